Context: an optimization exercise on an open-source flow, tuned for a short achievable clock period, few clock cycles and low power. The choices shown serve that exercise and are no tape-out recipe.
RTL that was checked went through simulation tests only; none was proved equivalent to the original.
The runs stand in the order in which they began. Some may have run side by side, so a run need not build on the results above it, and the first need not be the original design.
The series may have gaps, and a smaller design here may also do less where the tests do not look.
The RTL of runs 1, 10, 14 to 16, 25 to 28, 30 and 34 to 36 was laid out without a check of its function.
Power is estimated from default activity; no workload was simulated.

==> design.v <==
package mac_pkg;
  localparam int DEF_DATA_W = 18;
  localparam int DEF_LANES = 2;
  localparam int DEF_ACC_W = 48;
  localparam int DEF_LEN_W = 10;
  localparam int DEF_FRAC_BITS = 8;
  localparam int DEF_OUT_W = 18;
endpackage
module mac_lane_sum (
  input  logic clk,
  input  logic [35:0] a_i,
  input  logic [35:0] b_i,
  output logic [47:0] s_o,
  output logic [47:0] c_o
);
  logic one0_0, two0_0, neg0_0;
  logic [18:0] pp0_0;
  logic one0_1, two0_1, neg0_1;
  logic [18:0] pp0_1;
  logic one0_2, two0_2, neg0_2;
  logic [18:0] pp0_2;
  logic one0_3, two0_3, neg0_3;
  logic [18:0] pp0_3;
  logic one0_4, two0_4, neg0_4;
  logic [18:0] pp0_4;
  logic one0_5, two0_5, neg0_5;
  logic [18:0] pp0_5;
  logic one0_6, two0_6, neg0_6;
  logic [18:0] pp0_6;
  logic one0_7, two0_7, neg0_7;
  logic [18:0] pp0_7;
  logic one0_8, two0_8, neg0_8;
  logic [18:0] pp0_8;
  logic one1_0, two1_0, neg1_0;
  logic [18:0] pp1_0;
  logic one1_1, two1_1, neg1_1;
  logic [18:0] pp1_1;
  logic one1_2, two1_2, neg1_2;
  logic [18:0] pp1_2;
  logic one1_3, two1_3, neg1_3;
  logic [18:0] pp1_3;
  logic one1_4, two1_4, neg1_4;
  logic [18:0] pp1_4;
  logic one1_5, two1_5, neg1_5;
  logic [18:0] pp1_5;
  logic one1_6, two1_6, neg1_6;
  logic [18:0] pp1_6;
  logic one1_7, two1_7, neg1_7;
  logic [18:0] pp1_7;
  logic one1_8, two1_8, neg1_8;
  logic [18:0] pp1_8;
  logic s1;
  logic c2;
  logic s3;
  logic c4;
  logic s5;
  logic c6;
  logic s7;
  logic c8;
  logic s9;
  logic c10;
  logic s11;
  logic c12;
  logic s13;
  logic c14;
  logic s15;
  logic c16;
  logic s17;
  logic c18;
  logic s19;
  logic c20;
  logic s21;
  logic c22;
  logic s23;
  logic c24;
  logic s25;
  logic c26;
  logic s27;
  logic c28;
  logic s29;
  logic c30;
  logic s31;
  logic c32;
  logic s33;
  logic c34;
  logic s35;
  logic c36;
  logic s37;
  logic c38;
  logic s39;
  logic c40;
  logic s41;
  logic c42;
  logic s43;
  logic c44;
  logic s45;
  logic c46;
  logic s47;
  logic c48;
  logic s49;
  logic c50;
  logic s51;
  logic c52;
  logic s53;
  logic c54;
  logic s55;
  logic c56;
  logic s57;
  logic c58;
  logic s59;
  logic c60;
  logic s61;
  logic c62;
  logic s63;
  logic c64;
  logic s65;
  logic c66;
  logic s67;
  logic c68;
  logic s69;
  logic c70;
  logic s71;
  logic c72;
  logic s73;
  logic c74;
  logic s75;
  logic c76;
  logic s77;
  logic c78;
  logic s79;
  logic c80;
  logic s81;
  logic c82;
  logic s83;
  logic c84;
  logic s85;
  logic c86;
  logic s87;
  logic c88;
  logic s89;
  logic c90;
  logic s91;
  logic c92;
  logic s93;
  logic c94;
  logic s95;
  logic c96;
  logic s97;
  logic c98;
  logic s99;
  logic c100;
  logic s101;
  logic c102;
  logic s103;
  logic c104;
  logic s105;
  logic c106;
  logic s107;
  logic c108;
  logic s109;
  logic c110;
  logic s111;
  logic c112;
  logic s113;
  logic c114;
  logic s115;
  logic c116;
  logic s117;
  logic c118;
  logic s119;
  logic c120;
  logic s121;
  logic c122;
  logic s123;
  logic c124;
  logic s125;
  logic c126;
  logic s127;
  logic c128;
  logic s129;
  logic c130;
  logic s131;
  logic c132;
  logic s133;
  logic c134;
  logic s135;
  logic c136;
  logic s137;
  logic c138;
  logic s139;
  logic c140;
  logic s141;
  logic c142;
  logic s143;
  logic c144;
  logic s145;
  logic c146;
  logic s147;
  logic c148;
  logic s149;
  logic c150;
  logic s151;
  logic c152;
  logic s153;
  logic c154;
  logic s155;
  logic c156;
  logic s157;
  logic c158;
  logic s159;
  logic c160;
  logic s161;
  logic c162;
  logic s163;
  logic c164;
  logic s165;
  logic c166;
  logic s167;
  logic c168;
  logic s169;
  logic c170;
  logic s171;
  logic c172;
  logic s173;
  logic c174;
  logic s175;
  logic c176;
  logic s177;
  logic c178;
  logic s179;
  logic c180;
  logic s181;
  logic c182;
  logic s183;
  logic c184;
  logic s185;
  logic c186;
  logic s187;
  logic c188;
  logic s189;
  logic c190;
  logic s191;
  logic c192;
  logic s193;
  logic c194;
  logic s195;
  logic c196;
  logic s197;
  logic c198;
  logic s199;
  logic c200;
  logic s201;
  logic c202;
  logic s203;
  logic c204;
  logic s205;
  logic c206;
  logic s207;
  logic c208;
  logic s209;
  logic c210;
  logic s211;
  logic c212;
  logic s213;
  logic c214;
  logic s215;
  logic c216;
  logic s217;
  logic c218;
  logic s219;
  logic c220;
  logic s221;
  logic c222;
  logic s223;
  logic c224;
  logic s225;
  logic c226;
  logic s227;
  logic c228;
  logic s229;
  logic c230;
  logic s231;
  logic c232;
  logic s233;
  logic c234;
  logic s235;
  logic c236;
  logic s237;
  logic c238;
  logic s239;
  logic c240;
  logic s241;
  logic c242;
  logic s243;
  logic c244;
  logic s245;
  logic c246;
  logic s247;
  logic c248;
  logic s249;
  logic c250;
  logic s251;
  logic c252;
  logic s253;
  logic c254;
  logic s255;
  logic c256;
  logic s257;
  logic c258;
  logic s259;
  logic c260;
  logic s261;
  logic c262;
  logic s263;
  logic c264;
  logic s265;
  logic c266;
  logic s267;
  logic c268;
  logic s269;
  logic c270;
  logic s271;
  logic c272;
  logic s273;
  logic c274;
  logic s275;
  logic c276;
  logic s277;
  logic c278;
  logic s279;
  logic c280;
  logic s281;
  logic c282;
  logic s283;
  logic c284;
  logic s285;
  logic c286;
  logic s287;
  logic c288;
  logic s289;
  logic c290;
  logic s291;
  logic c292;
  logic s293;
  logic c294;
  logic s295;
  logic c296;
  logic s297;
  logic c298;
  logic s299;
  logic c300;
  logic s301;
  logic c302;
  logic s303;
  logic c304;
  logic s305;
  logic c306;
  logic s307;
  logic c308;
  logic s309;
  logic c310;
  logic s311;
  logic c312;
  logic s313;
  logic c314;
  logic s315;
  logic c316;
  logic s317;
  logic c318;
  logic s319;
  logic c320;
  logic s321;
  logic c322;
  logic s323;
  logic c324;
  logic s325;
  logic c326;
  logic s327;
  logic c328;
  logic s329;
  logic c330;
  logic s331;
  logic c332;
  logic s333;
  logic c334;
  logic s335;
  logic c336;
  logic s337;
  logic c338;
  logic s339;
  logic c340;
  logic s341;
  logic c342;
  logic s343;
  logic c344;
  logic s345;
  logic c346;
  logic s347;
  logic c348;
  logic s349;
  logic c350;
  logic s351;
  logic c352;
  logic s353;
  logic c354;
  logic s355;
  logic c356;
  logic s357;
  logic c358;
  logic s359;
  logic c360;
  logic s361;
  logic c362;
  logic s363;
  logic c364;
  logic s365;
  logic c366;
  logic s367;
  logic c368;
  logic s369;
  logic c370;
  logic [179:0] t1_q;
  logic s371;
  logic c372;
  logic s373;
  logic c374;
  logic s375;
  logic c376;
  logic s377;
  logic c378;
  logic s379;
  logic c380;
  logic s381;
  logic c382;
  logic s383;
  logic c384;
  logic s385;
  logic c386;
  logic s387;
  logic c388;
  logic s389;
  logic c390;
  logic s391;
  logic c392;
  logic s393;
  logic c394;
  logic s395;
  logic c396;
  logic s397;
  logic c398;
  logic s399;
  logic c400;
  logic s401;
  logic c402;
  logic s403;
  logic c404;
  logic s405;
  logic c406;
  logic s407;
  logic c408;
  logic s409;
  logic c410;
  logic s411;
  logic c412;
  logic s413;
  logic c414;
  logic s415;
  logic c416;
  logic s417;
  logic c418;
  logic s419;
  logic c420;
  logic s421;
  logic c422;
  logic s423;
  logic c424;
  logic s425;
  logic c426;
  logic s427;
  logic c428;
  logic s429;
  logic c430;
  logic s431;
  logic c432;
  logic s433;
  logic c434;
  logic s435;
  logic c436;
  logic s437;
  logic c438;
  logic s439;
  logic c440;
  logic s441;
  logic c442;
  logic s443;
  logic c444;
  logic s445;
  logic c446;
  logic s447;
  logic c448;
  logic s449;
  logic c450;
  logic s451;
  logic c452;
  logic s453;
  logic c454;
  logic s455;
  logic c456;
  logic s457;
  logic c458;
  logic s459;
  logic c460;
  logic s461;
  logic c462;
  logic s463;
  logic c464;
  logic s465;
  logic c466;
  logic s467;
  logic c468;
  logic s469;
  logic c470;
  logic s471;
  logic c472;
  logic s473;
  logic c474;
  logic s475;
  logic c476;
  logic s477;
  logic c478;
  logic s479;
  logic c480;
  logic s481;
  logic c482;
  logic s483;
  logic c484;
  logic s485;
  logic c486;
  logic s487;
  logic c488;
  logic s489;
  logic c490;
  logic s491;
  logic c492;
  logic s493;
  logic c494;
  logic s495;
  logic c496;
  logic s497;
  logic c498;
  logic s499;
  logic c500;
  logic s501;
  logic c502;
  logic s503;
  logic c504;
  logic s505;
  logic c506;
  logic s507;
  logic c508;
  logic s509;
  logic c510;
  logic s511;
  logic c512;
  logic s513;
  logic c514;
  logic s515;
  logic c516;
  logic s517;
  logic c518;
  logic s519;
  logic c520;
  logic s521;
  logic c522;
  logic s523;
  logic c524;
  logic s525;
  logic c526;
  logic s527;
  logic c528;
  logic s529;
  logic c530;
  logic s531;
  logic c532;
  logic s533;
  logic c534;
  logic s535;
  logic c536;
  logic s537;
  logic c538;
  logic s539;
  logic c540;
  logic s541;
  logic c542;
  logic s543;
  logic c544;
  logic s545;
  logic c546;
  logic s547;
  logic c548;
  logic s549;
  logic c550;
  logic s551;
  logic c552;
  logic s553;
  logic c554;
  logic s555;
  logic c556;
  logic s557;
  logic c558;
  logic s559;
  logic c560;
  logic s561;
  logic c562;
  logic s563;
  logic c564;
  logic s565;
  logic c566;
  logic s567;
  logic c568;
  logic s569;
  logic c570;
  logic s571;
  logic c572;
  logic s573;
  logic c574;
  logic [81:0] t2_q;
  logic s575;
  logic c576;
  logic s577;
  logic c578;
  logic s579;
  logic c580;
  logic s581;
  logic c582;
  logic s583;
  logic c584;
  logic s585;
  logic c586;
  logic s587;
  logic c588;
  logic s589;
  logic c590;
  logic s591;
  logic c592;
  logic s593;
  logic c594;
  logic s595;
  logic c596;
  logic s597;
  logic c598;
  logic s599;
  logic c600;
  logic s601;
  logic c602;
  logic s603;
  logic c604;
  logic s605;
  logic c606;
  logic s607;
  logic c608;
  logic s609;
  logic c610;
  logic s611;
  logic c612;
  logic s613;
  logic c614;
  logic s615;
  logic c616;
  logic s617;
  logic c618;
  logic s619;
  logic c620;
  logic s621;
  logic c622;
  logic s623;
  logic c624;
  logic s625;
  logic c626;
  logic s627;
  logic c628;
  logic s629;
  logic c630;
  logic s631;
  logic c632;
  logic s633;
  logic c634;
  logic s635;
  logic c636;
  logic s637;
  logic c638;
  logic s639;
  logic c640;
  logic s641;
  logic c642;
  logic s643;
  logic c644;
  logic s645;
  logic c646;
  logic [64:0] t3_q;
  assign one0_0 = b_i[0] ^ 1'b0;
  assign two0_0 = b_i[1] & ~b_i[0];
  assign neg0_0 = b_i[1];
  assign pp0_0[0] = (one0_0 & a_i[0]) ^ neg0_0;
  assign pp0_0[1] = ((one0_0 & a_i[1]) | (two0_0 & a_i[0])) ^ neg0_0;
  assign pp0_0[2] = ((one0_0 & a_i[2]) | (two0_0 & a_i[1])) ^ neg0_0;
  assign pp0_0[3] = ((one0_0 & a_i[3]) | (two0_0 & a_i[2])) ^ neg0_0;
  assign pp0_0[4] = ((one0_0 & a_i[4]) | (two0_0 & a_i[3])) ^ neg0_0;
  assign pp0_0[5] = ((one0_0 & a_i[5]) | (two0_0 & a_i[4])) ^ neg0_0;
  assign pp0_0[6] = ((one0_0 & a_i[6]) | (two0_0 & a_i[5])) ^ neg0_0;
  assign pp0_0[7] = ((one0_0 & a_i[7]) | (two0_0 & a_i[6])) ^ neg0_0;
  assign pp0_0[8] = ((one0_0 & a_i[8]) | (two0_0 & a_i[7])) ^ neg0_0;
  assign pp0_0[9] = ((one0_0 & a_i[9]) | (two0_0 & a_i[8])) ^ neg0_0;
  assign pp0_0[10] = ((one0_0 & a_i[10]) | (two0_0 & a_i[9])) ^ neg0_0;
  assign pp0_0[11] = ((one0_0 & a_i[11]) | (two0_0 & a_i[10])) ^ neg0_0;
  assign pp0_0[12] = ((one0_0 & a_i[12]) | (two0_0 & a_i[11])) ^ neg0_0;
  assign pp0_0[13] = ((one0_0 & a_i[13]) | (two0_0 & a_i[12])) ^ neg0_0;
  assign pp0_0[14] = ((one0_0 & a_i[14]) | (two0_0 & a_i[13])) ^ neg0_0;
  assign pp0_0[15] = ((one0_0 & a_i[15]) | (two0_0 & a_i[14])) ^ neg0_0;
  assign pp0_0[16] = ((one0_0 & a_i[16]) | (two0_0 & a_i[15])) ^ neg0_0;
  assign pp0_0[17] = ((one0_0 & a_i[17]) | (two0_0 & a_i[16])) ^ neg0_0;
  assign pp0_0[18] = ((one0_0 & a_i[17]) | (two0_0 & a_i[17])) ^ neg0_0;
  assign one0_1 = b_i[2] ^ b_i[1];
  assign two0_1 = (b_i[3] & ~b_i[2] & ~b_i[1]) | (~b_i[3] & b_i[2] & b_i[1]);
  assign neg0_1 = b_i[3];
  assign pp0_1[0] = (one0_1 & a_i[0]) ^ neg0_1;
  assign pp0_1[1] = ((one0_1 & a_i[1]) | (two0_1 & a_i[0])) ^ neg0_1;
  assign pp0_1[2] = ((one0_1 & a_i[2]) | (two0_1 & a_i[1])) ^ neg0_1;
  assign pp0_1[3] = ((one0_1 & a_i[3]) | (two0_1 & a_i[2])) ^ neg0_1;
  assign pp0_1[4] = ((one0_1 & a_i[4]) | (two0_1 & a_i[3])) ^ neg0_1;
  assign pp0_1[5] = ((one0_1 & a_i[5]) | (two0_1 & a_i[4])) ^ neg0_1;
  assign pp0_1[6] = ((one0_1 & a_i[6]) | (two0_1 & a_i[5])) ^ neg0_1;
  assign pp0_1[7] = ((one0_1 & a_i[7]) | (two0_1 & a_i[6])) ^ neg0_1;
  assign pp0_1[8] = ((one0_1 & a_i[8]) | (two0_1 & a_i[7])) ^ neg0_1;
  assign pp0_1[9] = ((one0_1 & a_i[9]) | (two0_1 & a_i[8])) ^ neg0_1;
  assign pp0_1[10] = ((one0_1 & a_i[10]) | (two0_1 & a_i[9])) ^ neg0_1;
  assign pp0_1[11] = ((one0_1 & a_i[11]) | (two0_1 & a_i[10])) ^ neg0_1;
  assign pp0_1[12] = ((one0_1 & a_i[12]) | (two0_1 & a_i[11])) ^ neg0_1;
  assign pp0_1[13] = ((one0_1 & a_i[13]) | (two0_1 & a_i[12])) ^ neg0_1;
  assign pp0_1[14] = ((one0_1 & a_i[14]) | (two0_1 & a_i[13])) ^ neg0_1;
  assign pp0_1[15] = ((one0_1 & a_i[15]) | (two0_1 & a_i[14])) ^ neg0_1;
  assign pp0_1[16] = ((one0_1 & a_i[16]) | (two0_1 & a_i[15])) ^ neg0_1;
  assign pp0_1[17] = ((one0_1 & a_i[17]) | (two0_1 & a_i[16])) ^ neg0_1;
  assign pp0_1[18] = ((one0_1 & a_i[17]) | (two0_1 & a_i[17])) ^ neg0_1;
  assign one0_2 = b_i[4] ^ b_i[3];
  assign two0_2 = (b_i[5] & ~b_i[4] & ~b_i[3]) | (~b_i[5] & b_i[4] & b_i[3]);
  assign neg0_2 = b_i[5];
  assign pp0_2[0] = (one0_2 & a_i[0]) ^ neg0_2;
  assign pp0_2[1] = ((one0_2 & a_i[1]) | (two0_2 & a_i[0])) ^ neg0_2;
  assign pp0_2[2] = ((one0_2 & a_i[2]) | (two0_2 & a_i[1])) ^ neg0_2;
  assign pp0_2[3] = ((one0_2 & a_i[3]) | (two0_2 & a_i[2])) ^ neg0_2;
  assign pp0_2[4] = ((one0_2 & a_i[4]) | (two0_2 & a_i[3])) ^ neg0_2;
  assign pp0_2[5] = ((one0_2 & a_i[5]) | (two0_2 & a_i[4])) ^ neg0_2;
  assign pp0_2[6] = ((one0_2 & a_i[6]) | (two0_2 & a_i[5])) ^ neg0_2;
  assign pp0_2[7] = ((one0_2 & a_i[7]) | (two0_2 & a_i[6])) ^ neg0_2;
  assign pp0_2[8] = ((one0_2 & a_i[8]) | (two0_2 & a_i[7])) ^ neg0_2;
  assign pp0_2[9] = ((one0_2 & a_i[9]) | (two0_2 & a_i[8])) ^ neg0_2;
  assign pp0_2[10] = ((one0_2 & a_i[10]) | (two0_2 & a_i[9])) ^ neg0_2;
  assign pp0_2[11] = ((one0_2 & a_i[11]) | (two0_2 & a_i[10])) ^ neg0_2;
  assign pp0_2[12] = ((one0_2 & a_i[12]) | (two0_2 & a_i[11])) ^ neg0_2;
  assign pp0_2[13] = ((one0_2 & a_i[13]) | (two0_2 & a_i[12])) ^ neg0_2;
  assign pp0_2[14] = ((one0_2 & a_i[14]) | (two0_2 & a_i[13])) ^ neg0_2;
  assign pp0_2[15] = ((one0_2 & a_i[15]) | (two0_2 & a_i[14])) ^ neg0_2;
  assign pp0_2[16] = ((one0_2 & a_i[16]) | (two0_2 & a_i[15])) ^ neg0_2;
  assign pp0_2[17] = ((one0_2 & a_i[17]) | (two0_2 & a_i[16])) ^ neg0_2;
  assign pp0_2[18] = ((one0_2 & a_i[17]) | (two0_2 & a_i[17])) ^ neg0_2;
  assign one0_3 = b_i[6] ^ b_i[5];
  assign two0_3 = (b_i[7] & ~b_i[6] & ~b_i[5]) | (~b_i[7] & b_i[6] & b_i[5]);
  assign neg0_3 = b_i[7];
  assign pp0_3[0] = (one0_3 & a_i[0]) ^ neg0_3;
  assign pp0_3[1] = ((one0_3 & a_i[1]) | (two0_3 & a_i[0])) ^ neg0_3;
  assign pp0_3[2] = ((one0_3 & a_i[2]) | (two0_3 & a_i[1])) ^ neg0_3;
  assign pp0_3[3] = ((one0_3 & a_i[3]) | (two0_3 & a_i[2])) ^ neg0_3;
  assign pp0_3[4] = ((one0_3 & a_i[4]) | (two0_3 & a_i[3])) ^ neg0_3;
  assign pp0_3[5] = ((one0_3 & a_i[5]) | (two0_3 & a_i[4])) ^ neg0_3;
  assign pp0_3[6] = ((one0_3 & a_i[6]) | (two0_3 & a_i[5])) ^ neg0_3;
  assign pp0_3[7] = ((one0_3 & a_i[7]) | (two0_3 & a_i[6])) ^ neg0_3;
  assign pp0_3[8] = ((one0_3 & a_i[8]) | (two0_3 & a_i[7])) ^ neg0_3;
  assign pp0_3[9] = ((one0_3 & a_i[9]) | (two0_3 & a_i[8])) ^ neg0_3;
  assign pp0_3[10] = ((one0_3 & a_i[10]) | (two0_3 & a_i[9])) ^ neg0_3;
  assign pp0_3[11] = ((one0_3 & a_i[11]) | (two0_3 & a_i[10])) ^ neg0_3;
  assign pp0_3[12] = ((one0_3 & a_i[12]) | (two0_3 & a_i[11])) ^ neg0_3;
  assign pp0_3[13] = ((one0_3 & a_i[13]) | (two0_3 & a_i[12])) ^ neg0_3;
  assign pp0_3[14] = ((one0_3 & a_i[14]) | (two0_3 & a_i[13])) ^ neg0_3;
  assign pp0_3[15] = ((one0_3 & a_i[15]) | (two0_3 & a_i[14])) ^ neg0_3;
  assign pp0_3[16] = ((one0_3 & a_i[16]) | (two0_3 & a_i[15])) ^ neg0_3;
  assign pp0_3[17] = ((one0_3 & a_i[17]) | (two0_3 & a_i[16])) ^ neg0_3;
  assign pp0_3[18] = ((one0_3 & a_i[17]) | (two0_3 & a_i[17])) ^ neg0_3;
  assign one0_4 = b_i[8] ^ b_i[7];
  assign two0_4 = (b_i[9] & ~b_i[8] & ~b_i[7]) | (~b_i[9] & b_i[8] & b_i[7]);
  assign neg0_4 = b_i[9];
  assign pp0_4[0] = (one0_4 & a_i[0]) ^ neg0_4;
  assign pp0_4[1] = ((one0_4 & a_i[1]) | (two0_4 & a_i[0])) ^ neg0_4;
  assign pp0_4[2] = ((one0_4 & a_i[2]) | (two0_4 & a_i[1])) ^ neg0_4;
  assign pp0_4[3] = ((one0_4 & a_i[3]) | (two0_4 & a_i[2])) ^ neg0_4;
  assign pp0_4[4] = ((one0_4 & a_i[4]) | (two0_4 & a_i[3])) ^ neg0_4;
  assign pp0_4[5] = ((one0_4 & a_i[5]) | (two0_4 & a_i[4])) ^ neg0_4;
  assign pp0_4[6] = ((one0_4 & a_i[6]) | (two0_4 & a_i[5])) ^ neg0_4;
  assign pp0_4[7] = ((one0_4 & a_i[7]) | (two0_4 & a_i[6])) ^ neg0_4;
  assign pp0_4[8] = ((one0_4 & a_i[8]) | (two0_4 & a_i[7])) ^ neg0_4;
  assign pp0_4[9] = ((one0_4 & a_i[9]) | (two0_4 & a_i[8])) ^ neg0_4;
  assign pp0_4[10] = ((one0_4 & a_i[10]) | (two0_4 & a_i[9])) ^ neg0_4;
  assign pp0_4[11] = ((one0_4 & a_i[11]) | (two0_4 & a_i[10])) ^ neg0_4;
  assign pp0_4[12] = ((one0_4 & a_i[12]) | (two0_4 & a_i[11])) ^ neg0_4;
  assign pp0_4[13] = ((one0_4 & a_i[13]) | (two0_4 & a_i[12])) ^ neg0_4;
  assign pp0_4[14] = ((one0_4 & a_i[14]) | (two0_4 & a_i[13])) ^ neg0_4;
  assign pp0_4[15] = ((one0_4 & a_i[15]) | (two0_4 & a_i[14])) ^ neg0_4;
  assign pp0_4[16] = ((one0_4 & a_i[16]) | (two0_4 & a_i[15])) ^ neg0_4;
  assign pp0_4[17] = ((one0_4 & a_i[17]) | (two0_4 & a_i[16])) ^ neg0_4;
  assign pp0_4[18] = ((one0_4 & a_i[17]) | (two0_4 & a_i[17])) ^ neg0_4;
  assign one0_5 = b_i[10] ^ b_i[9];
  assign two0_5 = (b_i[11] & ~b_i[10] & ~b_i[9]) | (~b_i[11] & b_i[10] & b_i[9]);
  assign neg0_5 = b_i[11];
  assign pp0_5[0] = (one0_5 & a_i[0]) ^ neg0_5;
  assign pp0_5[1] = ((one0_5 & a_i[1]) | (two0_5 & a_i[0])) ^ neg0_5;
  assign pp0_5[2] = ((one0_5 & a_i[2]) | (two0_5 & a_i[1])) ^ neg0_5;
  assign pp0_5[3] = ((one0_5 & a_i[3]) | (two0_5 & a_i[2])) ^ neg0_5;
  assign pp0_5[4] = ((one0_5 & a_i[4]) | (two0_5 & a_i[3])) ^ neg0_5;
  assign pp0_5[5] = ((one0_5 & a_i[5]) | (two0_5 & a_i[4])) ^ neg0_5;
  assign pp0_5[6] = ((one0_5 & a_i[6]) | (two0_5 & a_i[5])) ^ neg0_5;
  assign pp0_5[7] = ((one0_5 & a_i[7]) | (two0_5 & a_i[6])) ^ neg0_5;
  assign pp0_5[8] = ((one0_5 & a_i[8]) | (two0_5 & a_i[7])) ^ neg0_5;
  assign pp0_5[9] = ((one0_5 & a_i[9]) | (two0_5 & a_i[8])) ^ neg0_5;
  assign pp0_5[10] = ((one0_5 & a_i[10]) | (two0_5 & a_i[9])) ^ neg0_5;
  assign pp0_5[11] = ((one0_5 & a_i[11]) | (two0_5 & a_i[10])) ^ neg0_5;
  assign pp0_5[12] = ((one0_5 & a_i[12]) | (two0_5 & a_i[11])) ^ neg0_5;
  assign pp0_5[13] = ((one0_5 & a_i[13]) | (two0_5 & a_i[12])) ^ neg0_5;
  assign pp0_5[14] = ((one0_5 & a_i[14]) | (two0_5 & a_i[13])) ^ neg0_5;
  assign pp0_5[15] = ((one0_5 & a_i[15]) | (two0_5 & a_i[14])) ^ neg0_5;
  assign pp0_5[16] = ((one0_5 & a_i[16]) | (two0_5 & a_i[15])) ^ neg0_5;
  assign pp0_5[17] = ((one0_5 & a_i[17]) | (two0_5 & a_i[16])) ^ neg0_5;
  assign pp0_5[18] = ((one0_5 & a_i[17]) | (two0_5 & a_i[17])) ^ neg0_5;
  assign one0_6 = b_i[12] ^ b_i[11];
  assign two0_6 = (b_i[13] & ~b_i[12] & ~b_i[11]) | (~b_i[13] & b_i[12] & b_i[11]);
  assign neg0_6 = b_i[13];
  assign pp0_6[0] = (one0_6 & a_i[0]) ^ neg0_6;
  assign pp0_6[1] = ((one0_6 & a_i[1]) | (two0_6 & a_i[0])) ^ neg0_6;
  assign pp0_6[2] = ((one0_6 & a_i[2]) | (two0_6 & a_i[1])) ^ neg0_6;
  assign pp0_6[3] = ((one0_6 & a_i[3]) | (two0_6 & a_i[2])) ^ neg0_6;
  assign pp0_6[4] = ((one0_6 & a_i[4]) | (two0_6 & a_i[3])) ^ neg0_6;
  assign pp0_6[5] = ((one0_6 & a_i[5]) | (two0_6 & a_i[4])) ^ neg0_6;
  assign pp0_6[6] = ((one0_6 & a_i[6]) | (two0_6 & a_i[5])) ^ neg0_6;
  assign pp0_6[7] = ((one0_6 & a_i[7]) | (two0_6 & a_i[6])) ^ neg0_6;
  assign pp0_6[8] = ((one0_6 & a_i[8]) | (two0_6 & a_i[7])) ^ neg0_6;
  assign pp0_6[9] = ((one0_6 & a_i[9]) | (two0_6 & a_i[8])) ^ neg0_6;
  assign pp0_6[10] = ((one0_6 & a_i[10]) | (two0_6 & a_i[9])) ^ neg0_6;
  assign pp0_6[11] = ((one0_6 & a_i[11]) | (two0_6 & a_i[10])) ^ neg0_6;
  assign pp0_6[12] = ((one0_6 & a_i[12]) | (two0_6 & a_i[11])) ^ neg0_6;
  assign pp0_6[13] = ((one0_6 & a_i[13]) | (two0_6 & a_i[12])) ^ neg0_6;
  assign pp0_6[14] = ((one0_6 & a_i[14]) | (two0_6 & a_i[13])) ^ neg0_6;
  assign pp0_6[15] = ((one0_6 & a_i[15]) | (two0_6 & a_i[14])) ^ neg0_6;
  assign pp0_6[16] = ((one0_6 & a_i[16]) | (two0_6 & a_i[15])) ^ neg0_6;
  assign pp0_6[17] = ((one0_6 & a_i[17]) | (two0_6 & a_i[16])) ^ neg0_6;
  assign pp0_6[18] = ((one0_6 & a_i[17]) | (two0_6 & a_i[17])) ^ neg0_6;
  assign one0_7 = b_i[14] ^ b_i[13];
  assign two0_7 = (b_i[15] & ~b_i[14] & ~b_i[13]) | (~b_i[15] & b_i[14] & b_i[13]);
  assign neg0_7 = b_i[15];
  assign pp0_7[0] = (one0_7 & a_i[0]) ^ neg0_7;
  assign pp0_7[1] = ((one0_7 & a_i[1]) | (two0_7 & a_i[0])) ^ neg0_7;
  assign pp0_7[2] = ((one0_7 & a_i[2]) | (two0_7 & a_i[1])) ^ neg0_7;
  assign pp0_7[3] = ((one0_7 & a_i[3]) | (two0_7 & a_i[2])) ^ neg0_7;
  assign pp0_7[4] = ((one0_7 & a_i[4]) | (two0_7 & a_i[3])) ^ neg0_7;
  assign pp0_7[5] = ((one0_7 & a_i[5]) | (two0_7 & a_i[4])) ^ neg0_7;
  assign pp0_7[6] = ((one0_7 & a_i[6]) | (two0_7 & a_i[5])) ^ neg0_7;
  assign pp0_7[7] = ((one0_7 & a_i[7]) | (two0_7 & a_i[6])) ^ neg0_7;
  assign pp0_7[8] = ((one0_7 & a_i[8]) | (two0_7 & a_i[7])) ^ neg0_7;
  assign pp0_7[9] = ((one0_7 & a_i[9]) | (two0_7 & a_i[8])) ^ neg0_7;
  assign pp0_7[10] = ((one0_7 & a_i[10]) | (two0_7 & a_i[9])) ^ neg0_7;
  assign pp0_7[11] = ((one0_7 & a_i[11]) | (two0_7 & a_i[10])) ^ neg0_7;
  assign pp0_7[12] = ((one0_7 & a_i[12]) | (two0_7 & a_i[11])) ^ neg0_7;
  assign pp0_7[13] = ((one0_7 & a_i[13]) | (two0_7 & a_i[12])) ^ neg0_7;
  assign pp0_7[14] = ((one0_7 & a_i[14]) | (two0_7 & a_i[13])) ^ neg0_7;
  assign pp0_7[15] = ((one0_7 & a_i[15]) | (two0_7 & a_i[14])) ^ neg0_7;
  assign pp0_7[16] = ((one0_7 & a_i[16]) | (two0_7 & a_i[15])) ^ neg0_7;
  assign pp0_7[17] = ((one0_7 & a_i[17]) | (two0_7 & a_i[16])) ^ neg0_7;
  assign pp0_7[18] = ((one0_7 & a_i[17]) | (two0_7 & a_i[17])) ^ neg0_7;
  assign one0_8 = b_i[16] ^ b_i[15];
  assign two0_8 = (b_i[17] & ~b_i[16] & ~b_i[15]) | (~b_i[17] & b_i[16] & b_i[15]);
  assign neg0_8 = b_i[17];
  assign pp0_8[0] = (one0_8 & a_i[0]) ^ neg0_8;
  assign pp0_8[1] = ((one0_8 & a_i[1]) | (two0_8 & a_i[0])) ^ neg0_8;
  assign pp0_8[2] = ((one0_8 & a_i[2]) | (two0_8 & a_i[1])) ^ neg0_8;
  assign pp0_8[3] = ((one0_8 & a_i[3]) | (two0_8 & a_i[2])) ^ neg0_8;
  assign pp0_8[4] = ((one0_8 & a_i[4]) | (two0_8 & a_i[3])) ^ neg0_8;
  assign pp0_8[5] = ((one0_8 & a_i[5]) | (two0_8 & a_i[4])) ^ neg0_8;
  assign pp0_8[6] = ((one0_8 & a_i[6]) | (two0_8 & a_i[5])) ^ neg0_8;
  assign pp0_8[7] = ((one0_8 & a_i[7]) | (two0_8 & a_i[6])) ^ neg0_8;
  assign pp0_8[8] = ((one0_8 & a_i[8]) | (two0_8 & a_i[7])) ^ neg0_8;
  assign pp0_8[9] = ((one0_8 & a_i[9]) | (two0_8 & a_i[8])) ^ neg0_8;
  assign pp0_8[10] = ((one0_8 & a_i[10]) | (two0_8 & a_i[9])) ^ neg0_8;
  assign pp0_8[11] = ((one0_8 & a_i[11]) | (two0_8 & a_i[10])) ^ neg0_8;
  assign pp0_8[12] = ((one0_8 & a_i[12]) | (two0_8 & a_i[11])) ^ neg0_8;
  assign pp0_8[13] = ((one0_8 & a_i[13]) | (two0_8 & a_i[12])) ^ neg0_8;
  assign pp0_8[14] = ((one0_8 & a_i[14]) | (two0_8 & a_i[13])) ^ neg0_8;
  assign pp0_8[15] = ((one0_8 & a_i[15]) | (two0_8 & a_i[14])) ^ neg0_8;
  assign pp0_8[16] = ((one0_8 & a_i[16]) | (two0_8 & a_i[15])) ^ neg0_8;
  assign pp0_8[17] = ((one0_8 & a_i[17]) | (two0_8 & a_i[16])) ^ neg0_8;
  assign pp0_8[18] = ((one0_8 & a_i[17]) | (two0_8 & a_i[17])) ^ neg0_8;
  assign one1_0 = b_i[18] ^ 1'b0;
  assign two1_0 = b_i[19] & ~b_i[18];
  assign neg1_0 = b_i[19];
  assign pp1_0[0] = (one1_0 & a_i[18]) ^ neg1_0;
  assign pp1_0[1] = ((one1_0 & a_i[19]) | (two1_0 & a_i[18])) ^ neg1_0;
  assign pp1_0[2] = ((one1_0 & a_i[20]) | (two1_0 & a_i[19])) ^ neg1_0;
  assign pp1_0[3] = ((one1_0 & a_i[21]) | (two1_0 & a_i[20])) ^ neg1_0;
  assign pp1_0[4] = ((one1_0 & a_i[22]) | (two1_0 & a_i[21])) ^ neg1_0;
  assign pp1_0[5] = ((one1_0 & a_i[23]) | (two1_0 & a_i[22])) ^ neg1_0;
  assign pp1_0[6] = ((one1_0 & a_i[24]) | (two1_0 & a_i[23])) ^ neg1_0;
  assign pp1_0[7] = ((one1_0 & a_i[25]) | (two1_0 & a_i[24])) ^ neg1_0;
  assign pp1_0[8] = ((one1_0 & a_i[26]) | (two1_0 & a_i[25])) ^ neg1_0;
  assign pp1_0[9] = ((one1_0 & a_i[27]) | (two1_0 & a_i[26])) ^ neg1_0;
  assign pp1_0[10] = ((one1_0 & a_i[28]) | (two1_0 & a_i[27])) ^ neg1_0;
  assign pp1_0[11] = ((one1_0 & a_i[29]) | (two1_0 & a_i[28])) ^ neg1_0;
  assign pp1_0[12] = ((one1_0 & a_i[30]) | (two1_0 & a_i[29])) ^ neg1_0;
  assign pp1_0[13] = ((one1_0 & a_i[31]) | (two1_0 & a_i[30])) ^ neg1_0;
  assign pp1_0[14] = ((one1_0 & a_i[32]) | (two1_0 & a_i[31])) ^ neg1_0;
  assign pp1_0[15] = ((one1_0 & a_i[33]) | (two1_0 & a_i[32])) ^ neg1_0;
  assign pp1_0[16] = ((one1_0 & a_i[34]) | (two1_0 & a_i[33])) ^ neg1_0;
  assign pp1_0[17] = ((one1_0 & a_i[35]) | (two1_0 & a_i[34])) ^ neg1_0;
  assign pp1_0[18] = ((one1_0 & a_i[35]) | (two1_0 & a_i[35])) ^ neg1_0;
  assign one1_1 = b_i[20] ^ b_i[19];
  assign two1_1 = (b_i[21] & ~b_i[20] & ~b_i[19]) | (~b_i[21] & b_i[20] & b_i[19]);
  assign neg1_1 = b_i[21];
  assign pp1_1[0] = (one1_1 & a_i[18]) ^ neg1_1;
  assign pp1_1[1] = ((one1_1 & a_i[19]) | (two1_1 & a_i[18])) ^ neg1_1;
  assign pp1_1[2] = ((one1_1 & a_i[20]) | (two1_1 & a_i[19])) ^ neg1_1;
  assign pp1_1[3] = ((one1_1 & a_i[21]) | (two1_1 & a_i[20])) ^ neg1_1;
  assign pp1_1[4] = ((one1_1 & a_i[22]) | (two1_1 & a_i[21])) ^ neg1_1;
  assign pp1_1[5] = ((one1_1 & a_i[23]) | (two1_1 & a_i[22])) ^ neg1_1;
  assign pp1_1[6] = ((one1_1 & a_i[24]) | (two1_1 & a_i[23])) ^ neg1_1;
  assign pp1_1[7] = ((one1_1 & a_i[25]) | (two1_1 & a_i[24])) ^ neg1_1;
  assign pp1_1[8] = ((one1_1 & a_i[26]) | (two1_1 & a_i[25])) ^ neg1_1;
  assign pp1_1[9] = ((one1_1 & a_i[27]) | (two1_1 & a_i[26])) ^ neg1_1;
  assign pp1_1[10] = ((one1_1 & a_i[28]) | (two1_1 & a_i[27])) ^ neg1_1;
  assign pp1_1[11] = ((one1_1 & a_i[29]) | (two1_1 & a_i[28])) ^ neg1_1;
  assign pp1_1[12] = ((one1_1 & a_i[30]) | (two1_1 & a_i[29])) ^ neg1_1;
  assign pp1_1[13] = ((one1_1 & a_i[31]) | (two1_1 & a_i[30])) ^ neg1_1;
  assign pp1_1[14] = ((one1_1 & a_i[32]) | (two1_1 & a_i[31])) ^ neg1_1;
  assign pp1_1[15] = ((one1_1 & a_i[33]) | (two1_1 & a_i[32])) ^ neg1_1;
  assign pp1_1[16] = ((one1_1 & a_i[34]) | (two1_1 & a_i[33])) ^ neg1_1;
  assign pp1_1[17] = ((one1_1 & a_i[35]) | (two1_1 & a_i[34])) ^ neg1_1;
  assign pp1_1[18] = ((one1_1 & a_i[35]) | (two1_1 & a_i[35])) ^ neg1_1;
  assign one1_2 = b_i[22] ^ b_i[21];
  assign two1_2 = (b_i[23] & ~b_i[22] & ~b_i[21]) | (~b_i[23] & b_i[22] & b_i[21]);
  assign neg1_2 = b_i[23];
  assign pp1_2[0] = (one1_2 & a_i[18]) ^ neg1_2;
  assign pp1_2[1] = ((one1_2 & a_i[19]) | (two1_2 & a_i[18])) ^ neg1_2;
  assign pp1_2[2] = ((one1_2 & a_i[20]) | (two1_2 & a_i[19])) ^ neg1_2;
  assign pp1_2[3] = ((one1_2 & a_i[21]) | (two1_2 & a_i[20])) ^ neg1_2;
  assign pp1_2[4] = ((one1_2 & a_i[22]) | (two1_2 & a_i[21])) ^ neg1_2;
  assign pp1_2[5] = ((one1_2 & a_i[23]) | (two1_2 & a_i[22])) ^ neg1_2;
  assign pp1_2[6] = ((one1_2 & a_i[24]) | (two1_2 & a_i[23])) ^ neg1_2;
  assign pp1_2[7] = ((one1_2 & a_i[25]) | (two1_2 & a_i[24])) ^ neg1_2;
  assign pp1_2[8] = ((one1_2 & a_i[26]) | (two1_2 & a_i[25])) ^ neg1_2;
  assign pp1_2[9] = ((one1_2 & a_i[27]) | (two1_2 & a_i[26])) ^ neg1_2;
  assign pp1_2[10] = ((one1_2 & a_i[28]) | (two1_2 & a_i[27])) ^ neg1_2;
  assign pp1_2[11] = ((one1_2 & a_i[29]) | (two1_2 & a_i[28])) ^ neg1_2;
  assign pp1_2[12] = ((one1_2 & a_i[30]) | (two1_2 & a_i[29])) ^ neg1_2;
  assign pp1_2[13] = ((one1_2 & a_i[31]) | (two1_2 & a_i[30])) ^ neg1_2;
  assign pp1_2[14] = ((one1_2 & a_i[32]) | (two1_2 & a_i[31])) ^ neg1_2;
  assign pp1_2[15] = ((one1_2 & a_i[33]) | (two1_2 & a_i[32])) ^ neg1_2;
  assign pp1_2[16] = ((one1_2 & a_i[34]) | (two1_2 & a_i[33])) ^ neg1_2;
  assign pp1_2[17] = ((one1_2 & a_i[35]) | (two1_2 & a_i[34])) ^ neg1_2;
  assign pp1_2[18] = ((one1_2 & a_i[35]) | (two1_2 & a_i[35])) ^ neg1_2;
  assign one1_3 = b_i[24] ^ b_i[23];
  assign two1_3 = (b_i[25] & ~b_i[24] & ~b_i[23]) | (~b_i[25] & b_i[24] & b_i[23]);
  assign neg1_3 = b_i[25];
  assign pp1_3[0] = (one1_3 & a_i[18]) ^ neg1_3;
  assign pp1_3[1] = ((one1_3 & a_i[19]) | (two1_3 & a_i[18])) ^ neg1_3;
  assign pp1_3[2] = ((one1_3 & a_i[20]) | (two1_3 & a_i[19])) ^ neg1_3;
  assign pp1_3[3] = ((one1_3 & a_i[21]) | (two1_3 & a_i[20])) ^ neg1_3;
  assign pp1_3[4] = ((one1_3 & a_i[22]) | (two1_3 & a_i[21])) ^ neg1_3;
  assign pp1_3[5] = ((one1_3 & a_i[23]) | (two1_3 & a_i[22])) ^ neg1_3;
  assign pp1_3[6] = ((one1_3 & a_i[24]) | (two1_3 & a_i[23])) ^ neg1_3;
  assign pp1_3[7] = ((one1_3 & a_i[25]) | (two1_3 & a_i[24])) ^ neg1_3;
  assign pp1_3[8] = ((one1_3 & a_i[26]) | (two1_3 & a_i[25])) ^ neg1_3;
  assign pp1_3[9] = ((one1_3 & a_i[27]) | (two1_3 & a_i[26])) ^ neg1_3;
  assign pp1_3[10] = ((one1_3 & a_i[28]) | (two1_3 & a_i[27])) ^ neg1_3;
  assign pp1_3[11] = ((one1_3 & a_i[29]) | (two1_3 & a_i[28])) ^ neg1_3;
  assign pp1_3[12] = ((one1_3 & a_i[30]) | (two1_3 & a_i[29])) ^ neg1_3;
  assign pp1_3[13] = ((one1_3 & a_i[31]) | (two1_3 & a_i[30])) ^ neg1_3;
  assign pp1_3[14] = ((one1_3 & a_i[32]) | (two1_3 & a_i[31])) ^ neg1_3;
  assign pp1_3[15] = ((one1_3 & a_i[33]) | (two1_3 & a_i[32])) ^ neg1_3;
  assign pp1_3[16] = ((one1_3 & a_i[34]) | (two1_3 & a_i[33])) ^ neg1_3;
  assign pp1_3[17] = ((one1_3 & a_i[35]) | (two1_3 & a_i[34])) ^ neg1_3;
  assign pp1_3[18] = ((one1_3 & a_i[35]) | (two1_3 & a_i[35])) ^ neg1_3;
  assign one1_4 = b_i[26] ^ b_i[25];
  assign two1_4 = (b_i[27] & ~b_i[26] & ~b_i[25]) | (~b_i[27] & b_i[26] & b_i[25]);
  assign neg1_4 = b_i[27];
  assign pp1_4[0] = (one1_4 & a_i[18]) ^ neg1_4;
  assign pp1_4[1] = ((one1_4 & a_i[19]) | (two1_4 & a_i[18])) ^ neg1_4;
  assign pp1_4[2] = ((one1_4 & a_i[20]) | (two1_4 & a_i[19])) ^ neg1_4;
  assign pp1_4[3] = ((one1_4 & a_i[21]) | (two1_4 & a_i[20])) ^ neg1_4;
  assign pp1_4[4] = ((one1_4 & a_i[22]) | (two1_4 & a_i[21])) ^ neg1_4;
  assign pp1_4[5] = ((one1_4 & a_i[23]) | (two1_4 & a_i[22])) ^ neg1_4;
  assign pp1_4[6] = ((one1_4 & a_i[24]) | (two1_4 & a_i[23])) ^ neg1_4;
  assign pp1_4[7] = ((one1_4 & a_i[25]) | (two1_4 & a_i[24])) ^ neg1_4;
  assign pp1_4[8] = ((one1_4 & a_i[26]) | (two1_4 & a_i[25])) ^ neg1_4;
  assign pp1_4[9] = ((one1_4 & a_i[27]) | (two1_4 & a_i[26])) ^ neg1_4;
  assign pp1_4[10] = ((one1_4 & a_i[28]) | (two1_4 & a_i[27])) ^ neg1_4;
  assign pp1_4[11] = ((one1_4 & a_i[29]) | (two1_4 & a_i[28])) ^ neg1_4;
  assign pp1_4[12] = ((one1_4 & a_i[30]) | (two1_4 & a_i[29])) ^ neg1_4;
  assign pp1_4[13] = ((one1_4 & a_i[31]) | (two1_4 & a_i[30])) ^ neg1_4;
  assign pp1_4[14] = ((one1_4 & a_i[32]) | (two1_4 & a_i[31])) ^ neg1_4;
  assign pp1_4[15] = ((one1_4 & a_i[33]) | (two1_4 & a_i[32])) ^ neg1_4;
  assign pp1_4[16] = ((one1_4 & a_i[34]) | (two1_4 & a_i[33])) ^ neg1_4;
  assign pp1_4[17] = ((one1_4 & a_i[35]) | (two1_4 & a_i[34])) ^ neg1_4;
  assign pp1_4[18] = ((one1_4 & a_i[35]) | (two1_4 & a_i[35])) ^ neg1_4;
  assign one1_5 = b_i[28] ^ b_i[27];
  assign two1_5 = (b_i[29] & ~b_i[28] & ~b_i[27]) | (~b_i[29] & b_i[28] & b_i[27]);
  assign neg1_5 = b_i[29];
  assign pp1_5[0] = (one1_5 & a_i[18]) ^ neg1_5;
  assign pp1_5[1] = ((one1_5 & a_i[19]) | (two1_5 & a_i[18])) ^ neg1_5;
  assign pp1_5[2] = ((one1_5 & a_i[20]) | (two1_5 & a_i[19])) ^ neg1_5;
  assign pp1_5[3] = ((one1_5 & a_i[21]) | (two1_5 & a_i[20])) ^ neg1_5;
  assign pp1_5[4] = ((one1_5 & a_i[22]) | (two1_5 & a_i[21])) ^ neg1_5;
  assign pp1_5[5] = ((one1_5 & a_i[23]) | (two1_5 & a_i[22])) ^ neg1_5;
  assign pp1_5[6] = ((one1_5 & a_i[24]) | (two1_5 & a_i[23])) ^ neg1_5;
  assign pp1_5[7] = ((one1_5 & a_i[25]) | (two1_5 & a_i[24])) ^ neg1_5;
  assign pp1_5[8] = ((one1_5 & a_i[26]) | (two1_5 & a_i[25])) ^ neg1_5;
  assign pp1_5[9] = ((one1_5 & a_i[27]) | (two1_5 & a_i[26])) ^ neg1_5;
  assign pp1_5[10] = ((one1_5 & a_i[28]) | (two1_5 & a_i[27])) ^ neg1_5;
  assign pp1_5[11] = ((one1_5 & a_i[29]) | (two1_5 & a_i[28])) ^ neg1_5;
  assign pp1_5[12] = ((one1_5 & a_i[30]) | (two1_5 & a_i[29])) ^ neg1_5;
  assign pp1_5[13] = ((one1_5 & a_i[31]) | (two1_5 & a_i[30])) ^ neg1_5;
  assign pp1_5[14] = ((one1_5 & a_i[32]) | (two1_5 & a_i[31])) ^ neg1_5;
  assign pp1_5[15] = ((one1_5 & a_i[33]) | (two1_5 & a_i[32])) ^ neg1_5;
  assign pp1_5[16] = ((one1_5 & a_i[34]) | (two1_5 & a_i[33])) ^ neg1_5;
  assign pp1_5[17] = ((one1_5 & a_i[35]) | (two1_5 & a_i[34])) ^ neg1_5;
  assign pp1_5[18] = ((one1_5 & a_i[35]) | (two1_5 & a_i[35])) ^ neg1_5;
  assign one1_6 = b_i[30] ^ b_i[29];
  assign two1_6 = (b_i[31] & ~b_i[30] & ~b_i[29]) | (~b_i[31] & b_i[30] & b_i[29]);
  assign neg1_6 = b_i[31];
  assign pp1_6[0] = (one1_6 & a_i[18]) ^ neg1_6;
  assign pp1_6[1] = ((one1_6 & a_i[19]) | (two1_6 & a_i[18])) ^ neg1_6;
  assign pp1_6[2] = ((one1_6 & a_i[20]) | (two1_6 & a_i[19])) ^ neg1_6;
  assign pp1_6[3] = ((one1_6 & a_i[21]) | (two1_6 & a_i[20])) ^ neg1_6;
  assign pp1_6[4] = ((one1_6 & a_i[22]) | (two1_6 & a_i[21])) ^ neg1_6;
  assign pp1_6[5] = ((one1_6 & a_i[23]) | (two1_6 & a_i[22])) ^ neg1_6;
  assign pp1_6[6] = ((one1_6 & a_i[24]) | (two1_6 & a_i[23])) ^ neg1_6;
  assign pp1_6[7] = ((one1_6 & a_i[25]) | (two1_6 & a_i[24])) ^ neg1_6;
  assign pp1_6[8] = ((one1_6 & a_i[26]) | (two1_6 & a_i[25])) ^ neg1_6;
  assign pp1_6[9] = ((one1_6 & a_i[27]) | (two1_6 & a_i[26])) ^ neg1_6;
  assign pp1_6[10] = ((one1_6 & a_i[28]) | (two1_6 & a_i[27])) ^ neg1_6;
  assign pp1_6[11] = ((one1_6 & a_i[29]) | (two1_6 & a_i[28])) ^ neg1_6;
  assign pp1_6[12] = ((one1_6 & a_i[30]) | (two1_6 & a_i[29])) ^ neg1_6;
  assign pp1_6[13] = ((one1_6 & a_i[31]) | (two1_6 & a_i[30])) ^ neg1_6;
  assign pp1_6[14] = ((one1_6 & a_i[32]) | (two1_6 & a_i[31])) ^ neg1_6;
  assign pp1_6[15] = ((one1_6 & a_i[33]) | (two1_6 & a_i[32])) ^ neg1_6;
  assign pp1_6[16] = ((one1_6 & a_i[34]) | (two1_6 & a_i[33])) ^ neg1_6;
  assign pp1_6[17] = ((one1_6 & a_i[35]) | (two1_6 & a_i[34])) ^ neg1_6;
  assign pp1_6[18] = ((one1_6 & a_i[35]) | (two1_6 & a_i[35])) ^ neg1_6;
  assign one1_7 = b_i[32] ^ b_i[31];
  assign two1_7 = (b_i[33] & ~b_i[32] & ~b_i[31]) | (~b_i[33] & b_i[32] & b_i[31]);
  assign neg1_7 = b_i[33];
  assign pp1_7[0] = (one1_7 & a_i[18]) ^ neg1_7;
  assign pp1_7[1] = ((one1_7 & a_i[19]) | (two1_7 & a_i[18])) ^ neg1_7;
  assign pp1_7[2] = ((one1_7 & a_i[20]) | (two1_7 & a_i[19])) ^ neg1_7;
  assign pp1_7[3] = ((one1_7 & a_i[21]) | (two1_7 & a_i[20])) ^ neg1_7;
  assign pp1_7[4] = ((one1_7 & a_i[22]) | (two1_7 & a_i[21])) ^ neg1_7;
  assign pp1_7[5] = ((one1_7 & a_i[23]) | (two1_7 & a_i[22])) ^ neg1_7;
  assign pp1_7[6] = ((one1_7 & a_i[24]) | (two1_7 & a_i[23])) ^ neg1_7;
  assign pp1_7[7] = ((one1_7 & a_i[25]) | (two1_7 & a_i[24])) ^ neg1_7;
  assign pp1_7[8] = ((one1_7 & a_i[26]) | (two1_7 & a_i[25])) ^ neg1_7;
  assign pp1_7[9] = ((one1_7 & a_i[27]) | (two1_7 & a_i[26])) ^ neg1_7;
  assign pp1_7[10] = ((one1_7 & a_i[28]) | (two1_7 & a_i[27])) ^ neg1_7;
  assign pp1_7[11] = ((one1_7 & a_i[29]) | (two1_7 & a_i[28])) ^ neg1_7;
  assign pp1_7[12] = ((one1_7 & a_i[30]) | (two1_7 & a_i[29])) ^ neg1_7;
  assign pp1_7[13] = ((one1_7 & a_i[31]) | (two1_7 & a_i[30])) ^ neg1_7;
  assign pp1_7[14] = ((one1_7 & a_i[32]) | (two1_7 & a_i[31])) ^ neg1_7;
  assign pp1_7[15] = ((one1_7 & a_i[33]) | (two1_7 & a_i[32])) ^ neg1_7;
  assign pp1_7[16] = ((one1_7 & a_i[34]) | (two1_7 & a_i[33])) ^ neg1_7;
  assign pp1_7[17] = ((one1_7 & a_i[35]) | (two1_7 & a_i[34])) ^ neg1_7;
  assign pp1_7[18] = ((one1_7 & a_i[35]) | (two1_7 & a_i[35])) ^ neg1_7;
  assign one1_8 = b_i[34] ^ b_i[33];
  assign two1_8 = (b_i[35] & ~b_i[34] & ~b_i[33]) | (~b_i[35] & b_i[34] & b_i[33]);
  assign neg1_8 = b_i[35];
  assign pp1_8[0] = (one1_8 & a_i[18]) ^ neg1_8;
  assign pp1_8[1] = ((one1_8 & a_i[19]) | (two1_8 & a_i[18])) ^ neg1_8;
  assign pp1_8[2] = ((one1_8 & a_i[20]) | (two1_8 & a_i[19])) ^ neg1_8;
  assign pp1_8[3] = ((one1_8 & a_i[21]) | (two1_8 & a_i[20])) ^ neg1_8;
  assign pp1_8[4] = ((one1_8 & a_i[22]) | (two1_8 & a_i[21])) ^ neg1_8;
  assign pp1_8[5] = ((one1_8 & a_i[23]) | (two1_8 & a_i[22])) ^ neg1_8;
  assign pp1_8[6] = ((one1_8 & a_i[24]) | (two1_8 & a_i[23])) ^ neg1_8;
  assign pp1_8[7] = ((one1_8 & a_i[25]) | (two1_8 & a_i[24])) ^ neg1_8;
  assign pp1_8[8] = ((one1_8 & a_i[26]) | (two1_8 & a_i[25])) ^ neg1_8;
  assign pp1_8[9] = ((one1_8 & a_i[27]) | (two1_8 & a_i[26])) ^ neg1_8;
  assign pp1_8[10] = ((one1_8 & a_i[28]) | (two1_8 & a_i[27])) ^ neg1_8;
  assign pp1_8[11] = ((one1_8 & a_i[29]) | (two1_8 & a_i[28])) ^ neg1_8;
  assign pp1_8[12] = ((one1_8 & a_i[30]) | (two1_8 & a_i[29])) ^ neg1_8;
  assign pp1_8[13] = ((one1_8 & a_i[31]) | (two1_8 & a_i[30])) ^ neg1_8;
  assign pp1_8[14] = ((one1_8 & a_i[32]) | (two1_8 & a_i[31])) ^ neg1_8;
  assign pp1_8[15] = ((one1_8 & a_i[33]) | (two1_8 & a_i[32])) ^ neg1_8;
  assign pp1_8[16] = ((one1_8 & a_i[34]) | (two1_8 & a_i[33])) ^ neg1_8;
  assign pp1_8[17] = ((one1_8 & a_i[35]) | (two1_8 & a_i[34])) ^ neg1_8;
  assign pp1_8[18] = ((one1_8 & a_i[35]) | (two1_8 & a_i[35])) ^ neg1_8;
  assign s1 = pp0_0[0] ^ neg0_0 ^ pp1_0[0];
  assign c2 = (pp0_0[0] & neg0_0) | (pp0_0[0] & pp1_0[0]) | (neg0_0 & pp1_0[0]);
  assign s3 = pp0_0[2] ^ pp0_1[0] ^ neg0_1;
  assign c4 = (pp0_0[2] & pp0_1[0]) | (pp0_0[2] & neg0_1) | (pp0_1[0] & neg0_1);
  assign s5 = pp1_0[2] ^ pp1_1[0] ^ neg1_1;
  assign c6 = (pp1_0[2] & pp1_1[0]) | (pp1_0[2] & neg1_1) | (pp1_1[0] & neg1_1);
  assign s7 = pp0_0[3] ^ pp0_1[1] ^ pp1_0[3];
  assign c8 = (pp0_0[3] & pp0_1[1]) | (pp0_0[3] & pp1_0[3]) | (pp0_1[1] & pp1_0[3]);
  assign s9 = pp0_0[4] ^ pp0_1[2] ^ pp0_2[0];
  assign c10 = (pp0_0[4] & pp0_1[2]) | (pp0_0[4] & pp0_2[0]) | (pp0_1[2] & pp0_2[0]);
  assign s11 = neg0_2 ^ pp1_0[4] ^ pp1_1[2];
  assign c12 = (neg0_2 & pp1_0[4]) | (neg0_2 & pp1_1[2]) | (pp1_0[4] & pp1_1[2]);
  assign s13 = pp0_0[5] ^ pp0_1[3] ^ pp0_2[1];
  assign c14 = (pp0_0[5] & pp0_1[3]) | (pp0_0[5] & pp0_2[1]) | (pp0_1[3] & pp0_2[1]);
  assign s15 = pp1_0[5] ^ pp1_1[3] ^ pp1_2[1];
  assign c16 = (pp1_0[5] & pp1_1[3]) | (pp1_0[5] & pp1_2[1]) | (pp1_1[3] & pp1_2[1]);
  assign s17 = pp0_0[6] ^ pp0_1[4] ^ pp0_2[2];
  assign c18 = (pp0_0[6] & pp0_1[4]) | (pp0_0[6] & pp0_2[2]) | (pp0_1[4] & pp0_2[2]);
  assign s19 = pp0_3[0] ^ neg0_3 ^ pp1_0[6];
  assign c20 = (pp0_3[0] & neg0_3) | (pp0_3[0] & pp1_0[6]) | (neg0_3 & pp1_0[6]);
  assign s21 = pp1_1[4] ^ pp1_2[2] ^ pp1_3[0];
  assign c22 = (pp1_1[4] & pp1_2[2]) | (pp1_1[4] & pp1_3[0]) | (pp1_2[2] & pp1_3[0]);
  assign s23 = pp0_0[7] ^ pp0_1[5] ^ pp0_2[3];
  assign c24 = (pp0_0[7] & pp0_1[5]) | (pp0_0[7] & pp0_2[3]) | (pp0_1[5] & pp0_2[3]);
  assign s25 = pp0_3[1] ^ pp1_0[7] ^ pp1_1[5];
  assign c26 = (pp0_3[1] & pp1_0[7]) | (pp0_3[1] & pp1_1[5]) | (pp1_0[7] & pp1_1[5]);
  assign s27 = pp0_0[8] ^ pp0_1[6] ^ pp0_2[4];
  assign c28 = (pp0_0[8] & pp0_1[6]) | (pp0_0[8] & pp0_2[4]) | (pp0_1[6] & pp0_2[4]);
  assign s29 = pp0_3[2] ^ pp0_4[0] ^ neg0_4;
  assign c30 = (pp0_3[2] & pp0_4[0]) | (pp0_3[2] & neg0_4) | (pp0_4[0] & neg0_4);
  assign s31 = pp1_0[8] ^ pp1_1[6] ^ pp1_2[4];
  assign c32 = (pp1_0[8] & pp1_1[6]) | (pp1_0[8] & pp1_2[4]) | (pp1_1[6] & pp1_2[4]);
  assign s33 = pp1_3[2] ^ pp1_4[0] ^ neg1_4;
  assign c34 = (pp1_3[2] & pp1_4[0]) | (pp1_3[2] & neg1_4) | (pp1_4[0] & neg1_4);
  assign s35 = pp0_0[9] ^ pp0_1[7] ^ pp0_2[5];
  assign c36 = (pp0_0[9] & pp0_1[7]) | (pp0_0[9] & pp0_2[5]) | (pp0_1[7] & pp0_2[5]);
  assign s37 = pp0_3[3] ^ pp0_4[1] ^ pp1_0[9];
  assign c38 = (pp0_3[3] & pp0_4[1]) | (pp0_3[3] & pp1_0[9]) | (pp0_4[1] & pp1_0[9]);
  assign s39 = pp1_1[7] ^ pp1_2[5] ^ pp1_3[3];
  assign c40 = (pp1_1[7] & pp1_2[5]) | (pp1_1[7] & pp1_3[3]) | (pp1_2[5] & pp1_3[3]);
  assign s41 = pp0_0[10] ^ pp0_1[8] ^ pp0_2[6];
  assign c42 = (pp0_0[10] & pp0_1[8]) | (pp0_0[10] & pp0_2[6]) | (pp0_1[8] & pp0_2[6]);
  assign s43 = pp0_3[4] ^ pp0_4[2] ^ pp0_5[0];
  assign c44 = (pp0_3[4] & pp0_4[2]) | (pp0_3[4] & pp0_5[0]) | (pp0_4[2] & pp0_5[0]);
  assign s45 = neg0_5 ^ pp1_0[10] ^ pp1_1[8];
  assign c46 = (neg0_5 & pp1_0[10]) | (neg0_5 & pp1_1[8]) | (pp1_0[10] & pp1_1[8]);
  assign s47 = pp1_2[6] ^ pp1_3[4] ^ pp1_4[2];
  assign c48 = (pp1_2[6] & pp1_3[4]) | (pp1_2[6] & pp1_4[2]) | (pp1_3[4] & pp1_4[2]);
  assign s49 = pp0_0[11] ^ pp0_1[9] ^ pp0_2[7];
  assign c50 = (pp0_0[11] & pp0_1[9]) | (pp0_0[11] & pp0_2[7]) | (pp0_1[9] & pp0_2[7]);
  assign s51 = pp0_3[5] ^ pp0_4[3] ^ pp0_5[1];
  assign c52 = (pp0_3[5] & pp0_4[3]) | (pp0_3[5] & pp0_5[1]) | (pp0_4[3] & pp0_5[1]);
  assign s53 = pp1_0[11] ^ pp1_1[9] ^ pp1_2[7];
  assign c54 = (pp1_0[11] & pp1_1[9]) | (pp1_0[11] & pp1_2[7]) | (pp1_1[9] & pp1_2[7]);
  assign s55 = pp1_3[5] ^ pp1_4[3] ^ pp1_5[1];
  assign c56 = (pp1_3[5] & pp1_4[3]) | (pp1_3[5] & pp1_5[1]) | (pp1_4[3] & pp1_5[1]);
  assign s57 = pp0_0[12] ^ pp0_1[10] ^ pp0_2[8];
  assign c58 = (pp0_0[12] & pp0_1[10]) | (pp0_0[12] & pp0_2[8]) | (pp0_1[10] & pp0_2[8]);
  assign s59 = pp0_3[6] ^ pp0_4[4] ^ pp0_5[2];
  assign c60 = (pp0_3[6] & pp0_4[4]) | (pp0_3[6] & pp0_5[2]) | (pp0_4[4] & pp0_5[2]);
  assign s61 = pp0_6[0] ^ neg0_6 ^ pp1_0[12];
  assign c62 = (pp0_6[0] & neg0_6) | (pp0_6[0] & pp1_0[12]) | (neg0_6 & pp1_0[12]);
  assign s63 = pp1_1[10] ^ pp1_2[8] ^ pp1_3[6];
  assign c64 = (pp1_1[10] & pp1_2[8]) | (pp1_1[10] & pp1_3[6]) | (pp1_2[8] & pp1_3[6]);
  assign s65 = pp1_4[4] ^ pp1_5[2] ^ pp1_6[0];
  assign c66 = (pp1_4[4] & pp1_5[2]) | (pp1_4[4] & pp1_6[0]) | (pp1_5[2] & pp1_6[0]);
  assign s67 = pp0_0[13] ^ pp0_1[11] ^ pp0_2[9];
  assign c68 = (pp0_0[13] & pp0_1[11]) | (pp0_0[13] & pp0_2[9]) | (pp0_1[11] & pp0_2[9]);
  assign s69 = pp0_3[7] ^ pp0_4[5] ^ pp0_5[3];
  assign c70 = (pp0_3[7] & pp0_4[5]) | (pp0_3[7] & pp0_5[3]) | (pp0_4[5] & pp0_5[3]);
  assign s71 = pp0_6[1] ^ pp1_0[13] ^ pp1_1[11];
  assign c72 = (pp0_6[1] & pp1_0[13]) | (pp0_6[1] & pp1_1[11]) | (pp1_0[13] & pp1_1[11]);
  assign s73 = pp1_2[9] ^ pp1_3[7] ^ pp1_4[5];
  assign c74 = (pp1_2[9] & pp1_3[7]) | (pp1_2[9] & pp1_4[5]) | (pp1_3[7] & pp1_4[5]);
  assign s75 = pp0_0[14] ^ pp0_1[12] ^ pp0_2[10];
  assign c76 = (pp0_0[14] & pp0_1[12]) | (pp0_0[14] & pp0_2[10]) | (pp0_1[12] & pp0_2[10]);
  assign s77 = pp0_3[8] ^ pp0_4[6] ^ pp0_5[4];
  assign c78 = (pp0_3[8] & pp0_4[6]) | (pp0_3[8] & pp0_5[4]) | (pp0_4[6] & pp0_5[4]);
  assign s79 = pp0_6[2] ^ pp0_7[0] ^ neg0_7;
  assign c80 = (pp0_6[2] & pp0_7[0]) | (pp0_6[2] & neg0_7) | (pp0_7[0] & neg0_7);
  assign s81 = pp1_0[14] ^ pp1_1[12] ^ pp1_2[10];
  assign c82 = (pp1_0[14] & pp1_1[12]) | (pp1_0[14] & pp1_2[10]) | (pp1_1[12] & pp1_2[10]);
  assign s83 = pp1_3[8] ^ pp1_4[6] ^ pp1_5[4];
  assign c84 = (pp1_3[8] & pp1_4[6]) | (pp1_3[8] & pp1_5[4]) | (pp1_4[6] & pp1_5[4]);
  assign s85 = pp1_6[2] ^ pp1_7[0] ^ neg1_7;
  assign c86 = (pp1_6[2] & pp1_7[0]) | (pp1_6[2] & neg1_7) | (pp1_7[0] & neg1_7);
  assign s87 = pp0_0[15] ^ pp0_1[13] ^ pp0_2[11];
  assign c88 = (pp0_0[15] & pp0_1[13]) | (pp0_0[15] & pp0_2[11]) | (pp0_1[13] & pp0_2[11]);
  assign s89 = pp0_3[9] ^ pp0_4[7] ^ pp0_5[5];
  assign c90 = (pp0_3[9] & pp0_4[7]) | (pp0_3[9] & pp0_5[5]) | (pp0_4[7] & pp0_5[5]);
  assign s91 = pp0_6[3] ^ pp0_7[1] ^ pp1_0[15];
  assign c92 = (pp0_6[3] & pp0_7[1]) | (pp0_6[3] & pp1_0[15]) | (pp0_7[1] & pp1_0[15]);
  assign s93 = pp1_1[13] ^ pp1_2[11] ^ pp1_3[9];
  assign c94 = (pp1_1[13] & pp1_2[11]) | (pp1_1[13] & pp1_3[9]) | (pp1_2[11] & pp1_3[9]);
  assign s95 = pp1_4[7] ^ pp1_5[5] ^ pp1_6[3];
  assign c96 = (pp1_4[7] & pp1_5[5]) | (pp1_4[7] & pp1_6[3]) | (pp1_5[5] & pp1_6[3]);
  assign s97 = pp0_0[16] ^ pp0_1[14] ^ pp0_2[12];
  assign c98 = (pp0_0[16] & pp0_1[14]) | (pp0_0[16] & pp0_2[12]) | (pp0_1[14] & pp0_2[12]);
  assign s99 = pp0_3[10] ^ pp0_4[8] ^ pp0_5[6];
  assign c100 = (pp0_3[10] & pp0_4[8]) | (pp0_3[10] & pp0_5[6]) | (pp0_4[8] & pp0_5[6]);
  assign s101 = pp0_6[4] ^ pp0_7[2] ^ pp0_8[0];
  assign c102 = (pp0_6[4] & pp0_7[2]) | (pp0_6[4] & pp0_8[0]) | (pp0_7[2] & pp0_8[0]);
  assign s103 = neg0_8 ^ pp1_0[16] ^ pp1_1[14];
  assign c104 = (neg0_8 & pp1_0[16]) | (neg0_8 & pp1_1[14]) | (pp1_0[16] & pp1_1[14]);
  assign s105 = pp1_2[12] ^ pp1_3[10] ^ pp1_4[8];
  assign c106 = (pp1_2[12] & pp1_3[10]) | (pp1_2[12] & pp1_4[8]) | (pp1_3[10] & pp1_4[8]);
  assign s107 = pp1_5[6] ^ pp1_6[4] ^ pp1_7[2];
  assign c108 = (pp1_5[6] & pp1_6[4]) | (pp1_5[6] & pp1_7[2]) | (pp1_6[4] & pp1_7[2]);
  assign s109 = pp0_0[17] ^ pp0_1[15] ^ pp0_2[13];
  assign c110 = (pp0_0[17] & pp0_1[15]) | (pp0_0[17] & pp0_2[13]) | (pp0_1[15] & pp0_2[13]);
  assign s111 = pp0_3[11] ^ pp0_4[9] ^ pp0_5[7];
  assign c112 = (pp0_3[11] & pp0_4[9]) | (pp0_3[11] & pp0_5[7]) | (pp0_4[9] & pp0_5[7]);
  assign s113 = pp0_6[5] ^ pp0_7[3] ^ pp0_8[1];
  assign c114 = (pp0_6[5] & pp0_7[3]) | (pp0_6[5] & pp0_8[1]) | (pp0_7[3] & pp0_8[1]);
  assign s115 = pp1_0[17] ^ pp1_1[15] ^ pp1_2[13];
  assign c116 = (pp1_0[17] & pp1_1[15]) | (pp1_0[17] & pp1_2[13]) | (pp1_1[15] & pp1_2[13]);
  assign s117 = pp1_3[11] ^ pp1_4[9] ^ pp1_5[7];
  assign c118 = (pp1_3[11] & pp1_4[9]) | (pp1_3[11] & pp1_5[7]) | (pp1_4[9] & pp1_5[7]);
  assign s119 = pp1_6[5] ^ pp1_7[3] ^ pp1_8[1];
  assign c120 = (pp1_6[5] & pp1_7[3]) | (pp1_6[5] & pp1_8[1]) | (pp1_7[3] & pp1_8[1]);
  assign s121 = ~pp0_0[18] ^ pp0_1[16] ^ pp0_2[14];
  assign c122 = (~pp0_0[18] & pp0_1[16]) | (~pp0_0[18] & pp0_2[14]) | (pp0_1[16] & pp0_2[14]);
  assign s123 = pp0_3[12] ^ pp0_4[10] ^ pp0_5[8];
  assign c124 = (pp0_3[12] & pp0_4[10]) | (pp0_3[12] & pp0_5[8]) | (pp0_4[10] & pp0_5[8]);
  assign s125 = pp0_6[6] ^ pp0_7[4] ^ pp0_8[2];
  assign c126 = (pp0_6[6] & pp0_7[4]) | (pp0_6[6] & pp0_8[2]) | (pp0_7[4] & pp0_8[2]);
  assign s127 = ~pp1_0[18] ^ pp1_1[16] ^ pp1_2[14];
  assign c128 = (~pp1_0[18] & pp1_1[16]) | (~pp1_0[18] & pp1_2[14]) | (pp1_1[16] & pp1_2[14]);
  assign s129 = pp1_3[12] ^ pp1_4[10] ^ pp1_5[8];
  assign c130 = (pp1_3[12] & pp1_4[10]) | (pp1_3[12] & pp1_5[8]) | (pp1_4[10] & pp1_5[8]);
  assign s131 = pp1_6[6] ^ pp1_7[4] ^ pp1_8[2];
  assign c132 = (pp1_6[6] & pp1_7[4]) | (pp1_6[6] & pp1_8[2]) | (pp1_7[4] & pp1_8[2]);
  assign s133 = pp0_1[17] ^ pp0_2[15] ^ pp0_3[13];
  assign c134 = (pp0_1[17] & pp0_2[15]) | (pp0_1[17] & pp0_3[13]) | (pp0_2[15] & pp0_3[13]);
  assign s135 = pp0_4[11] ^ pp0_5[9] ^ pp0_6[7];
  assign c136 = (pp0_4[11] & pp0_5[9]) | (pp0_4[11] & pp0_6[7]) | (pp0_5[9] & pp0_6[7]);
  assign s137 = pp0_7[5] ^ pp0_8[3] ^ pp1_1[17];
  assign c138 = (pp0_7[5] & pp0_8[3]) | (pp0_7[5] & pp1_1[17]) | (pp0_8[3] & pp1_1[17]);
  assign s139 = pp1_2[15] ^ pp1_3[13] ^ pp1_4[11];
  assign c140 = (pp1_2[15] & pp1_3[13]) | (pp1_2[15] & pp1_4[11]) | (pp1_3[13] & pp1_4[11]);
  assign s141 = pp1_5[9] ^ pp1_6[7] ^ pp1_7[5];
  assign c142 = (pp1_5[9] & pp1_6[7]) | (pp1_5[9] & pp1_7[5]) | (pp1_6[7] & pp1_7[5]);
  assign s143 = ~pp0_1[18] ^ pp0_2[16] ^ pp0_3[14];
  assign c144 = (~pp0_1[18] & pp0_2[16]) | (~pp0_1[18] & pp0_3[14]) | (pp0_2[16] & pp0_3[14]);
  assign s145 = pp0_4[12] ^ pp0_5[10] ^ pp0_6[8];
  assign c146 = (pp0_4[12] & pp0_5[10]) | (pp0_4[12] & pp0_6[8]) | (pp0_5[10] & pp0_6[8]);
  assign s147 = pp0_7[6] ^ pp0_8[4] ^ ~pp1_1[18];
  assign c148 = (pp0_7[6] & pp0_8[4]) | (pp0_7[6] & ~pp1_1[18]) | (pp0_8[4] & ~pp1_1[18]);
  assign s149 = pp1_2[16] ^ pp1_3[14] ^ pp1_4[12];
  assign c150 = (pp1_2[16] & pp1_3[14]) | (pp1_2[16] & pp1_4[12]) | (pp1_3[14] & pp1_4[12]);
  assign s151 = pp1_5[10] ^ pp1_6[8] ^ pp1_7[6];
  assign c152 = (pp1_5[10] & pp1_6[8]) | (pp1_5[10] & pp1_7[6]) | (pp1_6[8] & pp1_7[6]);
  assign s153 = pp0_2[17] ^ pp0_3[15] ^ pp0_4[13];
  assign c154 = (pp0_2[17] & pp0_3[15]) | (pp0_2[17] & pp0_4[13]) | (pp0_3[15] & pp0_4[13]);
  assign s155 = pp0_5[11] ^ pp0_6[9] ^ pp0_7[7];
  assign c156 = (pp0_5[11] & pp0_6[9]) | (pp0_5[11] & pp0_7[7]) | (pp0_6[9] & pp0_7[7]);
  assign s157 = pp0_8[5] ^ pp1_2[17] ^ pp1_3[15];
  assign c158 = (pp0_8[5] & pp1_2[17]) | (pp0_8[5] & pp1_3[15]) | (pp1_2[17] & pp1_3[15]);
  assign s159 = pp1_4[13] ^ pp1_5[11] ^ pp1_6[9];
  assign c160 = (pp1_4[13] & pp1_5[11]) | (pp1_4[13] & pp1_6[9]) | (pp1_5[11] & pp1_6[9]);
  assign s161 = ~pp0_2[18] ^ pp0_3[16] ^ pp0_4[14];
  assign c162 = (~pp0_2[18] & pp0_3[16]) | (~pp0_2[18] & pp0_4[14]) | (pp0_3[16] & pp0_4[14]);
  assign s163 = pp0_5[12] ^ pp0_6[10] ^ pp0_7[8];
  assign c164 = (pp0_5[12] & pp0_6[10]) | (pp0_5[12] & pp0_7[8]) | (pp0_6[10] & pp0_7[8]);
  assign s165 = pp0_8[6] ^ ~pp1_2[18] ^ pp1_3[16];
  assign c166 = (pp0_8[6] & ~pp1_2[18]) | (pp0_8[6] & pp1_3[16]) | (~pp1_2[18] & pp1_3[16]);
  assign s167 = pp1_4[14] ^ pp1_5[12] ^ pp1_6[10];
  assign c168 = (pp1_4[14] & pp1_5[12]) | (pp1_4[14] & pp1_6[10]) | (pp1_5[12] & pp1_6[10]);
  assign s169 = ~(pp1_7[8] ^ pp1_8[6]);
  assign c170 = pp1_7[8] | pp1_8[6];
  assign s171 = pp0_3[17] ^ pp0_4[15] ^ pp0_5[13];
  assign c172 = (pp0_3[17] & pp0_4[15]) | (pp0_3[17] & pp0_5[13]) | (pp0_4[15] & pp0_5[13]);
  assign s173 = pp0_6[11] ^ pp0_7[9] ^ pp0_8[7];
  assign c174 = (pp0_6[11] & pp0_7[9]) | (pp0_6[11] & pp0_8[7]) | (pp0_7[9] & pp0_8[7]);
  assign s175 = pp1_3[17] ^ pp1_4[15] ^ pp1_5[13];
  assign c176 = (pp1_3[17] & pp1_4[15]) | (pp1_3[17] & pp1_5[13]) | (pp1_4[15] & pp1_5[13]);
  assign s177 = pp1_6[11] ^ pp1_7[9] ^ pp1_8[7];
  assign c178 = (pp1_6[11] & pp1_7[9]) | (pp1_6[11] & pp1_8[7]) | (pp1_7[9] & pp1_8[7]);
  assign s179 = ~pp0_3[18] ^ pp0_4[16] ^ pp0_5[14];
  assign c180 = (~pp0_3[18] & pp0_4[16]) | (~pp0_3[18] & pp0_5[14]) | (pp0_4[16] & pp0_5[14]);
  assign s181 = pp0_6[12] ^ pp0_7[10] ^ pp0_8[8];
  assign c182 = (pp0_6[12] & pp0_7[10]) | (pp0_6[12] & pp0_8[8]) | (pp0_7[10] & pp0_8[8]);
  assign s183 = ~pp1_3[18] ^ pp1_4[16] ^ pp1_5[14];
  assign c184 = (~pp1_3[18] & pp1_4[16]) | (~pp1_3[18] & pp1_5[14]) | (pp1_4[16] & pp1_5[14]);
  assign s185 = pp1_6[12] ^ pp1_7[10] ^ pp1_8[8];
  assign c186 = (pp1_6[12] & pp1_7[10]) | (pp1_6[12] & pp1_8[8]) | (pp1_7[10] & pp1_8[8]);
  assign s187 = pp0_4[17] ^ pp0_5[15] ^ pp0_6[13];
  assign c188 = (pp0_4[17] & pp0_5[15]) | (pp0_4[17] & pp0_6[13]) | (pp0_5[15] & pp0_6[13]);
  assign s189 = pp0_7[11] ^ pp0_8[9] ^ pp1_4[17];
  assign c190 = (pp0_7[11] & pp0_8[9]) | (pp0_7[11] & pp1_4[17]) | (pp0_8[9] & pp1_4[17]);
  assign s191 = pp1_5[15] ^ pp1_6[13] ^ pp1_7[11];
  assign c192 = (pp1_5[15] & pp1_6[13]) | (pp1_5[15] & pp1_7[11]) | (pp1_6[13] & pp1_7[11]);
  assign s193 = ~pp0_4[18] ^ pp0_5[16] ^ pp0_6[14];
  assign c194 = (~pp0_4[18] & pp0_5[16]) | (~pp0_4[18] & pp0_6[14]) | (pp0_5[16] & pp0_6[14]);
  assign s195 = pp0_7[12] ^ pp0_8[10] ^ ~pp1_4[18];
  assign c196 = (pp0_7[12] & pp0_8[10]) | (pp0_7[12] & ~pp1_4[18]) | (pp0_8[10] & ~pp1_4[18]);
  assign s197 = pp1_5[16] ^ pp1_6[14] ^ pp1_7[12];
  assign c198 = (pp1_5[16] & pp1_6[14]) | (pp1_5[16] & pp1_7[12]) | (pp1_6[14] & pp1_7[12]);
  assign s199 = pp0_5[17] ^ pp0_6[15] ^ pp0_7[13];
  assign c200 = (pp0_5[17] & pp0_6[15]) | (pp0_5[17] & pp0_7[13]) | (pp0_6[15] & pp0_7[13]);
  assign s201 = pp0_8[11] ^ pp1_5[17] ^ pp1_6[15];
  assign c202 = (pp0_8[11] & pp1_5[17]) | (pp0_8[11] & pp1_6[15]) | (pp1_5[17] & pp1_6[15]);
  assign s203 = ~pp0_5[18] ^ pp0_6[16] ^ pp0_7[14];
  assign c204 = (~pp0_5[18] & pp0_6[16]) | (~pp0_5[18] & pp0_7[14]) | (pp0_6[16] & pp0_7[14]);
  assign s205 = pp0_8[12] ^ ~pp1_5[18] ^ pp1_6[16];
  assign c206 = (pp0_8[12] & ~pp1_5[18]) | (pp0_8[12] & pp1_6[16]) | (~pp1_5[18] & pp1_6[16]);
  assign s207 = ~(pp1_7[14] ^ pp1_8[12]);
  assign c208 = pp1_7[14] | pp1_8[12];
  assign s209 = pp0_6[17] ^ pp0_7[15] ^ pp0_8[13];
  assign c210 = (pp0_6[17] & pp0_7[15]) | (pp0_6[17] & pp0_8[13]) | (pp0_7[15] & pp0_8[13]);
  assign s211 = pp1_6[17] ^ pp1_7[15] ^ pp1_8[13];
  assign c212 = (pp1_6[17] & pp1_7[15]) | (pp1_6[17] & pp1_8[13]) | (pp1_7[15] & pp1_8[13]);
  assign s213 = ~pp0_6[18] ^ pp0_7[16] ^ pp0_8[14];
  assign c214 = (~pp0_6[18] & pp0_7[16]) | (~pp0_6[18] & pp0_8[14]) | (pp0_7[16] & pp0_8[14]);
  assign s215 = ~pp1_6[18] ^ pp1_7[16] ^ pp1_8[14];
  assign c216 = (~pp1_6[18] & pp1_7[16]) | (~pp1_6[18] & pp1_8[14]) | (pp1_7[16] & pp1_8[14]);
  assign s217 = pp0_7[17] ^ pp0_8[15] ^ pp1_7[17];
  assign c218 = (pp0_7[17] & pp0_8[15]) | (pp0_7[17] & pp1_7[17]) | (pp0_8[15] & pp1_7[17]);
  assign s219 = ~pp0_7[18] ^ pp0_8[16] ^ ~pp1_7[18];
  assign c220 = (~pp0_7[18] & pp0_8[16]) | (~pp0_7[18] & ~pp1_7[18]) | (pp0_8[16] & ~pp1_7[18]);
  assign s221 = ~(~pp0_8[18] ^ ~pp1_8[18]);
  assign c222 = ~pp0_8[18] | ~pp1_8[18];
  assign s223 = c2 ^ pp0_0[1] ^ pp1_0[1];
  assign c224 = (c2 & pp0_0[1]) | (c2 & pp1_0[1]) | (pp0_0[1] & pp1_0[1]);
  assign s225 = c4 ^ c6 ^ s7;
  assign c226 = (c4 & c6) | (c4 & s7) | (c6 & s7);
  assign s227 = c8 ^ s9 ^ s11;
  assign c228 = (c8 & s9) | (c8 & s11) | (s9 & s11);
  assign s229 = c10 ^ c12 ^ s13;
  assign c230 = (c10 & c12) | (c10 & s13) | (c12 & s13);
  assign s231 = c14 ^ c16 ^ s17;
  assign c232 = (c14 & c16) | (c14 & s17) | (c16 & s17);
  assign s233 = s19 ^ s21 ^ neg1_3;
  assign c234 = (s19 & s21) | (s19 & neg1_3) | (s21 & neg1_3);
  assign s235 = c18 ^ c20 ^ c22;
  assign c236 = (c18 & c20) | (c18 & c22) | (c20 & c22);
  assign s237 = s23 ^ s25 ^ pp1_2[3];
  assign c238 = (s23 & s25) | (s23 & pp1_2[3]) | (s25 & pp1_2[3]);
  assign s239 = c24 ^ c26 ^ s27;
  assign c240 = (c24 & c26) | (c24 & s27) | (c26 & s27);
  assign s241 = s29 ^ s31 ^ s33;
  assign c242 = (s29 & s31) | (s29 & s33) | (s31 & s33);
  assign s243 = c28 ^ c30 ^ c32;
  assign c244 = (c28 & c30) | (c28 & c32) | (c30 & c32);
  assign s245 = c34 ^ s35 ^ s37;
  assign c246 = (c34 & s35) | (c34 & s37) | (s35 & s37);
  assign s247 = c36 ^ c38 ^ c40;
  assign c248 = (c36 & c38) | (c36 & c40) | (c38 & c40);
  assign s249 = s41 ^ s43 ^ s45;
  assign c250 = (s41 & s43) | (s41 & s45) | (s43 & s45);
  assign s251 = s47 ^ pp1_5[0] ^ neg1_5;
  assign c252 = (s47 & pp1_5[0]) | (s47 & neg1_5) | (pp1_5[0] & neg1_5);
  assign s253 = c42 ^ c44 ^ c46;
  assign c254 = (c42 & c44) | (c42 & c46) | (c44 & c46);
  assign s255 = c48 ^ s49 ^ s51;
  assign c256 = (c48 & s49) | (c48 & s51) | (s49 & s51);
  assign s257 = c50 ^ c52 ^ c54;
  assign c258 = (c50 & c52) | (c50 & c54) | (c52 & c54);
  assign s259 = c56 ^ s57 ^ s59;
  assign c260 = (c56 & s57) | (c56 & s59) | (s57 & s59);
  assign s261 = s61 ^ s63 ^ s65;
  assign c262 = (s61 & s63) | (s61 & s65) | (s63 & s65);
  assign s263 = c58 ^ c60 ^ c62;
  assign c264 = (c58 & c60) | (c58 & c62) | (c60 & c62);
  assign s265 = c64 ^ c66 ^ s67;
  assign c266 = (c64 & c66) | (c64 & s67) | (c66 & s67);
  assign s267 = s69 ^ s71 ^ s73;
  assign c268 = (s69 & s71) | (s69 & s73) | (s71 & s73);
  assign s269 = c68 ^ c70 ^ c72;
  assign c270 = (c68 & c70) | (c68 & c72) | (c70 & c72);
  assign s271 = c74 ^ s75 ^ s77;
  assign c272 = (c74 & s75) | (c74 & s77) | (s75 & s77);
  assign s273 = s79 ^ s81 ^ s83;
  assign c274 = (s79 & s81) | (s79 & s83) | (s81 & s83);
  assign s275 = c76 ^ c78 ^ c80;
  assign c276 = (c76 & c78) | (c76 & c80) | (c78 & c80);
  assign s277 = c82 ^ c84 ^ c86;
  assign c278 = (c82 & c84) | (c82 & c86) | (c84 & c86);
  assign s279 = s87 ^ s89 ^ s91;
  assign c280 = (s87 & s89) | (s87 & s91) | (s89 & s91);
  assign s281 = s93 ^ s95 ^ pp1_7[1];
  assign c282 = (s93 & s95) | (s93 & pp1_7[1]) | (s95 & pp1_7[1]);
  assign s283 = c88 ^ c90 ^ c92;
  assign c284 = (c88 & c90) | (c88 & c92) | (c90 & c92);
  assign s285 = c94 ^ c96 ^ s97;
  assign c286 = (c94 & c96) | (c94 & s97) | (c96 & s97);
  assign s287 = s99 ^ s101 ^ s103;
  assign c288 = (s99 & s101) | (s99 & s103) | (s101 & s103);
  assign s289 = s105 ^ s107 ^ pp1_8[0];
  assign c290 = (s105 & s107) | (s105 & pp1_8[0]) | (s107 & pp1_8[0]);
  assign s291 = c98 ^ c100 ^ c102;
  assign c292 = (c98 & c100) | (c98 & c102) | (c100 & c102);
  assign s293 = c104 ^ c106 ^ c108;
  assign c294 = (c104 & c106) | (c104 & c108) | (c106 & c108);
  assign s295 = s109 ^ s111 ^ s113;
  assign c296 = (s109 & s111) | (s109 & s113) | (s111 & s113);
  assign s297 = s115 ^ s117 ^ s119;
  assign c298 = (s115 & s117) | (s115 & s119) | (s117 & s119);
  assign s299 = c110 ^ c112 ^ c114;
  assign c300 = (c110 & c112) | (c110 & c114) | (c112 & c114);
  assign s301 = c116 ^ c118 ^ c120;
  assign c302 = (c116 & c118) | (c116 & c120) | (c118 & c120);
  assign s303 = s121 ^ s123 ^ s125;
  assign c304 = (s121 & s123) | (s121 & s125) | (s123 & s125);
  assign s305 = s127 ^ s129 ^ s131;
  assign c306 = (s127 & s129) | (s127 & s131) | (s129 & s131);
  assign s307 = c122 ^ c124 ^ c126;
  assign c308 = (c122 & c124) | (c122 & c126) | (c124 & c126);
  assign s309 = c128 ^ c130 ^ c132;
  assign c310 = (c128 & c130) | (c128 & c132) | (c130 & c132);
  assign s311 = s133 ^ s135 ^ s137;
  assign c312 = (s133 & s135) | (s133 & s137) | (s135 & s137);
  assign s313 = s139 ^ s141 ^ pp1_8[3];
  assign c314 = (s139 & s141) | (s139 & pp1_8[3]) | (s141 & pp1_8[3]);
  assign s315 = c134 ^ c136 ^ c138;
  assign c316 = (c134 & c136) | (c134 & c138) | (c136 & c138);
  assign s317 = c140 ^ c142 ^ s143;
  assign c318 = (c140 & c142) | (c140 & s143) | (c142 & s143);
  assign s319 = s145 ^ s147 ^ s149;
  assign c320 = (s145 & s147) | (s145 & s149) | (s147 & s149);
  assign s321 = ~(s151 ^ pp1_8[4]);
  assign c322 = s151 | pp1_8[4];
  assign s323 = c144 ^ c146 ^ c148;
  assign c324 = (c144 & c146) | (c144 & c148) | (c146 & c148);
  assign s325 = c150 ^ c152 ^ s153;
  assign c326 = (c150 & c152) | (c150 & s153) | (c152 & s153);
  assign s327 = s155 ^ s157 ^ s159;
  assign c328 = (s155 & s157) | (s155 & s159) | (s157 & s159);
  assign s329 = c154 ^ c156 ^ c158;
  assign c330 = (c154 & c156) | (c154 & c158) | (c156 & c158);
  assign s331 = c160 ^ s161 ^ s163;
  assign c332 = (c160 & s161) | (c160 & s163) | (s161 & s163);
  assign s333 = s165 ^ s167 ^ s169;
  assign c334 = (s165 & s167) | (s165 & s169) | (s167 & s169);
  assign s335 = c162 ^ c164 ^ c166;
  assign c336 = (c162 & c164) | (c162 & c166) | (c164 & c166);
  assign s337 = c168 ^ c170 ^ s171;
  assign c338 = (c168 & c170) | (c168 & s171) | (c170 & s171);
  assign s339 = s173 ^ s175 ^ s177;
  assign c340 = (s173 & s175) | (s173 & s177) | (s175 & s177);
  assign s341 = c172 ^ c174 ^ c176;
  assign c342 = (c172 & c174) | (c172 & c176) | (c174 & c176);
  assign s343 = c178 ^ s179 ^ s181;
  assign c344 = (c178 & s179) | (c178 & s181) | (s179 & s181);
  assign s345 = ~(s183 ^ s185);
  assign c346 = s183 | s185;
  assign s347 = c180 ^ c182 ^ c184;
  assign c348 = (c180 & c182) | (c180 & c184) | (c182 & c184);
  assign s349 = c186 ^ s187 ^ s189;
  assign c350 = (c186 & s187) | (c186 & s189) | (s187 & s189);
  assign s351 = c188 ^ c190 ^ c192;
  assign c352 = (c188 & c190) | (c188 & c192) | (c190 & c192);
  assign s353 = s193 ^ s195 ^ s197;
  assign c354 = (s193 & s195) | (s193 & s197) | (s195 & s197);
  assign s355 = c194 ^ c196 ^ c198;
  assign c356 = (c194 & c196) | (c194 & c198) | (c196 & c198);
  assign s357 = s199 ^ s201 ^ pp1_7[13];
  assign c358 = (s199 & s201) | (s199 & pp1_7[13]) | (s201 & pp1_7[13]);
  assign s359 = c200 ^ c202 ^ s203;
  assign c360 = (c200 & c202) | (c200 & s203) | (c202 & s203);
  assign s361 = c204 ^ c206 ^ c208;
  assign c362 = (c204 & c206) | (c204 & c208) | (c206 & c208);
  assign s363 = c210 ^ c212 ^ s213;
  assign c364 = (c210 & c212) | (c210 & s213) | (c212 & s213);
  assign s365 = c214 ^ c216 ^ s217;
  assign c366 = (c214 & c216) | (c214 & s217) | (c216 & s217);
  assign s367 = c218 ^ s219 ^ pp1_8[16];
  assign c368 = (c218 & s219) | (c218 & pp1_8[16]) | (s219 & pp1_8[16]);
  assign s369 = c220 ^ pp0_8[17] ^ pp1_8[17];
  assign c370 = (c220 & pp0_8[17]) | (c220 & pp1_8[17]) | (pp0_8[17] & pp1_8[17]);
  assign s371 = t1_q[3] ^ t1_q[4] ^ t1_q[5];
  assign c372 = (t1_q[3] & t1_q[4]) | (t1_q[3] & t1_q[5]) | (t1_q[4] & t1_q[5]);
  assign s373 = t1_q[8] ^ t1_q[9] ^ t1_q[10];
  assign c374 = (t1_q[8] & t1_q[9]) | (t1_q[8] & t1_q[10]) | (t1_q[9] & t1_q[10]);
  assign s375 = t1_q[12] ^ t1_q[13] ^ t1_q[14];
  assign c376 = (t1_q[12] & t1_q[13]) | (t1_q[12] & t1_q[14]) | (t1_q[13] & t1_q[14]);
  assign s377 = t1_q[15] ^ t1_q[16] ^ t1_q[17];
  assign c378 = (t1_q[15] & t1_q[16]) | (t1_q[15] & t1_q[17]) | (t1_q[16] & t1_q[17]);
  assign s379 = t1_q[18] ^ t1_q[19] ^ t1_q[20];
  assign c380 = (t1_q[18] & t1_q[19]) | (t1_q[18] & t1_q[20]) | (t1_q[19] & t1_q[20]);
  assign s381 = t1_q[23] ^ t1_q[24] ^ t1_q[25];
  assign c382 = (t1_q[23] & t1_q[24]) | (t1_q[23] & t1_q[25]) | (t1_q[24] & t1_q[25]);
  assign s383 = t1_q[27] ^ t1_q[28] ^ t1_q[29];
  assign c384 = (t1_q[27] & t1_q[28]) | (t1_q[27] & t1_q[29]) | (t1_q[28] & t1_q[29]);
  assign s385 = t1_q[30] ^ t1_q[31] ^ t1_q[32];
  assign c386 = (t1_q[30] & t1_q[31]) | (t1_q[30] & t1_q[32]) | (t1_q[31] & t1_q[32]);
  assign s387 = t1_q[33] ^ t1_q[34] ^ t1_q[35];
  assign c388 = (t1_q[33] & t1_q[34]) | (t1_q[33] & t1_q[35]) | (t1_q[34] & t1_q[35]);
  assign s389 = t1_q[38] ^ t1_q[39] ^ t1_q[40];
  assign c390 = (t1_q[38] & t1_q[39]) | (t1_q[38] & t1_q[40]) | (t1_q[39] & t1_q[40]);
  assign s391 = t1_q[41] ^ t1_q[42] ^ t1_q[43];
  assign c392 = (t1_q[41] & t1_q[42]) | (t1_q[41] & t1_q[43]) | (t1_q[42] & t1_q[43]);
  assign s393 = t1_q[45] ^ t1_q[46] ^ t1_q[47];
  assign c394 = (t1_q[45] & t1_q[46]) | (t1_q[45] & t1_q[47]) | (t1_q[46] & t1_q[47]);
  assign s395 = t1_q[48] ^ t1_q[49] ^ t1_q[50];
  assign c396 = (t1_q[48] & t1_q[49]) | (t1_q[48] & t1_q[50]) | (t1_q[49] & t1_q[50]);
  assign s397 = t1_q[51] ^ t1_q[52] ^ t1_q[53];
  assign c398 = (t1_q[51] & t1_q[52]) | (t1_q[51] & t1_q[53]) | (t1_q[52] & t1_q[53]);
  assign s399 = t1_q[54] ^ t1_q[55] ^ t1_q[56];
  assign c400 = (t1_q[54] & t1_q[55]) | (t1_q[54] & t1_q[56]) | (t1_q[55] & t1_q[56]);
  assign s401 = t1_q[59] ^ t1_q[60] ^ t1_q[61];
  assign c402 = (t1_q[59] & t1_q[60]) | (t1_q[59] & t1_q[61]) | (t1_q[60] & t1_q[61]);
  assign s403 = t1_q[62] ^ t1_q[63] ^ t1_q[64];
  assign c404 = (t1_q[62] & t1_q[63]) | (t1_q[62] & t1_q[64]) | (t1_q[63] & t1_q[64]);
  assign s405 = t1_q[66] ^ t1_q[67] ^ t1_q[68];
  assign c406 = (t1_q[66] & t1_q[67]) | (t1_q[66] & t1_q[68]) | (t1_q[67] & t1_q[68]);
  assign s407 = t1_q[69] ^ t1_q[70] ^ t1_q[71];
  assign c408 = (t1_q[69] & t1_q[70]) | (t1_q[69] & t1_q[71]) | (t1_q[70] & t1_q[71]);
  assign s409 = t1_q[73] ^ t1_q[74] ^ t1_q[75];
  assign c410 = (t1_q[73] & t1_q[74]) | (t1_q[73] & t1_q[75]) | (t1_q[74] & t1_q[75]);
  assign s411 = t1_q[76] ^ t1_q[77] ^ t1_q[78];
  assign c412 = (t1_q[76] & t1_q[77]) | (t1_q[76] & t1_q[78]) | (t1_q[77] & t1_q[78]);
  assign s413 = t1_q[79] ^ t1_q[80] ^ t1_q[81];
  assign c414 = (t1_q[79] & t1_q[80]) | (t1_q[79] & t1_q[81]) | (t1_q[80] & t1_q[81]);
  assign s415 = t1_q[82] ^ t1_q[83] ^ t1_q[84];
  assign c416 = (t1_q[82] & t1_q[83]) | (t1_q[82] & t1_q[84]) | (t1_q[83] & t1_q[84]);
  assign s417 = t1_q[85] ^ t1_q[86] ^ t1_q[87];
  assign c418 = (t1_q[85] & t1_q[86]) | (t1_q[85] & t1_q[87]) | (t1_q[86] & t1_q[87]);
  assign s419 = t1_q[90] ^ t1_q[91] ^ t1_q[92];
  assign c420 = (t1_q[90] & t1_q[91]) | (t1_q[90] & t1_q[92]) | (t1_q[91] & t1_q[92]);
  assign s421 = t1_q[93] ^ t1_q[94] ^ t1_q[95];
  assign c422 = (t1_q[93] & t1_q[94]) | (t1_q[93] & t1_q[95]) | (t1_q[94] & t1_q[95]);
  assign s423 = t1_q[98] ^ t1_q[99] ^ t1_q[100];
  assign c424 = (t1_q[98] & t1_q[99]) | (t1_q[98] & t1_q[100]) | (t1_q[99] & t1_q[100]);
  assign s425 = t1_q[101] ^ t1_q[102] ^ t1_q[103];
  assign c426 = (t1_q[101] & t1_q[102]) | (t1_q[101] & t1_q[103]) | (t1_q[102] & t1_q[103]);
  assign s427 = ~(t1_q[104] ^ t1_q[105]);
  assign c428 = t1_q[104] | t1_q[105];
  assign s429 = t1_q[106] ^ t1_q[107] ^ t1_q[108];
  assign c430 = (t1_q[106] & t1_q[107]) | (t1_q[106] & t1_q[108]) | (t1_q[107] & t1_q[108]);
  assign s431 = t1_q[109] ^ t1_q[110] ^ t1_q[111];
  assign c432 = (t1_q[109] & t1_q[110]) | (t1_q[109] & t1_q[111]) | (t1_q[110] & t1_q[111]);
  assign s433 = t1_q[114] ^ t1_q[115] ^ t1_q[116];
  assign c434 = (t1_q[114] & t1_q[115]) | (t1_q[114] & t1_q[116]) | (t1_q[115] & t1_q[116]);
  assign s435 = t1_q[117] ^ t1_q[118] ^ t1_q[119];
  assign c436 = (t1_q[117] & t1_q[118]) | (t1_q[117] & t1_q[119]) | (t1_q[118] & t1_q[119]);
  assign s437 = t1_q[120] ^ t1_q[121] ^ t1_q[122];
  assign c438 = (t1_q[120] & t1_q[121]) | (t1_q[120] & t1_q[122]) | (t1_q[121] & t1_q[122]);
  assign s439 = t1_q[123] ^ t1_q[124] ^ t1_q[125];
  assign c440 = (t1_q[123] & t1_q[124]) | (t1_q[123] & t1_q[125]) | (t1_q[124] & t1_q[125]);
  assign s441 = t1_q[126] ^ t1_q[127] ^ t1_q[128];
  assign c442 = (t1_q[126] & t1_q[127]) | (t1_q[126] & t1_q[128]) | (t1_q[127] & t1_q[128]);
  assign s443 = t1_q[129] ^ t1_q[130] ^ t1_q[131];
  assign c444 = (t1_q[129] & t1_q[130]) | (t1_q[129] & t1_q[131]) | (t1_q[130] & t1_q[131]);
  assign s445 = t1_q[132] ^ t1_q[133] ^ t1_q[134];
  assign c446 = (t1_q[132] & t1_q[133]) | (t1_q[132] & t1_q[134]) | (t1_q[133] & t1_q[134]);
  assign s447 = t1_q[135] ^ t1_q[136] ^ t1_q[137];
  assign c448 = (t1_q[135] & t1_q[136]) | (t1_q[135] & t1_q[137]) | (t1_q[136] & t1_q[137]);
  assign s449 = t1_q[138] ^ t1_q[139] ^ t1_q[140];
  assign c450 = (t1_q[138] & t1_q[139]) | (t1_q[138] & t1_q[140]) | (t1_q[139] & t1_q[140]);
  assign s451 = t1_q[141] ^ t1_q[142] ^ t1_q[143];
  assign c452 = (t1_q[141] & t1_q[142]) | (t1_q[141] & t1_q[143]) | (t1_q[142] & t1_q[143]);
  assign s453 = t1_q[144] ^ t1_q[145] ^ t1_q[146];
  assign c454 = (t1_q[144] & t1_q[145]) | (t1_q[144] & t1_q[146]) | (t1_q[145] & t1_q[146]);
  assign s455 = t1_q[148] ^ t1_q[149] ^ t1_q[150];
  assign c456 = (t1_q[148] & t1_q[149]) | (t1_q[148] & t1_q[150]) | (t1_q[149] & t1_q[150]);
  assign s457 = ~(t1_q[151] ^ t1_q[152]);
  assign c458 = t1_q[151] | t1_q[152];
  assign s459 = t1_q[153] ^ t1_q[154] ^ t1_q[155];
  assign c460 = (t1_q[153] & t1_q[154]) | (t1_q[153] & t1_q[155]) | (t1_q[154] & t1_q[155]);
  assign s461 = t1_q[158] ^ t1_q[159] ^ t1_q[160];
  assign c462 = (t1_q[158] & t1_q[159]) | (t1_q[158] & t1_q[160]) | (t1_q[159] & t1_q[160]);
  assign s463 = t1_q[163] ^ t1_q[164] ^ t1_q[165];
  assign c464 = (t1_q[163] & t1_q[164]) | (t1_q[163] & t1_q[165]) | (t1_q[164] & t1_q[165]);
  assign s465 = t1_q[167] ^ t1_q[168] ^ t1_q[169];
  assign c466 = (t1_q[167] & t1_q[168]) | (t1_q[167] & t1_q[169]) | (t1_q[168] & t1_q[169]);
  assign s467 = t1_q[170] ^ t1_q[171] ^ t1_q[172];
  assign c468 = (t1_q[170] & t1_q[171]) | (t1_q[170] & t1_q[172]) | (t1_q[171] & t1_q[172]);
  assign s469 = ~(t1_q[173] ^ t1_q[174]);
  assign c470 = t1_q[173] | t1_q[174];
  assign s471 = c372 ^ t1_q[6] ^ t1_q[7];
  assign c472 = (c372 & t1_q[6]) | (c372 & t1_q[7]) | (t1_q[6] & t1_q[7]);
  assign s473 = c378 ^ s379 ^ t1_q[21];
  assign c474 = (c378 & s379) | (c378 & t1_q[21]) | (s379 & t1_q[21]);
  assign s475 = c380 ^ s381 ^ t1_q[26];
  assign c476 = (c380 & s381) | (c380 & t1_q[26]) | (s381 & t1_q[26]);
  assign s477 = c382 ^ s383 ^ s385;
  assign c478 = (c382 & s383) | (c382 & s385) | (s383 & s385);
  assign s479 = c384 ^ c386 ^ s387;
  assign c480 = (c384 & c386) | (c384 & s387) | (c386 & s387);
  assign s481 = c388 ^ s389 ^ s391;
  assign c482 = (c388 & s389) | (c388 & s391) | (s389 & s391);
  assign s483 = c390 ^ c392 ^ s393;
  assign c484 = (c390 & c392) | (c390 & s393) | (c392 & s393);
  assign s485 = c394 ^ c396 ^ s397;
  assign c486 = (c394 & c396) | (c394 & s397) | (c396 & s397);
  assign s487 = s399 ^ t1_q[57] ^ t1_q[58];
  assign c488 = (s399 & t1_q[57]) | (s399 & t1_q[58]) | (t1_q[57] & t1_q[58]);
  assign s489 = c398 ^ c400 ^ s401;
  assign c490 = (c398 & c400) | (c398 & s401) | (c400 & s401);
  assign s491 = c402 ^ c404 ^ s405;
  assign c492 = (c402 & c404) | (c402 & s405) | (c404 & s405);
  assign s493 = c406 ^ c408 ^ s409;
  assign c494 = (c406 & c408) | (c406 & s409) | (c408 & s409);
  assign s495 = c410 ^ c412 ^ c414;
  assign c496 = (c410 & c412) | (c410 & c414) | (c412 & c414);
  assign s497 = s415 ^ s417 ^ t1_q[88];
  assign c498 = (s415 & s417) | (s415 & t1_q[88]) | (s417 & t1_q[88]);
  assign s499 = c416 ^ c418 ^ s419;
  assign c500 = (c416 & c418) | (c416 & s419) | (c418 & s419);
  assign s501 = s421 ^ t1_q[96] ^ t1_q[97];
  assign c502 = (s421 & t1_q[96]) | (s421 & t1_q[97]) | (t1_q[96] & t1_q[97]);
  assign s503 = c420 ^ c422 ^ s423;
  assign c504 = (c420 & c422) | (c420 & s423) | (c422 & s423);
  assign s505 = c424 ^ c426 ^ c428;
  assign c506 = (c424 & c426) | (c424 & c428) | (c426 & c428);
  assign s507 = s429 ^ s431 ^ t1_q[112];
  assign c508 = (s429 & s431) | (s429 & t1_q[112]) | (s431 & t1_q[112]);
  assign s509 = c430 ^ c432 ^ s433;
  assign c510 = (c430 & c432) | (c430 & s433) | (c432 & s433);
  assign s511 = c434 ^ c436 ^ c438;
  assign c512 = (c434 & c436) | (c434 & c438) | (c436 & c438);
  assign s513 = c440 ^ c442 ^ s443;
  assign c514 = (c440 & c442) | (c440 & s443) | (c442 & s443);
  assign s515 = c444 ^ c446 ^ s447;
  assign c516 = (c444 & c446) | (c444 & s447) | (c446 & s447);
  assign s517 = c448 ^ c450 ^ s451;
  assign c518 = (c448 & c450) | (c448 & s451) | (c450 & s451);
  assign s519 = c452 ^ c454 ^ s455;
  assign c520 = (c452 & c454) | (c452 & s455) | (c454 & s455);
  assign s521 = c456 ^ c458 ^ s459;
  assign c522 = (c456 & c458) | (c456 & s459) | (c458 & s459);
  assign s523 = c460 ^ s461 ^ t1_q[161];
  assign c524 = (c460 & s461) | (c460 & t1_q[161]) | (s461 & t1_q[161]);
  assign s525 = c462 ^ s463 ^ t1_q[166];
  assign c526 = (c462 & s463) | (c462 & t1_q[166]) | (s463 & t1_q[166]);
  assign s527 = ~(c464 ^ s465);
  assign c528 = c464 | s465;
  assign s529 = c470 ^ t1_q[175] ^ t1_q[176];
  assign c530 = (c470 & t1_q[175]) | (c470 & t1_q[176]) | (t1_q[175] & t1_q[176]);
  assign s531 = c472 ^ s373 ^ t1_q[11];
  assign c532 = (c472 & s373) | (c472 & t1_q[11]) | (s373 & t1_q[11]);
  assign s533 = c478 ^ s479 ^ t1_q[36];
  assign c534 = (c478 & s479) | (c478 & t1_q[36]) | (s479 & t1_q[36]);
  assign s535 = c480 ^ s481 ^ t1_q[44];
  assign c536 = (c480 & s481) | (c480 & t1_q[44]) | (s481 & t1_q[44]);
  assign s537 = c482 ^ s483 ^ s395;
  assign c538 = (c482 & s483) | (c482 & s395) | (s483 & s395);
  assign s539 = c484 ^ s485 ^ s487;
  assign c540 = (c484 & s485) | (c484 & s487) | (s485 & s487);
  assign s541 = c486 ^ c488 ^ s489;
  assign c542 = (c486 & c488) | (c486 & s489) | (c488 & s489);
  assign s543 = c490 ^ s491 ^ s407;
  assign c544 = (c490 & s491) | (c490 & s407) | (s491 & s407);
  assign s545 = c492 ^ s493 ^ s411;
  assign c546 = (c492 & s493) | (c492 & s411) | (s493 & s411);
  assign s547 = c494 ^ s495 ^ s497;
  assign c548 = (c494 & s495) | (c494 & s497) | (s495 & s497);
  assign s549 = c496 ^ c498 ^ s499;
  assign c550 = (c496 & c498) | (c496 & s499) | (c498 & s499);
  assign s551 = c500 ^ c502 ^ s503;
  assign c552 = (c500 & c502) | (c500 & s503) | (c502 & s503);
  assign s553 = c504 ^ s505 ^ s507;
  assign c554 = (c504 & s505) | (c504 & s507) | (s505 & s507);
  assign s555 = c506 ^ c508 ^ s509;
  assign c556 = (c506 & c508) | (c506 & s509) | (c508 & s509);
  assign s557 = c510 ^ s511 ^ s439;
  assign c558 = (c510 & s511) | (c510 & s439) | (s511 & s439);
  assign s559 = c512 ^ s513 ^ s445;
  assign c560 = (c512 & s513) | (c512 & s445) | (s513 & s445);
  assign s561 = c514 ^ s515 ^ s449;
  assign c562 = (c514 & s515) | (c514 & s449) | (s515 & s449);
  assign s563 = c516 ^ s517 ^ s453;
  assign c564 = (c516 & s517) | (c516 & s453) | (s517 & s453);
  assign s565 = c518 ^ s519 ^ s457;
  assign c566 = (c518 & s519) | (c518 & s457) | (s519 & s457);
  assign s567 = c520 ^ s521 ^ t1_q[156];
  assign c568 = (c520 & s521) | (c520 & t1_q[156]) | (s521 & t1_q[156]);
  assign s569 = c522 ^ s523 ^ t1_q[162];
  assign c570 = (c522 & s523) | (c522 & t1_q[162]) | (s523 & t1_q[162]);
  assign s571 = c528 ^ c466 ^ s467;
  assign c572 = (c528 & c466) | (c528 & s467) | (c466 & s467);
  assign s573 = c530 ^ t1_q[177] ^ t1_q[178];
  assign c574 = (c530 & t1_q[177]) | (c530 & t1_q[178]) | (t1_q[177] & t1_q[178]);
  assign s575 = t2_q[6] ^ t2_q[7] ^ t2_q[8];
  assign c576 = (t2_q[6] & t2_q[7]) | (t2_q[6] & t2_q[8]) | (t2_q[7] & t2_q[8]);
  assign s577 = t2_q[25] ^ t2_q[26] ^ t2_q[27];
  assign c578 = (t2_q[25] & t2_q[26]) | (t2_q[25] & t2_q[27]) | (t2_q[26] & t2_q[27]);
  assign s579 = t2_q[29] ^ t2_q[30] ^ t2_q[31];
  assign c580 = (t2_q[29] & t2_q[30]) | (t2_q[29] & t2_q[31]) | (t2_q[30] & t2_q[31]);
  assign s581 = t2_q[32] ^ t2_q[33] ^ t2_q[34];
  assign c582 = (t2_q[32] & t2_q[33]) | (t2_q[32] & t2_q[34]) | (t2_q[33] & t2_q[34]);
  assign s583 = t2_q[35] ^ t2_q[36] ^ t2_q[37];
  assign c584 = (t2_q[35] & t2_q[36]) | (t2_q[35] & t2_q[37]) | (t2_q[36] & t2_q[37]);
  assign s585 = t2_q[38] ^ t2_q[39] ^ t2_q[40];
  assign c586 = (t2_q[38] & t2_q[39]) | (t2_q[38] & t2_q[40]) | (t2_q[39] & t2_q[40]);
  assign s587 = t2_q[41] ^ t2_q[42] ^ t2_q[43];
  assign c588 = (t2_q[41] & t2_q[42]) | (t2_q[41] & t2_q[43]) | (t2_q[42] & t2_q[43]);
  assign s589 = t2_q[45] ^ t2_q[46] ^ t2_q[47];
  assign c590 = (t2_q[45] & t2_q[46]) | (t2_q[45] & t2_q[47]) | (t2_q[46] & t2_q[47]);
  assign s591 = t2_q[48] ^ t2_q[49] ^ t2_q[50];
  assign c592 = (t2_q[48] & t2_q[49]) | (t2_q[48] & t2_q[50]) | (t2_q[49] & t2_q[50]);
  assign s593 = t2_q[52] ^ t2_q[53] ^ t2_q[54];
  assign c594 = (t2_q[52] & t2_q[53]) | (t2_q[52] & t2_q[54]) | (t2_q[53] & t2_q[54]);
  assign s595 = t2_q[59] ^ t2_q[60] ^ t2_q[61];
  assign c596 = (t2_q[59] & t2_q[60]) | (t2_q[59] & t2_q[61]) | (t2_q[60] & t2_q[61]);
  assign s597 = t2_q[64] ^ t2_q[65] ^ t2_q[66];
  assign c598 = (t2_q[64] & t2_q[65]) | (t2_q[64] & t2_q[66]) | (t2_q[65] & t2_q[66]);
  assign s599 = t2_q[69] ^ t2_q[70] ^ t2_q[71];
  assign c600 = (t2_q[69] & t2_q[70]) | (t2_q[69] & t2_q[71]) | (t2_q[70] & t2_q[71]);
  assign s601 = t2_q[75] ^ t2_q[76] ^ t2_q[77];
  assign c602 = (t2_q[75] & t2_q[76]) | (t2_q[75] & t2_q[77]) | (t2_q[76] & t2_q[77]);
  assign s603 = c576 ^ t2_q[9];
  assign c604 = c576 & t2_q[9];
  assign s605 = t2_q[11] ^ t2_q[12];
  assign c606 = t2_q[11] & t2_q[12];
  assign s607 = t2_q[13] ^ t2_q[14];
  assign c608 = t2_q[13] & t2_q[14];
  assign s609 = t2_q[15] ^ t2_q[16];
  assign c610 = t2_q[15] & t2_q[16];
  assign s611 = t2_q[17] ^ t2_q[18];
  assign c612 = t2_q[17] & t2_q[18];
  assign s613 = t2_q[19] ^ t2_q[20];
  assign c614 = t2_q[19] & t2_q[20];
  assign s615 = t2_q[21] ^ t2_q[22];
  assign c616 = t2_q[21] & t2_q[22];
  assign s617 = t2_q[23] ^ t2_q[24];
  assign c618 = t2_q[23] & t2_q[24];
  assign s619 = s577 ^ t2_q[28];
  assign c620 = s577 & t2_q[28];
  assign s621 = c578 ^ s579;
  assign c622 = c578 & s579;
  assign s623 = c580 ^ s581;
  assign c624 = c580 & s581;
  assign s625 = c582 ^ s583;
  assign c626 = c582 & s583;
  assign s627 = c584 ^ s585;
  assign c628 = c584 & s585;
  assign s629 = c586 ^ s587 ^ t2_q[44];
  assign c630 = (c586 & s587) | (c586 & t2_q[44]) | (s587 & t2_q[44]);
  assign s631 = c588 ^ s589;
  assign c632 = c588 & s589;
  assign s633 = c590 ^ s591 ^ t2_q[51];
  assign c634 = (c590 & s591) | (c590 & t2_q[51]) | (s591 & t2_q[51]);
  assign s635 = c592 ^ s593;
  assign c636 = c592 & s593;
  assign s637 = c594 ^ t2_q[55] ^ t2_q[56];
  assign c638 = (c594 & t2_q[55]) | (c594 & t2_q[56]) | (t2_q[55] & t2_q[56]);
  assign s639 = t2_q[57] ^ t2_q[58];
  assign c640 = t2_q[57] & t2_q[58];
  assign s641 = c596 ^ t2_q[62];
  assign c642 = c596 & t2_q[62];
  assign s643 = c598 ^ t2_q[67];
  assign c644 = c598 & t2_q[67];
  assign s645 = c600 ^ t2_q[72];
  assign c646 = c600 & t2_q[72];
  always_ff @(posedge clk) begin
    t1_q[0] <= s1;
    t1_q[1] <= neg1_0;
    t1_q[2] <= s223;
    t1_q[3] <= c224;
    t1_q[4] <= s3;
    t1_q[5] <= s5;
    t1_q[6] <= s225;
    t1_q[7] <= pp1_1[1];
    t1_q[8] <= c226;
    t1_q[9] <= s227;
    t1_q[10] <= pp1_2[0];
    t1_q[11] <= neg1_2;
    t1_q[12] <= c228;
    t1_q[13] <= s229;
    t1_q[14] <= s15;
    t1_q[15] <= c230;
    t1_q[16] <= s231;
    t1_q[17] <= s233;
    t1_q[18] <= c232;
    t1_q[19] <= c234;
    t1_q[20] <= s235;
    t1_q[21] <= s237;
    t1_q[22] <= pp1_3[1];
    t1_q[23] <= c236;
    t1_q[24] <= c238;
    t1_q[25] <= s239;
    t1_q[26] <= s241;
    t1_q[27] <= c240;
    t1_q[28] <= c242;
    t1_q[29] <= s243;
    t1_q[30] <= s245;
    t1_q[31] <= s39;
    t1_q[32] <= pp1_4[1];
    t1_q[33] <= c244;
    t1_q[34] <= c246;
    t1_q[35] <= s247;
    t1_q[36] <= s249;
    t1_q[37] <= s251;
    t1_q[38] <= c248;
    t1_q[39] <= c250;
    t1_q[40] <= c252;
    t1_q[41] <= s253;
    t1_q[42] <= s255;
    t1_q[43] <= s53;
    t1_q[44] <= s55;
    t1_q[45] <= c254;
    t1_q[46] <= c256;
    t1_q[47] <= s257;
    t1_q[48] <= s259;
    t1_q[49] <= s261;
    t1_q[50] <= neg1_6;
    t1_q[51] <= c258;
    t1_q[52] <= c260;
    t1_q[53] <= c262;
    t1_q[54] <= s263;
    t1_q[55] <= s265;
    t1_q[56] <= s267;
    t1_q[57] <= pp1_5[3];
    t1_q[58] <= pp1_6[1];
    t1_q[59] <= c264;
    t1_q[60] <= c266;
    t1_q[61] <= c268;
    t1_q[62] <= s269;
    t1_q[63] <= s271;
    t1_q[64] <= s273;
    t1_q[65] <= s85;
    t1_q[66] <= c270;
    t1_q[67] <= c272;
    t1_q[68] <= c274;
    t1_q[69] <= s275;
    t1_q[70] <= s277;
    t1_q[71] <= s279;
    t1_q[72] <= s281;
    t1_q[73] <= c276;
    t1_q[74] <= c278;
    t1_q[75] <= c280;
    t1_q[76] <= c282;
    t1_q[77] <= s283;
    t1_q[78] <= s285;
    t1_q[79] <= s287;
    t1_q[80] <= s289;
    t1_q[81] <= neg1_8;
    t1_q[82] <= c284;
    t1_q[83] <= c286;
    t1_q[84] <= c288;
    t1_q[85] <= c290;
    t1_q[86] <= s291;
    t1_q[87] <= s293;
    t1_q[88] <= s295;
    t1_q[89] <= s297;
    t1_q[90] <= c292;
    t1_q[91] <= c294;
    t1_q[92] <= c296;
    t1_q[93] <= c298;
    t1_q[94] <= s299;
    t1_q[95] <= s301;
    t1_q[96] <= s303;
    t1_q[97] <= s305;
    t1_q[98] <= c300;
    t1_q[99] <= c302;
    t1_q[100] <= c304;
    t1_q[101] <= c306;
    t1_q[102] <= s307;
    t1_q[103] <= s309;
    t1_q[104] <= s311;
    t1_q[105] <= s313;
    t1_q[106] <= c308;
    t1_q[107] <= c310;
    t1_q[108] <= c312;
    t1_q[109] <= c314;
    t1_q[110] <= s315;
    t1_q[111] <= s317;
    t1_q[112] <= s319;
    t1_q[113] <= s321;
    t1_q[114] <= c316;
    t1_q[115] <= c318;
    t1_q[116] <= c320;
    t1_q[117] <= c322;
    t1_q[118] <= s323;
    t1_q[119] <= s325;
    t1_q[120] <= s327;
    t1_q[121] <= pp1_7[7];
    t1_q[122] <= pp1_8[5];
    t1_q[123] <= c324;
    t1_q[124] <= c326;
    t1_q[125] <= c328;
    t1_q[126] <= s329;
    t1_q[127] <= s331;
    t1_q[128] <= s333;
    t1_q[129] <= c330;
    t1_q[130] <= c332;
    t1_q[131] <= c334;
    t1_q[132] <= s335;
    t1_q[133] <= s337;
    t1_q[134] <= s339;
    t1_q[135] <= c336;
    t1_q[136] <= c338;
    t1_q[137] <= c340;
    t1_q[138] <= s341;
    t1_q[139] <= s343;
    t1_q[140] <= s345;
    t1_q[141] <= c342;
    t1_q[142] <= c344;
    t1_q[143] <= c346;
    t1_q[144] <= s347;
    t1_q[145] <= s349;
    t1_q[146] <= s191;
    t1_q[147] <= pp1_8[9];
    t1_q[148] <= c348;
    t1_q[149] <= c350;
    t1_q[150] <= s351;
    t1_q[151] <= s353;
    t1_q[152] <= pp1_8[10];
    t1_q[153] <= c352;
    t1_q[154] <= c354;
    t1_q[155] <= s355;
    t1_q[156] <= s357;
    t1_q[157] <= pp1_8[11];
    t1_q[158] <= c356;
    t1_q[159] <= c358;
    t1_q[160] <= s359;
    t1_q[161] <= s205;
    t1_q[162] <= s207;
    t1_q[163] <= c360;
    t1_q[164] <= s361;
    t1_q[165] <= s209;
    t1_q[166] <= s211;
    t1_q[167] <= c362;
    t1_q[168] <= s363;
    t1_q[169] <= s215;
    t1_q[170] <= c364;
    t1_q[171] <= s365;
    t1_q[172] <= pp1_8[15];
    t1_q[173] <= c366;
    t1_q[174] <= s367;
    t1_q[175] <= c368;
    t1_q[176] <= s369;
    t1_q[177] <= c370;
    t1_q[178] <= s221;
    t1_q[179] <= c222;
    t2_q[0] <= t1_q[0];
    t2_q[1] <= t1_q[1];
    t2_q[2] <= t1_q[2];
    t2_q[3] <= s371;
    t2_q[4] <= s471;
    t2_q[5] <= s531;
    t2_q[6] <= c532;
    t2_q[7] <= c374;
    t2_q[8] <= s375;
    t2_q[9] <= c376;
    t2_q[10] <= s377;
    t2_q[11] <= s473;
    t2_q[12] <= t1_q[22];
    t2_q[13] <= c474;
    t2_q[14] <= s475;
    t2_q[15] <= c476;
    t2_q[16] <= s477;
    t2_q[17] <= s533;
    t2_q[18] <= t1_q[37];
    t2_q[19] <= c534;
    t2_q[20] <= s535;
    t2_q[21] <= c536;
    t2_q[22] <= s537;
    t2_q[23] <= c538;
    t2_q[24] <= s539;
    t2_q[25] <= c540;
    t2_q[26] <= s541;
    t2_q[27] <= s403;
    t2_q[28] <= t1_q[65];
    t2_q[29] <= c542;
    t2_q[30] <= s543;
    t2_q[31] <= t1_q[72];
    t2_q[32] <= c544;
    t2_q[33] <= s545;
    t2_q[34] <= s413;
    t2_q[35] <= c546;
    t2_q[36] <= s547;
    t2_q[37] <= t1_q[89];
    t2_q[38] <= c548;
    t2_q[39] <= s549;
    t2_q[40] <= s501;
    t2_q[41] <= c550;
    t2_q[42] <= s551;
    t2_q[43] <= s425;
    t2_q[44] <= s427;
    t2_q[45] <= c552;
    t2_q[46] <= s553;
    t2_q[47] <= t1_q[113];
    t2_q[48] <= c554;
    t2_q[49] <= s555;
    t2_q[50] <= s435;
    t2_q[51] <= s437;
    t2_q[52] <= c556;
    t2_q[53] <= s557;
    t2_q[54] <= s441;
    t2_q[55] <= c558;
    t2_q[56] <= s559;
    t2_q[57] <= c560;
    t2_q[58] <= s561;
    t2_q[59] <= c562;
    t2_q[60] <= s563;
    t2_q[61] <= t1_q[147];
    t2_q[62] <= c564;
    t2_q[63] <= s565;
    t2_q[64] <= c566;
    t2_q[65] <= s567;
    t2_q[66] <= t1_q[157];
    t2_q[67] <= c568;
    t2_q[68] <= s569;
    t2_q[69] <= c570;
    t2_q[70] <= c524;
    t2_q[71] <= s525;
    t2_q[72] <= c526;
    t2_q[73] <= s527;
    t2_q[74] <= s571;
    t2_q[75] <= c572;
    t2_q[76] <= c468;
    t2_q[77] <= s469;
    t2_q[78] <= s529;
    t2_q[79] <= s573;
    t2_q[80] <= c574;
    t2_q[81] <= t1_q[179];
    t3_q[0] <= t2_q[0];
    t3_q[1] <= t2_q[1];
    t3_q[2] <= t2_q[2];
    t3_q[3] <= t2_q[3];
    t3_q[4] <= t2_q[4];
    t3_q[5] <= t2_q[5];
    t3_q[6] <= s575;
    t3_q[7] <= s603;
    t3_q[8] <= t2_q[10];
    t3_q[9] <= s605;
    t3_q[10] <= c604;
    t3_q[11] <= s607;
    t3_q[12] <= c606;
    t3_q[13] <= s609;
    t3_q[14] <= c608;
    t3_q[15] <= s611;
    t3_q[16] <= c610;
    t3_q[17] <= s613;
    t3_q[18] <= c612;
    t3_q[19] <= s615;
    t3_q[20] <= c614;
    t3_q[21] <= s617;
    t3_q[22] <= c616;
    t3_q[23] <= s619;
    t3_q[24] <= c618;
    t3_q[25] <= s621;
    t3_q[26] <= c620;
    t3_q[27] <= s623;
    t3_q[28] <= c622;
    t3_q[29] <= s625;
    t3_q[30] <= c624;
    t3_q[31] <= s627;
    t3_q[32] <= c626;
    t3_q[33] <= s629;
    t3_q[34] <= c628;
    t3_q[35] <= s631;
    t3_q[36] <= c630;
    t3_q[37] <= s633;
    t3_q[38] <= c632;
    t3_q[39] <= s635;
    t3_q[40] <= c634;
    t3_q[41] <= s637;
    t3_q[42] <= c636;
    t3_q[43] <= s639;
    t3_q[44] <= c638;
    t3_q[45] <= s595;
    t3_q[46] <= c640;
    t3_q[47] <= s641;
    t3_q[48] <= t2_q[63];
    t3_q[49] <= s597;
    t3_q[50] <= c642;
    t3_q[51] <= s643;
    t3_q[52] <= t2_q[68];
    t3_q[53] <= s599;
    t3_q[54] <= c644;
    t3_q[55] <= s645;
    t3_q[56] <= t2_q[73];
    t3_q[57] <= t2_q[74];
    t3_q[58] <= c646;
    t3_q[59] <= s601;
    t3_q[60] <= c602;
    t3_q[61] <= t2_q[78];
    t3_q[62] <= t2_q[79];
    t3_q[63] <= t2_q[80];
    t3_q[64] <= t2_q[81];
  end
  assign s_o[0] = t3_q[0];
  assign c_o[0] = t3_q[1];
  assign s_o[1] = t3_q[2];
  assign c_o[1] = 1'b0;
  assign s_o[2] = t3_q[3];
  assign c_o[2] = 1'b0;
  assign s_o[3] = t3_q[4];
  assign c_o[3] = 1'b0;
  assign s_o[4] = t3_q[5];
  assign c_o[4] = 1'b0;
  assign s_o[5] = t3_q[6];
  assign c_o[5] = 1'b0;
  assign s_o[6] = t3_q[7];
  assign c_o[6] = t3_q[8];
  assign s_o[7] = t3_q[9];
  assign c_o[7] = t3_q[10];
  assign s_o[8] = t3_q[11];
  assign c_o[8] = t3_q[12];
  assign s_o[9] = t3_q[13];
  assign c_o[9] = t3_q[14];
  assign s_o[10] = t3_q[15];
  assign c_o[10] = t3_q[16];
  assign s_o[11] = t3_q[17];
  assign c_o[11] = t3_q[18];
  assign s_o[12] = t3_q[19];
  assign c_o[12] = t3_q[20];
  assign s_o[13] = t3_q[21];
  assign c_o[13] = t3_q[22];
  assign s_o[14] = t3_q[23];
  assign c_o[14] = t3_q[24];
  assign s_o[15] = t3_q[25];
  assign c_o[15] = t3_q[26];
  assign s_o[16] = t3_q[27];
  assign c_o[16] = t3_q[28];
  assign s_o[17] = t3_q[29];
  assign c_o[17] = t3_q[30];
  assign s_o[18] = t3_q[31];
  assign c_o[18] = t3_q[32];
  assign s_o[19] = t3_q[33];
  assign c_o[19] = t3_q[34];
  assign s_o[20] = t3_q[35];
  assign c_o[20] = t3_q[36];
  assign s_o[21] = t3_q[37];
  assign c_o[21] = t3_q[38];
  assign s_o[22] = t3_q[39];
  assign c_o[22] = t3_q[40];
  assign s_o[23] = t3_q[41];
  assign c_o[23] = t3_q[42];
  assign s_o[24] = t3_q[43];
  assign c_o[24] = t3_q[44];
  assign s_o[25] = t3_q[45];
  assign c_o[25] = t3_q[46];
  assign s_o[26] = t3_q[47];
  assign c_o[26] = t3_q[48];
  assign s_o[27] = t3_q[49];
  assign c_o[27] = t3_q[50];
  assign s_o[28] = t3_q[51];
  assign c_o[28] = t3_q[52];
  assign s_o[29] = t3_q[53];
  assign c_o[29] = t3_q[54];
  assign s_o[30] = t3_q[55];
  assign c_o[30] = t3_q[56];
  assign s_o[31] = t3_q[57];
  assign c_o[31] = t3_q[58];
  assign s_o[32] = t3_q[59];
  assign c_o[32] = 1'b0;
  assign s_o[33] = t3_q[60];
  assign c_o[33] = t3_q[61];
  assign s_o[34] = t3_q[62];
  assign c_o[34] = 1'b0;
  assign s_o[35] = t3_q[63];
  assign c_o[35] = t3_q[64];
  assign s_o[36] = 1'b1;
  assign c_o[36] = 1'b0;
  assign s_o[37] = 1'b1;
  assign c_o[37] = 1'b0;
  assign s_o[38] = 1'b1;
  assign c_o[38] = 1'b0;
  assign s_o[39] = 1'b1;
  assign c_o[39] = 1'b0;
  assign s_o[40] = 1'b1;
  assign c_o[40] = 1'b0;
  assign s_o[41] = 1'b1;
  assign c_o[41] = 1'b0;
  assign s_o[42] = 1'b1;
  assign c_o[42] = 1'b0;
  assign s_o[43] = 1'b1;
  assign c_o[43] = 1'b0;
  assign s_o[44] = 1'b1;
  assign c_o[44] = 1'b0;
  assign s_o[45] = 1'b1;
  assign c_o[45] = 1'b0;
  assign s_o[46] = 1'b1;
  assign c_o[46] = 1'b0;
  assign s_o[47] = 1'b1;
  assign c_o[47] = 1'b0;
endmodule
module mac_vector_engine (
  input logic clk,
  input logic reset_n,
  input logic start,
  input logic clear,
  input logic [9:0] vec_len,
  input logic signed [47:0] bias,
  input logic in_valid,
  input logic [35:0] in_a,
  input logic [35:0] in_b,
  input logic out_ready,
  output logic busy,
  output logic in_ready,
  output logic out_valid,
  output logic signed [17:0] out_data,
  output logic signed [47:0] out_acc,
  output logic acc_overflow
);
  localparam int NST = 3;    
  localparam int HOLD = 5;  
  logic busy_q, ir_q, pv_q, inf_q, ov_q;
  logic [9:0] plen_q, rem_q;
  logic [$clog2(HOLD+1)-1:0] hc_q;
  logic [47:0] bias_q;
  logic res_done;
  wire cur = rem_q != '0;
  wire pl0 = plen_q == 10'd0, pl1 = plen_q == 10'd1, pl2 = plen_q == 10'd2;
  wire r1 = rem_q == 10'd1, r2 = rem_q == 10'd2;
  wire pseudo = !cur && pv_q && pl0 && !inf_q;   
  wire [9:0] rem_m1 = (cur ? rem_q : plen_q) - 10'd1;
  wire blast_t = cur ? r1 : pl1;                 
  wire hc_hi = hc_q > 1;
  wire take = in_valid && ir_q;
  wire pop = ov_q && out_ready;
  wire accept = start && !busy_q;               
  wire vl0 = vec_len == 10'd0, vl1 = vec_len == 10'd1;
  wire infn = inf_q && !pop;
  wire consume = (take && !cur) || pseudo;      
  wire bfirst = consume;
  wire blast = pseudo || (take && blast_t);
  wire ir_t = cur ? (r1 ? (pv_q ? (!pl0 && !pl1) : (accept && !vl0 && !vl1)) : !(r2 && infn))
                  : (!pl1 && !(pl2 && infn));
  wire ir_n = cur ? !(r1 && infn)
                  : (pv_q ? (!pseudo && !pl0 && !(pl1 && infn)) : (accept && !vl0 && !(vl1 && infn)));
  always_ff @(posedge clk or negedge reset_n) begin
    if (!reset_n) begin
      busy_q <= 1'b0;
      ir_q <= 1'b0;
      pv_q <= 1'b0;
      inf_q <= 1'b0;
      ov_q <= 1'b0;
      rem_q <= '0;
      hc_q <= '0;
    end else begin
      busy_q <= !clear && (accept || pv_q || hc_hi);
      ir_q <= !clear && (take ? ir_t : ir_n);
      pv_q <= !clear && (accept || (pv_q && !consume));
      inf_q <= !clear && (blast || infn);
      ov_q <= !clear && (res_done || (ov_q && !pop));
      rem_q <= clear ? '0 : take ? rem_m1 : rem_q;
      hc_q <= clear ? '0 : consume ? HOLD[$clog2(HOLD+1)-1:0] : hc_q - {{($clog2(HOLD+1)-1){1'b0}}, hc_q != '0};
    end
  end
  always_ff @(posedge clk) begin
    if (!busy_q) begin
      plen_q <= vec_len;
      bias_q <= bias;
    end
  end
  logic [35:0] a_q, b_q;
  logic rb_q;
  always_ff @(posedge clk) begin
    a_q <= in_a;
    b_q <= in_b;
    rb_q <= take;
  end
  wire [35:0] a_g = rb_q ? a_q : '0;
  logic [NST:0] vp_q;
  logic [NST:0] fp_q, lp_q;
  always_ff @(posedge clk or negedge reset_n) begin
    if (!reset_n) vp_q <= '0;
    else if (clear) vp_q <= '0;
    else vp_q <= {vp_q[NST-1:0], take || pseudo};
  end
  always_ff @(posedge clk) begin
    fp_q <= {fp_q[NST-1:0], bfirst};
    lp_q <= {lp_q[NST-1:0], blast};
  end
  wire va_q = vp_q[NST], fa_q = fp_q[NST], la_q = lp_q[NST];
  logic [2-1:0] vk_q, fk_q, lk_q;
  always_ff @(posedge clk or negedge reset_n) begin
    if (!reset_n) vk_q <= '0;
    else if (clear) vk_q <= '0;
    else vk_q <= {vk_q, va_q};
  end
  always_ff @(posedge clk) begin
    fk_q <= {fk_q, fa_q};
    lk_q <= {lk_q, la_q};
  end
  wire [47:0] s_t, c_t;
  mac_lane_sum u_sum (.clk(clk), .a_i(a_g), .b_i(b_q), .s_o(s_t), .c_o(c_t));
  logic [47:0] res_q;
  logic ovf_q, rovf_q;
  wire [15:0] s0 = s_t[15:0];
  wire [15:0] c0 = c_t[15:0];
  wire v0 = va_q, f0 = fa_q, l0 = la_q;
  logic [15:0] acc0_q;
  wire [15:0] x0 = (v0 && f0) ? bias_q[15:0] : acc0_q;
  wire [15:0] p0 = x0 ^ s0 ^ c0;
  wire [16:0] g0 = {(x0 & s0) | (x0 & c0) | (s0 & c0), 1'b0};
  wire [16:0] y0 = {1'b0, p0} + {1'b0, g0[15:0]};
  logic cg1_q, ca1_q;
  always_ff @(posedge clk) begin
    cg1_q <= g0[16];
    ca1_q <= y0[16];
  end
  always_ff @(posedge clk) begin
    acc0_q <= y0[15:0];
    if (v0 && l0) res_q[15:0] <= y0[15:0];
  end
  logic [15:0] sd1_q [1];
  logic [15:0] cd1_q [1];
  always_ff @(posedge clk) begin
    sd1_q[0] <= s_t[31:16];
    cd1_q[0] <= c_t[31:16];
  end
  wire [15:0] s1 = sd1_q[0];
  wire [15:0] c1 = cd1_q[0];
  wire v1 = vk_q[0], f1 = fk_q[0], l1 = lk_q[0];
  logic [15:0] acc1_q;
  wire [15:0] x1 = (v1 && f1) ? bias_q[31:16] : acc1_q;
  wire [15:0] p1 = x1 ^ s1 ^ c1;
  wire [16:0] g1 = {(x1 & s1) | (x1 & c1) | (s1 & c1), 1'b0};
  wire [16:0] y1 = {1'b0, p1} + {1'b0, g1[15:1], cg1_q} + 17'(ca1_q);
  logic cg2_q, ca2_q;
  always_ff @(posedge clk) begin
    cg2_q <= g1[16];
    ca2_q <= y1[16];
  end
  always_ff @(posedge clk) begin
    acc1_q <= y1[15:0];
    if (v1 && l1) res_q[31:16] <= y1[15:0];
  end
  logic [15:0] sd2_q [2];
  logic [15:0] cd2_q [2];
  always_ff @(posedge clk) begin
    sd2_q[0] <= s_t[47:32];
    cd2_q[0] <= c_t[47:32];
    sd2_q[1] <= sd2_q[0];
    cd2_q[1] <= cd2_q[0];
  end
  wire [15:0] s2 = sd2_q[1];
  wire [15:0] c2 = cd2_q[1];
  wire v2 = vk_q[1], f2 = fk_q[1], l2 = lk_q[1];
  logic [15:0] acc2_q;
  wire [15:0] x2 = (v2 && f2) ? bias_q[47:32] : acc2_q;
  wire [15:0] p2 = x2 ^ s2 ^ c2;
  wire [16:0] g2 = {(x2 & s2) | (x2 & c2) | (s2 & c2), 1'b0};
  wire [16:0] y2 = {1'b0, p2} + {1'b0, g2[15:1], cg2_q} + 17'(ca2_q);
  always_ff @(posedge clk) begin
    acc2_q <= y2[15:0];
    if (v2 && l2) res_q[47:32] <= y2[15:0];
  end
  wire ovf_step = (x2[15] ^ y2[15]) & (x2[15] ^ x2[14]);
  wire ovf_new = ((v2 && f2) ? 1'b0 : ovf_q) | ovf_step;
  always_ff @(posedge clk) begin
    ovf_q <= ovf_new;
    if (v2 && l2) rovf_q <= ovf_new;
  end
  assign res_done = v2 && l2;
  assign busy = busy_q;
  assign in_ready = ir_q;
  assign out_valid = ov_q;
  assign out_acc = res_q;
  assign out_data = res_q[25:8];
  assign acc_overflow = rovf_q;
endmodule
==> run.sh <==
#!/bin/bash
# synth_recipe.tcl (not shown) runs the flow's synth.tcl, then flattens the netlist and writes it again
# the make line also repeats each setting of config.mk as NAME=value (left out here)
make -C /OpenROAD-flow-scripts/flow DESIGN_CONFIG=/design/flow/config.mk WORK_HOME=/design/flow/orfs CLKGATE_MAP_FILE= SYNTH_SCRIPT=/design/flow/synth_recipe.tcl finish
==> config.mk <==
export PLATFORM = sky130hd
export DESIGN_NAME = mac_vector_engine
export DESIGN_NICKNAME = mac_vector_engine
export VERILOG_FILES = /design/flow/design.v
export SDC_FILE = /design/flow/constraint.sdc
export NUM_CORES = 4
export LEC_CHECK = 0
export ABC_CLOCK_PERIOD_IN_PS = 2500
export CAP_MARGIN = 20
export CORE_MARGIN = 2
export CORE_UTILIZATION = 40
export SETUP_SLACK_MARGIN = 4.0
export SLEW_MARGIN = 20
==> constraint.sdc <==
create_clock -name core_clock -period 7.0 [get_ports {clk}]
set_input_delay 1.4000 -clock core_clock [delete_from_list [all_inputs] [get_ports {clk}]]
set_output_delay 1.4000 -clock core_clock [all_outputs]
set_load 0.01 [all_outputs]
==> results of run 1 <==
-- kinds of logic (layout without fill, tap and decap cells) --
family	count (synthesis)	count (layout)	synth area share, %
AOI/OAI and AO/OA	1230	1230	17.9
xor gates and xnor gates	101	101	2.17
adders and majority gates	635	635	23.9
buffers and inverters	894	882	8.48
DFF	640	640	34.3
muxes	60	60	1.53
and+or+nand+nor	1145	1146	11.8
-- area by class of cell --
class | instances | area [sq um]
fill | 9547 | 54000
multi-input combinational | 3172 | 24200
sequential | 640 | 14100
timing repair buffer | 322 | 3240
clock buffer | 98 | 2200
tap | 1368 | 1710
inverter | 421 | 1600
clock inverter | 41 | 347
-- timing repair --
action	in CTS	in global routing
setup buffers	29	29
setup endpoints to repair	239	140
pin swaps	30	48
gates cloned	1	1
hold endpoints to repair	0	0
resized for setup	153	146
-- layout by cell type (no fill, tap or decap), drive strengths merged, types with 8 or more instances in the layout --
cell | synthesis | routed
xor2 | 19 | 19
and2 | 58 | 59
xnor2 | 82 | 82
fa | 319 | 319
mux2 | 20 | 20
or3 | 8 | 8
a21oi | 457 | 457
a221oi | 19 | 19
o22ai | 186 | 186
nand2b | 9 | 9
clkinv | 2 | 23
dfxtp | 509 | 509
nand3 | 49 | 49
o21ai | 311 | 311
maj3 | 234 | 234
nand2 | 565 | 565
and3 | 8 | 8
dlygate4sd2 | 0 | 24
dfrtp | 24 | 24
a211oi | 10 | 10
a31oi | 22 | 22
buf | 97 | 116
o221ai | 65 | 65
nor2b | 21 | 21
a311oi | 30 | 30
a21o | 8 | 8
nor3 | 35 | 35
mux2i | 40 | 40
clkdlybuf4s50 | 0 | 180
clkbuf | 376 | 99
a22oi | 21 | 21
ha | 82 | 82
o31ai | 10 | 10
inv | 419 | 432
nand3b | 8 | 8
nor3b | 10 | 10
nor2 | 356 | 356
edfxtp | 107 | 107
o311a | 11 | 11
o211ai | 30 | 30
-- metal layers --
| metal | part of all wire, % | track usage [%] | up-vias | wire length (um) |
|---|---|---|---|---|
| met5 | 0.0077 | 0 | - | 9 |
| met4 | 2.0 | 5.40 | 2 | 2320 |
| met3 | 7.7 | 3.18 | 143 | 8900 |
| met2 | 43 | 33.0 | 1203 | 50600 |
| met1 | 47 | 32.7 | 15989 | 54500 |
| li1 | - | - | 15762 | - |
-- worst max-delay path, delay by kind of cell, from the launching register on --
family          cells  cell delay, ns
compound gates      6            1.46
fa+ha+maj           3            1.07
flops               1            0.44
simple gates        2            0.16
buf+inv             2            0.11
mux                 1            0.09
-- final timing paths --
check | startpoint | to | cells after the start
setup / recovery | vk_q[0]$_DFF_PN0_ | ca2_q$_DFF_P_ | 14
hold / removal | lp_q[1]$_DFF_P_ | lp_q[2]$_DFF_P_ | 0
setup reg to reg | vk_q[0]$_DFF_PN0_ | ca2_q$_DFF_P_ | 14
hold reg to reg | lp_q[1]$_DFF_P_ | lp_q[2]$_DFF_P_ | 0
max in group asynchronous | reset_n | vk_q[0]$_DFF_PN0_ | 2
min in group asynchronous | reset_n | rem_q[8]$_DFFE_PN0P_ | 2
-- through the flow --
stage	area (sq um)	power (mW)	hold slack (ns)
6_report	47400	22.6	0.317
2_1_floorplan	41000	13.7	0.310
5_1_grt	47400	24.4	0.316
4_1_cts	46600	22.1	0.322
3_5_place_dp	43300	17.4	0.312
3_3_place_gp	43300	17.1	0.310
-- state kept, by name, indices dropped and copies added (netlist names), 16 cells and up --
signal	cells
u_sum.t2_q	82
acc2_q	16
b_q	36
cd1_q	16
res_q	48
sd1_q	16
acc0_q	16
bias_q	48
acc1_q	16
a_q	36
u_sum.t1_q	180
u_sum.t3_q	65
-- power groups by stage --
stage	Sequential, mW	Clock (mW)	Combinational, mW
floorplan	6.04	0	7.66
global placement	6.30	0	10.8
finish	6.27	3.99	12.3
detailed placement	6.32	0	11.0
CTS	6.26	4.11	11.7
global route	6.41	4.25	13.8
==> results.py, run 1 <==
metrics = {
    "global_route": {
        "grt_overflow_total": 0,
        "antenna_found_initial": 1,
        "grt_max_degree": 108,
        "grt_usage_pct": 21.9,
        "grt_pass1_wl_um": 179000,
        "grt_pass1_vias": 29829,
    },
    "sta": {
        "setup_viol": 0,
        "post-route-min-period_ns": 3.44,
        "finalCritPeriodShare_pct": 49.2,
        "final-max-slew-violation-count": 0,
        "rsz0062_at_grt": "true",
        "hold_viol": 0,
        "fin_tns_setup_ns": 0,
        "worstMarginPinSlew_ns": 1.02,
        "setup_slack_ns": 3.56,
        "skew_ns": 0.0234,
        "relSlewSlack_pct": 32.0,
        "max_freq_mhz": 290,
    },
    "cts": {
        "cts-root-buf": "clkbuf_16",
        "clock_path_buffers": 3,
        "htree_levels": 3,
        "cts_tree": "done",
        "insertion_delay_ns": 0.64,
        "clk_pin_slew_ns": 0.06,
        "cts.sinks": 640,
        "cts_made_buffers": 75,
        "cts_hold_buffers": 0,
    },
    "layout": {
        "diodes": 0,
        "drive_gt1_share_pct": 10.2,
        "final_util_pct": 46.7,
        "area_growth_pct": 16.1,
        "finalNetCount": 5169,
        "fin_cells": 6062,
    },
    "route": {
        "routedWlPerCell_um": 19.2,
        "avgViaCountPerCell": 5.46,
        "firstDrtPassIters": 6,
        "antenna_left": 0,
        "drc": 0,
        "drt_iter0_drc": 3314,
        "vias": 33099,
        "drt_wl_total_um": 116000,
    },
    "hold_path": {
        "hold_path.class": "reg -> reg",
    },
    "pwr": {
        "switching_power_mw": 9.37,
        "switching_share_pct": 41.5,
        "seq_power_share_pct": 27.8,
        "intPower_mw": 13.2,
        "p_clk_share_pct": 17.7,
        "p_per_area_nw_per_um2": 476,
        "p_leak_nw": 19.1,
        "comb_power_share_pct": 54.5,
        "ir_drop_uv": 342,
    },
    "setup_path": {
        "start_kind": "register",
        "rrSetupSlack_ns": 3.56,
        "worstPathCellList": "nand2_8, mux2i_1, fa_1, inv_1, fa_2, inv_2, fa_2, nor2b_1, o21a_1, o21ai_2, a211oi_2, o31a_1, a221o_1, a21o_1",
        "critPathSlowestCell": "fa_1",
        "crit_path_max_incr_delay_ns": 0.49,
        "crit_required_ns": 7.53,
        "crit_arrival_ns": 3.97,
        "crit_fanout": 4,
        "critPathKind": "reg -> reg",
        "crit_top_cell": "fa_2",
        "cp-end-kind": "register",
    },
    "yosys": {
        "syn_inst": 4705,
        "synth_edf_count": 107,
        "yosys.area.top_type": "dfxtp_1",
        "synth_commonest_cells": "nand2_1 (565), dfxtp_1 (509), a21oi_1 (457)",
        "yosysMostFrequentCell": "nand2_1",
        "synth.net_count": 5242,
        "ys_types": 76,
        "synth_warnings": 6,
        "syn-cell-area_sq_um": 40800,
        "syn-mean-instance-area_sq_um": 8.68,
        "async_flop_share_pct": 3.75,
        "yosysTopAreaCellShare_pct": 25.0,
        "seq_area_frac_synth_pct": 34.3,
        "synth_area_leaders": "dfxtp_1 (25%), fa_1 (16%), edfxtp_1 (7.9%)",
        "ys_ff_latch": 640,
        "synth_ff_type": "dfxtp_1",
    },
    "die": {
        "design.core.area_sq_um": 101000,
        "initial_core_util_pct": 40.3,
        "fp.dieArea_sq_um": 105000,
        "die_x_um": 324,
        "ios": 206,
        "fp.dieH_um": 324,
        "rows": 117,
    },
    "place": {
        "dp.cells": 5863,
        "portBuffers": 205,
        "hpwl_um": 79800,
        "routabilityCongestion": 0.872,
        "dp_slack_ns": 3.14,
    },
    "job": {
        "max-cap-violations": 0,
    },
    "outcome": {
        "status": "complete, no violations",
    },
}
--- run 2: outline of the changes from run 1 ---
design.v: 2345 -> 2554 lines; modules unchanged: 0
  mac_lane_sum: edited, 2160 -> 1960 lines, shown in part
  mac_vector_engine: edited, 177 -> 586 lines, not shown
==> module mac_lane_sum, changes in run 2, first 47 of 2061 lines <==
@@ -3,3 +3,5 @@
   input  logic [35:0] a_i,
-  input  logic [35:0] b_i,
+  input  logic [17:0] one_i,
+  input  logic [17:0] two_i,
+  input  logic [17:0] neg_i,
   output logic [47:0] s_o,
@@ -7,37 +9,19 @@
 );
-  logic one0_0, two0_0, neg0_0;
   logic [18:0] pp0_0;
-  logic one0_1, two0_1, neg0_1;
   logic [18:0] pp0_1;
-  logic one0_2, two0_2, neg0_2;
   logic [18:0] pp0_2;
-  logic one0_3, two0_3, neg0_3;
   logic [18:0] pp0_3;
-  logic one0_4, two0_4, neg0_4;
   logic [18:0] pp0_4;
-  logic one0_5, two0_5, neg0_5;
   logic [18:0] pp0_5;
-  logic one0_6, two0_6, neg0_6;
   logic [18:0] pp0_6;
-  logic one0_7, two0_7, neg0_7;
   logic [18:0] pp0_7;
-  logic one0_8, two0_8, neg0_8;
   logic [18:0] pp0_8;
-  logic one1_0, two1_0, neg1_0;
   logic [18:0] pp1_0;
-  logic one1_1, two1_1, neg1_1;
   logic [18:0] pp1_1;
-  logic one1_2, two1_2, neg1_2;
   logic [18:0] pp1_2;
-  logic one1_3, two1_3, neg1_3;
   logic [18:0] pp1_3;
-  logic one1_4, two1_4, neg1_4;
   logic [18:0] pp1_4;
-  logic one1_5, two1_5, neg1_5;
   logic [18:0] pp1_5;
-  logic one1_6, two1_6, neg1_6;
   logic [18:0] pp1_6;
-  logic one1_7, two1_7, neg1_7;
   logic [18:0] pp1_7;
-  logic one1_8, two1_8, neg1_8;
   logic [18:0] pp1_8;
@@ -413,3 +397,2 @@
   logic c370;
--- a/config.mk
+++ b/config.mk
@@ -7,3 +7,3 @@
 export LEC_CHECK = 0
-export ABC_CLOCK_PERIOD_IN_PS = 2500
+export ABC_CLOCK_PERIOD_IN_PS = 2900
 export CAP_MARGIN = 20
@@ -11,3 +11,3 @@
 export CORE_UTILIZATION = 40
-export SETUP_SLACK_MARGIN = 4.0
+export SETUP_SLACK_MARGIN = 4.1
 export SLEW_MARGIN = 20
==> run 2 against run 1 <==
  * Total power fell by 11%
  * Largest cell class unchanged
  * Combinational power fell by 7%
  * Still clean
  * Worst hold slack better by 0.0057 ns
  * Critical endpoint is now acc2_q[15]$_DFF_P_
==> results.py, run 2 <==
metrics = {
    "sta": {
        "post-route-min-period_ns": 2.96,
        "final-max-slew-violation-count": 0,
        "rsz0062_at_grt": "true",
        "worstMarginPinSlew_ns": 0.945,
        "relSlewSlack_pct": 36.8,
        "setup_slack_ns": 4.04,
        "max_freq_mhz": 338,
        "skew_ns": 0.0617,
        "setup_viol": 0,
        "finalCritPeriodShare_pct": 42.2,
        "fin_tns_setup_ns": 0,
        "hold_viol": 0,
    },
    "global_route": {
        "antenna_found_initial": 3,
        "use_met3_pct": 3.43,
        "met2_usage_pct": 32.9,
        "use_met1_pct": 26.8,
        "grt_pass1_vias": 21497,
        "grt_pass1_wl_um": 122000,
        "grt_overflow_total": 0,
        "grt_usage_pct": 19.9,
        "grt_max_degree": 59,
        "top_usage_layer": "met2",
    },
    "setup_path": {
        "critPathSlowestCell": "fa_1",
        "crit_buf_inv": 0,
        "reg2reg_to": "acc2_q[15]$_DFF_P_",
        "critPathKind": "reg -> reg",
        "cp-end-kind": "register",
        "crit_fanout": 3,
        "crit_arrival_ns": 3.46,
        "r2r-start": "c2[1]$_DFF_P_",
        "crit_required_ns": 7.50,
    },
    "pwr": {
        "switching_share_pct": 41.3,
        "p_clk_share_pct": 15.7,
        "switching_power_mw": 8.28,
        "comb_power_share_pct": 57.0,
        "ir_drop_uv": 296,
        "p_per_area_nw_per_um2": 572,
        "intPower_mw": 11.8,
        "power_leader": "combinational logic",
        "p_leak_nw": 14.1,
        "pg_comb_mw": 11.4,
        "p_seq_mw": 5.48,
        "p_clk_mw": 3.15,
        "seq_power_share_pct": 27.3,
    },
    "route": {
        "wl_met3_um": 5030,
        "firstDrtPassIters": 5,
        "drt_wl_total_um": 76900,
        "wl_met1_um": 33800,
        "routedWlPerCell_um": 20.3,
        "antenna_left": 0,
        "highest_layer": "met5",
        "vias": 19679,
        "avgViaCountPerCell": 5.21,
        "dr_wl_met2_um": 36400,
        "drt_iter0_drc": 1599,
        "drc": 0,
    },
    "hold_path": {
        "whs_path_depth": 0,
        "min_to": "s2[2]$_DFF_P_",
        "hold_start": "sd2_q[0][2]$_DFF_P_",
        "hold_path.class": "reg -> reg",
    },
    "yosys": {
        "synth_area_leaders": "dfxtp_1 (26%), fa_1 (21%), edfxtp_1 (11%)",
        "ys_types": 67,
        "yosysTopAreaCellShare_pct": 25.9,
        "seq_area_frac_synth_pct": 38.4,
        "ys_ff_latch": 518,
        "yosysMostFrequentCell": "dfxtp_1",
        "synth_warnings": 6,
        "synth_ff_type": "dfxtp_1",
        "async_flop_share_pct": 4.25,
        "synth.net_count": 3220,
        "synth_edf_count": 107,
    },
    "layout": {
        "largest_reg_flops": 133,
        "drive_gt1_share_pct": 11.0,
        "largestRegisters": "u_sum.t1_q x133, u_sum.t2_q x65",
        "finalNetCount": 3296,
        "largest_register": "u_sum.t1_q",
        "final_util_pct": 47.1,
        "n_fill_cell": 6737,
        "area_growth_pct": 16.7,
        "layout_common_cells": "inv_1 (329), fa_1 (313), dfxtp_1 (310)",
    },
    "place": {
        "portBuffers": 205,
        "hpwl_um": 55500,
        "dp_slack_ns": 3.68,
        "routabilityCongestion": 0.869,
    },
    "job": {
        "max-cap-violations": 0,
    },
    "cts": {
        "cts_tree": "done",
        "cts.sinks": 518,
        "clock_path_buffers": 3,
        "cts_hold_buffers": 0,
        "cts.repair.resized": 165,
        "insertion_delay_ns": 0.65,
        "htree_levels": 2,
        "cts-root-buf": "clkbuf_16",
        "cts_made_buffers": 56,
        "clk_pin_slew_ns": 0.06,
    },
    "die": {
        "fp.dieH_um": 278,
        "ios": 206,
        "rows": 100,
        "initial_core_util_pct": 40.4,
        "fp.dieArea_sq_um": 77300,
        "design.core.area_sq_um": 74400,
    },
    "outcome": {
        "status": "complete, no violations",
    },
}
[run 2: cell count changes in the layout (fill, tap and decap cells not counted), sizes merged, moves of 77 or more]
cell   before  now
nor2      356   49
a22oi      21  309
xor2       19  225
dfxtp     509  389
maj3      234    0
nand2     565   68
xnor2      82  168
o22ai     186    1
inv       432  335
buf       116   39
a21oi     457   45
o21ai     311   67
[run 2: how the worst max path moves through the flow]
stage	depth (start not counted)	from	to	slack, ns
5_1_grt	9	c2[1]$_DFF_P_	rovf_q$_DFFE_PP_	3.92
4_1_cts	9	acc2_q[1]$_DFF_P_	acc2_q[15]$_DFF_P_	3.93
6_report	9	c2[1]$_DFF_P_	acc2_q[15]$_DFF_P_	4.04
3_5_place_dp	11	sd1_q[0][0]$_DFF_P_	res_q[30]$_DFFE_PP_	3.68
3_3_place_gp	6	in_valid	ir_q$_DFF_PN0_	2.83
2_1_floorplan	8	neg_q[14]$_DFF_P_	u_sum.t1_q[95]$_DFF_P_	4.09
[run 2: logic make-up (layout without fill, tap and decap cells)]
group           after synthesis  count (layout)  share of synthesized area (%)
fa+ha+maj                   399             399                           24.6
flops                       518             518                           38.4
simple gates                261             261                           4.61
other cells                   0               2                              0
mux                          47              47                           1.74
buf+inv                     557             680                           7.20
xor+xnor                    393             393                           11.5
compound gates              510             510                           12.0
[run 2: stage by stage]
stage          std cells  cell area [sq um]  power [mW]  hold WS [ns]
5_1_grt             3777              35100        22.1         0.328
2_1_floorplan       2685              30100        13.0         0.310
3_5_place_dp        3653              32500        16.2         0.312
3_3_place_gp        3653              32600        15.9         0.311
4_1_cts             3768              34800        19.9         0.324
6_report            3779              35100        20.0         0.322
[run 2: layout make-up]
cell class / instances / area [sq um] / area share, %
diodes: 2 / 5.00 / 0.0143
clock buffers: 86 / 1730 / 4.94
clock inverters: 19 / 307 / 0.874
inverters: 332 / 1250 / 3.55
multi-input cells: 1610 / 16600 / 47.2
flip-flops and latches: 518 / 11700 / 33.4
well taps: 969 / 1210 / 3.46
repair buffers: 243 / 2290 / 6.53
Testbench counts for the RTL of run 2, summed over its fixed seeds: cycles 12,350.
==> inputs of run 3 (changes only) <==
--- a/config.mk
+++ b/config.mk
@@ -10,3 +10,3 @@
 export CORE_MARGIN = 2
-export CORE_UTILIZATION = 40
+export CORE_UTILIZATION = 60
 export SETUP_SLACK_MARGIN = 4.1
==> run 3 against run 2 <==
  * Critical endpoint is now res_q[24]$_DFFE_PP_
  * Via count rose by 1.7%
  * Combinational power barely moved
  * Core utilization rose by 22 points
  * Critical path depth rose by 2
  * Highest routed layer is now met4
  * Sequential share of layout area rose by 0.26 points
  * Clock power fell by 7.0%
  * Total power barely moved
  * Flip-flop and latch count did not move
==> results.py, run 3 <==
metrics = {
    "route": {
        "drt_wl_total_um": 72200,
        "avgViaCountPerCell": 5.74,
        "dr_wl_met2_um": 33200,
        "routedWlPerCell_um": 20.7,
        "wl_met3_um": 6440,
        "drc": 0,
        "firstDrtPassIters": 6,
        "highest_layer": "met4",
        "wl_met1_um": 30600,
        "vias": 20016,
        "drt_iter0_drc": 1752,
        "antenna_left": 0,
    },
    "yosys": {
        "yosys.area.top_type": "dfxtp_1",
        "ys_ff_latch": 518,
        "yosysMostFrequentCell": "dfxtp_1",
        "syn_inst": 2685,
        "yosysTopAreaCellShare_pct": 25.9,
        "synth_edf_count": 107,
        "async_flop_share_pct": 4.25,
        "seq_area_frac_synth_pct": 38.4,
        "synth_area_leaders": "dfxtp_1 (26%), fa_1 (21%), edfxtp_1 (11%)",
        "ys_types": 67,
        "synth_ff_type": "dfxtp_1",
        "synth.net_count": 3220,
        "syn-cell-area_sq_um": 30100,
        "synth_warnings": 6,
    },
    "die": {
        "ios": 206,
        "initial_core_util_pct": 60.4,
        "die_x_um": 228,
        "design.core.area_sq_um": 49800,
        "rows": 82,
        "fp.dieArea_sq_um": 51900,
        "fp.dieH_um": 228,
    },
    "cts": {
        "cts-root-buf": "clkbuf_16",
        "cts.sinks": 518,
        "cts_made_buffers": 54,
        "clk_pin_slew_ns": 0.06,
        "insertion_delay_ns": 0.61,
        "htree_levels": 2,
        "cts_tree": "done",
        "cts_hold_buffers": 0,
        "clock_path_buffers": 3,
    },
    "layout": {
        "largest_reg_flops": 133,
        "n_fill_cell": 3704,
        "largestRegisters": "u_sum.t1_q x133, u_sum.t2_q x65",
        "largest_register": "u_sum.t1_q",
        "layout_common_cells": "inv_1 (326), fa_1 (313), dfxtp_1 (309)",
        "final_util_pct": 69.6,
        "drive_gt1_share_pct": 11.6,
        "finalNetCount": 3304,
        "area_growth_pct": 15.2,
    },
    "pwr": {
        "power_leader": "combinational logic",
        "comb_power_share_pct": 58.1,
        "p_leak_nw": 14.1,
        "seq_power_share_pct": 27.3,
        "intPower_mw": 11.8,
        "switching_power_mw": 8.29,
        "p_clk_mw": 2.93,
        "p_per_area_nw_per_um2": 580,
        "ir_drop_uv": 317,
        "switching_share_pct": 41.3,
        "pg_comb_mw": 11.7,
        "p_seq_mw": 5.47,
        "p_clk_share_pct": 14.6,
    },
    "setup_path": {
        "start_kind": "register",
        "crit_required_ns": 7.36,
        "path_delay_family": "adder cells",
        "crit_path_max_incr_delay_ns": 0.55,
        "crit_arrival_ns": 3.29,
        "crit_buf_inv": 1,
        "critPathSlowestCell": "fa_1",
        "cp-end-kind": "register",
        "crit_fanout": 4,
        "crit_top_cell": "fa_2",
        "critPathKind": "reg -> reg",
    },
    "hold_path": {
        "hold_path.class": "reg -> reg",
    },
    "sta": {
        "final-max-slew-violation-count": 0,
        "rsz0062_at_grt": "true",
        "fin_tns_setup_ns": 0,
        "max_freq_mhz": 341,
        "hold_viol": 0,
        "setup_viol": 0,
        "post-route-min-period_ns": 2.93,
        "finalCritPeriodShare_pct": 41.9,
        "relSlewSlack_pct": 30.5,
        "worstMarginPinSlew_ns": 1.04,
        "skew_ns": 0.0240,
    },
    "global_route": {
        "use_met1_pct": 38.5,
        "grt_pass1_vias": 20876,
        "met2_usage_pct": 44.8,
        "grt_pass1_wl_um": 115000,
        "antenna_found_initial": 0,
        "grt_max_degree": 59,
        "grt_usage_pct": 28.0,
        "top_usage_layer": "met2",
        "use_met3_pct": 5.95,
        "grt_overflow_total": 0,
    },
    "outcome": {
        "status": "complete, no violations",
    },
    "place": {
        "portBuffers": 205,
        "routabilityCongestion": 0.910,
        "hpwl_um": 52200,
    },
    "job": {
        "max-cap-violations": 0,
    },
}
-- run 3: kinds of logic after synthesis --
logic type,after synthesis,synth area share [%]
buffers and inverters,557,7.20
DFF,518,38.4
AOI/OAI and AO/OA,510,12.0
adders and majority gates,399,24.6
xor gates and xnor gates,393,11.5
and+or+nand+nor,261,4.61
muxes,47,1.74
-- run 3: cell type report --
class | count | area, sq um | share of cell area (%)
multi-input cells | 1610 | 16600 | 48.0
flip-flops and latches | 518 | 11700 | 33.7
inverters | 332 | 1250 | 3.60
well taps | 672 | 841 | 2.43
clock buffers | 81 | 1650 | 4.76
clock inverters | 20 | 225 | 0.650
repair buffers | 253 | 2370 | 6.85
diodes | 1 | 2.50 | 0.00723
-- run 3: final timing paths --
check | slack, ns | to | cells after the start | startpoint
worst max register to register | 4.07 | res_q[24]$_DFFE_PP_ | 11 | sd1_q[0][0]$_DFF_P_
worst max-delay path | 4.07 | res_q[24]$_DFFE_PP_ | 11 | sd1_q[0][0]$_DFF_P_
min in group asynchronous | 0.77 | ov_q$_DFF_PN0_ | 1 | reset_n
max in group asynchronous | 5.84 | rem_q[2]$_DFFE_PN0P_ | 1 | reset_n
worst min register to register | 0.32 | cd1_q[0][2]$_DFF_P_ | 0 | u_sum.t2_q[32]$_DFF_P_
worst min-delay path | 0.32 | cd1_q[0][2]$_DFF_P_ | 0 | u_sum.t2_q[32]$_DFF_P_
-- run 3: timing repair --
item / 4_1_cts / 5_1_grt
resized for setup: 144 / 66
setup endpoints to repair: 158 / 78
setup buffers: 12 / 15
pin swaps: 14 / 30
-- run 3: per-stage QoR --
step / instances / hold WS [ns] / worst slack [ns] / total power [mW] / instance area (sq um)
3_3_place_gp: 3358 / 0.311 / 3.48 / 15.7 / 32200
4_1_cts: 3471 / 0.323 / 4.04 / 19.4 / 34300
5_1_grt: 3486 / 0.332 / 3.96 / 21.9 / 34600
3_5_place_dp: 3358 / 0.312 / 3.49 / 16.0 / 32200
2_1_floorplan: 2685 / 0.310 / 4.09 / 13.0 / 30100
6_report: 3487 / 0.322 / 4.07 / 20.1 / 34600
==> inputs of run 4 (changes only) <==
--- a/config.mk
+++ b/config.mk
@@ -11,2 +11,3 @@
 export CORE_UTILIZATION = 60
+export CTS_BUF_LIST = sky130_fd_sc_hd__clkbuf_4
 export SETUP_SLACK_MARGIN = 4.1
==> run 4 against run 3 <==
  * Critical endpoint is now acc2_q[13]$_DFF_P_
  * Core utilization fell by 0.63 points
  * Critical path depth is 1 lower
  * Die area is the same
  * Highest routed layer is now met5
  * Final cell count grew 3.9%
  * Cell area is 0.90% lower
==> results.py, run 4 <==
metrics = {
    "cts": {
        "cts.sinks": 518,
        "cts_hold_buffers": 0,
        "cts-root-buf": "clkbuf_4",
        "cts_tree": "done",
        "cts_made_buffers": 133,
        "htree_levels": 4,
        "clock_path_buffers": 3,
        "clk_pin_slew_ns": 0.06,
        "insertion_delay_ns": 0.98,
    },
    "die": {
        "rows": 82,
        "design.core.area_sq_um": 49800,
        "initial_core_util_pct": 60.4,
        "ios": 206,
        "fp.dieArea_sq_um": 51900,
        "fp.dieH_um": 228,
        "die_x_um": 228,
    },
    "place": {
        "portBuffers": 205,
        "routabilityCongestion": 0.910,
        "hpwl_um": 52200,
        "place_area_sq_um": 32200,
    },
    "sta": {
        "max_freq_mhz": 328,
        "fin_tns_setup_ns": 0,
        "hold_ws_ns": 0.305,
        "final-max-slew-violation-count": 0,
        "skew_ns": 0.0605,
        "relSlewSlack_pct": 35.4,
        "setup_viol": 0,
        "hold_viol": 0,
        "rsz0062_at_grt": "true",
        "finalCritPeriodShare_pct": 43.5,
        "post-route-min-period_ns": 3.05,
        "worstMarginPinSlew_ns": 0.967,
    },
    "route": {
        "routedWlPerCell_um": 20.1,
        "antenna_left": 0,
        "drt_iter0_drc": 1702,
        "drt_wl_total_um": 73000,
        "avgViaCountPerCell": 5.65,
        "drc": 0,
        "vias": 20463,
        "firstDrtPassIters": 6,
    },
    "hold_path": {
        "hold_path.class": "reg -> reg",
        "hold_start": "u_sum.t2_q[63]$_DFF_P_",
        "whs_path_depth": 0,
        "min_to": "sd2_q[0][3]$_DFF_P_",
    },
    "pwr": {
        "ir_drop_uv": 301,
        "p_per_area_nw_per_um2": 577,
        "p_leak_nw": 14.1,
        "p_total_mw": 19.8,
    },
    "global_route": {
        "antenna_found_initial": 3,
        "grt_overflow_total": 0,
        "grt_pass1_wl_um": 116000,
        "grt_max_degree": 59,
        "grt_usage_pct": 28.7,
        "grt_pass1_vias": 21435,
    },
    "layout": {
        "largestRegisters": "u_sum.t1_q x133, u_sum.t2_q x65",
        "area_growth_pct": 14.2,
        "final_util_pct": 69.0,
        "layout_commonest_cell": "inv_1",
        "drive_gt1_share_pct": 17.7,
        "seq_area_sq_um": 11700,
        "layout_common_cells": "inv_1 (327), fa_1 (314), dfxtp_1 (310)",
        "largest_reg_flops": 133,
        "multiInputGateArea_sq_um": 16700,
        "n_fill_cell": 3779,
        "finalNetCount": 3383,
        "largest_register": "u_sum.t1_q",
        "final_area_sq_um": 34300,
    },
    "setup_path": {
        "rrSetupSlack_ns": 3.95,
        "crit_path_start": "s2[1]$_DFF_P_",
        "crit_required_ns": 7.82,
        "start_kind": "register",
        "r2r-start": "s2[1]$_DFF_P_",
        "crit_arrival_ns": 3.87,
        "reg2reg_depth": 10,
        "critPathSlowestCell": "fa_1",
        "cp-endpoint": "acc2_q[13]$_DFF_P_",
        "crit_path_max_incr_delay_ns": 0.50,
        "crit_fanout": 2,
        "critPathKind": "reg -> reg",
        "reg2reg_to": "acc2_q[13]$_DFF_P_",
        "cp-end-kind": "register",
        "worstPathCellList": "fa_1, ha_1, nor2b_4, o31a_1, a211o_1, o41ai_4, buf_4, o21ai_4, xnor2_2, mux2_4",
    },
    "yosys": {
        "synth_ff_type": "dfxtp_1",
        "yosysTopAreaCellShare_pct": 25.9,
        "ys_types": 67,
        "synth.net_count": 3220,
        "synth_warnings": 6,
        "synth_edf_count": 107,
        "yosysMostFrequentCell": "dfxtp_1",
        "syn-cell-area_sq_um": 30100,
        "syn_inst": 2685,
        "ys_ff_latch": 518,
        "synth_commonest_cells": "dfxtp_1 (389), inv_1 (332), fa_1 (319)",
        "async_flop_share_pct": 4.25,
        "seq_area_frac_synth_pct": 38.4,
        "yosys.area.top_type": "dfxtp_1",
        "syn-mean-instance-area_sq_um": 11.2,
        "synth_area_leaders": "dfxtp_1 (26%), fa_1 (21%), edfxtp_1 (11%)",
    },
    "outcome": {
        "status": "complete, no violations",
    },
    "job": {
        "max-cap-violations": 0,
    },
}
==> run 4: cell counts after synthesis <==
No cell type changed its count.
==> run 4: layout make-up <==
cell class	count	share of cell area [%]
Clock buffer	199	4.35
Multi-Input combinational cell	1610	48.6
Clock inverter	38	0.930
Antenna cell	2	0.0146
Tap cell	672	2.45
Sequential cell	518	34.0
Inverter	332	3.63
Timing Repair Buffer	253	6.06
==> run 4: through the flow <==
step	std cells	worst slack [ns]
after detailed placement	3358	3.49
final	3624	3.95
after global placement	3358	3.48
after CTS	3609	3.94
after floorplan	2685	4.09
after global routing	3624	3.87
==> run 4: kinds of logic (layout without fill, tap and decap cells) <==
group | count (synthesis) | count (layout) | share of synthesized area, %
and+or+nand+nor | 261 | 261 | 4.61
muxes | 47 | 47 | 1.74
buffers and inverters | 557 | 822 | 7.20
xor gates and xnor gates | 393 | 393 | 11.5
DFF | 518 | 518 | 38.4
AOI/OAI and AO/OA | 510 | 510 | 12.0
adders and majority gates | 399 | 399 | 24.6
other | 0 | 2 | 0
==> run 4: routing by layer <==
metal	track usage (%)	wire (um)	share of wire, %
met5	0	11	0.015
met4	9.31	1450	2.0
met3	8.64	6630	9.1
met2	44.9	34000	47
met1	38.4	30900	42
==> run 4: power breakdown <==
part	internal, mW	switching, mW
clock network	1.49	1.24
logic	5.35	6.23
registers	4.63	0.831
total	11.5	8.30
==> run 4: what timing repair did <==
action	4_1_cts	5_1_grt
pin swaps	16	27
endpoints found under the hold margin	0	0
setup endpoints to repair	175	142
setup buffers	14	13
gates resized for setup	379	64
==> run 4: worst max-delay path, delay by kind of cell, from the launching register on <==
kind | cells | cell delay, ns
compound gates | 4 | 0.99
fa+ha+maj | 2 | 0.82
flops | 1 | 0.32
mux | 1 | 0.28
buf+inv | 1 | 0.20
xor+xnor | 1 | 0.18
simple gates | 1 | 0.13
==> inputs of run 5 (changes only) <==
--- a/config.mk
+++ b/config.mk
@@ -11,3 +11,5 @@
 export CORE_UTILIZATION = 60
-export CTS_BUF_LIST = sky130_fd_sc_hd__clkbuf_4
+export CTS_BUF_LIST = sky130_fd_sc_hd__clkbuf_8 sky130_fd_sc_hd__clkbuf_16
+export CTS_CLUSTER_DIAMETER = 50
+export CTS_CLUSTER_SIZE = 25
 export SETUP_SLACK_MARGIN = 4.1
==> run 5 against run 4 <==
  * Sequential share of layout area shrank 0.21 points
  * Cell area grew 0.69%
  * Critical path type unchanged
  * Flip-flop and latch count is the same
==> results.py, run 5 <==
metrics = {
    "setup_path": {
        "start_kind": "register",
        "crit_required_ns": 7.34,
        "reg2reg_to": "rovf_q$_DFFE_PP_",
        "crit_fanout": 3,
        "cp-end-kind": "register",
        "r2r-start": "c2[1]$_DFF_P_",
        "rrSetupSlack_ns": 4.04,
        "reg2reg_depth": 9,
        "critPathKind": "reg -> reg",
    },
    "yosys": {
        "syn_inst": 2685,
        "ys_types": 67,
        "synth_warnings": 6,
        "yosysMostFrequentCell": "dfxtp_1",
        "syn-cell-area_sq_um": 30100,
        "synth_area_leaders": "dfxtp_1 (26%), fa_1 (21%), edfxtp_1 (11%)",
        "synth_edf_count": 107,
        "seq_area_frac_synth_pct": 38.4,
        "ys_ff_latch": 518,
        "synth.net_count": 3220,
        "yosysTopAreaCellShare_pct": 25.9,
        "yosys.area.top_type": "dfxtp_1",
        "async_flop_share_pct": 4.25,
        "synth_commonest_cells": "dfxtp_1 (389), inv_1 (332), fa_1 (319)",
        "syn-mean-instance-area_sq_um": 11.2,
        "synth_ff_type": "dfxtp_1",
    },
    "layout": {
        "multiInputGateArea_sq_um": 16700,
        "drive_gt1_share_pct": 11.7,
        "final_area_sq_um": 34500,
        "n_fill_cell": 3684,
        "seq_area_sq_um": 11700,
        "largest_register": "u_sum.t1_q",
        "layout_commonest_cell": "inv_1",
        "largest_reg_flops": 133,
        "fin_cells": 3474,
        "finalNetCount": 3298,
        "layout_common_cells": "inv_1 (332), fa_1 (313), a22oi_1 (309)",
        "final_util_pct": 69.4,
        "largestRegisters": "u_sum.t1_q x133, u_sum.t2_q x65",
        "diodes": 0,
    },
    "sta": {
        "hold_viol": 0,
        "rsz0062_at_grt": "true",
        "relSlewSlack_pct": 28.5,
        "post-route-min-period_ns": 2.96,
        "skew_ns": 0.0352,
        "setup_viol": 0,
        "setup_slack_ns": 4.04,
        "max_freq_mhz": 338,
        "hold_ws_ns": 0.324,
        "finalCritPeriodShare_pct": 42.3,
        "fin_tns_setup_ns": 0,
    },
    "cts": {
        "cts_tree": "done",
        "cts_made_buffers": 49,
        "cts-root-buf": "clkbuf_16",
        "cts.sinks": 518,
        "htree_levels": 2,
        "insertion_delay_ns": 0.62,
        "clk_pin_slew_ns": 0.08,
        "clock_path_buffers": 3,
    },
    "global_route": {
        "grt_pass1_wl_um": 115000,
        "grt_max_degree": 59,
        "grt_overflow_total": 0,
        "grt_usage_pct": 28.0,
    },
    "place": {
        "dp.cells": 3358,
        "hpwl_um": 52200,
        "place_area_sq_um": 32200,
        "routabilityCongestion": 0.910,
        "dp_slack_ns": 3.49,
        "portBuffers": 205,
    },
    "pwr": {
        "comb_power_share_pct": 58.8,
        "pg_comb_mw": 11.8,
        "power_leader": "combinational logic",
        "p_clk_mw": 2.80,
        "p_clk_share_pct": 14.0,
        "p_leak_nw": 14.0,
        "p_per_area_nw_per_um2": 581,
        "intPower_mw": 11.6,
        "p_total_mw": 20.1,
        "seq_power_share_pct": 27.3,
        "ir_drop_uv": 364,
        "switching_power_mw": 8.43,
        "switching_share_pct": 42.0,
    },
    "die": {
        "initial_core_util_pct": 60.4,
        "ios": 206,
        "fp.dieArea_sq_um": 51900,
        "rows": 82,
        "design.core.area_sq_um": 49800,
        "die_x_um": 228,
        "fp.dieH_um": 228,
    },
    "route": {
        "routedWlPerCell_um": 20.8,
        "drt_iter0_drc": 1882,
        "vias": 19999,
        "drc": 0,
        "antenna_left": 0,
        "drt_wl_total_um": 72200,
        "avgViaCountPerCell": 5.76,
        "firstDrtPassIters": 8,
    },
    "hold_path": {
        "whs_path_depth": 0,
        "min_to": "cd1_q[0][13]$_DFF_P_",
        "hold_start": "u_sum.t2_q[54]$_DFF_P_",
        "hold_path.class": "reg -> reg",
    },
    "outcome": {
        "status": "complete, no violations",
    },
    "job": {
        "max-cap-violations": 0,
    },
}
run 5: cell counts after synthesis:
Identical to the previous run, type by type.
run 5: what timing repair did:
item / 4_1_cts / 5_1_grt
setup endpoints to repair: 168 / 81
pin swaps: 21 / 38
setup buffers: 14 / 12
gates resized for setup: 151 / 84
hold buffers: 0 / 0
run 5: per-layer routing:
| metal | global-route usage [%] | wire length (um) | share of wire, % | vias to the layer above |
|---|---|---|---|---|
| met1 | 38.5 | 30500 | 42 | 9888 |
| met3 | 5.99 | 6580 | 9.1 | 148 |
| met4 | 8.68 | 1780 | 2.5 | 0 |
| li1 | - | - | - | 8997 |
| met2 | 44.7 | 33300 | 46 | 966 |
| met5 | 0 | 0 | 0 | - |
run 5: worst max path at each step:
stage                                   to  cells past startpoint  slack [ns]               from
floorplan           u_sum.t1_q[95]$_DFF_P_                      8        4.09  neg_q[14]$_DFF_P_
global placement      rem_q[3]$_DFFE_PN0P_                      7        3.48           in_valid
detailed placement    rem_q[3]$_DFFE_PN0P_                      7        3.49           in_valid
CTS                     acc2_q[13]$_DFF_P_                      9        3.94  acc2_q[1]$_DFF_P_
global route              rovf_q$_DFFE_PP_                      9        3.94      c2[1]$_DFF_P_
finish                    rovf_q$_DFFE_PP_                      9        4.04      c2[1]$_DFF_P_
run 5: cells by family after synthesis:
family,count (synthesis),synth area share (%)
AOI/OAI and AO/OA,510,12.0
adders and majority gates,399,24.6
and+or+nand+nor,261,4.61
DFF,518,38.4
xor gates and xnor gates,393,11.5
buffers and inverters,557,7.20
muxes,47,1.74
run 5: cell type report:
cell class / count / share of cell area (%)
Sequential cell: 518 / 33.8
Tap cell: 672 / 2.43
Inverter: 332 / 3.61
Clock inverter: 38 / 1.32
Multi-Input combinational cell: 1610 / 48.3
Clock buffer: 52 / 3.70
Timing Repair Buffer: 252 / 6.85
run 5: critical path, cell delays in order (launching register included):
cell     delay, ns
dfxtp_2       0.32
fa_2          0.61
ha_4          0.21
nor2b_4       0.12
o31a_1        0.26
a211o_1       0.33
o41ai_4       0.40
o21ai_2       0.15
mux2i_1       0.21
nand2_1       0.09
==> inputs of run 6 (changes only) <==
==> config.mk (replaced) <==
export PLATFORM = sky130hd
export DESIGN_NAME = mac_vector_engine
export DESIGN_NICKNAME = mac_vector_engine
export VERILOG_FILES = /design/flow/design.v
export SDC_FILE = /design/flow/constraint.sdc
export NUM_CORES = 4
export LEC_CHECK = 0
export ABC_CLOCK_PERIOD_IN_PS = 2600
export CAP_MARGIN = 20
export CORE_MARGIN = 2
export CORE_UTILIZATION = 60
export CTS_BUF_LIST = sky130_fd_sc_hd__clkbuf_16
export CTS_CLUSTER_DIAMETER = 80
export CTS_CLUSTER_SIZE = 40
export SETUP_SLACK_MARGIN = 4.4
export SLEW_MARGIN = 20
==> run 6 against run 5 <==
  * Cell area grew 9.2%
  * Via count grew 9.2%
  * Die area is the same
  * Clock skew shrank 0.0054 ns
  * Synthesized area is the same
  * Flip-flop and latch count is the same
  * Combinational power grew 17%
  * Largest power group unchanged
  * Sequential power shrank 2%
  * Clock-buffer cell count shrank 26
  * Still clean
  * Critical path depth is the same
  * Global-route usage grew 1.0 points
==> results.py, run 6 <==
metrics = {
    "layout": {
        "buffers": 500,
        "largest_register": "u_sum.t1_q",
        "nMultiInputCombCells": 1610,
        "sh_seq_area_pct": 31.4,
        "final_util_pct": 75.8,
        "drive_gt1_share_pct": 28.9,
        "finalNetCount": 3523,
        "layout_common_cells": "inv_1 (307), dfxtp_1 (301), fa_1 (284)",
        "clock_buffers": 26,
        "largestClassByArea": "multi-input gates",
        "multiInputGateArea_sq_um": 18000,
        "inverters": 332,
        "largest_reg_flops": 133,
    },
    "cts": {
        "cts-root-buf": "clkbuf_16",
        "cts_tree": "done",
        "htree_levels": 1,
        "cts_made_buffers": 26,
        "insertion_delay_ns": 0.63,
        "cts_hold_buffers": 0,
    },
    "place": {
        "routabilityCongestion": 0.891,
        "hpwl_um": 53300,
    },
    "setup_path": {
        "critPathSlowestCell": "fa_1",
        "cp-end-kind": "register",
        "crit_required_ns": 7.36,
        "path_depth": 9,
        "worstPathCellList": "fa_1, ha_1, nor2b_4, o31a_1, a211o_1, o41ai_4, o21ai_2, mux2i_2, nand2_1",
        "path_delay_family": "compound AO/OA/AOI/OAI gates",
        "critPathKind": "reg -> reg",
        "crit_path_max_incr_delay_ns": 0.49,
        "start_kind": "register",
        "crit_fanout": 3,
        "crit_buf_inv": 0,
    },
    "sta": {
        "hold_viol": 0,
        "finalCritPeriodShare_pct": 42.6,
        "relSlewSlack_pct": 32.3,
        "rsz0062_at_grt": "true",
        "skew_ns": 0.0298,
        "setup_viol": 0,
        "fin_tns_setup_ns": 0,
        "max_freq_mhz": 335,
    },
    "pwr": {
        "p_leak_nw": 15.2,
        "ir_drop_uv": 382,
    },
    "hold_path": {
        "whs_path_depth": 0,
    },
    "yosys": {
        "ys_ff_latch": 518,
        "synth_edf_count": 107,
        "seq_area_frac_synth_pct": 38.4,
        "synth_commonest_cells": "dfxtp_1 (389), inv_1 (332), fa_1 (319)",
        "ys_types": 67,
        "yosysTopAreaCellShare_pct": 25.9,
        "synth_area_leaders": "dfxtp_1 (26%), fa_1 (21%), edfxtp_1 (11%)",
        "synth.net_count": 3220,
        "syn-cell-area_sq_um": 30100,
        "synth_warnings": 6,
        "syn_inst": 2685,
        "yosys.area.top_type": "dfxtp_1",
    },
    "outcome": {
        "status": "complete, no violations",
    },
    "die": {
        "rows": 82,
        "n_tap_cell": 672,
        "die_x_um": 228,
        "fp.dieArea_sq_um": 51900,
    },
    "route": {
        "drt_iter0_drc": 2171,
        "drt_wl_total_um": 88000,
        "firstDrtPassIters": 6,
        "vias": 21833,
    },
    "global_route": {
        "grt_max_degree": 59,
        "grt_overflow_total": 0,
        "use_met1_pct": 39.9,
        "met2_usage_pct": 47.8,
        "grt_usage_pct": 29.0,
        "use_met3_pct": 6.04,
    },
    "job": {
        "max-cap-violations": 0,
    },
}
run 6: path summary, 6_finish.rpt:
path | startpoint | endpoint | slack (ns)
worst max-delay path | s2[1]$_DFF_P_ | rovf_q$_DFFE_PP_ | 4.02
max in group asynchronous | reset_n | ir_q$_DFF_PN0_ | 5.80
worst min register to register | u_sum.t2_q[27]$_DFF_P_ | sd1_q[0][0]$_DFF_P_ | 0.33
worst max register to register | s2[1]$_DFF_P_ | rovf_q$_DFFE_PP_ | 4.02
worst min-delay path | u_sum.t2_q[27]$_DFF_P_ | sd1_q[0][0]$_DFF_P_ | 0.33
min in group asynchronous | reset_n | ov_q$_DFF_PN0_ | 0.77
run 6: kinds of logic (layout without fill, tap and decap cells):
group | after synthesis | in the layout | share of synthesized area [%]
multiplexers | 47 | 47 | 1.74
other | 0 | 2 | 0
flip-flops | 518 | 518 | 38.4
adder cells (fa/ha/maj) | 399 | 399 | 24.6
buffers and inverters | 557 | 880 | 7.20
AO/OA/AOI/OAI | 510 | 510 | 12.0
AND/OR/NAND/NOR | 261 | 261 | 4.61
XOR/XNOR | 393 | 393 | 11.5
run 6: repair_timing:
item / in CTS / in global routing
resized for setup: 494 / 377
setup buffers: 59 / 221
pin swaps: 42 / 176
endpoints found under the setup margin: 232 / 151
cloned: 0 / 1
run 6: through the flow:
stage | instance area (sq um) | power [mW] | std cells | hold WS, ns
after floorplan | 30400 | 13.1 | 2685 | 0.310
after global placement | 32200 | 15.8 | 3351 | 0.310
after detailed placement | 32200 | 16.3 | 3351 | 0.312
after CTS | 34000 | 19.2 | 3458 | 0.333
after global routing | 37700 | 22.8 | 3681 | 0.335
final | 37700 | 21.2 | 3682 | 0.330
run 6: power breakdown:
part	switching (mW)	total, mW	internal, mW	leakage [nW]
Combinational	7.29	13.8	6.55	10.1
Clock	1.16	1.95	0.787	0.475
Sequential	0.730	5.36	4.63	4.64
run 6: routing by layer:
layer	vias to the layer above	routed length (um)
met5	-	55
met4	8	4600
met3	339	8960
met2	1277	40900
met1	10783	33400
li1	9426	-
==> inputs of run 7 (changes only) <==
--- a/config.mk
+++ b/config.mk
@@ -7,3 +7,3 @@
 export LEC_CHECK = 0
-export ABC_CLOCK_PERIOD_IN_PS = 2600
+export ABC_CLOCK_PERIOD_IN_PS = 2900
 export CAP_MARGIN = 20
@@ -14,3 +14,3 @@
 export CTS_CLUSTER_SIZE = 40
-export SETUP_SLACK_MARGIN = 4.4
+export SETUP_SLACK_MARGIN = 4.1
 export SLEW_MARGIN = 20
==> run 7 against run 6 <==
  * Critical path type unchanged
  * Die area did not move
  * Register-to-register slack got worse by 0.04 ns
  * Largest cell class unchanged
  * Combinational power fell by 17%
  * Still clean
  * Largest power group unchanged
  * Critical path depth rose by 1
  * Clock-buffer cell count rose by 2
  * Clock skew rose by 0.011 ns
==> results.py, run 7 <==
metrics = {
    "pwr": {
        "p_leak_nw": 13.7,
        "p_total_mw": 19.1,
        "p_seq_mw": 5.45,
        "pg_comb_mw": 11.5,
        "p_clk_share_pct": 11.0,
        "switching_share_pct": 43.4,
        "seq_power_share_pct": 28.6,
        "comb_power_share_pct": 60.4,
        "intPower_mw": 10.8,
        "switching_power_mw": 8.28,
        "ir_drop_uv": 286,
        "power_leader": "combinational logic",
    },
    "sta": {
        "rsz0062_at_grt": "true",
        "setup_viol": 0,
        "fin_tns_setup_ns": 0,
        "hold_ws_ns": 0.337,
        "hold_viol": 0,
        "max_freq_mhz": 331,
        "finalCritPeriodShare_pct": 43.2,
        "skew_ns": 0.0408,
        "relSlewSlack_pct": 34.9,
        "setup_slack_ns": 3.97,
    },
    "place": {
        "hpwl_um": 52200,
        "dp.cells": 3358,
        "place_area_sq_um": 32200,
        "routabilityCongestion": 0.910,
    },
    "cts": {
        "insertion_delay_ns": 0.64,
        "cts_made_buffers": 28,
        "cts_tree": "done",
        "cts.sinks": 518,
    },
    "die": {
        "fp.dieArea_sq_um": 51900,
        "initial_core_util_pct": 60.4,
        "die_x_um": 228,
        "rows": 82,
    },
    "yosys": {
        "seq_area_frac_synth_pct": 38.4,
        "yosys.area.top_type": "dfxtp_1",
        "synth_edf_count": 107,
        "yosysTopAreaCellShare_pct": 25.9,
        "syn_inst": 2685,
        "synth_commonest_cells": "dfxtp_1 (389), inv_1 (332), fa_1 (319)",
        "synth_warnings": 6,
        "ys_ff_latch": 518,
        "synth.net_count": 3220,
    },
    "outcome": {
        "status": "complete, no violations",
    },
    "job": {
        "max-cap-violations": 0,
    },
    "layout": {
        "final_area_sq_um": 33900,
        "finalNetCount": 3279,
        "multiInputGateArea_sq_um": 16600,
        "largest_register": "u_sum.t1_q",
        "largest_reg_flops": 133,
        "layout_common_cells": "inv_1 (327), fa_1 (315), dfxtp_1 (310)",
        "fin_cells": 3439,
        "drive_gt1_share_pct": 10.4,
    },
    "setup_path": {
        "crit_fanout": 2,
        "critPathKind": "reg -> reg",
        "start_kind": "register",
        "worstPathCellList": "fa_1, ha_1, nor2b_4, o31a_1, a211o_1, o41ai_4, buf_4, o21ai_4, xnor2_2, mux2_2",
        "critPathSlowestCell": "fa_1",
        "r2r-start": "s2[1]$_DFF_P_",
        "crit_path_max_incr_delay_ns": 0.50,
        "reg2reg_to": "acc2_q[13]$_DFF_P_",
        "crit_path_start": "s2[1]$_DFF_P_",
        "crit_buf_inv": 1,
    },
    "global_route": {
        "grt_overflow_total": 0,
        "grt_usage_pct": 27.6,
        "grt_max_degree": 59,
    },
    "route": {
        "drt_iter0_drc": 1669,
        "vias": 19639,
        "drt_wl_total_um": 71300,
    },
    "hold_path": {
        "min_to": "cd1_q[0][7]$_DFF_P_",
        "whs_path_depth": 0,
    },
}
-- run 7: changes by cell type in the layout (fill, tap and decap cells not counted), sizes merged --
cell | before | now
buf | 360 | 50
clkdlybuf4s15 | 0 | 1
clkbuf | 32 | 29
dlymetal6s2s | 0 | 1
dlygate4sd2 | 0 | 67
clkinv | 7 | 11
clkinvlp | 2 | 0
diode | 2 | 1
-- run 7: worst max-delay path by stage --
stage / slack, ns / cells after the start / endpoint
final: 3.97 / 10 / acc2_q[13]$_DFF_P_
after global routing: 3.89 / 10 / acc2_q[13]$_DFF_P_
after CTS: 4.00 / 11 / res_q[30]$_DFFE_PP_
after detailed placement: 3.49 / 7 / rem_q[3]$_DFFE_PN0P_
after global placement: 3.48 / 7 / rem_q[3]$_DFFE_PN0P_
after floorplan: 4.09 / 8 / u_sum.t1_q[95]$_DFF_P_
-- run 7: layout make-up --
cell class	instances	area share [%]
Tap cell	672	2.48
Multi-Input combinational cell	1610	49.0
Antenna cell	1	0.00738
Sequential cell	518	34.5
Clock buffer	28	2.07
Clock inverter	24	1.39
Timing Repair Buffer	254	6.90
Inverter	332	3.68
-- run 7: timing repair --
item                       4_1_cts  5_1_grt
pin swaps                       16       24
setup endpoints to repair      179       70
gates resized for setup        171       63
setup buffers                   15       13
hold buffers                     0        0
-- run 7: routing by layer --
metal	up-vias	routed length, um	GRT usage, %
met5	-	0	0
met4	0	1160	5.78
met3	91	6030	4.90
met2	844	33500	45.2
met1	9764	30600	38.8
li1	8940	-	-
-- run 7: worst reg2reg max path: stages, from the launching register on --
cell,delay (ns)
dfxtp_2,0.34
fa_1,0.50
ha_1,0.32
nor2b_4,0.13
o31a_1,0.25
a211o_1,0.33
o41ai_4,0.37
buf_4,0.20
o21ai_4,0.06
xnor2_2,0.16
mux2_2,0.26
-- run 7: logic make-up after synthesis --
family                   synth area share [%]
buffers and inverters                    7.20
flip-flops                               38.4
AO/OA/AOI/OAI                            12.0
adder cells (fa/ha/maj)                  24.6
XOR/XNOR                                 11.5
AND/OR/NAND/NOR                          4.61
multiplexers                             1.74
==> run 8: too many edits to list; what changed since run 7 <==
design.v: 2554 -> 2563 lines; modules unchanged: 0
  mac_lane_sum: edited, 1960 -> 1967 lines, not shown
  mac_vector_engine: edited, 586 -> 588 lines, not shown
--- a/config.mk
+++ b/config.mk
@@ -12,4 +12,4 @@
 export CTS_BUF_LIST = sky130_fd_sc_hd__clkbuf_16
-export CTS_CLUSTER_DIAMETER = 80
-export CTS_CLUSTER_SIZE = 40
+export CTS_CLUSTER_DIAMETER = 60
+export CTS_CLUSTER_SIZE = 50
 export SETUP_SLACK_MARGIN = 4.1
==> run 8 against run 7 <==
  * Largest cell class unchanged
  * Synthesized cell count rose by 8.6%
  * Flip-flop and latch count rose by 5
  * Largest power group unchanged
  * Clock skew grew 0.0068 ns
  * Global-route usage is 1.1 points higher
  * Register-to-register slack improved by 0.05 ns
==> results.py, run 8 <==
metrics = {
    "sta": {
        "finalCritPeriodShare_pct": 42.4,
        "max_freq_mhz": 337,
        "worstMarginPinSlew_ns": 0.985,
        "fin_tns_setup_ns": 0,
        "relSlewSlack_pct": 33.8,
        "post-route-min-period_ns": 2.97,
        "hold_viol": 0,
        "setup_viol": 0,
        "skew_ns": 0.0476,
        "rsz0062_at_grt": "true",
    },
    "cts": {
        "cts_hold_buffers": 0,
        "cts_tree": "done",
        "clock_path_buffers": 3,
        "post_cts_buffers": 8,
        "cts-root-buf": "clkbuf_16",
        "cts.repair.resized": 165,
        "insertion_delay_ns": 0.62,
        "cts.sinks": 523,
        "cts_made_buffers": 41,
    },
    "global_route": {
        "use_met3_pct": 5.82,
        "met2_usage_pct": 44.8,
        "grt_max_degree": 98,
        "top_usage_layer": "met2",
        "grt_pass1_wl_um": 121000,
        "use_met1_pct": 40.3,
        "grt_usage_pct": 28.7,
        "grt_overflow_total": 0,
    },
    "place": {
        "dp.cells": 3586,
        "hpwl_um": 55500,
        "routabilityCongestion": 0.917,
        "portBuffers": 205,
    },
    "yosys": {
        "yosys.area_share.simple_pct": 9.15,
        "synth.net_count": 3461,
        "seq_area_frac_synth_pct": 36.8,
        "synth_compound_area_share_pct": 11.5,
        "syn_inst": 2915,
        "synth_comb_area_leader": "adder cells",
        "synth_edf_count": 107,
        "yosys.area_share.xor_xnor_pct": 10.8,
        "synth-adder-area-share_pct": 23.8,
        "synth_mux_area_share_pct": 1.82,
        "synth_warnings": 6,
        "ys_ff_latch": 523,
        "yosysTopAreaCellShare_pct": 24.9,
        "syn-mean-instance-area_sq_um": 10.9,
        "synth_commonest_cells": "dfxtp_1 (394), fa_1 (319), a22oi_1 (308)",
        "yosys.area.top_type": "dfxtp_1",
    },
    "pwr": {
        "power_leader": "combinational logic",
        "p_clk_share_pct": 21.9,
        "seq_power_share_pct": 36.4,
        "p_per_area_nw_per_um2": 331,
        "switching_share_pct": 38.6,
        "p_leak_nw": 14.2,
        "pg_comb_mw": 4.94,
        "comb_power_share_pct": 41.8,
        "intPower_mw": 7.26,
        "switching_power_mw": 4.56,
        "ir_drop_uv": 208,
        "p_seq_mw": 4.30,
    },
    "route": {
        "drt_iter0_drc": 1481,
        "drt_wl_total_um": 77500,
        "avgViaCountPerCell": 5.76,
        "wl_met3_um": 6830,
        "wl_met1_um": 33400,
        "vias": 21189,
        "dr_wl_met2_um": 34900,
        "highest_layer": "met5",
    },
    "layout": {
        "flops_and_latches": 523,
        "finalNetCount": 3504,
        "drive_gt1_share_pct": 9.70,
        "sh_seq_area_pct": 33.1,
        "clock_buffers": 42,
        "clk_share_pct": 4.41,
        "nMultiInputCombCells": 1891,
        "multiInputGateArea_sq_um": 18300,
        "diodes": 0,
        "inverters": 260,
        "largestClassByArea": "multi-input gates",
        "fin_cells": 3678,
        "largest_register": "u_sum.t1_q",
        "layout_common_cells": "fa_1 (313), dfxtp_1 (313), a22oi_1 (308)",
        "multi_input_area_share_pct": 51.1,
        "nonClkBufAreaFrac_pct": 6.21,
        "largest_reg_flops": 133,
        "buffers": 241,
    },
    "setup_path": {
        "critPathKind": "reg -> reg",
        "path_delay_family": "adder cells",
        "start_kind": "register",
        "worstPathCellList": "fa_1, inv_2, fa_2, fa_2, nor2b_1, o21a_1, o21ai_2, a21oi_4, o41ai_2, xnor2_2, mux2_4",
        "critPathSlowestCell": "fa_1",
        "crit_buf_inv": 1,
        "crit_required_ns": 7.52,
        "crit_fanout": 3,
        "crit_path_max_incr_delay_ns": 0.55,
    },
    "job": {
        "max-cap-violations": 0,
    },
    "die": {
        "fp.dieH_um": 234,
        "initial_core_util_pct": 60.5,
        "die_x_um": 234,
        "rows": 84,
        "n_tap_cell": 688,
        "fp.dieArea_sq_um": 54600,
    },
    "outcome": {
        "status": "complete, no violations",
    },
}
-- run 8: cell types whose count changed after synthesis, sizes merged, moves of 7 or more --
cell / previous run / this run
nor2: 49 / 62
and3: 38 / 7
clkbuf: 153 / 174
nand3b: 17 / 0
nand2: 68 / 99
and2: 4 / 158
xnor2: 168 / 155
nand2b: 22 / 8
inv: 332 / 260
xor2: 225 / 236
a21o: 13 / 20
nor2b: 14 / 141
ha: 80 / 91
-- run 8: worst register-to-register path, stage by stage, from the launching register on --
cell     delay [ns]
dfxtp_2        0.34
fa_1           0.55
inv_2          0.04
fa_2           0.35
fa_2           0.36
nor2b_1        0.14
o21a_1         0.20
o21ai_2        0.10
a21oi_4        0.22
o41ai_2        0.11
xnor2_2        0.18
mux2_4         0.28
-- run 8: metrics by stage --
step / hold slack [ns] / util (%) / power (mW) / worst slack (ns) / instance area, sq um
2_1_floorplan: 0.310 / - / 7.63 / 4.09 / 31700
3_3_place_gp: 0.310 / 64.5 / 8.82 / 3.50 / 33700
3_5_place_dp: 0.312 / 64.5 / 9.00 / 3.58 / 33700
4_1_cts: 0.314 / 67.8 / 11.7 / 4.06 / 35500
5_1_grt: 0.312 / 68.3 / 12.7 / 3.93 / 35800
6_report: 0.314 / 68.3 / 11.8 / 4.03 / 35800
-- run 8: final timing paths --
| path | start | end | slack (ns) | cells after the start |
|---|---|---|---|---|
| setup / recovery | sd1_q[0][0]$_DFF_P_ | acc1_q[12]$_DFF_P_ | 4.03 | 11 |
| hold / removal | sd2_q[0][2]$_DFF_P_ | sd2_q[1][2]$_DFF_P_ | 0.31 | 0 |
| setup reg to reg | sd1_q[0][0]$_DFF_P_ | acc1_q[12]$_DFF_P_ | 4.03 | 11 |
| hold reg to reg | sd2_q[0][2]$_DFF_P_ | sd2_q[1][2]$_DFF_P_ | 0.31 | 0 |
| max in group asynchronous | reset_n | rem_q[6]$_DFFE_PN0P_ | 5.90 | 1 |
| min in group asynchronous | reset_n | lp_q[1]$_DFF_PN0_ | 0.73 | 1 |
Testbench counts for the RTL of run 8, summed over its fixed seeds: cycles 12,350.
==> inputs of run 9 (changes only) <==
--- a/config.mk
+++ b/config.mk
@@ -12,4 +12,4 @@
 export CTS_BUF_LIST = sky130_fd_sc_hd__clkbuf_16
-export CTS_CLUSTER_DIAMETER = 60
-export CTS_CLUSTER_SIZE = 50
+export CTS_CLUSTER_DIAMETER = 80
+export CTS_CLUSTER_SIZE = 40
 export SETUP_SLACK_MARGIN = 4.1
==> run 9 against run 8 <==
  * Worst setup slack worse by 0.031 ns
  * Clock power is 15% lower
  * Critical endpoint unchanged
  * Core utilization fell by 0.74 points
  * Clock skew decreased by 0.020 ns
  * Synthesized cell count did not move
  * Final cell count shrank 0.54%
  * Synthesized area unchanged
  * Largest power group unchanged
  * Non-clock buffer count fell by 3
  * Worst hold slack improved by 0.018 ns
  * Clock-buffer cell count shrank 11
  * Total power shrank 3.7%
  * Sequential share of layout area grew 0.43 points
==> results.py, run 9 <==
metrics = {
    "cts": {
        "cts-root-buf": "clkbuf_16",
        "cts_hold_buffers": 0,
        "post_cts_buffers": 5,
        "cts.repair.resized": 167,
        "cts_tree": "done",
        "cts.sinks": 523,
        "insertion_delay_ns": 0.65,
        "clock_path_buffers": 3,
    },
    "die": {
        "die_x_um": 234,
        "fp.dieArea_sq_um": 54600,
        "initial_core_util_pct": 60.5,
    },
    "pwr": {
        "p_leak_nw": 14.0,
        "intPower_mw": 6.95,
        "switching_power_mw": 4.45,
        "seq_power_share_pct": 37.7,
        "p_total_mw": 11.4,
    },
    "yosys": {
        "syn_inst": 2915,
        "yosysTopAreaCellShare_pct": 24.9,
        "synth_commonest_cells": "dfxtp_1 (394), fa_1 (319), a22oi_1 (308)",
        "synth.net_count": 3461,
        "ys_ff_latch": 523,
        "yosys.area.top_type": "dfxtp_1",
        "synth_warnings": 6,
        "seq_area_frac_synth_pct": 36.8,
        "synth_edf_count": 107,
        "syn-mean-instance-area_sq_um": 10.9,
    },
    "route": {
        "avgViaCountPerCell": 5.78,
        "drt_wl_total_um": 76800,
        "drt_iter0_drc": 1691,
        "vias": 21143,
    },
    "sta": {
        "rsz0062_at_grt": "true",
        "fin_tns_setup_ns": 0,
        "setup_slack_ns": 4.00,
        "post-route-min-period_ns": 3.00,
        "hold_viol": 0,
        "finalCritPeriodShare_pct": 42.9,
        "worstMarginPinSlew_ns": 1.03,
        "max_freq_mhz": 333,
        "skew_ns": 0.0272,
        "relSlewSlack_pct": 30.9,
        "setup_viol": 0,
    },
    "place": {
        "routabilityCongestion": 0.917,
        "place_area_sq_um": 33700,
        "portBuffers": 205,
        "hpwl_um": 55500,
    },
    "layout": {
        "diodes": 0,
        "layout_common_cells": "dfxtp_1 (313), fa_1 (312), a22oi_1 (308)",
        "drive_gt1_share_pct": 9.16,
        "finalNetCount": 3491,
        "largest_register": "u_sum.t1_q",
    },
    "global_route": {
        "grt_overflow_total": 0,
        "grt_usage_pct": 28.2,
        "grt_max_degree": 98,
        "grt_pass1_wl_um": 120000,
    },
    "setup_path": {
        "start_kind": "register",
        "critPathSlowestCell": "fa_1",
        "reg2reg_depth": 11,
        "worstPathCellList": "fa_1, inv_2, fa_2, fa_2, nor2b_1, o21a_1, o21ai_4, a21oi_4, o41ai_2, xnor2_1, mux2_2",
        "path_delay_family": "adder cells",
        "r2r-start": "sd1_q[0][0]$_DFF_P_",
        "crit_required_ns": 7.54,
        "crit_path_max_incr_delay_ns": 0.55,
        "cp-endpoint": "acc1_q[12]$_DFF_P_",
        "reg2reg_to": "acc1_q[12]$_DFF_P_",
        "crit_path_start": "sd1_q[0][0]$_DFF_P_",
        "path_depth": 11,
        "rrSetupSlack_ns": 4.00,
        "crit_buf_inv": 1,
    },
    "outcome": {
        "status": "complete, no violations",
    },
    "job": {
        "max-cap-violations": 0,
    },
    "hold_path": {
        "hold_start": "sd2_q[0][4]$_DFF_P_",
    },
}
==> run 9: power groups by stage <==
stage | logic (mW) | clock network, mW | registers [mW]
4_1_cts | 4.75 | 2.24 | 4.29
3_3_place_gp | 4.49 | 0 | 4.33
5_1_grt | 5.55 | 2.35 | 4.35
6_report | 4.91 | 2.19 | 4.30
2_1_floorplan | 3.59 | 0 | 4.04
3_5_place_dp | 4.66 | 0 | 4.35
==> run 9: area by class of cell <==
cell class | instances | area, sq um | share of cell area, %
clock buffers | 31 | 776 | 2.19
flip-flops and latches | 523 | 11900 | 33.5
inverters | 260 | 980 | 2.77
well taps | 688 | 861 | 2.43
repair buffers | 238 | 2190 | 6.20
clock inverters | 27 | 429 | 1.21
multi-input cells | 1891 | 18300 | 51.6
==> run 9: routing by layer <==
layer / part of all wire (%) / track usage (%) / up-vias
li1: - / - / 9596
met1: 43 / 39.9 / 10316
met2: 45 / 44.2 / 1036
met3: 9.0 / 5.69 / 191
met4: 3.3 / 8.27 / 4
met5: 0.035 / 0 / -
==> run 9: worst min path at each step <==
stage | endpoint | depth (start not counted)
floorplan | c2[1]$_DFF_P_ | 0
global placement | sd1_q[0][3]$_DFF_P_ | 0
detailed placement | sd1_q[0][7]$_DFF_P_ | 0
CTS | sd2_q[1][4]$_DFF_P_ | 0
global route | sd2_q[1][4]$_DFF_P_ | 0
finish | sd2_q[1][4]$_DFF_P_ | 0
==> run 9: cells by family (layout without fill, tap and decap cells) <==
family / Yosys count / after routing / synth area share, %
compound gates: 513 / 513 / 11.5
xor+xnor: 391 / 391 / 10.8
fa+ha+maj: 410 / 410 / 23.8
buf+inv: 502 / 556 / 6.21
flops: 523 / 523 / 36.8
mux: 52 / 52 / 1.82
simple gates: 524 / 525 / 9.15
==> run 9: metrics by stage <==
stage / instances / utilization [%] / hold WS (ns)
floorplan: 2915 / - / 0.310
global placement: 3586 / 64.5 / 0.310
detailed placement: 3586 / 64.5 / 0.312
CTS: 3649 / 67.0 / 0.332
global route: 3658 / 67.6 / 0.337
finish: 3658 / 67.6 / 0.333
==> run 10: too many edits to list; what changed since run 9 <==
design.v: 2563 -> 2599 lines; modules unchanged: 1
  mac_vector_engine: edited, 588 -> 624 lines, not shown
==> run 10 against run 9 <==
  * Register-to-register slack gained 0.04 ns
  * First-iteration DRC count shrank 7.9%
  * Highest routed layer is now met4
  * Synthesized area grew 1.2%
  * Total power up 1.5%
  * Global-route usage shrank 1.4 points
  * Worst setup slack improved by 0.036 ns
  * Fmax rose by 1.2%
  * Cell area rose by 1.5%
  * Critical path depth is 7 higher
  * Core utilization grew 0.58 points
==> results.py, run 10 <==
metrics = {
    "outcome": {
        "status": "complete, no violations",
    },
    "place": {
        "hpwl_um": 52800,
        "portBuffers": 205,
        "routabilityCongestion": 0.907,
    },
    "layout": {
        "multiInputGateArea_sq_um": 18000,
        "drive_gt1_share_pct": 8.78,
        "diodes": 0,
        "layout_common_cells": "dfxtp_1 (347), fa_1 (315), a22oi_1 (308)",
        "seq_area_sq_um": 12500,
        "largestRegisters": "u_sum.t1_q x133, u_sum.t2_q x65",
        "final_util_pct": 68.2,
        "largest_register": "u_sum.t1_q",
    },
    "hold_path": {
        "min_to": "cd1_q[0][1]$_DFF_P_",
        "hold_start": "u_sum.t2_q[22]$_DFF_P_",
        "whs_path_depth": 0,
    },
    "route": {
        "avgViaCountPerCell": 5.67,
        "drt_wl_total_um": 74100,
        "vias": 20827,
        "drt_iter0_drc": 1558,
    },
    "setup_path": {
        "crit_buf_inv": 8,
        "reg2reg_depth": 18,
        "rrSetupSlack_ns": 4.03,
        "critPathSlowestCell": "dfxtp_4",
        "crit_path_max_incr_delay_ns": 0.37,
        "reg2reg_to": "acc3_q[6]$_DFF_P_",
        "path_delay_family": "adder cells",
        "r2r-start": "sd3_q[2][0]$_DFF_P_",
        "path_depth": 18,
        "start_kind": "register",
        "crit_required_ns": 7.58,
        "worstPathCellList": "buf_4, ha_4, inv_2, fa_2, fa_2, nor2b_2, o21ai_2, a21boi_2, buf_4, buf_6, buf_6, buf_6, buf_6, buf_6, o21ai_2, a21boi_1, nand2_1, nand2_1",
    },
    "cts": {
        "cts.sinks": 553,
        "clock_path_buffers": 3,
        "cts-root-buf": "clkbuf_16",
        "insertion_delay_ns": 0.66,
        "cts_tree": "done",
        "clk_pin_slew_ns": 0.11,
    },
    "yosys": {
        "synth.net_count": 3470,
        "yosysTopAreaCellShare_pct": 26.4,
        "synth-adder-area-share_pct": 23.6,
        "synth_warnings": 8,
        "syn_inst": 2921,
        "synth_mux_area_share_pct": 1.69,
        "yosys.area_share.simple_pct": 8.97,
        "synth_comb_area_leader": "adder cells",
        "yosys.area.top_type": "dfxtp_1",
        "seq_area_frac_synth_pct": 38.3,
        "synth_commonest_cells": "dfxtp_1 (422), fa_1 (321), a22oi_1 (308)",
        "syn-mean-instance-area_sq_um": 11.0,
        "yosys.area_share.xor_xnor_pct": 10.7,
    },
    "pwr": {
        "p_total_mw": 11.6,
        "p_leak_nw": 14.2,
    },
    "global_route": {
        "grt_overflow_total": 0,
        "use_met3_pct": 6.12,
        "top_usage_layer": "met2",
        "grt_usage_pct": 26.8,
        "met2_usage_pct": 42.0,
        "grt_max_degree": 135,
    },
    "die": {
        "initial_core_util_pct": 60.9,
        "die_x_um": 235,
        "fp.dieArea_sq_um": 55300,
    },
    "sta": {
        "rsz0062_at_grt": "true",
        "max_freq_mhz": 337,
        "relSlewSlack_pct": 30.0,
        "fin_tns_setup_ns": 0,
        "skew_ns": 0.0331,
        "setup_slack_ns": 4.03,
        "worstMarginPinSlew_ns": 1.05,
        "finalCritPeriodShare_pct": 42.4,
        "setup_viol": 0,
    },
    "job": {
        "max-cap-violations": 0,
    },
}
## run 10: changes by cell type in the layout (fill, tap and decap cells not counted), sizes merged, moves of 12 or more
cell	delta
buf	+14
xnor2	-12
a21o	-12
xor2	+12
dfxtp	+28
## run 10: what timing repair did
action | CTS | global route
setup buffers | 15 | 10
cloned | 1 | 0
endpoints found under the setup margin | 178 | 53
pin swaps | 11 | 19
resized for setup | 166 | 89
hold buffers | 0 | 0
endpoints found under the hold margin | 0 | 0
## run 10: power breakdown
part           internal, mW  leakage, nW  switching (mW)
clock network         0.918        0.535            1.23
registers              4.01         4.84           0.502
logic                  2.28         8.79            2.63
total                  7.21         14.2            4.36
## run 10: worst max-delay path by stage
| stage | endpoint | start | slack (ns) |
|---|---|---|---|
| global route | acc3_q[6]$_DFF_P_ | sd3_q[2][0]$_DFF_P_ | 3.92 |
| CTS | rem_q[8]$_DFFE_PN0P_ | rem_q[7]$_DFFE_PN0P_ | 4.03 |
| floorplan | u_sum.t1_q[56]$_DFF_P_ | neg_q[4]$_DFF_P_ | 4.04 |
| detailed placement | rem_q[5]$_DFFE_PN0P_ | in_valid | 3.41 |
| global placement | rem_q[5]$_DFFE_PN0P_ | in_valid | 3.50 |
| finish | acc3_q[6]$_DFF_P_ | sd3_q[2][0]$_DFF_P_ | 4.03 |
## run 10: layer usage
layer,part of all wire (%),up-vias
met5,0,-
met4,2.4,0
met3,8.9,157
met2,45,904
met1,44,10223
li1,-,9543
## run 10: layout make-up
type	count	share of cell area, %
inverter	275	2.88
clock buffer	28	1.95
multi-input combinational	1853	50.2
clock inverter	24	1.27
sequential	553	34.8
tap	688	2.40
timing repair buffer	252	6.50
## run 10: through the flow
step / std cells / hold slack (ns) / area [sq um]
3_3_place_gp: 3595 / 0.310 / 34200
2_1_floorplan: 2921 / 0.310 / 32100
4_1_cts: 3663 / 0.326 / 35500
3_5_place_dp: 3595 / 0.312 / 34100
6_report: 3673 / 0.318 / 35900
5_1_grt: 3673 / 0.328 / 35900
==> inputs of run 11 (changes only) <==
==> design.v: back to that of run 8 <==
--- a/config.mk
+++ b/config.mk
@@ -12,4 +12,5 @@
 export CTS_BUF_LIST = sky130_fd_sc_hd__clkbuf_16
-export CTS_CLUSTER_DIAMETER = 80
+export CTS_CLUSTER_DIAMETER = 60
 export CTS_CLUSTER_SIZE = 40
+export PLACE_DENSITY = 0.75
 export SETUP_SLACK_MARGIN = 4.1
==> run 11 against run 10 <==
  * Clock-buffer cell count up 13
  * Clock power up 16%
  * Worst hold slack better by 0.010 ns
  * Synthesized cell count down 0.21%
  * Combinational power about the same
  * Worst setup slack worse by 0.0028 ns
  * Non-clock buffer count down 15
  * Register-to-register slack about the same
  * Core utilization about the same
  * Final cell count about the same
  * Sequential power down 5.1%
  * Critical endpoint is now acc1_q[12]$_DFF_P_
  * Largest cell class unchanged
  * Largest power group unchanged
==> results.py, run 11 <==
metrics = {
    "outcome": {
        "status": "complete, no violations",
    },
    "die": {
        "die_x_um": 234,
        "initial_core_util_pct": 60.5,
        "fp.dieArea_sq_um": 54600,
    },
    "global_route": {
        "top_usage_layer": "met2",
        "grt_usage_pct": 28.7,
        "grt_overflow_total": 0,
        "grt_max_degree": 135,
    },
    "sta": {
        "relSlewSlack_pct": 31.4,
        "rsz0062_at_grt": "true",
        "worstMarginPinSlew_ns": 1.02,
        "fin_tns_setup_ns": 0,
        "skew_ns": 0.0280,
        "setup_viol": 0,
        "max_freq_mhz": 337,
    },
    "route": {
        "avgViaCountPerCell": 5.81,
        "wl_met3_um": 7480,
        "highest_layer": "met4",
        "wl_met1_um": 32300,
        "firstDrtPassIters": 8,
        "drt_wl_total_um": 77700,
        "drt_iter0_drc": 1694,
    },
    "cts": {
        "cts_hold_buffers": 0,
        "post_cts_buffers": 5,
        "cts.sinks": 523,
        "cts.repair.resized": 144,
        "insertion_delay_ns": 0.60,
        "clk_pin_slew_ns": 0.09,
        "cts_tree": "done",
        "clock_path_buffers": 3,
        "cts-root-buf": "clkbuf_16",
    },
    "setup_path": {
        "crit_path_start": "sd1_q[0][0]$_DFF_P_",
        "worstPathCellList": "fa_1, inv_1, fa_2, fa_2, nor2b_1, o21a_1, o21ai_2, a21oi_2, buf_6, o41ai_2, xnor2_1, mux2_2",
        "crit_required_ns": 7.48,
        "path_depth": 12,
        "rrSetupSlack_ns": 4.03,
        "crit_buf_inv": 2,
        "path_delay_family": "adder cells",
        "start_kind": "register",
        "crit_path_max_incr_delay_ns": 0.54,
        "reg2reg_depth": 12,
    },
    "place": {
        "dp.cells": 3585,
        "portBuffers": 205,
        "routabilityCongestion": 0.919,
        "hpwl_um": 55000,
    },
    "layout": {
        "fin_cells": 3672,
        "drive_gt1_share_pct": 9.25,
        "diodes": 0,
        "largest_register": "u_sum.t1_q",
        "layout_common_cells": "dfxtp_1 (315), fa_1 (314), a22oi_1 (308)",
        "largestRegisters": "u_sum.t1_q x133, u_sum.t2_q x65",
    },
    "pwr": {
        "intPower_mw": 7.20,
        "p_clk_mw": 2.49,
        "power_leader": "combinational logic",
        "comb_power_share_pct": 41.9,
        "seq_power_share_pct": 36.7,
        "pg_comb_mw": 4.88,
        "p_clk_share_pct": 21.4,
        "switching_share_pct": 38.2,
        "p_leak_nw": 14.2,
        "p_seq_mw": 4.28,
        "switching_power_mw": 4.45,
    },
    "yosys": {
        "seq_area_frac_synth_pct": 36.8,
        "synth.net_count": 3461,
        "synth_warnings": 6,
        "yosysTopAreaCellShare_pct": 24.9,
        "synth_commonest_cells": "dfxtp_1 (394), fa_1 (319), a22oi_1 (308)",
        "syn-mean-instance-area_sq_um": 10.9,
    },
    "hold_path": {
        "hold_start": "sd2_q[0][4]$_DFF_P_",
        "whs_path_depth": 0,
    },
    "job": {
        "max-cap-violations": 0,
    },
}
[run 11: cell count changes in the layout (fill, tap and decap cells not counted), sizes merged, moves of 7 or more]
cell	before	now
clkdlybuf4s50	133	140
clkbuf	28	41
inv	283	276
xnor2	143	155
buf	49	34
dlymetal6s2s	0	15
a21o	8	20
dlygate4sd2	70	47
xor2	248	236
dfxtp	422	394
[run 11: worst paths after layout]
path                                              to
worst max register to register    acc1_q[12]$_DFF_P_
worst min register to register   sd2_q[1][4]$_DFF_P_
worst min-delay path             sd2_q[1][4]$_DFF_P_
worst max-delay path              acc1_q[12]$_DFF_P_
max in group asynchronous          hc_q[1]$_DFF_PN0_
min in group asynchronous       rem_q[9]$_DFFE_PN0P_
[run 11: final cells by class]
type / instances / area, sq um / area share [%]
inverters: 260 / 980 / 2.74
well taps: 688 / 861 / 2.41
repair buffers: 237 / 2270 / 6.35
clock buffers: 41 / 1030 / 2.87
flip-flops and latches: 523 / 11900 / 33.3
clock inverters: 32 / 434 / 1.22
multi-input cells: 1891 / 18200 / 51.1
[run 11: metrics by stage]
| step | setup slack, ns | power [mW] | util, % | cell area [sq um] | hold slack, ns |
|---|---|---|---|---|---|
| global route | 3.91 | 12.5 | 68.2 | 35700 | 0.332 |
| floorplan | 4.09 | 7.63 | - | 31700 | 0.310 |
| global placement | 3.44 | 8.77 | 64.5 | 33700 | 0.311 |
| finish | 4.03 | 11.7 | 68.2 | 35700 | 0.328 |
| CTS | 4.05 | 11.6 | 67.5 | 35300 | 0.331 |
| detailed placement | 3.34 | 8.98 | 64.5 | 33700 | 0.312 |
[run 11: cell families after synthesis]
| group | share of synthesized area (%) |
|---|---|
| AO/OA/AOI/OAI | 11.5 |
| XOR/XNOR | 10.8 |
| adder cells (fa/ha/maj) | 23.8 |
| buffers and inverters | 6.21 |
| flip-flops | 36.8 |
| multiplexers | 1.82 |
| AND/OR/NAND/NOR | 9.15 |
Testbench counts for the RTL of run 11, summed over its fixed seeds: cycles 12,350.
==> inputs of run 12 (changes only) <==
--- a/config.mk
+++ b/config.mk
@@ -12,6 +12,5 @@
 export CTS_BUF_LIST = sky130_fd_sc_hd__clkbuf_16
-export CTS_CLUSTER_DIAMETER = 60
+export CTS_CLUSTER_DIAMETER = 80
 export CTS_CLUSTER_SIZE = 40
-export PLACE_DENSITY = 0.75
-export SETUP_SLACK_MARGIN = 4.1
+export SETUP_SLACK_MARGIN = 3.8
 export SLEW_MARGIN = 20
==> run 12 against run 11 <==
  * Critical path depth is 6 lower
  * Still clean
  * Global-route usage decreased by 0.80 points
  * Critical path type unchanged
  * Flip-flop and latch count is the same
  * Final cell count decreased by 0.82%
  * Synthesized area did not move
  * Synthesized cell count did not move
  * Clock-buffer cell count is 10 lower
  * Register-to-register slack worse by 0.20 ns
  * Largest power group unchanged
  * Critical endpoint is now u_sum.t1_q[56]$_DFF_P_
==> results.py, run 12 <==
metrics = {
    "outcome": {
        "status": "complete, no violations",
    },
    "sta": {
        "post-route-min-period_ns": 3.17,
        "setup_slack_ns": 3.83,
        "max_freq_mhz": 316,
        "fin_tns_setup_ns": 0,
        "rsz0062_at_grt": "false",
        "worstMarginPinSlew_ns": 1.05,
        "final-max-slew-violation-count": 0,
        "finalCritPeriodShare_pct": 45.3,
        "hold_viol": 0,
        "relSlewSlack_pct": 29.5,
        "setup_viol": 0,
        "skew_ns": 0.0320,
    },
    "cts": {
        "clock_path_buffers": 3,
        "cts_tree": "done",
        "insertion_delay_ns": 0.65,
        "cts.sinks": 523,
        "post_cts_buffers": 0,
        "clk_pin_slew_ns": 0.12,
        "cts-root-buf": "clkbuf_16",
        "htree_levels": 1,
    },
    "global_route": {
        "grt_pass1_vias": 21409,
        "grt_pass1_wl_um": 120000,
        "grt_max_degree": 132,
        "met2_usage_pct": 43.5,
        "top_usage_layer": "met2",
        "use_met3_pct": 5.31,
        "grt_overflow_total": 0,
        "use_met1_pct": 40.3,
        "grt_usage_pct": 27.9,
        "antenna_found_initial": 1,
    },
    "yosys": {
        "synth_commonest_cells": "dfxtp_1 (394), fa_1 (319), a22oi_1 (308)",
        "synth_ff_type": "dfxtp_1",
        "yosysTopAreaCellShare_pct": 24.9,
        "syn-mean-instance-area_sq_um": 10.9,
        "syn-cell-area_sq_um": 31700,
        "ys_ff_latch": 523,
        "seq_area_frac_synth_pct": 36.8,
        "yosys.area.top_type": "dfxtp_1",
        "yosysMostFrequentCell": "dfxtp_1",
        "async_flop_share_pct": 4.21,
        "synth_area_leaders": "dfxtp_1 (25%), fa_1 (20%), edfxtp_1 (10%)",
        "synth_edf_count": 107,
        "ys_types": 69,
        "synth.net_count": 3461,
        "synth_warnings": 6,
    },
    "route": {
        "highest_layer": "met4",
        "wl_met1_um": 33200,
        "routedWlPerCell_um": 20.6,
        "dr_wl_met2_um": 33600,
        "drt_iter0_drc": 1750,
        "drc": 0,
        "wl_met3_um": 6430,
        "vias": 20776,
        "drt_wl_total_um": 75100,
        "antenna_left": 0,
        "firstDrtPassIters": 6,
        "avgViaCountPerCell": 5.70,
    },
    "layout": {
        "layout_commonest_cell": "dfxtp_1",
        "largestRegisters": "u_sum.t1_q x133, u_sum.t2_q x65",
        "final_area_sq_um": 35200,
        "diodes": 0,
        "finalNetCount": 3476,
        "n_fill_cell": 3999,
        "drive_gt1_share_pct": 6.77,
        "largest_register": "u_sum.t1_q",
        "seq_area_sq_um": 11700,
        "area_growth_pct": 11.0,
        "largest_reg_flops": 133,
        "multiInputGateArea_sq_um": 18100,
        "final_util_pct": 67.2,
        "layout_common_cells": "dfxtp_1 (339), fa_1 (317), a22oi_1 (308)",
    },
    "pwr": {
        "intPower_mw": 6.88,
        "ir_drop_uv": 271,
        "p_total_mw": 11.2,
        "p_per_area_nw_per_um2": 320,
        "switching_power_mw": 4.37,
        "p_clk_share_pct": 20.1,
        "seq_power_share_pct": 38.0,
        "p_leak_nw": 13.8,
        "switching_share_pct": 38.9,
        "comb_power_share_pct": 41.9,
    },
    "setup_path": {
        "worstPathCellList": "a22oi_1, xnor2_1, fa_1, fa_1, fa_1, and2_1",
        "path_delay_family": "adder cells",
        "crit_top_cell": "fa_1",
        "crit_buf_inv": 0,
        "crit_path_max_incr_delay_ns": 0.86,
        "critPathSlowestCell": "dfxtp_1",
        "start_kind": "register",
        "crit_required_ns": 7.55,
    },
    "die": {
        "fp.dieH_um": 234,
        "die_x_um": 234,
        "fp.dieArea_sq_um": 54600,
        "initial_core_util_pct": 60.5,
        "ios": 206,
        "design.core.area_sq_um": 52300,
    },
    "place": {
        "hpwl_um": 55500,
        "portBuffers": 205,
        "dp_slack_ns": 3.55,
        "place_area_sq_um": 33700,
        "routabilityCongestion": 0.886,
    },
    "job": {
        "max-cap-violations": 0,
    },
}
-- run 12: cell counts after synthesis --
No cell type changed its count.
-- run 12: final timing paths --
check / startpoint / end / slack (ns) / depth (start not counted)
max in group asynchronous: reset_n / rem_q[3]$_DFFE_PN0P_ / 5.91 / 1
min in group asynchronous: reset_n / rem_q[6]$_DFFE_PN0P_ / 0.72 / 1
worst min-delay path: u_sum.t2_q[60]$_DFF_P_ / sd2_q[0][1]$_DFF_P_ / 0.33 / 0
worst max register to register: a_q[8]$_SDFF_PN0_ / u_sum.t1_q[56]$_DFF_P_ / 3.83 / 6
worst max-delay path: a_q[8]$_SDFF_PN0_ / u_sum.t1_q[56]$_DFF_P_ / 3.83 / 6
worst min register to register: u_sum.t2_q[60]$_DFF_P_ / sd2_q[0][1]$_DFF_P_ / 0.33 / 0
-- run 12: power by group through the flow --
stage	Combinational (mW)	Clock [mW]	Sequential (mW)
final	4.71	2.26	4.28
after global routing	5.35	2.42	4.35
after CTS	4.70	2.32	4.27
after detailed placement	4.67	0	4.33
after global placement	4.50	0	4.33
after floorplan	3.58	0	4.04
-- run 12: stage by stage --
step                      instances  hold slack [ns]
final                          3642            0.331
after global routing           3642            0.332
after CTS                      3642            0.331
after detailed placement       3586            0.312
after global placement         3586            0.311
after floorplan                2915            0.310
-- run 12: kinds of logic after synthesis --
family | share of synthesized area [%]
DFF | 36.8
AOI/OAI and AO/OA | 11.5
xor gates and xnor gates | 10.8
adders and majority gates | 23.8
buffers and inverters | 6.21
muxes | 1.82
and+or+nand+nor | 9.15
-- run 12: layout make-up --
type                       instances  area share (%)
timing repair buffer             225            6.24
sequential                       523            33.3
clock buffer                      31            2.21
inverter                         260            2.78
tap                              688            2.45
clock inverter                    25            1.54
multi-input combinational       1890            51.4
-- run 12: what timing repair did --
action,CTS,global route
setup endpoints to repair,7,53
cloned,0,0
pin swaps,0,3
resized for setup,4,59
hold buffers,0,0
==> inputs of run 13 (changes only) <==
--- a/config.mk
+++ b/config.mk
@@ -7,3 +7,3 @@
 export LEC_CHECK = 0
-export ABC_CLOCK_PERIOD_IN_PS = 2900
+export ABC_CLOCK_PERIOD_IN_PS = 3500
 export CAP_MARGIN = 20
@@ -14,3 +14,3 @@
 export CTS_CLUSTER_SIZE = 40
-export SETUP_SLACK_MARGIN = 3.8
+export SETUP_SLACK_MARGIN = 4.1
 export SLEW_MARGIN = 20
==> run 13 against run 12 <==
  * Worst setup slack gained 0.17 ns
  * Critical path type unchanged
  * Flip-flop and latch count unchanged
  * Sequential power about the same
  * Final cell count increased by 0.44%
  * Wire length rose by 2.2%
==> results.py, run 13 <==
metrics = {
    "global_route": {
        "antenna_found_initial": 2,
        "grt_pass1_vias": 21430,
        "grt_usage_pct": 28.2,
        "grt_max_degree": 98,
        "grt_pass1_wl_um": 120000,
        "grt_overflow_total": 0,
    },
    "setup_path": {
        "r2r-start": "sd1_q[0][0]$_DFF_P_",
        "crit_arrival_ns": 3.54,
        "rrSetupSlack_ns": 4.00,
        "crit_path_start": "sd1_q[0][0]$_DFF_P_",
        "reg2reg_depth": 11,
        "reg2reg_to": "acc1_q[12]$_DFF_P_",
        "start_kind": "register",
        "crit_required_ns": 7.54,
        "crit_fanout": 3,
        "cp-end-kind": "register",
    },
    "cts": {
        "clock_path_buffers": 3,
        "cts_made_buffers": 31,
        "cts.repair.resized": 167,
        "clk_pin_slew_ns": 0.11,
        "post_cts_buffers": 5,
        "cts-root-buf": "clkbuf_16",
        "cts_tree": "done",
        "htree_levels": 1,
        "insertion_delay_ns": 0.65,
        "cts_hold_buffers": 0,
        "cts.sinks": 523,
    },
    "layout": {
        "finalNetCount": 3491,
        "fin_cells": 3658,
        "n_fill_cell": 3988,
        "layout_common_cells": "dfxtp_1 (313), fa_1 (312), a22oi_1 (308)",
        "largest_register": "u_sum.t1_q",
        "largestRegisters": "u_sum.t1_q x133, u_sum.t2_q x65",
        "layout_commonest_cell": "dfxtp_1",
        "largest_reg_flops": 133,
        "diodes": 0,
        "drive_gt1_share_pct": 9.16,
        "area_growth_pct": 11.7,
    },
    "sta": {
        "finalCritPeriodShare_pct": 42.9,
        "fin_tns_setup_ns": 0,
        "post-route-min-period_ns": 3.00,
        "skew_ns": 0.0272,
        "hold_viol": 0,
        "setup_slack_ns": 4.00,
        "worstMarginPinSlew_ns": 1.03,
        "setup_viol": 0,
        "rsz0062_at_grt": "true",
        "max_freq_mhz": 333,
        "relSlewSlack_pct": 30.9,
        "final-max-slew-violation-count": 0,
    },
    "route": {
        "drc": 0,
        "drt_iter0_drc": 1691,
        "vias": 21143,
        "drt_wl_total_um": 76800,
        "firstDrtPassIters": 6,
        "antenna_left": 0,
        "routedWlPerCell_um": 21.0,
        "avgViaCountPerCell": 5.78,
    },
    "yosys": {
        "synth.net_count": 3461,
        "syn_inst": 2915,
        "ys_types": 69,
        "yosysMostFrequentCell": "dfxtp_1",
        "syn-cell-area_sq_um": 31700,
        "async_flop_share_pct": 4.21,
        "ys_ff_latch": 523,
        "synth_ff_type": "dfxtp_1",
        "synth_warnings": 6,
        "synth_mux_area_share_pct": 1.82,
        "synth_compound_area_share_pct": 11.5,
        "synth-adder-area-share_pct": 23.8,
        "yosys.area_share.simple_pct": 9.15,
        "yosysTopAreaCellShare_pct": 24.9,
        "syn-mean-instance-area_sq_um": 10.9,
        "synth_edf_count": 107,
        "yosys.area.top_type": "dfxtp_1",
        "synth_commonest_cells": "dfxtp_1 (394), fa_1 (319), a22oi_1 (308)",
        "synth_comb_area_leader": "adder cells",
        "yosys.area_share.xor_xnor_pct": 10.8,
        "synth_area_leaders": "dfxtp_1 (25%), fa_1 (20%), edfxtp_1 (10%)",
        "seq_area_frac_synth_pct": 36.8,
    },
    "die": {
        "initial_core_util_pct": 60.5,
        "die_x_um": 234,
        "design.core.area_sq_um": 52300,
        "fp.dieH_um": 234,
        "rows": 84,
        "ios": 206,
        "fp.dieArea_sq_um": 54600,
    },
    "hold_path": {
        "hold_start": "sd2_q[0][4]$_DFF_P_",
        "hold_path.class": "reg -> reg",
        "min_to": "sd2_q[1][4]$_DFF_P_",
        "whs_path_depth": 0,
    },
    "place": {
        "dp.cells": 3586,
        "routabilityCongestion": 0.917,
        "dp_slack_ns": 3.58,
        "hpwl_um": 55500,
        "portBuffers": 205,
    },
    "pwr": {
        "p_leak_nw": 14.0,
        "p_total_mw": 11.4,
        "ir_drop_uv": 248,
        "p_per_area_nw_per_um2": 322,
    },
    "outcome": {
        "status": "complete, no violations",
    },
    "job": {
        "max-cap-violations": 0,
    },
}
## run 13: cell counts after synthesis
No cell type changed its count.
## run 13: report_power, final
part / internal, mW / leakage (nW) / switching [mW]
combinational: 2.23 / 8.81 / 2.68
sequential: 3.77 / 4.60 / 0.522
clock: 0.940 / 0.577 / 1.25
## run 13: worst max-delay path by stage
stage                             end  slack [ns]
2_1_floorplan  u_sum.t1_q[86]$_DFF_P_        4.09
3_3_place_gp           ir_q$_DFF_PN0_        3.50
3_5_place_dp     rem_q[3]$_DFFE_PN0P_        3.58
4_1_cts            acc1_q[12]$_DFF_P_        4.02
5_1_grt            acc1_q[12]$_DFF_P_        3.93
6_report           acc1_q[12]$_DFF_P_        4.00
## run 13: cell families (layout without fill, tap and decap cells)
logic type	after synthesis	count (layout)
adders and majority gates	410	410
buffers and inverters	502	556
AOI/OAI and AO/OA	513	513
and+or+nand+nor	524	525
DFF	523	523
xor gates and xnor gates	391	391
muxes	52	52
## run 13: cell type report
class                      instances  area, sq um  area share, %
timing repair buffer             238         2190           6.20
sequential                       523        11900           33.5
clock inverter                    27          429           1.21
inverter                         260          980           2.77
clock buffer                      31          776           2.19
tap                              688          861           2.43
multi-input combinational       1891        18300           51.6
## run 13: per-stage QoR
stage / hold slack, ns / util (%) / cell area, sq um
final: 0.333 / 67.6 / 35400
after global routing: 0.337 / 67.6 / 35400
after CTS: 0.332 / 67.0 / 35100
after detailed placement: 0.312 / 64.5 / 33700
after global placement: 0.310 / 64.5 / 33700
after floorplan: 0.310 / - / 31700
## run 13: worst max-delay path, cell delays in order (launching register included)
cell	delay, ns
dfxtp_2	0.34
fa_1	0.55
inv_2	0.04
fa_2	0.37
fa_2	0.38
nor2b_1	0.14
o21a_1	0.20
o21ai_4	0.08
a21oi_4	0.23
o41ai_2	0.11
xnor2_1	0.19
mux2_2	0.29
## run 13: layer usage
metal,GRT usage [%],wire (um),up-vias
li1,-,-,9596
met1,39.9,33000,10316
met2,44.2,34200,1036
met3,5.69,6950,191
met4,8.27,2570,4
met5,0,27,-
==> inputs of run 14 (changes only) <==
--- a/design.v
+++ b/design.v
@@ -2015,6 +2015,6 @@
   wire blast = pseudo || (take && blast_t);
-  wire ir_t = cur ? (r1 ? (pv_q ? (!pl0 && !pl1) : (accept && !vl0 && !vl1)) : !(r2 && infn))
-                  : (!pl1 && !(pl2 && infn));
-  wire ir_n = cur ? !(r1 && infn)
-                  : (pv_q ? (!pseudo && !pl0 && !(pl1 && infn)) : (accept && !vl0 && !(vl1 && infn)));
+  wire nl_t = cur ? (r1 ? (pv_q ? pl1 : (accept && vl1)) : r2) : (!pl1 && pl2);
+  wire inf_t = blast_t || infn;
+  wire nl_n = cur ? r1 : (pv_q ? pl1 : (accept && vl1));
+  wire inf_n = pseudo || infn;
   always_ff @(posedge clk or negedge reset_n) begin
@@ -2030,3 +2030,3 @@
       busy_q <= !clear && (accept || pv_q || hc_hi);
-      ir_q <= !clear && (take ? ir_t : ir_n);
+      ir_q <= !clear && !(take ? (nl_t && inf_t) : (nl_n && inf_n));
       pv_q <= !clear && (accept || (pv_q && !consume));
--- a/config.mk
+++ b/config.mk
@@ -7,3 +7,3 @@
 export LEC_CHECK = 0
-export ABC_CLOCK_PERIOD_IN_PS = 3500
+export ABC_CLOCK_PERIOD_IN_PS = 2900
 export CAP_MARGIN = 20
@@ -14,3 +14,3 @@
 export CTS_CLUSTER_SIZE = 40
-export SETUP_SLACK_MARGIN = 4.1
+export SETUP_SLACK_MARGIN = 4.2
 export SLEW_MARGIN = 20
==> run 14 against run 13 <==
  * Fmax grew 0.13%
  * Clock-buffer cell count shrank 2
  * Total power shrank 1.8%
  * Core utilization grew 1.5 points
  * Worst hold slack lost 0.0076 ns
  * Critical endpoint is now res_q[46]$_DFFE_PP_
  * First-iteration DRC count shrank 3.1%
==> results.py, run 14 <==
metrics = {
    "route": {
        "drt_wl_total_um": 76600,
        "routedWlPerCell_um": 20.7,
        "drc": 0,
        "vias": 21060,
        "firstDrtPassIters": 7,
        "antenna_left": 0,
        "avgViaCountPerCell": 5.68,
    },
    "yosys": {
        "ys_ff_latch": 523,
        "synth_warnings": 6,
        "synth_edf_count": 107,
        "synth-adder-area-share_pct": 23.8,
        "synth_area_leaders": "dfxtp_1 (25%), fa_1 (20%), edfxtp_1 (10%)",
        "synth_compound_area_share_pct": 11.3,
        "synth_ff_type": "dfxtp_1",
        "yosys.area_share.xor_xnor_pct": 10.8,
        "ys_types": 61,
        "synth_commonest_cells": "dfxtp_1 (394), fa_1 (319), a22oi_1 (307)",
        "yosysMostFrequentCell": "dfxtp_1",
        "yosys.area_share.simple_pct": 9.49,
        "syn-mean-instance-area_sq_um": 10.8,
        "synth_mux_area_share_pct": 1.54,
        "synth_comb_area_leader": "adder cells",
        "syn_inst": 2923,
        "yosysTopAreaCellShare_pct": 24.9,
        "yosys.area.top_type": "dfxtp_1",
        "synth.net_count": 3469,
    },
    "sta": {
        "relSlewSlack_pct": 21.9,
        "rsz0062_at_grt": "true",
        "fin_tns_setup_ns": 0,
        "hold_ws_ns": 0.325,
        "hold_viol": 0,
        "setup_viol": 0,
        "setup_slack_ns": 4.00,
        "skew_ns": 0.0344,
        "max_freq_mhz": 334,
        "finalCritPeriodShare_pct": 42.8,
        "post-route-min-period_ns": 3.00,
    },
    "pwr": {
        "intPower_mw": 6.92,
        "switching_power_mw": 4.28,
        "seq_power_share_pct": 37.2,
        "ir_drop_uv": 243,
        "p_clk_share_pct": 19.1,
        "switching_share_pct": 38.2,
        "p_total_mw": 11.2,
        "p_leak_nw": 14.3,
        "p_per_area_nw_per_um2": 309,
        "comb_power_share_pct": 43.7,
    },
    "layout": {
        "nonClkBufAreaFrac_pct": 7.12,
        "n_fill_cell": 3904,
        "final_area_sq_um": 36200,
        "fin_cells": 3707,
        "finalNetCount": 3542,
        "layout_commonest_cell": "fa_1",
        "clock_buffers": 29,
        "layout_common_cells": "fa_1 (311), dfxtp_1 (306), a22oi_1 (305)",
        "inverters": 267,
        "flops_and_latches": 523,
        "largestRegisters": "u_sum.t1_q x133, u_sum.t2_q x65",
        "multiInputGateArea_sq_um": 18600,
        "largest_reg_flops": 133,
        "multi_input_area_share_pct": 51.4,
        "diodes": 0,
        "final_util_pct": 69.1,
        "seq_area_sq_um": 12000,
        "buffers": 283,
        "clk_share_pct": 3.25,
        "largest_register": "u_sum.t1_q",
    },
    "cts": {
        "clk_pin_slew_ns": 0.12,
        "cts_tree": "done",
        "cts_made_buffers": 29,
        "htree_levels": 1,
        "insertion_delay_ns": 0.65,
        "cts.sinks": 523,
        "cts-root-buf": "clkbuf_16",
        "clock_path_buffers": 3,
    },
    "global_route": {
        "use_met1_pct": 39.8,
        "top_usage_layer": "met2",
        "use_met3_pct": 4.93,
        "met2_usage_pct": 45.7,
        "grt_pass1_vias": 21462,
        "grt_max_degree": 100,
        "grt_overflow_total": 0,
        "grt_pass1_wl_um": 121000,
    },
    "place": {
        "place_area_sq_um": 33700,
        "routabilityCongestion": 0.888,
        "portBuffers": 205,
        "dp_slack_ns": 3.25,
        "dp.cells": 3593,
    },
    "die": {
        "fp.dieArea_sq_um": 54600,
        "n_tap_cell": 688,
        "die_x_um": 234,
        "ios": 206,
        "fp.dieH_um": 234,
        "design.core.area_sq_um": 52300,
        "rows": 84,
        "initial_core_util_pct": 60.4,
    },
    "setup_path": {
        "crit_path_start": "acc2_q[1]$_DFF_P_",
        "start_kind": "register",
        "crit_arrival_ns": 3.39,
        "crit_required_ns": 7.39,
    },
    "outcome": {
        "status": "complete, no violations",
    },
    "hold_path": {
        "hold_path.class": "reg -> reg",
    },
}
run 14: cell types whose count changed after synthesis, sizes merged, moves of 5 or more:
cell,change
a21o,-11
inv,+7
mux2,-7
nor2b,+7
nand2,+6
o21ai,-6
o31ai,+6
nand3,-5
run 14: what timing repair did:
item	in CTS	in global routing
hold buffers	0	0
setup endpoints to repair	214	106
gates resized for setup	273	143
pin swaps	28	53
setup buffers	19	41
run 14: power groups by stage:
| stage | Sequential (mW) | Combinational [mW] | Clock (mW) |
|---|---|---|---|
| after floorplan | 3.94 | 3.24 | 0 |
| after global placement | 4.22 | 4.15 | 0 |
| final | 4.16 | 4.89 | 2.14 |
| after global routing | 4.22 | 5.47 | 2.29 |
| after detailed placement | 4.22 | 4.27 | 0 |
| after CTS | 4.16 | 4.47 | 2.19 |
run 14: worst paths after layout:
path	depth (start not counted)	endpoint	slack, ns
max	10	res_q[46]$_DFFE_PP_	4.00
min	0	sd2_q[0][3]$_DFF_P_	0.32
min reg2reg	0	sd2_q[0][3]$_DFF_P_	0.32
max reg2reg	10	res_q[46]$_DFFE_PP_	4.00
min in group asynchronous	1	hc_q[0]$_DFF_PN0_	0.72
max in group asynchronous	1	rem_q[6]$_DFFE_PN0P_	5.89
run 14: routing by layer:
layer | part of all wire [%] | routed length, um | vias to the layer above
li1 | - | - | 9685
met1 | 44 | 33600 | 10366
met2 | 46 | 35500 | 858
met3 | 7.3 | 5590 | 151
met4 | 2.4 | 1850 | 0
met5 | 0 | 0 | -
run 14: critical path, cell delays in order, from the launching register on:
cell and delay [ns]:
dfxtp_2 0.34, fa_1 0.51, buf_4 0.16, fa_2 0.34, a211oi_2 0.24, o21ai_2 0.12
a2111oi_4 0.25, o21ai_2 0.15, a311oi_2 0.33, o21bai_1 0.13, xor2_1 0.17
run 14: kinds of logic (layout without fill, tap and decap cells):
kind of cell	Yosys count	count (layout)
AOI/OAI and AO/OA	506	506
xor gates and xnor gates	391	391
adders and majority gates	410	410
buffers and inverters	508	604
DFF	523	523
muxes	44	44
and+or+nand+nor	541	541
==> inputs of run 15 (changes only) <==
--- a/config.mk
+++ b/config.mk
@@ -12,5 +12,5 @@
 export CTS_BUF_LIST = sky130_fd_sc_hd__clkbuf_16
-export CTS_CLUSTER_DIAMETER = 80
+export CTS_CLUSTER_DIAMETER = 70
 export CTS_CLUSTER_SIZE = 40
-export SETUP_SLACK_MARGIN = 4.2
+export SETUP_SLACK_MARGIN = 4.1
 export SLEW_MARGIN = 20
==> run 15 against run 14 <==
  * Via count decreased by 0.19%
  * Clock skew up 0.011 ns
  * Clock-buffer cell count up 6
  * Wire length increased by 1.5%
  * Sequential share of layout area rose by 0.33 points
  * Global-route usage up 0.47 points
  * Flip-flop and latch count is the same
  * Largest cell class unchanged
==> results.py, run 15 <==
metrics = {
    "setup_path": {
        "crit_path_max_incr_delay_ns": 0.53,
        "crit_fanout": 2,
        "crit_buf_inv": 2,
        "rrSetupSlack_ns": 4.00,
        "crit_required_ns": 7.48,
        "cp-end-kind": "register",
        "crit_arrival_ns": 3.47,
        "critPathSlowestCell": "fa_1",
        "start_kind": "register",
        "worstPathCellList": "fa_1, inv_1, fa_2, fa_2, nor2b_2, o21ai_2, a21boi_2, buf_4, o21ai_4, nor2b_4, xnor2_2, mux2_4",
        "path_delay_family": "adder cells",
        "critPathKind": "reg -> reg",
        "crit_top_cell": "fa_2",
    },
    "route": {
        "firstDrtPassIters": 5,
        "drt_wl_total_um": 77700,
        "vias": 21021,
        "drc": 0,
        "antenna_left": 0,
        "routedWlPerCell_um": 21.1,
        "drt_iter0_drc": 1691,
        "avgViaCountPerCell": 5.72,
    },
    "place": {
        "routabilityCongestion": 0.895,
        "hpwl_um": 55400,
        "dp_slack_ns": 3.65,
        "dp.cells": 3595,
        "portBuffers": 205,
        "place_area_sq_um": 33700,
    },
    "layout": {
        "layout_common_cells": "fa_1 (314), dfxtp_1 (312), a22oi_1 (307)",
        "drive_gt1_share_pct": 9.54,
        "finalNetCount": 3507,
        "fin_cells": 3675,
        "diodes": 0,
        "final_area_sq_um": 35600,
        "largest_reg_flops": 133,
        "largest_register": "u_sum.t1_q",
        "largestRegisters": "u_sum.t1_q x133, u_sum.t2_q x65",
        "final_util_pct": 68.1,
        "layout_commonest_cell": "fa_1",
        "area_growth_pct": 12.7,
    },
    "yosys": {
        "synth.net_count": 3469,
        "synth_warnings": 6,
        "ys_ff_latch": 523,
        "ys_types": 61,
        "async_flop_share_pct": 4.21,
        "synth_commonest_cells": "dfxtp_1 (394), fa_1 (319), a22oi_1 (307)",
        "synth_edf_count": 107,
        "syn_inst": 2923,
        "yosysMostFrequentCell": "dfxtp_1",
        "synth_ff_type": "dfxtp_1",
        "yosysTopAreaCellShare_pct": 24.9,
        "seq_area_frac_synth_pct": 36.8,
        "synth_area_leaders": "dfxtp_1 (25%), fa_1 (20%), edfxtp_1 (10%)",
        "syn-mean-instance-area_sq_um": 10.8,
        "syn-cell-area_sq_um": 31600,
        "yosys.area.top_type": "dfxtp_1",
    },
    "die": {
        "rows": 84,
        "fp.dieH_um": 234,
        "initial_core_util_pct": 60.4,
        "die_x_um": 234,
        "ios": 206,
        "design.core.area_sq_um": 52300,
        "fp.dieArea_sq_um": 54600,
    },
    "sta": {
        "relSlewSlack_pct": 27.7,
        "max_freq_mhz": 334,
        "setup_slack_ns": 4.00,
        "hold_ws_ns": 0.331,
        "skew_ns": 0.0456,
        "rsz0062_at_grt": "true",
        "fin_tns_setup_ns": 0,
        "hold_viol": 0,
        "finalCritPeriodShare_pct": 42.8,
        "final-max-slew-violation-count": 0,
        "worstMarginPinSlew_ns": 1.08,
        "setup_viol": 0,
        "post-route-min-period_ns": 3.00,
    },
    "pwr": {
        "p_leak_nw": 14.1,
        "p_per_area_nw_per_um2": 310,
        "p_total_mw": 11.0,
        "ir_drop_uv": 230,
    },
    "cts": {
        "htree_levels": 2,
        "cts_hold_buffers": 0,
        "cts.sinks": 523,
        "cts-root-buf": "clkbuf_16",
        "insertion_delay_ns": 0.60,
        "cts_made_buffers": 34,
        "cts_tree": "done",
        "clk_pin_slew_ns": 0.10,
        "clock_path_buffers": 3,
    },
    "outcome": {
        "status": "complete, no violations",
    },
    "global_route": {
        "antenna_found_initial": 0,
        "grt_pass1_vias": 21481,
        "grt_overflow_total": 0,
        "grt_pass1_wl_um": 122000,
        "grt_max_degree": 129,
        "grt_usage_pct": 28.7,
    },
    "hold_path": {
        "hold_path.class": "reg -> reg",
    },
    "job": {
        "max-cap-violations": 0,
    },
}
[run 15: final timing paths]
path / startpoint / to / cells after the start
setup / recovery: sd1_q[0][0]$_DFF_P_ / acc1_q[6]$_DFF_P_ / 12
hold / removal: u_sum.t2_q[30]$_DFF_P_ / cd1_q[0][1]$_DFF_P_ / 0
setup reg to reg: sd1_q[0][0]$_DFF_P_ / acc1_q[6]$_DFF_P_ / 12
hold reg to reg: u_sum.t2_q[30]$_DFF_P_ / cd1_q[0][1]$_DFF_P_ / 0
max in group asynchronous: reset_n / rem_q[4]$_DFFE_PN0P_ / 2
min in group asynchronous: reset_n / lk_q[0]$_DFF_PN0_ / 1
[run 15: kinds of logic (layout without fill, tap and decap cells)]
logic type / count (synthesis) / after routing / share of synthesized area (%)
multiplexers: 44 / 44 / 1.54
flip-flops: 523 / 523 / 36.8
AND/OR/NAND/NOR: 541 / 541 / 9.49
AO/OA/AOI/OAI: 506 / 506 / 11.3
buffers and inverters: 508 / 572 / 6.28
XOR/XNOR: 391 / 391 / 10.8
adder cells (fa/ha/maj): 410 / 410 / 23.8
[run 15: power by group]
part	leakage, nW	total [mW]	switching (mW)	internal, mW
registers	4.61	4.17	0.471	3.70
clock network	0.610	2.29	1.21	1.08
logic	8.88	4.58	2.46	2.12
[run 15: final cells by class]
class,count,area [sq um]
fill,3947,16700
tap,688,861
sequential,523,11900
multi-input combinational,1892,18300
timing repair buffer,243,2280
clock inverter,27,403
clock buffer,35,876
inverter,267,1000
[run 15: what timing repair did]
item | CTS | global route
cloned | 0 | 0
resized for setup | 179 | 92
endpoints found under the hold margin | 0 | 0
pin swaps | 23 | 20
setup endpoints to repair | 190 | 70
setup buffers | 10 | 8
[run 15: routing by layer]
metal  vias up  track usage (%)  share of wire (%)  wire length, um
met4         0             8.80                2.4             1870
li1       9626                -                  -                -
met2       927             45.2                 46            35400
met1     10311             40.1                 44            33900
met5         -                0                  0                0
met3       157             5.99                8.4             6540
==> inputs of run 16 (changes only) <==
--- a/config.mk
+++ b/config.mk
@@ -12,4 +12,4 @@
 export CTS_BUF_LIST = sky130_fd_sc_hd__clkbuf_16
-export CTS_CLUSTER_DIAMETER = 70
-export CTS_CLUSTER_SIZE = 40
+export CTS_CLUSTER_DIAMETER = 80
+export CTS_CLUSTER_SIZE = 35
 export SETUP_SLACK_MARGIN = 4.1
==> run 16 against run 15 <==
  * Core utilization shrank 0.16 points
  * Die area is the same
  * Largest cell class unchanged
  * Wire length shrank 0.34%
==> results.py, run 16 <==
metrics = {
    "layout": {
        "final_area_sq_um": 35600,
        "layout_commonest_cell": "fa_1",
        "largest_reg_flops": 133,
        "final_util_pct": 67.9,
        "area_growth_pct": 12.4,
        "fin_cells": 3671,
        "largestRegisters": "u_sum.t1_q x133, u_sum.t2_q x65",
        "drive_gt1_share_pct": 9.82,
        "n_fill_cell": 3955,
        "layout_common_cells": "fa_1 (313), dfxtp_1 (311), a22oi_1 (307)",
        "diodes": 0,
    },
    "sta": {
        "finalCritPeriodShare_pct": 43.2,
        "setup_slack_ns": 3.98,
        "setup_viol": 0,
        "final-max-slew-violation-count": 0,
        "worstMarginPinSlew_ns": 1.09,
        "fin_tns_setup_ns": 0,
        "relSlewSlack_pct": 26.9,
        "max_freq_mhz": 331,
        "skew_ns": 0.0276,
    },
    "route": {
        "drt_wl_total_um": 77400,
        "antenna_left": 0,
        "firstDrtPassIters": 6,
        "vias": 21079,
        "avgViaCountPerCell": 5.74,
    },
    "cts": {
        "cts_hold_buffers": 0,
        "cts.sinks": 523,
        "insertion_delay_ns": 0.64,
        "cts-root-buf": "clkbuf_16",
        "htree_levels": 1,
        "clock_path_buffers": 3,
        "cts_made_buffers": 28,
        "clk_pin_slew_ns": 0.12,
    },
    "hold_path": {
        "min_to": "sd2_q[0][1]$_DFF_P_",
        "hold_path.class": "reg -> reg",
        "hold_start": "u_sum.t2_q[60]$_DFF_P_",
    },
    "yosys": {
        "yosysTopAreaCellShare_pct": 24.9,
        "syn_inst": 2923,
        "yosys.area.top_type": "dfxtp_1",
        "async_flop_share_pct": 4.21,
        "synth_ff_type": "dfxtp_1",
        "ys_ff_latch": 523,
        "syn-cell-area_sq_um": 31600,
        "syn-mean-instance-area_sq_um": 10.8,
        "ys_types": 61,
        "synth.net_count": 3469,
    },
    "die": {
        "die_x_um": 234,
        "design.core.area_sq_um": 52300,
        "ios": 206,
        "initial_core_util_pct": 60.4,
    },
    "global_route": {
        "antenna_found_initial": 0,
        "grt_pass1_vias": 21354,
        "grt_overflow_total": 0,
        "grt_pass1_wl_um": 121000,
    },
    "setup_path": {
        "r2r-start": "sd1_q[0][0]$_DFF_P_",
        "crit_fanout": 3,
        "critPathSlowestCell": "fa_1",
        "crit_arrival_ns": 3.54,
        "crit_required_ns": 7.52,
        "crit_path_max_incr_delay_ns": 0.53,
        "worstPathCellList": "fa_1, inv_1, fa_2, fa_2, nor2b_2, o21ai_2, a21boi_2, buf_4, o21ai_4, nor2b_4, xnor2_2, mux2_4",
        "start_kind": "register",
        "reg2reg_depth": 12,
        "rrSetupSlack_ns": 3.98,
    },
    "place": {
        "portBuffers": 205,
        "routabilityCongestion": 0.895,
        "place_area_sq_um": 33700,
        "dp_slack_ns": 3.65,
    },
    "outcome": {
        "status": "complete, no violations",
    },
    "job": {
        "max-cap-violations": 0,
    },
    "pwr": {
        "p_leak_nw": 14.0,
    },
}
run 16: timing repair:
action,CTS,global route
gates resized for setup,194,104
setup buffers,14,10
hold endpoints to repair,0,0
pin swaps,24,26
setup endpoints to repair,200,68
run 16: logic make-up after synthesis:
family          after synthesis  share of synthesized area [%]
buf+inv                     508                           6.28
xor+xnor                    391                           10.8
flops                       523                           36.8
fa+ha+maj                   410                           23.8
mux                          44                           1.54
simple gates                541                           9.49
compound gates              506                           11.3
run 16: how the worst max path moves through the flow:
stage,startpoint,endpoint,slack [ns],depth (start not counted)
4_1_cts,acc2_q[0]$_DFF_P_,res_q[46]$_DFFE_PP_,3.96,12
6_report,sd1_q[0][0]$_DFF_P_,acc1_q[6]$_DFF_P_,3.98,12
3_3_place_gp,vec_len[2],ir_q$_DFF_PN0_,3.74,7
3_5_place_dp,sd1_q[0][0]$_DFF_P_,ca2_q$_DFF_P_,3.65,11
5_1_grt,sd1_q[0][0]$_DFF_P_,acc1_q[12]$_DFF_P_,3.88,11
2_1_floorplan,one_q[5]$_DFF_P_,u_sum.t1_q[86]$_DFF_P_,4.09,9
run 16: final cells by class:
class | count | area share [%]
multi-input combinational | 1892 | 51.7
timing repair buffer | 249 | 6.46
clock inverter | 24 | 1.12
tap | 688 | 2.42
sequential | 523 | 33.5
inverter | 267 | 2.82
clock buffer | 28 | 1.97
run 16: per-layer routing:
layer / GRT usage, % / vias to the layer above / part of all wire, %
met5: 0 / - / 0
met4: 7.00 / 0 / 2.4
met3: 5.74 / 170 / 8.1
met2: 45.3 / 910 / 46
met1: 40.2 / 10376 / 44
li1: - / 9623 / -
run 16: through the flow:
| stage | hold WS [ns] | power, mW |
|---|---|---|
| detailed placement | 0.312 | 8.50 |
| global placement | 0.310 | 8.37 |
| global route | 0.340 | 11.6 |
| floorplan | 0.310 | 7.17 |
| CTS | 0.338 | 10.7 |
| finish | 0.335 | 10.9 |
run 16: power breakdown:
group          internal [mW]  switching (mW)  leakage (nW)
Sequential              3.70           0.470          4.61
Combinational           2.15            2.48          8.89
Clock                  0.876            1.18         0.524
==> run 17: too many edits to list; what changed since run 16 <==
design.v: 2563 -> 3041 lines; modules unchanged: 1
  mac_vector_engine: edited, 588 -> 1066 lines, not shown
--- a/config.mk
+++ b/config.mk
@@ -12,4 +12,4 @@
 export CTS_BUF_LIST = sky130_fd_sc_hd__clkbuf_16
-export CTS_CLUSTER_DIAMETER = 80
-export CTS_CLUSTER_SIZE = 35
+export CTS_CLUSTER_DIAMETER = 70
+export CTS_CLUSTER_SIZE = 40
 export SETUP_SLACK_MARGIN = 4.1
==> run 17 against run 16 <==
  * Critical endpoint is now u_sum.t1_q[56]$_DFF_P_
  * Still clean on timing, DRC and antenna
  * Clock power rose by 5%
  * Largest cell class unchanged
  * Critical path type unchanged
  * Cell area rose by 1.7%
  * Total power fell by 0.32%
  * Worst hold slack improved by 0.00051 ns
  * Register-to-register slack improved by 0.12 ns
  * Critical path depth fell by 5
==> results.py, run 17 <==
metrics = {
    "cts": {
        "cts-root-buf": "clkbuf_16",
        "insertion_delay_ns": 0.66,
        "clock_path_buffers": 3,
        "htree_levels": 1,
        "cts_hold_buffers": 0,
        "cts_made_buffers": 30,
        "cts.repair.resized": 146,
        "cts_tree": "done",
        "post_cts_buffers": 3,
        "cts.sinks": 531,
        "clk_pin_slew_ns": 0.10,
    },
    "yosys": {
        "synth-adder-area-share_pct": 22.1,
        "yosys.area_share.simple_pct": 10.5,
        "synth_edf_count": 107,
        "syn-cell-area_sq_um": 32800,
        "synth_mux_area_share_pct": 1.24,
        "yosys.area.top_type": "dfxtp_1",
        "synth_warnings": 4,
        "synth.net_count": 3645,
        "synth_comb_area_leader": "adder cells",
        "async_flop_share_pct": 4.14,
        "syn_inst": 3109,
        "yosysMostFrequentCell": "dfxtp_1",
        "yosys.area_share.xor_xnor_pct": 10.9,
        "synth_ff_type": "dfxtp_1",
        "yosysTopAreaCellShare_pct": 24.6,
        "ys_types": 79,
        "syn-mean-instance-area_sq_um": 10.5,
        "ys_ff_latch": 531,
        "synth_area_leaders": "dfxtp_1 (25%), fa_1 (18%), edfxtp_1 (9.8%)",
        "synth_compound_area_share_pct": 13.3,
    },
    "die": {
        "fp.dieArea_sq_um": 56500,
        "ios": 206,
        "fp.dieH_um": 238,
        "die_x_um": 238,
        "initial_core_util_pct": 60.8,
        "design.core.area_sq_um": 53900,
    },
    "sta": {
        "post-route-min-period_ns": 2.90,
        "fin_tns_setup_ns": 0,
        "finalCritPeriodShare_pct": 41.4,
        "max_freq_mhz": 345,
        "relSlewSlack_pct": 31.3,
        "rsz0062_at_grt": "false",
        "skew_ns": 0.0309,
        "hold_ws_ns": 0.335,
        "setup_viol": 0,
        "worstMarginPinSlew_ns": 1.03,
        "final-max-slew-violation-count": 0,
    },
    "route": {
        "drt_iter0_drc": 2222,
        "firstDrtPassIters": 8,
        "highest_layer": "met5",
        "dr_wl_met2_um": 35100,
        "avgViaCountPerCell": 5.85,
        "vias": 22425,
        "drc": 0,
        "drt_wl_total_um": 78300,
        "antenna_left": 0,
        "wl_met1_um": 34300,
        "wl_met3_um": 6750,
        "routedWlPerCell_um": 20.4,
    },
    "setup_path": {
        "crit_arrival_ns": 3.44,
        "cp-end-kind": "register",
        "start_kind": "register",
        "crit_required_ns": 7.54,
        "crit_fanout": 18,
        "critPathKind": "reg -> reg",
    },
    "layout": {
        "layout_common_cells": "dfxtp_1 (327), a22oi_1 (308), fa_1 (295)",
        "area_growth_pct": 10.4,
        "drive_gt1_share_pct": 6.98,
        "final_util_pct": 67.1,
        "largestRegisters": "u_sum.t1_q x133, u_sum.t2_q x65",
        "diodes": 0,
        "largest_reg_flops": 133,
        "final_area_sq_um": 36200,
        "largest_register": "u_sum.t1_q",
        "layout_commonest_cell": "dfxtp_1",
    },
    "pwr": {
        "seq_power_share_pct": 38.7,
        "ir_drop_uv": 240,
        "switching_power_mw": 4.09,
        "p_clk_share_pct": 20.0,
        "p_per_area_nw_per_um2": 299,
        "intPower_mw": 6.73,
        "switching_share_pct": 37.8,
        "p_leak_nw": 14.4,
        "comb_power_share_pct": 41.3,
        "p_total_mw": 10.8,
    },
    "place": {
        "portBuffers": 205,
        "place_area_sq_um": 34800,
        "routabilityCongestion": 0.932,
    },
    "global_route": {
        "use_met1_pct": 39.4,
        "grt_pass1_vias": 22884,
        "grt_max_degree": 135,
        "grt_overflow_total": 0,
        "grt_usage_pct": 27.9,
        "antenna_found_initial": 1,
        "top_usage_layer": "met2",
        "grt_pass1_wl_um": 126000,
        "use_met3_pct": 5.53,
        "met2_usage_pct": 43.7,
    },
    "hold_path": {
        "hold_path.class": "reg -> reg",
    },
    "outcome": {
        "status": "complete, no violations",
    },
    "job": {
        "max-cap-violations": 0,
    },
}
run 17: changes by cell type after synthesis, moves of 11 or more:
cell,change
ha_1,+12
nand2_1,+13
inv_1,-22
a21o_1,+18
o211ai_1,+12
clkbuf_1,+16
a21oi_1,+24
fa_1,-22
nor2_1,+11
run 17: worst paths after layout:
kind / slack (ns) / to / start / cells past startpoint
setup / recovery: 4.10 / u_sum.t1_q[56]$_DFF_P_ / two_q[15]$_DFF_P_ / 7
hold / removal: 0.34 / sd2_q[0][2]$_DFF_P_ / u_sum.t2_q[55]$_DFF_P_ / 0
setup reg to reg: 4.10 / u_sum.t1_q[56]$_DFF_P_ / two_q[15]$_DFF_P_ / 7
hold reg to reg: 0.34 / sd2_q[0][2]$_DFF_P_ / u_sum.t2_q[55]$_DFF_P_ / 0
max in group asynchronous: 5.90 / lk_q[1]$_DFF_PN0_ / reset_n / 1
min in group asynchronous: 0.71 / rem_q[2]$_DFFE_PN0P_ / reset_n / 1
run 17: power groups by stage:
stage	sequential, mW	clock (mW)	combinational (mW)
2_1_floorplan	3.99	0	3.30
3_3_place_gp	4.24	0	4.23
3_5_place_dp	4.25	0	4.38
4_1_cts	4.19	2.23	4.43
5_1_grt	4.25	2.33	5.05
6_report	4.19	2.16	4.47
run 17: critical path, cell delays in order, from the launching register on:
cell and delay (ns):
dfxtp_2 0.71, a22oi_1 0.19, xor2_1 0.20, fa_1 0.51, fa_1 0.53, inv_1 0.05
fa_1 0.42, and2_1 0.16
run 17: layout make-up:
class,count,area [sq um]
Inverter,246,923
Fill cell,4174,17800
Tap cell,696,871
Multi-Input combinational cell,2074,19000
Timing Repair Buffer,230,2150
Sequential cell,531,12000
Clock inverter,26,419
Clock buffer,30,751
run 17: through the flow:
| stage | setup slack (ns) | std cells |
|---|---|---|
| 2_1_floorplan | 4.05 | 3109 |
| 3_3_place_gp | 3.52 | 3772 |
| 3_5_place_dp | 3.47 | 3772 |
| 4_1_cts | 4.10 | 3831 |
| 5_1_grt | 4.10 | 3833 |
| 6_report | 4.10 | 3833 |
Testbench counts for the RTL of run 17, summed over its fixed seeds: cycles 12,350.
==> inputs of run 18 (changes only) <==
--- a/config.mk
+++ b/config.mk
@@ -14,3 +14,3 @@
 export CTS_CLUSTER_SIZE = 40
-export SETUP_SLACK_MARGIN = 4.1
+export SETUP_SLACK_MARGIN = 4.4
 export SLEW_MARGIN = 20
==> run 18 against run 17 <==
  * Die area stayed put
  * Global-route usage grew 1.7 points
  * Synthesized area unchanged
  * Fmax grew 2.7%
  * Wire length is 14% higher
  * Total power rose by 5.6%
  * Core utilization up 5.0 points
  * Sequential power about the same
  * Still clean on timing, DRC and antenna
  * Clock skew grew 0.0013 ns
==> results.py, run 18 <==
metrics = {
    "outcome": {
        "status": "complete, no violations",
    },
    "sta": {
        "post-route-min-period_ns": 2.83,
        "setup_viol": 0,
        "max_freq_mhz": 354,
        "final-max-slew-violation-count": 0,
        "rsz0062_at_grt": "true",
        "worstMarginPinSlew_ns": 1.01,
        "finalCritPeriodShare_pct": 40.4,
        "setup_slack_ns": 4.17,
        "relSlewSlack_pct": 32.9,
    },
    "yosys": {
        "synth_warnings": 4,
        "synth_mux_area_share_pct": 1.24,
        "yosys.area_share.simple_pct": 10.5,
        "yosys.area_share.xor_xnor_pct": 10.9,
        "synth_area_leaders": "dfxtp_1 (25%), fa_1 (18%), edfxtp_1 (9.8%)",
        "syn-cell-area_sq_um": 32800,
        "yosys.area.top_type": "dfxtp_1",
        "yosysTopAreaCellShare_pct": 24.6,
        "synth_edf_count": 107,
        "yosysMostFrequentCell": "dfxtp_1",
        "async_flop_share_pct": 4.14,
        "synth-adder-area-share_pct": 22.1,
        "synth_ff_type": "dfxtp_1",
        "ys_ff_latch": 531,
        "syn_inst": 3109,
        "synth_compound_area_share_pct": 13.3,
    },
    "place": {
        "portBuffers": 205,
        "dp.cells": 3774,
        "routabilityCongestion": 0.942,
    },
    "global_route": {
        "antenna_found_initial": 0,
        "grt_pass1_wl_um": 131000,
        "grt_pass1_vias": 23605,
    },
    "cts": {
        "cts-root-buf": "clkbuf_16",
        "insertion_delay_ns": 0.61,
        "cts_made_buffers": 35,
        "clock_path_buffers": 3,
        "cts_tree": "done",
        "clk_pin_slew_ns": 0.09,
    },
    "die": {
        "fp.dieArea_sq_um": 56500,
        "die_x_um": 238,
        "ios": 206,
        "design.core.area_sq_um": 53900,
        "initial_core_util_pct": 60.8,
    },
    "route": {
        "drt_wl_total_um": 89100,
        "routedWlPerCell_um": 22.1,
        "drc": 0,
        "antenna_left": 0,
        "drt_iter0_drc": 2422,
        "firstDrtPassIters": 6,
    },
    "setup_path": {
        "critPathKind": "reg -> reg",
        "crit_path_start": "two_q[4]$_DFF_P_",
        "start_kind": "register",
        "crit_arrival_ns": 3.32,
        "rrSetupSlack_ns": 4.17,
        "reg2reg_depth": 8,
        "crit_top_cell": "fa_1",
        "cp-end-kind": "register",
        "worstPathCellList": "clkbuf_4, a22oi_2, xnor2_1, fa_2, fa_1, inv_1, fa_1, nor2b_1",
        "reg2reg_to": "u_sum.t1_q[95]$_DFF_P_",
    },
    "layout": {
        "multiInputGateArea_sq_um": 19800,
        "n_fill_cell": 3833,
        "diodes": 0,
        "largest_register": "u_sum.t1_q",
        "area_growth_pct": 18.7,
        "largest_reg_flops": 133,
    },
    "hold_path": {
        "hold_start": "u_sum.t2_q[62]$_DFF_P_",
        "whs_path_depth": 0,
        "hold_path.class": "reg -> reg",
    },
    "pwr": {
        "ir_drop_uv": 234,
        "p_per_area_nw_per_um2": 294,
        "p_total_mw": 11.4,
    },
}
-- run 18: how the worst max path moves through the flow --
| stage | endpoint | slack, ns | depth (start not counted) |
|---|---|---|---|
| CTS | u_sum.t1_q[115]$_DFF_P_ | 4.28 | 8 |
| finish | u_sum.t1_q[95]$_DFF_P_ | 4.17 | 8 |
| global route | u_sum.t1_q[95]$_DFF_P_ | 4.11 | 8 |
| detailed placement | rem_q[3]$_DFFE_PN0P_ | 3.45 | 7 |
| floorplan | u_sum.t1_q[56]$_DFF_P_ | 4.34 | 9 |
| global placement | rem_q[6]$_DFFE_PN0P_ | 3.52 | 7 |
-- run 18: kinds of logic (layout without fill, tap and decap cells) --
logic type	count (synthesis)	after routing
and+or+nand+nor	619	619
xor gates and xnor gates	406	406
muxes	37	37
buffers and inverters	504	734
DFF	531	531
AOI/OAI and AO/OA	612	612
adders and majority gates	400	400
-- run 18: final cells by class --
class	instances	area share [%]
multi-input cells	2074	51.0
repair buffers	425	9.84
clock buffers	35	2.25
inverters	246	2.39
clock inverters	28	1.17
flip-flops and latches	531	31.1
well taps	696	2.24
-- run 18: layer usage --
| layer | vias up | GRT usage (%) | part of all wire (%) |
|---|---|---|---|
| li1 | 10768 | - | - |
| met3 | 347 | 5.99 | 9.6 |
| met1 | 11518 | 40.1 | 40 |
| met4 | 0 | 12.0 | 5.8 |
| met5 | - | 0 | 0 |
| met2 | 1323 | 46.4 | 44 |
-- run 18: through the flow --
step	area [sq um]	util, %
floorplan	33500	-
global placement	34900	64.7
detailed placement	34900	64.7
CTS	37100	68.7
global route	38900	72.1
finish	38900	72.1
-- run 18: power by group --
group	internal, mW	leakage [nW]	switching, mW	total [mW]
Clock	1.07	0.626	1.28	2.35
Sequential	3.75	4.68	0.412	4.16
Combinational	2.24	10.2	2.67	4.91
-- run 18: timing repair --
action                                 CTS  global route
endpoints found under the hold margin    0             0
setup endpoints to repair              214           151
setup buffers                           82           116
pin swaps                               24            75
cloned                                   0             0
gates resized for setup                477           205
==> inputs of run 19 (changes only) <==
--- a/config.mk
+++ b/config.mk
@@ -14,3 +14,3 @@
 export CTS_CLUSTER_SIZE = 40
-export SETUP_SLACK_MARGIN = 4.4
+export SETUP_SLACK_MARGIN = 4.3
 export SLEW_MARGIN = 20
==> run 19 against run 18 <==
  * Worst setup slack worse by 0.0061 ns
  * Synthesized area unchanged
  * Clock skew up 0.012 ns
  * Critical path type unchanged
  * First-iteration DRC count up 12%
  * Highest routed layer unchanged
  * Worst hold slack better by 0.00074 ns
  * Cell area up 0.76%
  * Flip-flop and latch count unchanged
  * Register-to-register slack about the same
  * Still clean
  * Largest power group unchanged
==> results.py, run 19 <==
metrics = {
    "yosys": {
        "synth_ff_type": "dfxtp_1",
        "yosys.area_share.xor_xnor_pct": 10.9,
        "async_flop_share_pct": 4.14,
        "synth_edf_count": 107,
        "yosysMostFrequentCell": "dfxtp_1",
        "syn_inst": 3109,
        "yosysTopAreaCellShare_pct": 24.6,
        "synth_compound_area_share_pct": 13.3,
        "synth_mux_area_share_pct": 1.24,
        "ys_ff_latch": 531,
        "synth_warnings": 4,
        "synth-adder-area-share_pct": 22.1,
        "synth_area_leaders": "dfxtp_1 (25%), fa_1 (18%), edfxtp_1 (9.8%)",
        "syn-cell-area_sq_um": 32800,
    },
    "hold_path": {
        "hold_start": "u_sum.vl_q$_DFF_P_",
        "hold_path.class": "reg -> reg",
        "whs_path_depth": 0,
    },
    "setup_path": {
        "cp-end-kind": "register",
        "reg2reg_depth": 8,
        "worstPathCellList": "buf_4, a22oi_1, xor2_1, fa_1, fa_1, inv_1, fa_2, and2_1",
        "cp-endpoint": "u_sum.t1_q[56]$_DFF_P_",
        "crit_buf_inv": 2,
        "rrSetupSlack_ns": 4.17,
        "path_depth": 8,
        "r2r-start": "a_q[2]$_SDFF_PN0_",
        "crit_arrival_ns": 3.41,
        "critPathKind": "reg -> reg",
        "crit_top_cell": "fa_1",
        "reg2reg_to": "u_sum.t1_q[56]$_DFF_P_",
        "crit_path_start": "a_q[2]$_SDFF_PN0_",
        "start_kind": "register",
    },
    "sta": {
        "worstMarginPinSlew_ns": 1.03,
        "final-max-slew-violation-count": 0,
        "rsz0062_at_grt": "true",
        "setup_viol": 0,
        "relSlewSlack_pct": 31.3,
        "setup_slack_ns": 4.17,
        "max_freq_mhz": 353,
        "post-route-min-period_ns": 2.83,
    },
    "global_route": {
        "grt_pass1_vias": 23408,
        "use_met3_pct": 5.49,
        "met2_usage_pct": 45.2,
        "antenna_found_initial": 1,
        "top_usage_layer": "met2",
        "grt_pass1_wl_um": 128000,
        "use_met1_pct": 38.9,
    },
    "cts": {
        "clk_pin_slew_ns": 0.11,
        "insertion_delay_ns": 0.67,
        "cts_tree": "done",
        "cts_made_buffers": 29,
        "cts-root-buf": "clkbuf_16",
        "clock_path_buffers": 3,
    },
    "layout": {
        "largest_register": "u_sum.t1_q",
        "largest_reg_flops": 133,
    },
    "pwr": {
        "p_per_area_nw_per_um2": 284,
        "ir_drop_uv": 270,
    },
    "route": {
        "dr_wl_met2_um": 39600,
        "antenna_left": 0,
        "drt_wl_total_um": 89800,
        "routedWlPerCell_um": 22.1,
        "highest_layer": "met4",
        "wl_met3_um": 8720,
        "firstDrtPassIters": 6,
    },
    "die": {
        "fp.dieArea_sq_um": 56500,
        "die_x_um": 238,
        "ios": 206,
        "design.core.area_sq_um": 53900,
    },
    "place": {
        "routabilityCongestion": 0.958,
        "portBuffers": 205,
        "hpwl_um": 56100,
    },
    "outcome": {
        "status": "complete, no violations",
    },
}
[run 19: cell types whose count changed in the layout (fill, tap and decap cells not counted), moves of 13 or more]
cell / change
buf_12: +14
a22oi_2: +13
fa_1: +18
buf_4: +30
a22oi_1: -13
fa_2: -18
clkdlybuf4s15_1: +14
clkbuf_2: +13
buf_2: -27
[run 19: kinds of logic after synthesis]
logic type,count (synthesis)
xor gates and xnor gates,406
muxes,37
and+or+nand+nor,619
buffers and inverters,504
AOI/OAI and AO/OA,612
DFF,531
adders and majority gates,400
[run 19: per-stage QoR]
stage	utilization (%)	hold slack, ns	cell area, sq um	std cells	power [mW]
after CTS	68.2	0.335	36800	3892	10.8
final	72.7	0.334	39200	4069	11.1
after detailed placement	64.5	0.312	34800	3772	8.61
after global routing	72.7	0.342	39200	4068	11.9
after global placement	64.5	0.311	34800	3772	8.49
after floorplan	-	0.310	33000	3109	7.31
[run 19: cell type report]
type / count / share of cell area [%]
inverter: 246 / 2.36
tap: 696 / 2.22
antenna: 1 / 0.00639
timing repair buffer: 467 / 11.1
clock buffer: 30 / 1.92
sequential: 531 / 30.9
clock inverter: 24 / 0.955
multi-input combinational: 2074 / 50.5
[run 19: worst reg2reg max path: cells and delay by family (launching register included)]
kind / cells / cell delay, ns
adder cells (fa/ha/maj): 3 / 1.57
XOR/XNOR: 1 / 0.22
flip-flops: 1 / 0.40
buffers and inverters: 2 / 0.24
AO/OA/AOI/OAI: 1 / 0.22
AND/OR/NAND/NOR: 1 / 0.11
[run 19: timing repair]
item / 4_1_cts / 5_1_grt
endpoints found under the setup margin: 190 / 139
setup buffers: 66 / 176
pin swaps: 16 / 103
resized for setup: 385 / 257
hold endpoints to repair: 0 / 0
[run 19: power breakdown]
| part | internal, mW | total (mW) | switching (mW) |
|---|---|---|---|
| clock network | 0.895 | 2.10 | 1.21 |
| logic | 2.23 | 4.91 | 2.68 |
| registers | 3.75 | 4.13 | 0.378 |
| total | 6.87 | 11.1 | 4.27 |
==> inputs of run 20 (changes only) <==
--- a/config.mk
+++ b/config.mk
@@ -14,3 +14,3 @@
 export CTS_CLUSTER_SIZE = 40
-export SETUP_SLACK_MARGIN = 4.3
+export SETUP_SLACK_MARGIN = 4.2
 export SLEW_MARGIN = 20
==> run 20 against run 19 <==
  * Synthesized cell count is the same
  * Core utilization shrank 5.0 points
  * Worst hold slack gained 0.0013 ns
  * Sequential share of layout area grew 2.2 points
  * Cell area shrank 6.9%
  * Synthesized area is the same
  * Combinational power shrank 8.4%
  * Clock-buffer cell count grew 2
  * First-iteration DRC count shrank 23%
  * Fmax grew 2.8%
  * Highest routed layer unchanged
  * Still clean on timing, DRC and antenna
  * Final cell count shrank 5.3%
  * Critical path depth shrank 7
==> results.py, run 20 <==
metrics = {
    "sta": {
        "setup_viol": 0,
        "hold_ws_ns": 0.335,
        "final-max-slew-violation-count": 0,
        "max_freq_mhz": 363,
        "rsz0062_at_grt": "true",
        "fin_tns_setup_ns": 0,
        "post-route-min-period_ns": 2.75,
        "relSlewSlack_pct": 31.4,
        "worstMarginPinSlew_ns": 1.03,
    },
    "place": {
        "portBuffers": 205,
        "routabilityCongestion": 0.946,
    },
    "setup_path": {
        "reg2reg_to": "u_sum.t1_q[86]$_DFF_P_",
        "reg2reg_depth": 7,
        "crit_buf_inv": 1,
        "rrSetupSlack_ns": 4.26,
        "path_depth": 1,
        "cp-end-kind": "output pin",
        "r2r-start": "one_q[14]$_DFF_P_",
        "crit_arrival_ns": 1.35,
        "crit_path_start": "res_q[2]$_DFFE_PP_",
        "cp-endpoint": "out_acc[2]",
        "critPathKind": "reg -> out",
        "start_kind": "register",
    },
    "route": {
        "antenna_left": 0,
        "drt_wl_total_um": 78400,
        "firstDrtPassIters": 6,
        "routedWlPerCell_um": 20.3,
    },
    "yosys": {
        "synth.net_count": 3645,
        "syn_inst": 3109,
        "synth-adder-area-share_pct": 22.1,
        "synth_compound_area_share_pct": 13.3,
        "syn-cell-area_sq_um": 32800,
        "synth_warnings": 4,
        "syn-mean-instance-area_sq_um": 10.5,
        "synth_edf_count": 107,
        "async_flop_share_pct": 4.14,
        "synth_mux_area_share_pct": 1.24,
        "yosysMostFrequentCell": "dfxtp_1",
        "synth_ff_type": "dfxtp_1",
        "synth_area_leaders": "dfxtp_1 (25%), fa_1 (18%), edfxtp_1 (9.8%)",
        "yosys.area_share.xor_xnor_pct": 10.9,
        "ys_ff_latch": 531,
    },
    "global_route": {
        "grt_pass1_vias": 23108,
        "grt_max_degree": 135,
        "antenna_found_initial": 1,
        "grt_pass1_wl_um": 126000,
    },
    "die": {
        "design.core.area_sq_um": 53900,
        "fp.dieArea_sq_um": 56500,
        "initial_core_util_pct": 60.8,
        "fp.dieH_um": 238,
        "ios": 206,
        "die_x_um": 238,
        "rows": 85,
    },
    "layout": {
        "final_util_pct": 67.7,
        "largest_register": "u_sum.t1_q",
        "diodes": 0,
        "finalNetCount": 3669,
        "n_fill_cell": 4165,
        "largest_reg_flops": 133,
    },
    "cts": {
        "clk_pin_slew_ns": 0.10,
        "insertion_delay_ns": 0.65,
        "clock_path_buffers": 3,
        "cts_tree": "done",
        "cts_made_buffers": 31,
        "cts-root-buf": "clkbuf_16",
    },
    "pwr": {
        "ir_drop_uv": 240,
        "p_per_area_nw_per_um2": 296,
    },
    "hold_path": {
        "hold_path.class": "reg -> reg",
        "whs_path_depth": 0,
        "hold_start": "u_sum.vl_q$_DFF_P_",
    },
    "outcome": {
        "status": "complete, no violations",
    },
}
[run 20: cell counts after synthesis]
No cell type changed its count.
[run 20: stage by stage]
step                      setup slack (ns)  total power, mW  instances  cell area [sq um]
after floorplan                       4.17             7.30       3109              32900
after global placement                3.50             8.46       3774              34800
after detailed placement              3.47             8.62       3774              34800
after CTS                             4.18             10.8       3836              36100
after global routing                  4.17             11.6       3854              36500
final                                 4.25             10.8       3854              36500
[run 20: worst reg2reg max path: cells and delay by family, from the launching register on]
family / cells / cell delay, ns
AND/OR/NAND/NOR: 1 / 0.05
AO/OA/AOI/OAI: 1 / 0.20
buffers and inverters: 1 / 0.05
adder cells (fa/ha/maj): 3 / 1.60
flip-flops: 1 / 0.55
XOR/XNOR: 1 / 0.18
[run 20: final cells by class]
type / count / area, sq um / area share [%]
tap: 696 / 871 / 2.39
clock inverter: 26 / 377 / 1.03
clock buffer: 32 / 801 / 2.19
sequential: 531 / 12100 / 33.1
inverter: 246 / 923 / 2.53
timing repair buffer: 249 / 2330 / 6.38
multi-input combinational: 2074 / 19100 / 52.4
[run 20: power by group]
part	leakage, nW	total, mW	internal (mW)	switching (mW)
clock network	0.565	2.14	0.937	1.20
logic	9.22	4.50	2.03	2.47
registers	4.68	4.18	3.75	0.431
[run 20: what timing repair did]
action,4_1_cts,5_1_grt
setup buffers,4,18
gates resized for setup,194,70
hold buffers,0,0
pin swaps,3,13
setup endpoints to repair,174,88
hold endpoints to repair,0,0
[run 20: layer usage]
metal  vias to the layer above  global-route usage [%]  wire length, um  part of all wire [%]
met5                         -                       0                0                     0
met4                         0                    7.95             1950                   2.5
met3                       156                    5.82             6560                   8.4
met2                      1011                    44.0            35300                    45
met1                     10967                    39.5            34600                    44
li1                      10400                       -                -                     -
[run 20: kinds of logic after synthesis]
| family | after synthesis |
|---|---|
| AO/OA/AOI/OAI | 612 |
| XOR/XNOR | 406 |
| adder cells (fa/ha/maj) | 400 |
| buffers and inverters | 504 |
| flip-flops | 531 |
| multiplexers | 37 |
| AND/OR/NAND/NOR | 619 |
## Run 21: large edit since run 20, in outline
design.v: 3041 -> 2830 lines; modules unchanged: 1
  mac_vector_engine: edited, 1066 -> 855 lines, not shown
--- a/config.mk
+++ b/config.mk
@@ -14,3 +14,3 @@
 export CTS_CLUSTER_SIZE = 40
-export SETUP_SLACK_MARGIN = 4.2
+export SETUP_SLACK_MARGIN = 4.25
 export SLEW_MARGIN = 20
==> run 21 against run 20 <==
  * Die area down 3.2%
  * Global-route usage rose by 1.0 points
  * Flip-flop and latch count decreased by 18
  * Worst setup slack got worse by 0.064 ns
  * Fmax fell by 2.3%
  * Synthesized cell count decreased by 4.1%
  * Register-to-register slack worse by 0.08 ns
  * Total power is essentially flat
  * Sequential power is 2% lower
  * Sequential share of layout area fell by 1.2 points
  * Still clean
  * Non-clock buffer count is 66 higher
  * Highest routed layer is now met5
==> results.py, run 21 <==
metrics = {
    "outcome": {
        "status": "complete, no violations",
    },
    "route": {
        "drt_wl_total_um": 83300,
        "avgViaCountPerCell": 5.83,
        "firstDrtPassIters": 7,
        "antenna_left": 0,
        "routedWlPerCell_um": 21.9,
    },
    "sta": {
        "rsz0062_at_grt": "true",
        "max_freq_mhz": 355,
        "final-max-slew-violation-count": 0,
        "relSlewSlack_pct": 35.1,
        "setup_viol": 0,
        "setup_slack_ns": 4.18,
        "fin_tns_setup_ns": 0,
        "worstMarginPinSlew_ns": 0.972,
    },
    "layout": {
        "fin_cells": 3805,
        "n_fill_cell": 3840,
        "final_util_pct": 70.2,
        "finalNetCount": 3629,
        "final_area_sq_um": 36700,
        "largest_register": "u_sum.t1_q",
        "largest_reg_flops": 133,
    },
    "place": {
        "portBuffers": 205,
        "dp.cells": 3650,
        "routabilityCongestion": 0.908,
        "dp_slack_ns": 3.72,
        "place_area_sq_um": 33800,
    },
    "pwr": {
        "p_per_area_nw_per_um2": 294,
        "p_total_mw": 10.8,
        "ir_drop_uv": 212,
        "intPower_mw": 6.78,
        "switching_share_pct": 37.3,
        "comb_power_share_pct": 40.8,
        "switching_power_mw": 4.04,
        "p_clk_share_pct": 21.5,
    },
    "cts": {
        "cts_made_buffers": 35,
        "cts_tree": "done",
        "post_cts_buffers": 15,
        "insertion_delay_ns": 0.60,
        "clock_path_buffers": 3,
        "clk_pin_slew_ns": 0.10,
        "cts-root-buf": "clkbuf_16",
        "cts_hold_buffers": 0,
    },
    "yosys": {
        "synth_compound_area_share_pct": 11.9,
        "synth_edf_count": 107,
        "syn_inst": 2981,
        "synth_mux_area_share_pct": 1.50,
        "yosysMostFrequentCell": "dfxtp_1",
        "async_flop_share_pct": 4.29,
        "synth_warnings": 4,
        "syn-mean-instance-area_sq_um": 10.6,
        "synth_area_leaders": "dfxtp_1 (24%), fa_1 (19%), edfxtp_1 (10%)",
        "synth-adder-area-share_pct": 23.2,
        "syn-cell-area_sq_um": 31700,
        "synth.net_count": 3521,
        "ys_ff_latch": 513,
        "synth_ff_type": "dfxtp_1",
        "yosys.area_share.xor_xnor_pct": 11.3,
    },
    "die": {
        "initial_core_util_pct": 60.5,
        "fp.dieH_um": 234,
        "die_x_um": 234,
        "design.core.area_sq_um": 52300,
        "fp.dieArea_sq_um": 54700,
        "ios": 206,
    },
    "setup_path": {
        "crit_buf_inv": 2,
        "cp-end-kind": "register",
        "crit_arrival_ns": 3.31,
        "critPathKind": "reg -> reg",
        "crit_fanout": 4,
    },
    "global_route": {
        "grt_pass1_wl_um": 124000,
        "grt_max_degree": 88,
    },
    "hold_path": {
        "hold_path.class": "reg -> reg",
    },
}
==> run 21: cell types whose count changed in the layout (fill, tap and decap cells not counted), moves of 18 or more <==
cell / before / now
buf_6: 5 / 30
dfxtp_1: 327 / 306
a22oi_2: 5 / 43
buf_4: 38 / 70
a21oi_1: 71 / 50
nand2_1: 116 / 98
a22oi_1: 303 / 267
==> run 21: power groups by stage <==
stage          clock (mW)  combinational [mW]  sequential [mW]
2_1_floorplan           0                3.12             3.87
3_3_place_gp            0                3.91             4.15
3_5_place_dp            0                4.05             4.15
4_1_cts              2.37                4.14             4.09
5_1_grt              2.47                4.98             4.14
6_report             2.32                4.41             4.09
==> run 21: final timing paths <==
| check | start | to | slack [ns] | depth (start not counted) |
|---|---|---|---|---|
| worst max-delay path | one_q[5]$_DFF_P_ | u_sum.t1_q[56]$_DFF_P_ | 4.18 | 8 |
| worst min-delay path | u_sum.t2_q[59]$_DFF_P_ | sd2_q[0][0]$_DFF_P_ | 0.34 | 0 |
| worst max register to register | one_q[5]$_DFF_P_ | u_sum.t1_q[56]$_DFF_P_ | 4.18 | 8 |
| worst min register to register | u_sum.t2_q[59]$_DFF_P_ | sd2_q[0][0]$_DFF_P_ | 0.34 | 0 |
| max in group asynchronous | reset_n | ir_q$_DFF_PN0_ | 5.83 | 1 |
| min in group asynchronous | reset_n | rem_q[1]$_DFFE_PN0P_ | 0.78 | 1 |
==> run 21: per-layer routing <==
layer | vias up | global-route usage, % | share of wire, %
li1 | 10020 | - | -
met1 | 10654 | 39.9 | 41
met2 | 1174 | 45.8 | 45
met3 | 319 | 6.38 | 9.4
met4 | 2 | 9.59 | 4.5
met5 | - | 0 | 0.016
==> run 21: area by class of cell <==
class | count | area, sq um | area share (%)
multi-input combinational | 1959 | 18800 | 51.1
clock inverter | 28 | 409 | 1.11
sequential | 513 | 11700 | 32.0
clock buffer | 36 | 901 | 2.45
inverter | 265 | 998 | 2.72
tap | 688 | 861 | 2.34
timing repair buffer | 315 | 3030 | 8.26
antenna | 1 | 2.50 | 0.00681
Testbench counts for the RTL of run 21, summed over its fixed seeds: cycles 12,350.
==> inputs of run 22 (changes only) <==
--- a/config.mk
+++ b/config.mk
@@ -11,6 +11,6 @@
 export CORE_UTILIZATION = 60
-export CTS_BUF_LIST = sky130_fd_sc_hd__clkbuf_16
+export CTS_BUF_LIST = sky130_fd_sc_hd__clkbuf_8 sky130_fd_sc_hd__clkbuf_16
 export CTS_CLUSTER_DIAMETER = 70
 export CTS_CLUSTER_SIZE = 40
-export SETUP_SLACK_MARGIN = 4.25
+export SETUP_SLACK_MARGIN = 4.2
 export SLEW_MARGIN = 20
==> run 22 against run 21 <==
  * Still clean
  * Synthesized cell count stayed put
  * Worst hold slack is essentially flat
  * Wire length decreased by 8.7%
  * Global-route usage decreased by 1.2 points
  * Fmax rose by 0.64%
  * First-iteration DRC count fell by 19%
  * Combinational power down 3%
  * Core utilization is 2.3 points lower
  * Critical path depth unchanged
  * Register-to-register slack better by 0.02 ns
  * Critical endpoint is now u_sum.t1_q[95]$_DFF_P_
==> results.py, run 22 <==
metrics = {
    "place": {
        "dp_slack_ns": 3.23,
        "portBuffers": 205,
        "dp.cells": 3653,
        "routabilityCongestion": 0.898,
        "place_area_sq_um": 33800,
        "hpwl_um": 54400,
    },
    "yosys": {
        "synth_commonest_cells": "dfxtp_1 (384), a22oi_1 (310), fa_1 (304)",
        "synth_edf_count": 107,
        "yosys.area.top_type": "dfxtp_1",
        "synth.net_count": 3521,
        "synth_warnings": 4,
        "ys_types": 67,
        "synth_ff_type": "dfxtp_1",
        "syn-mean-instance-area_sq_um": 10.6,
        "seq_area_frac_synth_pct": 36.1,
        "ys_ff_latch": 513,
        "syn_inst": 2981,
        "yosysMostFrequentCell": "dfxtp_1",
        "async_flop_share_pct": 4.29,
        "yosysTopAreaCellShare_pct": 24.3,
        "syn-cell-area_sq_um": 31700,
        "synth_area_leaders": "dfxtp_1 (24%), fa_1 (19%), edfxtp_1 (10%)",
    },
    "sta": {
        "worstMarginPinSlew_ns": 1.04,
        "relSlewSlack_pct": 30.3,
        "skew_ns": 0.0269,
        "fin_tns_setup_ns": 0,
        "post-route-min-period_ns": 2.80,
        "final-max-slew-violation-count": 0,
        "hold_ws_ns": 0.336,
        "setup_viol": 0,
        "rsz0062_at_grt": "true",
        "setup_slack_ns": 4.20,
        "hold_viol": 0,
        "max_freq_mhz": 357,
    },
    "layout": {
        "finalNetCount": 3564,
        "n_fill_cell": 4026,
        "fin_cells": 3738,
        "multiInputGateArea_sq_um": 18400,
        "layout_commonest_cell": "dfxtp_1",
        "seq_area_sq_um": 11700,
        "final_util_pct": 67.8,
        "drive_gt1_share_pct": 8.89,
        "largestRegisters": "u_sum.t1_q x133, u_sum.t2_q x65",
        "area_growth_pct": 12.0,
        "final_area_sq_um": 35500,
        "largest_register": "u_sum.t1_q",
        "largest_reg_flops": 133,
    },
    "cts": {
        "cts-root-buf": "clkbuf_16",
        "cts.sinks": 513,
        "cts_tree": "done",
        "clock_path_buffers": 3,
        "cts_made_buffers": 31,
        "clk_pin_slew_ns": 0.10,
        "insertion_delay_ns": 0.65,
        "cts_hold_buffers": 0,
    },
    "setup_path": {
        "start_kind": "register",
        "cp-end-kind": "register",
        "crit_fanout": 10,
        "crit_required_ns": 7.54,
        "crit_arrival_ns": 3.34,
        "critPathKind": "reg -> reg",
    },
    "route": {
        "drt_iter0_drc": 1828,
        "vias": 21448,
        "wl_met3_um": 6190,
        "firstDrtPassIters": 6,
        "drc": 0,
        "antenna_left": 0,
        "avgViaCountPerCell": 5.74,
        "dr_wl_met2_um": 34100,
        "highest_layer": "met4",
        "drt_wl_total_um": 76000,
        "wl_met1_um": 33400,
        "routedWlPerCell_um": 20.3,
    },
    "pwr": {
        "ir_drop_uv": 241,
        "seq_power_share_pct": 38.9,
        "intPower_mw": 6.52,
        "p_leak_nw": 13.9,
        "p_per_area_nw_per_um2": 295,
        "comb_power_share_pct": 40.8,
        "switching_power_mw": 3.95,
        "p_total_mw": 10.5,
        "p_clk_share_pct": 20.4,
        "switching_share_pct": 37.7,
    },
    "global_route": {
        "met2_usage_pct": 43.8,
        "grt_max_degree": 135,
        "top_usage_layer": "met2",
        "grt_usage_pct": 27.8,
        "antenna_found_initial": 0,
        "grt_overflow_total": 0,
        "grt_pass1_wl_um": 119000,
        "use_met3_pct": 5.41,
        "grt_pass1_vias": 21745,
        "use_met1_pct": 39.2,
    },
    "die": {
        "ios": 206,
        "rows": 84,
        "design.core.area_sq_um": 52300,
        "fp.dieH_um": 234,
        "initial_core_util_pct": 60.5,
        "die_x_um": 234,
        "fp.dieArea_sq_um": 54700,
    },
    "hold_path": {
        "hold_path.class": "reg -> reg",
    },
    "outcome": {
        "status": "complete, no violations",
    },
}
run 22: power by group through the flow:
stage	Sequential (mW)	Clock [mW]	Combinational (mW)
3_3_place_gp	4.13	0	3.98
6_report	4.07	2.13	4.27
4_1_cts	4.07	2.19	4.17
2_1_floorplan	3.87	0	3.11
3_5_place_dp	4.13	0	4.11
5_1_grt	4.13	2.29	4.84
run 22: kinds of logic after synthesis:
kind of cell,Yosys count,share of synthesized area [%]
and+or+nand+nor,565,9.77
muxes,43,1.50
AOI/OAI and AO/OA,540,11.9
xor gates and xnor gates,407,11.3
adders and majority gates,404,23.2
buffers and inverters,509,6.29
DFF,513,36.1
run 22: worst paths after layout:
path                       cells after the start  slack, ns                endpoint                from
min in group asynchronous                      1       0.74       hc_q[1]$_DFF_PN0_             reset_n
setup / recovery                               8       4.20  u_sum.t1_q[95]$_DFF_P_    one_q[3]$_DFF_P_
hold reg to reg                                0       0.34     sd2_q[0][4]$_DFF_P_  u_sum.vl_q$_DFF_P_
hold / removal                                 0       0.34     sd2_q[0][4]$_DFF_P_  u_sum.vl_q$_DFF_P_
max in group asynchronous                      1       5.88          ir_q$_DFF_PN0_             reset_n
setup reg to reg                               8       4.20  u_sum.t1_q[95]$_DFF_P_    one_q[3]$_DFF_P_
run 22: layout make-up:
| type | count | share of cell area [%] |
|---|---|---|
| Antenna cell | 1 | 0.00705 |
| Clock buffer | 31 | 2.19 |
| Clock inverter | 27 | 1.12 |
| Inverter | 265 | 2.80 |
| Multi-Input combinational cell | 1959 | 51.8 |
| Sequential cell | 513 | 33.0 |
| Tap cell | 688 | 2.43 |
| Timing Repair Buffer | 254 | 6.63 |
run 22: critical path: stages (launching register included):
cell and delay [ns]:
dfxtp_4 0.47, buf_4 0.25, a22oi_1 0.11, xnor2_1 0.16, fa_1 0.48, fa_1 0.56
inv_1 0.05, fa_1 0.55, nor2b_1 0.05
run 22: repair_timing:
item	CTS	global route
setup endpoints to repair	186	75
setup buffers	4	22
pin swaps	5	11
gates resized for setup	230	65
==> inputs of run 23 (changes only) <==
--- a/config.mk
+++ b/config.mk
@@ -11,5 +11,6 @@
 export CORE_UTILIZATION = 60
-export CTS_BUF_LIST = sky130_fd_sc_hd__clkbuf_8 sky130_fd_sc_hd__clkbuf_16
+export CTS_BUF_LIST = sky130_fd_sc_hd__clkbuf_16
 export CTS_CLUSTER_DIAMETER = 70
 export CTS_CLUSTER_SIZE = 40
+export PLACE_DENSITY = 0.7
 export SETUP_SLACK_MARGIN = 4.2
==> run 23 against run 22 <==
  * Worst setup slack better by 0.0053 ns
  * Flip-flop and latch count unchanged
  * Via count up 1.5%
  * Non-clock buffer count down 3
  * Synthesized cell count unchanged
  * Sequential share of layout area down 0.080 points
  * Fmax up 0.19%
  * Critical path type unchanged
==> results.py, run 23 <==
metrics = {
    "setup_path": {
        "crit_top_cell": "inv_2",
        "path_delay_family": "adder cells",
        "crit_fanout": 3,
        "crit_path_max_incr_delay_ns": 0.37,
        "start_kind": "register",
        "crit_required_ns": 7.48,
        "crit_path_start": "acc0_q[0]$_DFF_P_",
        "crit_buf_inv": 3,
        "cp-end-kind": "register",
        "r2r-start": "acc0_q[0]$_DFF_P_",
        "critPathSlowestCell": "fa_2",
        "critPathKind": "reg -> reg",
        "crit_arrival_ns": 3.28,
        "worstPathCellList": "inv_2, fa_2, inv_2, ha_4, inv_2, fa_2, nor2b_2, o21ai_2, a211o_1, nor2b_4, o311ai_2, xor2_1, mux2_4",
    },
    "route": {
        "firstDrtPassIters": 6,
        "drt_wl_total_um": 78100,
        "drc": 0,
        "routedWlPerCell_um": 20.9,
        "avgViaCountPerCell": 5.82,
        "vias": 21761,
        "antenna_left": 0,
        "drt_iter0_drc": 2147,
    },
    "yosys": {
        "async_flop_share_pct": 4.29,
        "ys_types": 67,
        "synth_commonest_cells": "dfxtp_1 (384), a22oi_1 (310), fa_1 (304)",
        "synth-adder-area-share_pct": 23.2,
        "synth_comb_area_leader": "adder cells",
        "yosys.area_share.xor_xnor_pct": 11.3,
        "synth_compound_area_share_pct": 11.9,
        "synth_mux_area_share_pct": 1.50,
        "synth_ff_type": "dfxtp_1",
        "seq_area_frac_synth_pct": 36.1,
        "synth_edf_count": 107,
        "synth.net_count": 3521,
        "synth_area_leaders": "dfxtp_1 (24%), fa_1 (19%), edfxtp_1 (10%)",
        "ys_ff_latch": 513,
        "yosysMostFrequentCell": "dfxtp_1",
        "yosys.area_share.simple_pct": 9.77,
        "yosysTopAreaCellShare_pct": 24.3,
        "yosys.area.top_type": "dfxtp_1",
        "syn-cell-area_sq_um": 31700,
        "synth_warnings": 4,
        "syn_inst": 2981,
        "syn-mean-instance-area_sq_um": 10.6,
    },
    "sta": {
        "final-max-slew-violation-count": 0,
        "skew_ns": 0.0233,
        "rsz0062_at_grt": "true",
        "post-route-min-period_ns": 2.80,
        "worstMarginPinSlew_ns": 0.961,
        "hold_viol": 0,
        "setup_viol": 0,
        "finalCritPeriodShare_pct": 39.9,
        "max_freq_mhz": 358,
        "hold_ws_ns": 0.339,
        "relSlewSlack_pct": 35.9,
        "fin_tns_setup_ns": 0,
    },
    "layout": {
        "finalNetCount": 3564,
        "final_util_pct": 68.1,
        "largest_register": "u_sum.t1_q",
        "largest_reg_flops": 133,
        "seq_area_sq_um": 11700,
        "largestRegisters": "u_sum.t1_q x133, u_sum.t2_q x65",
        "multiInputGateArea_sq_um": 18500,
        "diodes": 0,
        "layout_commonest_cell": "dfxtp_1",
        "drive_gt1_share_pct": 9.05,
        "area_growth_pct": 12.5,
        "n_fill_cell": 4007,
        "final_area_sq_um": 35600,
    },
    "cts": {
        "cts_tree": "done",
        "insertion_delay_ns": 0.60,
        "clk_pin_slew_ns": 0.10,
        "clock_path_buffers": 3,
        "cts_hold_buffers": 0,
        "htree_levels": 2,
        "cts.sinks": 513,
        "cts-root-buf": "clkbuf_16",
        "cts_made_buffers": 34,
    },
    "global_route": {
        "antenna_found_initial": 1,
        "grt_pass1_vias": 22083,
        "grt_overflow_total": 0,
        "grt_pass1_wl_um": 123000,
        "grt_max_degree": 100,
        "grt_usage_pct": 28.9,
    },
    "hold_path": {
        "hold_path.class": "reg -> reg",
        "hold_start": "u_sum.t2_q[64]$_DFF_P_",
    },
    "outcome": {
        "status": "complete, no violations",
    },
    "pwr": {
        "p_per_area_nw_per_um2": 298,
        "p_leak_nw": 13.9,
        "p_total_mw": 10.6,
        "ir_drop_uv": 203,
    },
    "die": {
        "rows": 84,
        "fp.dieArea_sq_um": 54700,
        "ios": 206,
        "design.core.area_sq_um": 52300,
        "fp.dieH_um": 234,
        "die_x_um": 234,
        "initial_core_util_pct": 60.5,
    },
    "place": {
        "portBuffers": 205,
        "hpwl_um": 57100,
        "routabilityCongestion": 0.924,
        "place_area_sq_um": 33700,
    },
}
run 23: per-stage QoR:
step | worst slack [ns] | instances
after detailed placement | 3.70 | 3650
after global routing | 4.10 | 3738
final | 4.20 | 3738
after global placement | 3.70 | 3650
after floorplan | 4.17 | 2981
after CTS | 4.18 | 3721
run 23: per-layer routing:
| metal | vias up | GRT usage [%] | part of all wire [%] |
|---|---|---|---|
| met1 | 10723 | 40.8 | 43 |
| met3 | 161 | 5.28 | 8.3 |
| li1 | 9870 | - | - |
| met4 | 0 | 9.16 | 2.5 |
| met5 | - | 0 | 0 |
| met2 | 1007 | 45.5 | 46 |
run 23: what timing repair did:
action,CTS,global route
hold endpoints to repair,0,0
pin swaps,8,15
gates resized for setup,201,91
setup buffers,9,17
setup endpoints to repair,181,75
run 23: cell families (layout without fill, tap and decap cells):
group,Yosys count,after routing
AOI/OAI and AO/OA,540,540
xor gates and xnor gates,407,407
adders and majority gates,404,404
buffers and inverters,509,578
DFF,513,513
muxes,43,43
and+or+nand+nor,565,565
run 23: worst paths after layout:
path                                        endpoint  cells past startpoint
worst max-delay path              acc0_q[13]$_DFF_P_                     13
worst min-delay path             cd2_q[0][3]$_DFF_P_                      0
min in group asynchronous             ir_q$_DFF_PN0_                      1
worst min register to register   cd2_q[0][3]$_DFF_P_                      0
max in group asynchronous       rem_q[7]$_DFFE_PN0P_                      1
worst max register to register    acc0_q[13]$_DFF_P_                     13
run 23: cell type report:
| cell class | count | area share (%) |
|---|---|---|
| inverter | 265 | 2.80 |
| sequential | 513 | 32.9 |
| clock buffer | 37 | 2.60 |
| clock inverter | 25 | 0.976 |
| tap | 688 | 2.42 |
| multi-input combinational | 1959 | 51.8 |
| timing repair buffer | 251 | 6.52 |
run 23: power breakdown:
group	switching, mW	internal (mW)
registers	0.457	3.63
clock network	1.22	1.06
logic	2.29	1.96
==> inputs of run 24 (changes only) <==
--- a/config.mk
+++ b/config.mk
@@ -14,3 +14,2 @@
 export CTS_CLUSTER_SIZE = 40
-export PLACE_DENSITY = 0.7
 export SETUP_SLACK_MARGIN = 4.2
==> run 24 against run 23 <==
  * Still clean on timing, DRC and antenna
  * Worst setup slack worse by 0.0053 ns
  * First-iteration DRC count down 15%
  * Clock power down 7%
  * Critical path depth down 5
  * Combinational power about the same
  * Final cell count unchanged
  * Critical path type unchanged
  * Largest cell class unchanged
  * Largest power group unchanged
  * Highest routed layer unchanged
==> results.py, run 24 <==
metrics = {
    "yosys": {
        "synth_area_leaders": "dfxtp_1 (24%), fa_1 (19%), edfxtp_1 (10%)",
        "yosys.area.top_type": "dfxtp_1",
        "yosysMostFrequentCell": "dfxtp_1",
        "synth_warnings": 4,
        "syn-mean-instance-area_sq_um": 10.6,
        "synth_ff_type": "dfxtp_1",
        "seq_area_frac_synth_pct": 36.1,
        "synth_commonest_cells": "dfxtp_1 (384), a22oi_1 (310), fa_1 (304)",
        "async_flop_share_pct": 4.29,
        "synth_edf_count": 107,
        "synth.net_count": 3521,
        "syn_inst": 2981,
        "yosysTopAreaCellShare_pct": 24.3,
        "syn-cell-area_sq_um": 31700,
    },
    "hold_path": {
        "hold_path.class": "reg -> reg",
        "min_to": "sd2_q[0][4]$_DFF_P_",
        "hold_start": "u_sum.vl_q$_DFF_P_",
    },
    "pwr": {
        "p_leak_nw": 13.9,
        "ir_drop_uv": 241,
        "p_clk_share_pct": 20.4,
        "p_total_mw": 10.5,
        "p_per_area_nw_per_um2": 295,
        "seq_power_share_pct": 38.9,
        "comb_power_share_pct": 40.8,
        "switching_share_pct": 37.7,
        "intPower_mw": 6.52,
    },
    "sta": {
        "skew_ns": 0.0269,
        "setup_viol": 0,
        "setup_slack_ns": 4.20,
        "final-max-slew-violation-count": 0,
        "finalCritPeriodShare_pct": 40.0,
        "relSlewSlack_pct": 30.3,
        "worstMarginPinSlew_ns": 1.04,
        "hold_ws_ns": 0.336,
        "max_freq_mhz": 357,
        "fin_tns_setup_ns": 0,
        "post-route-min-period_ns": 2.80,
        "rsz0062_at_grt": "true",
        "hold_viol": 0,
    },
    "layout": {
        "largestRegisters": "u_sum.t1_q x133, u_sum.t2_q x65",
        "drive_gt1_share_pct": 8.89,
        "final_area_sq_um": 35500,
        "layout_commonest_cell": "dfxtp_1",
        "finalNetCount": 3564,
        "fin_cells": 3738,
        "area_growth_pct": 12.0,
        "seq_area_sq_um": 11700,
        "largest_register": "u_sum.t1_q",
        "largest_reg_flops": 133,
        "n_fill_cell": 4026,
        "multiInputGateArea_sq_um": 18400,
        "final_util_pct": 67.8,
    },
    "setup_path": {
        "reg2reg_to": "u_sum.t1_q[95]$_DFF_P_",
        "critPathKind": "reg -> reg",
        "worstPathCellList": "buf_4, a22oi_1, xnor2_1, fa_1, fa_1, inv_1, fa_1, nor2b_1",
        "reg2reg_depth": 8,
        "crit_required_ns": 7.54,
        "crit_fanout": 10,
        "start_kind": "register",
        "cp-end-kind": "register",
        "crit_path_max_incr_delay_ns": 0.56,
        "critPathSlowestCell": "fa_1",
        "r2r-start": "one_q[3]$_DFF_P_",
    },
    "place": {
        "dp_slack_ns": 3.23,
        "place_area_sq_um": 33800,
        "hpwl_um": 54400,
        "portBuffers": 205,
        "dp.cells": 3653,
    },
    "cts": {
        "cts_hold_buffers": 0,
        "post_cts_buffers": 4,
        "cts_tree": "done",
        "cts.repair.resized": 230,
        "clock_path_buffers": 3,
        "insertion_delay_ns": 0.65,
        "cts_made_buffers": 31,
        "cts.sinks": 513,
        "htree_levels": 1,
        "clk_pin_slew_ns": 0.10,
        "cts-root-buf": "clkbuf_16",
    },
    "die": {
        "rows": 84,
        "fp.dieH_um": 234,
        "die_x_um": 234,
        "ios": 206,
        "design.core.area_sq_um": 52300,
        "initial_core_util_pct": 60.5,
    },
    "route": {
        "wl_met1_um": 33400,
        "firstDrtPassIters": 6,
        "drt_iter0_drc": 1828,
        "routedWlPerCell_um": 20.3,
        "highest_layer": "met4",
        "drt_wl_total_um": 76000,
        "vias": 21448,
        "dr_wl_met2_um": 34100,
        "antenna_left": 0,
        "drc": 0,
        "avgViaCountPerCell": 5.74,
        "wl_met3_um": 6190,
    },
    "global_route": {
        "grt_overflow_total": 0,
        "grt_max_degree": 135,
        "grt_pass1_wl_um": 119000,
        "antenna_found_initial": 0,
    },
    "outcome": {
        "status": "complete, no violations",
    },
}
run 24: worst max path at each step:
stage	startpoint	to	cells past startpoint
after floorplan	a_q[1]$_SDFF_PN0_	u_sum.t1_q[56]$_DFF_P_	9
after global routing	one_q[6]$_DFF_P_	u_sum.t1_q[99]$_DFF_P_	8
after detailed placement	in_valid	rem_q[4]$_DFFE_PN0P_	7
final	one_q[3]$_DFF_P_	u_sum.t1_q[95]$_DFF_P_	8
after global placement	in_valid	rem_q[4]$_DFFE_PN0P_	7
after CTS	res_q[9]$_DFFE_PP_	out_data[1]	1
run 24: critical path: cells and delay by family, from the launching register on:
family                     cells  cell delay, ns
DFF                            1            0.47
and+or+nand+nor                1            0.05
adders and majority gates      3            1.59
AOI/OAI and AO/OA              1            0.11
xor gates and xnor gates       1            0.16
buffers and inverters          2            0.30
run 24: cell families after synthesis:
logic type	share of synthesized area (%)
fa+ha+maj	23.2
mux	1.50
compound gates	11.9
xor+xnor	11.3
simple gates	9.77
flops	36.1
buf+inv	6.29
run 24: final cells by class:
type	count	share of cell area, %
diodes	1	0.00705
clock buffers	31	2.19
clock inverters	27	1.12
inverters	265	2.80
multi-input cells	1959	51.8
flip-flops and latches	513	33.0
well taps	688	2.43
repair buffers	254	6.63
run 24: power groups by stage:
| stage | Combinational (mW) | Clock (mW) | Sequential, mW |
|---|---|---|---|
| 2_1_floorplan | 3.11 | 0 | 3.87 |
| 3_3_place_gp | 3.98 | 0 | 4.13 |
| 3_5_place_dp | 4.11 | 0 | 4.13 |
| 4_1_cts | 4.17 | 2.19 | 4.07 |
| 5_1_grt | 4.84 | 2.29 | 4.13 |
| 6_report | 4.27 | 2.13 | 4.07 |
run 24: metal layers:
| metal | vias to the layer above | track usage, % |
|---|---|---|
| met3 | 173 | 5.41 |
| met4 | 0 | 8.66 |
| met2 | 934 | 43.8 |
| li1 | 9874 | - |
| met1 | 10467 | 39.2 |
| met5 | - | 0 |
==> inputs of run 25 (changes only) <==
--- a/design.v
+++ b/design.v
@@ -1995,3 +1995,3 @@
   localparam int HOLD = 3;  
-  logic busy_q, ir_q, pv_q, inf_q, ov_q;
+  logic busy_q, ir_q, pv_q, inf_q, ov_q, nf_q;
   logic [9:0] plen_q, rem_q;
@@ -2000,3 +2000,3 @@
   logic res_done;
-  wire cur = rem_q != '0;
+  wire cur = !nf_q;   
   wire pl0 = plen_q == 10'd0, pl1 = plen_q == 10'd1, pl2 = plen_q == 10'd2;
@@ -2028,2 +2028,3 @@
       hc_q <= '0;
+      nf_q <= 1'b1;
     end else begin
@@ -2035,2 +2036,3 @@
       rem_q <= clear ? '0 : take ? rem_m1 : rem_q;
+      nf_q <= clear || (take ? blast_t : nf_q);
       hc_q <= clear ? '0 : consume ? HOLD[$clog2(HOLD+1)-1:0] : hc_q - {{($clog2(HOLD+1)-1){1'b0}}, hc_q != '0};
==> run 25 against run 24 <==
  * Synthesized area up 0.76%
  * Critical path depth down 1
  * Non-clock buffer count up 17
  * Critical endpoint is now u_sum.t1_q[86]$_DFF_P_
  * Clock-buffer cell count up 1
  * Wire length up 3.6%
  * Flip-flop and latch count up 1
  * Register-to-register slack worse by 0.05 ns
  * Largest power group is now sequential cells
==> results.py, run 25 <==
metrics = {
    "outcome": {
        "status": "complete, no violations",
    },
    "layout": {
        "largestRegisters": "u_sum.t1_q x133, u_sum.t2_q x65",
        "finalNetCount": 3590,
        "fin_cells": 3763,
        "diodes": 0,
        "final_util_pct": 68.5,
        "drive_gt1_share_pct": 10.3,
        "area_growth_pct": 12.8,
        "final_area_sq_um": 36000,
        "largest_register": "u_sum.t1_q",
        "layout_commonest_cell": "dfxtp_1",
        "largest_reg_flops": 133,
    },
    "yosys": {
        "synth_edf_count": 107,
        "ys_ff_latch": 514,
        "yosys.area.top_type": "dfxtp_1",
        "synth_area_leaders": "dfxtp_1 (24%), fa_1 (19%), edfxtp_1 (10%)",
        "syn_inst": 2991,
        "ys_types": 73,
        "synth_ff_type": "dfxtp_1",
        "async_flop_share_pct": 4.47,
        "syn-mean-instance-area_sq_um": 10.7,
        "seq_area_frac_synth_pct": 35.9,
        "yosysMostFrequentCell": "dfxtp_1",
        "yosysTopAreaCellShare_pct": 24.1,
        "syn-cell-area_sq_um": 31900,
        "synth_warnings": 4,
        "synth_commonest_cells": "dfxtp_1 (384), a22oi_1 (308), fa_1 (304)",
        "synth.net_count": 3531,
    },
    "cts": {
        "cts_tree": "done",
        "cts.sinks": 514,
        "cts.repair.resized": 241,
        "cts-root-buf": "clkbuf_16",
        "clk_pin_slew_ns": 0.12,
        "insertion_delay_ns": 0.65,
        "cts_hold_buffers": 0,
        "cts_made_buffers": 31,
        "clock_path_buffers": 3,
        "post_cts_buffers": 4,
        "htree_levels": 1,
    },
    "sta": {
        "rsz0062_at_grt": "true",
        "worstMarginPinSlew_ns": 1.08,
        "max_freq_mhz": 351,
        "post-route-min-period_ns": 2.85,
        "setup_slack_ns": 4.15,
        "relSlewSlack_pct": 27.8,
        "setup_viol": 0,
        "finalCritPeriodShare_pct": 40.7,
        "hold_ws_ns": 0.312,
        "skew_ns": 0.0304,
        "hold_viol": 0,
        "final-max-slew-violation-count": 0,
        "fin_tns_setup_ns": 0,
    },
    "setup_path": {
        "reg2reg_depth": 7,
        "cp-end-kind": "register",
        "crit_fanout": 7,
        "start_kind": "register",
        "crit_required_ns": 7.55,
        "path_depth": 7,
        "worstPathCellList": "buf_4, a22oi_2, xor2_1, fa_1, fa_1, fa_1, nor2b_1",
        "critPathKind": "reg -> reg",
        "crit_buf_inv": 1,
        "path_delay_family": "adder cells",
        "crit_path_max_incr_delay_ns": 0.59,
        "critPathSlowestCell": "fa_1",
    },
    "pwr": {
        "ir_drop_uv": 241,
        "p_leak_nw": 14.2,
        "p_clk_share_pct": 22.1,
        "p_total_mw": 10.2,
        "seq_power_share_pct": 39.1,
        "comb_power_share_pct": 38.8,
        "intPower_mw": 6.42,
        "switching_share_pct": 37.0,
        "switching_power_mw": 3.77,
        "p_per_area_nw_per_um2": 283,
    },
    "die": {
        "die_x_um": 235,
        "ios": 206,
        "rows": 84,
        "fp.dieH_um": 235,
        "design.core.area_sq_um": 52600,
        "fp.dieArea_sq_um": 55100,
        "initial_core_util_pct": 60.8,
    },
    "global_route": {
        "grt_max_degree": 135,
        "grt_overflow_total": 0,
        "antenna_found_initial": 1,
        "grt_pass1_vias": 22344,
        "grt_pass1_wl_um": 124000,
    },
    "hold_path": {
        "whs_path_depth": 0,
        "hold_path.class": "reg -> reg",
    },
    "route": {
        "firstDrtPassIters": 6,
        "vias": 21776,
        "avgViaCountPerCell": 5.79,
        "drt_wl_total_um": 78800,
        "routedWlPerCell_um": 20.9,
        "antenna_left": 0,
        "drc": 0,
        "drt_iter0_drc": 2023,
    },
    "place": {
        "place_area_sq_um": 34000,
        "dp_slack_ns": 3.57,
        "portBuffers": 205,
        "hpwl_um": 55900,
        "dp.cells": 3660,
    },
    "job": {
        "max-cap-violations": 0,
    },
}
-- run 25: kinds of logic (layout without fill, tap and decap cells) --
| logic type | Yosys count | count (layout) | share of synthesized area (%) |
|---|---|---|---|
| adders and majority gates | 404 | 404 | 23.0 |
| buffers and inverters | 511 | 595 | 6.27 |
| AOI/OAI and AO/OA | 544 | 544 | 11.9 |
| DFF | 514 | 514 | 35.9 |
| xor gates and xnor gates | 414 | 414 | 11.4 |
| muxes | 61 | 61 | 2.09 |
| and+or+nand+nor | 543 | 543 | 9.43 |
-- run 25: final timing paths --
| kind | slack [ns] | to | start |
|---|---|---|---|
| max | 4.15 | u_sum.t1_q[86]$_DFF_P_ | one_q[7]$_DFF_P_ |
| min | 0.31 | fp_q[1]$_DFF_P_ | fp_q[0]$_DFF_P_ |
| max reg2reg | 4.15 | u_sum.t1_q[86]$_DFF_P_ | one_q[7]$_DFF_P_ |
| min reg2reg | 0.31 | fp_q[1]$_DFF_P_ | fp_q[0]$_DFF_P_ |
| max in group asynchronous | 5.55 | nf_q$_DFF_PN1_ | reset_n |
| min in group asynchronous | 1.11 | hc_q[1]$_DFF_PN0_ | reset_n |
-- run 25: power by group through the flow --
stage | combinational, mW | sequential [mW] | clock, mW
2_1_floorplan | 2.87 | 3.81 | 0
3_3_place_gp | 3.67 | 4.05 | 0
3_5_place_dp | 3.81 | 4.05 | 0
4_1_cts | 3.88 | 3.99 | 2.31
5_1_grt | 4.47 | 4.03 | 2.41
6_report | 3.95 | 3.99 | 2.25
-- run 25: layer usage --
metal | share of wire (%) | vias to the layer above | track usage (%)
met5 | 0 | - | 0
met4 | 3.1 | 0 | 7.33
met1 | 43 | 10631 | 39.7
met2 | 45 | 1037 | 44.4
met3 | 8.9 | 178 | 6.07
li1 | - | 9930 | -
-- run 25: final cells by class --
class                           instances  area [sq um]
Multi-Input combinational cell       1966         18600
Clock inverter                         26           469
Inverter                              266          1000
Sequential cell                       514         11700
Timing Repair Buffer                  271          2490
Fill cell                            3993         16500
Clock buffer                           32           801
Tap cell                              688           861
==> inputs of run 26 (changes only) <==
--- a/design.v
+++ b/design.v
@@ -2068,2 +2068,8 @@
   always_ff @(posedge clk) fp_q <= {fp_q[NST-1:0], bfirst};
+  logic [NST:0] vbp_q;
+  logic [2-1:0] vbk_q;
+  always_ff @(posedge clk) begin
+    vbp_q <= {vbp_q[NST-1:0], take};
+    vbk_q <= {vbk_q, vbp_q[NST]};
+  end
   wire fa_q = fp_q[NST], la_q = lp_q[NST];
@@ -2229,3 +2235,3 @@
   always_ff @(posedge clk) begin
-    acc0_q <= ldn0 ? bias_q[15:0] : y0[15:0];
+    if (ldn0 || vbp_q[NST]) acc0_q <= ldn0 ? bias_q[15:0] : y0[15:0];
     if (st0) res_q[15:0] <= y0[15:0];
@@ -2521,3 +2527,3 @@
   always_ff @(posedge clk) begin
-    acc1_q <= ldn1 ? bias_q[31:16] : y1[15:0];
+    if (ldn1 || vbk_q[0]) acc1_q <= ldn1 ? bias_q[31:16] : y1[15:0];
     if (st1) res_q[31:16] <= y1[15:0];
@@ -2815,3 +2821,3 @@
   always_ff @(posedge clk) begin
-    acc2_q <= ldn2 ? bias_q[47:32] : y2[15:0];
+    if (ldn2 || vbk_q[1]) acc2_q <= ldn2 ? bias_q[47:32] : y2[15:0];
     if (st2) res_q[47:32] <= y2[15:0];
==> run 26 against run 25 <==
  * Highest routed layer unchanged
  * Worst hold slack better by 0.021 ns
  * Global-route usage about the same
  * Synthesized cell count is the same
  * Clock-buffer cell count fell by 3
  * Die area is 1.3% higher
  * Clock skew up 0.0063 ns
  * First-iteration DRC count down 7.7%
  * Clock power fell by 12%
  * Non-clock buffer count decreased by 4
  * Fmax fell by 2.7%
  * Still clean on timing, DRC and antenna
  * Via count fell by 0.17%
  * Critical path type unchanged
==> results.py, run 26 <==
metrics = {
    "layout": {
        "largest_register": "u_sum.t1_q",
        "drive_gt1_share_pct": 9.92,
        "n_fill_cell": 4085,
        "layout_commonest_cell": "a22oi_1",
        "diodes": 0,
        "largest_reg_flops": 133,
        "largestRegisters": "u_sum.t1_q x133, u_sum.t2_q x65",
        "fin_cells": 3762,
        "final_util_pct": 67.7,
        "finalNetCount": 3584,
        "area_growth_pct": 12.2,
        "layout_common_cells": "a22oi_1 (303), fa_1 (292), inv_1 (263)",
        "seq_area_sq_um": 12300,
        "multiInputGateArea_sq_um": 18700,
    },
    "yosys": {
        "synth_ff_type": "dfxtp_1",
        "ys_ff_latch": 515,
        "yosysMostFrequentCell": "dfxtp_1",
        "synth_commonest_cells": "dfxtp_1 (337), a22oi_1 (308), fa_1 (304)",
        "syn_inst": 2991,
        "syn-mean-instance-area_sq_um": 10.8,
        "synth_warnings": 4,
        "async_flop_share_pct": 4.47,
        "ys_types": 75,
        "syn-cell-area_sq_um": 32400,
        "seq_area_frac_synth_pct": 37.0,
        "synth_edf_count": 155,
        "yosys.area.top_type": "dfxtp_1",
        "synth.net_count": 3531,
        "yosysTopAreaCellShare_pct": 20.8,
    },
    "setup_path": {
        "start_kind": "register",
        "reg2reg_depth": 14,
        "r2r-start": "u_sum.t2_q[1]$_DFF_P_",
        "crit_buf_inv": 4,
        "critPathSlowestCell": "fa_2",
        "critPathKind": "reg -> reg",
        "path_depth": 14,
        "crit_fanout": 2,
        "cp-endpoint": "acc0_q[13]$_DFFE_PP_",
        "crit_required_ns": 7.38,
        "path_delay_family": "adder cells",
        "rrSetupSlack_ns": 4.08,
        "crit_path_max_incr_delay_ns": 0.38,
        "crit_path_start": "u_sum.t2_q[1]$_DFF_P_",
        "reg2reg_to": "acc0_q[13]$_DFFE_PP_",
    },
    "die": {
        "die_x_um": 236,
        "initial_core_util_pct": 60.4,
        "ios": 206,
        "design.core.area_sq_um": 53600,
        "fp.dieArea_sq_um": 55800,
        "rows": 85,
        "fp.dieH_um": 236,
    },
    "job": {
        "max-cap-violations": 0,
    },
    "hold_path": {
        "whs_path_depth": 0,
        "hold_path.class": "reg -> reg",
        "hold_start": "u_sum.t2_q[62]$_DFF_P_",
        "min_to": "sd2_q[0][2]$_DFF_P_",
    },
    "sta": {
        "skew_ns": 0.0367,
        "hold_ws_ns": 0.334,
        "fin_tns_setup_ns": 0,
        "hold_viol": 0,
        "final-max-slew-violation-count": 0,
        "finalCritPeriodShare_pct": 41.8,
        "worstMarginPinSlew_ns": 1.06,
        "setup_viol": 0,
        "max_freq_mhz": 342,
        "rsz0062_at_grt": "true",
        "relSlewSlack_pct": 29.1,
        "post-route-min-period_ns": 2.92,
    },
    "cts": {
        "cts-root-buf": "clkbuf_16",
        "cts_hold_buffers": 0,
        "cts.sinks": 515,
        "htree_levels": 1,
        "insertion_delay_ns": 0.65,
        "clk_pin_slew_ns": 0.10,
        "cts_tree": "done",
        "cts_made_buffers": 29,
    },
    "global_route": {
        "grt_max_degree": 101,
        "grt_pass1_vias": 22666,
        "antenna_found_initial": 0,
        "grt_overflow_total": 0,
        "grt_pass1_wl_um": 125000,
    },
    "pwr": {
        "switching_share_pct": 35.8,
        "p_per_area_nw_per_um2": 263,
        "p_total_mw": 9.56,
        "comb_power_share_pct": 37.8,
        "switching_power_mw": 3.42,
        "p_clk_share_pct": 20.7,
        "ir_drop_uv": 283,
        "seq_power_share_pct": 41.6,
        "p_leak_nw": 14.2,
    },
    "outcome": {
        "status": "complete, no violations",
    },
    "place": {
        "dp.cells": 3669,
        "portBuffers": 205,
        "hpwl_um": 55800,
    },
    "route": {
        "drt_iter0_drc": 1868,
        "drt_wl_total_um": 78300,
        "drc": 0,
        "firstDrtPassIters": 6,
        "avgViaCountPerCell": 5.78,
        "vias": 21740,
        "antenna_left": 0,
        "routedWlPerCell_um": 20.8,
    },
}
run 26: cell count changes after synthesis, sizes merged, moves of 5 or more:
cell    before  now
nand2b      12    7
nor3        21   16
dfxtp      384  337
nand2       88  102
o31ai        0    7
edfxtp     107  155
a21oi       66   52
nand3        8   13
run 26: through the flow:
step	setup WS, ns	instance area [sq um]
after floorplan	4.17	32500
after global placement	3.30	34500
after detailed placement	3.24	34500
after CTS	4.05	35800
after global routing	3.99	36300
final	4.08	36300
run 26: kinds of logic after synthesis:
logic type / after synthesis / synth area share [%]
AND/OR/NAND/NOR: 553 / 9.35
AO/OA/AOI/OAI: 541 / 11.8
flip-flops: 515 / 37.0
buffers and inverters: 511 / 6.16
XOR/XNOR: 410 / 11.1
adder cells (fa/ha/maj): 404 / 22.7
multiplexers: 57 / 1.93
run 26: what timing repair did:
| item | in CTS | in global routing |
|---|---|---|
| resized for setup | 225 | 86 |
| gates cloned | 0 | 0 |
| pin swaps | 19 | 18 |
| endpoints found under the setup margin | 195 | 98 |
| setup buffers | 12 | 28 |
| hold endpoints to repair | 0 | 0 |
run 26: layout make-up:
cell class	count	share of cell area, %
multi-input combinational	1965	51.4
sequential	515	33.7
timing repair buffer	267	6.84
inverter	266	2.75
tap	696	2.40
clock buffer	29	2.00
clock inverter	24	0.861
run 26: power by group through the flow:
stage	clock network (mW)	logic [mW]	registers, mW
after floorplan	0	2.57	3.80
after global placement	0	3.34	4.04
after detailed placement	0	3.43	4.05
after CTS	2.04	3.50	3.98
after global routing	2.15	4.12	4.02
final	1.98	3.61	3.97
run 26: per-layer routing:
| metal | GRT usage [%] | routed length [um] |
|---|---|---|
| met3 | 5.59 | 6810 |
| met1 | 39.7 | 33900 |
| met2 | 44.2 | 35100 |
| met4 | 8.44 | 2440 |
| met5 | 0 | 0 |
--- run 27: outline of the changes from run 26 ---
design.v: 2838 -> 2986 lines; modules unchanged: 1
  mac_vector_engine: edited, 863 -> 1011 lines, not shown
==> run 27 against run 26 <==
  * Still clean
  * Sequential power rose by 3%
  * Register-to-register slack improved by 0.17 ns
  * Total power fell by 9.8%
  * Clock-buffer cell count rose by 6
  * Combinational power fell by about 40%
  * Worst setup slack improved by 0.17 ns
  * Flip-flop and latch count rose by 59
  * Cell area rose by 4.3%
  * Worst hold slack got worse by 0.0051 ns
==> results.py, run 27 <==
metrics = {
    "layout": {
        "largest_register": "u_sum.t1_q",
        "layout_common_cells": "dfxtp_1 (319), a22oi_1 (302), fa_1 (292)",
        "largestRegisters": "u_sum.t1_q x133, u_sum.t2_q x65",
        "flops_and_latches": 574,
        "multi_input_area_share_pct": 49.9,
        "n_fill_cell": 4332,
        "clk_share_pct": 3.34,
        "layout_commonest_cell": "dfxtp_1",
        "fin_cells": 3971,
        "finalNetCount": 3727,
        "multiInputGateArea_sq_um": 18900,
        "nMultiInputCombCells": 2080,
        "clock_buffers": 35,
        "drive_gt1_share_pct": 7.50,
        "inverters": 255,
        "diodes": 1,
        "nonClkBufAreaFrac_pct": 6.17,
        "seq_area_sq_um": 13400,
        "largestClassByArea": "multi-input gates",
        "buffers": 242,
    },
    "cts": {
        "clk_pin_slew_ns": 0.11,
        "cts_hold_buffers": 0,
        "htree_levels": 2,
    },
    "sta": {
        "rsz0062_at_grt": "true",
        "fin_tns_setup_ns": 0,
        "final-max-slew-violation-count": 0,
        "worstMarginPinSlew_ns": 1.11,
        "relSlewSlack_pct": 25.5,
        "setup_viol": 0,
        "hold_viol": 0,
    },
    "route": {
        "drt_iter0_drc": 2092,
        "vias": 23184,
        "routedWlPerCell_um": 21.1,
        "drc": 0,
    },
    "die": {
        "initial_core_util_pct": 60.5,
        "design.core.area_sq_um": 56300,
        "ios": 206,
        "die_x_um": 242,
        "n_tap_cell": 756,
        "rows": 87,
    },
    "yosys": {
        "yosysTopAreaCellShare_pct": 23.2,
        "ys_types": 76,
        "yosys.area.top_type": "dfxtp_1",
        "synth_commonest_cells": "dfxtp_1 (394), a22oi_1 (306), fa_1 (293)",
        "synth_ff_type": "dfxtp_1",
        "async_flop_share_pct": 4.36,
        "seq_area_frac_synth_pct": 38.7,
        "yosysMostFrequentCell": "dfxtp_1",
        "syn-mean-instance-area_sq_um": 10.8,
        "synth_edf_count": 155,
        "synth_warnings": 6,
        "ys_ff_latch": 574,
        "synth.net_count": 3702,
    },
    "pwr": {
        "p_per_area_nw_per_um2": 228,
        "comb_power_share_pct": 25.3,
        "power_leader": "sequential cells",
        "seq_power_share_pct": 47.4,
        "switching_power_mw": 2.81,
        "ir_drop_uv": 194,
    },
    "global_route": {
        "grt_max_degree": 113,
        "antenna_found_initial": 2,
    },
    "place": {
        "portBuffers": 205,
        "dp.cells": 3894,
    },
    "setup_path": {
        "crit_path_start": "a_q[8]$_SDFF_PN0_",
        "critPathKind": "reg -> reg",
        "crit_fanout": 18,
        "r2r-start": "a_q[8]$_SDFF_PN0_",
        "crit_required_ns": 7.51,
        "start_kind": "register",
    },
    "hold_path": {
        "hold_start": "u_sum.t2_q[29]$_DFF_P_",
    },
    "outcome": {
        "status": "complete, no violations",
    },
}
-- run 27: repair_timing --
item,in CTS,in global routing
cloned,2,1
pin swaps,0,1
gates resized for setup,181,65
setup endpoints to repair,183,55
setup buffers,3,7
-- run 27: path summary, 6_finish.rpt --
path,depth (start not counted),end,slack [ns]
setup reg to reg,7,u_sum.t1_q[56]$_DFF_P_,4.24
min in group asynchronous,2,rem_q[4]$_DFFE_PN0P_,1.20
hold / removal,0,sd1_q[0][1]$_DFF_P_,0.33
hold reg to reg,0,sd1_q[0][1]$_DFF_P_,0.33
setup / recovery,7,u_sum.t1_q[56]$_DFF_P_,4.24
max in group asynchronous,2,nf_q$_DFF_PN1_,5.50
-- run 27: per-layer routing --
| layer | vias up | global-route usage [%] | wire length (um) |
|---|---|---|---|
| li1 | 10597 | - | - |
| met1 | 11414 | 39.4 | 35600 |
| met2 | 1019 | 45.6 | 38900 |
| met3 | 152 | 5.39 | 6750 |
| met4 | 2 | 8.79 | 2320 |
| met5 | - | 0 | 11 |
-- run 27: worst max-delay path: stages, from the launching register on --
cell	delay, ns
dfxtp_4	0.51
a22oi_1	0.14
xor2_1	0.18
fa_1	0.55
fa_1	0.61
inv_1	0.08
fa_1	0.44
and2_1	0.17
-- run 27: through the flow --
| step | power (mW) | hold WS, ns | setup WS, ns | util (%) | cell area, sq um |
|---|---|---|---|---|---|
| global placement | 6.23 | 0.312 | 3.03 | 64.3 | 36200 |
| finish | 8.63 | 0.329 | 4.24 | 67.3 | 37900 |
| floorplan | 5.58 | 0.310 | 4.19 | - | 34100 |
| CTS | 8.66 | 0.331 | 4.15 | 66.8 | 37600 |
| detailed placement | 6.31 | 0.312 | 3.03 | 64.3 | 36200 |
| global route | 9.11 | 0.337 | 4.19 | 67.3 | 37900 |
-- run 27: cells by family after synthesis --
| group | Yosys count | share of synthesized area, % |
|---|---|---|
| compound gates | 589 | 12.0 |
| mux | 45 | 1.45 |
| xor+xnor | 425 | 11.0 |
| flops | 574 | 38.7 |
| simple gates | 618 | 9.66 |
| fa+ha+maj | 403 | 21.3 |
| buf+inv | 509 | 5.89 |
==> inputs of run 28 (changes only) <==
--- a/design.v
+++ b/design.v
@@ -1994,3 +1994,3 @@
   localparam int NST = 2;    
-  localparam int HOLD = 4;  
+  localparam int HOLD = 3;  
   logic busy_q, ir_q, pv_q, inf_q, ov_q, nf_q;
@@ -2069,3 +2069,3 @@
   logic [NST:0] vbp_q;
-  logic [3-1:0] vbk_q;
+  logic [2-1:0] vbk_q;
   always_ff @(posedge clk) begin
@@ -2075,3 +2075,3 @@
   wire fa_q = fp_q[NST], la_q = lp_q[NST];
-  logic [3-1:0] fk_q, lk_q;
+  logic [2-1:0] fk_q, lk_q;
   always_ff @(posedge clk or negedge reset_n) begin
@@ -2088,150 +2088,9 @@
   wire [15:0] x0 = acc0_q;
-  wire ldn0 = fa_q, st0 = lk_q[0];
-  wire [15:0] ps0 = s_t[15:0];
-  wire [15:0] pc0 = c_t[15:0];
-  wire [15:0] q0_p0 = ps0 ^ pc0;
-  wire [15:0] q0_g0 = ps0 & pc0;
-  wire [15:0] q0_G0 = {q0_g0[15:1], q0_g0[0] | (q0_p0[0] & 1'b0)};
-  wire [15:0] q0_P0 = q0_p0;
-  wire [15:0] q0_G1, q0_P1;
-  assign q0_G1[0] = q0_G0[0];
-  assign q0_P1[0] = q0_P0[0];
-  assign q0_G1[1] = q0_G0[1] | (q0_P0[1] & q0_G0[0]);
-  assign q0_P1[1] = q0_P0[1] & q0_P0[0];
-  assign q0_G1[2] = q0_G0[2] | (q0_P0[2] & q0_G0[1]);
-  assign q0_P1[2] = q0_P0[2] & q0_P0[1];
-  assign q0_G1[3] = q0_G0[3] | (q0_P0[3] & q0_G0[2]);
-  assign q0_P1[3] = q0_P0[3] & q0_P0[2];
-  assign q0_G1[4] = q0_G0[4] | (q0_P0[4] & q0_G0[3]);
-  assign q0_P1[4] = q0_P0[4] & q0_P0[3];
-  assign q0_G1[5] = q0_G0[5] | (q0_P0[5] & q0_G0[4]);
-  assign q0_P1[5] = q0_P0[5] & q0_P0[4];
-  assign q0_G1[6] = q0_G0[6] | (q0_P0[6] & q0_G0[5]);
-  assign q0_P1[6] = q0_P0[6] & q0_P0[5];
-  assign q0_G1[7] = q0_G0[7] | (q0_P0[7] & q0_G0[6]);
-  assign q0_P1[7] = q0_P0[7] & q0_P0[6];
-  assign q0_G1[8] = q0_G0[8] | (q0_P0[8] & q0_G0[7]);
-  assign q0_P1[8] = q0_P0[8] & q0_P0[7];
-  assign q0_G1[9] = q0_G0[9] | (q0_P0[9] & q0_G0[8]);
-  assign q0_P1[9] = q0_P0[9] & q0_P0[8];
-  assign q0_G1[10] = q0_G0[10] | (q0_P0[10] & q0_G0[9]);
-  assign q0_P1[10] = q0_P0[10] & q0_P0[9];
-  assign q0_G1[11] = q0_G0[11] | (q0_P0[11] & q0_G0[10]);
-  assign q0_P1[11] = q0_P0[11] & q0_P0[10];
-  assign q0_G1[12] = q0_G0[12] | (q0_P0[12] & q0_G0[11]);
-  assign q0_P1[12] = q0_P0[12] & q0_P0[11];
-  assign q0_G1[13] = q0_G0[13] | (q0_P0[13] & q0_G0[12]);
-  assign q0_P1[13] = q0_P0[13] & q0_P0[12];
-  assign q0_G1[14] = q0_G0[14] | (q0_P0[14] & q0_G0[13]);
-  assign q0_P1[14] = q0_P0[14] & q0_P0[13];
-  assign q0_G1[15] = q0_G0[15] | (q0_P0[15] & q0_G0[14]);
-  assign q0_P1[15] = q0_P0[15] & q0_P0[14];
-  wire [15:0] q0_G2, q0_P2;
-  assign q0_G2[0] = q0_G1[0];
-  assign q0_P2[0] = q0_P1[0];
-  assign q0_G2[1] = q0_G1[1];
-  assign q0_P2[1] = q0_P1[1];
-  assign q0_G2[2] = q0_G1[2] | (q0_P1[2] & q0_G1[0]);
-  assign q0_P2[2] = q0_P1[2] & q0_P1[0];
-  assign q0_G2[3] = q0_G1[3] | (q0_P1[3] & q0_G1[1]);
-  assign q0_P2[3] = q0_P1[3] & q0_P1[1];
-  assign q0_G2[4] = q0_G1[4] | (q0_P1[4] & q0_G1[2]);
-  assign q0_P2[4] = q0_P1[4] & q0_P1[2];
-  assign q0_G2[5] = q0_G1[5] | (q0_P1[5] & q0_G1[3]);
-  assign q0_P2[5] = q0_P1[5] & q0_P1[3];
-  assign q0_G2[6] = q0_G1[6] | (q0_P1[6] & q0_G1[4]);
-  assign q0_P2[6] = q0_P1[6] & q0_P1[4];
-  assign q0_G2[7] = q0_G1[7] | (q0_P1[7] & q0_G1[5]);
-  assign q0_P2[7] = q0_P1[7] & q0_P1[5];
-  assign q0_G2[8] = q0_G1[8] | (q0_P1[8] & q0_G1[6]);
-  assign q0_P2[8] = q0_P1[8] & q0_P1[6];
-  assign q0_G2[9] = q0_G1[9] | (q0_P1[9] & q0_G1[7]);
-  assign q0_P2[9] = q0_P1[9] & q0_P1[7];
-  assign q0_G2[10] = q0_G1[10] | (q0_P1[10] & q0_G1[8]);
-  assign q0_P2[10] = q0_P1[10] & q0_P1[8];
-  assign q0_G2[11] = q0_G1[11] | (q0_P1[11] & q0_G1[9]);
-  assign q0_P2[11] = q0_P1[11] & q0_P1[9];
-  assign q0_G2[12] = q0_G1[12] | (q0_P1[12] & q0_G1[10]);
-  assign q0_P2[12] = q0_P1[12] & q0_P1[10];
-  assign q0_G2[13] = q0_G1[13] | (q0_P1[13] & q0_G1[11]);
-  assign q0_P2[13] = q0_P1[13] & q0_P1[11];
-  assign q0_G2[14] = q0_G1[14] | (q0_P1[14] & q0_G1[12]);
-  assign q0_P2[14] = q0_P1[14] & q0_P1[12];
-  assign q0_G2[15] = q0_G1[15] | (q0_P1[15] & q0_G1[13]);
-  assign q0_P2[15] = q0_P1[15] & q0_P1[13];
-  wire [15:0] q0_G3, q0_P3;
-  assign q0_G3[0] = q0_G2[0];
-  assign q0_P3[0] = q0_P2[0];
-  assign q0_G3[1] = q0_G2[1];
-  assign q0_P3[1] = q0_P2[1];
-  assign q0_G3[2] = q0_G2[2];
-  assign q0_P3[2] = q0_P2[2];
-  assign q0_G3[3] = q0_G2[3];
-  assign q0_P3[3] = q0_P2[3];
-  assign q0_G3[4] = q0_G2[4] | (q0_P2[4] & q0_G2[0]);
-  assign q0_P3[4] = q0_P2[4] & q0_P2[0];
-  assign q0_G3[5] = q0_G2[5] | (q0_P2[5] & q0_G2[1]);
-  assign q0_P3[5] = q0_P2[5] & q0_P2[1];
-  assign q0_G3[6] = q0_G2[6] | (q0_P2[6] & q0_G2[2]);
-  assign q0_P3[6] = q0_P2[6] & q0_P2[2];
-  assign q0_G3[7] = q0_G2[7] | (q0_P2[7] & q0_G2[3]);
-  assign q0_P3[7] = q0_P2[7] & q0_P2[3];
-  assign q0_G3[8] = q0_G2[8] | (q0_P2[8] & q0_G2[4]);
-  assign q0_P3[8] = q0_P2[8] & q0_P2[4];
-  assign q0_G3[9] = q0_G2[9] | (q0_P2[9] & q0_G2[5]);
-  assign q0_P3[9] = q0_P2[9] & q0_P2[5];
-  assign q0_G3[10] = q0_G2[10] | (q0_P2[10] & q0_G2[6]);
-  assign q0_P3[10] = q0_P2[10] & q0_P2[6];
-  assign q0_G3[11] = q0_G2[11] | (q0_P2[11] & q0_G2[7]);
-  assign q0_P3[11] = q0_P2[11] & q0_P2[7];
-  assign q0_G3[12] = q0_G2[12] | (q0_P2[12] & q0_G2[8]);
-  assign q0_P3[12] = q0_P2[12] & q0_P2[8];
-  assign q0_G3[13] = q0_G2[13] | (q0_P2[13] & q0_G2[9]);
-  assign q0_P3[13] = q0_P2[13] & q0_P2[9];
-  assign q0_G3[14] = q0_G2[14] | (q0_P2[14] & q0_G2[10]);
-  assign q0_P3[14] = q0_P2[14] & q0_P2[10];
-  assign q0_G3[15] = q0_G2[15] | (q0_P2[15] & q0_G2[11]);
-  assign q0_P3[15] = q0_P2[15] & q0_P2[11];
-  wire [15:0] q0_G4, q0_P4;
-  assign q0_G4[0] = q0_G3[0];
-  assign q0_P4[0] = q0_P3[0];
-  assign q0_G4[1] = q0_G3[1];
-  assign q0_P4[1] = q0_P3[1];
-  assign q0_G4[2] = q0_G3[2];
-  assign q0_P4[2] = q0_P3[2];
-  assign q0_G4[3] = q0_G3[3];
-  assign q0_P4[3] = q0_P3[3];
-  assign q0_G4[4] = q0_G3[4];
-  assign q0_P4[4] = q0_P3[4];
-  assign q0_G4[5] = q0_G3[5];
-  assign q0_P4[5] = q0_P3[5];
-  assign q0_G4[6] = q0_G3[6];
-  assign q0_P4[6] = q0_P3[6];
-  assign q0_G4[7] = q0_G3[7];
-  assign q0_P4[7] = q0_P3[7];
-  assign q0_G4[8] = q0_G3[8] | (q0_P3[8] & q0_G3[0]);
-  assign q0_P4[8] = q0_P3[8] & q0_P3[0];
-  assign q0_G4[9] = q0_G3[9] | (q0_P3[9] & q0_G3[1]);
-  assign q0_P4[9] = q0_P3[9] & q0_P3[1];
-  assign q0_G4[10] = q0_G3[10] | (q0_P3[10] & q0_G3[2]);
-  assign q0_P4[10] = q0_P3[10] & q0_P3[2];
-  assign q0_G4[11] = q0_G3[11] | (q0_P3[11] & q0_G3[3]);
-  assign q0_P4[11] = q0_P3[11] & q0_P3[3];
-  assign q0_G4[12] = q0_G3[12] | (q0_P3[12] & q0_G3[4]);
-  assign q0_P4[12] = q0_P3[12] & q0_P3[4];
-  assign q0_G4[13] = q0_G3[13] | (q0_P3[13] & q0_G3[5]);
-  assign q0_P4[13] = q0_P3[13] & q0_P3[5];
-  assign q0_G4[14] = q0_G3[14] | (q0_P3[14] & q0_G3[6]);
-  assign q0_P4[14] = q0_P3[14] & q0_P3[6];
-  assign q0_G4[15] = q0_G3[15] | (q0_P3[15] & q0_G3[7]);
-  assign q0_P4[15] = q0_P3[15] & q0_P3[7];
-  wire [16:0] q0_y = {q0_G4[15], q0_p0 ^ {q0_G4[14:0], 1'b0}};
-  logic [15:0] pa0_q;
-  logic pco1_q;
-  always_ff @(posedge clk) begin
-    pa0_q <= q0_y[15:0];
-    pco1_q <= q0_y[16];
-  end
-  wire [15:0] k0_p0 = x0 ^ pa0_q;
-  wire [15:0] k0_g0 = x0 & pa0_q;
+  wire [15:0] s0 = s_t[15:0];
+  wire [15:0] c0 = c_t[15:0];
+  wire ldn0 = fp_q[NST-1], st0 = la_q;
+  wire [15:0] p0 = x0 ^ s0 ^ c0;
+  wire [15:0] g0 = (x0 & s0) | (x0 & c0) | (s0 & c0);
+  wire [15:0] k0_p0 = p0 ^ {g0[14:0], 1'b0};
+  wire [15:0] k0_g0 = p0 & {g0[14:0], 1'b0};
   wire [15:0] k0_G0 = {k0_g0[15:1], k0_g0[0] | (k0_p0[0] & 1'b0)};
@@ -2371,2 +2230,3 @@
   wire [16:0] k0_y = {k0_G4[15], k0_p0 ^ {k0_G4[14:0], 1'b0}};
+  wire cg1 = g0[15];   
   wire [16:0] y0 = k0_y;
@@ -2375,3 +2235,3 @@
   always_ff @(posedge clk) begin
-    if (ldn0 || vbk_q[0]) acc0_q <= ldn0 ? bias_q[15:0] : y0[15:0];
+    if (ldn0 || vbp_q[NST]) acc0_q <= ldn0 ? bias_q[15:0] : y0[15:0];
     if (st0) res_q[15:0] <= y0[15:0];
@@ -2380,14 +2240,7 @@
   wire [15:0] x1 = acc1_q;
-  wire ldn1 = fk_q[0], st1 = lk_q[1];
-  logic [15:0] sd1_q [1];
-  logic [15:0] cd1_q [1];
-  always_ff @(posedge clk) begin
-    sd1_q[0] <= s_t[31:16];
-    cd1_q[0] <= c_t[31:16];
-  end
-  wire [15:0] ps1 = sd1_q[0];
-  wire [15:0] pc1 = cd1_q[0];
+  wire [15:0] ps1 = s_t[31:16];
+  wire [15:0] pc1 = c_t[31:16];
   wire [15:0] q1_p0 = ps1 ^ pc1;
   wire [15:0] q1_g0 = ps1 & pc1;
-  wire [15:0] q1_G0 = {q1_g0[15:1], q1_g0[0] | (q1_p0[0] & pco1_q)};
+  wire [15:0] q1_G0 = {q1_g0[15:1], q1_g0[0] | (q1_p0[0] & cg1)};
   wire [15:0] q1_P0 = q1_p0;
@@ -2525,3 +2378,3 @@
   assign q1_P4[15] = q1_P3[15] & q1_P3[7];
-  wire [16:0] q1_y = {q1_G4[15], q1_p0 ^ {q1_G4[14:0], pco1_q}};
+  wire [16:0] q1_y = {q1_G4[15], q1_p0 ^ {q1_G4[14:0], cg1}};
   logic [15:0] pa1_q;
@@ -2532,2 +2385,3 @@
   end
+  wire ldn1 = fa_q, st1 = lk_q[0];
   wire [15:0] k1_p0 = x1 ^ pa1_q;
@@ -2673,3 +2527,3 @@
   always_ff @(posedge clk) begin
-    if (ldn1 || vbk_q[1]) acc1_q <= ldn1 ? bias_q[31:16] : y1[15:0];
+    if (ldn1 || vbk_q[0]) acc1_q <= ldn1 ? bias_q[31:16] : y1[15:0];
     if (st1) res_q[31:16] <= y1[15:0];
@@ -2678,5 +2532,4 @@
   wire [15:0] x2 = acc2_q;
-  wire ldn2 = fk_q[1], st2 = lk_q[2];
-  logic [15:0] sd2_q [2];
-  logic [15:0] cd2_q [2];
+  logic [15:0] sd2_q [1];
+  logic [15:0] cd2_q [1];
   always_ff @(posedge clk) begin
@@ -2684,7 +2537,5 @@
     cd2_q[0] <= c_t[47:32];
-    sd2_q[1] <= sd2_q[0];
-    cd2_q[1] <= cd2_q[0];
   end
-  wire [15:0] ps2 = sd2_q[1];
-  wire [15:0] pc2 = cd2_q[1];
+  wire [15:0] ps2 = sd2_q[0];
+  wire [15:0] pc2 = cd2_q[0];
   wire [15:0] q2_p0 = ps2 ^ pc2;
@@ -2830,2 +2681,3 @@
   end
+  wire ldn2 = fk_q[0], st2 = lk_q[1];
   wire [15:0] k2_p0 = x2 ^ pa2_q;
@@ -2969,3 +2821,3 @@
   always_ff @(posedge clk) begin
-    if (ldn2 || vbk_q[2]) acc2_q <= ldn2 ? bias_q[47:32] : y2[15:0];
+    if (ldn2 || vbk_q[1]) acc2_q <= ldn2 ? bias_q[47:32] : y2[15:0];
     if (st2) res_q[47:32] <= y2[15:0];
==> run 28 against run 27 <==
  * Synthesized cell count fell by 6.0%
  * Total power fell by 6.7%
  * Critical path type unchanged
  * Die area fell by 5.5%
  * Critical endpoint is now acc0_q[15]$_DFFE_PP_
  * Sequential share of layout area fell by 1.7 points
  * Register-to-register slack got worse by 0.23 ns
==> results.py, run 28 <==
metrics = {
    "yosys": {
        "yosysTopAreaCellShare_pct": 21.0,
        "synth_area_leaders": "dfxtp_1 (21%), fa_1 (19%), edfxtp_1 (14%)",
        "synth_warnings": 4,
        "ys_types": 63,
        "yosys.area.top_type": "dfxtp_1",
        "ys_ff_latch": 515,
        "seq_area_frac_synth_pct": 37.3,
        "syn_inst": 2972,
        "syn-cell-area_sq_um": 32100,
        "synth_edf_count": 155,
        "synth_commonest_cells": "dfxtp_1 (337), a22oi_1 (306), fa_1 (304)",
        "synth_ff_type": "dfxtp_1",
        "async_flop_share_pct": 4.47,
        "yosysMostFrequentCell": "dfxtp_1",
        "synth.net_count": 3512,
    },
    "pwr": {
        "switching_power_mw": 2.62,
        "p_per_area_nw_per_um2": 222,
        "seq_power_share_pct": 45.3,
        "comb_power_share_pct": 26.3,
        "ir_drop_uv": 178,
    },
    "place": {
        "portBuffers": 205,
        "place_area_sq_um": 34300,
    },
    "cts": {
        "clk_pin_slew_ns": 0.10,
        "cts_hold_buffers": 0,
        "clock_path_buffers": 3,
        "htree_levels": 2,
    },
    "global_route": {
        "grt_max_degree": 135,
        "antenna_found_initial": 1,
    },
    "die": {
        "die_x_um": 235,
        "design.core.area_sq_um": 52800,
        "ios": 206,
        "initial_core_util_pct": 60.9,
        "rows": 84,
    },
    "setup_path": {
        "critPathKind": "reg -> reg",
        "reg2reg_depth": 11,
        "r2r-start": "acc0_q[1]$_DFFE_PP_",
        "rrSetupSlack_ns": 4.02,
        "crit_path_start": "acc0_q[1]$_DFFE_PP_",
        "start_kind": "register",
        "crit_required_ns": 7.35,
        "crit_fanout": 3,
        "crit_path_max_incr_delay_ns": 0.38,
        "critPathSlowestCell": "edfxtp_1",
        "reg2reg_to": "acc0_q[15]$_DFFE_PP_",
        "cp-endpoint": "acc0_q[15]$_DFFE_PP_",
        "worstPathCellList": "ha_1, ha_2, inv_2, fa_2, nor2b_2, o31a_1, o41a_1, o41ai_4, o21ai_1, xor2_1, mux2_4",
    },
    "layout": {
        "layout_commonest_cell": "a22oi_1",
        "final_area_sq_um": 36200,
        "diodes": 0,
        "drive_gt1_share_pct": 9.66,
        "layout_common_cells": "a22oi_1 (304), fa_1 (297), dfxtp_1 (265)",
        "multiInputGateArea_sq_um": 18500,
        "largestRegisters": "u_sum.t1_q x133, u_sum.t2_q x65",
        "largest_register": "u_sum.t1_q",
        "seq_area_sq_um": 12200,
        "n_fill_cell": 3992,
    },
    "hold_path": {
        "min_to": "fp_q[1]$_DFF_P_",
        "whs_path_depth": 0,
    },
    "sta": {
        "worstMarginPinSlew_ns": 1.04,
        "final-max-slew-violation-count": 0,
        "relSlewSlack_pct": 30.4,
        "rsz0062_at_grt": "true",
        "fin_tns_setup_ns": 0,
        "hold_viol": 0,
        "setup_viol": 0,
    },
    "route": {
        "routedWlPerCell_um": 22.0,
        "drt_iter0_drc": 1744,
        "vias": 21934,
        "avgViaCountPerCell": 5.88,
        "drc": 0,
    },
    "outcome": {
        "status": "complete, no violations",
    },
}
run 28: logic make-up (layout without fill, tap and decap cells):
kind of cell / count (synthesis) / in the layout / share of synthesized area, %
compound gates: 544 / 544 / 11.7
xor+xnor: 409 / 409 / 11.1
fa+ha+maj: 404 / 404 / 22.8
buf+inv: 509 / 579 / 6.16
flops: 515 / 515 / 37.3
mux: 59 / 59 / 2.01
simple gates: 532 / 532 / 8.93
run 28: critical path, delay by kind of cell, from the launching register on:
| kind | cells | cell delay, ns |
|---|---|---|
| AO/OA/AOI/OAI | 4 | 1.09 |
| flip-flops | 1 | 0.38 |
| adder cells (fa/ha/maj) | 3 | 0.71 |
| multiplexers | 1 | 0.28 |
| XOR/XNOR | 1 | 0.17 |
| AND/OR/NAND/NOR | 1 | 0.05 |
| buffers and inverters | 1 | 0.05 |
run 28: routing by layer:
layer / vias up / global-route usage [%] / wire, um
met3: 201 / 7.21 / 7270
li1: 9932 / - / -
met1: 10815 / 39.2 / 34200
met4: 2 / 11.0 / 2700
met2: 984 / 47.1 / 37900
met5: - / 0 / 13
run 28: cell type report:
class,count,share of cell area [%]
well taps,688,2.38
flip-flops and latches,515,33.8
inverters,260,2.70
clock buffers,35,2.42
clock inverters,27,1.15
multi-input cells,1948,51.0
repair buffers,257,6.58
run 28: metrics by stage:
stage                     cells  power (mW)  hold WS, ns  utilization, %  setup slack [ns]
after global placement     3643        5.66        0.314            64.9              3.52
after floorplan            2972        5.03        0.310               -              4.17
after detailed placement   3643        5.75        0.312            64.9              3.48
after CTS                  3715        8.06        0.335            68.0              3.99
final                      3730        8.05        0.336            68.6              4.02
after global routing       3730        8.48        0.343            68.6              3.91
run 28: repair_timing:
action | CTS | global route
resized for setup | 219 | 71
setup buffers | 10 | 15
endpoints found under the setup margin | 197 | 87
pin swaps | 10 | 19
run 28: power groups by stage:
stage	logic, mW	registers (mW)	clock network (mW)
floorplan	1.46	3.57	0
global placement	1.95	3.72	0
detailed placement	2.02	3.72	0
CTS	2.07	3.65	2.35
global route	2.36	3.67	2.45
finish	2.12	3.65	2.29
==> inputs of run 29 (changes only) <==
--- a/design.v
+++ b/design.v
@@ -2068,8 +2068,2 @@
   always_ff @(posedge clk) fp_q <= {fp_q[NST-1:0], bfirst};
-  logic [NST:0] vbp_q;
-  logic [2-1:0] vbk_q;
-  always_ff @(posedge clk) begin
-    vbp_q <= {vbp_q[NST-1:0], take};
-    vbk_q <= {vbk_q, vbp_q[NST]};
-  end
   wire fa_q = fp_q[NST], la_q = lp_q[NST];
@@ -2235,3 +2229,3 @@
   always_ff @(posedge clk) begin
-    if (ldn0 || vbp_q[NST]) acc0_q <= ldn0 ? bias_q[15:0] : y0[15:0];
+    acc0_q <= ldn0 ? bias_q[15:0] : y0[15:0];
     if (st0) res_q[15:0] <= y0[15:0];
@@ -2527,3 +2521,3 @@
   always_ff @(posedge clk) begin
-    if (ldn1 || vbk_q[0]) acc1_q <= ldn1 ? bias_q[31:16] : y1[15:0];
+    acc1_q <= ldn1 ? bias_q[31:16] : y1[15:0];
     if (st1) res_q[31:16] <= y1[15:0];
@@ -2821,3 +2815,3 @@
   always_ff @(posedge clk) begin
-    if (ldn2 || vbk_q[1]) acc2_q <= ldn2 ? bias_q[47:32] : y2[15:0];
+    acc2_q <= ldn2 ? bias_q[47:32] : y2[15:0];
     if (st2) res_q[47:32] <= y2[15:0];
==> run 29 against run 28 <==
  * Fmax increased by 4.4%
  * Largest cell class unchanged
  * Critical path type unchanged
  * Via count about the same
  * Combinational power increased by 19%
==> results.py, run 29 <==
metrics = {
    "outcome": {
        "status": "complete, no violations",
    },
    "yosys": {
        "synth_warnings": 4,
        "synth_comb_area_leader": "adder cells",
        "yosys.area_share.xor_xnor_pct": 11.3,
        "yosysMostFrequentCell": "dfxtp_1",
        "synth_compound_area_share_pct": 11.9,
        "seq_area_frac_synth_pct": 36.1,
        "yosysTopAreaCellShare_pct": 24.2,
        "synth_ff_type": "dfxtp_1",
        "async_flop_share_pct": 4.47,
        "ys_ff_latch": 514,
        "synth.net_count": 3534,
        "synth_area_leaders": "dfxtp_1 (24%), fa_1 (19%), edfxtp_1 (10%)",
        "synth_mux_area_share_pct": 2.04,
        "yosys.area.top_type": "dfxtp_1",
        "synth_edf_count": 107,
        "synth-adder-area-share_pct": 23.1,
        "syn-cell-area_sq_um": 31800,
        "yosys.area_share.simple_pct": 9.23,
    },
    "sta": {
        "setup_viol": 0,
        "relSlewSlack_pct": 30.7,
        "hold_ws_ns": 0.338,
        "fin_tns_setup_ns": 0,
        "worstMarginPinSlew_ns": 1.04,
        "rsz0062_at_grt": "true",
        "hold_viol": 0,
    },
    "route": {
        "drc": 0,
        "highest_layer": "met4",
        "drt_iter0_drc": 2123,
        "wl_met1_um": 34000,
        "wl_met3_um": 6840,
        "routedWlPerCell_um": 21.1,
        "dr_wl_met2_um": 36300,
    },
    "place": {
        "portBuffers": 205,
    },
    "global_route": {
        "grt_max_degree": 133,
        "met2_usage_pct": 46.1,
        "antenna_found_initial": 0,
        "use_met3_pct": 5.45,
        "top_usage_layer": "met2",
    },
    "die": {
        "initial_core_util_pct": 60.6,
        "die_x_um": 234,
        "ios": 206,
        "rows": 84,
    },
    "setup_path": {
        "reg2reg_to": "acc0_q[9]$_DFF_P_",
        "crit_fanout": 3,
        "critPathSlowestCell": "fa_2",
        "crit_required_ns": 7.54,
        "crit_buf_inv": 7,
        "r2r-start": "acc0_q[0]$_DFF_P_",
        "reg2reg_depth": 16,
        "rrSetupSlack_ns": 4.14,
        "path_delay_family": "adder cells",
        "start_kind": "register",
        "worstPathCellList": "inv_2, fa_2, inv_2, ha_4, inv_2, fa_2, nor2b_2, o21ai_2, o211ai_1, buf_4, buf_6, buf_6, buf_6, o22ai_4, xnor2_2, mux2_4",
        "critPathKind": "reg -> reg",
    },
    "pwr": {
        "ir_drop_uv": 243,
        "p_seq_mw": 3.72,
        "p_clk_mw": 2.21,
        "switching_power_mw": 2.92,
        "seq_power_share_pct": 43.9,
        "power_leader": "sequential cells",
        "p_per_area_nw_per_um2": 235,
        "pg_comb_mw": 2.53,
    },
    "cts": {
        "clock_path_buffers": 3,
        "clk_pin_slew_ns": 0.12,
    },
    "hold_path": {
        "whs_path_depth": 0,
        "min_to": "fp_q[1]$_DFF_P_",
    },
    "layout": {
        "layout_commonest_cell": "dfxtp_1",
        "drive_gt1_share_pct": 9.81,
        "diodes": 0,
        "largest_register": "u_sum.t1_q",
    },
}
==> run 29: cell count changes after synthesis, moves of 8 or more <==
cell | before | now
dfxtp_1 | 337 | 384
o21ai_0 | 67 | 51
buf_1 | 51 | 60
inv_1 | 259 | 267
nand3_1 | 3 | 14
o21ai_1 | 2 | 13
clkbuf_1 | 179 | 169
nor2_1 | 109 | 119
edfxtp_1 | 155 | 107
==> run 29: worst max-delay path by stage <==
stage	from	endpoint	slack [ns]	cells after the start
after floorplan	two_q[14]$_DFF_P_	u_sum.t1_q[56]$_DFF_P_	4.18	9
after global placement	in_valid	rem_q[7]$_DFFE_PN0P_	3.11	10
after detailed placement	in_valid	rem_q[7]$_DFFE_PN0P_	3.13	10
after CTS	a_q[25]$_SDFF_PN0_	u_sum.t1_q[35]$_DFF_P_	4.16	8
after global routing	acc0_q[0]$_DFF_P_	acc0_q[15]$_DFF_P_	4.06	13
final	acc0_q[0]$_DFF_P_	acc0_q[9]$_DFF_P_	4.14	16
==> run 29: kinds of logic (layout without fill, tap and decap cells) <==
logic type,count (synthesis),count (layout)
muxes,59,59
buffers and inverters,517,601
xor gates and xnor gates,409,409
and+or+nand+nor,550,550
DFF,514,514
AOI/OAI and AO/OA,541,541
adders and majority gates,404,404
==> run 29: final cells by class <==
class	instances	area (sq um)
clock inverters	26	510
inverters	267	1010
fillers	3984	16500
flip-flops and latches	514	11800
multi-input cells	1963	18400
clock buffers	30	751
well taps	688	861
repair buffers	278	2630
==> run 29: metrics by stage <==
step / cell area (sq um) / power [mW] / setup WS [ns] / util (%) / cells
floorplan: 31900 / 5.46 / 4.18 / - / 2994
global placement: 33800 / 6.13 / 3.11 / 64.5 / 3659
detailed placement: 33800 / 6.22 / 3.13 / 64.5 / 3659
CTS: 35400 / 8.45 / 4.16 / 67.5 / 3726
global route: 36000 / 8.96 / 4.06 / 68.6 / 3766
finish: 36000 / 8.46 / 4.14 / 68.6 / 3766
==> run 29: repair_timing <==
item,CTS,global route
setup buffers,11,39
resized for setup,228,79
pin swaps,9,19
cloned,0,1
setup endpoints to repair,185,72
hold buffers,0,0
Testbench counts for the RTL of run 29, summed over its fixed seeds: cycles 12,350.
--- run 30: outline of the changes from run 29 ---
design.v: 2832 -> 2986 lines; modules unchanged: 1
  mac_vector_engine: edited, 857 -> 1011 lines, shown in part
==> module mac_vector_engine, changes in run 30, first 43 of 330 lines <==
@@ -19,7 +19,7 @@
   localparam int NST = 2;    
-  localparam int HOLD = 3;  
+  localparam int NC = 3;      
   logic busy_q, ir_q, pv_q, inf_q, ov_q, nf_q;
   logic [9:0] plen_q, rem_q;
-  logic [$clog2(HOLD+1)-1:0] hc_q;
-  logic [47:0] bias_q;
+  logic [NC-1:0] own_q, hb_q;   
+  logic [NC-1:0] st_c, dl_c, hw_c, ho_c;
   logic res_done;
@@ -31,3 +31,2 @@
   wire blast_t = cur ? r1 : pl1;                 
-  wire hc_hi = hc_q > 1;
   wire take = in_valid && ir_q;
@@ -38,4 +37,4 @@
   wire consume = (take && !cur) || pseudo;      
-  wire bfirst = consume;
   wire blast = pseudo || (take && blast_t);
+  wire nf_d = take ? blast_t : nf_q;
   wire nl_t = cur ? (r1 ? (pv_q ? pl1 : (accept && vl1)) : r2) : (!pl1 && pl2);
@@ -44,2 +43,6 @@
   wire inf_n = pseudo || infn;
+  assign dl_c = {NC{accept}} & (~own_q | (st_c & ~hb_q));
+  assign hw_c = {NC{accept}} & own_q & ~st_c;
+  assign ho_c = st_c & hb_q;
+  wire hb_next = |(hw_c | (hb_q & ~ho_c));
   always_ff @(posedge clk or negedge reset_n) begin
@@ -52,6 +55,7 @@
       rem_q <= '0;
-      hc_q <= '0;
       nf_q <= 1'b1;
+      own_q <= '0;
+      hb_q <= '0;
     end else begin
-      busy_q <= !clear && (accept || pv_q || hc_hi);
+      busy_q <= !clear && (accept || (pv_q && !consume) || (infn && !nf_d) || hb_next);
       ir_q <= !clear && !(take ? (nl_t && inf_t) : (nl_n && inf_n));
@@ -61,4 +65,5 @@
       rem_q <= clear ? '0 : take ? rem_m1 : rem_q;
-      nf_q <= clear || (take ? blast_t : nf_q);
-      hc_q <= clear ? '0 : consume ? HOLD[$clog2(HOLD+1)-1:0] : hc_q - {{($clog2(HOLD+1)-1){1'b0}}, hc_q != '0};
+      nf_q <= clear || nf_d;
==> run 30 against run 29 <==
  * Still clean
  * Total power decreased by 2.5%
  * Critical path depth decreased by 8
  * Core utilization increased by 0.48 points
  * Worst setup slack improved by 0.044 ns
  * Synthesized cell count increased by 12%
  * Clock skew increased by 0.0030 ns
  * Non-clock buffer count increased by 13
  * Cell area increased by 6.2%
  * Fmax increased by 1.6%
  * Critical endpoint is now u_sum.t1_q[78]$_DFF_P_
==> results.py, run 30 <==
metrics = {
    "yosys": {
        "syn-cell-area_sq_um": 33700,
        "synth_edf_count": 107,
        "synth_comb_area_leader": "adder cells",
        "ys_ff_latch": 529,
        "yosys.area.top_type": "dfxtp_1",
        "synth_warnings": 6,
        "yosysTopAreaCellShare_pct": 23.1,
        "yosys.area_share.simple_pct": 11.4,
        "async_flop_share_pct": 6.43,
        "synth_compound_area_share_pct": 13.1,
        "yosys.area_share.xor_xnor_pct": 11.0,
        "synth_area_leaders": "dfxtp_1 (23%), fa_1 (17%), edfxtp_1 (9.5%)",
        "synth_mux_area_share_pct": 1.74,
        "synth_ff_type": "dfxtp_1",
        "yosysMostFrequentCell": "dfxtp_1",
        "synth.net_count": 3892,
        "synth-adder-area-share_pct": 21.4,
    },
    "setup_path": {
        "critPathKind": "reg -> reg",
        "start_kind": "register",
        "crit_required_ns": 7.49,
        "crit_fanout": 10,
        "crit_top_cell": "fa_1",
        "worstPathCellList": "buf_6, buf_4, a22oi_1, xor2_1, fa_1, fa_1, fa_1, nor2b_1",
        "crit_buf_inv": 2,
        "critPathSlowestCell": "fa_1",
    },
    "route": {
        "highest_layer": "met4",
        "dr_wl_met2_um": 40500,
        "drt_iter0_drc": 2652,
        "firstDrtPassIters": 7,
        "routedWlPerCell_um": 21.9,
        "drc": 0,
        "wl_met1_um": 37900,
        "wl_met3_um": 9350,
    },
    "sta": {
        "hold_viol": 0,
        "rsz0062_at_grt": "true",
        "finalCritPeriodShare_pct": 40.2,
        "setup_viol": 0,
        "setup_slack_ns": 4.19,
        "skew_ns": 0.0427,
        "hold_ws_ns": 0.337,
        "relSlewSlack_pct": 33.3,
    },
    "place": {
        "dp.cells": 4058,
        "place_area_sq_um": 35800,
        "portBuffers": 205,
        "routabilityCongestion": 0.927,
    },
    "global_route": {
        "use_met3_pct": 6.81,
        "grt_max_degree": 135,
        "top_usage_layer": "met2",
        "antenna_found_initial": 0,
        "met2_usage_pct": 48.0,
    },
    "die": {
        "ios": 206,
        "rows": 86,
        "die_x_um": 241,
        "fp.dieArea_sq_um": 58100,
    },
    "layout": {
        "multiInputGateArea_sq_um": 19900,
        "n_fill_cell": 4298,
        "fin_cells": 4180,
        "largest_register": "u_sum.t1_q",
        "seq_area_sq_um": 12100,
        "layout_commonest_cell": "dfxtp_1",
        "drive_gt1_share_pct": 9.04,
        "final_area_sq_um": 38200,
        "final_util_pct": 69.1,
    },
    "cts": {
        "insertion_delay_ns": 0.59,
        "clk_pin_slew_ns": 0.11,
        "clock_path_buffers": 3,
    },
    "pwr": {
        "p_per_area_nw_per_um2": 216,
        "p_total_mw": 8.24,
        "ir_drop_uv": 245,
    },
    "outcome": {
        "status": "complete, no violations",
    },
    "hold_path": {
        "hold_path.class": "reg -> reg",
    },
}
[run 30: cell types whose count changed in the layout (fill, tap and decap cells not counted), moves of 11 or more]
| cell | change |
|---|---|
| nor2_1 | +52 |
| nand2_1 | +84 |
| dfxtp_1 | +13 |
| o21ai_0 | +44 |
| xor2_1 | +18 |
| a31oi_1 | +29 |
| fa_1 | -11 |
| a21oi_1 | +40 |
| nand3_1 | +18 |
[run 30: cell type report]
cell class,instances,area share [%]
multi-input combinational,2287,52.2
sequential,529,31.7
timing repair buffer,291,7.35
inverter,259,2.55
tap,748,2.45
clock buffer,37,2.42
clock inverter,26,1.34
timing repair inverter,2,0.0393
antenna,1,0.00655
[run 30: repair_timing]
item,4_1_cts,5_1_grt
gates cloned,3,2
setup buffers,23,30
hold buffers,0,0
setup endpoints to repair,222,123
resized for setup,211,79
pin swaps,1,12
hold endpoints to repair,0,0
[run 30: power breakdown]
part / internal [mW] / switching, mW
registers: 3.40 / 0.256
logic: 0.931 / 1.21
clock network: 1.12 / 1.34
[run 30: final timing paths]
| kind | end | start | slack (ns) | cells after the start |
|---|---|---|---|---|
| min in group asynchronous | hb_q[0]$_DFF_PN0_ | reset_n | 0.88 | 1 |
| max in group asynchronous | ir_q$_DFF_PN0_ | reset_n | 5.56 | 1 |
| min | cd1_q[0][2]$_DFF_P_ | u_sum.t2_q[32]$_DFF_P_ | 0.34 | 0 |
| max | u_sum.t1_q[78]$_DFF_P_ | one_q[6]$_DFF_P_ | 4.19 | 8 |
| min reg2reg | cd1_q[0][2]$_DFF_P_ | u_sum.t2_q[32]$_DFF_P_ | 0.34 | 0 |
| max reg2reg | u_sum.t1_q[78]$_DFF_P_ | one_q[6]$_DFF_P_ | 4.19 | 8 |
[run 30: logic make-up after synthesis]
family,count (synthesis)
AND/OR/NAND/NOR,755
AO/OA/AOI/OAI,654
buffers and inverters,539
flip-flops,529
XOR/XNOR,423
adder cells (fa/ha/maj),401
multiplexers,54
==> inputs of run 31 (changes only) <==
--- a/design.v
+++ b/design.v
@@ -2063,3 +2063,3 @@
   end
-  logic [NST+3:0] vp_q, lp_q;
+  logic [NST+2:0] vp_q, lp_q;
   always_ff @(posedge clk or negedge reset_n) begin
@@ -2072,4 +2072,4 @@
     end else begin
-      vp_q <= {vp_q[NST+3-1:0], take || pseudo};
-      lp_q <= {lp_q[NST+3-1:0], blast};
+      vp_q <= {vp_q[NST+2-1:0], take || pseudo};
+      lp_q <= {lp_q[NST+2-1:0], blast};
     end
@@ -2082,151 +2082,10 @@
   wire [15:0] x0 = acc0_q;
-  wire st0 = lp_q[NST+1], vb0 = vp_q[NST+1];
+  wire st0 = lp_q[NST+0], vb0 = vp_q[NST+0];
   assign st_c[0] = st0;
-  wire [15:0] ps0 = s_t[15:0];
-  wire [15:0] pc0 = c_t[15:0];
-  wire [15:0] q0_p0 = ps0 ^ pc0;
-  wire [15:0] q0_g0 = ps0 & pc0;
-  wire [15:0] q0_G0 = {q0_g0[15:1], q0_g0[0] | (q0_p0[0] & 1'b0)};
-  wire [15:0] q0_P0 = q0_p0;
-  wire [15:0] q0_G1, q0_P1;
-  assign q0_G1[0] = q0_G0[0];
-  assign q0_P1[0] = q0_P0[0];
-  assign q0_G1[1] = q0_G0[1] | (q0_P0[1] & q0_G0[0]);
-  assign q0_P1[1] = q0_P0[1] & q0_P0[0];
-  assign q0_G1[2] = q0_G0[2] | (q0_P0[2] & q0_G0[1]);
-  assign q0_P1[2] = q0_P0[2] & q0_P0[1];
-  assign q0_G1[3] = q0_G0[3] | (q0_P0[3] & q0_G0[2]);
-  assign q0_P1[3] = q0_P0[3] & q0_P0[2];
-  assign q0_G1[4] = q0_G0[4] | (q0_P0[4] & q0_G0[3]);
-  assign q0_P1[4] = q0_P0[4] & q0_P0[3];
-  assign q0_G1[5] = q0_G0[5] | (q0_P0[5] & q0_G0[4]);
-  assign q0_P1[5] = q0_P0[5] & q0_P0[4];
-  assign q0_G1[6] = q0_G0[6] | (q0_P0[6] & q0_G0[5]);
-  assign q0_P1[6] = q0_P0[6] & q0_P0[5];
-  assign q0_G1[7] = q0_G0[7] | (q0_P0[7] & q0_G0[6]);
-  assign q0_P1[7] = q0_P0[7] & q0_P0[6];
-  assign q0_G1[8] = q0_G0[8] | (q0_P0[8] & q0_G0[7]);
-  assign q0_P1[8] = q0_P0[8] & q0_P0[7];
-  assign q0_G1[9] = q0_G0[9] | (q0_P0[9] & q0_G0[8]);
-  assign q0_P1[9] = q0_P0[9] & q0_P0[8];
-  assign q0_G1[10] = q0_G0[10] | (q0_P0[10] & q0_G0[9]);
-  assign q0_P1[10] = q0_P0[10] & q0_P0[9];
-  assign q0_G1[11] = q0_G0[11] | (q0_P0[11] & q0_G0[10]);
-  assign q0_P1[11] = q0_P0[11] & q0_P0[10];
-  assign q0_G1[12] = q0_G0[12] | (q0_P0[12] & q0_G0[11]);
-  assign q0_P1[12] = q0_P0[12] & q0_P0[11];
-  assign q0_G1[13] = q0_G0[13] | (q0_P0[13] & q0_G0[12]);
-  assign q0_P1[13] = q0_P0[13] & q0_P0[12];
-  assign q0_G1[14] = q0_G0[14] | (q0_P0[14] & q0_G0[13]);
-  assign q0_P1[14] = q0_P0[14] & q0_P0[13];
-  assign q0_G1[15] = q0_G0[15] | (q0_P0[15] & q0_G0[14]);
-  assign q0_P1[15] = q0_P0[15] & q0_P0[14];
-  wire [15:0] q0_G2, q0_P2;
-  assign q0_G2[0] = q0_G1[0];
-  assign q0_P2[0] = q0_P1[0];
-  assign q0_G2[1] = q0_G1[1];
-  assign q0_P2[1] = q0_P1[1];
-  assign q0_G2[2] = q0_G1[2] | (q0_P1[2] & q0_G1[0]);
-  assign q0_P2[2] = q0_P1[2] & q0_P1[0];
-  assign q0_G2[3] = q0_G1[3] | (q0_P1[3] & q0_G1[1]);
-  assign q0_P2[3] = q0_P1[3] & q0_P1[1];
-  assign q0_G2[4] = q0_G1[4] | (q0_P1[4] & q0_G1[2]);
-  assign q0_P2[4] = q0_P1[4] & q0_P1[2];
-  assign q0_G2[5] = q0_G1[5] | (q0_P1[5] & q0_G1[3]);
-  assign q0_P2[5] = q0_P1[5] & q0_P1[3];
-  assign q0_G2[6] = q0_G1[6] | (q0_P1[6] & q0_G1[4]);
-  assign q0_P2[6] = q0_P1[6] & q0_P1[4];
-  assign q0_G2[7] = q0_G1[7] | (q0_P1[7] & q0_G1[5]);
-  assign q0_P2[7] = q0_P1[7] & q0_P1[5];
-  assign q0_G2[8] = q0_G1[8] | (q0_P1[8] & q0_G1[6]);
-  assign q0_P2[8] = q0_P1[8] & q0_P1[6];
-  assign q0_G2[9] = q0_G1[9] | (q0_P1[9] & q0_G1[7]);
-  assign q0_P2[9] = q0_P1[9] & q0_P1[7];
-  assign q0_G2[10] = q0_G1[10] | (q0_P1[10] & q0_G1[8]);
-  assign q0_P2[10] = q0_P1[10] & q0_P1[8];
-  assign q0_G2[11] = q0_G1[11] | (q0_P1[11] & q0_G1[9]);
-  assign q0_P2[11] = q0_P1[11] & q0_P1[9];
-  assign q0_G2[12] = q0_G1[12] | (q0_P1[12] & q0_G1[10]);
-  assign q0_P2[12] = q0_P1[12] & q0_P1[10];
-  assign q0_G2[13] = q0_G1[13] | (q0_P1[13] & q0_G1[11]);
-  assign q0_P2[13] = q0_P1[13] & q0_P1[11];
-  assign q0_G2[14] = q0_G1[14] | (q0_P1[14] & q0_G1[12]);
-  assign q0_P2[14] = q0_P1[14] & q0_P1[12];
-  assign q0_G2[15] = q0_G1[15] | (q0_P1[15] & q0_G1[13]);
-  assign q0_P2[15] = q0_P1[15] & q0_P1[13];
-  wire [15:0] q0_G3, q0_P3;
-  assign q0_G3[0] = q0_G2[0];
-  assign q0_P3[0] = q0_P2[0];
-  assign q0_G3[1] = q0_G2[1];
-  assign q0_P3[1] = q0_P2[1];
-  assign q0_G3[2] = q0_G2[2];
-  assign q0_P3[2] = q0_P2[2];
-  assign q0_G3[3] = q0_G2[3];
-  assign q0_P3[3] = q0_P2[3];
-  assign q0_G3[4] = q0_G2[4] | (q0_P2[4] & q0_G2[0]);
-  assign q0_P3[4] = q0_P2[4] & q0_P2[0];
-  assign q0_G3[5] = q0_G2[5] | (q0_P2[5] & q0_G2[1]);
-  assign q0_P3[5] = q0_P2[5] & q0_P2[1];
-  assign q0_G3[6] = q0_G2[6] | (q0_P2[6] & q0_G2[2]);
-  assign q0_P3[6] = q0_P2[6] & q0_P2[2];
-  assign q0_G3[7] = q0_G2[7] | (q0_P2[7] & q0_G2[3]);
-  assign q0_P3[7] = q0_P2[7] & q0_P2[3];
-  assign q0_G3[8] = q0_G2[8] | (q0_P2[8] & q0_G2[4]);
-  assign q0_P3[8] = q0_P2[8] & q0_P2[4];
-  assign q0_G3[9] = q0_G2[9] | (q0_P2[9] & q0_G2[5]);
-  assign q0_P3[9] = q0_P2[9] & q0_P2[5];
-  assign q0_G3[10] = q0_G2[10] | (q0_P2[10] & q0_G2[6]);
-  assign q0_P3[10] = q0_P2[10] & q0_P2[6];
-  assign q0_G3[11] = q0_G2[11] | (q0_P2[11] & q0_G2[7]);
-  assign q0_P3[11] = q0_P2[11] & q0_P2[7];
-  assign q0_G3[12] = q0_G2[12] | (q0_P2[12] & q0_G2[8]);
-  assign q0_P3[12] = q0_P2[12] & q0_P2[8];
-  assign q0_G3[13] = q0_G2[13] | (q0_P2[13] & q0_G2[9]);
-  assign q0_P3[13] = q0_P2[13] & q0_P2[9];
-  assign q0_G3[14] = q0_G2[14] | (q0_P2[14] & q0_G2[10]);
-  assign q0_P3[14] = q0_P2[14] & q0_P2[10];
-  assign q0_G3[15] = q0_G2[15] | (q0_P2[15] & q0_G2[11]);
-  assign q0_P3[15] = q0_P2[15] & q0_P2[11];
-  wire [15:0] q0_G4, q0_P4;
-  assign q0_G4[0] = q0_G3[0];
-  assign q0_P4[0] = q0_P3[0];
-  assign q0_G4[1] = q0_G3[1];
-  assign q0_P4[1] = q0_P3[1];
-  assign q0_G4[2] = q0_G3[2];
-  assign q0_P4[2] = q0_P3[2];
-  assign q0_G4[3] = q0_G3[3];
-  assign q0_P4[3] = q0_P3[3];
-  assign q0_G4[4] = q0_G3[4];
-  assign q0_P4[4] = q0_P3[4];
-  assign q0_G4[5] = q0_G3[5];
-  assign q0_P4[5] = q0_P3[5];
-  assign q0_G4[6] = q0_G3[6];
-  assign q0_P4[6] = q0_P3[6];
-  assign q0_G4[7] = q0_G3[7];
-  assign q0_P4[7] = q0_P3[7];
-  assign q0_G4[8] = q0_G3[8] | (q0_P3[8] & q0_G3[0]);
-  assign q0_P4[8] = q0_P3[8] & q0_P3[0];
-  assign q0_G4[9] = q0_G3[9] | (q0_P3[9] & q0_G3[1]);
-  assign q0_P4[9] = q0_P3[9] & q0_P3[1];
-  assign q0_G4[10] = q0_G3[10] | (q0_P3[10] & q0_G3[2]);
-  assign q0_P4[10] = q0_P3[10] & q0_P3[2];
-  assign q0_G4[11] = q0_G3[11] | (q0_P3[11] & q0_G3[3]);
-  assign q0_P4[11] = q0_P3[11] & q0_P3[3];
-  assign q0_G4[12] = q0_G3[12] | (q0_P3[12] & q0_G3[4]);
-  assign q0_P4[12] = q0_P3[12] & q0_P3[4];
-  assign q0_G4[13] = q0_G3[13] | (q0_P3[13] & q0_G3[5]);
-  assign q0_P4[13] = q0_P3[13] & q0_P3[5];
-  assign q0_G4[14] = q0_G3[14] | (q0_P3[14] & q0_G3[6]);
-  assign q0_P4[14] = q0_P3[14] & q0_P3[6];
-  assign q0_G4[15] = q0_G3[15] | (q0_P3[15] & q0_G3[7]);
-  assign q0_P4[15] = q0_P3[15] & q0_P3[7];
-  wire [16:0] q0_y = {q0_G4[15], q0_p0 ^ {q0_G4[14:0], 1'b0}};
-  logic [15:0] pa0_q;
-  logic pco1_q;
-  always_ff @(posedge clk) begin
-    pa0_q <= q0_y[15:0];
-    pco1_q <= q0_y[16];
-  end
-  wire [15:0] k0_p0 = x0 ^ pa0_q;
-  wire [15:0] k0_g0 = x0 & pa0_q;
+  wire [15:0] s0 = s_t[15:0];
+  wire [15:0] c0 = c_t[15:0];
+  wire [15:0] p0 = x0 ^ s0 ^ c0;
+  wire [15:0] g0 = (x0 & s0) | (x0 & c0) | (s0 & c0);
+  wire [15:0] k0_p0 = p0 ^ {g0[14:0], 1'b0};
+  wire [15:0] k0_g0 = p0 & {g0[14:0], 1'b0};
   wire [15:0] k0_G0 = {k0_g0[15:1], k0_g0[0] | (k0_p0[0] & 1'b0)};
@@ -2366,2 +2225,3 @@
   wire [16:0] k0_y = {k0_G4[15], k0_p0 ^ {k0_G4[14:0], 1'b0}};
+  wire cg1 = g0[15];   
   wire [16:0] y0 = k0_y;
@@ -2376,15 +2236,9 @@
   wire [15:0] x1 = acc1_q;
-  wire st1 = lp_q[NST+2], vb1 = vp_q[NST+2];
+  wire st1 = lp_q[NST+1], vb1 = vp_q[NST+1];
   assign st_c[1] = st1;
-  logic [15:0] sd1_q [1];
-  logic [15:0] cd1_q [1];
-  always_ff @(posedge clk) begin
-    sd1_q[0] <= s_t[31:16];
-    cd1_q[0] <= c_t[31:16];
-  end
-  wire [15:0] ps1 = sd1_q[0];
-  wire [15:0] pc1 = cd1_q[0];
+  wire [15:0] ps1 = s_t[31:16];
+  wire [15:0] pc1 = c_t[31:16];
   wire [15:0] q1_p0 = ps1 ^ pc1;
   wire [15:0] q1_g0 = ps1 & pc1;
-  wire [15:0] q1_G0 = {q1_g0[15:1], q1_g0[0] | (q1_p0[0] & pco1_q)};
+  wire [15:0] q1_G0 = {q1_g0[15:1], q1_g0[0] | (q1_p0[0] & cg1)};
   wire [15:0] q1_P0 = q1_p0;
@@ -2522,3 +2376,3 @@
   assign q1_P4[15] = q1_P3[15] & q1_P3[7];
-  wire [16:0] q1_y = {q1_G4[15], q1_p0 ^ {q1_G4[14:0], pco1_q}};
+  wire [16:0] q1_y = {q1_G4[15], q1_p0 ^ {q1_G4[14:0], cg1}};
   logic [15:0] pa1_q;
@@ -2676,6 +2530,6 @@
   wire [15:0] x2 = acc2_q;
-  wire st2 = lp_q[NST+3], vb2 = vp_q[NST+3];
+  wire st2 = lp_q[NST+2], vb2 = vp_q[NST+2];
   assign st_c[2] = st2;
-  logic [15:0] sd2_q [2];
-  logic [15:0] cd2_q [2];
+  logic [15:0] sd2_q [1];
+  logic [15:0] cd2_q [1];
   always_ff @(posedge clk) begin
@@ -2683,7 +2537,5 @@
     cd2_q[0] <= c_t[47:32];
-    sd2_q[1] <= sd2_q[0];
-    cd2_q[1] <= cd2_q[0];
   end
-  wire [15:0] ps2 = sd2_q[1];
-  wire [15:0] pc2 = cd2_q[1];
+  wire [15:0] ps2 = sd2_q[0];
+  wire [15:0] pc2 = cd2_q[0];
   wire [15:0] q2_p0 = ps2 ^ pc2;
==> run 31 against run 30 <==
  * Still clean on timing, DRC and antenna
  * Via count down 3.2%
  * Die area down 4.1%
  * Clock-buffer cell count down 6
  * Worst setup slack worse by 0.045 ns
  * Synthesized cell count down 4.2%
  * Flip-flop and latch count down 58
  * Critical path type is now reg -> out
  * Largest power group unchanged
==> results.py, run 31 <==
metrics = {
    "global_route": {
        "use_met3_pct": 5.43,
        "met2_usage_pct": 51.3,
        "use_met1_pct": 43.1,
        "grt_max_degree": 100,
        "antenna_found_initial": 2,
        "top_usage_layer": "met2",
    },
    "outcome": {
        "status": "complete, no violations",
    },
    "die": {
        "ios": 206,
        "die_x_um": 236,
        "design.core.area_sq_um": 53500,
        "rows": 85,
        "fp.dieArea_sq_um": 55700,
    },
    "cts": {
        "clock_path_buffers": 3,
        "insertion_delay_ns": 0.65,
        "clk_pin_slew_ns": 0.10,
        "htree_levels": 1,
    },
    "layout": {
        "largest_reg_flops": 133,
        "finalNetCount": 3851,
        "largest_register": "u_sum.t1_q",
        "diodes": 0,
        "layout_commonest_cell": "fa_1",
        "drive_gt1_share_pct": 12.7,
    },
    "setup_path": {
        "crit_required_ns": 5.60,
        "worstPathCellList": "buf_4, buf_6, buf_2",
        "critPathKind": "reg -> out",
        "crit_fanout": 2,
        "rrSetupSlack_ns": 4.16,
        "reg2reg_to": "res_q[14]$_DFFE_PP_",
        "r2r-start": "acc0_q[6]$_DFFE_PP_",
        "path_depth": 3,
        "reg2reg_depth": 10,
        "crit_arrival_ns": 1.46,
        "critPathSlowestCell": "edfxtp_1",
        "crit_buf_inv": 3,
    },
    "sta": {
        "hold_viol": 0,
        "finalCritPeriodShare_pct": 40.9,
        "rsz0062_at_grt": "true",
        "setup_viol": 0,
        "hold_ws_ns": 0.334,
        "relSlewSlack_pct": 46.9,
        "skew_ns": 0.0207,
    },
    "yosys": {
        "synth_mux_area_share_pct": 1.79,
        "yosysMostFrequentCell": "dfxtp_1",
        "synth_edf_count": 107,
        "yosys.area_share.xor_xnor_pct": 11.3,
        "synth_warnings": 4,
        "syn-mean-instance-area_sq_um": 10.1,
        "syn-cell-area_sq_um": 32300,
        "yosys.area_share.simple_pct": 11.3,
        "yosys.area.top_type": "dfxtp_1",
        "synth_area_leaders": "dfxtp_1 (21%), fa_1 (19%), edfxtp_1 (9.9%)",
        "synth_comb_area_leader": "adder cells",
        "ys_ff_latch": 471,
        "synth.net_count": 3753,
        "syn_inst": 3213,
        "async_flop_share_pct": 6.79,
        "synth-adder-area-share_pct": 22.7,
        "synth_compound_area_share_pct": 13.4,
    },
    "hold_path": {
        "hold_path.class": "reg -> reg",
        "whs_path_depth": 0,
        "hold_start": "u_sum.t2_q[61]$_DFF_P_",
        "min_to": "cd2_q[0][1]$_DFF_P_",
    },
    "route": {
        "firstDrtPassIters": 6,
        "routedWlPerCell_um": 22.2,
        "drt_iter0_drc": 1966,
        "drc": 0,
    },
    "place": {
        "routabilityCongestion": 0.898,
        "portBuffers": 205,
    },
    "pwr": {
        "p_per_area_nw_per_um2": 205,
        "ir_drop_uv": 242,
    },
    "job": {
        "max-cap-violations": 0,
    },
}
==> run 31: cell type report <==
cell class	instances	area [sq um]
multi-input cells	2209	19800
clock buffers	31	776
fillers	4084	16500
inverters	255	957
repair buffers	343	3190
well taps	696	871
flip-flops and latches	471	10900
clock inverters	26	378
==> run 31: per-layer routing <==
metal,vias to the layer above,part of all wire (%)
li1,10876,-
met1,11845,41
met2,1285,46
met3,257,8.8
met4,0,4.2
met5,-,0
==> run 31: logic make-up (layout without fill, tap and decap cells) <==
logic type               after synthesis  after routing
adder cells (fa/ha/maj)              404            404
AO/OA/AOI/OAI                        626            626
flip-flops                           471            471
multiplexers                          53             53
buffers and inverters                533            655
AND/OR/NAND/NOR                      711            711
XOR/XNOR                             415            415
==> run 31: what timing repair did <==
action,CTS,global route
hold buffers,0,0
setup buffers,63,48
setup endpoints to repair,314,148
gates cloned,1,1
resized for setup,322,103
pin swaps,19,29
==> run 31: report_power, final <==
| part | total (mW) | switching [mW] | internal, mW |
|---|---|---|---|
| sequential | 3.29 | 0.255 | 3.04 |
| clock | 2.08 | 1.17 | 0.917 |
| combinational | 2.20 | 1.22 | 0.973 |
| total | 7.57 | 2.65 | 4.92 |
==> run 31: worst max-delay path by stage <==
stage	to	start	slack, ns
after global routing	res_q[15]$_DFFE_PP_	acc0_q[0]$_DFFE_PP_	4.09
after global placement	acc2_q[15]$_DFFE_PP_	start	3.07
after detailed placement	acc2_q[15]$_DFFE_PP_	start	2.95
final	out_acc[8]	res_q[8]$_DFFE_PP_	4.14
after CTS	in_ready	ir_q$_DFF_PN0_	4.03
after floorplan	u_sum.t1_q[35]$_DFF_P_	two_q[11]$_DFF_P_	4.14
==> run 31: through the flow <==
step	util, %	cell area [sq um]	total power [mW]	setup WS (ns)	instances
floorplan	-	32400	4.71	4.14	3213
global placement	64.1	34300	5.35	3.07	3861
detailed placement	64.1	34300	5.43	2.95	3861
CTS	67.6	36200	7.53	4.03	3982
global route	69.1	37000	7.97	4.09	4031
finish	69.1	37000	7.57	4.14	4031
Testbench counts for the RTL of run 31, summed over its fixed seeds: cycles 12,338.
==> inputs of run 32 (changes only) <==
--- a/design.v
+++ b/design.v
@@ -2240,4 +2240,4 @@
   wire [15:0] pc1 = c_t[31:16];
-  wire [15:0] q1_p0 = ps1 ^ pc1;
-  wire [15:0] q1_g0 = ps1 & pc1;
+  wire [15:0] q1_p0 = ps1[15:0] ^ pc1[15:0];
+  wire [15:0] q1_g0 = ps1[15:0] & pc1[15:0];
   wire [15:0] q1_G0 = {q1_g0[15:1], q1_g0[0] | (q1_p0[0] & cg1)};
@@ -2540,7 +2540,7 @@
   wire [15:0] pc2 = cd2_q[0];
-  wire [15:0] q2_p0 = ps2 ^ pc2;
-  wire [15:0] q2_g0 = ps2 & pc2;
-  wire [15:0] q2_G0 = {q2_g0[15:1], q2_g0[0] | (q2_p0[0] & pco2_q)};
-  wire [15:0] q2_P0 = q2_p0;
-  wire [15:0] q2_G1, q2_P1;
+  wire [4:0] q2_p0 = ps2[4:0] ^ pc2[4:0];
+  wire [4:0] q2_g0 = ps2[4:0] & pc2[4:0];
+  wire [4:0] q2_G0 = {q2_g0[4:1], q2_g0[0] | (q2_p0[0] & pco2_q)};
+  wire [4:0] q2_P0 = q2_p0;
+  wire [4:0] q2_G1, q2_P1;
   assign q2_G1[0] = q2_G0[0];
@@ -2555,25 +2555,3 @@
   assign q2_P1[4] = q2_P0[4] & q2_P0[3];
-  assign q2_G1[5] = q2_G0[5] | (q2_P0[5] & q2_G0[4]);
-  assign q2_P1[5] = q2_P0[5] & q2_P0[4];
-  assign q2_G1[6] = q2_G0[6] | (q2_P0[6] & q2_G0[5]);
-  assign q2_P1[6] = q2_P0[6] & q2_P0[5];
-  assign q2_G1[7] = q2_G0[7] | (q2_P0[7] & q2_G0[6]);
-  assign q2_P1[7] = q2_P0[7] & q2_P0[6];
-  assign q2_G1[8] = q2_G0[8] | (q2_P0[8] & q2_G0[7]);
-  assign q2_P1[8] = q2_P0[8] & q2_P0[7];
-  assign q2_G1[9] = q2_G0[9] | (q2_P0[9] & q2_G0[8]);
-  assign q2_P1[9] = q2_P0[9] & q2_P0[8];
-  assign q2_G1[10] = q2_G0[10] | (q2_P0[10] & q2_G0[9]);
-  assign q2_P1[10] = q2_P0[10] & q2_P0[9];
-  assign q2_G1[11] = q2_G0[11] | (q2_P0[11] & q2_G0[10]);
-  assign q2_P1[11] = q2_P0[11] & q2_P0[10];
-  assign q2_G1[12] = q2_G0[12] | (q2_P0[12] & q2_G0[11]);
-  assign q2_P1[12] = q2_P0[12] & q2_P0[11];
-  assign q2_G1[13] = q2_G0[13] | (q2_P0[13] & q2_G0[12]);
-  assign q2_P1[13] = q2_P0[13] & q2_P0[12];
-  assign q2_G1[14] = q2_G0[14] | (q2_P0[14] & q2_G0[13]);
-  assign q2_P1[14] = q2_P0[14] & q2_P0[13];
-  assign q2_G1[15] = q2_G0[15] | (q2_P0[15] & q2_G0[14]);
-  assign q2_P1[15] = q2_P0[15] & q2_P0[14];
-  wire [15:0] q2_G2, q2_P2;
+  wire [4:0] q2_G2, q2_P2;
   assign q2_G2[0] = q2_G1[0];
@@ -2588,25 +2566,3 @@
   assign q2_P2[4] = q2_P1[4] & q2_P1[2];
-  assign q2_G2[5] = q2_G1[5] | (q2_P1[5] & q2_G1[3]);
-  assign q2_P2[5] = q2_P1[5] & q2_P1[3];
-  assign q2_G2[6] = q2_G1[6] | (q2_P1[6] & q2_G1[4]);
-  assign q2_P2[6] = q2_P1[6] & q2_P1[4];
-  assign q2_G2[7] = q2_G1[7] | (q2_P1[7] & q2_G1[5]);
-  assign q2_P2[7] = q2_P1[7] & q2_P1[5];
-  assign q2_G2[8] = q2_G1[8] | (q2_P1[8] & q2_G1[6]);
-  assign q2_P2[8] = q2_P1[8] & q2_P1[6];
-  assign q2_G2[9] = q2_G1[9] | (q2_P1[9] & q2_G1[7]);
-  assign q2_P2[9] = q2_P1[9] & q2_P1[7];
-  assign q2_G2[10] = q2_G1[10] | (q2_P1[10] & q2_G1[8]);
-  assign q2_P2[10] = q2_P1[10] & q2_P1[8];
-  assign q2_G2[11] = q2_G1[11] | (q2_P1[11] & q2_G1[9]);
-  assign q2_P2[11] = q2_P1[11] & q2_P1[9];
-  assign q2_G2[12] = q2_G1[12] | (q2_P1[12] & q2_G1[10]);
-  assign q2_P2[12] = q2_P1[12] & q2_P1[10];
-  assign q2_G2[13] = q2_G1[13] | (q2_P1[13] & q2_G1[11]);
-  assign q2_P2[13] = q2_P1[13] & q2_P1[11];
-  assign q2_G2[14] = q2_G1[14] | (q2_P1[14] & q2_G1[12]);
-  assign q2_P2[14] = q2_P1[14] & q2_P1[12];
-  assign q2_G2[15] = q2_G1[15] | (q2_P1[15] & q2_G1[13]);
-  assign q2_P2[15] = q2_P1[15] & q2_P1[13];
-  wire [15:0] q2_G3, q2_P3;
+  wire [4:0] q2_G3, q2_P3;
   assign q2_G3[0] = q2_G2[0];
@@ -2621,64 +2577,9 @@
   assign q2_P3[4] = q2_P2[4] & q2_P2[0];
-  assign q2_G3[5] = q2_G2[5] | (q2_P2[5] & q2_G2[1]);
-  assign q2_P3[5] = q2_P2[5] & q2_P2[1];
-  assign q2_G3[6] = q2_G2[6] | (q2_P2[6] & q2_G2[2]);
-  assign q2_P3[6] = q2_P2[6] & q2_P2[2];
-  assign q2_G3[7] = q2_G2[7] | (q2_P2[7] & q2_G2[3]);
-  assign q2_P3[7] = q2_P2[7] & q2_P2[3];
-  assign q2_G3[8] = q2_G2[8] | (q2_P2[8] & q2_G2[4]);
-  assign q2_P3[8] = q2_P2[8] & q2_P2[4];
-  assign q2_G3[9] = q2_G2[9] | (q2_P2[9] & q2_G2[5]);
-  assign q2_P3[9] = q2_P2[9] & q2_P2[5];
-  assign q2_G3[10] = q2_G2[10] | (q2_P2[10] & q2_G2[6]);
-  assign q2_P3[10] = q2_P2[10] & q2_P2[6];
-  assign q2_G3[11] = q2_G2[11] | (q2_P2[11] & q2_G2[7]);
-  assign q2_P3[11] = q2_P2[11] & q2_P2[7];
-  assign q2_G3[12] = q2_G2[12] | (q2_P2[12] & q2_G2[8]);
-  assign q2_P3[12] = q2_P2[12] & q2_P2[8];
-  assign q2_G3[13] = q2_G2[13] | (q2_P2[13] & q2_G2[9]);
-  assign q2_P3[13] = q2_P2[13] & q2_P2[9];
-  assign q2_G3[14] = q2_G2[14] | (q2_P2[14] & q2_G2[10]);
-  assign q2_P3[14] = q2_P2[14] & q2_P2[10];
-  assign q2_G3[15] = q2_G2[15] | (q2_P2[15] & q2_G2[11]);
-  assign q2_P3[15] = q2_P2[15] & q2_P2[11];
-  wire [15:0] q2_G4, q2_P4;
-  assign q2_G4[0] = q2_G3[0];
-  assign q2_P4[0] = q2_P3[0];
-  assign q2_G4[1] = q2_G3[1];
-  assign q2_P4[1] = q2_P3[1];
-  assign q2_G4[2] = q2_G3[2];
-  assign q2_P4[2] = q2_P3[2];
-  assign q2_G4[3] = q2_G3[3];
-  assign q2_P4[3] = q2_P3[3];
-  assign q2_G4[4] = q2_G3[4];
-  assign q2_P4[4] = q2_P3[4];
-  assign q2_G4[5] = q2_G3[5];
-  assign q2_P4[5] = q2_P3[5];
-  assign q2_G4[6] = q2_G3[6];
-  assign q2_P4[6] = q2_P3[6];
-  assign q2_G4[7] = q2_G3[7];
-  assign q2_P4[7] = q2_P3[7];
-  assign q2_G4[8] = q2_G3[8] | (q2_P3[8] & q2_G3[0]);
-  assign q2_P4[8] = q2_P3[8] & q2_P3[0];
-  assign q2_G4[9] = q2_G3[9] | (q2_P3[9] & q2_G3[1]);
-  assign q2_P4[9] = q2_P3[9] & q2_P3[1];
-  assign q2_G4[10] = q2_G3[10] | (q2_P3[10] & q2_G3[2]);
-  assign q2_P4[10] = q2_P3[10] & q2_P3[2];
-  assign q2_G4[11] = q2_G3[11] | (q2_P3[11] & q2_G3[3]);
-  assign q2_P4[11] = q2_P3[11] & q2_P3[3];
-  assign q2_G4[12] = q2_G3[12] | (q2_P3[12] & q2_G3[4]);
-  assign q2_P4[12] = q2_P3[12] & q2_P3[4];
-  assign q2_G4[13] = q2_G3[13] | (q2_P3[13] & q2_G3[5]);
-  assign q2_P4[13] = q2_P3[13] & q2_P3[5];
-  assign q2_G4[14] = q2_G3[14] | (q2_P3[14] & q2_G3[6]);
-  assign q2_P4[14] = q2_P3[14] & q2_P3[6];
-  assign q2_G4[15] = q2_G3[15] | (q2_P3[15] & q2_G3[7]);
-  assign q2_P4[15] = q2_P3[15] & q2_P3[7];
-  wire [16:0] q2_y = {q2_G4[15], q2_p0 ^ {q2_G4[14:0], pco2_q}};
-  logic [15:0] pa2_q;
+  wire [5:0] q2_y = {q2_G3[4], q2_p0 ^ {q2_G3[3:0], pco2_q}};
+  logic [4:0] pa2_q;
   always_ff @(posedge clk) begin
-    pa2_q <= q2_y[15:0];
+    pa2_q <= q2_y[4:0];
   end
-  wire [15:0] k2_p0 = x2 ^ pa2_q;
-  wire [15:0] k2_g0 = x2 & pa2_q;
+  wire [15:0] k2_p0 = x2 ^ {{11{pa2_q[4]}}, pa2_q};
+  wire [15:0] k2_g0 = x2 & {{11{pa2_q[4]}}, pa2_q};
   wire [15:0] k2_G0 = {k2_g0[15:1], k2_g0[0] | (k2_p0[0] & ca2_q)};
==> run 32 against run 31 <==
  * Worst setup slack worse by 0.031 ns
  * Fmax down 1.1%
  * Via count decreased by 2.7%
  * Cell area fell by 2.0%
  * First-iteration DRC count is 12% higher
  * Synthesized area down 1.7%
  * Wire length down 2.2%
  * Sequential power shrank 2%
  * Global-route usage rose by 0.45 points
  * Core utilization about the same
  * Final cell count fell by 2.4%
  * Critical endpoint is now res_q[15]$_DFFE_PP_
  * Largest power group unchanged
==> results.py, run 32 <==
metrics = {
    "sta": {
        "hold_ws_ns": 0.324,
        "skew_ns": 0.0259,
        "hold_viol": 0,
        "setup_viol": 0,
        "rsz0062_at_grt": "true",
        "finalCritPeriodShare_pct": 41.3,
        "relSlewSlack_pct": 32.1,
        "setup_slack_ns": 4.11,
    },
    "yosys": {
        "async_flop_share_pct": 6.93,
        "syn_inst": 3157,
        "synth_area_leaders": "dfxtp_1 (20%), fa_1 (19%), edfxtp_1 (10%)",
        "synth.net_count": 3693,
        "synth_edf_count": 107,
        "ys_ff_latch": 462,
        "syn-cell-area_sq_um": 31800,
        "synth_warnings": 4,
        "yosysMostFrequentCell": "dfxtp_1",
    },
    "global_route": {
        "grt_max_degree": 100,
        "top_usage_layer": "met2",
        "met2_usage_pct": 51.7,
        "grt_usage_pct": 32.0,
        "antenna_found_initial": 1,
        "use_met1_pct": 43.0,
    },
    "die": {
        "fp.dieArea_sq_um": 54800,
        "design.core.area_sq_um": 52400,
        "rows": 84,
        "ios": 206,
    },
    "setup_path": {
        "reg2reg_to": "res_q[15]$_DFFE_PP_",
        "crit_arrival_ns": 3.23,
        "critPathKind": "reg -> reg",
        "crit_buf_inv": 1,
        "crit_required_ns": 7.34,
        "cp-endpoint": "res_q[15]$_DFFE_PP_",
        "crit_path_start": "acc0_q[1]$_DFFE_PP_",
        "reg2reg_depth": 11,
        "rrSetupSlack_ns": 4.11,
        "path_depth": 11,
        "crit_fanout": 3,
        "critPathSlowestCell": "edfxtp_1",
    },
    "pwr": {
        "intPower_mw": 4.95,
        "pg_comb_mw": 2.13,
        "switching_share_pct": 34.1,
        "p_clk_mw": 2.15,
        "ir_drop_uv": 223,
        "p_total_mw": 7.51,
        "power_leader": "sequential cells",
        "p_seq_mw": 3.23,
        "p_per_area_nw_per_um2": 207,
        "switching_power_mw": 2.56,
    },
    "route": {
        "routedWlPerCell_um": 22.3,
        "drc": 0,
        "firstDrtPassIters": 8,
        "drt_iter0_drc": 2207,
        "avgViaCountPerCell": 6.00,
    },
    "layout": {
        "seq_area_sq_um": 10800,
        "largest_register": "u_sum.t1_q",
        "layout_commonest_cell": "a22oi_1",
        "final_area_sq_um": 36200,
        "largest_reg_flops": 133,
        "n_fill_cell": 4031,
        "drive_gt1_share_pct": 12.0,
        "final_util_pct": 69.1,
    },
    "job": {
        "max-cap-violations": 0,
    },
    "place": {
        "dp.cells": 3804,
        "place_area_sq_um": 33800,
        "dp_slack_ns": 3.14,
        "routabilityCongestion": 0.924,
    },
    "cts": {
        "clk_pin_slew_ns": 0.09,
    },
    "hold_path": {
        "hold_start": "u_sum.t2_q[60]$_DFF_P_",
        "hold_path.class": "reg -> reg",
    },
    "outcome": {
        "status": "complete, no violations",
    },
}
==> run 32: how the worst min path moves through the flow <==
stage / end / slack, ns / cells after the start
finish: sd2_q[0][1]$_DFF_P_ / 0.32 / 0
global route: cd2_q[0][3]$_DFF_P_ / 0.34 / 0
CTS: sd2_q[0][1]$_DFF_P_ / 0.33 / 0
detailed placement: sd2_q[0][1]$_DFF_P_ / 0.31 / 0
global placement: sd2_q[0][4]$_DFF_P_ / 0.31 / 0
floorplan: cd2_q[0][1]$_DFF_P_ / 0.31 / 0
==> run 32: logic make-up (layout without fill, tap and decap cells) <==
family,Yosys count,count (layout),synth area share (%)
AND/OR/NAND/NOR,691,691,11.1
AO/OA/AOI/OAI,621,621,13.5
buffers and inverters,523,612,6.41
flip-flops,462,462,33.0
XOR/XNOR,406,406,11.2
adder cells (fa/ha/maj),400,400,22.9
multiplexers,54,54,1.87
other,0,1,0
==> run 32: worst register-to-register path: stages (launching register included) <==
cell      delay (ns)
edfxtp_1        0.49
ha_4            0.26
ha_4            0.16
inv_2           0.05
fa_2            0.23
nor2b_2         0.06
o31a_1          0.33
o21ai_2         0.20
a21oi_2         0.12
a211o_1         0.30
xor2_1          0.18
mux2_2          0.28
==> run 32: what timing repair did <==
| item | in CTS | in global routing |
|---|---|---|
| setup endpoints to repair | 253 | 205 |
| gates resized for setup | 250 | 107 |
| pin swaps | 30 | 33 |
| gates cloned | 3 | 1 |
| hold buffers | 0 | 0 |
| endpoints found under the hold margin | 0 | 0 |
| setup buffers | 35 | 29 |
==> run 32: per-layer routing <==
| metal | vias up | part of all wire (%) |
|---|---|---|
| met5 | - | 0 |
| met4 | 0 | 3.4 |
| met3 | 228 | 9.1 |
| met2 | 1294 | 46 |
| met1 | 11477 | 41 |
| li1 | 10603 | - |
==> run 32: final cells by class <==
class | count | area share, %
diodes | 1 | 0.00691
inverters | 250 | 2.60
clock buffers | 34 | 2.35
repair inverters | 1 | 0.0207
flip-flops and latches | 462 | 29.7
repair buffers | 299 | 7.69
clock inverters | 28 | 0.988
multi-input cells | 2172 | 54.3
well taps | 688 | 2.38
Testbench counts for the RTL of run 32, summed over its fixed seeds: cycles 12,338.
==> inputs of run 33 (changes only) <==
==> design.v: back to that of run 31 <==
--- a/config.mk
+++ b/config.mk
@@ -12,4 +12,4 @@
 export CTS_BUF_LIST = sky130_fd_sc_hd__clkbuf_16
-export CTS_CLUSTER_DIAMETER = 70
-export CTS_CLUSTER_SIZE = 40
+export CTS_CLUSTER_DIAMETER = 100
+export CTS_CLUSTER_SIZE = 30
 export SETUP_SLACK_MARGIN = 4.2
==> run 33 against run 32 <==
  * Still clean on timing, DRC and antenna
  * Clock skew is 0.011 ns higher
  * Flip-flop and latch count is 9 higher
  * Via count is 1.9% higher
  * Clock power is 25% lower
  * Sequential share of layout area is 0.38 points higher
  * Global-route usage is 0.88 points lower
  * Synthesized cell count is 1.8% higher
  * First-iteration DRC count is 3.9% lower
  * Core utilization is 0.99 points lower
  * Critical path type is now reg -> out
  * Largest cell class unchanged
  * Highest routed layer unchanged
==> results.py, run 33 <==
metrics = {
    "setup_path": {
        "crit_fanout": 2,
        "critPathKind": "reg -> out",
        "crit_arrival_ns": 1.47,
        "crit_required_ns": 5.60,
        "rrSetupSlack_ns": 4.16,
        "reg2reg_depth": 10,
        "cp-end-kind": "output pin",
    },
    "place": {
        "routabilityCongestion": 0.898,
        "dp_slack_ns": 2.95,
        "hpwl_um": 63300,
        "place_area_sq_um": 34300,
        "portBuffers": 205,
        "dp.cells": 3861,
    },
    "layout": {
        "largest_reg_flops": 133,
        "layout_commonest_cell": "a22oi_1",
        "finalNetCount": 3823,
        "largest_register": "u_sum.t1_q",
        "area_growth_pct": 12.8,
        "layout_common_cells": "a22oi_1 (295), fa_1 (294), dfxtp_1 (256)",
        "drive_gt1_share_pct": 11.6,
        "fin_cells": 3992,
        "final_util_pct": 68.1,
        "final_area_sq_um": 36400,
        "diodes": 0,
        "largestRegisters": "u_sum.t1_q x133, u_sum.t2_q x65, res_q x48",
    },
    "sta": {
        "setup_viol": 0,
        "final-max-slew-violation-count": 0,
        "fin_tns_setup_ns": 0,
        "worstMarginPinSlew_ns": 0.812,
        "setup_slack_ns": 4.13,
        "hold_ws_ns": 0.332,
        "hold_viol": 0,
        "finalCritPeriodShare_pct": 41.0,
        "skew_ns": 0.0372,
        "rsz0062_at_grt": "true",
        "relSlewSlack_pct": 45.9,
    },
    "pwr": {
        "p_seq_mw": 3.29,
        "pg_comb_mw": 2.19,
        "intPower_mw": 4.68,
        "switching_share_pct": 34.0,
        "power_leader": "sequential cells",
        "p_total_mw": 7.09,
        "p_clk_mw": 1.61,
        "seq_power_share_pct": 46.5,
        "p_per_area_nw_per_um2": 195,
        "comb_power_share_pct": 30.8,
        "ir_drop_uv": 232,
        "switching_power_mw": 2.41,
    },
    "yosys": {
        "synth.net_count": 3753,
        "synth_edf_count": 107,
        "yosysMostFrequentCell": "dfxtp_1",
        "yosysTopAreaCellShare_pct": 20.6,
        "async_flop_share_pct": 6.79,
        "synth_warnings": 4,
        "synth_commonest_cells": "dfxtp_1 (332), a22oi_1 (310), fa_1 (304)",
        "ys_types": 86,
        "synth_area_leaders": "dfxtp_1 (21%), fa_1 (19%), edfxtp_1 (9.9%)",
        "syn-cell-area_sq_um": 32300,
        "syn_inst": 3213,
        "ys_ff_latch": 471,
        "seq_area_frac_synth_pct": 33.0,
        "yosys.area.top_type": "dfxtp_1",
        "syn-mean-instance-area_sq_um": 10.1,
    },
    "global_route": {
        "grt_usage_pct": 31.1,
        "grt_max_degree": 100,
        "top_usage_layer": "met2",
        "use_met3_pct": 4.94,
        "met2_usage_pct": 51.0,
        "use_met1_pct": 42.7,
        "grt_pass1_vias": 24285,
        "antenna_found_initial": 0,
        "grt_overflow_total": 0,
        "grt_pass1_wl_um": 137000,
    },
    "hold_path": {
        "whs_path_depth": 0,
        "hold_path.class": "reg -> reg",
    },
    "route": {
        "routedWlPerCell_um": 22.2,
        "antenna_left": 0,
        "wl_met1_um": 36400,
        "avgViaCountPerCell": 6.03,
        "firstDrtPassIters": 9,
        "drt_wl_total_um": 88800,
        "highest_layer": "met4",
        "wl_met3_um": 8220,
        "drc": 0,
        "vias": 24053,
        "drt_iter0_drc": 2120,
        "dr_wl_met2_um": 41200,
    },
    "cts": {
        "insertion_delay_ns": 0.60,
        "clock_path_buffers": 3,
        "cts_made_buffers": 22,
        "cts-root-buf": "clkbuf_16",
        "clk_pin_slew_ns": 0.12,
        "cts.sinks": 471,
    },
    "die": {
        "fp.dieH_um": 236,
        "rows": 85,
        "design.core.area_sq_um": 53500,
        "die_x_um": 236,
        "initial_core_util_pct": 60.4,
        "fp.dieArea_sq_um": 55700,
        "ios": 206,
    },
    "outcome": {
        "status": "complete, no violations",
    },
    "job": {
        "max-cap-violations": 0,
    },
}
## run 33: cell count changes after synthesis, moves of 6 or more
| cell | delta |
|---|---|
| xor2_1 | +6 |
| o31a_1 | -6 |
| a31oi_1 | -10 |
| nor3_1 | +6 |
| nor3b_1 | +6 |
| nor2_1 | -28 |
| buf_2 | +18 |
| nand2_1 | +6 |
| o21ai_0 | -10 |
| nand3_1 | +24 |
| clkbuf_1 | -19 |
| o21ai_1 | +16 |
| dfxtp_1 | +9 |
## run 33: path summary, 6_finish.rpt
kind | endpoint | start
max in group asynchronous | ir_q$_DFF_PN0_ | reset_n
min in group asynchronous | lp_q[2]$_DFF_PN0_ | reset_n
worst min register to register | sd2_q[0][2]$_DFF_P_ | u_sum.t2_q[62]$_DFF_P_
worst max register to register | res_q[14]$_DFFE_PP_ | acc0_q[6]$_DFFE_PP_
worst max-delay path | out_data[4] | res_q[12]$_DFFE_PP_
worst min-delay path | sd2_q[0][2]$_DFF_P_ | u_sum.t2_q[62]$_DFF_P_
## run 33: cells by family after synthesis
kind of cell / Yosys count / synth area share (%)
compound gates: 626 / 13.4
xor+xnor: 415 / 11.3
fa+ha+maj: 404 / 22.7
buf+inv: 533 / 6.52
flops: 471 / 33.0
mux: 53 / 1.79
simple gates: 711 / 11.3
## run 33: final cells by class
| type | count | area [sq um] |
|---|---|---|
| Clock buffer | 23 | 576 |
| Fill cell | 4142 | 17100 |
| Multi-Input combinational cell | 2209 | 19900 |
| Timing Repair Buffer | 324 | 3010 |
| Sequential cell | 471 | 10900 |
| Tap cell | 696 | 871 |
| Inverter | 255 | 961 |
| Clock inverter | 14 | 171 |
## run 33: what timing repair did
action,in CTS,in global routing
cloned,0,2
setup endpoints to repair,319,105
setup buffers,42,50
hold buffers,0,0
pin swaps,18,28
gates resized for setup,254,121
## run 33: worst max-delay path: stages, from the launching register on
cell and delay (ns):
edfxtp_1 0.49, buf_6 0.16, buf_6 0.12, buf_6 0.11
Testbench counts for the RTL of run 33, summed over its fixed seeds: cycles 12,338.
==> inputs of run 34 (changes only) <==
--- a/design.v
+++ b/design.v
@@ -2240,4 +2240,4 @@
   wire [15:0] pc1 = c_t[31:16];
-  wire [15:0] q1_p0 = ps1 ^ pc1;
-  wire [15:0] q1_g0 = ps1 & pc1;
+  wire [15:0] q1_p0 = ps1[15:0] ^ pc1[15:0];
+  wire [15:0] q1_g0 = ps1[15:0] & pc1[15:0];
   wire [15:0] q1_G0 = {q1_g0[15:1], q1_g0[0] | (q1_p0[0] & cg1)};
@@ -2380,3 +2380,3 @@
   always_ff @(posedge clk) begin
-    pa1_q <= q1_y[15:0];
+    pa1_q <= vp_q[NST+0] ? q1_y[15:0] : '0;
     pco2_q <= q1_y[16];
@@ -2540,7 +2540,7 @@
   wire [15:0] pc2 = cd2_q[0];
-  wire [15:0] q2_p0 = ps2 ^ pc2;
-  wire [15:0] q2_g0 = ps2 & pc2;
-  wire [15:0] q2_G0 = {q2_g0[15:1], q2_g0[0] | (q2_p0[0] & pco2_q)};
-  wire [15:0] q2_P0 = q2_p0;
-  wire [15:0] q2_G1, q2_P1;
+  wire [4:0] q2_p0 = ps2[4:0] ^ pc2[4:0];
+  wire [4:0] q2_g0 = ps2[4:0] & pc2[4:0];
+  wire [4:0] q2_G0 = {q2_g0[4:1], q2_g0[0] | (q2_p0[0] & pco2_q)};
+  wire [4:0] q2_P0 = q2_p0;
+  wire [4:0] q2_G1, q2_P1;
   assign q2_G1[0] = q2_G0[0];
@@ -2555,25 +2555,3 @@
   assign q2_P1[4] = q2_P0[4] & q2_P0[3];
-  assign q2_G1[5] = q2_G0[5] | (q2_P0[5] & q2_G0[4]);
-  assign q2_P1[5] = q2_P0[5] & q2_P0[4];
-  assign q2_G1[6] = q2_G0[6] | (q2_P0[6] & q2_G0[5]);
-  assign q2_P1[6] = q2_P0[6] & q2_P0[5];
-  assign q2_G1[7] = q2_G0[7] | (q2_P0[7] & q2_G0[6]);
-  assign q2_P1[7] = q2_P0[7] & q2_P0[6];
-  assign q2_G1[8] = q2_G0[8] | (q2_P0[8] & q2_G0[7]);
-  assign q2_P1[8] = q2_P0[8] & q2_P0[7];
-  assign q2_G1[9] = q2_G0[9] | (q2_P0[9] & q2_G0[8]);
-  assign q2_P1[9] = q2_P0[9] & q2_P0[8];
-  assign q2_G1[10] = q2_G0[10] | (q2_P0[10] & q2_G0[9]);
-  assign q2_P1[10] = q2_P0[10] & q2_P0[9];
-  assign q2_G1[11] = q2_G0[11] | (q2_P0[11] & q2_G0[10]);
-  assign q2_P1[11] = q2_P0[11] & q2_P0[10];
-  assign q2_G1[12] = q2_G0[12] | (q2_P0[12] & q2_G0[11]);
-  assign q2_P1[12] = q2_P0[12] & q2_P0[11];
-  assign q2_G1[13] = q2_G0[13] | (q2_P0[13] & q2_G0[12]);
-  assign q2_P1[13] = q2_P0[13] & q2_P0[12];
-  assign q2_G1[14] = q2_G0[14] | (q2_P0[14] & q2_G0[13]);
-  assign q2_P1[14] = q2_P0[14] & q2_P0[13];
-  assign q2_G1[15] = q2_G0[15] | (q2_P0[15] & q2_G0[14]);
-  assign q2_P1[15] = q2_P0[15] & q2_P0[14];
-  wire [15:0] q2_G2, q2_P2;
+  wire [4:0] q2_G2, q2_P2;
   assign q2_G2[0] = q2_G1[0];
@@ -2588,25 +2566,3 @@
   assign q2_P2[4] = q2_P1[4] & q2_P1[2];
-  assign q2_G2[5] = q2_G1[5] | (q2_P1[5] & q2_G1[3]);
-  assign q2_P2[5] = q2_P1[5] & q2_P1[3];
-  assign q2_G2[6] = q2_G1[6] | (q2_P1[6] & q2_G1[4]);
-  assign q2_P2[6] = q2_P1[6] & q2_P1[4];
-  assign q2_G2[7] = q2_G1[7] | (q2_P1[7] & q2_G1[5]);
-  assign q2_P2[7] = q2_P1[7] & q2_P1[5];
-  assign q2_G2[8] = q2_G1[8] | (q2_P1[8] & q2_G1[6]);
-  assign q2_P2[8] = q2_P1[8] & q2_P1[6];
-  assign q2_G2[9] = q2_G1[9] | (q2_P1[9] & q2_G1[7]);
-  assign q2_P2[9] = q2_P1[9] & q2_P1[7];
-  assign q2_G2[10] = q2_G1[10] | (q2_P1[10] & q2_G1[8]);
-  assign q2_P2[10] = q2_P1[10] & q2_P1[8];
-  assign q2_G2[11] = q2_G1[11] | (q2_P1[11] & q2_G1[9]);
-  assign q2_P2[11] = q2_P1[11] & q2_P1[9];
-  assign q2_G2[12] = q2_G1[12] | (q2_P1[12] & q2_G1[10]);
-  assign q2_P2[12] = q2_P1[12] & q2_P1[10];
-  assign q2_G2[13] = q2_G1[13] | (q2_P1[13] & q2_G1[11]);
-  assign q2_P2[13] = q2_P1[13] & q2_P1[11];
-  assign q2_G2[14] = q2_G1[14] | (q2_P1[14] & q2_G1[12]);
-  assign q2_P2[14] = q2_P1[14] & q2_P1[12];
-  assign q2_G2[15] = q2_G1[15] | (q2_P1[15] & q2_G1[13]);
-  assign q2_P2[15] = q2_P1[15] & q2_P1[13];
-  wire [15:0] q2_G3, q2_P3;
+  wire [4:0] q2_G3, q2_P3;
   assign q2_G3[0] = q2_G2[0];
@@ -2621,64 +2577,9 @@
   assign q2_P3[4] = q2_P2[4] & q2_P2[0];
-  assign q2_G3[5] = q2_G2[5] | (q2_P2[5] & q2_G2[1]);
-  assign q2_P3[5] = q2_P2[5] & q2_P2[1];
-  assign q2_G3[6] = q2_G2[6] | (q2_P2[6] & q2_G2[2]);
-  assign q2_P3[6] = q2_P2[6] & q2_P2[2];
-  assign q2_G3[7] = q2_G2[7] | (q2_P2[7] & q2_G2[3]);
-  assign q2_P3[7] = q2_P2[7] & q2_P2[3];
-  assign q2_G3[8] = q2_G2[8] | (q2_P2[8] & q2_G2[4]);
-  assign q2_P3[8] = q2_P2[8] & q2_P2[4];
-  assign q2_G3[9] = q2_G2[9] | (q2_P2[9] & q2_G2[5]);
-  assign q2_P3[9] = q2_P2[9] & q2_P2[5];
-  assign q2_G3[10] = q2_G2[10] | (q2_P2[10] & q2_G2[6]);
-  assign q2_P3[10] = q2_P2[10] & q2_P2[6];
-  assign q2_G3[11] = q2_G2[11] | (q2_P2[11] & q2_G2[7]);
-  assign q2_P3[11] = q2_P2[11] & q2_P2[7];
-  assign q2_G3[12] = q2_G2[12] | (q2_P2[12] & q2_G2[8]);
-  assign q2_P3[12] = q2_P2[12] & q2_P2[8];
-  assign q2_G3[13] = q2_G2[13] | (q2_P2[13] & q2_G2[9]);
-  assign q2_P3[13] = q2_P2[13] & q2_P2[9];
-  assign q2_G3[14] = q2_G2[14] | (q2_P2[14] & q2_G2[10]);
-  assign q2_P3[14] = q2_P2[14] & q2_P2[10];
-  assign q2_G3[15] = q2_G2[15] | (q2_P2[15] & q2_G2[11]);
-  assign q2_P3[15] = q2_P2[15] & q2_P2[11];
-  wire [15:0] q2_G4, q2_P4;
-  assign q2_G4[0] = q2_G3[0];
-  assign q2_P4[0] = q2_P3[0];
-  assign q2_G4[1] = q2_G3[1];
-  assign q2_P4[1] = q2_P3[1];
-  assign q2_G4[2] = q2_G3[2];
-  assign q2_P4[2] = q2_P3[2];
-  assign q2_G4[3] = q2_G3[3];
-  assign q2_P4[3] = q2_P3[3];
-  assign q2_G4[4] = q2_G3[4];
-  assign q2_P4[4] = q2_P3[4];
-  assign q2_G4[5] = q2_G3[5];
-  assign q2_P4[5] = q2_P3[5];
-  assign q2_G4[6] = q2_G3[6];
-  assign q2_P4[6] = q2_P3[6];
-  assign q2_G4[7] = q2_G3[7];
-  assign q2_P4[7] = q2_P3[7];
-  assign q2_G4[8] = q2_G3[8] | (q2_P3[8] & q2_G3[0]);
-  assign q2_P4[8] = q2_P3[8] & q2_P3[0];
-  assign q2_G4[9] = q2_G3[9] | (q2_P3[9] & q2_G3[1]);
-  assign q2_P4[9] = q2_P3[9] & q2_P3[1];
-  assign q2_G4[10] = q2_G3[10] | (q2_P3[10] & q2_G3[2]);
-  assign q2_P4[10] = q2_P3[10] & q2_P3[2];
-  assign q2_G4[11] = q2_G3[11] | (q2_P3[11] & q2_G3[3]);
-  assign q2_P4[11] = q2_P3[11] & q2_P3[3];
-  assign q2_G4[12] = q2_G3[12] | (q2_P3[12] & q2_G3[4]);
-  assign q2_P4[12] = q2_P3[12] & q2_P3[4];
-  assign q2_G4[13] = q2_G3[13] | (q2_P3[13] & q2_G3[5]);
-  assign q2_P4[13] = q2_P3[13] & q2_P3[5];
-  assign q2_G4[14] = q2_G3[14] | (q2_P3[14] & q2_G3[6]);
-  assign q2_P4[14] = q2_P3[14] & q2_P3[6];
-  assign q2_G4[15] = q2_G3[15] | (q2_P3[15] & q2_G3[7]);
-  assign q2_P4[15] = q2_P3[15] & q2_P3[7];
-  wire [16:0] q2_y = {q2_G4[15], q2_p0 ^ {q2_G4[14:0], pco2_q}};
-  logic [15:0] pa2_q;
+  wire [5:0] q2_y = {q2_G3[4], q2_p0 ^ {q2_G3[3:0], pco2_q}};
+  logic [4:0] pa2_q;
   always_ff @(posedge clk) begin
-    pa2_q <= q2_y[15:0];
+    pa2_q <= vp_q[NST+1] ? q2_y[4:0] : '0;
   end
-  wire [15:0] k2_p0 = x2 ^ pa2_q;
-  wire [15:0] k2_g0 = x2 & pa2_q;
+  wire [15:0] k2_p0 = x2 ^ {{11{pa2_q[4]}}, pa2_q};
+  wire [15:0] k2_g0 = x2 & {{11{pa2_q[4]}}, pa2_q};
   wire [15:0] k2_G0 = {k2_g0[15:1], k2_g0[0] | (k2_p0[0] & ca2_q)};
--- a/config.mk
+++ b/config.mk
@@ -12,4 +12,4 @@
 export CTS_BUF_LIST = sky130_fd_sc_hd__clkbuf_16
-export CTS_CLUSTER_DIAMETER = 100
-export CTS_CLUSTER_SIZE = 30
+export CTS_CLUSTER_DIAMETER = 150
+export CTS_CLUSTER_SIZE = 20
 export SETUP_SLACK_MARGIN = 4.2
==> run 34 against run 33 <==
  * Still clean
  * Synthesized area decreased by 1.7%
  * Cell area is 0.13% lower
  * Worst setup slack got worse by 0.20 ns
  * Clock power about the same
  * Non-clock buffer count rose by 20
  * Highest routed layer unchanged
==> results.py, run 34 <==
metrics = {
    "die": {
        "ios": 206,
        "die_x_um": 234,
        "initial_core_util_pct": 60.5,
        "fp.dieArea_sq_um": 54800,
        "fp.dieH_um": 234,
    },
    "global_route": {
        "grt_pass1_wl_um": 134000,
        "use_met3_pct": 5.61,
        "top_usage_layer": "met2",
        "grt_max_degree": 135,
        "grt_overflow_total": 0,
        "met2_usage_pct": 50.8,
        "grt_pass1_vias": 23943,
        "antenna_found_initial": 1,
    },
    "layout": {
        "drive_gt1_share_pct": 12.1,
        "final_area_sq_um": 36400,
        "layout_commonest_cell": "fa_1",
        "n_fill_cell": 4047,
        "layout_common_cells": "fa_1 (295), a22oi_1 (283), dfxtp_1 (258)",
        "largest_register": "u_sum.t1_q",
        "finalNetCount": 3814,
        "fin_cells": 3977,
        "largestRegisters": "u_sum.t1_q x133, u_sum.t2_q x65, res_q x48",
        "final_util_pct": 69.3,
        "area_growth_pct": 14.6,
    },
    "route": {
        "routedWlPerCell_um": 22.7,
        "drt_wl_total_um": 90200,
        "drc": 0,
        "drt_iter0_drc": 2592,
    },
    "setup_path": {
        "path_depth": 10,
        "path_delay_family": "compound AO/OA/AOI/OAI gates",
        "reg2reg_depth": 10,
        "critPathKind": "reg -> reg",
        "rrSetupSlack_ns": 3.93,
        "crit_arrival_ns": 3.38,
        "crit_required_ns": 7.31,
        "crit_path_max_incr_delay_ns": 0.56,
        "worstPathCellList": "fa_1, ha_4, inv_1, nor2_1, a221oi_2, o21ai_2, a221o_1, a21oi_2, xor2_2, a311oi_2",
    },
    "cts": {
        "cts_made_buffers": 27,
        "clock_path_buffers": 3,
        "clk_pin_slew_ns": 0.09,
        "cts.sinks": 462,
    },
    "sta": {
        "hold_ws_ns": 0.323,
        "fin_tns_setup_ns": 0,
        "final-max-slew-violation-count": 0,
        "setup_viol": 0,
        "hold_viol": 0,
        "finalCritPeriodShare_pct": 43.9,
        "skew_ns": 0.0410,
        "rsz0062_at_grt": "true",
        "worstMarginPinSlew_ns": 0.995,
        "setup_slack_ns": 3.93,
    },
    "outcome": {
        "status": "complete, no violations",
    },
    "yosys": {
        "ys_ff_latch": 462,
        "syn-cell-area_sq_um": 31700,
        "ys_types": 60,
        "async_flop_share_pct": 6.93,
        "yosys.area.top_type": "dfxtp_1",
        "yosysMostFrequentCell": "dfxtp_1",
        "syn-mean-instance-area_sq_um": 10.0,
        "synth_area_leaders": "dfxtp_1 (20%), fa_1 (19%), edfxtp_1 (10%)",
    },
    "hold_path": {
        "whs_path_depth": 0,
        "min_to": "cd2_q[0][1]$_DFF_P_",
    },
    "job": {
        "max-cap-violations": 0,
    },
    "place": {
        "dp.cells": 3831,
        "place_area_sq_um": 33900,
        "routabilityCongestion": 0.921,
        "dp_slack_ns": 3.37,
        "hpwl_um": 60800,
        "portBuffers": 205,
    },
    "pwr": {
        "p_total_mw": 6.58,
        "p_per_area_nw_per_um2": 181,
    },
}
==> run 34: changes by cell type after synthesis, moves of 15 or more <==
cell,change
o21ai_0,+21
clkbuf_1,+20
a21oi_1,+23
nor2_1,+15
o21ai_1,-23
buf_2,-19
==> run 34: what timing repair did <==
action / in CTS / in global routing
setup endpoints to repair: 234 / 111
gates resized for setup: 237 / 135
cloned: 1 / 2
hold buffers: 0 / 0
setup buffers: 23 / 80
endpoints found under the hold margin: 0 / 0
pin swaps: 27 / 38
==> run 34: kinds of logic (layout without fill, tap and decap cells) <==
group / count (synthesis) / count (layout) / share of synthesized area (%)
AOI/OAI and AO/OA: 617 / 617 / 13.0
xor gates and xnor gates: 408 / 408 / 11.3
adders and majority gates: 400 / 400 / 23.0
buffers and inverters: 517 / 631 / 6.33
DFF: 462 / 462 / 33.0
muxes: 54 / 54 / 1.87
and+or+nand+nor: 717 / 717 / 11.6
==> run 34: worst max path at each step <==
stage / startpoint / endpoint
finish: acc0_q[7]$_DFFE_PP_ / acc0_q[14]$_DFFE_PP_
floorplan: two_q[9]$_DFF_P_ / u_sum.t1_q[56]$_DFF_P_
global placement: in_valid / busy_q$_DFF_PN0_
CTS: acc0_q[6]$_DFFE_PP_ / acc0_q[14]$_DFFE_PP_
detailed placement: in_valid / busy_q$_DFF_PN0_
global route: acc0_q[6]$_DFFE_PP_ / acc0_q[14]$_DFFE_PP_
==> run 34: layout make-up <==
cell class	count	area [sq um]	area share, %
sequential	462	10700	29.5
tap	688	861	2.37
inverter	246	927	2.55
multi-input combinational	2196	19800	54.5
timing repair inverter	1	5.00	0.0138
clock buffer	27	676	1.86
clock inverter	13	70.1	0.193
timing repair buffer	344	3300	9.06
==> run 34: power breakdown <==
part	switching, mW	leakage (nW)	internal [mW]
clock	0.896	0.406	0.702
combinational	1.03	9.79	0.813
sequential	0.215	4.10	2.93
total	2.14	14.3	4.45
==> run 34: routing by layer <==
metal  wire length (um)  vias to the layer above
li1                   -                    10693
met1              37200                    11571
met2              40800                     1363
met3               8410                      292
met4               3850                        0
met5                  0                        -
==> inputs of run 35 (changes only) <==
--- a/config.mk
+++ b/config.mk
@@ -12,4 +12,4 @@
 export CTS_BUF_LIST = sky130_fd_sc_hd__clkbuf_16
-export CTS_CLUSTER_DIAMETER = 150
-export CTS_CLUSTER_SIZE = 20
+export CTS_CLUSTER_DIAMETER = 120
+export CTS_CLUSTER_SIZE = 25
 export SETUP_SLACK_MARGIN = 4.2
==> run 35 against run 34 <==
  * Still clean on timing, DRC and antenna
  * Non-clock buffer count decreased by 13
  * Critical path depth unchanged
  * Final cell count decreased by 0.48%
  * Via count about the same
  * Core utilization decreased by 0.60 points
  * First-iteration DRC count decreased by 1.7%
  * Clock skew decreased by 0.017 ns
  * Critical endpoint unchanged
==> results.py, run 35 <==
metrics = {
    "outcome": {
        "status": "complete, no violations",
    },
    "yosys": {
        "synth_area_leaders": "dfxtp_1 (20%), fa_1 (19%), edfxtp_1 (10%)",
        "yosys.area.top_type": "dfxtp_1",
        "ys_types": 60,
        "yosysMostFrequentCell": "dfxtp_1",
        "syn-mean-instance-area_sq_um": 10.0,
        "ys_ff_latch": 462,
    },
    "setup_path": {
        "reg2reg_depth": 10,
        "worstPathCellList": "fa_1, ha_4, inv_1, nor2_1, a221oi_2, o21ai_2, a221o_1, a21oi_2, xor2_2, a311oi_2",
        "path_delay_family": "compound AO/OA/AOI/OAI gates",
        "rrSetupSlack_ns": 3.95,
        "crit_required_ns": 7.29,
        "critPathKind": "reg -> reg",
        "crit_arrival_ns": 3.34,
        "crit_path_max_incr_delay_ns": 0.56,
    },
    "route": {
        "routedWlPerCell_um": 22.4,
        "wl_met1_um": 36400,
        "dr_wl_met2_um": 40200,
        "drc": 0,
        "wl_met3_um": 8640,
        "drt_wl_total_um": 88700,
        "drt_iter0_drc": 2548,
    },
    "pwr": {
        "power_leader": "sequential cells",
        "switching_share_pct": 32.4,
        "p_clk_mw": 1.45,
        "p_seq_mw": 3.15,
        "pg_comb_mw": 1.82,
        "intPower_mw": 4.34,
        "switching_power_mw": 2.08,
        "p_clk_share_pct": 22.6,
        "p_total_mw": 6.42,
    },
    "cts": {
        "clk_pin_slew_ns": 0.11,
        "cts_made_buffers": 22,
        "clock_path_buffers": 3,
        "cts_hold_buffers": 0,
    },
    "layout": {
        "seq_area_sq_um": 10700,
        "multiInputGateArea_sq_um": 19800,
        "largestRegisters": "u_sum.t1_q x133, u_sum.t2_q x65, res_q x48",
        "buffers": 331,
        "multi_input_area_share_pct": 54.8,
        "clk_share_pct": 1.75,
        "finalNetCount": 3796,
        "nonClkBufAreaFrac_pct": 8.72,
        "drive_gt1_share_pct": 11.2,
        "largestClassByArea": "multi-input gates",
        "nMultiInputCombCells": 2196,
        "n_fill_cell": 4073,
        "flops_and_latches": 462,
        "clock_buffers": 23,
        "area_growth_pct": 13.6,
        "sh_seq_area_pct": 29.8,
        "inverters": 247,
    },
    "place": {
        "portBuffers": 205,
        "hpwl_um": 60800,
        "routabilityCongestion": 0.921,
    },
    "die": {
        "initial_core_util_pct": 60.5,
        "fp.dieArea_sq_um": 54800,
        "ios": 206,
        "die_x_um": 234,
        "n_tap_cell": 688,
    },
    "global_route": {
        "top_usage_layer": "met2",
        "grt_pass1_wl_um": 134000,
        "grt_pass1_vias": 23966,
        "met2_usage_pct": 50.7,
        "grt_overflow_total": 0,
    },
    "sta": {
        "skew_ns": 0.0235,
        "hold_viol": 0,
        "rsz0062_at_grt": "true",
        "final-max-slew-violation-count": 0,
    },
    "hold_path": {
        "min_to": "sd2_q[0][2]$_DFF_P_",
    },
    "job": {
        "max-cap-violations": 0,
    },
}
==> run 35: cell counts after synthesis <==
No cell type changed its count.
==> run 35: metrics by stage <==
step	setup WS [ns]	utilization, %	hold WS (ns)	std cells	cell area [sq um]
3_3_place_gp	3.37	64.6	0.313	3831	33900
6_report	3.95	68.7	0.324	3958	36100
4_1_cts	3.97	66.7	0.331	3892	35000
2_1_floorplan	4.13	-	0.310	3175	31900
3_5_place_dp	3.37	64.6	0.312	3831	33900
5_1_grt	3.85	68.7	0.342	3958	36100
==> run 35: how the worst max path moves through the flow <==
| stage | startpoint | end | slack [ns] | cells after the start |
|---|---|---|---|---|
| 2_1_floorplan | two_q[9]$_DFF_P_ | u_sum.t1_q[56]$_DFF_P_ | 4.13 | 10 |
| 3_3_place_gp | in_valid | busy_q$_DFF_PN0_ | 3.37 | 8 |
| 3_5_place_dp | in_valid | busy_q$_DFF_PN0_ | 3.37 | 8 |
| 4_1_cts | acc0_q[6]$_DFFE_PP_ | acc0_q[14]$_DFFE_PP_ | 3.97 | 12 |
| 5_1_grt | acc0_q[6]$_DFFE_PP_ | acc0_q[14]$_DFFE_PP_ | 3.85 | 12 |
| 6_report | acc0_q[7]$_DFFE_PP_ | acc0_q[14]$_DFFE_PP_ | 3.95 | 10 |
==> run 35: worst reg2reg max path, delay by kind of cell (launching register included) <==
kind / cells / cell delay [ns]
adder cells (fa/ha/maj): 2 / 0.78
XOR/XNOR: 1 / 0.24
AO/OA/AOI/OAI: 5 / 1.07
AND/OR/NAND/NOR: 1 / 0.08
flip-flops: 1 / 0.48
buffers and inverters: 1 / 0.12
==> run 35: logic make-up after synthesis <==
group | synth area share, %
adders and majority gates | 23.0
xor gates and xnor gates | 11.3
and+or+nand+nor | 11.6
buffers and inverters | 6.33
DFF | 33.0
AOI/OAI and AO/OA | 13.0
muxes | 1.87
==> run 35: what timing repair did <==
item / CTS / global route
hold endpoints to repair: 0 / 0
gates resized for setup: 224 / 127
gates cloned: 1 / 3
pin swaps: 27 / 40
setup buffers: 26 / 63
endpoints found under the setup margin: 238 / 168
==> run 36: too many edits to list; what changed since run 35 <==
design.v: 2739 -> 2920 lines; modules unchanged: 1
  mac_vector_engine: edited, 764 -> 945 lines, not shown
==> run 36 against run 35 <==
  * Cell area rose by 1.7%
  * Die area rose by 2.0%
  * Sequential power rose by 4%
  * Critical path depth rose by 1
  * Non-clock buffer count rose by 18
  * Largest cell class unchanged
==> results.py, run 36 <==
metrics = {
    "outcome": {
        "status": "complete, no violations",
    },
    "cts": {
        "cts.repair.resized": 241,
        "cts_made_buffers": 23,
        "clock_path_buffers": 3,
        "insertion_delay_ns": 0.60,
        "cts_tree": "done",
        "cts-root-buf": "clkbuf_16",
        "cts_hold_buffers": 0,
        "cts.sinks": 478,
        "htree_levels": 1,
        "clk_pin_slew_ns": 0.10,
        "post_cts_buffers": 38,
    },
    "yosys": {
        "seq_area_frac_synth_pct": 33.4,
        "syn_inst": 3234,
        "synth.net_count": 3769,
        "syn-cell-area_sq_um": 32400,
        "yosysTopAreaCellShare_pct": 21.0,
        "ys_types": 65,
        "ys_ff_latch": 478,
        "synth_edf_count": 107,
        "async_flop_share_pct": 6.69,
        "yosysMostFrequentCell": "dfxtp_1",
        "syn-mean-instance-area_sq_um": 10.0,
        "synth_area_leaders": "dfxtp_1 (21%), fa_1 (18%), edfxtp_1 (9.9%)",
        "synth_warnings": 4,
        "synth_ff_type": "dfxtp_1",
        "yosys.area.top_type": "dfxtp_1",
    },
    "pwr": {
        "intPower_mw": 4.46,
        "p_leak_nw": 14.5,
        "switching_share_pct": 32.2,
        "comb_power_share_pct": 27.6,
        "p_per_area_nw_per_um2": 180,
        "ir_drop_uv": 250,
        "switching_power_mw": 2.12,
        "seq_power_share_pct": 49.8,
        "p_clk_share_pct": 22.6,
    },
    "global_route": {
        "grt_max_degree": 134,
        "antenna_found_initial": 0,
        "grt_pass1_wl_um": 132000,
        "top_usage_layer": "met2",
        "grt_usage_pct": 29.6,
        "met2_usage_pct": 48.4,
        "grt_pass1_vias": 23947,
        "grt_overflow_total": 0,
        "use_met1_pct": 40.1,
        "use_met3_pct": 5.03,
    },
    "route": {
        "avgViaCountPerCell": 5.90,
        "antenna_left": 0,
        "drt_wl_total_um": 85900,
        "drc": 0,
        "drt_iter0_drc": 1936,
        "routedWlPerCell_um": 21.3,
        "wl_met3_um": 7440,
        "wl_met1_um": 35400,
        "dr_wl_met2_um": 39200,
        "firstDrtPassIters": 8,
    },
    "setup_path": {
        "r2r-start": "acc0_q[7]$_DFFE_PP_",
        "cp-endpoint": "pa1_q[18]$_SDFF_PN0_",
        "rrSetupSlack_ns": 4.01,
        "reg2reg_depth": 11,
        "critPathKind": "reg -> reg",
        "crit_required_ns": 7.47,
        "crit_path_start": "acc0_q[7]$_DFFE_PP_",
        "crit_fanout": 4,
        "crit_arrival_ns": 3.46,
        "reg2reg_to": "pa1_q[18]$_SDFF_PN0_",
        "cp-end-kind": "register",
        "start_kind": "register",
    },
    "die": {
        "die_x_um": 236,
        "design.core.area_sq_um": 53600,
        "rows": 85,
        "ios": 206,
        "fp.dieArea_sq_um": 55800,
        "fp.dieH_um": 236,
        "initial_core_util_pct": 60.4,
    },
    "layout": {
        "largest_reg_flops": 133,
        "finalNetCount": 3866,
        "drive_gt1_share_pct": 11.9,
        "final_util_pct": 68.4,
        "area_growth_pct": 13.3,
        "layout_commonest_cell": "a22oi_1",
        "largestRegisters": "u_sum.t1_q x133, u_sum.t2_q x65, res_q x48",
        "layout_common_cells": "a22oi_1 (290), fa_1 (287), dfxtp_1 (262)",
    },
    "sta": {
        "hold_viol": 0,
        "setup_viol": 0,
        "relSlewSlack_pct": 34.7,
        "fin_tns_setup_ns": 0,
        "rsz0062_at_grt": "true",
        "final-max-slew-violation-count": 0,
        "skew_ns": 0.0417,
        "max_freq_mhz": 334,
        "finalCritPeriodShare_pct": 42.7,
        "post-route-min-period_ns": 2.99,
        "worstMarginPinSlew_ns": 0.980,
    },
    "hold_path": {
        "hold_path.class": "reg -> reg",
        "whs_path_depth": 0,
        "hold_start": "u_sum.t2_q[64]$_DFF_P_",
        "min_to": "cd2_q[0][7]$_DFF_P_",
    },
    "place": {
        "portBuffers": 205,
        "routabilityCongestion": 0.898,
        "hpwl_um": 59800,
    },
    "job": {
        "max-cap-violations": 0,
    },
}
==> run 36: cell types whose count changed after synthesis, sizes merged, moves of 9 or more <==
cell / delta
clkbuf: +10
o211ai: +10
xor2: +11
o21ai: +11
and2: +11
nor2: -9
dfxtp: +16
a31oi: -9
==> run 36: power groups by stage <==
| stage | Clock, mW | Combinational, mW | Sequential [mW] |
|---|---|---|---|
| after floorplan | 0 | 1.22 | 3.21 |
| after global placement | 0 | 1.65 | 3.36 |
| after detailed placement | 0 | 1.71 | 3.36 |
| after CTS | 1.53 | 1.73 | 3.28 |
| after global routing | 1.63 | 2.03 | 3.30 |
| final | 1.49 | 1.82 | 3.28 |
==> run 36: stage by stage <==
step                      instances  instance area (sq um)  power [mW]  worst slack [ns]  hold slack, ns
final                          4039                  36700        6.58              4.01           0.335
after CTS                      3959                  35600        6.54              4.00           0.334
after global routing           4039                  36700        6.96              3.83           0.341
after global placement         3883                  34400        5.01              3.16           0.310
after floorplan                3234                  32500        4.43              4.20           0.310
after detailed placement       3883                  34400        5.07              3.08           0.313
==> run 36: cells by family after synthesis <==
logic type | count (synthesis) | share of synthesized area, %
AND/OR/NAND/NOR | 704 | 11.1
buffers and inverters | 525 | 6.35
AO/OA/AOI/OAI | 644 | 13.4
multiplexers | 57 | 1.96
adder cells (fa/ha/maj) | 399 | 22.3
flip-flops | 478 | 33.4
XOR/XNOR | 427 | 11.6
==> run 36: worst max-delay path, stage by stage (launching register included) <==
cell and delay (ns):
edfxtp_1 0.42, fa_2 0.36, fa_2 0.37, fa_2 0.38
a21o_1 0.18, a21oi_2 0.15, o21ai_1 0.09, o2111ai_2 0.13
o211ai_1 0.20, a311oi_2 0.35, xnor2_1 0.10, and2_1 0.15
==> run 36: final cells by class <==
type / instances / area [sq um]
well taps: 696 / 871
repair buffers: 349 / 3180
multi-input cells: 2233 / 20000
inverters: 246 / 927
flip-flops and latches: 478 / 11100
clock buffers: 23 / 576
fillers: 4165 / 16900
clock inverters: 14 / 76.3
==> inputs of run 37 (changes only) <==
==> design.v: back to that of run 32 <==
==> run 37 against run 36 <==
  * Still clean
  * Die area down 1.9%
  * Clock power is essentially flat
  * Wire length grew 1.6%
  * Sequential power fell by 2%
  * First-iteration DRC count grew 13%
  * Non-clock buffer count shrank 36
  * Fmax grew 4.5%
  * Flip-flop and latch count decreased by 16
  * Clock skew shrank 0.011 ns
  * Worst setup slack improved by 0.13 ns
  * Sequential share of layout area is 0.20 points lower
  * Global-route usage grew 1.9 points
==> results.py, run 37 <==
metrics = {
    "die": {
        "die_x_um": 234,
        "initial_core_util_pct": 60.6,
        "design.core.area_sq_um": 52400,
        "rows": 84,
        "n_tap_cell": 688,
    },
    "yosys": {
        "synth_comb_area_leader": "adder cells",
        "yosys.area_share.xor_xnor_pct": 11.2,
        "yosys.area_share.simple_pct": 11.1,
        "ys_ff_latch": 462,
        "synth_compound_area_share_pct": 13.5,
        "synth_ff_type": "dfxtp_1",
        "ys_types": 80,
        "synth_mux_area_share_pct": 1.87,
        "syn_inst": 3157,
        "syn-cell-area_sq_um": 31800,
        "synth-adder-area-share_pct": 22.9,
        "synth_warnings": 4,
        "seq_area_frac_synth_pct": 33.0,
        "yosys.area.top_type": "dfxtp_1",
        "synth.net_count": 3693,
    },
    "setup_path": {
        "start_kind": "register",
        "crit_path_max_incr_delay_ns": 0.55,
        "crit_required_ns": 7.34,
        "crit_buf_inv": 2,
        "cp-end-kind": "register",
        "path_delay_family": "compound AO/OA/AOI/OAI gates",
        "worstPathCellList": "inv_2, fa_1, inv_2, ha_4, o21a_1, nor2_2, a211oi_1, o21a_1, o21a_4, a21bo_4, xor2_1, mux2_2",
        "critPathSlowestCell": "fa_1",
        "critPathKind": "reg -> reg",
    },
    "sta": {
        "hold_viol": 0,
        "skew_ns": 0.0305,
        "setup_viol": 0,
        "max_freq_mhz": 350,
        "finalCritPeriodShare_pct": 40.9,
        "worstMarginPinSlew_ns": 0.849,
        "final-max-slew-violation-count": 0,
    },
    "layout": {
        "layout_commonest_cell": "a22oi_1",
        "multiInputGateArea_sq_um": 19700,
        "fin_cells": 3920,
        "drive_gt1_share_pct": 11.5,
        "seq_area_sq_um": 10800,
        "nMultiInputCombCells": 2172,
        "clk_share_pct": 1.81,
        "sh_seq_area_pct": 30.0,
        "largestClassByArea": "multi-input gates",
        "largest_reg_flops": 133,
        "area_growth_pct": 12.9,
        "multi_input_area_share_pct": 54.9,
        "final_util_pct": 68.3,
        "finalNetCount": 3758,
    },
    "route": {
        "drt_iter0_drc": 2191,
        "drt_wl_total_um": 87300,
        "avgViaCountPerCell": 6.01,
    },
    "place": {
        "hpwl_um": 60600,
        "portBuffers": 205,
        "dp.cells": 3804,
        "dp_slack_ns": 3.14,
        "routabilityCongestion": 0.924,
        "place_area_sq_um": 33800,
    },
    "outcome": {
        "status": "complete, no violations",
    },
    "pwr": {
        "switching_share_pct": 33.5,
        "p_total_mw": 6.87,
        "intPower_mw": 4.57,
        "ir_drop_uv": 228,
        "p_leak_nw": 14.0,
    },
    "global_route": {
        "grt_pass1_wl_um": 134000,
        "antenna_found_initial": 1,
    },
    "job": {
        "max-cap-violations": 0,
    },
    "cts": {
        "htree_levels": 1,
        "cts_made_buffers": 22,
    },
    "hold_path": {
        "hold_path.class": "reg -> reg",
    },
}
-- run 37: cell types whose count changed in the layout (fill, tap and decap cells not counted), sizes merged, moves of 8 or more --
cell   previous run  this run
nor2            153       175
o21ai            90        75
a21oi           123       109
and2            102        77
nand3            22        10
xor2            245       233
o21a              9        18
dfxtp           339       323
xnor2           182       173
a31oi            26        34
buf             140       110
-- run 37: layer usage --
layer / GRT usage (%) / share of wire, %
met5: 0 / 0.010
met4: 11.6 / 3.6
met3: 5.02 / 8.9
met2: 51.1 / 46
met1: 42.8 / 42
-- run 37: path summary, 6_finish.rpt --
kind,start,end,slack (ns),depth (start not counted)
hold / removal,u_sum.t2_q[64]$_DFF_P_,cd2_q[0][3]$_DFF_P_,0.33,0
min in group asynchronous,reset_n,rem_q[4]$_DFFE_PN0P_,0.86,1
max in group asynchronous,reset_n,lp_q[2]$_DFF_PN0_,5.59,1
setup reg to reg,acc0_q[6]$_DFFE_PP_,res_q[14]$_DFFE_PP_,4.14,12
hold reg to reg,u_sum.t2_q[64]$_DFF_P_,cd2_q[0][3]$_DFF_P_,0.33,0
setup / recovery,acc0_q[6]$_DFFE_PP_,res_q[14]$_DFFE_PP_,4.14,12
-- run 37: repair_timing --
item	4_1_cts	5_1_grt
setup buffers	38	40
resized for setup	267	112
cloned	2	2
pin swaps	31	27
setup endpoints to repair	253	186
-- run 37: power groups by stage --
stage	clock (mW)	combinational, mW	sequential [mW]
6_report	1.50	2.14	3.22
3_5_place_dp	0	2.00	3.29
3_3_place_gp	0	1.92	3.29
4_1_cts	1.54	2.05	3.23
5_1_grt	1.63	2.40	3.24
2_1_floorplan	0	1.47	3.13
-- run 37: logic make-up (layout without fill, tap and decap cells) --
| kind of cell | after synthesis | count (layout) |
|---|---|---|
| adders and majority gates | 400 | 400 |
| xor gates and xnor gates | 406 | 406 |
| DFF | 462 | 462 |
| muxes | 54 | 54 |
| AOI/OAI and AO/OA | 621 | 621 |
| and+or+nand+nor | 691 | 691 |
| buffers and inverters | 523 | 598 |
Testbench counts for the RTL of run 37, summed over its fixed seeds: cycles 12,338.
==> run 38: too many edits to list; what changed since run 37 <==
design.v: 2739 -> 2878 lines; modules unchanged: 1
  mac_vector_engine: edited, 764 -> 903 lines, not shown
==> run 38 against run 37 <==
  * Final cell count rose by 1.4%
  * Clock power rose by 5%
  * Clock-buffer cell count did not move
  * Total power fell by 4.3%
  * Via count rose by 2.1%
  * Critical path type unchanged
  * Critical endpoint is now u_sum.t1_q[30]$_DFF_P_
  * Largest cell class unchanged
==> results.py, run 38 <==
metrics = {
    "outcome": {
        "status": "complete, no violations",
    },
    "layout": {
        "final_util_pct": 68.0,
        "largest_reg_flops": 133,
        "drive_gt1_share_pct": 10.8,
        "finalNetCount": 3800,
        "largest_register": "u_sum.t1_q",
        "layout_commonest_cell": "a22oi_1",
        "largestRegisters": "u_sum.t1_q x133, u_sum.t2_q x65, res_q x48",
        "fin_cells": 3974,
        "area_growth_pct": 12.6,
    },
    "yosys": {
        "yosysMostFrequentCell": "dfxtp_1",
        "synth_edf_count": 107,
        "synth.net_count": 3746,
        "ys_types": 76,
        "seq_area_frac_synth_pct": 32.9,
        "synth_ff_type": "dfxtp_1",
        "ys_ff_latch": 470,
        "synth_area_leaders": "dfxtp_1 (20%), fa_1 (19%), edfxtp_1 (9.9%)",
        "synth_warnings": 4,
        "syn-cell-area_sq_um": 32300,
        "syn_inst": 3211,
        "yosys.area.top_type": "dfxtp_1",
    },
    "die": {
        "die_x_um": 236,
        "initial_core_util_pct": 60.4,
        "rows": 85,
        "design.core.area_sq_um": 53500,
    },
    "place": {
        "hpwl_um": 62700,
        "portBuffers": 205,
        "dp.cells": 3868,
        "routabilityCongestion": 0.921,
        "dp_slack_ns": 3.08,
    },
    "cts": {
        "cts_made_buffers": 23,
        "htree_levels": 1,
    },
    "pwr": {
        "switching_share_pct": 32.7,
        "ir_drop_uv": 184,
        "comb_power_share_pct": 27.3,
        "p_total_mw": 6.57,
        "p_per_area_nw_per_um2": 181,
        "p_leak_nw": 14.3,
        "switching_power_mw": 2.15,
        "intPower_mw": 4.42,
    },
    "route": {
        "avgViaCountPerCell": 6.05,
        "vias": 24061,
        "drt_iter0_drc": 2330,
        "drt_wl_total_um": 90400,
        "routedWlPerCell_um": 22.8,
    },
    "setup_path": {
        "critPathSlowestCell": "fa_1",
        "r2r-start": "two_q[1]$_DFF_P_",
        "crit_required_ns": 7.48,
        "critPathKind": "reg -> reg",
        "rrSetupSlack_ns": 4.15,
        "start_kind": "register",
        "cp-end-kind": "register",
        "crit_buf_inv": 2,
        "worstPathCellList": "buf_4, a22oi_1, xnor2_1, fa_1, fa_1, inv_1, fa_1, nor2b_1",
        "path_delay_family": "adder cells",
        "crit_path_start": "two_q[1]$_DFF_P_",
        "crit_path_max_incr_delay_ns": 0.59,
    },
    "sta": {
        "max_freq_mhz": 350,
        "hold_viol": 0,
        "finalCritPeriodShare_pct": 40.8,
        "setup_viol": 0,
        "skew_ns": 0.0336,
        "worstMarginPinSlew_ns": 1.04,
        "final-max-slew-violation-count": 0,
    },
    "global_route": {
        "grt_pass1_vias": 24435,
        "antenna_found_initial": 0,
        "grt_pass1_wl_um": 138000,
    },
    "hold_path": {
        "hold_path.class": "reg -> reg",
        "hold_start": "u_sum.t2_q[56]$_DFF_P_",
    },
    "job": {
        "max-cap-violations": 0,
    },
}
run 38: worst paths after layout:
kind,endpoint,depth (start not counted)
worst max-delay path,u_sum.t1_q[30]$_DFF_P_,8
worst min-delay path,cd2_q[0][0]$_DFF_P_,0
worst max register to register,u_sum.t1_q[30]$_DFF_P_,8
worst min register to register,cd2_q[0][0]$_DFF_P_,0
max in group asynchronous,ir_q$_DFF_PN0_,1
min in group asynchronous,rem_q[4]$_DFFE_PN0P_,1
run 38: cell type report:
cell class / instances / area (sq um)
Clock buffer: 23 / 576
Multi-Input combinational cell: 2228 / 20100
Fill cell: 4196 / 17100
Sequential cell: 470 / 10900
Inverter: 237 / 893
Timing Repair inverter: 2 / 10.0
Clock inverter: 15 / 120
Tap cell: 696 / 871
Timing Repair Buffer: 303 / 2920
run 38: logic make-up after synthesis:
logic type	after synthesis	share of synthesized area, %
flops	470	32.9
fa+ha+maj	399	22.4
simple gates	719	11.7
xor+xnor	420	11.4
compound gates	622	13.1
buf+inv	514	6.24
mux	67	2.26
run 38: power by group through the flow:
stage               registers, mW  logic, mW  clock network, mW
finish                       3.21       1.79               1.57
global route                 3.22       2.01               1.69
CTS                          3.21       1.72               1.60
detailed placement           3.28       1.69                  0
global placement             3.28       1.64                  0
floorplan                    3.14       1.19                  0
run 38: per-stage QoR:
stage	hold WS, ns	cell area [sq um]
2_1_floorplan	0.310	32400
3_3_place_gp	0.312	34400
3_5_place_dp	0.312	34400
4_1_cts	0.325	35600
5_1_grt	0.339	36400
6_report	0.329	36400
run 38: layer usage:
metal | track usage, % | vias up | wire [um]
li1 | - | 10763 | -
met1 | 41.7 | 11690 | 36200
met2 | 51.4 | 1289 | 41400
met3 | 5.56 | 319 | 8080
met4 | 12.6 | 0 | 4680
met5 | 0 | - | 0
run 38: timing repair:
| item | CTS | global route |
|---|---|---|
| pin swaps | 17 | 39 |
| setup endpoints to repair | 235 | 122 |
| setup buffers | 21 | 41 |
| cloned | 2 | 4 |
| resized for setup | 245 | 119 |
Testbench counts for the RTL of run 38, summed over its fixed seeds: cycles 12,338.
==> inputs of run 39 (changes only) <==
--- a/config.mk
+++ b/config.mk
@@ -10,3 +10,3 @@
 export CORE_MARGIN = 2
-export CORE_UTILIZATION = 60
+export CORE_UTILIZATION = 65
 export CTS_BUF_LIST = sky130_fd_sc_hd__clkbuf_16
==> run 39 against run 38 <==
  * Final cell count rose by 0.60%
  * Sequential share of layout area down 0.49 points
  * Clock skew down 0.0013 ns
  * Non-clock buffer count up 61
  * Register-to-register slack lost 0.12 ns
  * Synthesized cell count is the same
  * Global-route usage rose by 2.9 points
==> results.py, run 39 <==
metrics = {
    "pwr": {
        "p_leak_nw": 14.6,
        "ir_drop_uv": 199,
        "p_total_mw": 6.51,
        "p_per_area_nw_per_um2": 176,
    },
    "setup_path": {
        "cp-end-kind": "register",
        "r2r-start": "acc0_q[11]$_DFFE_PP_",
        "critPathKind": "reg -> reg",
        "rrSetupSlack_ns": 4.03,
        "crit_arrival_ns": 3.44,
        "crit_fanout": 3,
        "crit_required_ns": 7.47,
        "crit_path_start": "acc0_q[11]$_DFFE_PP_",
        "start_kind": "register",
    },
    "layout": {
        "largest_reg_flops": 133,
        "largest_register": "u_sum.t1_q",
        "seq_area_sq_um": 10900,
        "buffers": 364,
        "fin_cells": 3998,
        "layout_commonest_cell": "a22oi_1",
        "clock_buffers": 22,
        "multiInputGateArea_sq_um": 20200,
        "flops_and_latches": 470,
        "layout_common_cells": "a22oi_1 (290), fa_1 (285), dfxtp_1 (260)",
        "largestRegisters": "u_sum.t1_q x133, u_sum.t2_q x65, res_q x48",
        "drive_gt1_share_pct": 12.6,
        "nonClkBufAreaFrac_pct": 9.69,
        "n_fill_cell": 3426,
        "area_growth_pct": 14.5,
        "multi_input_area_share_pct": 54.5,
        "diodes": 0,
        "nMultiInputCombCells": 2227,
        "largestClassByArea": "multi-input gates",
        "finalNetCount": 3858,
        "sh_seq_area_pct": 29.5,
        "final_util_pct": 75.5,
        "inverters": 238,
        "clk_share_pct": 1.66,
    },
    "sta": {
        "setup_viol": 0,
        "max_freq_mhz": 336,
        "final-max-slew-violation-count": 0,
        "finalCritPeriodShare_pct": 42.5,
        "rsz0062_at_grt": "true",
        "worstMarginPinSlew_ns": 0.874,
        "fin_tns_setup_ns": 0,
        "hold_viol": 0,
        "skew_ns": 0.0323,
    },
    "yosys": {
        "seq_area_frac_synth_pct": 32.9,
        "synth_edf_count": 107,
        "syn_inst": 3211,
        "synth.net_count": 3746,
        "yosysMostFrequentCell": "dfxtp_1",
        "async_flop_share_pct": 6.81,
        "synth_warnings": 4,
        "yosys.area.top_type": "dfxtp_1",
        "ys_ff_latch": 470,
        "syn-cell-area_sq_um": 32300,
        "synth_ff_type": "dfxtp_1",
        "ys_types": 76,
        "synth_area_leaders": "dfxtp_1 (20%), fa_1 (19%), edfxtp_1 (9.9%)",
        "syn-mean-instance-area_sq_um": 10.1,
    },
    "global_route": {
        "antenna_found_initial": 0,
        "use_met1_pct": 46.5,
        "grt_pass1_wl_um": 137000,
        "met2_usage_pct": 55.0,
        "top_usage_layer": "met2",
        "grt_usage_pct": 34.4,
        "use_met3_pct": 6.92,
        "grt_pass1_vias": 24295,
        "grt_overflow_total": 0,
    },
    "die": {
        "initial_core_util_pct": 65.9,
        "rows": 81,
        "fp.dieArea_sq_um": 51500,
        "fp.dieH_um": 227,
        "n_tap_cell": 664,
        "die_x_um": 227,
        "ios": 206,
        "design.core.area_sq_um": 49100,
    },
    "route": {
        "avgViaCountPerCell": 6.24,
        "drt_iter0_drc": 3147,
        "drt_wl_total_um": 93000,
        "vias": 24955,
        "firstDrtPassIters": 6,
        "routedWlPerCell_um": 23.3,
        "drc": 0,
        "antenna_left": 0,
    },
    "place": {
        "dp.cells": 3831,
        "routabilityCongestion": 0.959,
        "portBuffers": 205,
        "hpwl_um": 62800,
    },
    "cts": {
        "cts-root-buf": "clkbuf_16",
        "cts.repair.resized": 273,
        "post_cts_buffers": 26,
        "cts_made_buffers": 22,
        "htree_levels": 1,
        "insertion_delay_ns": 0.60,
        "cts_tree": "done",
        "cts.sinks": 470,
        "clk_pin_slew_ns": 0.10,
    },
    "outcome": {
        "status": "complete, no violations",
    },
    "hold_path": {
        "hold_start": "u_sum.t2_q[56]$_DFF_P_",
        "hold_path.class": "reg -> reg",
    },
    "job": {
        "max-cap-violations": 0,
    },
}
-- run 39: cell count changes in the layout (fill, tap and decap cells not counted), sizes merged, moves of 3 or more --
cell,change
clkdlybuf4s15,-5
inv,-3
buf,+58
dlygate4sd2,+8
-- run 39: through the flow --
stage / hold slack, ns / worst slack (ns) / cell area (sq um)
finish: 0.331 / 4.03 / 37000
global route: 0.339 / 3.94 / 37000
CTS: 0.334 / 4.02 / 35600
detailed placement: 0.312 / 2.91 / 34300
global placement: 0.311 / 2.90 / 34300
floorplan: 0.310 / 4.14 / 32400
-- run 39: logic make-up (layout without fill, tap and decap cells) --
| kind of cell | after synthesis | count (layout) | share of synthesized area, % |
|---|---|---|---|
| mux | 67 | 67 | 2.26 |
| buf+inv | 514 | 637 | 6.24 |
| fa+ha+maj | 399 | 399 | 22.4 |
| xor+xnor | 420 | 420 | 11.4 |
| simple gates | 719 | 719 | 11.7 |
| compound gates | 622 | 622 | 13.1 |
| flops | 470 | 470 | 32.9 |
-- run 39: worst paths after layout --
check / end / depth (start not counted)
max in group asynchronous: lp_q[3]$_DFF_PN0_ / 1
setup / recovery: pa1_q[8]$_SDFF_PN0_ / 11
setup reg to reg: pa1_q[8]$_SDFF_PN0_ / 11
min in group asynchronous: rem_q[8]$_DFFE_PN0P_ / 1
hold reg to reg: cd2_q[0][0]$_DFF_P_ / 0
hold / removal: cd2_q[0][0]$_DFF_P_ / 0
-- run 39: per-layer routing --
layer  vias to the layer above  wire (um)
li1                      10876          -
met1                     12082      36100
met2                      1647      42000
met3                       350      10200
met4                         0       4690
met5                         -          0
-- run 39: critical path, stage by stage, from the launching register on --
cell and delay [ns]:
edfxtp_1 0.48, fa_2 0.39, fa_2 0.40, fa_2 0.36, a21o_1 0.18, a21o_4 0.22, buf_6 0.11, a211oi_2 0.20
o21bai_1 0.11, a21oi_2 0.17, xnor2_1 0.08, and2_1 0.15
-- run 39: power breakdown --
part | internal, mW | switching, mW
logic | 0.811 | 1.05
clock network | 0.579 | 0.869
registers | 2.99 | 0.216
total | 4.38 | 2.13
==> inputs of run 40 (changes only) <==
--- a/config.mk
+++ b/config.mk
@@ -10,3 +10,3 @@
 export CORE_MARGIN = 2
-export CORE_UTILIZATION = 65
+export CORE_UTILIZATION = 60
 export CTS_BUF_LIST = sky130_fd_sc_hd__clkbuf_16
@@ -14,3 +14,3 @@
 export CTS_CLUSTER_SIZE = 25
-export SETUP_SLACK_MARGIN = 4.2
+export SETUP_SLACK_MARGIN = 4.1
 export SLEW_MARGIN = 20
==> run 40 against run 39 <==
  * Die area up 8.2%
  * Sequential power about the same
  * Core utilization down 8.8 points
  * Fmax up 1.5%
  * Cell area down 3.6%
  * Clock-buffer cell count up 1
  * First-iteration DRC count down 29%
  * Flip-flop and latch count unchanged
  * Sequential share of layout area up 1.1 points
  * Critical endpoint is now pa1_q[16]$_SDFF_PN0_
  * Largest cell class unchanged
  * Highest routed layer is now met5
==> results.py, run 40 <==
metrics = {
    "sta": {
        "setup_viol": 0,
        "rsz0062_at_grt": "true",
        "fin_tns_setup_ns": 0,
        "worstMarginPinSlew_ns": 0.885,
        "final-max-slew-violation-count": 0,
    },
    "place": {
        "dp_slack_ns": 2.72,
        "routabilityCongestion": 0.925,
        "hpwl_um": 63000,
        "portBuffers": 205,
        "place_area_sq_um": 34400,
    },
    "cts": {
        "cts-root-buf": "clkbuf_16",
        "insertion_delay_ns": 0.59,
        "clk_pin_slew_ns": 0.11,
        "cts.sinks": 470,
        "cts_made_buffers": 23,
        "htree_levels": 1,
    },
    "yosys": {
        "syn-mean-instance-area_sq_um": 10.1,
        "synth-adder-area-share_pct": 22.4,
        "synth_warnings": 4,
        "ys_ff_latch": 470,
        "synth_ff_type": "dfxtp_1",
        "synth_area_leaders": "dfxtp_1 (20%), fa_1 (19%), edfxtp_1 (9.9%)",
        "synth_compound_area_share_pct": 13.1,
        "synth_edf_count": 107,
        "synth.net_count": 3746,
        "yosys.area_share.simple_pct": 11.7,
        "synth_comb_area_leader": "adder cells",
        "async_flop_share_pct": 6.81,
        "yosys.area_share.xor_xnor_pct": 11.4,
        "syn_inst": 3211,
    },
    "setup_path": {
        "path_delay_family": "adder cells",
        "start_kind": "register",
        "crit_required_ns": 7.45,
        "crit_fanout": 4,
        "crit_buf_inv": 0,
        "critPathKind": "reg -> reg",
        "cp-end-kind": "register",
        "worstPathCellList": "fa_2, fa_2, fa_2, a21o_1, a21o_1, nand4_1, nand3_4, a221oi_4, xnor2_1, and2_1",
    },
    "die": {
        "fp.dieH_um": 236,
        "die_x_um": 236,
        "design.core.area_sq_um": 53500,
        "rows": 85,
    },
    "layout": {
        "largestClassByArea": "multi-input gates",
        "buffers": 265,
        "clk_share_pct": 1.82,
        "finalNetCount": 3760,
        "final_area_sq_um": 35700,
        "n_fill_cell": 4317,
        "sh_seq_area_pct": 30.5,
        "largestRegisters": "u_sum.t1_q x133, u_sum.t2_q x65, res_q x48",
        "diodes": 0,
        "largest_register": "u_sum.t1_q",
        "multi_input_area_share_pct": 55.7,
        "final_util_pct": 66.7,
        "multiInputGateArea_sq_um": 19900,
    },
    "pwr": {
        "seq_power_share_pct": 50.0,
        "comb_power_share_pct": 26.7,
        "switching_power_mw": 2.09,
        "p_per_area_nw_per_um2": 180,
        "switching_share_pct": 32.4,
        "p_leak_nw": 14.0,
    },
    "route": {
        "drc": 0,
        "vias": 23677,
        "firstDrtPassIters": 6,
        "avgViaCountPerCell": 6.02,
    },
    "hold_path": {
        "hold_path.class": "reg -> reg",
    },
    "job": {
        "max-cap-violations": 0,
    },
    "outcome": {
        "status": "complete, no violations",
    },
    "global_route": {
        "grt_usage_pct": 31.7,
        "grt_overflow_total": 0,
        "antenna_found_initial": 1,
    },
}
run 40: changes by cell type in the layout (fill, tap and decap cells not counted), moves of 7 or more:
cell	change
a22oi_2	-15
fa_2	-8
a22oi_1	+15
buf_4	-58
dfxtp_2	+8
fa_1	+8
buf_12	-20
dfxtp_4	-7
buf_6	-10
run 40: per-layer routing:
metal | vias up | GRT usage [%] | wire length [um]
li1 | 10674 | - | -
met1 | 11498 | 42.5 | 36400
met2 | 1260 | 50.8 | 40500
met3 | 243 | 5.69 | 7850
met4 | 2 | 13.7 | 3270
met5 | - | 0 | 8
run 40: what timing repair did:
item	4_1_cts	5_1_grt
resized for setup	199	75
setup buffers	15	13
pin swaps	6	10
endpoints found under the setup margin	310	82
cloned	1	1
run 40: power groups by stage:
stage / clock network, mW / registers (mW) / logic, mW
final: 1.50 / 3.22 / 1.72
after global placement: 0 / 3.28 / 1.63
after detailed placement: 0 / 3.28 / 1.68
after floorplan: 0 / 3.14 / 1.19
after CTS: 1.53 / 3.22 / 1.69
after global routing: 1.63 / 3.24 / 1.94
run 40: path summary, 6_finish.rpt:
kind,start,endpoint,cells after the start
setup reg to reg,acc0_q[11]$_DFFE_PP_,pa1_q[16]$_SDFF_PN0_,10
max in group asynchronous,reset_n,lp_q[3]$_DFF_PN0_,1
hold / removal,u_sum.t2_q[56]$_DFF_P_,cd2_q[0][0]$_DFF_P_,0
min in group asynchronous,reset_n,rem_q[3]$_DFFE_PN0P_,1
setup / recovery,acc0_q[11]$_DFFE_PP_,pa1_q[16]$_SDFF_PN0_,10
hold reg to reg,u_sum.t2_q[56]$_DFF_P_,cd2_q[0][0]$_DFF_P_,0
run 40: kinds of logic (layout without fill, tap and decap cells):
| group | Yosys count | after routing |
|---|---|---|
| and+or+nand+nor | 719 | 719 |
| AOI/OAI and AO/OA | 622 | 622 |
| muxes | 67 | 67 |
| DFF | 470 | 470 |
| adders and majority gates | 399 | 399 |
| buffers and inverters | 514 | 539 |
| xor gates and xnor gates | 420 | 420 |
==> inputs of run 41 (changes only) <==
--- a/config.mk
+++ b/config.mk
@@ -14,3 +14,3 @@
 export CTS_CLUSTER_SIZE = 25
-export SETUP_SLACK_MARGIN = 4.1
+export SETUP_SLACK_MARGIN = 4.3
 export SLEW_MARGIN = 20
==> run 41 against run 40 <==
  * Still clean on timing, DRC and antenna
  * Fmax is 3.9% lower
  * Sequential power decreased by 2%
  * Cell area grew 14%
  * Core utilization grew 9.4 points
  * First-iteration DRC count up 45%
  * Clock-buffer cell count unchanged
  * Global-route usage grew 0.88 points
  * Worst hold slack worse by 0.00059 ns
==> results.py, run 41 <==
metrics = {
    "sta": {
        "max_freq_mhz": 328,
        "finalCritPeriodShare_pct": 43.5,
        "hold_viol": 0,
        "worstMarginPinSlew_ns": 1.04,
        "setup_viol": 0,
        "fin_tns_setup_ns": 0,
        "final-max-slew-violation-count": 0,
        "skew_ns": 0.0378,
        "relSlewSlack_pct": 30.5,
        "setup_slack_ns": 3.95,
        "post-route-min-period_ns": 3.05,
        "rsz0062_at_grt": "true",
    },
    "layout": {
        "diodes": 0,
        "layout_commonest_cell": "dfxtp_1",
        "layout_common_cells": "dfxtp_1 (258), buf_4 (257), fa_1 (223)",
        "largest_register": "u_sum.t1_q",
        "largest_reg_flops": 133,
        "drive_gt1_share_pct": 27.0,
        "final_util_pct": 76.1,
        "area_growth_pct": 25.9,
        "finalNetCount": 4082,
        "largestRegisters": "u_sum.t1_q x133, u_sum.t2_q x65, res_q x48",
    },
    "pwr": {
        "p_seq_mw": 3.17,
        "comb_power_share_pct": 31.3,
        "p_clk_share_pct": 22.1,
        "pg_comb_mw": 2.13,
        "seq_power_share_pct": 46.5,
        "power_leader": "sequential cells",
        "p_leak_nw": 16.1,
        "switching_share_pct": 33.1,
        "intPower_mw": 4.56,
        "p_clk_mw": 1.51,
        "ir_drop_uv": 172,
        "switching_power_mw": 2.25,
        "p_total_mw": 6.81,
        "p_per_area_nw_per_um2": 167,
    },
    "setup_path": {
        "crit_required_ns": 7.48,
        "crit_buf_inv": 2,
        "start_kind": "register",
        "r2r-start": "one_q[4]$_DFF_P_",
        "critPathKind": "reg -> reg",
        "crit_arrival_ns": 3.53,
        "crit_path_max_incr_delay_ns": 0.61,
        "crit_top_cell": "fa_1",
        "crit_fanout": 5,
        "crit_path_start": "one_q[4]$_DFF_P_",
        "critPathSlowestCell": "fa_1",
        "worstPathCellList": "buf_4, a22oi_2, xor2_2, fa_1, inv_2, fa_1, fa_2, and2_1",
        "path_delay_family": "adder cells",
        "cp-end-kind": "register",
    },
    "place": {
        "hpwl_um": 62500,
        "portBuffers": 205,
        "dp_slack_ns": 2.93,
        "routabilityCongestion": 0.962,
    },
    "yosys": {
        "synth_commonest_cells": "dfxtp_1 (331), a22oi_1 (309), fa_1 (301)",
        "yosysTopAreaCellShare_pct": 20.5,
        "seq_area_frac_synth_pct": 32.9,
        "ys_ff_latch": 470,
        "syn_inst": 3211,
        "synth.net_count": 3746,
        "yosys.area.top_type": "dfxtp_1",
        "async_flop_share_pct": 6.81,
        "synth_area_leaders": "dfxtp_1 (20%), fa_1 (19%), edfxtp_1 (9.9%)",
        "syn-mean-instance-area_sq_um": 10.1,
        "synth_ff_type": "dfxtp_1",
        "synth_edf_count": 107,
        "synth_warnings": 4,
        "yosysMostFrequentCell": "dfxtp_1",
        "syn-cell-area_sq_um": 32300,
        "ys_types": 76,
    },
    "route": {
        "drt_iter0_drc": 3212,
        "drc": 0,
        "firstDrtPassIters": 7,
        "drt_wl_total_um": 102000,
        "antenna_left": 0,
        "vias": 26341,
        "avgViaCountPerCell": 6.19,
        "routedWlPerCell_um": 24.0,
    },
    "cts": {
        "cts.sinks": 470,
        "cts_tree": "done",
        "insertion_delay_ns": 0.59,
        "htree_levels": 1,
        "cts-root-buf": "clkbuf_16",
        "clock_path_buffers": 3,
        "cts_made_buffers": 23,
        "clk_pin_slew_ns": 0.11,
    },
    "global_route": {
        "grt_max_degree": 135,
        "grt_overflow_total": 0,
        "grt_pass1_vias": 25590,
        "antenna_found_initial": 1,
        "grt_pass1_wl_um": 143000,
        "grt_usage_pct": 32.6,
    },
    "die": {
        "fp.dieArea_sq_um": 55800,
        "rows": 85,
        "design.core.area_sq_um": 53500,
        "die_x_um": 236,
        "initial_core_util_pct": 60.4,
        "ios": 206,
        "fp.dieH_um": 236,
    },
    "job": {
        "max-cap-violations": 0,
    },
    "outcome": {
        "status": "complete, no violations",
    },
    "hold_path": {
        "hold_start": "u_sum.t2_q[64]$_DFF_P_",
        "hold_path.class": "reg -> reg",
    },
}
## run 41: cell counts after synthesis
Identical to the previous run, type by type.
## run 41: area by class of cell
type	instances	area (sq um)
timing repair inverter	1	7.51
clock buffer	23	576
tap	696	871
inverter	237	893
fill	3474	12800
timing repair buffer	587	5890
clock inverter	12	71.3
multi-input combinational	2227	21500
sequential	470	10900
## run 41: path summary, 6_finish.rpt
check	end	slack, ns	cells after the start
setup / recovery	u_sum.t1_q[35]$_DFF_P_	3.95	8
hold / removal	cd2_q[0][5]$_DFF_P_	0.32	0
setup reg to reg	u_sum.t1_q[35]$_DFF_P_	3.95	8
hold reg to reg	cd2_q[0][5]$_DFF_P_	0.32	0
max in group asynchronous	lp_q[3]$_DFF_PN0_	5.49	1
min in group asynchronous	rem_q[6]$_DFFE_PN0P_	0.89	1
## run 41: cells by family after synthesis
family                   count (synthesis)  synth area share [%]
flip-flops                             470                  32.9
AO/OA/AOI/OAI                          622                  13.1
adder cells (fa/ha/maj)                399                  22.4
buffers and inverters                  514                  6.24
multiplexers                            67                  2.26
XOR/XNOR                               420                  11.4
AND/OR/NAND/NOR                        719                  11.7
## run 41: per-layer routing
layer	vias to the layer above	share of wire, %	GRT usage (%)
li1	11303	-	-
met1	12704	38	43.6
met2	1810	45	52.7
met3	524	10	5.86
met4	0	6.9	13.3
met5	-	0	0
## run 41: timing repair
| action | 4_1_cts | 5_1_grt |
|---|---|---|
| hold buffers | 0 | 0 |
| cloned | 4 | 4 |
| gates resized for setup | 464 | 419 |
| pin swaps | 62 | 176 |
| setup buffers | 202 | 141 |
| setup endpoints to repair | 322 | 198 |
## run 41: metrics by stage
step                cell area (sq um)  instances  hold slack, ns
floorplan                       32600       3211           0.310
global placement                34400       3867           0.311
detailed placement              34400       3867           0.313
CTS                             37500       4108           0.329
global route                    40700       4253           0.334
finish                          40700       4253           0.319
==> inputs of run 42 (changes only) <==
--- a/config.mk
+++ b/config.mk
@@ -10,3 +10,3 @@
 export CORE_MARGIN = 2
-export CORE_UTILIZATION = 60
+export CORE_UTILIZATION = 55
 export CTS_BUF_LIST = sky130_fd_sc_hd__clkbuf_16
@@ -14,3 +14,3 @@
 export CTS_CLUSTER_SIZE = 25
-export SETUP_SLACK_MARGIN = 4.3
+export SETUP_SLACK_MARGIN = 4.2
 export SLEW_MARGIN = 20
==> run 42 against run 41 <==
  * Clock skew up 0.0021 ns
  * Largest cell class unchanged
  * Largest power group unchanged
  * Sequential share of layout area up 2.9 points
  * Highest routed layer is now met5
  * Register-to-register slack improved by 0.22 ns
==> results.py, run 42 <==
metrics = {
    "global_route": {
        "grt_pass1_wl_um": 139000,
        "grt_pass1_vias": 24383,
        "grt_usage_pct": 29.5,
        "grt_max_degree": 135,
        "antenna_found_initial": 1,
        "grt_overflow_total": 0,
    },
    "cts": {
        "htree_levels": 1,
        "insertion_delay_ns": 0.61,
        "cts.sinks": 470,
        "cts_made_buffers": 23,
        "cts_hold_buffers": 0,
        "clk_pin_slew_ns": 0.11,
        "cts_tree": "done",
        "cts-root-buf": "clkbuf_16",
        "clock_path_buffers": 3,
    },
    "setup_path": {
        "crit_required_ns": 5.60,
        "critPathKind": "reg -> out",
        "crit_fanout": 2,
        "reg2reg_depth": 10,
        "start_kind": "register",
        "cp-end-kind": "output pin",
        "crit_arrival_ns": 1.45,
    },
    "hold_path": {
        "hold_path.class": "reg -> reg",
        "whs_path_depth": 0,
    },
    "die": {
        "design.core.area_sq_um": 57900,
        "rows": 88,
        "fp.dieArea_sq_um": 60700,
        "initial_core_util_pct": 55.8,
        "fp.dieH_um": 246,
        "die_x_um": 246,
        "ios": 206,
    },
    "route": {
        "firstDrtPassIters": 7,
        "vias": 23973,
        "drt_wl_total_um": 91200,
        "drt_iter0_drc": 2304,
        "routedWlPerCell_um": 22.5,
        "antenna_left": 0,
        "avgViaCountPerCell": 5.91,
        "drc": 0,
    },
    "yosys": {
        "synth_commonest_cells": "dfxtp_1 (331), a22oi_1 (309), fa_1 (301)",
        "syn-mean-instance-area_sq_um": 10.1,
        "synth_compound_area_share_pct": 13.1,
        "yosys.area_share.simple_pct": 11.7,
        "synth_warnings": 4,
        "synth_area_leaders": "dfxtp_1 (20%), fa_1 (19%), edfxtp_1 (9.9%)",
        "async_flop_share_pct": 6.81,
        "ys_ff_latch": 470,
        "synth-adder-area-share_pct": 22.4,
        "yosysTopAreaCellShare_pct": 20.5,
        "synth_comb_area_leader": "adder cells",
        "seq_area_frac_synth_pct": 32.9,
        "synth.net_count": 3746,
        "synth_edf_count": 107,
        "syn_inst": 3211,
        "synth_ff_type": "dfxtp_1",
        "yosys.area_share.xor_xnor_pct": 11.4,
        "yosys.area.top_type": "dfxtp_1",
        "synth_mux_area_share_pct": 2.26,
        "ys_types": 76,
        "yosysMostFrequentCell": "dfxtp_1",
        "syn-cell-area_sq_um": 32300,
    },
    "layout": {
        "fin_cells": 4058,
        "layout_common_cells": "a22oi_1 (294), fa_1 (284), dfxtp_1 (264)",
        "largest_reg_flops": 133,
        "finalNetCount": 3815,
        "largest_register": "u_sum.t1_q",
        "area_growth_pct": 13.2,
        "n_fill_cell": 4812,
        "layout_commonest_cell": "a22oi_1",
        "largestRegisters": "u_sum.t1_q x133, u_sum.t2_q x65, res_q x48",
        "final_area_sq_um": 36600,
        "diodes": 0,
        "drive_gt1_share_pct": 11.3,
        "final_util_pct": 63.2,
    },
    "sta": {
        "rsz0062_at_grt": "true",
        "worstMarginPinSlew_ns": 1.03,
        "setup_viol": 0,
        "post-route-min-period_ns": 2.85,
        "skew_ns": 0.0400,
        "hold_viol": 0,
        "setup_slack_ns": 4.15,
        "relSlewSlack_pct": 31.0,
        "max_freq_mhz": 351,
        "final-max-slew-violation-count": 0,
        "fin_tns_setup_ns": 0,
        "finalCritPeriodShare_pct": 40.7,
        "hold_ws_ns": 0.323,
    },
    "pwr": {
        "ir_drop_uv": 185,
        "p_leak_nw": 14.4,
        "p_per_area_nw_per_um2": 179,
        "p_total_mw": 6.55,
    },
    "place": {
        "portBuffers": 205,
        "dp.cells": 3940,
        "hpwl_um": 63400,
        "dp_slack_ns": 3.05,
        "place_area_sq_um": 34500,
        "routabilityCongestion": 0.927,
    },
    "job": {
        "max-cap-violations": 0,
    },
    "outcome": {
        "status": "complete, no violations",
    },
}
[run 42: cell counts after synthesis]
No cell type changed its count.
[run 42: worst max-delay path, cell delays in order (launching register included)]
cell and delay [ns]:
edfxtp_1 0.48, buf_6 0.16, buf_6 0.12, buf_6 0.11
[run 42: worst paths after layout]
check                                        from                   end  slack, ns
min                        u_sum.t2_q[57]$_DFF_P_   sd2_q[0][1]$_DFF_P_       0.32
max in group asynchronous                 reset_n     lp_q[3]$_DFF_PN0_       5.50
max                           res_q[10]$_DFFE_PP_           out_data[2]       4.15
max reg2reg                  acc0_q[11]$_DFFE_PP_  pa1_q[16]$_SDFF_PN0_       4.17
min reg2reg                u_sum.t2_q[57]$_DFF_P_   sd2_q[0][1]$_DFF_P_       0.32
min in group asynchronous                 reset_n  rem_q[6]$_DFFE_PN0P_       0.89
[run 42: layer usage]
| metal | track usage (%) | wire length [um] |
|---|---|---|
| met1 | 39.5 | 37400 |
| met2 | 47.8 | 41500 |
| met3 | 5.82 | 8280 |
| met4 | 10.4 | 3930 |
| met5 | 0 | 13 |
[run 42: cells by family (layout without fill, tap and decap cells)]
group | Yosys count | count (layout)
XOR/XNOR | 420 | 420
multiplexers | 67 | 67
flip-flops | 470 | 470
buffers and inverters | 514 | 595
adder cells (fa/ha/maj) | 399 | 399
AND/OR/NAND/NOR | 719 | 720
AO/OA/AOI/OAI | 622 | 622
[run 42: layout make-up]
type                    count  area [sq um]  share of cell area, %
repair inverters            1          5.00                 0.0137
flip-flops and latches    470         10900                   29.7
inverters                 237           893                   2.44
repair buffers            319          3070                   8.39
well taps                 765           957                   2.62
clock buffers              23           576                   1.57
clock inverters            15           106                  0.291
multi-input cells        2228         20100                   54.9
[run 42: what timing repair did]
item	in CTS	in global routing
endpoints found under the setup margin	236	172
gates cloned	2	2
setup buffers	22	54
resized for setup	256	112
pin swaps	22	37
[run 42: where the power goes]
part	switching, mW	internal [mW]	leakage [nW]
Sequential	0.209	2.99	4.17
Combinational	1.02	0.784	9.82
Clock	0.902	0.648	0.371
==> inputs of run 43 (changes only) <==
--- a/config.mk
+++ b/config.mk
@@ -14,2 +14,3 @@
 export CTS_CLUSTER_SIZE = 25
+export PLACE_DENSITY = 0.7
 export SETUP_SLACK_MARGIN = 4.2
==> run 43 against run 42 <==
  * Still clean
  * Combinational power hardly changed
  * Synthesized area unchanged
  * Clock skew is 0.011 ns lower
  * Wire length shrank 4.1%
  * Clock-buffer cell count is the same
  * Non-clock buffer count is 12 higher
  * Synthesized cell count unchanged
  * Via count down 0.30%
  * Global-route usage shrank 1.6 points
  * Fmax down 1.3%
  * Sequential share of layout area rose by 0.066 points
==> results.py, run 43 <==
metrics = {
    "outcome": {
        "status": "complete, no violations",
    },
    "yosys": {
        "synth_edf_count": 107,
        "yosys.area.top_type": "dfxtp_1",
        "synth-adder-area-share_pct": 22.4,
        "synth_mux_area_share_pct": 2.26,
        "synth.net_count": 3746,
        "synth_compound_area_share_pct": 13.1,
        "syn-cell-area_sq_um": 32300,
        "async_flop_share_pct": 6.81,
        "ys_types": 76,
        "syn_inst": 3211,
        "yosys.area_share.xor_xnor_pct": 11.4,
        "seq_area_frac_synth_pct": 32.9,
        "yosysMostFrequentCell": "dfxtp_1",
    },
    "layout": {
        "final_area_sq_um": 36700,
        "layout_common_cells": "fa_1 (289), a22oi_1 (285), dfxtp_1 (254)",
        "sh_seq_area_pct": 29.8,
        "multiInputGateArea_sq_um": 20100,
        "largestClassByArea": "multi-input gates",
        "layout_commonest_cell": "fa_1",
        "multi_input_area_share_pct": 54.9,
        "inverters": 238,
        "clk_share_pct": 1.84,
        "nonClkBufAreaFrac_pct": 8.39,
        "largest_register": "u_sum.t1_q",
        "largestRegisters": "u_sum.t1_q x133, u_sum.t2_q x65, res_q x48",
        "drive_gt1_share_pct": 11.9,
    },
    "die": {
        "fp.dieArea_sq_um": 60700,
        "design.core.area_sq_um": 57900,
        "fp.dieH_um": 246,
        "die_x_um": 246,
    },
    "hold_path": {
        "whs_path_depth": 0,
        "hold_path.class": "reg -> reg",
    },
    "route": {
        "drc": 0,
        "firstDrtPassIters": 6,
        "routedWlPerCell_um": 21.5,
        "highest_layer": "met4",
        "wl_met1_um": 36200,
    },
    "cts": {
        "cts_tree": "done",
        "cts-root-buf": "clkbuf_16",
        "cts_made_buffers": 23,
        "clock_path_buffers": 3,
        "insertion_delay_ns": 0.61,
        "cts_hold_buffers": 0,
        "cts.sinks": 470,
    },
    "pwr": {
        "p_clk_mw": 1.52,
        "intPower_mw": 4.39,
        "comb_power_share_pct": 27.4,
        "switching_share_pct": 32.6,
        "power_leader": "sequential cells",
        "p_seq_mw": 3.20,
    },
    "place": {
        "place_area_sq_um": 34400,
        "routabilityCongestion": 0.948,
    },
    "sta": {
        "hold_viol": 0,
        "skew_ns": 0.0292,
        "rsz0062_at_grt": "true",
        "final-max-slew-violation-count": 0,
        "fin_tns_setup_ns": 0,
        "max_freq_mhz": 346,
    },
    "setup_path": {
        "reg2reg_depth": 7,
        "crit_arrival_ns": 3.38,
        "start_kind": "register",
        "crit_fanout": 7,
        "crit_required_ns": 7.49,
        "critPathKind": "reg -> reg",
    },
    "global_route": {
        "grt_max_degree": 117,
        "grt_usage_pct": 27.9,
        "grt_pass1_wl_um": 135000,
        "grt_overflow_total": 0,
        "grt_pass1_vias": 24258,
    },
    "job": {
        "max-cap-violations": 0,
    },
}
-- run 43: cell counts after synthesis --
No cell type changed its count.
-- run 43: final timing paths --
check	startpoint	end	slack, ns
max	a_q[8]$_SDFF_PN0_	u_sum.t1_q[35]$_DFF_P_	4.11
min	u_sum.t2_q[56]$_DFF_P_	cd2_q[0][0]$_DFF_P_	0.32
max reg2reg	a_q[8]$_SDFF_PN0_	u_sum.t1_q[35]$_DFF_P_	4.11
min reg2reg	u_sum.t2_q[56]$_DFF_P_	cd2_q[0][0]$_DFF_P_	0.32
max in group asynchronous	reset_n	lp_q[3]$_DFF_PN0_	5.50
min in group asynchronous	reset_n	rem_q[9]$_DFFE_PN0P_	0.88
-- run 43: repair_timing --
item | in CTS | in global routing
setup endpoints to repair | 254 | 139
resized for setup | 261 | 118
cloned | 3 | 2
setup buffers | 30 | 68
pin swaps | 18 | 40
-- run 43: layer usage --
| metal | global-route usage [%] | vias up |
|---|---|---|
| met3 | 4.01 | 220 |
| met1 | 37.8 | 11653 |
| met2 | 46.8 | 1207 |
| li1 | - | 10822 |
| met5 | 0 | - |
| met4 | 7.85 | 0 |
-- run 43: critical path, stage by stage (launching register included) --
cell and delay (ns):
dfxtp_4 0.40, buf_4 0.17, a22oi_1 0.28, xnor2_1 0.21, fa_1 0.53, fa_1 0.56, fa_1 0.44, and2_1 0.17
-- run 43: cells by family (layout without fill, tap and decap cells) --
family                   after synthesis  after routing
buffers and inverters                514            607
AO/OA/AOI/OAI                        622            622
multiplexers                          67             67
flip-flops                           470            470
AND/OR/NAND/NOR                      719            720
adder cells (fa/ha/maj)              399            399
XOR/XNOR                             420            420
-- run 43: metrics by stage --
stage / utilization [%] / std cells / worst slack [ns]
6_report: 63.3 / 4070 / 4.11
3_5_place_dp: 59.4 / 3929 / 2.89
2_1_floorplan: - / 3211 / 4.14
3_3_place_gp: 59.4 / 3929 / 2.94
5_1_grt: 63.3 / 4070 / 4.07
4_1_cts: 61.6 / 4000 / 4.09
==> inputs of run 44 (changes only) <==
--- a/config.mk
+++ b/config.mk
@@ -14,3 +14,3 @@
 export CTS_CLUSTER_SIZE = 25
-export PLACE_DENSITY = 0.7
+export GPL_ROUTABILITY_DRIVEN = 0
 export SETUP_SLACK_MARGIN = 4.2
==> run 44 against run 43 <==
  * Clock power barely moved
  * Cell area rose by 0.28%
  * Total power rose by 0.11%
  * Critical path depth fell by 5
  * Wire length rose by 5.6%
  * Sequential share of layout area fell by 0.24 points
  * Final cell count barely moved
  * Sequential power barely moved
  * Synthesized cell count did not move
  * Clock-buffer cell count did not move
  * Flip-flop and latch count did not move
==> results.py, run 44 <==
metrics = {
    "cts": {
        "insertion_delay_ns": 0.60,
        "cts-root-buf": "clkbuf_16",
        "cts_tree": "done",
        "cts_made_buffers": 23,
        "clock_path_buffers": 3,
        "cts.sinks": 470,
        "cts_hold_buffers": 0,
    },
    "layout": {
        "largestRegisters": "u_sum.t1_q x133, u_sum.t2_q x65, res_q x48",
        "final_area_sq_um": 36800,
        "layout_common_cells": "a22oi_1 (294), fa_1 (290), dfxtp_1 (269)",
        "drive_gt1_share_pct": 11.0,
        "largest_register": "u_sum.t1_q",
        "final_util_pct": 63.5,
        "fin_cells": 4073,
        "layout_commonest_cell": "a22oi_1",
    },
    "yosys": {
        "seq_area_frac_synth_pct": 32.9,
        "ys_types": 76,
        "syn_inst": 3211,
        "synth.net_count": 3746,
        "synth_ff_type": "dfxtp_1",
        "synth_edf_count": 107,
        "yosys.area.top_type": "dfxtp_1",
        "syn-cell-area_sq_um": 32300,
        "async_flop_share_pct": 6.81,
        "yosysMostFrequentCell": "dfxtp_1",
    },
    "setup_path": {
        "rrSetupSlack_ns": 4.19,
        "cp-end-kind": "output pin",
        "crit_buf_inv": 2,
        "critPathSlowestCell": "edfxtp_1",
        "crit_path_max_incr_delay_ns": 0.41,
        "worstPathCellList": "buf_4, dlygate4sd2_1",
        "critPathKind": "reg -> out",
        "crit_arrival_ns": 1.43,
        "reg2reg_to": "pa1_q[16]$_SDFF_PN0_",
        "path_delay_family": "buffers and inverters",
        "r2r-start": "acc0_q[11]$_DFFE_PP_",
        "start_kind": "register",
        "reg2reg_depth": 10,
        "crit_fanout": 2,
        "crit_required_ns": 5.60,
    },
    "sta": {
        "hold_viol": 0,
        "rsz0062_at_grt": "true",
        "setup_viol": 0,
        "skew_ns": 0.0228,
        "fin_tns_setup_ns": 0,
        "final-max-slew-violation-count": 0,
        "max_freq_mhz": 353,
    },
    "route": {
        "vias": 24043,
        "firstDrtPassIters": 8,
        "routedWlPerCell_um": 22.7,
        "drt_wl_total_um": 92400,
        "drc": 0,
    },
    "pwr": {
        "ir_drop_uv": 175,
    },
    "outcome": {
        "status": "complete, no violations",
    },
    "hold_path": {
        "whs_path_depth": 0,
        "hold_path.class": "reg -> reg",
        "min_to": "sd2_q[0][6]$_DFF_P_",
        "hold_start": "u_sum.vl_q$_DFF_P_",
    },
    "global_route": {
        "grt_max_degree": 135,
        "grt_pass1_vias": 24542,
        "grt_pass1_wl_um": 141000,
        "grt_usage_pct": 29.8,
        "grt_overflow_total": 0,
    },
    "die": {
        "die_x_um": 246,
        "design.core.area_sq_um": 57900,
        "fp.dieH_um": 246,
        "fp.dieArea_sq_um": 60700,
    },
    "place": {
        "portBuffers": 205,
        "dp.cells": 3946,
        "place_area_sq_um": 34500,
    },
    "job": {
        "max-cap-violations": 0,
    },
}
run 44: how the worst max path moves through the flow:
stage | cells past startpoint | startpoint | end | slack (ns)
finish | 2 | res_q[10]$_DFFE_PP_ | out_acc[10] | 4.17
floorplan | 10 | two_q[9]$_DFF_P_ | u_sum.t1_q[56]$_DFF_P_ | 4.14
global placement | 5 | start | acc1_q[17]$_DFFE_PP_ | 3.12
CTS | 2 | ir_q$_DFF_PN0_ | in_ready | 4.06
global route | 11 | acc0_q[11]$_DFFE_PP_ | pa1_q[8]$_SDFF_PN0_ | 4.08
detailed placement | 5 | start | acc1_q[14]$_DFFE_PP_ | 3.09
run 44: logic make-up after synthesis:
| logic type | after synthesis | synth area share [%] |
|---|---|---|
| AOI/OAI and AO/OA | 622 | 13.1 |
| adders and majority gates | 399 | 22.4 |
| xor gates and xnor gates | 420 | 11.4 |
| DFF | 470 | 32.9 |
| and+or+nand+nor | 719 | 11.7 |
| muxes | 67 | 2.26 |
| buffers and inverters | 514 | 6.24 |
run 44: cell type report:
cell class                 count  area [sq um]
fill                        4861         21100
multi-input combinational   2228         20100
sequential                   470         10900
timing repair buffer         334          3330
tap                          765           957
inverter                     237           893
clock buffer                  23           576
clock inverter                13          82.6
timing repair inverter         2          10.0
antenna                        1          2.50
run 44: timing repair:
item	CTS	global route
hold endpoints to repair	0	0
endpoints found under the setup margin	233	151
setup buffers	26	57
gates cloned	2	5
pin swaps	19	27
resized for setup	235	113
run 44: where the power goes:
group	total (mW)	internal, mW	switching (mW)
logic	1.82	0.792	1.03
registers	3.19	2.99	0.201
clock network	1.51	0.610	0.898
total	6.52	4.39	2.13
run 44: per-layer routing:
metal  up-vias  global-route usage, %  share of wire, %
li1      10831                      -                 -
met1     11739                   39.9                42
met2      1214                   48.8                46
met3       259                   5.13               8.6
met4         0                   10.5               4.0
met5         -                      0                 0
run 44: per-stage QoR:
step           power, mW  worst slack [ns]
3_3_place_gp        4.94              3.12
6_report            6.52              4.17
3_5_place_dp        4.99              3.09
2_1_floorplan       4.33              4.14
4_1_cts             6.50              4.06
5_1_grt             6.91              4.08
==> inputs of run 45 (changes only) <==
--- a/config.mk
+++ b/config.mk
@@ -13,4 +13,3 @@
 export CTS_CLUSTER_DIAMETER = 120
-export CTS_CLUSTER_SIZE = 25
-export GPL_ROUTABILITY_DRIVEN = 0
+export CTS_CLUSTER_SIZE = 30
 export SETUP_SLACK_MARGIN = 4.2
==> run 45 against run 44 <==
  * Clock skew is essentially flat
  * Still clean
  * Wire length shrank 2.1%
  * Register-to-register slack is essentially flat
  * Global-route usage shrank 0.41 points
  * Fmax shrank 0.74%
==> results.py, run 45 <==
metrics = {
    "layout": {
        "diodes": 0,
        "final_area_sq_um": 36600,
        "largest_register": "u_sum.t1_q",
        "layout_commonest_cell": "a22oi_1",
        "area_growth_pct": 13.1,
        "layout_common_cells": "a22oi_1 (296), fa_1 (286), dfxtp_1 (264)",
        "drive_gt1_share_pct": 11.3,
        "final_util_pct": 63.1,
        "largestRegisters": "u_sum.t1_q x133, u_sum.t2_q x65, res_q x48",
        "fin_cells": 4059,
    },
    "setup_path": {
        "reg2reg_depth": 10,
        "critPathKind": "reg -> out",
        "crit_path_max_incr_delay_ns": 0.49,
        "path_delay_family": "flip-flops",
        "crit_fanout": 2,
        "worstPathCellList": "buf_6, buf_6, buf_6",
        "crit_buf_inv": 3,
        "reg2reg_to": "pa1_q[16]$_SDFF_PN0_",
        "crit_required_ns": 5.60,
        "cp-end-kind": "output pin",
        "r2r-start": "acc0_q[11]$_DFFE_PP_",
        "crit_arrival_ns": 1.46,
        "start_kind": "register",
        "rrSetupSlack_ns": 4.18,
        "critPathSlowestCell": "edfxtp_1",
    },
    "route": {
        "firstDrtPassIters": 8,
        "antenna_left": 0,
        "drt_wl_total_um": 90400,
        "avgViaCountPerCell": 5.87,
        "drc": 0,
        "vias": 23836,
        "routedWlPerCell_um": 22.3,
        "drt_iter0_drc": 2314,
    },
    "pwr": {
        "intPower_mw": 4.37,
        "switching_power_mw": 2.11,
        "ir_drop_uv": 205,
        "seq_power_share_pct": 49.3,
        "switching_share_pct": 32.6,
        "p_clk_share_pct": 23.0,
        "comb_power_share_pct": 27.6,
        "p_total_mw": 6.49,
    },
    "hold_path": {
        "hold_start": "u_sum.t2_q[56]$_DFF_P_",
        "min_to": "cd2_q[0][0]$_DFF_P_",
        "whs_path_depth": 0,
        "hold_path.class": "reg -> reg",
    },
    "die": {
        "fp.dieArea_sq_um": 60700,
        "ios": 206,
        "fp.dieH_um": 246,
        "design.core.area_sq_um": 57900,
        "die_x_um": 246,
        "initial_core_util_pct": 55.8,
    },
    "yosys": {
        "ys_ff_latch": 470,
        "syn-mean-instance-area_sq_um": 10.1,
        "synth_commonest_cells": "dfxtp_1 (331), a22oi_1 (309), fa_1 (301)",
        "seq_area_frac_synth_pct": 32.9,
        "synth_edf_count": 107,
        "ys_types": 76,
        "yosys.area.top_type": "dfxtp_1",
        "syn-cell-area_sq_um": 32300,
        "yosysTopAreaCellShare_pct": 20.5,
        "synth_ff_type": "dfxtp_1",
        "syn_inst": 3211,
        "synth.net_count": 3746,
        "async_flop_share_pct": 6.81,
        "synth_warnings": 4,
        "yosysMostFrequentCell": "dfxtp_1",
    },
    "cts": {
        "cts_tree": "done",
        "insertion_delay_ns": 0.59,
        "cts_made_buffers": 20,
        "cts.sinks": 470,
        "clock_path_buffers": 3,
        "clk_pin_slew_ns": 0.12,
        "htree_levels": 1,
        "cts-root-buf": "clkbuf_16",
    },
    "sta": {
        "skew_ns": 0.0227,
        "rsz0062_at_grt": "true",
        "hold_viol": 0,
        "setup_slack_ns": 4.14,
        "max_freq_mhz": 350,
        "fin_tns_setup_ns": 0,
        "hold_ws_ns": 0.326,
        "setup_viol": 0,
        "final-max-slew-violation-count": 0,
        "post-route-min-period_ns": 2.86,
    },
    "global_route": {
        "antenna_found_initial": 1,
        "use_met3_pct": 5.80,
        "use_met1_pct": 39.4,
        "grt_pass1_wl_um": 139000,
        "grt_pass1_vias": 24289,
        "grt_usage_pct": 29.4,
        "met2_usage_pct": 47.8,
        "grt_max_degree": 135,
        "top_usage_layer": "met2",
        "grt_overflow_total": 0,
    },
    "place": {
        "dp.cells": 3940,
        "dp_slack_ns": 3.05,
        "portBuffers": 205,
        "place_area_sq_um": 34500,
        "hpwl_um": 63400,
        "routabilityCongestion": 0.927,
    },
    "job": {
        "max-cap-violations": 0,
    },
    "outcome": {
        "status": "complete, no violations",
    },
}
[run 45: cell counts after synthesis]
Identical to the previous run, type by type.
[run 45: cell families after synthesis]
family,after synthesis,share of synthesized area (%)
xor gates and xnor gates,420,11.4
muxes,67,2.26
and+or+nand+nor,719,11.7
adders and majority gates,399,22.4
DFF,470,32.9
buffers and inverters,514,6.24
AOI/OAI and AO/OA,622,13.1
[run 45: power groups by stage]
| stage | Clock, mW | Sequential, mW | Combinational [mW] |
|---|---|---|---|
| after floorplan | 0 | 3.14 | 1.19 |
| after global placement | 0 | 3.27 | 1.66 |
| after detailed placement | 0 | 3.27 | 1.70 |
| after CTS | 1.53 | 3.20 | 1.72 |
| after global routing | 1.62 | 3.22 | 2.01 |
| final | 1.49 | 3.20 | 1.79 |
[run 45: repair_timing]
item	CTS	global route
pin swaps	20	40
setup buffers	28	53
endpoints found under the setup margin	243	157
hold buffers	0	0
cloned	2	3
gates resized for setup	252	113
[run 45: how the worst max path moves through the flow]
stage / start / endpoint / slack (ns) / depth (start not counted)
after floorplan: two_q[9]$_DFF_P_ / u_sum.t1_q[56]$_DFF_P_ / 4.14 / 10
after global placement: start / acc1_q[14]$_DFFE_PP_ / 3.07 / 5
after detailed placement: start / acc1_q[13]$_DFFE_PP_ / 3.05 / 5
after CTS: ir_q$_DFF_PN0_ / in_ready / 4.08 / 2
after global routing: acc0_q[11]$_DFFE_PP_ / pa1_q[16]$_SDFF_PN0_ / 4.03 / 10
final: res_q[10]$_DFFE_PP_ / out_data[2] / 4.14 / 3
[run 45: area by class of cell]
cell class,instances,area (sq um)
fillers,4809,21400
multi-input cells,2228,20100
flip-flops and latches,470,10900
repair buffers,324,3090
well taps,765,957
inverters,237,893
clock buffers,21,526
clock inverters,12,111
repair inverters,2,10.0
[run 45: per-layer routing]
metal  vias to the layer above  routed length, um
met2                      1176              41400
met4                         2               3380
li1                      10801                  -
met1                     11590              37500
met3                       267               8130
met5                         -                 13
==> inputs of run 46 (changes only) <==
--- a/config.mk
+++ b/config.mk
@@ -7,2 +7,3 @@
 export LEC_CHECK = 0
+export ABC_AREA = 1
 export ABC_CLOCK_PERIOD_IN_PS = 2900
@@ -13,3 +14,3 @@
 export CTS_CLUSTER_DIAMETER = 120
-export CTS_CLUSTER_SIZE = 30
+export CTS_CLUSTER_SIZE = 25
 export SETUP_SLACK_MARGIN = 4.2
==> run 46 against run 45 <==
  * Worst hold slack lost 0.0082 ns
  * Sequential power down 1%
  * Global-route usage grew 3.7 points
  * Highest routed layer is now met4
  * Die area down 0.87%
  * Synthesized area shrank 0.89%
  * First-iteration DRC count increased by 23%
==> results.py, run 46 <==
metrics = {
    "pwr": {
        "seq_power_share_pct": 46.2,
        "intPower_mw": 4.44,
        "p_clk_share_pct": 22.7,
        "p_leak_nw": 16.9,
        "ir_drop_uv": 270,
        "comb_power_share_pct": 31.1,
        "p_total_mw": 6.83,
        "switching_share_pct": 35.0,
        "switching_power_mw": 2.39,
    },
    "place": {
        "routabilityCongestion": 0.978,
        "dp_slack_ns": 2.55,
        "portBuffers": 205,
        "hpwl_um": 73300,
        "dp.cells": 4445,
    },
    "yosys": {
        "syn_inst": 3653,
        "syn-mean-instance-area_sq_um": 8.77,
        "synth.net_count": 4188,
        "async_flop_share_pct": 6.81,
        "synth_edf_count": 107,
        "ys_ff_latch": 470,
        "yosysTopAreaCellShare_pct": 20.7,
        "synth_commonest_cells": "inv_1 (491), nand2_1 (426), nor2_1 (380)",
        "syn-cell-area_sq_um": 32000,
        "yosys.area.top_type": "dfxtp_1",
        "seq_area_frac_synth_pct": 33.2,
        "synth_warnings": 4,
        "yosysMostFrequentCell": "inv_1",
        "synth_ff_type": "dfxtp_1",
        "ys_types": 53,
    },
    "outcome": {
        "status": "complete, no violations",
    },
    "sta": {
        "hold_ws_ns": 0.318,
        "hold_viol": 0,
        "rsz0062_at_grt": "true",
        "final-max-slew-violation-count": 0,
        "finalCritPeriodShare_pct": 40.7,
        "max_freq_mhz": 351,
        "post-route-min-period_ns": 2.85,
        "fin_tns_setup_ns": 0,
        "setup_viol": 0,
        "setup_slack_ns": 4.15,
    },
    "route": {
        "avgViaCountPerCell": 5.80,
        "antenna_left": 0,
        "routedWlPerCell_um": 22.6,
        "wl_met1_um": 40500,
        "dr_wl_met2_um": 49000,
        "vias": 27476,
        "wl_met3_um": 9770,
        "drc": 0,
        "highest_layer": "met4",
        "drt_wl_total_um": 107000,
        "firstDrtPassIters": 9,
    },
    "layout": {
        "layout_common_cells": "inv_1 (489), nand2_1 (417), nor2_1 (378)",
        "area_growth_pct": 20.6,
        "final_area_sq_um": 38600,
        "largest_register": "u_sum.t1_q",
        "diodes": 0,
        "final_util_pct": 67.0,
        "layout_commonest_cell": "inv_1",
        "n_fill_cell": 4684,
        "multiInputGateArea_sq_um": 19300,
        "seq_area_sq_um": 10900,
        "fin_cells": 4736,
        "largestRegisters": "u_sum.t1_q x133, u_sum.t2_q x65, res_q x48",
        "drive_gt1_share_pct": 17.2,
    },
    "die": {
        "fp.dieArea_sq_um": 60200,
        "die_x_um": 245,
        "ios": 206,
        "rows": 88,
        "fp.dieH_um": 245,
        "design.core.area_sq_um": 57700,
        "initial_core_util_pct": 55.5,
    },
    "global_route": {
        "met2_usage_pct": 55.7,
        "use_met3_pct": 3.82,
        "grt_pass1_vias": 26622,
        "grt_pass1_wl_um": 154000,
        "use_met1_pct": 43.2,
        "top_usage_layer": "met2",
        "grt_usage_pct": 33.1,
        "antenna_found_initial": 0,
        "grt_overflow_total": 0,
    },
    "setup_path": {
        "worstPathCellList": "clkinv_4, o22ai_2, xor2_1, fa_1, fa_1, inv_1, fa_2, nor2_1",
        "crit_required_ns": 7.46,
        "critPathSlowestCell": "fa_2",
        "crit_fanout": 7,
        "crit_path_max_incr_delay_ns": 0.60,
        "critPathKind": "reg -> reg",
        "start_kind": "register",
        "cp-end-kind": "register",
        "crit_arrival_ns": 3.31,
    },
    "cts": {
        "cts_hold_buffers": 0,
        "cts-root-buf": "clkbuf_16",
        "cts.repair.resized": 397,
        "cts_tree": "done",
        "htree_levels": 1,
        "cts.sinks": 470,
        "cts_made_buffers": 23,
        "insertion_delay_ns": 0.61,
        "post_cts_buffers": 135,
        "clock_path_buffers": 3,
        "clk_pin_slew_ns": 0.10,
    },
    "hold_path": {
        "hold_path.class": "reg -> reg",
    },
    "job": {
        "max-cap-violations": 0,
    },
}
run 46: changes by cell type after synthesis, moves of 103 or more:
cell	previous run	this run
inv_1	236	491
nor2_1	136	380
nand2_1	149	426
xnor2_1	173	12
nor2b_1	151	0
a22oi_1	309	0
o22ai_1	1	317
and2_1	104	1
run 46: path summary, 6_finish.rpt:
check	slack [ns]	to	start	cells after the start
min	0.32	cd2_q[0][1]$_DFF_P_	u_sum.t2_q[58]$_DFF_P_	0
max in group asynchronous	5.42	lp_q[3]$_DFF_PN0_	reset_n	1
max	4.15	u_sum.t1_q[45]$_DFF_P_	two_q[0]$_DFF_P_	8
max reg2reg	4.15	u_sum.t1_q[45]$_DFF_P_	two_q[0]$_DFF_P_	8
min reg2reg	0.32	cd2_q[0][1]$_DFF_P_	u_sum.t2_q[58]$_DFF_P_	0
min in group asynchronous	0.89	rem_q[5]$_DFFE_PN0P_	reset_n	1
run 46: power groups by stage:
stage	clock network, mW	logic [mW]	registers (mW)
floorplan	0	1.23	3.14
global placement	0	1.85	3.20
detailed placement	0	1.88	3.20
CTS	1.58	1.97	3.15
global route	1.66	2.34	3.17
finish	1.55	2.12	3.16
run 46: cell families (layout without fill, tap and decap cells):
| family | after synthesis | in the layout | share of synthesized area [%] |
|---|---|---|---|
| mux | 3 | 3 | 0.102 |
| buf+inv | 771 | 1089 | 9.44 |
| simple gates | 938 | 938 | 11.8 |
| xor+xnor | 356 | 356 | 9.73 |
| flops | 470 | 470 | 33.2 |
| fa+ha+maj | 399 | 399 | 22.6 |
| compound gates | 716 | 716 | 13.1 |
run 46: final cells by class:
class	count	area share, %
multi-input cells	2412	50.0
flip-flops and latches	470	28.2
repair buffers	434	9.93
inverters	584	7.16
well taps	765	2.48
clock buffers	23	1.49
repair inverters	33	0.499
clock inverters	15	0.214
run 46: critical path, delay by kind of cell, from the launching register on:
kind                     cells  cell delay [ns]
adder cells (fa/ha/maj)      3             1.61
flip-flops                   1             0.41
XOR/XNOR                     1             0.22
AO/OA/AOI/OAI                1             0.20
buffers and inverters        2             0.19
AND/OR/NAND/NOR              1             0.07

-- what the ideal ports hide --
Ports are ideal in the flow. The routed layouts listed here were re-timed in OpenROAD.
Step 1 assumes that a clkbuf_16 drives the clock port and a buf_2 every other input.
Step 2 adds t to the input delays and takes it off the output delays; t is the mean of the earliest and latest rising clock arrival at the registers after step 1. Input paths then give back, and output paths get back, about the clock's delay inside the block.
Three values: ideal ports, drivers, drivers and shift; two values: the first two.
| run | t (ns) | setup WS [ns] | clock arrival spread, ns | worst data-port slew with drivers (ns) |
|---|---|---|---|---|
| run 1 | 0.693 | 3.557 / 3.557 / 3.539 | 0.026 / 0.026 | 0.08 |
| run 2 | 0.677 | 4.043 / 4.043 / 3.646 | 0.062 / 0.062 | 0.07 |
| run 3 | 0.664 | 4.068 / 4.068 / 3.631 | 0.025 / 0.024 | 0.07 |
| run 4 | 1.010 | 3.952 / 3.952 / 3.416 | 0.064 / 0.064 | 0.07 |
| run 5 | 0.664 | 4.039 / 4.039 / 3.729 | 0.038 / 0.038 | 0.07 |
| run 6 | 0.679 | 4.019 / 4.019 / 3.845 | 0.033 / 0.033 | 0.09 |
| run 7 | 0.675 | 3.975 / 3.975 / 3.634 | 0.041 / 0.041 | 0.07 |
| run 8 | 0.661 | 4.029 / 4.029 / 3.709 | 0.049 / 0.049 | 0.10 |
| run 9 | 0.702 | 3.998 / 3.998 / 3.510 | 0.028 / 0.029 | 0.10 |
| run 10 | 0.696 | 4.034 / 4.034 / 3.709 | 0.043 / 0.043 | 0.07 |
| run 11 | 0.643 | 4.031 / 4.031 / 3.689 | 0.028 / 0.029 | 0.07 |
| run 12 | 0.686 | 3.830 / 3.830 / 3.572 | 0.032 / 0.033 | 0.12 |
| run 13 | 0.702 | 3.998 / 3.998 / 3.510 | 0.028 / 0.029 | 0.10 |
| run 14 | 0.689 | 4.002 / 4.002 / 3.587 | 0.036 / 0.036 | 0.08 |
| run 15 | 0.635 | 4.003 / 4.003 / 3.719 | 0.046 / 0.046 | 0.09 |
| run 16 | 0.692 | 3.979 / 3.979 / 3.730 | 0.029 / 0.029 | 0.08 |
| run 17 | 0.705 | 4.099 / 4.099 / 3.687 | 0.037 / 0.037 | 0.06 |
| run 18 | 0.650 | 4.174 / 4.174 / 3.987 | 0.033 / 0.034 | 0.06 |
| run 19 | 0.706 | 4.168 / 4.168 / 3.828 | 0.052 / 0.053 | 0.07 |
| run 20 | 0.697 | 4.246 / 4.188 / 3.856 | 0.032 / 0.032 | 0.05 |
| run 21 | 0.647 | 4.182 / 4.182 / 3.938 | 0.036 / 0.037 | 0.08 |
| run 22 | 0.701 | 4.199 / 4.180 / 3.665 | 0.028 / 0.027 | 0.08 |
| run 23 | 0.651 | 4.205 / 4.187 / 3.710 | 0.029 / 0.029 | 0.07 |
| run 24 | 0.701 | 4.199 / 4.180 / 3.665 | 0.028 / 0.027 | 0.08 |
| run 25 | 0.699 | 4.154 / 4.154 / 3.734 | 0.032 / 0.033 | 0.07 |
| run 26 | 0.691 | 4.076 / 4.076 / 3.683 | 0.042 / 0.042 | 0.10 |
| run 27 | 0.645 | 4.244 / 4.231 / 3.700 | 0.042 / 0.042 | 0.12 |
| run 28 | 0.641 | 4.016 / 4.016 / 3.736 | 0.030 / 0.030 | 0.07 |
| run 29 | 0.683 | 4.141 / 4.141 / 3.713 | 0.041 / 0.041 | 0.08 |
| run 30 | 0.631 | 4.185 / 4.129 / 3.635 | 0.043 / 0.043 | 0.07 |
| run 31 | 0.702 | 4.140 / 4.079 / 3.612 | 0.022 / 0.022 | 0.05 |
| run 32 | 0.631 | 4.108 / 4.108 / 3.667 | 0.027 / 0.027 | 0.08 |
| run 33 | 0.639 | 4.129 / 4.069 / 3.720 | 0.038 / 0.038 | 0.06 |
| run 34 | 0.665 | 3.929 / 3.929 / 3.605 | 0.042 / 0.042 | 0.06 |
| run 35 | 0.619 | 3.949 / 3.949 / 3.685 | 0.028 / 0.029 | 0.06 |
| run 36 | 0.639 | 4.010 / 4.010 / 3.540 | 0.044 / 0.045 | 0.08 |
| run 37 | 0.632 | 4.139 / 4.085 / 3.670 | 0.033 / 0.032 | 0.09 |
| run 38 | 0.657 | 4.146 / 4.100 / 3.589 | 0.034 / 0.034 | 0.07 |
| run 39 | 0.641 | 4.028 / 4.028 / 3.482 | 0.036 / 0.036 | 0.07 |
| run 40 | 0.631 | 4.072 / 4.072 / 3.537 | 0.053 / 0.053 | 0.07 |
| run 41 | 0.639 | 3.955 / 3.955 / 3.780 | 0.041 / 0.041 | 0.05 |
| run 42 | 0.651 | 4.151 / 4.091 / 3.584 | 0.043 / 0.043 | 0.08 |
| run 43 | 0.655 | 4.113 / 4.092 / 3.627 | 0.031 / 0.031 | 0.07 |
| run 44 | 0.650 | 4.165 / 4.103 / 3.580 | 0.028 / 0.028 | 0.07 |
| run 45 | 0.640 | 4.144 / 4.084 / 3.610 | 0.023 / 0.024 | 0.07 |
| run 46 | 0.657 | 4.150 / 4.111 / 3.611 | 0.043 / 0.043 | 0.07 |
After both steps setup and hold are still met in every run listed. The setup slack of run 44, which loses most, moves by -0.062 ns with the drivers and by -0.585 ns with both steps.
